Source: an optimization exercise on an open RTL-to-GDS flow (aim: small area, a short achievable clock period and few clock cycles). Production flows keep margins and buffers that such runs may drop.
Where RTL was checked, it was by simulation tests only, not by an equivalence proof against the original.
The runs stand in the order in which they began. Some may have run side by side, so a run need not build on the results above it, and the first need not be the original design.
Not every run is shown, and edits may drop behaviour that the tests do not exercise.
The RTL of runs 2 to 20 was laid out without a check of its function.
Power figures rest on the tool's default switching activity, not on a simulated workload.

==> flow/design.v <==
module rs_serial #(
    parameter int unsigned COORD_BITS = 16
) (
    input  logic                       i_clk,
    input  logic                       i_rst_n,
    input  logic                       i_load,
    input  logic [3:0]                 i_mask,
    input  logic [3:0][COORD_BITS-1:0] i_x,
    input  logic [3:0][COORD_BITS-1:0] i_y,
    input  logic [3:0][COORD_BITS-1:0] i_width,
    input  logic [3:0][COORD_BITS-1:0] i_height,
    input  logic [3:0][2:0]            i_side,
    output logic                       o_free,
    output logic                       o_valid,
    input  logic                       i_ready,
    output logic [COORD_BITS-1:0]      o_x,
    output logic [COORD_BITS-1:0]      o_y,
    output logic [COORD_BITS-1:0]      o_width,
    output logic [COORD_BITS-1:0]      o_height,
    output logic [2:0]                 o_side,
    output logic                       o_last
);
    logic [3:0]                 r_mask;
    logic [3:0][COORD_BITS-1:0] r_x;
    logic [3:0][COORD_BITS-1:0] r_y;
    logic [3:0][COORD_BITS-1:0] r_width;
    logic [3:0][COORD_BITS-1:0] r_height;
    logic [3:0][2:0]            r_side;
    logic [1:0] sel;
    logic [3:0] n_mask;
    logic       last;
    logic       accept;
    always_comb begin
        if (r_mask[0]) begin
            sel = 2'd0;
        end else if (r_mask[1]) begin
            sel = 2'd1;
        end else if (r_mask[2]) begin
            sel = 2'd2;
        end else begin
            sel = 2'd3;
        end
    end
    assign n_mask = r_mask & ~(4'b0001 << sel);
    assign last   = (n_mask == 4'b0000);
    assign accept = o_valid && i_ready;
    assign o_free = (r_mask == 4'b0000) || (accept && last);
    assign o_valid  = (r_mask != 4'b0000);
    assign o_x      = r_x[sel];
    assign o_y      = r_y[sel];
    assign o_width  = r_width[sel];
    assign o_height = r_height[sel];
    assign o_side   = r_side[sel];
    assign o_last   = last;
    always_ff @(posedge i_clk) begin
        if (!i_rst_n) begin
            r_mask <= 4'b0000;
        end else if (i_load) begin
            r_mask <= i_mask;
        end else if (accept) begin
            r_mask <= n_mask;
        end
    end
    always_ff @(posedge i_clk) begin
        if (i_load) begin
            r_x      <= i_x;
            r_y      <= i_y;
            r_width  <= i_width;
            r_height <= i_height;
            r_side   <= i_side;
        end
    end
endmodule
module rectangle_subtract (
    input  logic        i_clk,
    input  logic        i_rst_n,
    input  logic        i_rect_valid,
    output logic        o_rect_ready,
    input  logic [15:0] i_rect_x,
    input  logic [15:0] i_rect_y,
    input  logic [15:0] i_rect_width,
    input  logic [15:0] i_rect_height,
    input  logic        i_cfg_valid,
    output logic        o_cfg_ready,
    input  logic [1:0]  i_cfg_index,
    input  logic [15:0] i_cfg_data,
    output logic        o_piece_valid,
    input  logic        i_piece_ready,
    output logic [15:0] o_piece_x,
    output logic [15:0] o_piece_y,
    output logic [15:0] o_piece_width,
    output logic [15:0] o_piece_height,
    output logic [2:0]  o_piece_side,
    output logic        o_piece_last
);
    localparam int unsigned COORD_BITS = 16;
    localparam int unsigned W = COORD_BITS;
    localparam int unsigned E = COORD_BITS + 1;
    localparam logic [1:0] REG_CUT_X      = 2'd0;
    localparam logic [1:0] REG_CUT_Y      = 2'd1;
    localparam logic [1:0] REG_CUT_WIDTH  = 2'd2;
    localparam logic [1:0] REG_CUT_HEIGHT = 2'd3;
    localparam logic [2:0] SIDE_WHOLE  = 3'd0;
    localparam logic [2:0] SIDE_TOP    = 3'd1;
    localparam logic [2:0] SIDE_BOTTOM = 3'd2;
    localparam logic [2:0] SIDE_LEFT   = 3'd3;
    localparam logic [2:0] SIDE_RIGHT  = 3'd4;
    logic [W-1:0] r_cut_x, r_cut_y, r_cut_w, r_cut_h;
    logic         r_v1;
    logic [W-1:0] r1_rx, r1_ry, r1_rw, r1_rh;
    logic [E-1:0] r1_rright, r1_rbot, r1_cright, r1_cbot;
    logic         r_v2;
    logic [W-1:0] r2_rx, r2_ry, r2_rw, r2_rh;
    logic [E-1:0] r2_rright, r2_rbot, r2_cright, r2_cbot;
    logic         r2_contain, r2_nolap, r2_top, r2_bot, r2_left, r2_right;
    logic [W-1:0] r2_ytop;
    logic [E-1:0] r2_ybot;
    logic            r_v3;
    logic [3:0]      r3_mask;
    logic [3:0][W-1:0] r3_x;
    logic [3:0][W-1:0] r3_y;
    logic [3:0][W-1:0] r3_w;
    logic [3:0][W-1:0] r3_h;
    logic [3:0][2:0]   r3_side;
    logic ld1, ld2, ld3, ser_free, ser_load;
    logic [3:0]        n_mask;
    logic [3:0][W-1:0] n_x;
    logic [3:0][W-1:0] n_y;
    logic [3:0][W-1:0] n_w;
    logic [3:0][W-1:0] n_h;
    logic [3:0][2:0]   n_side;
    logic [E-1:0]      side_diff;
    logic              side_pos;
    assign o_cfg_ready = 1'b1;
    always_ff @(posedge i_clk) begin
        if (!i_rst_n) begin
            r_cut_x <= '0;
            r_cut_y <= '0;
            r_cut_w <= '0;
            r_cut_h <= '0;
        end else if (i_cfg_valid) begin
            case (i_cfg_index)
                REG_CUT_X:      r_cut_x <= i_cfg_data;
                REG_CUT_Y:      r_cut_y <= i_cfg_data;
                REG_CUT_WIDTH:  r_cut_w <= i_cfg_data;
                REG_CUT_HEIGHT: r_cut_h <= i_cfg_data;
                default: ;
            endcase
        end
    end
    assign ser_load     = r_v3 && ser_free;
    assign ld3          = !r_v3 || ser_free;
    assign ld2          = !r_v2 || ld3;
    assign ld1          = !r_v1 || ld2;
    assign o_rect_ready = ld1;
    always_ff @(posedge i_clk) begin
        if (!i_rst_n) begin
            r_v1 <= 1'b0;
            r_v2 <= 1'b0;
            r_v3 <= 1'b0;
        end else begin
            if (ld1) begin
                r_v1 <= i_rect_valid;
            end
            if (ld2) begin
                r_v2 <= r_v1;
            end
            if (ld3) begin
                r_v3 <= r_v2;
            end
        end
    end
    always_ff @(posedge i_clk) begin
        if (ld1) begin
            r1_rx     <= i_rect_x;
            r1_ry     <= i_rect_y;
            r1_rw     <= i_rect_width;
            r1_rh     <= i_rect_height;
            r1_rright <= {1'b0, i_rect_x} + {1'b0, i_rect_width};
            r1_rbot   <= {1'b0, i_rect_y} + {1'b0, i_rect_height};
            r1_cright <= {1'b0, r_cut_x} + {1'b0, r_cut_w};
            r1_cbot   <= {1'b0, r_cut_y} + {1'b0, r_cut_h};
        end
    end
    always_ff @(posedge i_clk) begin
        if (ld2) begin
            r2_rx      <= r1_rx;
            r2_ry      <= r1_ry;
            r2_rw      <= r1_rw;
            r2_rh      <= r1_rh;
            r2_rright  <= r1_rright;
            r2_rbot    <= r1_rbot;
            r2_cright  <= r1_cright;
            r2_cbot    <= r1_cbot;
            r2_contain <= (r1_rx >= r_cut_x) && (r1_ry >= r_cut_y)
                          && (r1_rright <= r1_cright) && (r1_rbot <= r1_cbot);
            r2_nolap   <= (r1_rright <= {1'b0, r_cut_x}) || (r1_rbot <= {1'b0, r_cut_y})
                          || ({1'b0, r1_rx} >= r1_cright) || ({1'b0, r1_ry} >= r1_cbot);
            r2_top     <= (r_cut_y > r1_ry);
            r2_bot     <= (r1_rbot > r1_cbot);
            r2_left    <= (r_cut_x > r1_rx);
            r2_right   <= (r1_rright > r1_cright);
            r2_ytop    <= (r_cut_y > r1_ry) ? r_cut_y : r1_ry;
            r2_ybot    <= (r1_cbot < r1_rbot) ? r1_cbot : r1_rbot;
        end
    end
    assign side_diff = r2_ybot - {1'b0, r2_ytop};
    assign side_pos  = (r2_ybot > {1'b0, r2_ytop});
    always_comb begin
        n_x[1]    = r2_rx;
        n_y[1]    = r2_cbot[W-1:0];
        n_w[1]    = r2_rw;
        n_h[1]    = W'(r2_rbot - r2_cbot);
        n_side[1] = SIDE_BOTTOM;
        n_x[2]    = r2_rx;
        n_y[2]    = r2_ytop;
        n_w[2]    = r_cut_x - r2_rx;
        n_h[2]    = side_diff[W-1:0];
        n_side[2] = SIDE_LEFT;
        n_x[3]    = r2_cright[W-1:0];
        n_y[3]    = r2_ytop;
        n_w[3]    = W'(r2_rright - r2_cright);
        n_h[3]    = side_diff[W-1:0];
        n_side[3] = SIDE_RIGHT;
        n_x[0]    = r2_rx;
        n_y[0]    = r2_ry;
        n_w[0]    = r2_rw;
        if (r2_contain) begin
            n_mask    = 4'b0000;
            n_h[0]    = r2_rh;
            n_side[0] = SIDE_WHOLE;
        end else if (r2_nolap) begin
            n_mask    = 4'b0001;
            n_h[0]    = r2_rh;
            n_side[0] = SIDE_WHOLE;
        end else begin
            n_mask    = {r2_right && side_pos, r2_left && side_pos, r2_bot, r2_top};
            n_h[0]    = r_cut_y - r2_ry;
            n_side[0] = SIDE_TOP;
        end
    end
    always_ff @(posedge i_clk) begin
        if (ld3) begin
            r3_mask <= n_mask;
            r3_x    <= n_x;
            r3_y    <= n_y;
            r3_w    <= n_w;
            r3_h    <= n_h;
            r3_side <= n_side;
        end
    end
    rs_serial #(
        .COORD_BITS (COORD_BITS)
    ) u_rs_serial (
        .i_clk    (i_clk),
        .i_rst_n  (i_rst_n),
        .i_load   (ser_load),
        .i_mask   (r3_mask),
        .i_x      (r3_x),
        .i_y      (r3_y),
        .i_width  (r3_w),
        .i_height (r3_h),
        .i_side   (r3_side),
        .o_free   (ser_free),
        .o_valid  (o_piece_valid),
        .i_ready  (i_piece_ready),
        .o_x      (o_piece_x),
        .o_y      (o_piece_y),
        .o_width  (o_piece_width),
        .o_height (o_piece_height),
        .o_side   (o_piece_side),
        .o_last   (o_piece_last)
    );
endmodule
==> flow/run.sh <==
#!/bin/bash
# synth_recipe.tcl (not shown) runs the flow's synth.tcl, then flattens the netlist and writes it again
# the make line also repeats each setting of config.mk as NAME=value (left out here)
make -C /OpenROAD-flow-scripts/flow DESIGN_CONFIG=/design/flow/config.mk WORK_HOME=/design/flow/orfs CLKGATE_MAP_FILE= SYNTH_SCRIPT=/design/flow/synth_recipe.tcl finish
==> flow/config.mk <==
export PLATFORM = sky130hd
export DESIGN_NAME = rectangle_subtract
export DESIGN_NICKNAME = rectangle_subtract
export VERILOG_FILES = /design/flow/design.v
export SDC_FILE = /design/flow/constraint.sdc
export NUM_CORES = 4
export LEC_CHECK = 0
export CAP_MARGIN = 20
export CORE_MARGIN = 2
export CORE_UTILIZATION = 40
export SLEW_MARGIN = 20
==> flow/constraint.sdc <==
create_clock -name core_clock -period 5.0 [get_ports {i_clk}]
set_input_delay 1.0000 -clock core_clock [delete_from_list [all_inputs] [get_ports {i_clk}]]
set_output_delay 1.0000 -clock core_clock [all_outputs]
set_load 0.01 [all_outputs]
==> impl_results.md, run 1 <==
* Largest net degree at the start of global routing at between 150 and 200
* Die Area at slightly below 90000 um2
* Layout cell share with drive strength beyond 1 at under 10%
* Global-route wire length before repair at around 130000 um
* Post-CTS Setup Repair Bufs at 0
* Sequential area share after synthesis at just over 60%
* Fin. Hold Viols at 0
* Initial Util at 40.5%
* CTS Sinks at 728
* Inserted Diodes at 0
* Peak fanout along the critical path at 7
* Final Slew Violations at 0
* Remaining Overflow, GRT at 0
* Synth Flop Type: edfxtp_1
* Cells after DPL at 3885
* Core area at 83800 um2
* Number of global-route vias before repair at 20700
* Syn Inst Count at 2625
* Syn Area/Cell at 12.9 um2
* Synth warn at 2
* DIE WIDTH at roughly 300 um
* Worst setup path category: reg -> out
* Hold_buf cts at 0
* Synth-to-layout area growth at 16.2%
* Synthesized cell area at 34000 um2
* Standby leakage power at approximately 0.016 uW
* PD cells at just under 400 nW/um2
* Vias per cell at 5.18
* Synth top area share at between 50% and 60%
* Cell Count, Final, Fillers Out at 4024
* CTS Root Cell: clkbuf_16
* Period minus WS final at 4.42 ns
* Io pins at approximately 160
* Worst-margin pin slew at 1.06 ns
* Peak supply drop at 0.219 mV
* Max Clk Rate at 0.226 GHz
* Clock buffer count from CTS at 78
* Most common cell in the synthesized netlist: edfxtp_1
* DR DRC count at 0
* Post-cts resize count at 0
* Unrepaired setup endpoints after global routing: no
* Worst Setup Start Kind: register
* Gr usage total at approximately 20%
* Synth top area cells: edfxtp_1, ha_1, dfxtp_1, nand2_1, inv_1
* Clock latency on the worst-skew pair at 0.65 ns
* Synthesized net count at about 3000
* WP data required at 4.00 ns
* Clock Skews at about 0.040 ns
* Area leader, netlist: edfxtp_1
* Vias at 20900
* Routed WL at 84400 um
* H-tree Lvls at 3
* Clock buffer depth at 3
* EDFF count, synth at 657
* Ys async rst share at 0%
* GP Congestion at 0.890
* Layout net count at 3200
* Slew headroom at 28.8%
* CTS tree: done
* Drt first pass iters at 6
* Clock slew at reported path FFs at ~0.060 ns
* Row count at 106
* Setup Viol. Count Final at 0
* Iter 0 DRT Violations at 1982
* Initial antenna violation count at 0
* Hpwl dp at between 60000 and 70000 um
* Outcome: finished clean
* Drt wl/cell at about 21 um
* Port buffer count at ~160
* Final ANT Viol Nets at 0
* Top cells by count, synth: edfxtp_1, ha_1, nand2_1, inv_1, o21ai_0
* FILL cells at roughly 7500
* Yosys reg bits at 728
* Min-delay worst type: reg -> reg
* Synth unique cells at 73
* MaxCap Viol Count at 0
* DIE HEIGHT at 295 um
* CP endpoint kind: output pin
* Setup TNS Final at 0 ns
* WP data arrival at 3.42 ns
* Period utilisation layout at 88.4%
[final cells by class]
cell class	instances	area [um2]	area share, %
Sequential cell	728	21200	53.6
Clock inverter	38	377	0.954
Timing Repair Buffer	173	1760	4.46
Tap cell	1134	1420	3.59
Multi-Input combinational cell	1590	11700	29.6
Clock buffer	101	2110	5.35
Inverter	260	983	2.49
[final timing paths]
check,from,end,slack (ns),depth (start not counted)
setup / recovery,u_rs_serial.r_mask[1]$_SDFFE_PN0P_,o_rect_ready,0.58,9
hold / removal,r3_x[62]$_DFFE_PP_,u_rs_serial.r_x[62]$_DFFE_PP_,0.39,0
setup reg to reg,u_rs_serial.r_mask[1]$_SDFFE_PN0P_,r2_rh[2]$_DFFE_PP_,1.34,9
hold reg to reg,r3_x[62]$_DFFE_PP_,u_rs_serial.r_x[62]$_DFFE_PP_,0.39,0
[layout by cell type, fill, tap and decap left out, types with 16 or more instances in the layout]
| cell | synthesis | routed |
|---|---|---|
| a211oi_1 | 20 | 20 |
| ha_1 | 273 | 273 |
| nand2_1 | 262 | 261 |
| o21ai_0 | 152 | 152 |
| o21a_1 | 16 | 16 |
| nor2_1 | 97 | 97 |
| dfxtp_1 | 71 | 69 |
| clkbuf_16 | 0 | 80 |
| nand2b_1 | 17 | 17 |
| clkbuf_1 | 36 | 17 |
| nor3_1 | 18 | 18 |
| inv_1 | 258 | 256 |
| nand4_1 | 25 | 25 |
| mux2_2 | 17 | 17 |
| edfxtp_1 | 657 | 657 |
| xnor2_1 | 90 | 90 |
| nand3_1 | 28 | 28 |
| xor2_1 | 26 | 26 |
| a21boi_0 | 69 | 69 |
| a21oi_1 | 124 | 123 |
| clkdlybuf4s50_1 | 0 | 155 |
| nor2b_1 | 28 | 27 |
| a21o_1 | 64 | 64 |
| mux2i_1 | 82 | 82 |
[registers in the layout, summed over array words and instances, names as in the netlist, 17 cells and up]
| signal | flops |
|---|---|
| r3_w | 48 |
| r2_ybot | 17 |
| r1_cright | 17 |
| r1_rright | 17 |
| u_rs_serial.r_width | 48 |
| u_rs_serial.r_y | 48 |
| r1_rbot | 17 |
| r3_h | 48 |
| r3_y | 48 |
| r1_cbot | 17 |
| u_rs_serial.r_x | 32 |
| r3_x | 32 |
| u_rs_serial.r_height | 48 |
[metrics by stage]
step / util (%) / hold WS [ns] / total power, uW / worst slack (ns) / area, um2
3_3_place_gp: 44.1 / 0.401 / 9790 / 1.00 / 37000
2_1_floorplan: - / 0.400 / 9000 / 0.0278 / 34000
3_5_place_dp: 44.1 / 0.405 / 9870 / 0.915 / 37000
5_1_grt: 47.1 / 0.405 / 16000 / 0.442 / 39500
4_1_cts: 47.1 / 0.394 / 15400 / 0.569 / 39500
6_report: 47.1 / 0.394 / 15300 / 0.578 / 39500
[routing by layer]
layer | share of wire [%] | wire (um) | global-route usage (%) | vias up
met5 | 0 | 0 | 0 | -
met4 | 1.9 | 1610 | 4.74 | 0
met1 | 50 | 42000 | 30.0 | 10200
li1 | - | - | - | 10000
met2 | 42 | 35500 | 28.6 | 574
met3 | 6.2 | 5260 | 3.41 | 98
[kinds of logic after synthesis]
family	share of synthesized area [%]
buffers and inverters	3.47
other	0.0110
AOI/OAI and AO/OA	10.1
DFF	62.2
adders and majority gates	10.6
and+or+nand+nor	7.60
xor gates and xnor gates	2.99
muxes	2.98
[power breakdown]
group	internal [uW]	switching [uW]
Sequential	7370	377
Combinational	874	1140
Clock	3170	2380
[critical path: stages, from the launching register on]
cell	delay, ns
dfxtp_2	0.36
inv_1	0.04
a21oi_1	0.23
inv_1	0.12
ha_1	0.22
nand2b_1	0.16
a41oi_1	0.46
and3_1	0.50
nand2_8	0.16
clkdlybuf4s50_1	0.52
Testbench counts, summed over its fixed seeds: cycles 25,185.
==> inputs of run 2 (changes only) <==
==> flow/design.v (replaced) <==
module rs_serial (
    input  logic        i_clk,
    input  logic        i_rst_n,
    input  logic        i_load,
    input  logic [4:0]  i_pend,
    input  logic [15:0] i_x,
    input  logic [15:0] i_y,
    input  logic [15:0] i_right,
    input  logic [15:0] i_bottom,
    input  logic        i_top,
    input  logic        i_bot,
    input  logic [15:0] i_cx,
    input  logic [15:0] i_cy,
    input  logic [15:0] i_cr,
    input  logic [15:0] i_cb,
    output logic        o_valid,
    input  logic        i_ready,
    output logic [15:0] o_x,
    output logic [15:0] o_y,
    output logic [15:0] o_width,
    output logic [15:0] o_height,
    output logic [2:0]  o_side,
    output logic        o_last
);
    logic [15:0] r_x, r_y, r_r, r_b;
    logic        r_top, r_bot;
    logic [4:0]  r_cur;
    logic [4:1]  r_rest;
    logic [4:0]  ld_cur, nx_cur;
    logic [4:1]  ld_rest, nx_rest;
    function automatic logic [4:0] first(input logic [4:0] p);
        if (p[0])      first = 5'b00001;
        else if (p[1]) first = 5'b00010;
        else if (p[2]) first = 5'b00100;
        else if (p[3]) first = 5'b01000;
        else           first = {p[4], 4'b0000};
    endfunction
    assign ld_cur  = first(i_pend);
    assign ld_rest = i_pend[4:1] & ~ld_cur[4:1];
    assign nx_cur  = first({r_rest, 1'b0});
    assign nx_rest = r_rest & ~nx_cur[4:1];
    always_ff @(posedge i_clk) begin
        if (!i_rst_n) begin
            r_cur  <= '0;
            r_rest <= '0;
        end else if (i_load) begin
            r_cur  <= ld_cur;
            r_rest <= ld_rest;
        end else if (o_valid && i_ready) begin
            r_cur  <= nx_cur;
            r_rest <= nx_rest;
        end
    end
    always_ff @(posedge i_clk) begin
        if (i_load) begin
            r_x   <= i_x;
            r_y   <= i_y;
            r_r   <= i_right;
            r_b   <= i_bottom;
            r_top <= i_top;
            r_bot <= i_bot;
        end
    end
    logic lr;
    logic [15:0] wa, wb, ha;
    assign lr = r_cur[3] || r_cur[4];
    assign o_valid  = (r_cur != 5'b00000);
    assign o_last   = (r_rest == 4'b0000);
    assign o_side   = {r_cur[4], r_cur[2] || r_cur[3], r_cur[1] || r_cur[3]};
    assign o_x      = r_cur[4] ? i_cr : r_x;
    assign o_y      = r_cur[2] ? i_cb : (lr && r_top) ? i_cy : r_y;
    assign wa       = r_cur[3] ? i_cx : r_r;
    assign wb       = r_cur[4] ? i_cr : r_x;
    assign ha       = r_cur[1] ? i_cy : (lr && r_bot) ? i_cb : r_b;
    assign o_width  = wa - wb;
    assign o_height = ha - o_y;
endmodule
module rectangle_subtract (
    input  logic        i_clk,
    input  logic        i_rst_n,
    input  logic        i_rect_valid,
    output logic        o_rect_ready,
    input  logic [15:0] i_rect_x,
    input  logic [15:0] i_rect_y,
    input  logic [15:0] i_rect_width,
    input  logic [15:0] i_rect_height,
    input  logic        i_cfg_valid,
    output logic        o_cfg_ready,
    input  logic [1:0]  i_cfg_index,
    input  logic [15:0] i_cfg_data,
    output logic        o_piece_valid,
    input  logic        i_piece_ready,
    output logic [15:0] o_piece_x,
    output logic [15:0] o_piece_y,
    output logic [15:0] o_piece_width,
    output logic [15:0] o_piece_height,
    output logic [2:0]  o_piece_side,
    output logic        o_piece_last
);
    logic [15:0] r_cx, r_cy;
    logic [16:0] r_cr, r_cb;
    logic [15:0] cw, ch;
    assign cw = r_cr[15:0] - r_cx;
    assign ch = r_cb[15:0] - r_cy;
    assign o_cfg_ready = 1'b1;
    always_ff @(posedge i_clk) begin
        if (!i_rst_n) begin
            r_cx <= '0;
            r_cy <= '0;
            r_cr <= '0;
            r_cb <= '0;
        end else if (i_cfg_valid) begin
            case (i_cfg_index)
                2'd0: begin
                    r_cx <= i_cfg_data;
                    r_cr <= {1'b0, i_cfg_data} + {1'b0, cw};
                end
                2'd1: begin
                    r_cy <= i_cfg_data;
                    r_cb <= {1'b0, i_cfg_data} + {1'b0, ch};
                end
                2'd2: r_cr <= {1'b0, r_cx} + {1'b0, i_cfg_data};
                default: r_cb <= {1'b0, r_cy} + {1'b0, i_cfg_data};
            endcase
        end
    end
    logic [16:0] in_rr, in_rb;
    logic        in_top, in_bot, in_left, in_right, in_cont, in_ovl, in_hpos;
    logic [4:0]  in_pend;
    assign in_rr    = {1'b0, i_rect_x} + {1'b0, i_rect_width};
    assign in_rb    = {1'b0, i_rect_y} + {1'b0, i_rect_height};
    assign in_top   = r_cy > i_rect_y;
    assign in_left  = r_cx > i_rect_x;
    assign in_bot   = in_rb > r_cb;
    assign in_right = in_rr > r_cr;
    assign in_cont  = !in_top && !in_left && !in_bot && !in_right;
    assign in_ovl   = (in_rr > {1'b0, r_cx}) && (in_rb > {1'b0, r_cy})
                      && ({1'b0, i_rect_x} < r_cr) && ({1'b0, i_rect_y} < r_cb);
    assign in_hpos  = (r_cb != {1'b0, r_cy}) && (i_rect_height != 16'd0);
    assign in_pend  = in_cont ? 5'b00000 :
                      !in_ovl ? 5'b00001 :
                      {in_right && in_hpos, in_left && in_hpos, in_bot, in_top, 1'b0};
    logic       take, rfree, accept, busy;
    logic       r_cq;
    rs_serial u_rs_serial (
        .i_clk    (i_clk),
        .i_rst_n  (i_rst_n),
        .i_load   (accept),
        .i_pend   (in_pend),
        .i_x      (i_rect_x),
        .i_y      (i_rect_y),
        .i_right  (in_rr[15:0]),
        .i_bottom (in_rb[15:0]),
        .i_top    (in_top),
        .i_bot    (in_bot),
        .i_cx     (r_cx),
        .i_cy     (r_cy),
        .i_cr     (r_cr[15:0]),
        .i_cb     (r_cb[15:0]),
        .o_valid  (o_piece_valid),
        .i_ready  (i_piece_ready),
        .o_x      (o_piece_x),
        .o_y      (o_piece_y),
        .o_width  (o_piece_width),
        .o_height (o_piece_height),
        .o_side   (o_piece_side),
        .o_last   (o_piece_last)
    );
    assign take         = o_piece_valid && i_piece_ready;
    assign rfree        = !o_piece_valid || (take && o_piece_last);
    assign accept       = i_rect_valid && rfree;
    assign o_rect_ready = rfree || r_cq;
    always_ff @(posedge i_clk) begin
        if (!i_rst_n) begin
            r_cq <= 1'b0;
        end else begin
            r_cq <= i_rect_valid && !o_rect_ready && in_cont;
        end
    end
endmodule
==> run 2 against run 1 <==
  * Synthesized cell count fell by 30%
  * Sequential share of layout area decreased by 35 points
  * Sequential power decreased by 81%
  * Clock skew fell by 0.025 ns
  * Core utilization grew 4.4 points
  * Worst hold slack improved by 0.11 ns
  * Clock-buffer cell count shrank 81
  * Cell count shrank 35%
  * First-iteration DRC count shrank 59%
  * Critical path depth grew 9
  * Routed wire length down 44%
  * Largest cell class is now multi-input gates
  * Still clean
  * Fmax down 9.1%
==> impl_results.md, run 2 <==
* Remaining Overflow, GRT at 0 (unchanged)
* Worst reg2reg startpoint: r_cx[0]$_SDFFE_PN0P_
* Most common cell in the synthesized netlist: ha_1
* Worst setup path category: reg -> out
* Syn Inst Count at 1826 (-30%)
* MaxCap Viol Count at 0 (unchanged)
* DIE HEIGHT at 195 um (-34%)
* Number of global-route vias before repair at 14200 (-31%)
* Io pins at 158 (unchanged)
* Unrepaired setup endpoints after global routing: yes
* Setup Viol. Count Final at 0 (unchanged)
* Fin. Hold Viols at 0 (unchanged)
* Clk pwr share at 15.8% (-21 points)
* Cell Count, Final, Fillers Out at 2606 (-35%)
* Clock latency on the worst-skew pair at 0.43 ns (-0.22 ns)
* Slowest library cell on the worst path: dfxtp_4
* DIE WIDTH at 195 um (-34%)
* Min-delay worst type: reg -> reg
* Clock buffer count from CTS at 17 (-78%)
* Global-route wire length before repair at 73600 um (-42%)
* Largest registers: r_cb x17, r_cr x17
* Core area at 36300 um2 (-57%)
* Worst-margin pin slew at 0.780 ns (-0.284 ns)
* WP data required at 4.00 ns (about the same)
* Synth warn at 2 (unchanged)
* Hold Path Stages at 2 (+2)
* Routed WL at 47200 um (-44%)
* Clock Skews at 0.0150 ns (-0.0246 ns)
* Die Area at 38200 um2 (-56%)
* EDFF count, synth at 66 (-90%)
* P_sw at 3190 uW (-18%)
* Int Pwr at 4510 uW (-60%)
* CP startpoint: u_rs_serial.r_cur[4]$_SDFFE_PN0P_
* Switch share at 41.4% (+16 points)
* Ys async rst share at 0% (unchanged)
* Row count at 70 (-34%)
* Period utilisation layout at 97.3% (+8.8 points)
* Standby leakage power at 0.00814 uW (-48%)
* Synth top area share at 21.5% (-37 points)
* Largest net degree at the start of global routing at 43 (-76%)
* Most frequent cells in the layout: ha_1, nand2_1, a21oi_1
* CTS tree: done
* Drt wl/cell at 18.1 um (-14%)
* Hold_buf cts at 0 (unchanged)
* Max Clk Rate at 0.206 GHz (-9.1%)
* Crit-path cells: o21ai_4 -> buf_4 -> nor2_1 -> a21oi_2 -> o21ai_2 -> ha_2 -> fa_2 -> nor2b_1 -> o21ai_1 -> a21boi_1 -> o21ai_2 -> a211oi_1 -> buf_4 -> nor3_1 -> o41ai_2 -> a21oi_1 -> xnor2_1 -> clkdlybuf4s15_2
* H-tree Lvls at 4 (+1)
* Logic pwr share at 64.6% (+51 points)
* Synth top area cells: ha_1, edfxtp_1, dfxtp_1, a21oi_1, nand2_1
* Syn Area/Cell at 8.03 um2 (-38%)
* Layout cell share with drive strength beyond 1 at 13.4% (+7.1 points)
* Area leader, netlist: ha_1
* WP data arrival at 3.86 ns (+0.44 ns)
* PD cells at 411 nW/um2 (+6.1%)
* Period minus WS final at 4.86 ns (+0.442 ns)
* Sequential area share after synthesis at 23.9% (-38 points)
* Synth-to-layout area growth at 27.7%
* Outcome: finished clean
* Vias per cell at 5.41 (+4.4%)
* Initial antenna violation count at 5 (+5)
* Clock slew at reported path FFs at 0.06 ns (about the same)
* Layout net count at 2468 (-23%)
* CTS Root Cell: clkbuf_16
* Synth Flop Type: dfxtp_1
* Critical Path Max Stage Delay at 0.37 ns (-0.15 ns)
* Peak supply drop at 0.261 mV (+19%)
* Yosys reg bits at 142 (-80%)
* Final Slew Violations at 0 (unchanged)
* Hpwl dp at 38200 um (-41%)
* Setup TNS Final at 0 ns (unchanged)
* Reg2reg path depth at 19 (+10)
* Final ANT Viol Nets at 0 (unchanged)
* Initial Util at 40.3% (-0.20 points)
* Hold slack at 0.502 ns (+0.108 ns)
* Synthesized cell area at 14700 um2 (-57%)
* Min-delay src: r_cr[8]$_SDFFE_PN0P_
* Synthesized net count at 2173 (-27%)
* Peak fanout along the critical path at 3 (-4)
* Synth unique cells at 77 (+5.5%)
* Iter 0 DRT Violations at 815 (-59%)
* Worst Setup Start Kind: register
* CTS Sinks at 142 (-80%)
* GP Congestion at 0.900 (+1.1%)
* Vias at 14100 (-32%)
* Gr usage total at 24.4% (+4.9 points)
* Sequential power share at 19.6% (-31 points)
* Clock buffer depth at 2 (-1)
* Top cells by count, synth: ha_1, nand2_1, a21oi_1, inv_1, nor2_1
* CP endpoint kind: output pin
* Commonest non-fill, non-tap cell in the layout: ha_1
* Slew headroom at 47.9% (+19 points)
* Cells after DPL at 2561 (-34%)
* DR DRC count at 0 (unchanged)
* Drt first pass iters at 6 (unchanged)
* Port buffer count at 156 (unchanged)
* Power consumption at 7700 uW (-50%)
run 2: cell count changes after synthesis, moves of 12 or more:
| cell | previous run | this run |
|---|---|---|
| mux2i_1 | 82 | 18 |
| o21a_1 | 16 | 38 |
| edfxtp_1 | 657 | 66 |
| a21oi_1 | 124 | 195 |
| xnor2_1 | 90 | 74 |
| a21boi_0 | 69 | 3 |
| nor2_1 | 97 | 129 |
| o21ai_1 | 1 | 19 |
| inv_1 | 258 | 171 |
| o21ai_0 | 152 | 81 |
| ha_1 | 273 | 252 |
| nand2_1 | 262 | 218 |
| a21o_1 | 64 | 52 |
run 2: final timing paths:
path                                              end  slack (ns)
worst min-delay path             r_cr[8]$_SDFFE_PN0P_        0.50
worst max register to register  r_cr[13]$_SDFFE_PN0P_        0.48
worst min register to register   r_cr[8]$_SDFFE_PN0P_        0.50
worst max-delay path               o_piece_height[14]        0.14
run 2: power groups by stage:
stage	clock network (uW)	registers [uW]	logic, uW
floorplan	0	1480	3000
global placement	0	1520	4780
detailed placement	0	1530	4860
CTS	1240	1510	4930
global route	1270	1530	5470
finish	1220	1510	4970
run 2: per-layer routing:
layer	vias up	track usage, %	part of all wire [%]
li1	7120	-	-
met1	6599	29.5	44
met2	317	44.5	49
met3	70	2.25	3.1
met4	2	9.56	3.6
met5	-	0	0.028
run 2: timing repair:
item,CTS,global route
resized for setup,39,51
pin swaps,7,31
setup endpoints to repair,18,16
hold endpoints to repair,0,0
setup buffers,5,4
run 2: critical path, delay by kind of cell, from the launching register on:
family	cells	cell delay [ns]
compound gates	9	1.57
buf+inv	3	0.56
fa+ha+maj	2	0.54
flops	1	0.37
simple gates	3	0.24
xor+xnor	1	0.17
run 2: kinds of logic (layout without fill, tap and decap cells):
kind of cell,count (synthesis),count (layout),synth area share [%]
AOI/OAI and AO/OA,511,511,21.6
adders and majority gates,260,260,22.6
xor gates and xnor gates,95,95,5.67
buffers and inverters,222,530,5.82
and+or+nand+nor,559,559,17.7
other,1,5,0.0256
DFF,142,142,23.9
muxes,36,36,2.61
run 2: stage by stage:
| step | utilization [%] | cell area (um2) | worst slack (ns) |
|---|---|---|---|
| floorplan | - | 14700 | 0.312 |
| global route | 51.5 | 18700 | -0.0460 |
| detailed placement | 49.1 | 17800 | -0.735 |
| CTS | 50.9 | 18500 | -0.0331 |
| global placement | 49.1 | 17800 | -0.652 |
| finish | 51.5 | 18700 | 0.136 |
run 2: final cells by class:
type,count,area (um2)
multi-input cells,1462,10500
clock buffers,20,458
fillers,3537,17600
diodes,4,10.0
inverters,173,654
clock inverters,12,82.6
well taps,468,586
flip-flops and latches,142,3510
repair buffers,325,2880
==> inputs of run 3 (changes only) <==
--- a/flow/design.v
+++ b/flow/design.v
@@ -72,8 +72,63 @@
     assign wa       = r_cur[3] ? i_cx : r_r;
     assign wb       = r_cur[4] ? i_cr : r_x;
     assign ha       = r_cur[1] ? i_cy : (lr && r_bot) ? i_cb : r_b;
-    assign o_width  = wa - wb;
-    assign o_height = ha - o_y;
+    logic [16:0] ws, hs;
+    rs_add #(.N(16)) u_w (.i_a(wa), .i_b(~wb), .i_cin(1'b1), .o_s(ws));
+    rs_add #(.N(16)) u_h (.i_a(ha), .i_b(~o_y), .i_cin(1'b1), .o_s(hs));
+    assign o_width  = ws[15:0];
+    assign o_height = hs[15:0];
+endmodule
+module rs_carry #(
+    parameter int N = 16
+) (
+    input  logic [N-1:0] i_g,
+    input  logic [N-1:0] i_p,
+    input  logic         i_cin,
+    output logic [N:0]   o_c
+);
+    localparam int L = $clog2(N + 1);
+    logic [N:0] g [0:L];
+    logic [N:0] p [0:L];
+    always_comb begin
+        g[0] = {i_g, i_cin};
+        p[0] = {i_p, 1'b0};
+        for (int l = 0; l < L; l++) begin
+            for (int i = 0; i <= N; i++) begin
+                if (((i >> l) & 1) == 1) begin
+                    g[l+1][i] = g[l][i] | (p[l][i] & g[l][((i >> l) << l) - 1]);
+                    p[l+1][i] = p[l][i] & p[l][((i >> l) << l) - 1];
+                end else begin
+                    g[l+1][i] = g[l][i];
+                    p[l+1][i] = p[l][i];
+                end
+            end
+        end
+        o_c = g[L];
+    end
+endmodule
+module rs_add #(
+    parameter int N = 16
+) (
+    input  logic [N-1:0] i_a,
+    input  logic [N-1:0] i_b,
+    input  logic         i_cin,
+    output logic [N:0]   o_s
+);
+    logic [N:0] c;
+    rs_carry #(.N(N)) u_c (.i_g(i_a & i_b), .i_p(i_a ^ i_b), .i_cin(i_cin), .o_c(c));
+    assign o_s = {c[N], (i_a ^ i_b) ^ c[N-1:0]};
+endmodule
+module rs_cmp #(
+    parameter int N = 16
+) (
+    input  logic [N-1:0] i_a,
+    input  logic [N-1:0] i_b,
+    input  logic         i_ge,
+    output logic         o_gt
+);
+    logic [N:0] c;
+    rs_carry #(.N(N)) u_c (.i_g(i_a & ~i_b), .i_p(i_a | ~i_b), .i_cin(i_ge), .o_c(c));
+    assign o_gt = c[N];
 endmodule
 module rectangle_subtract (
     input  logic        i_clk,
@@ -100,8 +155,18 @@
     logic [15:0] r_cx, r_cy;
     logic [16:0] r_cr, r_cb;
     logic [15:0] cw, ch;
-    assign cw = r_cr[15:0] - r_cx;
-    assign ch = r_cb[15:0] - r_cy;
+    logic [16:0] cw_s, ch_s, ncr, ncb;
+    logic        wx, wy;
+    rs_add #(.N(16)) u_cw (.i_a(r_cr[15:0]), .i_b(~r_cx), .i_cin(1'b1), .o_s(cw_s));
+    rs_add #(.N(16)) u_ch (.i_a(r_cb[15:0]), .i_b(~r_cy), .i_cin(1'b1), .o_s(ch_s));
+    assign cw = cw_s[15:0];
+    assign ch = ch_s[15:0];
+    assign wx = (i_cfg_index == 2'd0);
+    assign wy = (i_cfg_index == 2'd1);
+    rs_add #(.N(16)) u_ncr (.i_a(wx ? i_cfg_data : r_cx), .i_b(wx ? cw : i_cfg_data),
+                            .i_cin(1'b0), .o_s(ncr));
+    rs_add #(.N(16)) u_ncb (.i_a(wy ? i_cfg_data : r_cy), .i_b(wy ? ch : i_cfg_data),
+                            .i_cin(1'b0), .o_s(ncb));
     assign o_cfg_ready = 1'b1;
     always_ff @(posedge i_clk) begin
         if (!i_rst_n) begin
@@ -113,29 +178,33 @@
             case (i_cfg_index)
                 2'd0: begin
                     r_cx <= i_cfg_data;
-                    r_cr <= {1'b0, i_cfg_data} + {1'b0, cw};
+                    r_cr <= ncr;
                 end
                 2'd1: begin
                     r_cy <= i_cfg_data;
-                    r_cb <= {1'b0, i_cfg_data} + {1'b0, ch};
+                    r_cb <= ncb;
                 end
-                2'd2: r_cr <= {1'b0, r_cx} + {1'b0, i_cfg_data};
-                default: r_cb <= {1'b0, r_cy} + {1'b0, i_cfg_data};
+                2'd2: r_cr <= ncr;
+                default: r_cb <= ncb;
             endcase
         end
     end
     logic [16:0] in_rr, in_rb;
     logic        in_top, in_bot, in_left, in_right, in_cont, in_ovl, in_hpos;
     logic [4:0]  in_pend;
-    assign in_rr    = {1'b0, i_rect_x} + {1'b0, i_rect_width};
-    assign in_rb    = {1'b0, i_rect_y} + {1'b0, i_rect_height};
-    assign in_top   = r_cy > i_rect_y;
-    assign in_left  = r_cx > i_rect_x;
-    assign in_bot   = in_rb > r_cb;
-    assign in_right = in_rr > r_cr;
+    logic        ov_l, ov_t, ov_r, ov_b;
+    rs_add #(.N(16)) u_rr (.i_a(i_rect_x), .i_b(i_rect_width), .i_cin(1'b0), .o_s(in_rr));
+    rs_add #(.N(16)) u_rb (.i_a(i_rect_y), .i_b(i_rect_height), .i_cin(1'b0), .o_s(in_rb));
+    rs_cmp #(.N(16)) u_top (.i_a(r_cy), .i_b(i_rect_y), .i_ge(1'b0), .o_gt(in_top));
+    rs_cmp #(.N(16)) u_lft (.i_a(r_cx), .i_b(i_rect_x), .i_ge(1'b0), .o_gt(in_left));
+    rs_cmp #(.N(17)) u_bot (.i_a(in_rb), .i_b(r_cb), .i_ge(1'b0), .o_gt(in_bot));
+    rs_cmp #(.N(17)) u_rgt (.i_a(in_rr), .i_b(r_cr), .i_ge(1'b0), .o_gt(in_right));
+    rs_cmp #(.N(17)) u_ovl (.i_a(in_rr), .i_b({1'b0, r_cx}), .i_ge(1'b0), .o_gt(ov_l));
+    rs_cmp #(.N(17)) u_ovt (.i_a(in_rb), .i_b({1'b0, r_cy}), .i_ge(1'b0), .o_gt(ov_t));
+    rs_cmp #(.N(17)) u_ovr (.i_a(r_cr), .i_b({1'b0, i_rect_x}), .i_ge(1'b0), .o_gt(ov_r));
+    rs_cmp #(.N(17)) u_ovb (.i_a(r_cb), .i_b({1'b0, i_rect_y}), .i_ge(1'b0), .o_gt(ov_b));
     assign in_cont  = !in_top && !in_left && !in_bot && !in_right;
-    assign in_ovl   = (in_rr > {1'b0, r_cx}) && (in_rb > {1'b0, r_cy})
-                      && ({1'b0, i_rect_x} < r_cr) && ({1'b0, i_rect_y} < r_cb);
+    assign in_ovl   = ov_l && ov_t && ov_r && ov_b;
     assign in_hpos  = (r_cb != {1'b0, r_cy}) && (i_rect_height != 16'd0);
     assign in_pend  = in_cont ? 5'b00000 :
                       !in_ovl ? 5'b00001 :
--- a/flow/config.mk
+++ b/flow/config.mk
@@ -5,6 +5,7 @@
 export SDC_FILE = /design/flow/constraint.sdc
 export NUM_CORES = 4
 export LEC_CHECK = 0
+export ABC_AREA = 1
 export CAP_MARGIN = 20
 export CORE_MARGIN = 2
 export CORE_UTILIZATION = 40
==> run 3 against run 2 <==
  * Synthesized cell count increased by 8.4%
  * Core utilization down 2.2 points
  * Clock power increased by 8%
  * Cell count up 0.19%
  * Clock-buffer cell count stayed put
==> impl_results.md, run 3 <==
* Final Core Density at 49.3% (-2.2 points)
* Period minus WS final at 4.70 ns (-0.166 ns)
* Gr usage total at 24.3% (-0.083 points)
* Setup Viol. Count Final at 0 (unchanged)
* Period utilisation layout at 94.0% (-3.3 points)
* Largest registers: r_cb x17, r_cr x17
* Multiplexer share of the synthesized area at 0% (-2.6 points)
* Clock slew at reported path FFs at 0.07 ns (about the same)
* CP Depth at 22 (+4)
* FILL cells at 3395 (-4.0%)
* Worst setup path category: reg -> out
* Number of global-route vias before repair at 13200 (-6.8%)
* Worst Setup Start Kind: register
* DR DRC count at 0 (unchanged)
* Most common cell in the synthesized netlist: nand2_1
* Worst-margin pin slew at 0.817 ns (+0.0370 ns)
* DIE WIDTH at 188 um (-3.9%)
* CTS Sinks at 142 (unchanged)
* Io pins at 158 (unchanged)
* Clock latency on the worst-skew pair at 0.44 ns (about the same)
* Hpwl dp at 33800 um (-11%)
* Min-delay worst type: reg -> reg
* Setup TNS Final at 0 ns (unchanged)
* Setup WS pre-CTS at -0.0229 ns (+0.712 ns)
* Flop2flop setup slack at 0.47 ns (about the same)
* Iter 0 DRT Violations at 1156 (+42%)
* Crit-path cells: inv_2 -> nand2_2 -> nand2_2 -> inv_4 -> o211ai_1 -> o21ai_0 -> inv_1 -> ha_1 -> nand3_1 -> nand2_1 -> nand3_1 -> nand2_1 -> a21oi_2 -> o21bai_1 -> nand3_1 -> nand2_1 -> a21oi_2 -> o21bai_2 -> nand3_1 -> o21a_1 -> xor2_1 -> dlygate4sd2_1
* Synth top area share at 14.7% (-6.8 points)
* DIE HEIGHT at 188 um (-3.9%)
* Inserted Diodes at 0 (-4)
* CP startpoint: u_rs_serial.r_cur[3]$_SDFFE_PN0P_
* Clock buffer depth at 2 (unchanged)
* Remaining Overflow, GRT at 0 (unchanged)
* Post-Place Cell Area at 15700 um2 (-12%)
* Row count at 67 (-4.3%)
* Int Pwr at 5520 uW (+22%)
* Hold Path Stages at 2 (unchanged)
* Switch share at 43.7% (+2.3 points)
* WP data arrival at 3.70 ns (-0.16 ns)
* H-tree Lvls at 4 (unchanged)
* Slowest library cell on the worst path: dfxtp_1
* Post-synthesis simple-gate area fraction at 22.4% (+4.7 points)
* Setup WS post-layout at 0.302 ns (+0.166 ns)
* Peak supply drop at 0.653 mV (+150%)
* Crit path max-delay family: compound AO/OA/AOI/OAI gates
* CP endpoint kind: output pin
* PD cells at 595 nW/um2 (+45%)
* Top cells by count, synth: nand2_1, inv_1, o21ai_0, a21oi_1, nand3_1
* Die Area at 35300 um2 (-7.7%)
* Critical Path Max Stage Delay at 0.36 ns (about the same)
* Compound-Gate Fraction of Synth Area at 21.3% (-0.38 points)
* Layout net count at 2385 (-3.4%)
* Clock Skews at 0.0147 ns (-0.000279 ns)
* Syn Area/Cell at 6.82 um2 (-15%)
* Synth Flop Type: dfxtp_1
* Largest family of logic cells by synthesized area: simple AND/OR/NAND/NOR gates
* Area leader, netlist: edfxtp_1
* Synth unique cells at 48 (-38%)
* Commonest non-fill, non-tap cell in the layout: nand2_1
* Buf/Inv on CP at 4 (+1)
* Final Slew Violations at 0 (unchanged)
* Synth-to-layout area growth at 21.8%
* Reg2reg path depth at 26 (+7)
* Clock buffer count from CTS at 17 (unchanged)
* Cell area after layout at 16500 um2 (-12%)
* Largest net degree at the start of global routing at 66 (+53%)
* Most frequent cells in the layout: nand2_1, inv_1, o21ai_0
* Layout cell share with drive strength beyond 1 at 6.84% (-6.5 points)
* Outcome: finished clean
* Core area at 33400 um2 (-8.2%)
* P_sw at 4280 uW (+34%)
* Synthesized net count at 2215 (+1.9%)
* Standby leakage power at 0.00789 uW (-3.0%)
* Drt wl/cell at 16.4 um (-9.5%)
* Max Clk Rate at 0.213 GHz (+3.5%)
* Crit path to: o_piece_height[15]
* Peak fanout along the critical path at 9 (+6)
* Min-delay src: u_rs_serial.r_rest[1]$_SDFFE_PN0P_
* CTS Root Cell: clkbuf_16
* CTS tree: done
* Logic pwr share at 69.9% (+5.3 points)
* EDFF count, synth at 66 (unchanged)
* Routed WL at 42800 um (-9.4%)
* Synth warn at 8 (+6)
* GP Congestion at 0.892 (-0.87%)
* Fin. Hold Viols at 0 (unchanged)
* Vias at 13700 (-2.7%)
* End of the worst register-to-register path: r_cb[15]$_SDFFE_PN0P_
* Adder-Cell Fraction of Synth Area at 15.3% (-7.3 points)
* Worst reg2reg startpoint: r_cy[1]$_SDFFE_PN0P_
* Sequential power share at 16.7% (-2.9 points)
* Initial Util at 40.5% (+0.15 points)
* Cell mode on critical path: nand3_1
* Yosys reg bits at 142 (unchanged)
* Sequential area share after synthesis at 25.9% (+2.0 points)
* Initial antenna violation count at 0 (-5)
* Global-route wire length before repair at 68700 um (-6.7%)
* WP data required at 4.00 ns (about the same)
* MaxCap Viol Count at 0 (unchanged)
* Synthesized-area fraction occupied by xor and xnor cells at 3.95% (-1.7 points)
* Vias per cell at 5.26 (-2.8%)
* Hold slack at 0.482 ns (-0.0194 ns)
* Port buffer count at 156 (unchanged)
* Slew headroom at 45.2% (-2.8 points)
* Syn Inst Count at 1980 (+8.4%)
* Synth top area cells: edfxtp_1, nand2_1, dfxtp_1, ha_1, inv_1
* Drt first pass iters at 6 (unchanged)
* Clk pwr share at 13.5% (-2.3 points)
* Final ANT Viol Nets at 0 (unchanged)
* Ys async rst share at 0% (unchanged)
* Synthesized cell area at 13500 um2 (-7.9%)
run 3: cell types whose count changed after synthesis, sizes merged, moves of 31 or more:
cell / before / now
a21o: 52 / 6
ha: 252 / 120
inv: 172 / 340
nand2: 220 / 431
nand3: 39 / 131
o21a: 38 / 3
o21ai: 100 / 244
o22ai: 4 / 35
xnor2: 74 / 27
run 3: worst register-to-register path, delay by kind of cell (launching register included):
family          cells  cell delay (ns)
compound gates      8             1.40
xor+xnor            1             0.11
fa+ha+maj           3             1.05
buf+inv             3             0.38
flops               1             0.42
simple gates       11             1.08
run 3: cell families (layout without fill, tap and decap cells):
group | count (synthesis) | after routing
other cells | 1 | 1
simple gates | 712 | 712
fa+ha+maj | 149 | 149
buf+inv | 396 | 579
compound gates | 519 | 519
xor+xnor | 61 | 61
flops | 142 | 142
run 3: through the flow:
step	cells	power, uW
floorplan	1980	5360
global placement	2572	8270
detailed placement	2572	8350
CTS	2605	9750
global route	2611	10600
finish	2611	9800
run 3: how the worst min path moves through the flow:
| stage | end |
|---|---|
| finish | u_rs_serial.r_rest[1]$_SDFFE_PN0P_ |
| floorplan | u_rs_serial.r_cur[0]$_SDFFE_PN0P_ |
| detailed placement | u_rs_serial.r_rest[1]$_SDFFE_PN0P_ |
| global route | u_rs_serial.r_rest[1]$_SDFFE_PN0P_ |
| global placement | u_rs_serial.r_rest[1]$_SDFFE_PN0P_ |
| CTS | u_rs_serial.r_rest[1]$_SDFFE_PN0P_ |
run 3: repair_timing:
item / in CTS / in global routing
pin swaps: 2 / 7
resized for setup: 8 / 24
setup buffers: 1 / 6
hold buffers: 0 / 0
cloned: 0 / 0
endpoints found under the setup margin: 8 / 14
run 3: power by group through the flow:
stage / Combinational [uW] / Sequential [uW] / Clock, uW
after floorplan: 3730 / 1630 / 0
after global placement: 6610 / 1650 / 0
after detailed placement: 6700 / 1650 / 0
after CTS: 6770 / 1630 / 1350
after global routing: 7580 / 1660 / 1390
final: 6840 / 1630 / 1320
run 3: cell type report:
class | count | area, um2 | area share, %
inverter | 347 | 1310 | 7.93
clock buffer | 20 | 458 | 2.78
multi-input combinational | 1442 | 8580 | 52.1
timing repair buffer | 200 | 1920 | 11.7
tap | 448 | 561 | 3.41
sequential | 142 | 3500 | 21.3
clock inverter | 12 | 133 | 0.806
run 3: layer usage:
metal	global-route usage, %	routed length [um]	up-vias
met1	31.6	19300	6308
met4	7.09	924	0
met2	42.1	20400	429
met3	3.22	2200	54
met5	0	0	-
li1	-	-	6942
==> inputs of run 4 (changes only) <==
--- a/flow/config.mk
+++ b/flow/config.mk
@@ -5,8 +5,9 @@
 export SDC_FILE = /design/flow/constraint.sdc
 export NUM_CORES = 4
 export LEC_CHECK = 0
-export ABC_AREA = 1
+export ABC_CLOCK_PERIOD_IN_PS = 3000
 export CAP_MARGIN = 20
 export CORE_MARGIN = 2
 export CORE_UTILIZATION = 40
+export SETUP_SLACK_MARGIN = 2.0
 export SLEW_MARGIN = 20
==> run 4 against run 3 <==
  * Clock-buffer cell count grew 1
  * Routed wire length grew 2.1%
  * Clock skew shrank 0.0013 ns
  * Sequential share of layout area shrank 3.6 points
  * Clock power grew 14%
  * Critical path depth shrank 5
  * Cell area grew 21%
  * Largest power group unchanged
==> impl_results.md, run 4 <==
* Period utilisation layout at 97.8% (+3.8 points)
* CTS tree: done
* Compound-Gate Fraction of Synth Area at 22.6% (+1.3 points)
* Clock buffer depth at 2 (unchanged)
* Clock slew at reported path FFs at 0.06 ns (about the same)
* PD cells at 317 nW/um2 (-47%)
* Multiplexer share of the synthesized area at 5.59% (+5.6 points)
* Routed WL at 43700 um (+2.1%)
* Fin. Hold Viols at 0 (unchanged)
* DIE WIDTH at 187 um (-0.40%)
* Area leader, netlist: edfxtp_1
* Worst setup path category: reg -> out
* Period minus WS final at 4.89 ns (+0.191 ns)
* Yosys reg bits at 142 (unchanged)
* Unrepaired setup endpoints after global routing: yes
* Gr usage total at 24.2% (-0.14 points)
* Synthesized net count at 1876 (-15%)
* Port buffer count at 156 (unchanged)
* Vias per cell at 5.41 (+2.8%)
* Vias at 13400 (-2.2%)
* MaxCap Viol Count at 0 (unchanged)
* EDFF count, synth at 66 (unchanged)
* Iter 0 DRT Violations at 889 (-23%)
* Row count at 67 (unchanged)
* Adder-Cell Fraction of Synth Area at 17.2% (+1.9 points)
* Largest net degree at the start of global routing at 71 (+7.6%)
* Clock latency on the worst-skew pair at 0.43 ns (about the same)
* Die Area at 35000 um2 (-0.81%)
* Initial Util at 40.3% (-0.23 points)
* Most common cell in the synthesized netlist: nand2_1
* Largest registers: r_cb x17, r_cr x17
* Reg area at 3530 um2 (+0.68%)
* Post-Place Cell Area at 16700 um2 (+6.3%)
* WP data arrival at 3.89 ns (+0.19 ns)
* Initial antenna violation count at 2 (+2)
* Synth warn at 8 (unchanged)
* Synth top area cells: edfxtp_1, dfxtp_1, ha_1, nand2_1, inv_1
* Hold slack at 0.493 ns (+0.0110 ns)
* Post-synthesis simple-gate area fraction at 16.6% (-5.8 points)
* Clock Skews at 0.0133 ns (-0.00135 ns)
* Reg2reg path depth at 20 (-23%)
* Cell area after layout at 20000 um2 (+21%)
* Worst Setup Start Kind: register
* Final ANT Viol Nets at 0 (unchanged)
* Slew headroom at 24.0% (-21 points)
* Hold_buf cts at 0 (unchanged)
* Final Slew Violations at 0 (unchanged)
* DR DRC count at 0 (unchanged)
* Drt wl/cell at 17.6 um (+7.4%)
* Min-delay worst type: reg -> reg
* Peak supply drop at 0.243 mV (-63%)
* Synth-to-layout area growth at 48.9%
* Sequential area share after synthesis at 26.1% (+0.22 points)
* FILL cells at 2908 (-14%)
* Synthesized-area fraction occupied by xor and xnor cells at 5.16% (+1.2 points)
* Standby leakage power at 0.00871 uW (+10%)
* Remaining Overflow, GRT at 0 (unchanged)
* Outcome: finished clean
* CTS Root Cell: clkbuf_16
* Syn Inst Count at 1641 (-17%)
* Global-route wire length before repair at 68600 um (-0.20%)
* Synth top area share at 14.8% (+0.12 points)
* Layout cell share with drive strength beyond 1 at 32.6% (+26 points)
* GP Congestion at 0.866 (-2.9%)
* H-tree Lvls at 4 (unchanged)
* Synth Flop Type: dfxtp_1
* Top cells by count, synth: nand2_1, inv_1, nor2_1, ha_1, o21ai_0
* Multi-input gate area at 10700 um2 (+24%)
* WP data required at 4.00 ns (about the same)
* Layout net count at 2256 (-5.4%)
* Core area at 33300 um2 (-0.25%)
* Synth unique cells at 81 (+69%)
* Peak fanout along the critical path at 6 (-3)
* Drt first pass iters at 7 (+1)
* Syn Area/Cell at 8.16 um2 (+20%)
* CP endpoint kind: output pin
* CTS Sinks at 142 (unchanged)
* DIE HEIGHT at 187 um (-0.40%)
* Worst-margin pin slew at 1.13 ns (+0.318 ns)
* Commonest non-fill, non-tap cell in the layout: buf_4
* Setup Viol. Count Final at 0 (unchanged)
* Hold Path Stages at 2 (unchanged)
* Io pins at 158 (unchanged)
* Most frequent cells in the layout: buf_4, nand2_1, inv_1
* Final Core Density at 60.0% (+11 points)
* Synthesized cell area at 13400 um2 (-0.82%)
* Largest family of logic cells by synthesized area: compound AO/OA/AOI/OAI gates
* Max Clk Rate at 0.205 GHz (-3.9%)
* Number of global-route vias before repair at 13200 (-0.40%)
* Clock buffer count from CTS at 17 (unchanged)
* Hpwl dp at 31600 um (-6.6%)
* Ys async rst share at 0% (unchanged)
## run 4: logic make-up after synthesis
family,Yosys count
fa+ha+maj,172
simple gates,483
flops,142
other cells,1
xor+xnor,79
mux,73
compound gates,463
buf+inv,228
## run 4: cell type report
class / count / share of cell area (%)
Inverter: 166 / 3.20
Timing Repair Buffer: 423 / 19.3
Clock inverter: 11 / 1.01
Tap cell: 448 / 2.81
Antenna cell: 2 / 0.0251
Sequential cell: 142 / 17.7
Multi-Input combinational cell: 1271 / 53.5
Clock buffer: 21 / 2.41
## run 4: per-layer routing
| metal | vias up | part of all wire, % | global-route usage (%) | routed length, um |
|---|---|---|---|---|
| met5 | - | 0 | 0 | 0 |
| met3 | 45 | 3.9 | 2.95 | 1690 |
| met1 | 6445 | 46 | 32.1 | 20100 |
| li1 | 6626 | - | - | - |
| met2 | 318 | 48 | 41.4 | 21000 |
| met4 | 0 | 1.9 | 6.75 | 824 |
## run 4: timing repair
item	4_1_cts	5_1_grt
setup buffers	79	52
pin swaps	123	124
resized for setup	338	321
setup endpoints to repair	181	175
## run 4: worst paths after layout
check | startpoint | to | slack [ns]
worst min register to register | r_cr[0]$_SDFFE_PN0P_ | r_cr[0]$_SDFFE_PN0P_ | 0.49
worst max-delay path | u_rs_serial.r_cur[3]$_SDFFE_PN0P_ | o_piece_height[15] | 0.11
worst min-delay path | r_cr[0]$_SDFFE_PN0P_ | r_cr[0]$_SDFFE_PN0P_ | 0.49
worst max register to register | r_cy[1]$_SDFFE_PN0P_ | r_cb[15]$_SDFFE_PN0P_ | 0.41
## run 4: per-stage QoR
stage                     setup slack (ns)  TNS [ns]  std cells  total power, uW
after floorplan                      0.446         0       1641             3180
after CTS                           0.0822         0       2430             5970
after global placement              -0.386     -2.63       2319             4220
after detailed placement            -0.436     -3.06       2319             4250
final                                0.112         0       2484             6320
after global routing                -0.116    -0.225       2484             6700
## run 4: worst max-delay path: stages (launching register included)
cell and delay [ns]:
dfxtp_4 0.37, o21ai_4 0.34, buf_6 0.15, mux2i_1 0.18
o21ai_1 0.12, ha_1 0.37, o21ai_2 0.10, a21boi_1 0.08
o21ai_1 0.22, a21boi_2 0.10, o21ai_2 0.17, a21boi_1 0.08
o21a_1 0.21, o221a_4 0.26, a211o_1 0.28, a21oi_2 0.15
xnor2_1 0.12, buf_2 0.15
## run 4: report_power, final
part           switching [uW]  leakage, uW  total, uW  internal, uW
registers                 110      0.00126       1460          1350
logic                    1640      0.00712       3360          1720
clock network             551     0.000330       1500           950
total                    2300      0.00871       6320          4020
==> inputs of run 5 (changes only) <==
==> flow/design.v (replaced) <==
module rs_serial #(
    parameter int AM = 2
) (
    input  logic        i_clk,
    input  logic        i_rst_n,
    input  logic        i_load,
    input  logic [4:0]  i_pend,
    input  logic [15:0] i_x,
    input  logic [15:0] i_y,
    input  logic [15:0] i_right,
    input  logic [15:0] i_bottom,
    input  logic [15:0] i_cx,
    input  logic [15:0] i_cy,
    input  logic [15:0] i_cr,
    input  logic [15:0] i_cb,
    output logic        o_valid,
    input  logic        i_ready,
    output logic [15:0] o_x,
    output logic [15:0] o_y,
    output logic [15:0] o_width,
    output logic [15:0] o_height,
    output logic [2:0]  o_side,
    output logic        o_last
);
    logic [15:0] r_x, r_y, r_r, r_b;
    logic [4:0]  r_cur;
    logic [4:1]  r_rest;
    logic [4:0]  ld_cur, nx_cur;
    logic [4:1]  ld_rest, nx_rest;
    logic        take;
    function automatic logic [4:0] first(input logic [4:0] p);
        if (p[0])      first = 5'b00001;
        else if (p[1]) first = 5'b00010;
        else if (p[2]) first = 5'b00100;
        else if (p[3]) first = 5'b01000;
        else           first = {p[4], 4'b0000};
    endfunction
    assign ld_cur  = first(i_pend);
    assign ld_rest = i_pend[4:1] & ~ld_cur[4:1];
    assign nx_cur  = first({r_rest, 1'b0});
    assign nx_rest = r_rest & ~nx_cur[4:1];
    assign take    = o_valid && i_ready;
    always_ff @(posedge i_clk) begin
        if (!i_rst_n) begin
            r_cur  <= '0;
            r_rest <= '0;
        end else if (i_load) begin
            r_cur  <= ld_cur;
            r_rest <= ld_rest;
        end else if (take) begin
            r_cur  <= nx_cur;
            r_rest <= nx_rest;
        end
    end
    always_ff @(posedge i_clk) begin
        if (i_load || (take && nx_cur[4])) r_x <= (i_load && !ld_cur[4]) ? i_x : i_cr;
        if (i_load || (take && r_cur[1]))  r_y <= i_load ? i_y : i_cy;
        if (i_load || (take && r_cur[2]))  r_b <= i_load ? i_bottom : i_cb;
        if (i_load)                        r_r <= i_right;
    end
    logic [15:0] wa, ha;
    logic [16:0] ws, hs;
    assign o_valid  = (r_cur != 5'b00000);
    assign o_last   = (r_rest == 4'b0000);
    assign o_side   = {r_cur[4], r_cur[2] || r_cur[3], r_cur[1] || r_cur[3]};
    assign o_x      = r_x;
    assign o_y      = r_cur[2] ? i_cb : r_y;
    assign wa       = r_cur[3] ? i_cx : r_r;
    assign ha       = r_cur[1] ? i_cy : r_b;
    rs_add #(.N(16), .MODE(AM)) u_w (.i_a(wa), .i_b(~r_x), .i_cin(1'b1), .o_s(ws));
    rs_add #(.N(16), .MODE(AM)) u_h (.i_a(ha), .i_b(~o_y), .i_cin(1'b1), .o_s(hs));
    assign o_width  = ws[15:0];
    assign o_height = hs[15:0];
endmodule
module rs_carry #(
    parameter int N    = 16,
    parameter int MODE = 0
) (
    input  logic [N-1:0] i_g,
    input  logic [N-1:0] i_p,
    input  logic         i_cin,
    output logic [N:0]   o_c
);
    localparam int L = $clog2(N + 1);
    logic [N:0] g;
    logic [N:0] p;
    always_comb begin
        g = {i_g, i_cin};
        p = {i_p, 1'b0};
        if (MODE == 0) begin
            for (int l = 0; l < L; l++) begin
                for (int i = N; i >= 0; i--) begin
                    if (((i >> l) & 1) == 1) begin
                        g[i] = g[i] | (p[i] & g[((i >> l) << l) - 1]);
                        p[i] = p[i] & p[((i >> l) << l) - 1];
                    end
                end
            end
        end else if (MODE == 1) begin
            for (int i = 1; i <= N; i++) begin
                g[i] = g[i] | (p[i] & g[i-1]);
            end
        end else begin
            for (int d = 1; d <= N; d = d * 2) begin
                for (int i = 2 * d - 1; i <= N; i = i + 2 * d) begin
                    g[i] = g[i] | (p[i] & g[i-d]);
                    p[i] = p[i] & p[i-d];
                end
            end
            for (int d = 1 << L; d >= 1; d = d / 2) begin
                for (int i = 3 * d - 1; i <= N; i = i + 2 * d) begin
                    g[i] = g[i] | (p[i] & g[i-d]);
                    p[i] = p[i] & p[i-d];
                end
            end
        end
        o_c = g;
    end
endmodule
module rs_add #(
    parameter int N    = 16,
    parameter int MODE = 0
) (
    input  logic [N-1:0] i_a,
    input  logic [N-1:0] i_b,
    input  logic         i_cin,
    output logic [N:0]   o_s
);
    logic [N:0] c;
    rs_carry #(.N(N), .MODE(MODE)) u_c (.i_g(i_a & i_b), .i_p(i_a ^ i_b), .i_cin(i_cin), .o_c(c));
    assign o_s = {c[N], (i_a ^ i_b) ^ c[N-1:0]};
endmodule
module rs_cmp #(
    parameter int N    = 16,
    parameter int MODE = 0
) (
    input  logic [N-1:0] i_a,
    input  logic [N-1:0] i_b,
    input  logic         i_ge,
    output logic         o_gt
);
    logic [N:0] c;
    rs_carry #(.N(N), .MODE(MODE)) u_c (.i_g(i_a & ~i_b), .i_p(i_a | ~i_b), .i_cin(i_ge), .o_c(c));
    assign o_gt = c[N];
endmodule
module rectangle_subtract (
    input  logic        i_clk,
    input  logic        i_rst_n,
    input  logic        i_rect_valid,
    output logic        o_rect_ready,
    input  logic [15:0] i_rect_x,
    input  logic [15:0] i_rect_y,
    input  logic [15:0] i_rect_width,
    input  logic [15:0] i_rect_height,
    input  logic        i_cfg_valid,
    output logic        o_cfg_ready,
    input  logic [1:0]  i_cfg_index,
    input  logic [15:0] i_cfg_data,
    output logic        o_piece_valid,
    input  logic        i_piece_ready,
    output logic [15:0] o_piece_x,
    output logic [15:0] o_piece_y,
    output logic [15:0] o_piece_width,
    output logic [15:0] o_piece_height,
    output logic [2:0]  o_piece_side,
    output logic        o_piece_last
);
    localparam int IM = 0;
    logic [15:0] r_cx, r_cy, r_cw, r_ch;
    logic [16:0] r_cb, cr_s, cb_s;
    logic        r_wr;
    assign o_cfg_ready = 1'b1;
    always_ff @(posedge i_clk) begin
        if (!i_rst_n || (i_cfg_valid && i_cfg_index == 2'd0)) r_cx <= i_rst_n ? i_cfg_data : '0;
        if (!i_rst_n || (i_cfg_valid && i_cfg_index == 2'd1)) r_cy <= i_rst_n ? i_cfg_data : '0;
        if (!i_rst_n || (i_cfg_valid && i_cfg_index == 2'd2)) r_cw <= i_rst_n ? i_cfg_data : '0;
        if (!i_rst_n || (i_cfg_valid && i_cfg_index == 2'd3)) r_ch <= i_rst_n ? i_cfg_data : '0;
    end
    rs_add #(.N(16), .MODE(2)) u_cr (.i_a(r_cx), .i_b(r_cw), .i_cin(1'b0), .o_s(cr_s));
    rs_add #(.N(16), .MODE(2)) u_cb (.i_a(r_cy), .i_b(r_ch), .i_cin(1'b0), .o_s(cb_s));
    always_ff @(posedge i_clk) begin
        r_cb <= cb_s;
        r_wr <= !i_rst_n || i_cfg_valid;
    end
    logic [16:0] in_rr, in_rb;
    logic        in_top, in_bot, in_left, in_right, in_cont, in_ovl, in_hpos;
    logic        ov_l, ov_t, ov_r, ov_b;
    logic [4:0]  in_pend;
    rs_add #(.N(16), .MODE(IM)) u_rr (.i_a(i_rect_x), .i_b(i_rect_width), .i_cin(1'b0), .o_s(in_rr));
    rs_add #(.N(16), .MODE(IM)) u_rb (.i_a(i_rect_y), .i_b(i_rect_height), .i_cin(1'b0), .o_s(in_rb));
    rs_cmp #(.N(16)) u_top (.i_a(r_cy), .i_b(i_rect_y), .i_ge(1'b0), .o_gt(in_top));
    rs_cmp #(.N(16)) u_lft (.i_a(r_cx), .i_b(i_rect_x), .i_ge(1'b0), .o_gt(in_left));
    rs_cmp #(.N(17)) u_bot (.i_a(in_rb), .i_b(r_cb), .i_ge(1'b0), .o_gt(in_bot));
    rs_cmp #(.N(17)) u_rgt (.i_a(in_rr), .i_b(cr_s), .i_ge(1'b0), .o_gt(in_right));
    rs_cmp #(.N(17)) u_ovl (.i_a(in_rr), .i_b({1'b0, r_cx}), .i_ge(1'b0), .o_gt(ov_l));
    rs_cmp #(.N(17)) u_ovt (.i_a(in_rb), .i_b({1'b0, r_cy}), .i_ge(1'b0), .o_gt(ov_t));
    rs_cmp #(.N(17)) u_ovr (.i_a(cr_s), .i_b({1'b0, i_rect_x}), .i_ge(1'b0), .o_gt(ov_r));
    rs_cmp #(.N(17)) u_ovb (.i_a(r_cb), .i_b({1'b0, i_rect_y}), .i_ge(1'b0), .o_gt(ov_b));
    assign in_cont  = !in_top && !in_left && !in_bot && !in_right;
    assign in_ovl   = ov_l && ov_t && ov_r && ov_b;
    assign in_hpos  = (r_ch != 16'd0) && (i_rect_height != 16'd0);
    assign in_pend  = in_cont ? 5'b00000 :
                      !in_ovl ? 5'b00001 :
                      {in_right && in_hpos, in_left && in_hpos, in_bot, in_top, 1'b0};
    logic       take, rfree, accept;
    logic       r_cq;
    rs_serial u_rs_serial (
        .i_clk    (i_clk),
        .i_rst_n  (i_rst_n),
        .i_load   (accept),
        .i_pend   (in_pend),
        .i_x      (i_rect_x),
        .i_y      (i_rect_y),
        .i_right  (in_rr[15:0]),
        .i_bottom (in_rb[15:0]),
        .i_cx     (r_cx),
        .i_cy     (r_cy),
        .i_cr     (cr_s[15:0]),
        .i_cb     (r_cb[15:0]),
        .o_valid  (o_piece_valid),
        .i_ready  (i_piece_ready),
        .o_x      (o_piece_x),
        .o_y      (o_piece_y),
        .o_width  (o_piece_width),
        .o_height (o_piece_height),
        .o_side   (o_piece_side),
        .o_last   (o_piece_last)
    );
    assign take         = o_piece_valid && i_piece_ready;
    assign rfree        = !r_wr && (!o_piece_valid || (take && o_piece_last));
    assign accept       = i_rect_valid && rfree;
    assign o_rect_ready = rfree || r_cq;
    always_ff @(posedge i_clk) begin
        if (!i_rst_n) begin
            r_cq <= 1'b0;
        end else begin
            r_cq <= i_rect_valid && !o_rect_ready && !r_wr && in_cont;
        end
    end
endmodule
--- a/flow/config.mk
+++ b/flow/config.mk
@@ -5,9 +5,8 @@
 export SDC_FILE = /design/flow/constraint.sdc
 export NUM_CORES = 4
 export LEC_CHECK = 0
-export ABC_CLOCK_PERIOD_IN_PS = 3000
 export CAP_MARGIN = 20
 export CORE_MARGIN = 2
 export CORE_UTILIZATION = 40
-export SETUP_SLACK_MARGIN = 2.0
+export SETUP_SLACK_MARGIN = 1.5
 export SLEW_MARGIN = 20
==> run 5 against run 4 <==
  * The layout now fails its checks (setup timing)
  * Largest power group unchanged
  * Critical path depth grew 11
  * Sequential power grew about 20%
  * Routed wire length shrank 18%
  * Clock skew shrank 0.0015 ns
  * Register-to-register slack lost 0.52 ns
  * Clock-buffer cell count shrank 3
==> impl_results.md, run 5 <==
* Routed WL at 35900 um (-18%)
* Fin. Hold Viols at 0 (unchanged)
* Max reg flops at 17
* Clk pwr share at 23.9% (about the same)
* Clock Skews at 0.0118 ns (-0.00151 ns)
* Drt first pass iters at 5 (-2)
* Synthesized cell area at 12200 um2 (-9.0%)
* Sequential power share at 30.4% (+7.3 points)
* Period utilisation layout at 102% (+4.3 points)
* H-tree Lvls at 4 (unchanged)
* Min-delay src: u_rs_serial.r_cur[0]$_SDFFE_PN0P_
* Clock latency on the worst-skew pair at 0.43 ns (about the same)
* Clock slew at reported path FFs at 0.06 ns (about the same)
* Flop2flop setup slack at -0.11 ns (-0.52 ns)
* Synth warn at 5 (-3)
* Max Clk Rate at 0.196 GHz (-4.3%)
* Syn Area/Cell at 9.87 um2 (+21%)
* Core area at 29800 um2 (-10%)
* Post-Place Cell Area at 15900 um2 (-5.2%)
* Die Area at 31900 um2 (-8.9%)
* DIE WIDTH at 179 um (-4.5%)
* Top cells by count, synth: inv_1, edfxtp_1, nand2_1, ha_1, o21ai_0
* Commonest non-fill, non-tap cell in the layout: buf_4
* Worst setup path category: reg -> reg
* Sequential area share after synthesis at 36.1% (+10 points)
* Unrepaired setup endpoints after global routing: yes
* Setup TNS Final at -1.23 ns (-1.23 ns)
* Global-route wire length before repair at 56900 um (-17%)
* Crit path to: u_rs_serial.r_cur[2]$_SDFFE_PN0P_
* Min-delay worst type: reg -> reg
* EDFF count, synth at 128 (+94%)
* DR DRC count at 0 (unchanged)
* Clock buffer depth at 2 (unchanged)
* Port buffer count at 156 (unchanged)
* Worst-margin pin slew at 0.782 ns (-0.353 ns)
* Critical Path Max Stage Delay at 0.47 ns (+0.10 ns)
* Largest net degree at the start of global routing at 41 (-42%)
* Final Slew Violations at 0 (unchanged)
* Largest reg by FF count: r_cb
* Synth top area share at 31.5% (+17 points)
* End of the worst register-to-register path: u_rs_serial.r_cur[2]$_SDFFE_PN0P_
* GP Congestion at 0.950 (+9.6%)
* CP startpoint: r_cw[1]$_DFFE_PP_
* P_sw at 2060 uW (-11%)
* Peak fanout along the critical path at 4 (-2)
* Reg2reg path depth at 28 (+40%)
* Syn Inst Count at 1235 (-25%)
* Area leader, netlist: edfxtp_1
* Most frequent cells in the layout: buf_4, inv_1, edfxtp_1
* Synth top area cells: edfxtp_1, ha_1, fa_1, inv_1, dfxtp_1
* MaxCap Viol Count at 0 (unchanged)
* Remaining Overflow, GRT at 0 (unchanged)
* CTS Sinks at 156 (+9.9%)
* Hold slack at 0.473 ns (-0.0199 ns)
* Layout cell share with drive strength beyond 1 at 30.2% (-2.4 points)
* CTS Root Cell: clkbuf_16
* Layout net count at 1846 (-18%)
* Vias at 10800 (-20%)
* Synthesized net count at 1450 (-23%)
* CP endpoint kind: register
* PD cells at 334 nW/um2 (+5.3%)
* Failing layout criteria: setup timing
* Final ANT Viol Nets at 0 (unchanged)
* Hpwl dp at 28200 um (-11%)
* Worst reg2reg startpoint: r_cw[1]$_DFFE_PP_
* Initial antenna violation count at 0 (-2)
* WP data required at 5.36 ns (+1.36 ns)
* Logic pwr share at 45.7% (-7.5 points)
* Cell mode on critical path: a21oi_2
* Outcome: failed layout checks
* DIE HEIGHT at 179 um (-4.5%)
* Peak supply drop at 0.246 mV (+1.5%)
* Gr usage total at 22.9% (-1.3 points)
* Clock buffer count from CTS at 17 (unchanged)
* Inserted Diodes at 0 (-2)
* Slowest library cell on the worst path: fa_2
* Switch share at 35.6% (-0.74 points)
* Initial Util at 40.9% (+0.64 points)
* Slew headroom at 47.7% (+24 points)
* Synth unique cells at 90 (+11%)
* Standby leakage power at 0.00735 uW (-16%)
* WP data arrival at 5.47 ns (+1.58 ns)
* Vias per cell at 5.31 (-1.8%)
* Int Pwr at 3720 uW (-7.6%)
* Period minus WS final at 5.11 ns (+0.217 ns)
* Setup WS pre-CTS at -0.735 ns (-0.300 ns)
* Synth Flop Type: edfxtp_1
* Cell area after layout at 17300 um2 (-13%)
* Ys async rst share at 0% (unchanged)
* Number of global-route vias before repair at 10900 (-18%)
* CTS tree: done
* Setup Viol. Count Final at 18 (+18)
* Setup WS post-layout at -0.106 ns (-0.217 ns)
* Io pins at 158 (unchanged)
* Iter 0 DRT Violations at 716 (-19%)
* Synth-to-layout area growth at 42.0%
* Yosys reg bits at 156 (+9.9%)
* Row count at 63 (-6.0%)
* Drt wl/cell at 17.6 um (+0.30%)
* Worst Setup Start Kind: register
* Most common cell in the synthesized netlist: inv_1
run 5: layout make-up:
type,instances,area [um2]
clock inverters,14,186
multi-input cells,879,7740
fillers,2610,12500
flip-flops and latches,156,4420
inverters,179,672
clock buffers,18,429
well taps,390,488
repair buffers,398,3370
run 5: kinds of logic after synthesis:
kind of cell | share of synthesized area, %
adder cells (fa/ha/maj) | 17.8
AO/OA/AOI/OAI | 18.6
buffers and inverters | 6.35
XOR/XNOR | 3.52
AND/OR/NAND/NOR | 11.8
other | 0.0308
multiplexers | 5.80
flip-flops | 36.1
run 5: worst min path at each step:
stage                                              to  cells after the start
global placement    u_rs_serial.r_cur[0]$_SDFFE_PN0P_                      2
CTS                 u_rs_serial.r_cur[0]$_SDFFE_PN0P_                      2
global route        u_rs_serial.r_cur[0]$_SDFFE_PN0P_                      2
finish              u_rs_serial.r_cur[0]$_SDFFE_PN0P_                      2
floorplan           u_rs_serial.r_cur[0]$_SDFFE_PN0P_                      2
detailed placement  u_rs_serial.r_cur[0]$_SDFFE_PN0P_                      2
run 5: worst max-delay path: cells and delay by family (launching register included):
| kind | cells | cell delay [ns] |
|---|---|---|
| flops | 1 | 0.40 |
| compound gates | 18 | 2.79 |
| simple gates | 4 | 0.52 |
| buf+inv | 4 | 0.54 |
| fa+ha+maj | 2 | 0.78 |
run 5: power groups by stage:
stage / Sequential, uW / Clock [uW] / Combinational (uW)
CTS: 1750 / 1400 / 2560
global placement: 1770 / 0 / 2320
global route: 1770 / 1450 / 2900
finish: 1750 / 1380 / 2640
floorplan: 1730 / 0 / 1390
detailed placement: 1770 / 0 / 2340
run 5: what timing repair did:
item                                    4_1_cts  5_1_grt
setup buffers                                34        8
pin swaps                                    86       29
hold buffers                                  0        0
cloned                                        0        0
endpoints found under the setup margin       61       56
gates resized for setup                     256       32
endpoints found under the hold margin         0        0
run 5: metrics by stage:
| step | total power, uW | instances | utilization, % |
|---|---|---|---|
| floorplan | 3120 | 1235 | - |
| global placement | 4090 | 1960 | 53.2 |
| detailed placement | 4120 | 1960 | 53.2 |
| CTS | 5710 | 2026 | 57.4 |
| global route | 6110 | 2034 | 58.1 |
| finish | 5770 | 2034 | 58.1 |
run 5: metal layers:
| layer | part of all wire (%) | vias up | global-route usage, % |
|---|---|---|---|
| li1 | - | 5292 | - |
| met1 | 45 | 5185 | 30.7 |
| met2 | 49 | 296 | 38.7 |
| met3 | 5.3 | 24 | 3.54 |
| met4 | 1.1 | 0 | 5.25 |
| met5 | 0 | - | 0 |
==> inputs of run 6 (changes only) <==
--- a/flow/design.v
+++ b/flow/design.v
@@ -13,6 +13,7 @@
     input  logic [15:0] i_cy,
     input  logic [15:0] i_cr,
     input  logic [15:0] i_cb,
+    output logic        o_free,
     output logic        o_valid,
     input  logic        i_ready,
     output logic [15:0] o_x,
@@ -27,7 +28,7 @@
     logic [4:1]  r_rest;
     logic [4:0]  ld_cur, nx_cur;
     logic [4:1]  ld_rest, nx_rest;
-    logic        take;
+    logic        busy, last, move;
     function automatic logic [4:0] first(input logic [4:0] p);
         if (p[0])      first = 5'b00001;
         else if (p[1]) first = 5'b00010;
@@ -39,7 +40,10 @@
     assign ld_rest = i_pend[4:1] & ~ld_cur[4:1];
     assign nx_cur  = first({r_rest, 1'b0});
     assign nx_rest = r_rest & ~nx_cur[4:1];
-    assign take    = o_valid && i_ready;
+    assign busy    = (r_cur != 5'b00000);
+    assign last    = (r_rest == 4'b0000);
+    assign move    = busy && (!o_valid || i_ready);
+    assign o_free  = !busy || (move && last);
     always_ff @(posedge i_clk) begin
         if (!i_rst_n) begin
             r_cur  <= '0;
@@ -47,30 +51,46 @@
         end else if (i_load) begin
             r_cur  <= ld_cur;
             r_rest <= ld_rest;
-        end else if (take) begin
+        end else if (move) begin
             r_cur  <= nx_cur;
             r_rest <= nx_rest;
         end
     end
     always_ff @(posedge i_clk) begin
-        if (i_load || (take && nx_cur[4])) r_x <= (i_load && !ld_cur[4]) ? i_x : i_cr;
-        if (i_load || (take && r_cur[1]))  r_y <= i_load ? i_y : i_cy;
-        if (i_load || (take && r_cur[2]))  r_b <= i_load ? i_bottom : i_cb;
-        if (i_load)                        r_r <= i_right;
-    end
-    logic [15:0] wa, ha;
+        if (i_load || (move && r_cur[1])) r_y <= i_load ? i_y : i_cy;
+        if (i_load || (move && r_cur[2])) r_b <= i_load ? i_bottom : i_cb;
+        if (i_load) begin
+            r_x <= i_x;
+            r_r <= i_right;
+        end
+    end
+    logic [15:0] n_x, n_y, wa, ha;
     logic [16:0] ws, hs;
-    assign o_valid  = (r_cur != 5'b00000);
-    assign o_last   = (r_rest == 4'b0000);
-    assign o_side   = {r_cur[4], r_cur[2] || r_cur[3], r_cur[1] || r_cur[3]};
-    assign o_x      = r_x;
-    assign o_y      = r_cur[2] ? i_cb : r_y;
-    assign wa       = r_cur[3] ? i_cx : r_r;
-    assign ha       = r_cur[1] ? i_cy : r_b;
-    rs_add #(.N(16), .MODE(AM)) u_w (.i_a(wa), .i_b(~r_x), .i_cin(1'b1), .o_s(ws));
-    rs_add #(.N(16), .MODE(AM)) u_h (.i_a(ha), .i_b(~o_y), .i_cin(1'b1), .o_s(hs));
-    assign o_width  = ws[15:0];
-    assign o_height = hs[15:0];
+    assign n_x = r_cur[4] ? i_cr : r_x;
+    assign n_y = r_cur[2] ? i_cb : r_y;
+    assign wa  = r_cur[3] ? i_cx : r_r;
+    assign ha  = r_cur[1] ? i_cy : r_b;
+    rs_add #(.N(16), .MODE(AM)) u_w (.i_a(wa), .i_b(~n_x), .i_cin(1'b1), .o_s(ws));
+    rs_add #(.N(16), .MODE(AM)) u_h (.i_a(ha), .i_b(~n_y), .i_cin(1'b1), .o_s(hs));
+    always_ff @(posedge i_clk) begin
+        if (!i_rst_n) begin
+            o_valid <= 1'b0;
+        end else if (move) begin
+            o_valid <= 1'b1;
+        end else if (i_ready) begin
+            o_valid <= 1'b0;
+        end
+    end
+    always_ff @(posedge i_clk) begin
+        if (move) begin
+            o_x      <= n_x;
+            o_y      <= n_y;
+            o_width  <= ws[15:0];
+            o_height <= hs[15:0];
+            o_side   <= {r_cur[4], r_cur[2] || r_cur[3], r_cur[1] || r_cur[3]};
+            o_last   <= last;
+        end
+    end
 endmodule
 module rs_carry #(
     parameter int N    = 16,
@@ -166,8 +186,9 @@
     output logic        o_piece_last
 );
     localparam int IM = 0;
+    localparam int CM = 2;
     logic [15:0] r_cx, r_cy, r_cw, r_ch;
-    logic [16:0] r_cb, cr_s, cb_s;
+    logic [16:0] r_cr, r_cb, cr_s, cb_s;
     logic        r_wr;
     assign o_cfg_ready = 1'b1;
     always_ff @(posedge i_clk) begin
@@ -176,9 +197,10 @@
         if (!i_rst_n || (i_cfg_valid && i_cfg_index == 2'd2)) r_cw <= i_rst_n ? i_cfg_data : '0;
         if (!i_rst_n || (i_cfg_valid && i_cfg_index == 2'd3)) r_ch <= i_rst_n ? i_cfg_data : '0;
     end
-    rs_add #(.N(16), .MODE(2)) u_cr (.i_a(r_cx), .i_b(r_cw), .i_cin(1'b0), .o_s(cr_s));
-    rs_add #(.N(16), .MODE(2)) u_cb (.i_a(r_cy), .i_b(r_ch), .i_cin(1'b0), .o_s(cb_s));
-    always_ff @(posedge i_clk) begin
+    rs_add #(.N(16), .MODE(CM)) u_cr (.i_a(r_cx), .i_b(r_cw), .i_cin(1'b0), .o_s(cr_s));
+    rs_add #(.N(16), .MODE(CM)) u_cb (.i_a(r_cy), .i_b(r_ch), .i_cin(1'b0), .o_s(cb_s));
+    always_ff @(posedge i_clk) begin
+        r_cr <= cr_s;
         r_cb <= cb_s;
         r_wr <= !i_rst_n || i_cfg_valid;
     end
@@ -191,10 +213,10 @@
     rs_cmp #(.N(16)) u_top (.i_a(r_cy), .i_b(i_rect_y), .i_ge(1'b0), .o_gt(in_top));
     rs_cmp #(.N(16)) u_lft (.i_a(r_cx), .i_b(i_rect_x), .i_ge(1'b0), .o_gt(in_left));
     rs_cmp #(.N(17)) u_bot (.i_a(in_rb), .i_b(r_cb), .i_ge(1'b0), .o_gt(in_bot));
-    rs_cmp #(.N(17)) u_rgt (.i_a(in_rr), .i_b(cr_s), .i_ge(1'b0), .o_gt(in_right));
+    rs_cmp #(.N(17)) u_rgt (.i_a(in_rr), .i_b(r_cr), .i_ge(1'b0), .o_gt(in_right));
     rs_cmp #(.N(17)) u_ovl (.i_a(in_rr), .i_b({1'b0, r_cx}), .i_ge(1'b0), .o_gt(ov_l));
     rs_cmp #(.N(17)) u_ovt (.i_a(in_rb), .i_b({1'b0, r_cy}), .i_ge(1'b0), .o_gt(ov_t));
-    rs_cmp #(.N(17)) u_ovr (.i_a(cr_s), .i_b({1'b0, i_rect_x}), .i_ge(1'b0), .o_gt(ov_r));
+    rs_cmp #(.N(17)) u_ovr (.i_a(r_cr), .i_b({1'b0, i_rect_x}), .i_ge(1'b0), .o_gt(ov_r));
     rs_cmp #(.N(17)) u_ovb (.i_a(r_cb), .i_b({1'b0, i_rect_y}), .i_ge(1'b0), .o_gt(ov_b));
     assign in_cont  = !in_top && !in_left && !in_bot && !in_right;
     assign in_ovl   = ov_l && ov_t && ov_r && ov_b;
@@ -202,7 +224,7 @@
     assign in_pend  = in_cont ? 5'b00000 :
                       !in_ovl ? 5'b00001 :
                       {in_right && in_hpos, in_left && in_hpos, in_bot, in_top, 1'b0};
-    logic       take, rfree, accept;
+    logic       rfree, accept;
     logic       r_cq;
     rs_serial u_rs_serial (
         .i_clk    (i_clk),
@@ -215,8 +237,9 @@
         .i_bottom (in_rb[15:0]),
         .i_cx     (r_cx),
         .i_cy     (r_cy),
-        .i_cr     (cr_s[15:0]),
+        .i_cr     (r_cr[15:0]),
         .i_cb     (r_cb[15:0]),
+        .o_free   (rfree),
         .o_valid  (o_piece_valid),
         .i_ready  (i_piece_ready),
         .o_x      (o_piece_x),
@@ -226,10 +249,8 @@
         .o_side   (o_piece_side),
         .o_last   (o_piece_last)
     );
-    assign take         = o_piece_valid && i_piece_ready;
-    assign rfree        = !r_wr && (!o_piece_valid || (take && o_piece_last));
-    assign accept       = i_rect_valid && rfree;
-    assign o_rect_ready = rfree || r_cq;
+    assign accept       = i_rect_valid && rfree && !r_wr;
+    assign o_rect_ready = (rfree && !r_wr) || r_cq;
     always_ff @(posedge i_clk) begin
         if (!i_rst_n) begin
             r_cq <= 1'b0;
--- a/flow/config.mk
+++ b/flow/config.mk
@@ -8,5 +8,5 @@
 export CAP_MARGIN = 20
 export CORE_MARGIN = 2
 export CORE_UTILIZATION = 40
-export SETUP_SLACK_MARGIN = 1.5
+export SETUP_SLACK_MARGIN = 2.0
 export SLEW_MARGIN = 20
==> run 6 against run 5 <==
  * Now clean on timing, DRC and antenna
  * Total power increased by 25%
  * Sequential share of layout area grew 9.3 points
  * Synthesized area is 18% higher
  * Routed wire length rose by 7.8%
  * First-iteration DRC count is 4.7% lower
  * Die area increased by 17%
  * Clock-buffer cell count rose by 20
  * Sequential power rose by 57%
  * Global-route usage shrank 2.6 points
  * Worst hold slack worse by 0.0032 ns
  * Critical path type is now in -> reg
  * Largest cell class unchanged
  * Highest routed layer unchanged
==> impl_results.md, run 6 <==
* Most frequent cells in the layout: edfxtp_1, inv_1, buf_4
* CTS Sinks at 242 (+55%)
* Largest net degree at the start of global routing at 68 (+66%)
* Period minus WS final at 4.07 ns (-1.04 ns)
* Sequential area share after synthesis at 47.4% (+11 points)
* Setup WS pre-CTS at -0.146 ns (+0.589 ns)
* Routed WL at 38700 um (+7.8%)
* Peak fanout along the critical path at 10 (+6)
* Top cells by count, synth: edfxtp_1, inv_1, ha_1, nand2_1, o21ai_0
* Outcome: finished clean
* Drt wl/cell at 18.5 um (+4.9%)
* Synthesized net count at 1510 (+4.1%)
* Worst-margin pin slew at 0.910 ns (+0.128 ns)
* H-tree Lvls at 1 (-3)
* Clock slew at reported path FFs at 0.06 ns (about the same)
* WP data required at 5.44 ns (+0.08 ns)
* CTS tree: done
* WP data arrival at 4.51 ns (-0.96 ns)
* Synth Flop Type: edfxtp_1
* Ys async rst share at 0% (unchanged)
* Row count at 69 (+9.5%)
* Synth warn at 5 (unchanged)
* Global routing usage on met1 at 26.5% (-4.2 points)
* Peak supply drop at 0.340 mV (+38%)
* Synth-to-layout area growth at 36.4%
* DIE WIDTH at 194 um (+8.4%)
* Port buffer count at 156 (unchanged)
* Global-route wire length before repair at 61000 um (+7.2%)
* Cell area after layout at 19600 um2 (+13%)
* GP Congestion at 0.871 (-8.2%)
* Area leader, netlist: edfxtp_1
* CP endpoint kind: register
* Commonest non-fill, non-tap cell in the layout: edfxtp_1
* Hold_buf cts at 0 (unchanged)
* Synthesized cell area at 14400 um2 (+18%)
* Setup WS post-layout at 0.931 ns (+1.04 ns)
* Core area at 35500 um2 (+19%)
* Worst setup path category: in -> reg
* DIE HEIGHT at 194 um (+8.4%)
* Post-Place Cell Area at 17200 um2 (+8.4%)
* EDFF count, synth at 196 (+53%)
* Layout cell share with drive strength beyond 1 at 24.0% (-6.3 points)
* Syn Inst Count at 1295 (+4.9%)
* Clock latency on the worst-skew pair at 0.55 ns (+0.12 ns)
* Met2 usage at 35.2% (-3.6 points)
* Synth top area share at 41.0% (+9.4 points)
* Gr busiest metal: met2
* Setup TNS Final at 0 ns (+1.23 ns)
* Die Area at 37500 um2 (+17%)
* Standby leakage power at 0.00787 uW (+7.0%)
* Syn Area/Cell at 11.1 um2 (+12%)
* Hold slack at 0.470 ns (-0.00317 ns)
* Final ANT Viol Nets at 0 (unchanged)
* Max Clk Rate at 0.246 GHz (+25%)
* CTS Root Cell: clkbuf_16
* Iter 0 DRT Violations at 682 (-4.7%)
* Fin. Hold Viols at 0 (unchanged)
* Yosys reg bits at 242 (+55%)
* Layout net count at 1820 (-1.4%)
* Setup Viol. Count Final at 0 (-18)
* Min-delay worst type: reg -> reg
* Vias per cell at 5.30 (-0.13%)
* Initial Util at 40.5% (-0.40 points)
* Slew headroom at 39.3% (-8.4 points)
* Most common cell in the synthesized netlist: edfxtp_1
* PD cells at 367 nW/um2 (+10%)
* Clock Skews at 0.0150 ns (+0.00318 ns)
* Flop2flop setup slack at 1.44 ns (+1.55 ns)
* DR DRC count at 0 (unchanged)
* M3 GR Usage at 2.77% (-0.77 points)
* Initial antenna violation count at 0 (unchanged)
* Final Slew Violations at 0 (unchanged)
* Remaining Overflow, GRT at 0 (unchanged)
* Synth top area cells: edfxtp_1, ha_1, dfxtp_1, fa_1, inv_1
* Gr usage total at 20.3% (-2.6 points)
* Largest registers: r_cb x17, r_cr x17
* Drt first pass iters at 5 (unchanged)
* Period utilisation layout at 81.4% (-21 points)
* Vias at 11100 (+2.6%)
* Synth unique cells at 75 (-17%)
* Hpwl dp at 28100 um (about the same)
* Clock buffer depth at 3 (+1)
* Inserted Diodes at 0 (unchanged)
* Worst Setup Start Kind: input port
* MaxCap Viol Count at 0 (unchanged)
* Io pins at 158 (unchanged)
* Unrepaired setup endpoints after global routing: yes
* Final Core Density at 55.2% (-2.8 points)
* Clock buffer count from CTS at 29 (+12)
* Number of global-route vias before repair at 11400 (+4.6%)
==> run 6: cell count changes after synthesis, moves of 6 or more <==
cell	change
a21oi_1	-10
clkbuf_1	+6
dfxtp_1	+18
edfxtp_1	+68
inv_1	-9
mux2i_1	+7
nand2_1	-13
nand2b_1	+7
nand3_1	-9
o31ai_1	+8
==> run 6: critical path: stages <==
cell	delay (ns)
dlygate4sd2_1	0.30
ha_4	0.31
buf_4	0.15
a31oi_2	0.12
fa_2	0.38
xor2_2	0.16
and2_4	0.18
nor3_2	0.03
or3_1	0.37
a221o_1	0.27
o211a_1	0.21
o41a_1	0.32
o2111ai_2	0.20
or2_4	0.16
buf_4	0.11
o22ai_1	0.08
and2_1	0.16
==> run 6: report_power, final <==
| group | total [uW] | internal [uW] | switching (uW) |
|---|---|---|---|
| Clock | 2440 | 1580 | 855 |
| Combinational | 2000 | 998 | 1010 |
| Sequential | 2750 | 2470 | 287 |
| Total | 7200 | 5050 | 2150 |
==> run 6: final timing paths <==
| path | end | depth (start not counted) | from |
|---|---|---|---|
| worst max register to register | u_rs_serial.r_cur[0]$_SDFFE_PN0P_ | 12 | r_cx[0]$_DFFE_PP_ |
| worst max-delay path | u_rs_serial.r_rest[2]$_SDFFE_PN0P_ | 17 | i_rect_height[6] |
| worst min register to register | r_cr[0]$_DFF_P_ | 1 | r_cw[0]$_DFFE_PP_ |
| worst min-delay path | r_cr[0]$_DFF_P_ | 1 | r_cw[0]$_DFFE_PP_ |
==> run 6: layout make-up <==
| type | count | area (um2) |
|---|---|---|
| Clock buffer | 38 | 800 |
| Clock inverter | 16 | 312 |
| Fill cell | 3033 | 15900 |
| Inverter | 168 | 632 |
| Multi-Input combinational cell | 861 | 7720 |
| Sequential cell | 242 | 6820 |
| Tap cell | 461 | 577 |
| Timing Repair Buffer | 303 | 2740 |
==> run 6: routing by layer <==
| metal | wire length, um | up-vias |
|---|---|---|
| met2 | 18800 | 282 |
| met5 | 0 | - |
| li1 | - | 5342 |
| met4 | 1060 | 0 |
| met1 | 16900 | 5381 |
| met3 | 1850 | 70 |
==> run 6: what timing repair did <==
item,4_1_cts,5_1_grt
gates resized for setup,205,84
endpoints found under the setup margin,136,40
setup buffers,53,21
endpoints found under the hold margin,0,0
pin swaps,70,57
==> run 6: kinds of logic (layout without fill, tap and decap cells) <==
kind of cell / count (synthesis) / count (layout) / share of synthesized area [%]
AND/OR/NAND/NOR: 287 / 287 / 10.4
AO/OA/AOI/OAI: 297 / 297 / 14.0
adder cells (fa/ha/maj): 155 / 155 / 15.1
flip-flops: 242 / 242 / 47.4
XOR/XNOR: 52 / 52 / 3.17
other: 1 / 1 / 0.0261
buffers and inverters: 192 / 525 / 5.05
multiplexers: 69 / 69 / 4.96
==> run 6: stage by stage <==
step / power, uW / instances
6_report: 7200 / 2089
5_1_grt: 7570 / 2089
4_1_cts: 7110 / 2068
3_5_place_dp: 4470 / 1961
3_3_place_gp: 4440 / 1961
2_1_floorplan: 3800 / 1295
==> inputs of run 7 (changes only) <==
--- a/flow/design.v
+++ b/flow/design.v
@@ -163,6 +163,25 @@
     rs_carry #(.N(N), .MODE(MODE)) u_c (.i_g(i_a & ~i_b), .i_p(i_a | ~i_b), .i_cin(i_ge), .o_c(c));
     assign o_gt = c[N];
 endmodule
+module rs_cmp3 #(
+    parameter int N    = 16,
+    parameter int MODE = 0
+) (
+    input  logic [N-1:0] i_a,
+    input  logic [N-1:0] i_b,
+    input  logic [N:0]   i_c,
+    input  logic         i_ge,
+    output logic         o_gt
+);
+    logic [N:0] n, s, k, k2;
+    logic [N+1:0] c;
+    assign n  = ~i_c;
+    assign s  = {1'b0, i_a} ^ {1'b0, i_b} ^ n;
+    assign k  = ({1'b0, i_a} & {1'b0, i_b}) | ({1'b0, i_a} & n) | ({1'b0, i_b} & n);
+    assign k2 = {k[N-1:0], 1'b0};
+    rs_carry #(.N(N+1), .MODE(MODE)) u_c (.i_g(s & k2), .i_p(s | k2), .i_cin(i_ge), .o_c(c));
+    assign o_gt = c[N+1];
+endmodule
 module rectangle_subtract (
     input  logic        i_clk,
     input  logic        i_rst_n,
@@ -212,10 +231,10 @@
     rs_add #(.N(16), .MODE(IM)) u_rb (.i_a(i_rect_y), .i_b(i_rect_height), .i_cin(1'b0), .o_s(in_rb));
     rs_cmp #(.N(16)) u_top (.i_a(r_cy), .i_b(i_rect_y), .i_ge(1'b0), .o_gt(in_top));
     rs_cmp #(.N(16)) u_lft (.i_a(r_cx), .i_b(i_rect_x), .i_ge(1'b0), .o_gt(in_left));
-    rs_cmp #(.N(17)) u_bot (.i_a(in_rb), .i_b(r_cb), .i_ge(1'b0), .o_gt(in_bot));
-    rs_cmp #(.N(17)) u_rgt (.i_a(in_rr), .i_b(r_cr), .i_ge(1'b0), .o_gt(in_right));
-    rs_cmp #(.N(17)) u_ovl (.i_a(in_rr), .i_b({1'b0, r_cx}), .i_ge(1'b0), .o_gt(ov_l));
-    rs_cmp #(.N(17)) u_ovt (.i_a(in_rb), .i_b({1'b0, r_cy}), .i_ge(1'b0), .o_gt(ov_t));
+    rs_cmp3 #(.N(16)) u_bot (.i_a(i_rect_y), .i_b(i_rect_height), .i_c(r_cb), .i_ge(1'b0), .o_gt(in_bot));
+    rs_cmp3 #(.N(16)) u_rgt (.i_a(i_rect_x), .i_b(i_rect_width), .i_c(r_cr), .i_ge(1'b0), .o_gt(in_right));
+    rs_cmp3 #(.N(16)) u_ovl (.i_a(i_rect_x), .i_b(i_rect_width), .i_c({1'b0, r_cx}), .i_ge(1'b0), .o_gt(ov_l));
+    rs_cmp3 #(.N(16)) u_ovt (.i_a(i_rect_y), .i_b(i_rect_height), .i_c({1'b0, r_cy}), .i_ge(1'b0), .o_gt(ov_t));
     rs_cmp #(.N(17)) u_ovr (.i_a(r_cr), .i_b({1'b0, i_rect_x}), .i_ge(1'b0), .o_gt(ov_r));
     rs_cmp #(.N(17)) u_ovb (.i_a(r_cb), .i_b({1'b0, i_rect_y}), .i_ge(1'b0), .o_gt(ov_b));
     assign in_cont  = !in_top && !in_left && !in_bot && !in_right;
--- a/flow/config.mk
+++ b/flow/config.mk
@@ -8,5 +8,5 @@
 export CAP_MARGIN = 20
 export CORE_MARGIN = 2
 export CORE_UTILIZATION = 40
-export SETUP_SLACK_MARGIN = 2.0
+export SETUP_SLACK_MARGIN = 2.2
 export SLEW_MARGIN = 20
==> run 7 against run 6 <==
  * Die area grew 6.6%
  * Largest power group unchanged
  * Fmax grew 20%
  * Global-route usage grew 0.20 points
  * Largest cell class unchanged
  * Non-clock buffer count shrank 68
  * Via count shrank 2.0%
  * Clock skew shrank 0.0018 ns
  * Sequential share of layout area is essentially flat
  * Clock power shrank 14%
  * Critical path type unchanged
  * Cell count grew 0.86%
==> impl_results.md, run 7 <==
* Synthesized cell area at 15300 um2 (+6.8%)
* Most common cell in the synthesized netlist: edfxtp_1
* Initial Util at 40.6% (+0.13 points)
* Synthesized net count at 1604 (+6.2%)
* FILL cells at 3374 (+11%)
* Port buffer count at 156 (unchanged)
* Min-delay worst type: reg -> reg
* Flop2flop setup slack at 1.74 ns (+0.30 ns)
* Setup WS pre-CTS at 0.512 ns (+0.658 ns)
* WP data arrival at 3.83 ns (-0.68 ns)
* Clock buffer count from CTS at 28 (-3.4%)
* Power consumption at 7200 uW (+0.11%)
* DR DRC count at 0 (unchanged)
* Drt first pass iters at 5 (unchanged)
* Io pins at 158 (unchanged)
* Slowest library cell on the worst path: fa_1
* Area leader, netlist: edfxtp_1
* MaxCap Viol Count at 0 (unchanged)
* Reg2reg path depth at 13 (+1)
* Hpwl dp at 30500 um (+8.5%)
* Die Area at 39900 um2 (+6.6%)
* Worst-margin pin slew at 0.769 ns (-0.141 ns)
* Routed WL at 40100 um (+3.6%)
* Clock slew at reported path FFs at 0.06 ns (about the same)
* Min-delay src: r_cw[0]$_DFFE_PP_
* Synth Flop Type: edfxtp_1
* Clock Skews at 0.0132 ns (-0.00183 ns)
* Sequential area share after synthesis at 44.4% (-3.0 points)
* Clock latency on the worst-skew pair at 0.55 ns (about the same)
* Ys async rst share at 0% (unchanged)
* Hold Path End: r_cr[0]$_DFF_P_
* Fin. Hold Viols at 0 (unchanged)
* Peak fanout along the critical path at 4 (-6)
* Initial antenna violation count at 0 (unchanged)
* Largest registers: r_cb x17, r_cr x17
* Worst setup path category: in -> reg
* Crit path max-delay family: compound AO/OA/AOI/OAI gates
* Iter 0 DRT Violations at 621 (-8.9%)
* Commonest non-fill, non-tap cell in the layout: edfxtp_1
* Period minus WS final at 3.39 ns (-0.676 ns)
* Row count at 71 (+2.9%)
* Gr usage total at 20.5% (+0.20 points)
* Reg area at 6820 um2 (about the same)
* Worst Setup Start Kind: input port
* Peak supply drop at 0.244 mV (-28%)
* Standby leakage power at 0.00785 uW (-0.29%)
* Core area at 37800 um2 (+6.4%)
* Setup WS post-layout at 1.61 ns (+0.676 ns)
* Buf/Inv on CP at 4 (+1)
* Setup Viol. Count Final at 0 (unchanged)
* Crit-path cells: buf_8 -> inv_4 -> fa_1 -> nand2b_4 -> o311ai_4 -> a222oi_1 -> o211ai_1 -> buf_4 -> a31o_4 -> a31oi_4 -> buf_6 -> nand3_4 -> nor4bb_2 -> o21a_1
* Synth top area share at 38.4% (-2.6 points)
* GP Congestion at 0.842 (-3.4%)
* End of the worst register-to-register path: u_rs_serial.o_height[13]$_DFFE_PP_
* Synth unique cells at 79 (+5.3%)
* EDFF count, synth at 196 (unchanged)
* PD cells at 368 nW/um2 (+0.15%)
* H-tree Lvls at 1 (unchanged)
* Vias at 10900 (-2.0%)
* Slew headroom at 48.3% (+9.0 points)
* CTS tree: done
* Most frequent cells in the layout: edfxtp_1, inv_1, clkdlybuf4s50_1
* CTS Sinks at 242 (unchanged)
* Outcome: finished clean
* Synth-to-layout area growth at 27.7%
* Max Clk Rate at 0.295 GHz (+20%)
* Top cells by count, synth: edfxtp_1, inv_1, fa_1, ha_1, nand2_1
* Final Slew Violations at 0 (unchanged)
* Global-route wire length before repair at 63100 um (+3.6%)
* Drt wl/cell at 19.0 um (+2.7%)
* Unrepaired setup endpoints after global routing: yes
* Worst reg2reg startpoint: r_cy[1]$_DFFE_PP_
* Period utilisation layout at 67.9% (-14 points)
* Setup TNS Final at 0 ns (unchanged)
* Syn Area/Cell at 11.5 um2 (+4.0%)
* Vias per cell at 5.15 (-2.8%)
* Largest net degree at the start of global routing at 43 (-37%)
* Layout net count at 1849 (+1.6%)
* CP endpoint kind: register
* Syn Inst Count at 1329 (+2.6%)
* Hold Path Stages at 1 (unchanged)
* Remaining Overflow, GRT at 0 (unchanged)
* Number of global-route vias before repair at 11300 (-0.41%)
* CTS Root Cell: clkbuf_16
* Layout cell share with drive strength beyond 1 at 19.7% (-4.3 points)
* DIE WIDTH at 200 um (+3.3%)
* Synth warn at 5 (unchanged)
* DIE HEIGHT at 200 um (+3.3%)
* Multi-input gate area at 8420 um2 (+9.0%)
* Yosys reg bits at 242 (unchanged)
* Critical Path Max Stage Delay at 0.55 ns (+0.17 ns)
* WP data required at 5.44 ns (about the same)
* Synth top area cells: edfxtp_1, fa_1, ha_1, dfxtp_1, inv_1
* Final ANT Viol Nets at 0 (unchanged)
* Inserted Diodes at 0 (unchanged)
* Clock buffer depth at 3 (unchanged)
## run 7: cell count changes after synthesis, sizes merged, moves of 7 or more
cell and change:
and2 -7, a21oi -9, clkbuf -11, nand2b -8, inv +7, o21ai -11, nor2 +10, fa +58
buf +7
## run 7: layout make-up
cell class | instances | share of cell area, %
clock buffer | 37 | 3.97
clock inverter | 15 | 0.824
inverter | 175 | 3.41
multi-input combinational | 892 | 43.0
sequential | 242 | 34.8
tap | 511 | 3.26
timing repair buffer | 235 | 10.8
## run 7: metrics by stage
stage / utilization (%) / cell area [um2] / hold WS, ns / cells
after floorplan: - / 15600 / 0.407 / 1329
after global placement: 47.1 / 17800 / 0.459 / 1990
after detailed placement: 47.1 / 17800 / 0.451 / 1990
after CTS: 50.9 / 19200 / 0.471 / 2081
after global routing: 51.9 / 19600 / 0.496 / 2107
final: 51.9 / 19600 / 0.464 / 2107
## run 7: report_power, final
part | internal, uW | total (uW) | switching [uW]
registers | 2500 | 2720 | 220
clock network | 1250 | 2100 | 847
logic | 1120 | 2380 | 1270
total | 4870 | 7200 | 2330
## run 7: how the worst max path moves through the flow
stage / slack [ns] / start / endpoint / cells past startpoint
floorplan: 1.49 / i_rect_y[2] / u_rs_serial.r_cur[3]$_SDFFE_PN0P_ / 11
global placement: 0.57 / i_rect_y[2] / u_rs_serial.r_cur[3]$_SDFFE_PN0P_ / 12
detailed placement: 0.51 / i_rect_y[2] / u_rs_serial.r_cur[4]$_SDFFE_PN0P_ / 12
CTS: 1.67 / i_rect_height[2] / u_rs_serial.r_cur[3]$_SDFFE_PN0P_ / 12
global route: 1.55 / i_rect_y[2] / u_rs_serial.r_rest[4]$_SDFFE_PN0P_ / 13
finish: 1.61 / i_rect_y[2] / u_rs_serial.r_rest[4]$_SDFFE_PN0P_ / 14
## run 7: cells by family after synthesis
group | after synthesis | share of synthesized area (%)
compound gates | 278 | 12.5
xor+xnor | 54 | 3.08
fa+ha+maj | 215 | 21.8
buf+inv | 195 | 4.82
flops | 242 | 44.4
mux | 65 | 4.40
other cells | 1 | 0.0244
simple gates | 279 | 8.96
## run 7: worst reg2reg max path: stages (launching register included)
cell	delay [ns]
edfxtp_1	0.51
mux2i_4	0.19
inv_1	0.06
ha_1	0.26
nor2b_1	0.12
o21a_1	0.17
o21a_1	0.15
nor3_2	0.05
o2111a_2	0.30
nor3_4	0.29
a41oi_2	0.19
nor2b_4	0.16
fa_2	0.52
inv_1	0.04
## run 7: timing repair
action,in CTS,in global routing
hold buffers,0,0
setup buffers,39,26
endpoints found under the setup margin,194,54
gates cloned,0,0
pin swaps,55,44
endpoints found under the hold margin,0,0
gates resized for setup,271,46
## run 7: layer usage
| metal | track usage, % | vias to the layer above | part of all wire (%) |
|---|---|---|---|
| met3 | 2.27 | 56 | 3.7 |
| met2 | 33.2 | 227 | 47 |
| met5 | 0 | - | 0 |
| met1 | 29.2 | 5293 | 47 |
| met4 | 5.90 | 0 | 2.4 |
| li1 | - | 5283 | - |
==> inputs of run 8 (changes only) <==
--- a/flow/config.mk
+++ b/flow/config.mk
@@ -5,6 +5,7 @@
 export SDC_FILE = /design/flow/constraint.sdc
 export NUM_CORES = 4
 export LEC_CHECK = 0
+export ABC_CLOCK_PERIOD_IN_PS = 2500
 export CAP_MARGIN = 20
 export CORE_MARGIN = 2
 export CORE_UTILIZATION = 40
==> run 8 against run 7 <==
  * Largest cell class unchanged
  * Cell count unchanged
  * Critical path depth unchanged
  * Routed wire length unchanged
  * Clock-buffer cell count unchanged
==> impl_results.md, run 8 <==
* Outcome: finished clean
* Clock buffer count from CTS at 28 (unchanged)
* Max Clk Rate at 0.295 GHz (unchanged)
* H-tree Lvls at 1 (unchanged)
* Peak supply drop at 0.244 mV (unchanged)
* Setup TNS Final at 0 ns (unchanged)
* CTS Root Cell: clkbuf_16
* Synth-to-layout area growth at 27.7% (unchanged)
* Setup Viol. Count Final at 0 (unchanged)
* Hold_buf cts at 0 (unchanged)
* Worst reg2reg startpoint: r_cy[1]$_DFFE_PP_
* Flop2flop setup slack at 1.74 ns (about the same)
* Cells after DPL at 1990 (unchanged)
* CTS tree: done
* WP data required at 5.44 ns (about the same)
* Compound-Gate Fraction of Synth Area at 12.5% (unchanged)
* Adder-Cell Fraction of Synth Area at 21.8% (unchanged)
* Top cells by count, synth: edfxtp_1, inv_1, fa_1, ha_1, nand2_1
* Syn Area/Cell at 11.5 um2 (unchanged)
* CTS Sinks at 242 (unchanged)
* Clock slew at reported path FFs at 0.06 ns (about the same)
* Unrepaired setup endpoints after global routing: yes
* Critical Path Max Stage Delay at 0.55 ns (about the same)
* Clock latency on the worst-skew pair at 0.55 ns (about the same)
* Layout cell share with drive strength beyond 1 at 19.7% (unchanged)
* Hpwl dp at 30500 um (unchanged)
* Vias at 10900 (unchanged)
* Commonest non-fill, non-tap cell in the layout: edfxtp_1
* End of the worst register-to-register path: u_rs_serial.o_height[13]$_DFFE_PP_
* Crit-path cells: buf_8 -> inv_4 -> fa_1 -> nand2b_4 -> o311ai_4 -> a222oi_1 -> o211ai_1 -> buf_4 -> a31o_4 -> a31oi_4 -> buf_6 -> nand3_4 -> nor4bb_2 -> o21a_1
* Clock buffer depth at 3 (unchanged)
* Synthesized net count at 1604 (unchanged)
* Sequential area share after synthesis at 44.4% (unchanged)
* Cell Count, Final, Fillers Out at 2107 (unchanged)
* Clock Skews at 0.0132 ns (unchanged)
* Hold slack at 0.464 ns (unchanged)
* Worst-margin pin slew at 0.769 ns (unchanged)
* Standby leakage power at 0.00785 uW (unchanged)
* Initial Util at 40.6% (unchanged)
* Ys async rst share at 0% (unchanged)
* Inserted Diodes at 0 (unchanged)
* PD cells at 368 nW/um2 (unchanged)
* Drt wl/cell at 19.0 um (unchanged)
* Slowest library cell on the worst path: fa_1
* Reg2reg path depth at 13 (unchanged)
* Area leader, netlist: edfxtp_1
* Synthesized cell area at 15300 um2 (unchanged)
* Gr usage total at 20.5% (unchanged)
* Drt first pass iters at 5 (unchanged)
* Most frequent cells in the layout: edfxtp_1, inv_1, clkdlybuf4s50_1
* Multiplexer share of the synthesized area at 4.40% (unchanged)
* CP endpoint kind: register
* Largest family of logic cells by synthesized area: adder cells
* Period minus WS final at 3.39 ns (unchanged)
* Initial antenna violation count at 0 (unchanged)
* Io pins at 158 (unchanged)
* Synth top area share at 38.4% (unchanged)
* Final Slew Violations at 0 (unchanged)
* Largest net degree at the start of global routing at 43 (unchanged)
* Layout net count at 1849 (unchanged)
* Largest registers: r_cb x17, r_cr x17
* FILL cells at 3374 (unchanged)
* Most common cell in the synthesized netlist: edfxtp_1
* Hold Path End: r_cr[0]$_DFF_P_
* Port buffer count at 156 (unchanged)
* Iter 0 DRT Violations at 621 (unchanged)
* Peak fanout along the critical path at 4 (unchanged)
* DR DRC count at 0 (unchanged)
* Min-delay worst type: reg -> reg
* GP Congestion at 0.842 (unchanged)
* Core area at 37800 um2 (unchanged)
* Routed WL at 40100 um (unchanged)
* Synth Flop Type: edfxtp_1
* Row count at 71 (unchanged)
* Crit path max-delay family: compound AO/OA/AOI/OAI gates
* Synth top area cells: edfxtp_1, fa_1, ha_1, dfxtp_1, inv_1
* Worst Setup Start Kind: input port
* Die Area at 39900 um2 (unchanged)
* Fin. Hold Viols at 0 (unchanged)
* Yosys reg bits at 242 (unchanged)
* WP data arrival at 3.83 ns (about the same)
* DIE WIDTH at 200 um (unchanged)
* Setup WS post-layout at 1.61 ns (unchanged)
* MaxCap Viol Count at 0 (unchanged)
* Setup WS pre-CTS at 0.512 ns (unchanged)
* Hold Path Stages at 1 (unchanged)
* Syn Inst Count at 1329 (unchanged)
* Slew headroom at 48.3% (unchanged)
* Synth unique cells at 79 (unchanged)
* Global-route wire length before repair at 63100 um (unchanged)
* Vias per cell at 5.15 (unchanged)
* Synthesized-area fraction occupied by xor and xnor cells at 3.08% (unchanged)
* Remaining Overflow, GRT at 0 (unchanged)
* Buf/Inv on CP at 4 (unchanged)
* Number of global-route vias before repair at 11300 (unchanged)
* Worst setup path category: in -> reg
* DIE HEIGHT at 200 um (unchanged)
* Synth warn at 5 (unchanged)
* Period utilisation layout at 67.9% (unchanged)
* Post-synthesis simple-gate area fraction at 8.96% (unchanged)
* EDFF count, synth at 196 (unchanged)
* Min-delay src: r_cw[0]$_DFFE_PP_
* Final ANT Viol Nets at 0 (unchanged)
[run 8: cell counts in the layout (fill, tap and decap cells not counted)]
Identical to the previous run, type by type.
[run 8: worst max path at each step]
stage                      from                                 end  cells past startpoint
2_1_floorplan       i_rect_y[2]   u_rs_serial.r_cur[3]$_SDFFE_PN0P_                     11
3_3_place_gp        i_rect_y[2]   u_rs_serial.r_cur[3]$_SDFFE_PN0P_                     12
3_5_place_dp        i_rect_y[2]   u_rs_serial.r_cur[4]$_SDFFE_PN0P_                     12
4_1_cts        i_rect_height[2]   u_rs_serial.r_cur[3]$_SDFFE_PN0P_                     12
5_1_grt             i_rect_y[2]  u_rs_serial.r_rest[4]$_SDFFE_PN0P_                     13
6_report            i_rect_y[2]  u_rs_serial.r_rest[4]$_SDFFE_PN0P_                     14
[run 8: power breakdown]
group / switching (uW) / internal (uW) / leakage (uW)
Combinational: 1270 / 1120 / 0.00516
Sequential: 220 / 2500 / 0.00223
Clock: 847 / 1250 / 0.000460
Total: 2330 / 4870 / 0.00785
[run 8: area by class of cell]
| class | count | area, um2 | share of cell area (%) |
|---|---|---|---|
| Sequential cell | 242 | 6820 | 34.8 |
| Clock inverter | 15 | 161 | 0.824 |
| Multi-Input combinational cell | 892 | 8420 | 43.0 |
| Tap cell | 511 | 639 | 3.26 |
| Inverter | 175 | 668 | 3.41 |
| Clock buffer | 37 | 777 | 3.97 |
| Timing Repair Buffer | 235 | 2110 | 10.8 |
[run 8: metal layers]
| layer | global-route usage [%] | part of all wire, % | up-vias |
|---|---|---|---|
| li1 | - | - | 5283 |
| met5 | 0 | 0 | - |
| met2 | 33.2 | 47 | 227 |
| met1 | 29.2 | 47 | 5293 |
| met4 | 5.90 | 2.4 | 0 |
| met3 | 2.27 | 3.7 | 56 |
[run 8: what timing repair did]
action | CTS | global route
endpoints found under the setup margin | 194 | 54
pin swaps | 55 | 44
resized for setup | 271 | 46
setup buffers | 39 | 26
[run 8: per-stage QoR]
step | utilization (%) | area [um2] | power (uW)
3_3_place_gp | 47.1 | 17800 | 4810
6_report | 51.9 | 19600 | 7200
2_1_floorplan | - | 15600 | 4100
5_1_grt | 51.9 | 19600 | 7630
3_5_place_dp | 47.1 | 17800 | 4840
4_1_cts | 50.9 | 19200 | 7160
[run 8: kinds of logic (layout without fill, tap and decap cells)]
kind of cell             count (synthesis)  after routing
AND/OR/NAND/NOR                        279            279
AO/OA/AOI/OAI                          278            278
flip-flops                             242            242
adder cells (fa/ha/maj)                215            215
buffers and inverters                  195            462
multiplexers                            65             65
XOR/XNOR                                54             54
other                                    1              1
==> inputs of run 9 (changes only) <==
--- a/flow/design.v
+++ b/flow/design.v
@@ -13,6 +13,11 @@
     input  logic [15:0] i_cy,
     input  logic [15:0] i_cr,
     input  logic [15:0] i_cb,
+    input  logic        i_sum,
+    input  logic [15:0] i_cw,
+    input  logic [15:0] i_ch,
+    output logic [16:0] o_cr,
+    output logic [16:0] o_cb,
     output logic        o_free,
     output logic        o_valid,
     input  logic        i_ready,
@@ -68,10 +73,12 @@
     logic [16:0] ws, hs;
     assign n_x = r_cur[4] ? i_cr : r_x;
     assign n_y = r_cur[2] ? i_cb : r_y;
-    assign wa  = r_cur[3] ? i_cx : r_r;
-    assign ha  = r_cur[1] ? i_cy : r_b;
-    rs_add #(.N(16), .MODE(AM)) u_w (.i_a(wa), .i_b(~n_x), .i_cin(1'b1), .o_s(ws));
-    rs_add #(.N(16), .MODE(AM)) u_h (.i_a(ha), .i_b(~n_y), .i_cin(1'b1), .o_s(hs));
+    assign wa  = (r_cur[3] || i_sum) ? i_cx : r_r;
+    assign ha  = (r_cur[1] || i_sum) ? i_cy : r_b;
+    rs_add #(.N(16), .MODE(AM)) u_w (.i_a(wa), .i_b(i_sum ? i_cw : ~n_x), .i_cin(!i_sum), .o_s(ws));
+    rs_add #(.N(16), .MODE(AM)) u_h (.i_a(ha), .i_b(i_sum ? i_ch : ~n_y), .i_cin(!i_sum), .o_s(hs));
+    assign o_cr = ws;
+    assign o_cb = hs;
     always_ff @(posedge i_clk) begin
         if (!i_rst_n) begin
             o_valid <= 1'b0;
@@ -205,7 +212,6 @@
     output logic        o_piece_last
 );
     localparam int IM = 0;
-    localparam int CM = 2;
     logic [15:0] r_cx, r_cy, r_cw, r_ch;
     logic [16:0] r_cr, r_cb, cr_s, cb_s;
     logic        r_wr;
@@ -216,11 +222,11 @@
         if (!i_rst_n || (i_cfg_valid && i_cfg_index == 2'd2)) r_cw <= i_rst_n ? i_cfg_data : '0;
         if (!i_rst_n || (i_cfg_valid && i_cfg_index == 2'd3)) r_ch <= i_rst_n ? i_cfg_data : '0;
     end
-    rs_add #(.N(16), .MODE(CM)) u_cr (.i_a(r_cx), .i_b(r_cw), .i_cin(1'b0), .o_s(cr_s));
-    rs_add #(.N(16), .MODE(CM)) u_cb (.i_a(r_cy), .i_b(r_ch), .i_cin(1'b0), .o_s(cb_s));
-    always_ff @(posedge i_clk) begin
-        r_cr <= cr_s;
-        r_cb <= cb_s;
+    always_ff @(posedge i_clk) begin
+        if (r_wr) begin
+            r_cr <= cr_s;
+            r_cb <= cb_s;
+        end
         r_wr <= !i_rst_n || i_cfg_valid;
     end
     logic [16:0] in_rr, in_rb;
@@ -258,6 +264,11 @@
         .i_cy     (r_cy),
         .i_cr     (r_cr[15:0]),
         .i_cb     (r_cb[15:0]),
+        .i_sum    (r_wr),
+        .i_cw     (r_cw),
+        .i_ch     (r_ch),
+        .o_cr     (cr_s),
+        .o_cb     (cb_s),
         .o_free   (rfree),
         .o_valid  (o_piece_valid),
         .i_ready  (i_piece_ready),
--- a/flow/config.mk
+++ b/flow/config.mk
@@ -5,9 +5,8 @@
 export SDC_FILE = /design/flow/constraint.sdc
 export NUM_CORES = 4
 export LEC_CHECK = 0
-export ABC_CLOCK_PERIOD_IN_PS = 2500
 export CAP_MARGIN = 20
 export CORE_MARGIN = 2
 export CORE_UTILIZATION = 40
-export SETUP_SLACK_MARGIN = 2.2
+export SETUP_SLACK_MARGIN = 2.5
 export SLEW_MARGIN = 20
==> run 9 against run 8 <==
  * Clock skew rose by 0.011 ns
  * Highest routed layer unchanged
  * Routed wire length grew 7.9%
  * Flip-flop and latch count did not move
  * Worst hold slack improved by 0.085 ns
  * Cell count is 3.7% lower
==> impl_results.md, run 9 <==
* DR DRC count at 0 (unchanged)
* Min-delay src: r_cq$_SDFF_PN0_
* Flop2flop setup slack at 1.61 ns (-0.13 ns)
* Sequential power share at 38.8% (+1.0 points)
* Clock buffer depth at 3 (unchanged)
* Reg2reg path depth at 13 (unchanged)
* Period minus WS final at 3.39 ns (-0.000170 ns)
* Syn Inst Count at 1282 (-3.5%)
* Final ANT Viol Nets at 0 (unchanged)
* Ys async rst share at 0% (unchanged)
* Area leader, netlist: edfxtp_1
* Port buffer count at 156 (unchanged)
* End of the worst register-to-register path: u_rs_serial.o_width[15]$_DFFE_PP_
* Worst setup path category: reg -> reg
* Clock latency on the worst-skew pair at 0.57 ns (+0.02 ns)
* DIE HEIGHT at 196 um (-1.8%)
* Number of global-route vias before repair at 11200 (-0.77%)
* Synthesized cell area at 14800 um2 (-3.7%)
* Setup Viol. Count Final at 0 (unchanged)
* Largest net degree at the start of global routing at 53 (+23%)
* Hold slack at 0.549 ns (+0.0851 ns)
* Setup TNS Final at 0 ns (unchanged)
* Worst reg2reg startpoint: u_rs_serial.r_cur[4]$_SDFFE_PN0P_
* CP endpoint kind: register
* Max Clk Rate at 0.295 GHz (about the same)
* Standby leakage power at 0.00753 uW (-4.1%)
* Period utilisation layout at 67.9% (about the same)
* Synth unique cells at 75 (-5.1%)
* P_sw at 2400 uW (+2.9%)
* Cells after DPL at 1897 (-4.7%)
* Gr usage total at 21.7% (+1.2 points)
* Io pins at 158 (unchanged)
* Most frequent cells in the layout: edfxtp_1, nand2_1, inv_1
* Hold Path End: r_cq$_SDFF_PN0_
* WP data arrival at 3.69 ns (-0.14 ns)
* Drt first pass iters at 6 (+1)
* MaxCap Viol Count at 0 (unchanged)
* Synth top area share at 46.8% (+8.4 points)
* Slowest library cell on the worst path: fa_2
* Clk pwr share at 27.0% (-2.1 points)
* Peak supply drop at 0.269 mV (+9.9%)
* GP Congestion at 0.882 (+4.7%)
* Synth warn at 5 (unchanged)
* Synth top area cells: edfxtp_1, fa_1, ha_1, o21ai_0, nand2_1
* Outcome: finished clean
* Sequential area share after synthesis at 48.4% (+4.0 points)
* Hpwl dp at 30500 um (about the same)
* CTS tree: done
* Switch share at 33.2% (+0.84 points)
* CTS Root Cell: clkbuf_16
* Vias at 11200 (+3.1%)
* Syn Area/Cell at 11.5 um2 (-0.20%)
* Commonest non-fill, non-tap cell in the layout: edfxtp_1
* Yosys reg bits at 242 (unchanged)
* Most common cell in the synthesized netlist: edfxtp_1
* Row count at 70 (-1.4%)
* Routed WL at 43200 um (+7.9%)
* Slew headroom at 48.5% (+0.18 points)
* Worst-margin pin slew at 0.766 ns (-0.00263 ns)
* DIE WIDTH at 196 um (-1.8%)
* Die Area at 38500 um2 (-3.7%)
* Unrepaired setup endpoints after global routing: yes
* Critical Path Max Stage Delay at 0.48 ns (-0.07 ns)
* Cell Count, Final, Fillers Out at 2029 (-3.7%)
* Inserted Diodes at 0 (unchanged)
* EDFF count, synth at 230 (+17%)
* Top cells by count, synth: edfxtp_1, nand2_1, o21ai_0, inv_1, fa_1
* WP data required at 5.30 ns (-0.14 ns)
* Int Pwr at 4820 uW (-0.95%)
* Initial Util at 40.4% (-0.19 points)
* Multi-input gate area at 8030 um2 (-4.7%)
* Global-route wire length before repair at 64000 um (+1.4%)
* Remaining Overflow, GRT at 0 (unchanged)
* Drt wl/cell at 21.3 um (+12%)
* Fin. Hold Viols at 0 (unchanged)
* Iter 0 DRT Violations at 905 (+46%)
* Synth Flop Type: edfxtp_1
* Worst Setup Start Kind: register
* Core area at 36500 um2 (-3.3%)
* Layout net count at 1772 (-4.2%)
* Clock slew at reported path FFs at 0.06 ns (about the same)
* PD cells at 371 nW/um2 (+0.91%)
* Buf/Inv on CP at 1 (-3)
* H-tree Lvls at 1 (unchanged)
* CTS Sinks at 242 (unchanged)
* Synth-to-layout area growth at 31.9%
* Min-delay worst type: reg -> reg
* Synthesized net count at 1513 (-5.7%)
* FILL cells at 3122 (-7.5%)
* Clock buffer count from CTS at 27 (-3.6%)
* Logic pwr share at 34.3% (+1.2 points)
* Reg area at 7160 um2 (+5.0%)
* Crit path max-delay family: compound AO/OA/AOI/OAI gates
* Crit-path cells: mux2_4 -> nor2_4 -> a21oi_2 -> fa_2 -> inv_2 -> a21o_1 -> a21o_1 -> a211oi_4 -> o311a_1 -> nor3_4 -> a41oi_2 -> a21oi_2 -> fa_2
* Layout cell share with drive strength beyond 1 at 25.9% (+6.2 points)
* Final Slew Violations at 0 (unchanged)
* Peak fanout along the critical path at 3 (-1)
* Hold Path Stages at 2 (+1)
* Largest registers: r_cb x17, r_cr x17
* Vias per cell at 5.52 (+7.1%)
* Clock Skews at 0.0239 ns (+0.0108 ns)
* Initial antenna violation count at 0 (unchanged)
[run 9: cell count changes after synthesis, moves of 9 or more]
cell and change:
clkbuf_1 +16, inv_1 -66, o21ai_0 +58, nand2_1 +59
xnor2_1 -19, mux2i_1 -43, nor2b_1 +10, dfxtp_1 -34
mux2_2 +15, edfxtp_1 +34, fa_1 -12, ha_1 -32
nor2_1 -9
[run 9: kinds of logic (layout without fill, tap and decap cells)]
logic type / after synthesis / in the layout / synth area share, %
adders and majority gates: 172 / 172 / 18.4
AOI/OAI and AO/OA: 319 / 319 / 13.8
buffers and inverters: 142 / 420 / 3.63
muxes: 37 / 37 / 2.80
xor gates and xnor gates: 37 / 37 / 2.19
DFF: 242 / 242 / 48.4
other: 1 / 1 / 0.0254
and+or+nand+nor: 332 / 333 / 10.8
[run 9: worst max-delay path by stage]
stage | from | to | depth (start not counted) | slack, ns
after global routing | r_wr$_DFF_P_ | r_cb[14]$_DFFE_PP_ | 13 | 1.49
after CTS | r_wr$_DFF_P_ | r_cb[14]$_DFFE_PP_ | 14 | 1.60
after floorplan | i_rect_x[2] | u_rs_serial.r_cur[0]$_SDFFE_PN0P_ | 10 | 1.61
after global placement | i_rect_x[2] | u_rs_serial.r_cur[0]$_SDFFE_PN0P_ | 11 | 0.64
after detailed placement | i_rect_x[2] | u_rs_serial.r_cur[0]$_SDFFE_PN0P_ | 11 | 0.48
final | u_rs_serial.r_cur[4]$_SDFFE_PN0P_ | u_rs_serial.o_width[15]$_DFFE_PP_ | 13 | 1.61
[run 9: metal layers]
layer | up-vias | track usage [%] | wire length (um)
met5 | - | 0 | 0
met4 | 0 | 7.07 | 1140
met3 | 67 | 3.09 | 2330
met2 | 343 | 36.3 | 20700
met1 | 5580 | 29.3 | 19100
li1 | 5206 | - | -
[run 9: area by class of cell]
cell class,count,area share (%)
Inverter,113,2.30
Multi-Input combinational cell,899,41.2
Clock inverter,15,0.713
Timing Repair Buffer,258,12.4
Tap cell,468,3.01
Sequential cell,242,36.8
Clock buffer,34,3.60
[run 9: worst register-to-register path, cell delays in order, from the launching register on]
cell and delay [ns]:
dfxtp_4 0.41, mux2_4 0.34, nor2_4 0.08, a21oi_2 0.04, fa_2 0.34, inv_2 0.07, a21o_1 0.11, a21o_1 0.21
a211oi_4 0.10, o311a_1 0.36, nor3_4 0.20, a41oi_2 0.17, a21oi_2 0.21, fa_2 0.49
[run 9: repair_timing]
item,CTS,global route
hold buffers,0,0
setup endpoints to repair,205,147
resized for setup,403,114
setup buffers,56,20
gates cloned,1,6
pin swaps,84,58
[run 9: stage by stage]
step	area [um2]	utilization (%)	power (uW)	worst slack [ns]
floorplan	15100	-	4090	1.61
global placement	17200	47.2	4830	0.643
detailed placement	17200	47.2	4870	0.481
CTS	19000	52.0	7070	1.60
global route	19500	53.3	7610	1.49
finish	19500	53.3	7230	1.61
[run 9: power by group through the flow]
| stage | Clock [uW] | Combinational [uW] | Sequential [uW] |
|---|---|---|---|
| 2_1_floorplan | 0 | 1290 | 2800 |
| 3_3_place_gp | 0 | 1990 | 2840 |
| 3_5_place_dp | 0 | 2030 | 2840 |
| 4_1_cts | 1980 | 2290 | 2800 |
| 5_1_grt | 2060 | 2720 | 2830 |
| 6_report | 1950 | 2480 | 2800 |
==> inputs of run 10 (changes only) <==
--- a/flow/design.v
+++ b/flow/design.v
@@ -4,7 +4,8 @@
     input  logic        i_clk,
     input  logic        i_rst_n,
     input  logic        i_load,
-    input  logic [4:0]  i_pend,
+    input  logic [4:0]  i_mask,
+    input  logic        i_some,
     input  logic [15:0] i_x,
     input  logic [15:0] i_y,
     input  logic [15:0] i_right,
@@ -29,10 +30,9 @@
     output logic        o_last
 );
     logic [15:0] r_x, r_y, r_r, r_b;
-    logic [4:0]  r_cur;
-    logic [4:1]  r_rest;
-    logic [4:0]  ld_cur, nx_cur;
-    logic [4:1]  ld_rest, nx_rest;
+    logic [4:0]  r_m, r_done;
+    logic        r_some;
+    logic [4:0]  pend, r_cur;
     logic        busy, last, move;
     function automatic logic [4:0] first(input logic [4:0] p);
         if (p[0])      first = 5'b00001;
@@ -41,25 +41,25 @@
         else if (p[3]) first = 5'b01000;
         else           first = {p[4], 4'b0000};
     endfunction
-    assign ld_cur  = first(i_pend);
-    assign ld_rest = i_pend[4:1] & ~ld_cur[4:1];
-    assign nx_cur  = first({r_rest, 1'b0});
-    assign nx_rest = r_rest & ~nx_cur[4:1];
-    assign busy    = (r_cur != 5'b00000);
-    assign last    = (r_rest == 4'b0000);
-    assign move    = busy && (!o_valid || i_ready);
-    assign o_free  = !busy || (move && last);
+    assign pend   = (!r_some ? 5'b00000 : r_m[0] ? 5'b00001 : {r_m[4:1], 1'b0}) & ~r_done;
+    assign r_cur  = first(pend);
+    assign busy   = (pend != 5'b00000);
+    assign last   = ((pend & ~r_cur) == 5'b00000);
+    assign move   = busy && (!o_valid || i_ready);
+    assign o_free = !busy || (move && last);
     always_ff @(posedge i_clk) begin
         if (!i_rst_n) begin
-            r_cur  <= '0;
-            r_rest <= '0;
+            r_some <= 1'b0;
+            r_done <= '0;
         end else if (i_load) begin
-            r_cur  <= ld_cur;
-            r_rest <= ld_rest;
+            r_some <= i_some;
+            r_done <= '0;
         end else if (move) begin
-            r_cur  <= nx_cur;
-            r_rest <= nx_rest;
-        end
+            r_done <= r_done | r_cur;
+        end
+    end
+    always_ff @(posedge i_clk) begin
+        if (i_load) r_m <= i_mask;
     end
     always_ff @(posedge i_clk) begin
         if (i_load || (move && r_cur[1])) r_y <= i_load ? i_y : i_cy;
@@ -246,16 +246,15 @@
     assign in_cont  = !in_top && !in_left && !in_bot && !in_right;
     assign in_ovl   = ov_l && ov_t && ov_r && ov_b;
     assign in_hpos  = (r_ch != 16'd0) && (i_rect_height != 16'd0);
-    assign in_pend  = in_cont ? 5'b00000 :
-                      !in_ovl ? 5'b00001 :
-                      {in_right && in_hpos, in_left && in_hpos, in_bot, in_top, 1'b0};
+    assign in_pend  = {in_right && in_hpos, in_left && in_hpos, in_bot, in_top, !in_ovl};
     logic       rfree, accept;
     logic       r_cq;
     rs_serial u_rs_serial (
         .i_clk    (i_clk),
         .i_rst_n  (i_rst_n),
         .i_load   (accept),
-        .i_pend   (in_pend),
+        .i_mask   (in_pend),
+        .i_some   (!in_cont),
         .i_x      (i_rect_x),
         .i_y      (i_rect_y),
         .i_right  (in_rr[15:0]),
==> run 10 against run 9 <==
  * Die area rose by 0.74%
  * Combinational power fell by 6%
  * Cell area rose by 2.1%
  * Total power rose by 0.73%
  * Sequential power barely moved
  * Largest cell class unchanged
  * Register-to-register slack got worse by 0.53 ns
  * First-iteration DRC count fell by 8.3%
  * Flip-flop and latch count rose by 2
==> impl_results.md, run 10 <==
* Remaining Overflow, GRT at 0 (unchanged)
* Io pins at 158 (unchanged)
* Core area at 36600 um2 (+0.24%)
* Power consumption at 7280 uW (+0.73%)
* Synth top area cells: edfxtp_1, fa_1, ha_1, inv_1, o21ai_0
* Final ANT Viol Nets at 0 (unchanged)
* Period minus WS final at 3.92 ns (+0.531 ns)
* Cell area after layout at 19900 um2 (+2.1%)
* Worst-margin pin slew at 0.995 ns (+0.229 ns)
* CTS Root Cell: clkbuf_16
* Syn Inst Count at 1307 (+2.0%)
* DIE HEIGHT at 197 um (+0.37%)
* Unrepaired setup endpoints after global routing: yes
* Min-delay worst type: reg -> reg
* Clock buffer depth at 3 (unchanged)
* Yosys reg bits at 244 (+0.83%)
* Standby leakage power at 0.00790 uW (+5.0%)
* Worst Setup Start Kind: register
* WP data required at 5.28 ns (-0.02 ns)
* CTS tree: done
* Crit path max-delay family: compound AO/OA/AOI/OAI gates
* Gr usage total at 22.0% (+0.26 points)
* DR DRC count at 0 (unchanged)
* Outcome: finished clean
* FILL cells at 3120 (-0.064%)
* Port buffer count at 156 (unchanged)
* Drt wl/cell at 21.3 um (about the same)
* Most frequent cells in the layout: edfxtp_1, nand2_1, inv_1
* Commonest non-fill, non-tap cell in the layout: edfxtp_1
* Fin. Hold Viols at 0 (unchanged)
* GP Congestion at 0.923 (+4.7%)
* Clock latency on the worst-skew pair at 0.56 ns (about the same)
* Clock Skews at 0.0166 ns (-0.00732 ns)
* Row count at 70 (unchanged)
* EDFF count, synth at 235 (+2.2%)
* Inserted Diodes at 0 (unchanged)
* Most common cell in the synthesized netlist: edfxtp_1
* H-tree Lvls at 1 (unchanged)
* Routed WL at 44100 um (+2.0%)
* Peak fanout along the critical path at 6 (+3)
* Reg2reg path depth at 15 (+2)
* CP endpoint kind: register
* Hold Path Stages at 2 (unchanged)
* Slowest library cell on the worst path: edfxtp_1
* MaxCap Viol Count at 0 (unchanged)
* Slew headroom at 33.7% (-15 points)
* Drt first pass iters at 5 (-1)
* Die Area at 38800 um2 (+0.74%)
* WP data arrival at 4.21 ns (+0.52 ns)
* Initial antenna violation count at 0 (unchanged)
* Layout net count at 1812 (+2.3%)
* Critical Path Max Stage Delay at 0.43 ns (-0.05 ns)
* PD cells at 366 nW/um2 (-1.3%)
* Worst setup path category: reg -> reg
* Synthesized net count at 1538 (+1.7%)
* Vias per cell at 5.47 (-0.84%)
* Vias at 11300 (+1.2%)
* Worst reg2reg startpoint: u_rs_serial.r_m[0]$_DFFE_PP_
* Number of global-route vias before repair at 11600 (+3.2%)
* Min-delay src: u_rs_serial.r_done[0]$_SDFFE_PP0P_
* Setup TNS Final at 0 ns (unchanged)
* CP Depth at 15 (+2)
* Period utilisation layout at 78.5% (+11 points)
* Iter 0 DRT Violations at 830 (-8.3%)
* Synth top area share at 47.4% (+0.66 points)
* Setup Viol. Count Final at 0 (unchanged)
* Hpwl dp at 31000 um (+1.5%)
* CTS Sinks at 244 (+0.83%)
* Setup WS post-layout at 1.08 ns (-0.531 ns)
* Sequential area share after synthesis at 48.6% (+0.24 points)
* Top cells by count, synth: edfxtp_1, inv_1, nand2_1, o21ai_0, fa_1
* DIE WIDTH at 197 um (+0.37%)
* Max Clk Rate at 0.255 GHz (-14%)
* Global-route wire length before repair at 64900 um (+1.3%)
* Final Slew Violations at 0 (unchanged)
* Largest registers: r_cb x17, r_cr x17
* Initial Util at 40.6% (+0.21 points)
* Synth warn at 5 (unchanged)
* Synth-to-layout area growth at 33.6%
* Synth Flop Type: edfxtp_1
* Area leader, netlist: edfxtp_1
* Layout cell share with drive strength beyond 1 at 27.1% (+1.2 points)
* Synthesized cell area at 14900 um2 (+0.75%)
* Crit-path cells: nor2b_4 -> and2_4 -> and3_4 -> nor2_4 -> mux2_4 -> ha_4 -> nor2b_4 -> o21ai_1 -> nand2b_1 -> a211o_1 -> a211oi_4 -> o311ai_4 -> a21o_1 -> a21o_1 -> fa_2
* Buf/Inv on CP at 0 (-1)
* Reg area at 7240 um2 (+1.1%)
* Synth unique cells at 71 (-5.3%)
* Post-Place Cell Area at 17300 um2 (+0.64%)
* Syn Area/Cell at 11.4 um2 (-1.2%)
* Clock buffer count from CTS at 28 (+3.7%)
* Clock slew at reported path FFs at 0.06 ns (about the same)
* Ys async rst share at 0% (unchanged)
* Peak supply drop at 0.270 mV (+0.48%)
* Multi-input gate area at 7960 um2 (-0.83%)
* Setup WS pre-CTS at 0.620 ns (+0.139 ns)
* CP startpoint: u_rs_serial.r_m[0]$_DFFE_PP_
* Largest net degree at the start of global routing at 69 (+30%)
[run 10: cell families after synthesis]
family	count (synthesis)	share of synthesized area, %
AO/OA/AOI/OAI	302	13.1
XOR/XNOR	35	2.06
adder cells (fa/ha/maj)	178	18.7
buffers and inverters	189	4.79
flip-flops	244	48.6
multiplexers	29	2.14
other	1	0.0252
AND/OR/NAND/NOR	329	10.5
[run 10: area by class of cell]
cell class                 instances  share of cell area [%]
tap                              468                    2.95
clock inverter                    17                    1.10
multi-input combinational        877                    40.0
clock buffer                      34                    3.75
timing repair buffer             266                    12.4
timing repair inverter             1                  0.0378
inverter                         163                    3.30
sequential                       244                    36.4
[run 10: through the flow]
step	hold WS (ns)	util, %	instances
2_1_floorplan	0.437	-	1307
3_3_place_gp	0.452	47.4	1918
3_5_place_dp	0.463	47.4	1918
4_1_cts	0.479	52.4	2036
5_1_grt	0.548	54.3	2070
6_report	0.495	54.3	2070
[run 10: path summary, 6_finish.rpt]
kind	to	slack (ns)
worst min-delay path	u_rs_serial.r_done[0]$_SDFFE_PP0P_	0.50
worst max-delay path	r_cr[15]$_DFFE_PP_	1.08
worst min register to register	u_rs_serial.r_done[0]$_SDFFE_PP0P_	0.50
worst max register to register	r_cr[15]$_DFFE_PP_	1.08
[run 10: what timing repair did]
action                     CTS  global route
gates cloned                 3             2
hold buffers                 0             0
setup buffers               64            32
setup endpoints to repair  188           159
pin swaps                   83            65
gates resized for setup    357           139
[run 10: where the power goes]
group	total, uW	leakage, uW	switching, uW	internal, uW
Clock	2170	0.000466	854	1310
Combinational	2320	0.00512	1230	1090
Sequential	2790	0.00231	210	2580
Total	7280	0.00790	2290	4980
[run 10: metal layers]
layer	share of wire, %	global-route usage (%)	vias up	wire [um]
met5	0	0	-	0
met4	2.7	6.91	0	1200
met3	5.5	2.74	75	2420
met2	48	37.1	372	21400
met1	43	29.6	5642	19100
li1	-	-	5237	-
[run 10: tightest hold or removal path, stage by stage (launching register included)]
cell     delay, ns
dfxtp_1       0.34
a31oi_1       0.05
nor2_1        0.07
==> inputs of run 11 (changes only) <==
--- a/flow/design.v
+++ b/flow/design.v
@@ -4,8 +4,7 @@
     input  logic        i_clk,
     input  logic        i_rst_n,
     input  logic        i_load,
-    input  logic [4:0]  i_mask,
-    input  logic        i_some,
+    input  logic [4:0]  i_pend,
     input  logic [15:0] i_x,
     input  logic [15:0] i_y,
     input  logic [15:0] i_right,
@@ -30,10 +29,12 @@
     output logic        o_last
 );
     logic [15:0] r_x, r_y, r_r, r_b;
-    logic [4:0]  r_m, r_done;
-    logic        r_some;
-    logic [4:0]  pend, r_cur;
+    logic [4:0]  r_cur;
+    logic [4:1]  r_rest;
+    logic [4:0]  ld_cur, nx_cur;
+    logic [4:1]  ld_rest, nx_rest;
     logic        busy, last, move;
+    logic        r_busy, r_last;
     function automatic logic [4:0] first(input logic [4:0] p);
         if (p[0])      first = 5'b00001;
         else if (p[1]) first = 5'b00010;
@@ -41,25 +42,31 @@
         else if (p[3]) first = 5'b01000;
         else           first = {p[4], 4'b0000};
     endfunction
-    assign pend   = (!r_some ? 5'b00000 : r_m[0] ? 5'b00001 : {r_m[4:1], 1'b0}) & ~r_done;
-    assign r_cur  = first(pend);
-    assign busy   = (pend != 5'b00000);
-    assign last   = ((pend & ~r_cur) == 5'b00000);
-    assign move   = busy && (!o_valid || i_ready);
-    assign o_free = !busy || (move && last);
+    assign ld_cur  = first(i_pend);
+    assign ld_rest = i_pend[4:1] & ~ld_cur[4:1];
+    assign nx_cur  = first({r_rest, 1'b0});
+    assign nx_rest = r_rest & ~nx_cur[4:1];
+    assign busy    = r_busy;
+    assign last    = r_last;
+    assign move    = busy && (!o_valid || i_ready);
+    assign o_free  = !busy || (move && last);
     always_ff @(posedge i_clk) begin
         if (!i_rst_n) begin
-            r_some <= 1'b0;
-            r_done <= '0;
+            r_cur  <= '0;
+            r_rest <= '0;
+            r_busy <= 1'b0;
+            r_last <= 1'b1;
         end else if (i_load) begin
-            r_some <= i_some;
-            r_done <= '0;
+            r_cur  <= ld_cur;
+            r_rest <= ld_rest;
+            r_busy <= (i_pend != 5'b00000);
+            r_last <= (ld_rest == 4'b0000);
         end else if (move) begin
-            r_done <= r_done | r_cur;
-        end
-    end
-    always_ff @(posedge i_clk) begin
-        if (i_load) r_m <= i_mask;
+            r_cur  <= nx_cur;
+            r_rest <= nx_rest;
+            r_busy <= !last;
+            r_last <= (nx_rest == 4'b0000);
+        end
     end
     always_ff @(posedge i_clk) begin
         if (i_load || (move && r_cur[1])) r_y <= i_load ? i_y : i_cy;
@@ -246,15 +253,16 @@
     assign in_cont  = !in_top && !in_left && !in_bot && !in_right;
     assign in_ovl   = ov_l && ov_t && ov_r && ov_b;
     assign in_hpos  = (r_ch != 16'd0) && (i_rect_height != 16'd0);
-    assign in_pend  = {in_right && in_hpos, in_left && in_hpos, in_bot, in_top, !in_ovl};
+    assign in_pend  = in_cont ? 5'b00000 :
+                      !in_ovl ? 5'b00001 :
+                      {in_right && in_hpos, in_left && in_hpos, in_bot, in_top, 1'b0};
     logic       rfree, accept;
     logic       r_cq;
     rs_serial u_rs_serial (
         .i_clk    (i_clk),
         .i_rst_n  (i_rst_n),
         .i_load   (accept),
-        .i_mask   (in_pend),
-        .i_some   (!in_cont),
+        .i_pend   (in_pend),
         .i_x      (i_rect_x),
         .i_y      (i_rect_y),
         .i_right  (in_rr[15:0]),
==> run 11 against run 10 <==
  * Flip-flop and latch count shrank 1
  * Routed wire length shrank 2.1%
  * Sequential power shrank 3%
  * Total power shrank 2.9%
  * Fmax grew 18%
==> impl_results.md, run 11 <==
* Commonest non-fill, non-tap cell in the layout: edfxtp_1
* Area leader, netlist: edfxtp_1
* Number of global-route vias before repair at 11300 (-2.2%)
* P_sw at 2310 uW (+0.78%)
* FILL cells at 3167 (+1.5%)
* Synthesized net count at 1509 (-1.9%)
* Post-synthesis simple-gate area fraction at 10.9% (+0.38 points)
* Clock buffer count from CTS at 26 (-7.1%)
* Vias at 11100 (-2.4%)
* Final Slew Violations at 0 (unchanged)
* Remaining Overflow, GRT at 0 (unchanged)
* Synth unique cells at 86 (+21%)
* Final ANT Viol Nets at 0 (unchanged)
* Setup TNS Final at 0 ns (unchanged)
* Io pins at 158 (unchanged)
* Largest family of logic cells by synthesized area: adder cells
* Port buffer count at 156 (unchanged)
* DR DRC count at 0 (unchanged)
* WP data arrival at 3.60 ns (-0.61 ns)
* Synth top area cells: edfxtp_1, fa_1, ha_1, o21ai_0, nand2_1
* Setup Viol. Count Final at 0 (unchanged)
* Fin. Hold Viols at 0 (unchanged)
* Power consumption at 7070 uW (-2.9%)
* Global-route wire length before repair at 66300 um (+2.3%)
* Post-Place Cell Area at 17100 um2 (-1.1%)
* Int Pwr at 4760 uW (-4.5%)
* MaxCap Viol Count at 0 (unchanged)
* Final Core Density at 53.9% (-0.42 points)
* Switch share at 32.7% (+1.2 points)
* Drt wl/cell at 21.3 um (about the same)
* Most common cell in the synthesized netlist: edfxtp_1
* DIE HEIGHT at 196 um (-0.26%)
* Synth-to-layout area growth at 32.9%
* Period minus WS final at 3.32 ns (-0.608 ns)
* PD cells at 359 nW/um2 (-1.9%)
* CTS Root Cell: clkbuf_16
* WL met3 at 2010 um (-17%)
* Yosys reg bits at 243 (-0.41%)
* Min-delay worst type: reg -> reg
* Die Area at 38600 um2 (-0.52%)
* Max Clk Rate at 0.302 GHz (+18%)
* EDFF count, synth at 230 (-2.1%)
* Cell area after layout at 19700 um2 (-1.0%)
* Synth warn at 5 (unchanged)
* Ys async rst share at 0% (unchanged)
* Row count at 70 (unchanged)
* Largest net degree at the start of global routing at 41 (-41%)
* Worst setup path category: reg -> reg
* Compound-Gate Fraction of Synth Area at 13.7% (+0.55 points)
* Hold slack at 0.544 ns (+0.0492 ns)
* DIE WIDTH at 196 um (-0.26%)
* Most frequent cells in the layout: edfxtp_1, nand2_1, inv_1
* Routed WL at 43100 um (-2.1%)
* GP Congestion at 0.863 (-6.6%)
* Standby leakage power at 0.00754 uW (-4.6%)
* Vias per cell at 5.46 (-0.30%)
* Synth Flop Type: edfxtp_1
* Peak supply drop at 0.250 mV (-7.4%)
* Drt first pass iters at 5 (unchanged)
* Layout net count at 1770 (-2.3%)
* Sequential power share at 38.1% (-0.2 points)
* Largest registers: r_cb x17, r_cr x17
* Initial antenna violation count at 0 (unchanged)
* Top cells by count, synth: edfxtp_1, nand2_1, o21ai_0, inv_1, fa_1
* Hpwl dp at 31200 um (+0.68%)
* Layout cell share with drive strength beyond 1 at 27.9% (+0.77 points)
* Top Layer Used: met4
* Clock latency on the worst-skew pair at 0.55 ns (about the same)
* Synthesized cell area at 14800 um2 (-0.53%)
* Syn Area/Cell at 11.6 um2 (+1.7%)
* Iter 0 DRT Violations at 734 (-12%)
* Peak fanout along the critical path at 7 (+1)
* Unrepaired setup endpoints after global routing: yes
* M1 WL at 19500 um (+2.3%)
* Gr usage total at 22.3% (+0.34 points)
* Period utilisation layout at 66.3% (-12 points)
* Slew headroom at 43.6% (+9.9 points)
* Sequential area share after synthesis at 48.4% (-0.21 points)
* CP endpoint kind: register
* Clk pwr share at 27.7% (-2.1 points)
* Met2 wirelength from detailed routing at 20600 um (-3.4%)
* H-tree Lvls at 1 (unchanged)
* Synth top area share at 46.7% (-0.76 points)
* Synthesized-area fraction occupied by xor and xnor cells at 1.95% (-0.11 points)
* CTS Sinks at 243 (-0.41%)
* Adder-Cell Fraction of Synth Area at 18.6% (-0.10 points)
* Syn Inst Count at 1278 (-2.2%)
* Outcome: finished clean
* CTS tree: done
* Clock buffer depth at 3 (unchanged)
* Worst Setup Start Kind: register
* WP data required at 5.29 ns (about the same)
* Inserted Diodes at 0 (unchanged)
* Clock Skews at 0.0146 ns (-0.00203 ns)
* Core area at 36500 um2 (-0.24%)
* Worst-margin pin slew at 0.841 ns (-0.154 ns)
* Initial Util at 40.5% (-0.12 points)
* Logic pwr share at 34.1% (+2.2 points)
* Multiplexer share of the synthesized area at 2.87% (+0.72 points)
* Clock slew at reported path FFs at 0.06 ns (about the same)
==> run 11: cell types whose count changed in the layout (fill, tap and decap cells not counted), moves of 9 or more <==
cell / change
ha_1: -11
a21oi_1: +16
mux2_2: +9
inv_1: -29
buf_6: -12
ha_4: +11
inv_2: -18
nand2_1: -10
buf_2: +10
==> run 11: layout make-up <==
cell class,instances,area (um2),area share (%)
repair inverters,1,5.00,0.0254
inverters,107,435,2.21
multi-input cells,899,8210,41.7
flip-flops and latches,243,7180,36.5
clock buffers,32,694,3.53
clock inverters,15,151,0.769
well taps,468,586,2.98
repair buffers,261,2410,12.3
==> run 11: cells by family (layout without fill, tap and decap cells) <==
kind of cell	after synthesis	in the layout
flops	243	243
xor+xnor	33	33
compound gates	321	321
fa+ha+maj	175	175
simple gates	331	331
buf+inv	136	416
mux	38	38
other cells	1	1
==> run 11: power by group through the flow <==
stage                     Sequential (uW)  Clock, uW  Combinational, uW
after floorplan                      2680          0               1260
after global placement               2740          0               1850
after detailed placement             2740          0               1870
after CTS                            2700       1990               2300
after global routing                 2720       2070               2650
final                                2700       1960               2410
==> run 11: worst max-delay path: stages (launching register included) <==
cell and delay, ns:
dfxtp_4 0.42, mux2_4 0.34, o21ai_4 0.17, ha_4 0.22
a21o_1 0.15, a21o_1 0.18, a21o_1 0.19, a31o_4 0.27
a41oi_4 0.21, a21oi_4 0.12, a21boi_4 0.21, inv_2 0.05
fa_2 0.35, xor2_2 0.17
==> run 11: worst paths after layout <==
path | startpoint | to | slack (ns) | cells after the start
setup / recovery | u_rs_serial.r_cur[4]$_SDFFE_PN0P_ | r_cr[14]$_DFFE_PP_ | 1.68 | 13
hold / removal | u_rs_serial.r_last$_SDFFE_PN1P_ | u_rs_serial.o_last$_DFFE_PP_ | 0.54 | 0
setup reg to reg | u_rs_serial.r_cur[4]$_SDFFE_PN0P_ | r_cr[14]$_DFFE_PP_ | 1.68 | 13
hold reg to reg | u_rs_serial.r_last$_SDFFE_PN1P_ | u_rs_serial.o_last$_DFFE_PP_ | 0.54 | 0
==> run 11: stage by stage <==
stage	std cells	setup WS [ns]
2_1_floorplan	1278	1.48
3_3_place_gp	1891	0.629
3_5_place_dp	1891	0.565
4_1_cts	2011	1.63
5_1_grt	2026	1.59
6_report	2026	1.68
==> run 11: routing by layer <==
layer	track usage, %	up-vias
li1	-	5204
met1	31.0	5515
met2	37.0	280
met3	2.84	53
met4	6.03	0
met5	0	-
==> run 11: timing repair <==
item	4_1_cts	5_1_grt
setup buffers	70	15
pin swaps	92	60
hold endpoints to repair	0	0
endpoints found under the setup margin	202	120
resized for setup	450	88
gates cloned	3	0
hold buffers	0	0
==> inputs of run 12 (changes only) <==
--- a/flow/design.v
+++ b/flow/design.v
@@ -82,8 +82,14 @@
     assign n_y = r_cur[2] ? i_cb : r_y;
     assign wa  = (r_cur[3] || i_sum) ? i_cx : r_r;
     assign ha  = (r_cur[1] || i_sum) ? i_cy : r_b;
-    rs_add #(.N(16), .MODE(AM)) u_w (.i_a(wa), .i_b(i_sum ? i_cw : ~n_x), .i_cin(!i_sum), .o_s(ws));
-    rs_add #(.N(16), .MODE(AM)) u_h (.i_a(ha), .i_b(i_sum ? i_ch : ~n_y), .i_cin(!i_sum), .o_s(hs));
+    logic [15:0] wb, hb;
+    assign wb = i_sum ? i_cw : ~n_x;
+    assign hb = i_sum ? i_ch : ~n_y;
+    logic [17:0] wt, ht;
+    assign wt = {1'b0, wa, 1'b1} + {1'b0, wb, !i_sum};
+    assign ht = {1'b0, ha, 1'b1} + {1'b0, hb, !i_sum};
+    assign ws = wt[17:1];
+    assign hs = ht[17:1];
     assign o_cr = ws;
     assign o_cb = hs;
     always_ff @(posedge i_clk) begin
==> run 12 against run 11 <==
  * Combinational power rose by 5%
  * Via count up 6.3%
  * Cell area rose by 2.3%
  * Routed wire length grew 5.1%
  * Critical path type is now in -> reg
==> impl_results.md, run 12 <==
* Largest registers: r_cb x17, r_cr x17
* H-tree Lvls at 1 (unchanged)
* Crit-path cells: buf_12 -> fa_1 -> nor2b_4 -> maj3_2 -> a311oi_2 -> a21oi_2 -> maj3_2 -> a31oi_4 -> or4_4 -> or4b_4 -> a21boi_1
* Synth-to-layout area growth at 33.7%
* Gr usage total at 22.7% (+0.42 points)
* Initial antenna violation count at 0 (unchanged)
* Hold slack at 0.526 ns (-0.0185 ns)
* Die Area at 39200 um2 (+1.6%)
* Initial Util at 40.3% (-0.19 points)
* Post-synthesis simple-gate area fraction at 12.4% (+1.5 points)
* FILL cells at 3322 (+4.9%)
* Number of global-route vias before repair at 11600 (+2.1%)
* Period utilisation layout at 66.9% (+0.63 points)
* Synthesized net count at 1584 (+5.0%)
* Synth warn at 4 (-1)
* Worst-margin pin slew at 1.02 ns (+0.175 ns)
* Multiplexer share of the synthesized area at 2.88% (+0.011 points)
* Cell mode on critical path: maj3_2
* Compound-Gate Fraction of Synth Area at 14.4% (+0.67 points)
* Clock buffer count from CTS at 28 (+7.7%)
* Iter 0 DRT Violations at 971 (+32%)
* Clk pwr share at 27.9% (+0.2 points)
* Global-route wire length before repair at 67500 um (+1.7%)
* Hold_buf cts at 0 (unchanged)
* Logic pwr share at 35.0% (+0.9 points)
* Setup Viol. Count Final at 0 (unchanged)
* Int Pwr at 4830 uW (+1.5%)
* Clock Skews at 0.0123 ns (-0.00232 ns)
* Final Slew Violations at 0 (unchanged)
* P_sw at 2380 uW (+2.9%)
* Peak fanout along the critical path at 2 (-5)
* Final ANT Viol Nets at 0 (unchanged)
* Syn Area/Cell at 11.0 um2 (-4.8%)
* Adder-Cell Fraction of Synth Area at 16.4% (-2.2 points)
* Peak supply drop at 0.243 mV (-2.6%)
* Area leader, netlist: edfxtp_1
* Synth top area cells: edfxtp_1, fa_1, ha_1, o21ai_0, nand2_1
* Layout net count at 1851 (+4.6%)
* Largest net degree at the start of global routing at 39 (-4.9%)
* GP Congestion at 0.905 (+4.9%)
* Remaining Overflow, GRT at 0 (unchanged)
* Routed WL at 45300 um (+5.1%)
* CP endpoint kind: register
* Most common cell in the synthesized netlist: edfxtp_1
* Vias at 11800 (+6.3%)
* CTS Sinks at 243 (unchanged)
* DIE HEIGHT at 198 um (+0.81%)
* Max Clk Rate at 0.299 GHz (-0.94%)
* Clock buffer depth at 3 (unchanged)
* Power consumption at 7210 uW (+2.0%)
* DIE WIDTH at 198 um (+0.81%)
* Setup WS pre-CTS at 0.490 ns (-0.0745 ns)
* CTS tree: done
* Hpwl dp at 31500 um (+0.94%)
* Sequential area share after synthesis at 47.6% (-0.80 points)
* Switch share at 33.0% (+0.31 points)
* Vias per cell at 5.52 (+1.2%)
* Period minus WS final at 3.35 ns (+0.0313 ns)
* Layout cell share with drive strength beyond 1 at 25.5% (-2.4 points)
* Fin. Hold Viols at 0 (unchanged)
* Core area at 37300 um2 (+2.2%)
* Row count at 71 (+1.4%)
* Slowest library cell on the worst path: or4_4
* Worst Setup Start Kind: input port
* PD cells at 358 nW/um2 (-0.28%)
* CTS Root Cell: clkbuf_16
* Drt first pass iters at 7 (+2)
* Clock latency on the worst-skew pair at 0.56 ns (about the same)
* Unrepaired setup endpoints after global routing: yes
* EDFF count, synth at 230 (unchanged)
* Standby leakage power at 0.00774 uW (+2.6%)
* DR DRC count at 0 (unchanged)
* WP data required at 5.50 ns (+0.21 ns)
* Largest family of logic cells by synthesized area: adder cells
* Drt wl/cell at 21.3 um (about the same)
* Worst setup path category: in -> reg
* Clock slew at reported path FFs at 0.06 ns (about the same)
* Most frequent cells in the layout: edfxtp_1, nand2_1, inv_1
* Synth Flop Type: edfxtp_1
* Critical Path Max Stage Delay at 0.59 ns (+0.17 ns)
* Outcome: finished clean
* MaxCap Viol Count at 0 (unchanged)
* Top cells by count, synth: edfxtp_1, nand2_1, o21ai_0, inv_1, fa_1
* Sequential power share at 37.1% (-1.0 points)
* Yosys reg bits at 243 (unchanged)
* Commonest non-fill, non-tap cell in the layout: edfxtp_1
* Min-delay worst type: reg -> reg
* Setup WS post-layout at 1.65 ns (-0.0313 ns)
* Synth unique cells at 81 (-5.8%)
* Synthesized-area fraction occupied by xor and xnor cells at 2.50% (+0.55 points)
* Setup TNS Final at 0 ns (unchanged)
* Io pins at 158 (unchanged)
* WP data arrival at 3.84 ns (+0.24 ns)
* Ys async rst share at 0% (unchanged)
* Slew headroom at 31.9% (-12 points)
* Synth top area share at 45.9% (-0.77 points)
* Syn Inst Count at 1365 (+6.8%)
* Final Core Density at 53.9% (about the same)
* Port buffer count at 156 (unchanged)
* Synthesized cell area at 15000 um2 (+1.7%)
-- run 12: cell count changes in the layout (fill, tap and decap cells not counted), moves of 12 or more --
cell and change:
nand2_1 +18, dlygate4sd2_1 +12, o21ai_0 +25, a21oi_1 -15, ha_1 +14, o21ai_1 -16, nand3_1 +14
-- run 12: path summary, 6_finish.rpt --
| path | startpoint | end | slack (ns) | cells past startpoint |
|---|---|---|---|---|
| max | i_rect_x[3] | u_rs_serial.r_rest[3]$_SDFFE_PN0P_ | 1.65 | 11 |
| min | u_rs_serial.r_cur[4]$_SDFFE_PN0P_ | u_rs_serial.o_side[2]$_DFFE_PP_ | 0.53 | 0 |
| max reg2reg | r_wr$_DFF_P_ | r_cr[14]$_DFFE_PP_ | 1.71 | 15 |
| min reg2reg | u_rs_serial.r_cur[4]$_SDFFE_PN0P_ | u_rs_serial.o_side[2]$_DFFE_PP_ | 0.53 | 0 |
-- run 12: cells by family after synthesis --
kind of cell,count (synthesis)
adder cells (fa/ha/maj),162
buffers and inverters,150
AND/OR/NAND/NOR,385
flip-flops,243
AO/OA/AOI/OAI,342
multiplexers,39
XOR/XNOR,43
other,1
-- run 12: final cells by class --
class	count	area, um2	share of cell area [%]
Sequential cell	243	7180	35.7
Antenna cell	1	2.50	0.0124
Timing Repair Buffer	268	2640	13.1
Multi-Input combinational cell	972	8350	41.5
Tap cell	474	593	2.95
Clock inverter	17	131	0.653
Inverter	118	459	2.28
Timing Repair inverter	1	5.00	0.0249
Clock buffer	35	748	3.72
-- run 12: power by group through the flow --
| stage | combinational, uW | sequential [uW] | clock, uW |
|---|---|---|---|
| after floorplan | 1360 | 2660 | 0 |
| after detailed placement | 1930 | 2720 | 0 |
| final | 2530 | 2680 | 2010 |
| after CTS | 2300 | 2680 | 2060 |
| after global routing | 2740 | 2700 | 2130 |
| after global placement | 1890 | 2720 | 0 |
-- run 12: critical path, delay by kind of cell --
| kind | cells | cell delay (ns) |
|---|---|---|
| buffers and inverters | 1 | 0.10 |
| AOI/OAI and AO/OA | 4 | 0.49 |
| adders and majority gates | 3 | 1.00 |
| and+or+nand+nor | 3 | 1.24 |
-- run 12: through the flow --
step / instances / area (um2)
6_report: 2129 / 20100
5_1_grt: 2128 / 20100
4_1_cts: 2105 / 19600
3_5_place_dp: 1984 / 17500
3_3_place_gp: 1984 / 17500
2_1_floorplan: 1365 / 15300
-- run 12: what timing repair did --
item	CTS	global route
setup buffers	64	22
pin swaps	104	68
resized for setup	399	104
cloned	5	1
endpoints found under the setup margin	209	157
-- run 12: routing by layer --
layer	track usage [%]	vias to the layer above	wire length [um]
li1	-	5539	-
met1	32.2	5824	20700
met2	37.3	332	21400
met3	2.74	57	2310
met4	5.65	0	957
met5	0	-	0
==> inputs of run 13 (changes only) <==
--- a/flow/design.v
+++ b/flow/design.v
@@ -13,9 +13,6 @@
     input  logic [15:0] i_cy,
     input  logic [15:0] i_cr,
     input  logic [15:0] i_cb,
-    input  logic        i_sum,
-    input  logic [15:0] i_cw,
-    input  logic [15:0] i_ch,
     output logic [16:0] o_cr,
     output logic [16:0] o_cb,
     output logic        o_free,
@@ -78,18 +75,12 @@
     end
     logic [15:0] n_x, n_y, wa, ha;
     logic [16:0] ws, hs;
-    assign n_x = r_cur[4] ? i_cr : r_x;
-    assign n_y = r_cur[2] ? i_cb : r_y;
-    assign wa  = (r_cur[3] || i_sum) ? i_cx : r_r;
-    assign ha  = (r_cur[1] || i_sum) ? i_cy : r_b;
-    logic [15:0] wb, hb;
-    assign wb = i_sum ? i_cw : ~n_x;
-    assign hb = i_sum ? i_ch : ~n_y;
-    logic [17:0] wt, ht;
-    assign wt = {1'b0, wa, 1'b1} + {1'b0, wb, !i_sum};
-    assign ht = {1'b0, ha, 1'b1} + {1'b0, hb, !i_sum};
-    assign ws = wt[17:1];
-    assign hs = ht[17:1];
+    assign n_x = (r_cur[4] || !r_busy) ? i_cr : r_x;
+    assign n_y = (r_cur[2] || !r_busy) ? i_cb : r_y;
+    assign wa  = (r_cur[3] || !r_busy) ? i_cx : r_r;
+    assign ha  = (r_cur[1] || !r_busy) ? i_cy : r_b;
+    rs_add #(.N(16), .MODE(AM)) u_w (.i_a(wa), .i_b(~n_x), .i_cin(r_busy), .o_s(ws));
+    rs_add #(.N(16), .MODE(AM)) u_h (.i_a(ha), .i_b(~n_y), .i_cin(r_busy), .o_s(hs));
     assign o_cr = ws;
     assign o_cb = hs;
     always_ff @(posedge i_clk) begin
@@ -225,23 +216,51 @@
     output logic        o_piece_last
 );
     localparam int IM = 0;
-    logic [15:0] r_cx, r_cy, r_cw, r_ch;
+    logic [15:0] r_cx, r_cy;
     logic [16:0] r_cr, r_cb, cr_s, cb_s;
-    logic        r_wr;
+    logic        r_fx, r_fy, r_chnz, r_wr;
+    logic        wx, ww, wy, wh;
     assign o_cfg_ready = 1'b1;
+    assign wx = i_cfg_valid && (i_cfg_index == 2'd0);
+    assign wy = i_cfg_valid && (i_cfg_index == 2'd1);
+    assign ww = i_cfg_valid && (i_cfg_index == 2'd2);
+    assign wh = i_cfg_valid && (i_cfg_index == 2'd3);
     always_ff @(posedge i_clk) begin
-        if (!i_rst_n || (i_cfg_valid && i_cfg_index == 2'd0)) r_cx <= i_rst_n ? i_cfg_data : '0;
-        if (!i_rst_n || (i_cfg_valid && i_cfg_index == 2'd1)) r_cy <= i_rst_n ? i_cfg_data : '0;
-        if (!i_rst_n || (i_cfg_valid && i_cfg_index == 2'd2)) r_cw <= i_rst_n ? i_cfg_data : '0;
-        if (!i_rst_n || (i_cfg_valid && i_cfg_index == 2'd3)) r_ch <= i_rst_n ? i_cfg_data : '0;
+        if (!i_rst_n || wx) r_cx <= i_rst_n ? i_cfg_data : '0;
+        if (!i_rst_n || wy) r_cy <= i_rst_n ? i_cfg_data : '0;
+        if (!i_rst_n || wh) r_chnz <= i_rst_n && (i_cfg_data != 16'd0);
     end
     always_ff @(posedge i_clk) begin
-        if (r_wr) begin
+        if (!i_rst_n) begin
+            r_cr <= '0;
+            r_fx <= 1'b0;
+        end else if (ww) begin
+            r_cr <= {1'b0, ~i_cfg_data};
+            r_fx <= 1'b1;
+        end else if (wx) begin
+            if (!r_fx) r_cr <= cr_s;
+            r_fx <= 1'b1;
+        end else if (r_fx) begin
             r_cr <= cr_s;
+            r_fx <= 1'b0;
+        end
+    end
+    always_ff @(posedge i_clk) begin
+        if (!i_rst_n) begin
+            r_cb <= '0;
+            r_fy <= 1'b0;
+        end else if (wh) begin
+            r_cb <= {1'b0, ~i_cfg_data};
+            r_fy <= 1'b1;
+        end else if (wy) begin
+            if (!r_fy) r_cb <= cb_s;
+            r_fy <= 1'b1;
+        end else if (r_fy) begin
             r_cb <= cb_s;
+            r_fy <= 1'b0;
         end
-        r_wr <= !i_rst_n || i_cfg_valid;
     end
+    assign r_wr = r_fx || r_fy;
     logic [16:0] in_rr, in_rb;
     logic        in_top, in_bot, in_left, in_right, in_cont, in_ovl, in_hpos;
     logic        ov_l, ov_t, ov_r, ov_b;
@@ -258,7 +277,7 @@
     rs_cmp #(.N(17)) u_ovb (.i_a(r_cb), .i_b({1'b0, i_rect_y}), .i_ge(1'b0), .o_gt(ov_b));
     assign in_cont  = !in_top && !in_left && !in_bot && !in_right;
     assign in_ovl   = ov_l && ov_t && ov_r && ov_b;
-    assign in_hpos  = (r_ch != 16'd0) && (i_rect_height != 16'd0);
+    assign in_hpos  = r_chnz && (i_rect_height != 16'd0);
     assign in_pend  = in_cont ? 5'b00000 :
                       !in_ovl ? 5'b00001 :
                       {in_right && in_hpos, in_left && in_hpos, in_bot, in_top, 1'b0};
@@ -277,9 +296,6 @@
         .i_cy     (r_cy),
         .i_cr     (r_cr[15:0]),
         .i_cb     (r_cb[15:0]),
-        .i_sum    (r_wr),
-        .i_cw     (r_cw),
-        .i_ch     (r_ch),
         .o_cr     (cr_s),
         .o_cb     (cb_s),
         .o_free   (rfree),
==> flow/flow/run.sh (new file) <==
#!/bin/bash
# Own layout flow: the standard layout (standard.sh, unchanged synthesis,
# floorplan, power grid, placement, CTS and routing), except that the port
# buffers that global placement inserts on every input and output are plain
# sky130_fd_sc_hd__buf_2 cells instead of the delay-buffer cell buffer_ports
# picks by default. The full output of the run goes to standard.log here;
# each ORFS step's own log is under orfs/logs/.
set -euo pipefail
export BUFFER_PORTS_ARGS="-buffer_cell sky130_fd_sc_hd__buf_2"
bash standard.sh > standard.log 2>&1
==> flow/standard.sh (new file) <==
#!/bin/bash
# synth_recipe.tcl (not shown) runs the flow's synth.tcl, then flattens the netlist and writes it again
# the make line also repeats each setting of config.mk as NAME=value (left out here)
make -C /OpenROAD-flow-scripts/flow DESIGN_CONFIG=/design/flow/config.mk WORK_HOME=/design/flow/orfs CLKGATE_MAP_FILE= SYNTH_SCRIPT=/design/flow/synth_recipe.tcl "${@:-finish}"
removed: flow/run.sh
==> run 13 against run 12 <==
  * Cell area is 7.9% lower
  * Non-clock buffer count up 2
  * Still clean
  * Clock-buffer cell count down 2
  * Sequential power shrank 14%
  * First-iteration DRC count increased by 6.2%
  * Core utilization decreased by 1.4 points
  * Highest routed layer unchanged
  * Critical path depth grew 7
  * Via count decreased by 1.1%
==> impl_results.md, run 13 <==
* Outcome: finished clean
* Number of global-route vias before repair at 11600 (+0.24%)
* Drt first pass iters at 6 (-1)
* Setup Viol. Count Final at 0 (unchanged)
* Remaining Overflow, GRT at 0 (unchanged)
* MaxCap Viol Count at 0 (unchanged)
* Fin. Hold Viols at 0 (unchanged)
* Unrepaired setup endpoints after global routing: yes
* Hpwl dp at 31800 um (+0.99%)
* Clock Skews at 0.00643 ns (-0.00585 ns)
* Slowest library cell on the worst path: dfxtp_4
* Vias at 11600 (-1.1%)
* Synth unique cells at 77 (-4.9%)
* Clock buffer depth at 3 (unchanged)
* Largest registers: r_cb x17, r_cr x17
* WP data arrival at 4.10 ns (+0.26 ns)
* Commonest non-fill, non-tap cell in the layout: edfxtp_1
* Clock slew at reported path FFs at 0.06 ns (about the same)
* Min-delay worst type: reg -> reg
* Syn Inst Count at 1370 (+0.37%)
* Yosys reg bits at 213 (-12%)
* Reg2reg path depth at 18 (+3)
* Cell mode on critical path: a21o_1
* Cell Count, Final, Fillers Out at 2113 (-0.75%)
* Standby leakage power at 0.00752 uW (-2.7%)
* End of the worst register-to-register path: r_cb[12]$_SDFFE_PN0P_
* Hold Path End: u_rs_serial.r_rest[1]$_SDFFE_PN0P_
* Period minus WS final at 3.67 ns (+0.328 ns)
* Top cells by count, synth: edfxtp_1, inv_1, nand2_1, nor2_1, fa_1
* PD cells at 363 nW/um2 (+1.3%)
* WP data required at 5.42 ns (-0.08 ns)
* CP startpoint: u_rs_serial.r_busy$_SDFFE_PN0P_
* Row count at 69 (-2.8%)
* Clock buffer count from CTS at 25 (-11%)
* Synth warn at 5 (+1)
* Io pins at 158 (unchanged)
* Initial antenna violation count at 3 (+3)
* Layout net count at 1866 (+0.81%)
* Peak fanout along the critical path at 5 (+3)
* Synth top area share at 34.9% (-11 points)
* EDFF count, synth at 165 (-28%)
* Initial Util at 40.3% (-0.078 points)
* Worst reg2reg startpoint: u_rs_serial.r_busy$_SDFFE_PN0P_
* Ys async rst share at 0% (unchanged)
* H-tree Lvls at 1 (unchanged)
* Setup TNS Final at 0 ns (unchanged)
* Largest net degree at the start of global routing at 51 (+31%)
* DR DRC count at 0 (unchanged)
* Most common cell in the synthesized netlist: edfxtp_1
* Global-route wire length before repair at 65000 um (-3.6%)
* Hold_buf cts at 0 (unchanged)
* Hold Path Stages at 2 (+2)
* Area leader, netlist: edfxtp_1
* CTS Sinks at 213 (-12%)
* CTS Root Cell: clkbuf_16
* Final Slew Violations at 0 (unchanged)
* CP endpoint kind: register
* Worst Setup Start Kind: register
* Slew headroom at 33.4% (+1.5 points)
* Max Clk Rate at 0.272 GHz (-8.9%)
* Sequential area share after synthesis at 41.6% (-6.0 points)
* Drt wl/cell at 20.5 um (-3.6%)
* DIE WIDTH at 192 um (-2.8%)
* Worst-margin pin slew at 0.999 ns (-0.0170 ns)
* Period utilisation layout at 73.5% (+6.6 points)
* Clock latency on the worst-skew pair at 0.53 ns (-0.03 ns)
* Synth top area cells: edfxtp_1, fa_1, dfxtp_1, ha_1, inv_1
* Synthesized cell area at 14200 um2 (-5.5%)
* Flop2flop setup slack at 1.33 ns (-0.38 ns)
* Synthesized net count at 1605 (+1.3%)
* Final ANT Viol Nets at 0 (unchanged)
* Crit-path cells: inv_8 -> nor2_4 -> mux2i_2 -> fa_2 -> inv_2 -> a21o_1 -> a21o_1 -> a21o_1 -> a21o_1 -> a21o_1 -> a211oi_4 -> buf_4 -> nor2_2 -> fa_2 -> xor2_2 -> mux2i_1 -> mux2i_1 -> and2_1
* Peak supply drop at 0.280 mV (+15%)
* Min-delay src: u_rs_serial.r_rest[1]$_SDFFE_PN0P_
* Iter 0 DRT Violations at 1031 (+6.2%)
* Layout cell share with drive strength beyond 1 at 31.1% (+5.7 points)
* Worst setup path category: reg -> reg
* GP Congestion at 0.922 (+1.9%)
* CTS tree: done
* Port buffer count at 156 (unchanged)
* Synth Flop Type: edfxtp_1
* Synth-to-layout area growth at 30.4%
* Syn Area/Cell at 10.4 um2 (-5.9%)
* Critical Path Max Stage Delay at 0.37 ns (-0.22 ns)
* Most frequent cells in the layout: edfxtp_1, inv_1, buf_2
* Vias per cell at 5.50 (-0.37%)
* Gr usage total at 23.0% (+0.29 points)
* DIE HEIGHT at 192 um (-2.8%)
* Die Area at 37100 um2 (-5.4%)
* Cells after DPL at 1964 (-1.0%)
* Core area at 35300 um2 (-5.4%)
* Routed WL at 43400 um (-4.3%)
run 13: cell count changes in the layout (fill, tap and decap cells not counted), moves of 33 or more:
cell             previous run  this run
dfxtp_1                     8        46
o21ai_0                    97        57
a21oi_1                    31        67
clkdlybuf4s50_1            87         0
edfxtp_1                  230       165
inv_1                      99       132
buf_2                      19       128
run 13: report_power, final:
group	internal, uW	switching [uW]	leakage [uW]	total [uW]
registers	2190	110	0.00198	2300
clock network	1070	772	0.000392	1840
logic	1200	1390	0.00515	2590
total	4460	2270	0.00752	6730
run 13: worst max-delay path: cells and delay by family, from the launching register on:
kind            cells  cell delay, ns
compound gates      6            1.27
xor+xnor            1            0.17
fa+ha+maj           2            0.62
buf+inv             3            0.27
flops               1            0.37
mux                 3            0.48
simple gates        3            0.38
run 13: worst max path at each step:
stage / cells after the start / endpoint / slack, ns
floorplan: 20 / r_cr[14]$_SDFFE_PN0P_ / 1.61
global placement: 17 / r_cb[15]$_SDFFE_PN0P_ / 1.02
detailed placement: 17 / r_cb[15]$_SDFFE_PN0P_ / 1.03
CTS: 17 / r_cb[15]$_SDFFE_PN0P_ / 1.28
global route: 18 / r_cb[12]$_SDFFE_PN0P_ / 1.13
finish: 18 / r_cb[12]$_SDFFE_PN0P_ / 1.33
run 13: what timing repair did:
item	4_1_cts	5_1_grt
hold endpoints to repair	0	0
pin swaps	78	93
setup endpoints to repair	112	85
cloned	2	0
setup buffers	63	36
gates resized for setup	141	117
run 13: metrics by stage:
step | setup WS (ns) | util, % | instance area, um2 | hold slack (ns) | power [uW]
after floorplan | 1.61 | - | 14600 | 0.453 | 3600
after global placement | 1.02 | 44.7 | 15800 | 0.516 | 4230
after detailed placement | 1.03 | 44.8 | 15800 | 0.530 | 4250
after CTS | 1.28 | 50.3 | 17800 | 0.538 | 6480
after global routing | 1.13 | 52.5 | 18500 | 0.567 | 7070
final | 1.33 | 52.5 | 18500 | 0.550 | 6730
run 13: per-layer routing:
metal | track usage (%) | vias to the layer above | wire (um)
li1 | - | 5415 | -
met1 | 31.7 | 5673 | 18900
met5 | 0 | - | 0
met3 | 2.87 | 89 | 2700
met4 | 8.04 | 0 | 1540
met2 | 37.5 | 444 | 20200
run 13: final cells by class:
type | instances | area (um2)
antenna | 3 | 7.51
clock buffer | 33 | 686
clock inverter | 12 | 130
fill | 3112 | 16800
inverter | 149 | 591
multi-input combinational | 972 | 8590
sequential | 213 | 5920
tap | 461 | 577
timing repair buffer | 270 | 2040
run 13: kinds of logic after synthesis:
kind of cell	count (synthesis)	share of synthesized area, %
compound gates	345	16.3
xor+xnor	35	2.16
fa+ha+maj	172	19.2
buf+inv	186	4.95
flops	213	41.6
mux	41	2.95
other cells	1	0.0264
simple gates	377	12.8
==> inputs of run 14 (changes only) <==
==> flow/run.sh (new file) <==
#!/bin/bash
# synth_recipe.tcl (not shown) runs the flow's synth.tcl, then flattens the netlist and writes it again
# the make line also repeats each setting of config.mk as NAME=value (left out here)
make -C /OpenROAD-flow-scripts/flow DESIGN_CONFIG=/design/flow/config.mk WORK_HOME=/design/flow/orfs CLKGATE_MAP_FILE= SYNTH_SCRIPT=/design/flow/synth_recipe.tcl finish
removed: flow/flow/run.sh
removed: flow/standard.sh
==> run 14 against run 13 <==
  * Still clean on timing, DRC and antenna
  * Fmax increased by 1.0%
  * Clock power increased by 2%
  * Clock-buffer cell count unchanged
  * Worst hold slack got worse by 0.013 ns
  * Clock skew increased by 0.0085 ns
  * Via count decreased by 0.61%
  * Largest cell class unchanged
  * Highest routed layer unchanged
==> impl_results.md, run 14 <==
* Worst reg2reg startpoint: u_rs_serial.r_busy$_SDFFE_PN0P_
* Peak supply drop at 0.236 mV (-16%)
* Synthesized-area fraction occupied by xor and xnor cells at 2.16% (unchanged)
* Ys async rst share at 0% (unchanged)
* Unrepaired setup endpoints after global routing: yes
* Largest net degree at the start of global routing at 43 (-16%)
* Synthesized net count at 1605 (unchanged)
* Period minus WS final at 3.64 ns (-0.0381 ns)
* Layout cell share with drive strength beyond 1 at 26.2% (-4.9 points)
* Synth unique cells at 77 (unchanged)
* PD cells at 355 nW/um2 (-2.2%)
* Synth Flop Type: edfxtp_1
* Period utilisation layout at 72.7% (-0.76 points)
* Commonest non-fill, non-tap cell in the layout: edfxtp_1
* CTS Root Cell: clkbuf_16
* Most frequent cells in the layout: edfxtp_1, inv_1, nand2_1
* Setup TNS Final at 0 ns (unchanged)
* Peak fanout along the critical path at 6 (+1)
* Largest registers: r_cb x17, r_cr x17
* Clock slew at reported path FFs at 0.06 ns (about the same)
* Vias per cell at 5.49 (-0.19%)
* Vias at 11600 (-0.61%)
* DIE HEIGHT at 192 um (unchanged)
* Clock latency on the worst-skew pair at 0.54 ns (about the same)
* Worst-margin pin slew at 1.00 ns (+0.00340 ns)
* Reg2reg path depth at 17 (-1)
* Hold slack at 0.537 ns (-0.0131 ns)
* Io pins at 158 (unchanged)
* Drt wl/cell at 20.9 um (+1.7%)
* Final Slew Violations at 0 (unchanged)
* Max Clk Rate at 0.275 GHz (+1.0%)
* Iter 0 DRT Violations at 883 (-14%)
* Layout net count at 1858 (-0.43%)
* Core area at 35300 um2 (unchanged)
* Post-Place Cell Area at 16600 um2 (+5.0%)
* Syn Inst Count at 1370 (unchanged)
* Power consumption at 6760 uW (+0.40%)
* Largest family of logic cells by synthesized area: adder cells
* Synth-to-layout area growth at 33.9%
* GP Congestion at 0.939 (+1.9%)
* Hold Path Stages at 2 (unchanged)
* Min-delay worst type: reg -> reg
* Initial Util at 40.3% (unchanged)
* Global-route wire length before repair at 66500 um (+2.3%)
* H-tree Lvls at 1 (unchanged)
* Hpwl dp at 32100 um (+0.79%)
* Adder-Cell Fraction of Synth Area at 19.2% (unchanged)
* Setup Viol. Count Final at 0 (unchanged)
* Remaining Overflow, GRT at 0 (unchanged)
* Multiplexer share of the synthesized area at 2.95% (unchanged)
* DIE WIDTH at 192 um (unchanged)
* Gr usage total at 23.6% (+0.58 points)
* CTS tree: done
* Number of global-route vias before repair at 11700 (+1.4%)
* Drt first pass iters at 6 (unchanged)
* MaxCap Viol Count at 0 (unchanged)
* Synthesized cell area at 14200 um2 (unchanged)
* DR DRC count at 0 (unchanged)
* Synth top area share at 34.9% (unchanged)
* Area leader, netlist: edfxtp_1
* Port buffer count at 156 (unchanged)
* CTS Sinks at 213 (unchanged)
* WP data required at 5.43 ns (about the same)
* Syn Area/Cell at 10.4 um2 (unchanged)
* Outcome: finished clean
* WP data arrival at 4.07 ns (-0.03 ns)
* Worst Setup Start Kind: register
* Slew headroom at 33.2% (-0.23 points)
* Yosys reg bits at 213 (unchanged)
* Cell area after layout at 19000 um2 (+2.7%)
* Most common cell in the synthesized netlist: edfxtp_1
* Routed WL at 43900 um (+1.2%)
* Compound-Gate Fraction of Synth Area at 16.3% (unchanged)
* Hold Path End: u_rs_serial.r_rest[4]$_SDFFE_PN0P_
* Flop2flop setup slack at 1.36 ns (+0.04 ns)
* Clock Skews at 0.0149 ns (+0.00850 ns)
* Final ANT Viol Nets at 0 (unchanged)
* Top cells by count, synth: edfxtp_1, inv_1, nand2_1, nor2_1, fa_1
* Post-synthesis simple-gate area fraction at 12.8% (unchanged)
* Hold_buf cts at 0 (unchanged)
* Die Area at 37100 um2 (unchanged)
* Clock buffer depth at 3 (unchanged)
* CP endpoint kind: register
* Standby leakage power at 0.00752 uW (about the same)
* Sequential area share after synthesis at 41.6% (unchanged)
* Initial antenna violation count at 1 (-2)
* End of the worst register-to-register path: r_cb[14]$_SDFFE_PN0P_
* Worst setup path category: reg -> reg
* EDFF count, synth at 165 (unchanged)
* Clock buffer count from CTS at 25 (unchanged)
* Synth top area cells: edfxtp_1, fa_1, dfxtp_1, ha_1, inv_1
* Fin. Hold Viols at 0 (unchanged)
* Synth warn at 5 (unchanged)
* Row count at 69 (unchanged)
* Min-delay src: u_rs_serial.r_rest[4]$_SDFFE_PN0P_
[run 14: layout make-up]
type / count / area [um2]
Tap cell: 461 / 577
Fill cell: 3093 / 16300
Sequential cell: 213 / 5920
Multi-Input combinational cell: 973 / 8670
Timing Repair inverter: 2 / 15.0
Antenna cell: 1 / 2.50
Timing Repair Buffer: 259 / 2420
Inverter: 149 / 593
Clock buffer: 33 / 687
Clock inverter: 13 / 144
[run 14: logic make-up after synthesis]
| group | Yosys count |
|---|---|
| and+or+nand+nor | 377 |
| xor gates and xnor gates | 35 |
| other | 1 |
| AOI/OAI and AO/OA | 345 |
| muxes | 41 |
| adders and majority gates | 172 |
| buffers and inverters | 186 |
| DFF | 213 |
[run 14: routing by layer]
layer / wire, um / vias to the layer above / global-route usage, %
met5: 0 / - / 0
met2: 21300 / 361 / 40.2
met3: 2350 / 73 / 2.87
li1: - / 5395 / -
met4: 1180 / 0 / 6.58
met1: 19100 / 5721 / 31.8
[run 14: critical path, cell delays in order, from the launching register on]
cell	delay [ns]
dfxtp_4	0.38
inv_8	0.06
nor2_4	0.19
mux2i_2	0.29
fa_2	0.26
inv_2	0.04
a21o_1	0.15
a21o_1	0.18
a21o_1	0.16
a21o_1	0.17
a21o_1	0.21
a211oi_4	0.33
o31ai_4	0.12
fa_2	0.42
xor2_4	0.19
mux2i_1	0.15
mux2i_1	0.08
and2_1	0.14
[run 14: power breakdown]
group	internal [uW]	total, uW	leakage, uW	switching (uW)
logic	1190	2580	0.00514	1390
registers	2190	2300	0.00198	107
clock network	1120	1880	0.000405	758
total	4500	6760	0.00752	2250
[run 14: timing repair]
item,CTS,global route
resized for setup,415,109
endpoints found under the setup margin,228,133
cloned,4,2
pin swaps,113,79
setup buffers,71,16
endpoints found under the hold margin,0,0
[run 14: how the worst max path moves through the flow]
stage | depth (start not counted) | end | startpoint
CTS | 17 | r_cb[15]$_SDFFE_PN0P_ | u_rs_serial.r_busy$_SDFFE_PN0P_
detailed placement | 10 | u_rs_serial.r_rest[4]$_SDFFE_PN0P_ | i_rect_x[14]
global route | 17 | r_cb[14]$_SDFFE_PN0P_ | u_rs_serial.r_busy$_SDFFE_PN0P_
floorplan | 20 | r_cr[14]$_SDFFE_PN0P_ | u_rs_serial.r_busy$_SDFFE_PN0P_
finish | 17 | r_cb[14]$_SDFFE_PN0P_ | u_rs_serial.r_busy$_SDFFE_PN0P_
global placement | 11 | u_rs_serial.r_rest[4]$_SDFFE_PN0P_ | i_rect_y[13]
[run 14: through the flow]
stage	setup WS (ns)	utilization [%]	instances
after floorplan	1.61	-	1370
after global placement	0.558	47.0	1964
after detailed placement	0.526	47.0	1964
after CTS	1.31	52.5	2085
after global routing	1.23	53.9	2104
final	1.36	53.9	2104
==> inputs of run 15 (changes only) <==
--- a/flow/design.v
+++ b/flow/design.v
@@ -32,6 +32,10 @@
     logic [4:1]  ld_rest, nx_rest;
     logic        busy, last, move;
     logic        r_busy, r_last;
+    logic [4:1]  r_sel;
+    function automatic logic [4:1] selof(input logic [4:0] c);
+        selof = c[4:1] | {4{c == 5'b00000}};
+    endfunction
     function automatic logic [4:0] first(input logic [4:0] p);
         if (p[0])      first = 5'b00001;
         else if (p[1]) first = 5'b00010;
@@ -53,16 +57,19 @@
             r_rest <= '0;
             r_busy <= 1'b0;
             r_last <= 1'b1;
+            r_sel  <= 4'b1111;
         end else if (i_load) begin
             r_cur  <= ld_cur;
             r_rest <= ld_rest;
             r_busy <= (i_pend != 5'b00000);
             r_last <= (ld_rest == 4'b0000);
+            r_sel  <= selof(ld_cur);
         end else if (move) begin
             r_cur  <= nx_cur;
             r_rest <= nx_rest;
             r_busy <= !last;
             r_last <= (nx_rest == 4'b0000);
+            r_sel  <= selof(nx_cur);
         end
     end
     always_ff @(posedge i_clk) begin
@@ -75,10 +82,10 @@
     end
     logic [15:0] n_x, n_y, wa, ha;
     logic [16:0] ws, hs;
-    assign n_x = (r_cur[4] || !r_busy) ? i_cr : r_x;
-    assign n_y = (r_cur[2] || !r_busy) ? i_cb : r_y;
-    assign wa  = (r_cur[3] || !r_busy) ? i_cx : r_r;
-    assign ha  = (r_cur[1] || !r_busy) ? i_cy : r_b;
+    assign n_x = r_sel[4] ? i_cr : r_x;
+    assign n_y = r_sel[2] ? i_cb : r_y;
+    assign wa  = r_sel[3] ? i_cx : r_r;
+    assign ha  = r_sel[1] ? i_cy : r_b;
     rs_add #(.N(16), .MODE(AM)) u_w (.i_a(wa), .i_b(~n_x), .i_cin(r_busy), .o_s(ws));
     rs_add #(.N(16), .MODE(AM)) u_h (.i_a(ha), .i_b(~n_y), .i_cin(r_busy), .o_s(hs));
     assign o_cr = ws;
@@ -231,11 +238,8 @@
         if (!i_rst_n || wh) r_chnz <= i_rst_n && (i_cfg_data != 16'd0);
     end
     always_ff @(posedge i_clk) begin
-        if (!i_rst_n) begin
-            r_cr <= '0;
-            r_fx <= 1'b0;
-        end else if (ww) begin
-            r_cr <= {1'b0, ~i_cfg_data};
+        if (!i_rst_n || ww) begin
+            r_cr <= {1'b0, ~(i_cfg_data & {16{i_rst_n}})};
             r_fx <= 1'b1;
         end else if (wx) begin
             if (!r_fx) r_cr <= cr_s;
@@ -246,11 +250,8 @@
         end
     end
     always_ff @(posedge i_clk) begin
-        if (!i_rst_n) begin
-            r_cb <= '0;
-            r_fy <= 1'b0;
-        end else if (wh) begin
-            r_cb <= {1'b0, ~i_cfg_data};
+        if (!i_rst_n || wh) begin
+            r_cb <= {1'b0, ~(i_cfg_data & {16{i_rst_n}})};
             r_fy <= 1'b1;
         end else if (wy) begin
             if (!r_fy) r_cb <= cb_s;
==> flow/flow/run.sh (new file) <==
#!/bin/bash
# Own layout flow: the standard layout (standard.sh, unchanged synthesis,
# floorplan, power grid, placement, CTS and routing), except that the port
# buffers that global placement inserts on every input and output are plain
# sky130_fd_sc_hd__buf_2 cells instead of the delay-buffer cell buffer_ports
# picks by default. The full output of the run goes to standard.log here;
# each ORFS step's own log is under orfs/logs/.
set -euo pipefail
export BUFFER_PORTS_ARGS="-buffer_cell sky130_fd_sc_hd__buf_2"
bash standard.sh > standard.log 2>&1
==> flow/standard.sh (new file) <==
#!/bin/bash
# synth_recipe.tcl (not shown) runs the flow's synth.tcl, then flattens the netlist and writes it again
# the make line also repeats each setting of config.mk as NAME=value (left out here)
make -C /OpenROAD-flow-scripts/flow DESIGN_CONFIG=/design/flow/config.mk WORK_HOME=/design/flow/orfs CLKGATE_MAP_FILE= SYNTH_SCRIPT=/design/flow/synth_recipe.tcl "${@:-finish}"
removed: flow/run.sh
==> run 15 against run 14 <==
  * Highest routed layer unchanged
  * Routed wire length is 2.5% lower
  * First-iteration DRC count is 5.2% higher
  * Worst hold slack worse by 0.019 ns
  * Sequential power is 11% higher
==> impl_results.md, run 15 <==
* Worst Setup Start Kind: register
* Routed WL at 42900 um (-2.5%)
* Top cells by count, synth: edfxtp_1, inv_1, nand2_1, fa_1, ha_1
* Worst setup path category: reg -> reg
* Max Clk Rate at 0.288 GHz (+4.6%)
* Io pins at 158 (unchanged)
* DIE WIDTH at 195 um (+1.1%)
* CTS Sinks at 217 (+1.9%)
* WP data arrival at 3.88 ns (-0.19 ns)
* Global-route wire length before repair at 65700 um (-1.2%)
* Largest registers: r_cb x17, r_cr x17
* DR DRC count at 0 (unchanged)
* Clock Skews at 0.0164 ns (+0.00151 ns)
* Crit-path cells: mux2_4 -> fa_2 -> a21o_1 -> a21oi_2 -> o21bai_2 -> a31oi_2 -> o2111ai_2 -> a21oi_2 -> o21bai_2 -> buf_4 -> buf_6 -> inv_2 -> fa_2 -> mux2_4 -> nand2_1
* Gr usage total at 22.4% (-1.3 points)
* Synth Flop Type: edfxtp_1
* Hpwl dp at 31600 um (-1.3%)
* EDFF count, synth at 197 (+19%)
* WP data required at 5.40 ns (-0.03 ns)
* Peak fanout along the critical path at 3 (-3)
* Outcome: finished clean
* Final ANT Viol Nets at 0 (unchanged)
* CTS Root Cell: clkbuf_16
* Largest net degree at the start of global routing at 54 (+26%)
* Row count at 69 (unchanged)
* Layout net count at 1841 (-0.91%)
* Clock buffer depth at 3 (unchanged)
* Iter 0 DRT Violations at 929 (+5.2%)
* Ys async rst share at 0% (unchanged)
* Remaining Overflow, GRT at 0 (unchanged)
* Clock buffer count from CTS at 27 (+8.0%)
* Min-delay worst type: reg -> reg
* GP Congestion at 0.897 (-4.5%)
* Inserted Diodes at 0 (-1)
* Synth top area share at 40.7% (+5.8 points)
* Port buffer count at 156 (unchanged)
* Hold_buf cts at 0 (unchanged)
* Clock latency on the worst-skew pair at 0.55 ns (about the same)
* Vias per cell at 5.46 (-0.62%)
* MaxCap Viol Count at 0 (unchanged)
* Unrepaired setup endpoints after global routing: yes
* Buf/Inv on CP at 3 (+1)
* Standby leakage power at 0.00807 uW (+7.3%)
* CP Depth at 15 (-2)
* Syn Area/Cell at 11.0 um2 (+6.1%)
* Sequential area share after synthesis at 43.4% (+1.8 points)
* DIE HEIGHT at 195 um (+1.1%)
* Clock slew at reported path FFs at 0.06 ns (about the same)
* Layout cell share with drive strength beyond 1 at 35.3% (+9.1 points)
* Initial Util at 40.8% (+0.53 points)
* FILL cells at 3119 (+0.84%)
* CTS tree: done
* Hold slack at 0.518 ns (-0.0192 ns)
* Slowest library cell on the worst path: fa_2
* Synth unique cells at 80 (+3.9%)
* Critical Path Max Stage Delay at 0.45 ns (+0.03 ns)
* Final Slew Violations at 0 (unchanged)
* H-tree Lvls at 1 (unchanged)
* Synth top area cells: edfxtp_1, fa_1, ha_1, inv_1, mux2i_1
* Synth warn at 5 (unchanged)
* Number of global-route vias before repair at 11600 (-1.2%)
* Worst-margin pin slew at 0.732 ns (-0.271 ns)
* Fin. Hold Viols at 0 (unchanged)
* Synthesized cell area at 14500 um2 (+2.3%)
* PD cells at 441 nW/um2 (+24%)
* Setup Viol. Count Final at 0 (unchanged)
* Commonest non-fill, non-tap cell in the layout: edfxtp_1
* Hold Path Stages at 0 (-2)
* Peak supply drop at 0.292 mV (+23%)
* Yosys reg bits at 217 (+1.9%)
* Vias at 11400 (-1.5%)
* Syn Inst Count at 1321 (-3.6%)
* CP endpoint kind: register
* Setup TNS Final at 0 ns (unchanged)
* Initial antenna violation count at 0 (-1)
* Synthesized net count at 1556 (-3.1%)
* Most common cell in the synthesized netlist: edfxtp_1
* Period utilisation layout at 69.5% (-3.2 points)
* Core area at 35700 um2 (+0.98%)
* Die Area at 37900 um2 (+2.3%)
* Drt wl/cell at 20.5 um (-1.6%)
* Period minus WS final at 3.48 ns (-0.161 ns)
* Slew headroom at 51.1% (+18 points)
* Synth-to-layout area growth at 31.7%
* Reg2reg path depth at 15 (-2)
* Drt first pass iters at 5 (-1)
* Area leader, netlist: edfxtp_1
* Most frequent cells in the layout: edfxtp_1, inv_1, buf_2
* Crit path max-delay family: compound AO/OA/AOI/OAI gates
## run 15: metrics by stage
| stage | instances | instance area, um2 | setup slack [ns] | power [uW] | util, % |
|---|---|---|---|---|---|
| finish | 2086 | 19200 | 1.52 | 8450 | 53.7 |
| global route | 2086 | 19200 | 1.42 | 8930 | 53.7 |
| CTS | 2054 | 18500 | 1.41 | 8040 | 51.8 |
| detailed placement | 1921 | 16200 | 0.907 | 5350 | 45.5 |
| global placement | 1921 | 16200 | 0.945 | 5320 | 45.5 |
| floorplan | 1321 | 15000 | 1.56 | 4470 | - |
## run 15: area by class of cell
cell class              count  area, um2  area share, %
well taps                 461        577           3.01
flip-flops and latches    217       6330           33.0
clock buffers              33        761           3.97
clock inverters            15        111          0.581
multi-input cells         894       8590           44.9
repair buffers            287       2100           10.9
inverters                 179        689           3.60
## run 15: cells by family (layout without fill, tap and decap cells)
group | after synthesis | after routing | synth area share (%)
xor gates and xnor gates | 30 | 30 | 1.81
buffers and inverters | 210 | 514 | 5.45
other | 1 | 1 | 0.0258
DFF | 217 | 217 | 43.4
and+or+nand+nor | 323 | 323 | 10.8
muxes | 81 | 81 | 5.85
adders and majority gates | 168 | 168 | 18.5
AOI/OAI and AO/OA | 291 | 291 | 14.1
## run 15: layer usage
metal	global-route usage, %	routed length (um)	vias to the layer above
met5	0	0	-
met4	5.07	772	0
met3	2.34	2140	44
met2	37.4	20800	350
met1	31.4	19200	5641
li1	-	-	5345
## run 15: repair_timing
action,4_1_cts,5_1_grt
resized for setup,168,96
cloned,0,0
pin swaps,97,63
setup endpoints to repair,116,148
setup buffers,85,32
## run 15: final timing paths
kind / startpoint / endpoint / slack (ns)
hold reg to reg: u_rs_serial.r_cur[4]$_SDFFE_PN0P_ / u_rs_serial.o_side[2]$_DFFE_PP_ / 0.52
hold / removal: u_rs_serial.r_cur[4]$_SDFFE_PN0P_ / u_rs_serial.o_side[2]$_DFFE_PP_ / 0.52
setup / recovery: u_rs_serial.r_sel[1]$_SDFFE_PN1P_ / r_cb[11]$_DFFE_PP_ / 1.52
setup reg to reg: u_rs_serial.r_sel[1]$_SDFFE_PN1P_ / r_cb[11]$_DFFE_PP_ / 1.52
## run 15: where the power goes
group | internal (uW) | total, uW | switching (uW)
Clock | 1130 | 1920 | 793
Sequential | 2330 | 2550 | 218
Combinational | 1980 | 3980 | 2000
Total | 5440 | 8450 | 3010
==> inputs of run 16 (changes only) <==
--- a/flow/config.mk
+++ b/flow/config.mk
@@ -8,5 +8,6 @@
 export CAP_MARGIN = 20
 export CORE_MARGIN = 2
 export CORE_UTILIZATION = 40
+export CTS_BUF_LIST = sky130_fd_sc_hd__clkbuf_8
 export SETUP_SLACK_MARGIN = 2.5
 export SLEW_MARGIN = 20
==> run 16 against run 15 <==
  * Still clean on timing, DRC and antenna
  * Die area unchanged
  * Cell area fell by 1.5%
  * Cell count is 0.38% higher
  * Critical path depth stayed put
  * Clock power down 14%
  * Worst setup slack got worse by 0.0066 ns
  * Routed wire length is 0.36% lower
  * Register-to-register slack barely moved
  * Core utilization is 0.78 points lower
  * Via count increased by 0.35%
  * Critical endpoint unchanged
  * Highest routed layer unchanged
==> impl_results.md, run 16 <==
* Vias at 11400 (+0.35%)
* Fin. Hold Viols at 0 (unchanged)
* Crit-path cells: mux2_4 -> fa_2 -> a21o_1 -> a21oi_2 -> o21bai_2 -> a31oi_2 -> o2111ai_2 -> a21oi_2 -> o21bai_2 -> buf_4 -> buf_6 -> inv_2 -> fa_2 -> mux2_4 -> nand2_1
* Synth top area share at 40.7% (unchanged)
* Clock buffer depth at 3 (unchanged)
* DR DRC count at 0 (unchanged)
* Setup WS pre-CTS at 0.907 ns (unchanged)
* Number of global-route vias before repair at 11600 (-0.13%)
* Core area at 35700 um2 (unchanged)
* Min-delay worst type: reg -> reg
* GP Congestion at 0.897 (unchanged)
* Layout net count at 1840 (-0.054%)
* Most common cell in the synthesized netlist: edfxtp_1
* Clock latency on the worst-skew pair at 0.59 ns (+0.04 ns)
* Largest registers: r_cb x17, r_cr x17
* Peak fanout along the critical path at 3 (unchanged)
* EDFF count, synth at 197 (unchanged)
* Clock Skews at 0.0280 ns (+0.0116 ns)
* Multi-input gate area at 8580 um2 (-0.19%)
* Initial antenna violation count at 1 (+1)
* Commonest non-fill, non-tap cell in the layout: edfxtp_1
* Hold slack at 0.530 ns (+0.0120 ns)
* Row count at 69 (unchanged)
* Layout cell share with drive strength beyond 1 at 34.3% (-1.0 points)
* Synth Flop Type: edfxtp_1
* Syn Area/Cell at 11.0 um2 (unchanged)
* Cell area after layout at 18900 um2 (-1.5%)
* Worst-margin pin slew at 0.792 ns (+0.0604 ns)
* Crit path max-delay family: compound AO/OA/AOI/OAI gates
* Outcome: finished clean
* Slew headroom at 47.0% (-4.1 points)
* Hpwl dp at 31600 um (unchanged)
* MaxCap Viol Count at 0 (unchanged)
* Buf/Inv on CP at 3 (unchanged)
* CP endpoint kind: register
* WP data required at 5.44 ns (+0.04 ns)
* Iter 0 DRT Violations at 939 (+1.1%)
* Port buffer count at 156 (unchanged)
* Worst Setup Start Kind: register
* Yosys reg bits at 217 (unchanged)
* Standby leakage power at 0.00797 uW (-1.3%)
* Period minus WS final at 3.48 ns (+0.00660 ns)
* Synth warn at 5 (unchanged)
* Gr usage total at 22.6% (+0.23 points)
* Synthesized net count at 1556 (unchanged)
* DIE WIDTH at 195 um (unchanged)
* Routed WL at 42700 um (-0.36%)
* CTS Sinks at 217 (unchanged)
* H-tree Lvls at 2 (+1)
* Top cells by count, synth: edfxtp_1, inv_1, nand2_1, fa_1, ha_1
* Slowest library cell on the worst path: fa_2
* Largest net degree at the start of global routing at 54 (unchanged)
* Remaining Overflow, GRT at 0 (unchanged)
* Critical Path Max Stage Delay at 0.45 ns (about the same)
* Clock slew at reported path FFs at 0.07 ns (about the same)
* Worst setup path category: reg -> reg
* Max Clk Rate at 0.287 GHz (-0.19%)
* Ys async rst share at 0% (unchanged)
* Drt first pass iters at 5 (unchanged)
* Unrepaired setup endpoints after global routing: yes
* PD cells at 428 nW/um2 (-3.0%)
* Drt wl/cell at 20.4 um (-0.74%)
* Synth top area cells: edfxtp_1, fa_1, ha_1, inv_1, mux2i_1
* Setup TNS Final at 0 ns (unchanged)
* Reg area at 6330 um2 (unchanged)
* Synthesized cell area at 14500 um2 (unchanged)
* Setup Viol. Count Final at 0 (unchanged)
* DIE HEIGHT at 195 um (unchanged)
* Global-route wire length before repair at 66000 um (+0.46%)
* FILL cells at 3145 (+0.83%)
* CTS tree: done
* Post-Place Cell Area at 16200 um2 (unchanged)
* Final ANT Viol Nets at 0 (unchanged)
* Area leader, netlist: edfxtp_1
* Die Area at 37900 um2 (unchanged)
* Final Slew Violations at 0 (unchanged)
* Clock buffer count from CTS at 39 (+44%)
* Syn Inst Count at 1321 (unchanged)
* Sequential area share after synthesis at 43.4% (unchanged)
* Setup WS post-layout at 1.52 ns (-0.00660 ns)
* Period utilisation layout at 69.7% (+0.13 points)
* CTS Root Cell: clkbuf_8
* Synth unique cells at 80 (unchanged)
* WP data arrival at 3.92 ns (+0.04 ns)
* Most frequent cells in the layout: edfxtp_1, inv_1, buf_2
* Vias per cell at 5.45 (about the same)
* Peak supply drop at 0.195 mV (-33%)
* Initial Util at 40.8% (unchanged)
* Synth-to-layout area growth at 29.8%
* Io pins at 158 (unchanged)
==> run 16: cell counts after synthesis <==
No cell type changed its count.
==> run 16: cell type report <==
type,instances,area share [%]
Clock buffer,42,3.06
Timing Repair Buffer,274,10.4
Inverter,179,3.61
Multi-Input combinational cell,894,45.4
Antenna cell,1,0.0133
Sequential cell,217,33.5
Clock inverter,26,0.862
Tap cell,461,3.06
==> run 16: repair_timing <==
action | 4_1_cts | 5_1_grt
endpoints found under the setup margin | 116 | 128
hold buffers | 0 | 0
pin swaps | 84 | 63
resized for setup | 161 | 83
setup buffers | 81 | 23
==> run 16: through the flow <==
step                      power [uW]  std cells  utilization, %
after CTS                       7770       2070            51.3
after floorplan                 4470       1321               -
after global placement          5320       1921            45.5
after global routing            8550       2094            52.9
final                           8080       2094            52.9
after detailed placement        5350       1921            45.5
==> run 16: path summary, 6_finish.rpt <==
path,startpoint,to,cells after the start,slack (ns)
worst max-delay path,u_rs_serial.r_sel[1]$_SDFFE_PN1P_,r_cb[11]$_DFFE_PP_,15,1.52
worst min-delay path,u_rs_serial.r_cur[4]$_SDFFE_PN0P_,u_rs_serial.o_side[2]$_DFFE_PP_,0,0.53
worst max register to register,u_rs_serial.r_sel[1]$_SDFFE_PN1P_,r_cb[11]$_DFFE_PP_,15,1.52
worst min register to register,u_rs_serial.r_cur[4]$_SDFFE_PN0P_,u_rs_serial.o_side[2]$_DFFE_PP_,0,0.53
==> run 16: worst register-to-register path: stages, from the launching register on <==
cell and delay, ns:
dfxtp_4 0.41, mux2_4 0.33, fa_2 0.37, a21o_1 0.17, a21oi_2 0.17, o21bai_2 0.10, a31oi_2 0.25, o2111ai_2 0.18
a21oi_2 0.18, o21bai_2 0.10, buf_4 0.15, buf_6 0.10, inv_2 0.04, fa_2 0.45, mux2_4 0.27, nand2_1 0.06
==> run 16: cell families after synthesis <==
group	after synthesis	share of synthesized area [%]
compound gates	291	14.1
xor+xnor	30	1.81
fa+ha+maj	168	18.5
buf+inv	210	5.45
flops	217	43.4
mux	81	5.85
other cells	1	0.0258
simple gates	323	10.8
==> run 16: metal layers <==
metal	share of wire, %	global-route usage (%)
met3	4.4	3.11
met1	45	31.4
met4	2.1	6.13
met2	48	37.2
met5	0	0
==> run 16: power breakdown <==
group	leakage, uW	switching, uW	internal (uW)
Sequential	0.00197	219	2330
Clock	0.000418	779	876
Combinational	0.00557	1970	1900
Total	0.00797	2970	5110
==> inputs of run 17 (changes only) <==
==> flow/design.v: back to that of run 11 <==
==> flow/run.sh (new file) <==
#!/bin/bash
# synth_recipe.tcl (not shown) runs the flow's synth.tcl, then flattens the netlist and writes it again
# the make line also repeats each setting of config.mk as NAME=value (left out here)
make -C /OpenROAD-flow-scripts/flow DESIGN_CONFIG=/design/flow/config.mk WORK_HOME=/design/flow/orfs CLKGATE_MAP_FILE= SYNTH_SCRIPT=/design/flow/synth_recipe.tcl finish
--- a/flow/config.mk
+++ b/flow/config.mk
@@ -8,6 +8,5 @@
 export CAP_MARGIN = 20
 export CORE_MARGIN = 2
 export CORE_UTILIZATION = 40
-export CTS_BUF_LIST = sky130_fd_sc_hd__clkbuf_8
-export SETUP_SLACK_MARGIN = 2.5
+export SETUP_SLACK_MARGIN = 2.0
 export SLEW_MARGIN = 20
removed: flow/flow/run.sh
removed: flow/standard.sh
==> run 17 against run 16 <==
  * Still clean
  * Cell count is 4.4% lower
  * Worst hold slack better by 0.013 ns
  * Sequential share of layout area rose by 4.1 points
  * Die area increased by 1.8%
  * Non-clock buffer count shrank 40
  * Clock-buffer cell count decreased by 7
  * Sequential power rose by 5%
  * Critical path depth fell by 3
  * Critical endpoint is now r_cr[15]$_DFFE_PP_
==> impl_results.md, run 17 <==
* Core area at 36500 um2 (+2.4%)
* Clock slew at reported path FFs at 0.07 ns (about the same)
* Synth-to-layout area growth at 29.0%
* WP data required at 5.28 ns (-0.16 ns)
* Vias per cell at 5.51 (+0.97%)
* Routed WL at 42800 um (+0.20%)
* Unrepaired setup endpoints after global routing: yes
* Synth warn at 5 (unchanged)
* Syn Area/Cell at 11.6 um2 (+5.2%)
* Remaining Overflow, GRT at 0 (unchanged)
* Synthesized net count at 1509 (-3.0%)
* Largest net degree at the start of global routing at 66 (+22%)
* Ys async rst share at 0% (unchanged)
* H-tree Lvls at 1 (-1)
* Final Slew Violations at 0 (unchanged)
* Iter 0 DRT Violations at 838 (-11%)
* Setup WS pre-CTS at 0.608 ns (-0.299 ns)
* Min-delay src: u_rs_serial.r_busy$_SDFFE_PN0P_
* Initial Util at 40.5% (-0.26 points)
* CTS tree: done
* Fin. Hold Viols at 0 (unchanged)
* Die Area at 38600 um2 (+1.8%)
* Synth unique cells at 86 (+7.5%)
* Final ANT Viol Nets at 0 (unchanged)
* CTS Sinks at 243 (+12%)
* Synthesized cell area at 14800 um2 (+1.8%)
* P_sw at 2230 uW (-25%)
* Clk pwr share at 30.2% (+9.7 points)
* CP startpoint: u_rs_serial.r_cur[4]$_SDFFE_PN0P_
* End of the worst register-to-register path: r_cr[15]$_DFFE_PP_
* CP endpoint kind: register
* Largest registers: r_cb x17, r_cr x17
* Standby leakage power at 0.00730 uW (-8.3%)
* Clock buffer count from CTS at 27 (-31%)
* Power consumption at 7060 uW (-13%)
* Layout net count at 1743 (-5.3%)
* Port buffer count at 156 (unchanged)
* Sequential area share after synthesis at 48.4% (+5.0 points)
* Number of global-route vias before repair at 10800 (-6.9%)
* Syn Inst Count at 1278 (-3.3%)
* Setup Viol. Count Final at 0 (unchanged)
* Vias at 11000 (-3.5%)
* Flop2flop setup slack at 1.74 ns (+0.22 ns)
* Global-route wire length before repair at 63500 um (-3.8%)
* Clock Skews at 0.0263 ns (-0.00177 ns)
* Logic pwr share at 31.6% (-16 points)
* Setup WS post-layout at 1.74 ns (+0.220 ns)
* EDFF count, synth at 230 (+17%)
* Slew headroom at 50.7% (+3.8 points)
* Period utilisation layout at 65.2% (-4.4 points)
* Hpwl dp at 31000 um (-2.2%)
* Setup TNS Final at 0 ns (unchanged)
* Most frequent cells in the layout: edfxtp_1, nand2_1, clkdlybuf4s50_1
* PD cells at 370 nW/um2 (-14%)
* Drt wl/cell at 21.4 um (+4.9%)
* Synth top area cells: edfxtp_1, fa_1, ha_1, o21ai_0, nand2_1
* Hold Path Stages at 2 (+2)
* Io pins at 158 (unchanged)
* Int Pwr at 4830 uW (-5.4%)
* Worst-margin pin slew at 0.732 ns (-0.0596 ns)
* Clock buffer depth at 3 (unchanged)
* Worst setup path category: reg -> reg
* Synth top area share at 46.7% (+6.0 points)
* Peak fanout along the critical path at 5 (+2)
* Sequential power share at 38.1% (+6.5 points)
* Clock latency on the worst-skew pair at 0.54 ns (-0.05 ns)
* Min-delay worst type: reg -> reg
* Hold_buf cts at 0 (unchanged)
* Commonest non-fill, non-tap cell in the layout: edfxtp_1
* Outcome: finished clean
* WP data arrival at 3.54 ns (-0.38 ns)
* Row count at 70 (+1.4%)
* CTS Root Cell: clkbuf_16
* Worst reg2reg startpoint: u_rs_serial.r_cur[4]$_SDFFE_PN0P_
* Gr usage total at 21.6% (-1.0 points)
* Synth Flop Type: edfxtp_1
* Initial antenna violation count at 1 (unchanged)
* Max Clk Rate at 0.307 GHz (+6.8%)
* Worst Setup Start Kind: register
* Peak supply drop at 0.259 mV (+33%)
* Switch share at 31.6% (-5.2 points)
* Top cells by count, synth: edfxtp_1, nand2_1, o21ai_0, inv_1, fa_1
* Reg2reg path depth at 12 (-3)
* Layout cell share with drive strength beyond 1 at 23.2% (-11 points)
* MaxCap Viol Count at 0 (unchanged)
* GP Congestion at 0.873 (-2.7%)
* Period minus WS final at 3.26 ns (-0.220 ns)
* DIE WIDTH at 196 um (+0.87%)
* Drt first pass iters at 5 (unchanged)
* Most common cell in the synthesized netlist: edfxtp_1
* DIE HEIGHT at 196 um (+0.87%)
* DR DRC count at 0 (unchanged)
* Yosys reg bits at 243 (+12%)
* Area leader, netlist: edfxtp_1
* Hold Path End: u_rs_serial.o_valid$_SDFFE_PN0P_
==> run 17: cell types whose count changed in the layout (fill, tap and decap cells not counted), sizes merged, moves of 12 or more <==
cell / change
a21oi: +12
a22oi: -14
buf: -165
o21ai: +73
clkdlybuf4s50: +90
edfxtp: +33
inv: -84
dlygate4sd2: +12
mux2i: -46
xor2: +13
o211ai: -25
==> run 17: worst max-delay path by stage <==
stage                                             end  slack [ns]  cells after the start
global route                       r_cr[15]$_DFFE_PP_        1.64                     11
detailed placement    u_rs_serial.r_last$_SDFFE_PN1P_        0.61                     10
global placement      u_rs_serial.r_last$_SDFFE_PN1P_        0.64                     10
finish                             r_cr[15]$_DFFE_PP_        1.74                     12
floorplan                          r_cr[14]$_DFFE_PP_        1.48                     17
CTS                 u_rs_serial.o_width[14]$_DFFE_PP_        1.67                     13
==> run 17: per-layer routing <==
metal  GRT usage [%]  vias to the layer above  routed length, um
met4            6.14                        0               1330
met5               0                        -                  0
li1                -                     5160                  -
met1            30.3                     5481              19200
met3            2.67                       62               2070
met2            35.3                      316              20200
==> run 17: metrics by stage <==
stage / std cells / instance area, um2 / util, % / hold WS [ns]
after floorplan: 1278 / 15000 / - / 0.407
after global placement: 1890 / 17100 / 46.9 / 0.454
after detailed placement: 1890 / 17100 / 46.9 / 0.453
after CTS: 1979 / 18700 / 51.2 / 0.538
after global routing: 2000 / 19100 / 52.3 / 0.559
final: 2001 / 19100 / 52.3 / 0.542
==> run 17: area by class of cell <==
| type | instances | area [um2] |
|---|---|---|
| fill | 3158 | 17400 |
| antenna | 1 | 2.50 |
| clock buffer | 35 | 716 |
| sequential | 243 | 7190 |
| tap | 468 | 586 |
| multi-input combinational | 899 | 7800 |
| timing repair buffer | 234 | 2150 |
| clock inverter | 14 | 221 |
| inverter | 107 | 428 |
==> run 17: cells by family (layout without fill, tap and decap cells) <==
family / after synthesis / in the layout / synth area share, %
AND/OR/NAND/NOR: 331 / 331 / 10.9
flip-flops: 243 / 243 / 48.4
adder cells (fa/ha/maj): 175 / 175 / 18.6
AO/OA/AOI/OAI: 321 / 321 / 13.7
buffers and inverters: 136 / 390 / 3.57
XOR/XNOR: 33 / 33 / 1.95
multiplexers: 38 / 38 / 2.87
other: 1 / 2 / 0.0253
==> run 17: worst max-delay path, stage by stage (launching register included) <==
cell      delay, ns
dfxtp_4        0.43
mux2_4         0.33
o21ai_2        0.13
ha_1           0.24
a21o_1         0.16
a21o_1         0.18
a21o_1         0.19
a31o_4         0.26
a41oi_4        0.20
a21oi_4        0.11
a21boi_4       0.20
o21ai_2        0.10
fa_2           0.47
==> run 17: power groups by stage <==
stage	Sequential [uW]	Combinational [uW]	Clock, uW
after floorplan	2680	1250	0
after global placement	2740	1830	0
after detailed placement	2740	1860	0
after CTS	2690	2100	2180
after global routing	2710	2460	2260
final	2690	2230	2140
==> run 17: what timing repair did <==
item / CTS / global route
gates cloned: 0 / 2
setup endpoints to repair: 77 / 55
gates resized for setup: 302 / 115
hold endpoints to repair: 0 / 0
setup buffers: 40 / 19
pin swaps: 60 / 49
==> inputs of run 18 (changes only) <==
--- a/flow/config.mk
+++ b/flow/config.mk
@@ -8,5 +8,5 @@
 export CAP_MARGIN = 20
 export CORE_MARGIN = 2
 export CORE_UTILIZATION = 40
-export SETUP_SLACK_MARGIN = 2.0
+export SETUP_SLACK_MARGIN = 1.5
 export SLEW_MARGIN = 20
==> run 18 against run 17 <==
  * Die area is the same
  * Synthesized cell count is the same
  * Cell area down 2.7%
  * Sequential power hardly changed
  * Via count shrank 3.0%
  * Combinational power is 11% lower
  * First-iteration DRC count shrank 1.2%
  * Synthesized area is the same
  * Core utilization decreased by 1.4 points
  * Critical endpoint is now r_cb[15]$_DFFE_PP_
  * Highest routed layer unchanged
==> impl_results.md, run 18 <==
* Outcome: finished clean
* DIE WIDTH at 196 um (unchanged)
* Clock slew at reported path FFs at 0.06 ns (about the same)
* WP data arrival at 3.74 ns (+0.20 ns)
* Sequential area share after synthesis at 48.4% (unchanged)
* Logic pwr share at 28.4% (-3.2 points)
* Initial antenna violation count at 0 (-1)
* CTS Sinks at 243 (unchanged)
* Power consumption at 7000 uW (-0.85%)
* Syn Inst Count at 1278 (unchanged)
* Ys async rst share at 0% (unchanged)
* Synthesized net count at 1509 (unchanged)
* DR DRC count at 0 (unchanged)
* Vias at 10700 (-3.0%)
* Clock Skews at 0.00923 ns (-0.0170 ns)
* Cell mode on critical path: a21o_1
* Routed WL at 40900 um (-4.4%)
* Final ANT Viol Nets at 0 (unchanged)
* Slowest library cell on the worst path: fa_1
* Drt wl/cell at 20.8 um (-2.8%)
* Top cells by count, synth: edfxtp_1, nand2_1, o21ai_0, inv_1, fa_1
* Max Clk Rate at 0.288 GHz (-6.0%)
* Standby leakage power at 0.00722 uW (-1.1%)
* Setup Viol. Count Final at 0 (unchanged)
* Initial Util at 40.5% (unchanged)
* Number of global-route vias before repair at 10800 (-0.046%)
* Drt first pass iters at 7 (+2)
* Slew headroom at 42.0% (-8.8 points)
* Inserted Diodes at 0 (-1)
* Final Slew Violations at 0 (unchanged)
* WP data required at 5.28 ns (about the same)
* Peak fanout along the critical path at 5 (unchanged)
* Remaining Overflow, GRT at 0 (unchanged)
* Vias per cell at 5.43 (-1.4%)
* Yosys reg bits at 243 (unchanged)
* Largest registers: r_cb x17, r_cr x17
* Most common cell in the synthesized netlist: edfxtp_1
* Fin. Hold Viols at 0 (unchanged)
* Synth-to-layout area growth at 25.6%
* P_sw at 2150 uW (-3.6%)
* Final Core Density at 50.9% (-1.4 points)
* Clock latency on the worst-skew pair at 0.55 ns (about the same)
* Hold_buf cts at 0 (unchanged)
* Cells after DPL at 1895 (+0.26%)
* Period utilisation layout at 69.4% (+4.1 points)
* Setup TNS Final at 0 ns (unchanged)
* Syn Area/Cell at 11.6 um2 (unchanged)
* Critical Path Max Stage Delay at 0.50 ns (+0.03 ns)
* Period minus WS final at 3.47 ns (+0.206 ns)
* Clk pwr share at 33.1% (+2.9 points)
* Synth top area share at 46.7% (unchanged)
* Synth top area cells: edfxtp_1, fa_1, ha_1, o21ai_0, nand2_1
* Global-route wire length before repair at 62300 um (-1.8%)
* Worst Setup Start Kind: register
* Synth unique cells at 86 (unchanged)
* Largest net degree at the start of global routing at 51 (-23%)
* Crit-path cells: buf_12 -> nor2_4 -> mux2i_2 -> fa_2 -> inv_2 -> a21o_1 -> a21o_1 -> a21o_1 -> a31o_4 -> a41oi_4 -> a21oi_4 -> a21boi_2 -> o21ai_2 -> fa_1
* FILL cells at 3200 (+1.3%)
* Cell Count, Final, Fillers Out at 1968 (-1.6%)
* Synthesized cell area at 14800 um2 (unchanged)
* EDFF count, synth at 230 (unchanged)
* Clock buffer depth at 3 (unchanged)
* Sequential power share at 38.5% (+0.4 points)
* Worst setup path category: reg -> reg
* Worst-margin pin slew at 0.868 ns (+0.136 ns)
* CTS Root Cell: clkbuf_16
* Peak supply drop at 0.303 mV (+17%)
* CTS tree: done
* Synth warn at 5 (unchanged)
* Port buffer count at 156 (unchanged)
* Layout cell share with drive strength beyond 1 at 14.1% (-9.2 points)
* Die Area at 38600 um2 (unchanged)
* Clock buffer count from CTS at 28 (+3.7%)
* MaxCap Viol Count at 0 (unchanged)
* H-tree Lvls at 1 (unchanged)
* CP endpoint kind: register
* Layout net count at 1709 (-2.0%)
* Unrepaired setup endpoints after global routing: yes
* Iter 0 DRT Violations at 828 (-1.2%)
* Int Pwr at 4850 uW (+0.41%)
* Core area at 36500 um2 (unchanged)
* Hpwl dp at 30800 um (-0.64%)
* Gr usage total at 21.0% (-0.56 points)
* DIE HEIGHT at 196 um (unchanged)
* Row count at 70 (unchanged)
* Io pins at 158 (unchanged)
* Area leader, netlist: edfxtp_1
* Switch share at 30.7% (-0.87 points)
* Commonest non-fill, non-tap cell in the layout: edfxtp_1
* PD cells at 377 nW/um2 (+1.9%)
* Synth Flop Type: edfxtp_1
* Min-delay worst type: reg -> reg
* GP Congestion at 0.886 (+1.4%)
* Most frequent cells in the layout: edfxtp_1, nand2_1, clkdlybuf4s50_1
## run 18: layer usage
| metal | vias to the layer above | track usage [%] | share of wire [%] | wire length [um] |
|---|---|---|---|---|
| met5 | - | 0 | 0 | 0 |
| met4 | 0 | 6.40 | 2.8 | 1170 |
| met3 | 73 | 3.29 | 5.4 | 2200 |
| met2 | 307 | 34.0 | 47 | 19100 |
| met1 | 5216 | 29.2 | 45 | 18400 |
| li1 | 5091 | - | - | - |
## run 18: critical path: cells and delay by family, from the launching register on
kind,cells,cell delay [ns]
flops,1,0.37
mux,1,0.31
simple gates,1,0.21
compound gates,8,1.39
buf+inv,2,0.17
fa+ha+maj,2,0.75
## run 18: power by group through the flow
stage	clock network, uW	registers (uW)	logic, uW
CTS	2360	2690	1900
finish	2320	2690	1990
detailed placement	0	2740	1830
floorplan	0	2680	1240
global placement	0	2740	1810
global route	2430	2720	2210
## run 18: path summary, 6_finish.rpt
kind | endpoint | cells past startpoint | slack (ns) | startpoint
hold / removal | u_rs_serial.o_last$_DFFE_PP_ | 0 | 0.50 | u_rs_serial.r_last$_SDFFE_PN1P_
setup reg to reg | r_cb[15]$_DFFE_PP_ | 14 | 1.53 | r_wr$_DFF_P_
setup / recovery | r_cb[15]$_DFFE_PP_ | 14 | 1.53 | r_wr$_DFF_P_
hold reg to reg | u_rs_serial.o_last$_DFFE_PP_ | 0 | 0.50 | u_rs_serial.r_last$_SDFFE_PN1P_
## run 18: final cells by class
class,count,area (um2),share of cell area [%]
clock buffers,33,741,3.99
inverters,107,419,2.26
clock inverters,19,297,1.60
flip-flops and latches,243,7180,38.6
repair buffers,199,1960,10.6
multi-input cells,899,7400,39.8
well taps,468,586,3.15
## run 18: logic make-up after synthesis
logic type | synth area share (%)
simple gates | 10.9
compound gates | 13.7
flops | 48.4
fa+ha+maj | 18.6
buf+inv | 3.57
mux | 2.87
xor+xnor | 1.95
other cells | 0.0253
## run 18: through the flow
step / instance area [um2] / worst slack, ns / hold WS, ns
2_1_floorplan: 14900 / 1.44 / 0.407
3_3_place_gp: 17100 / 0.625 / 0.470
3_5_place_dp: 17100 / 0.579 / 0.462
4_1_cts: 18300 / 1.50 / 0.494
5_1_grt: 18600 / 1.43 / 0.504
6_report: 18600 / 1.53 / 0.503
## run 18: repair_timing
action,4_1_cts,5_1_grt
gates resized for setup,60,57
pin swaps,11,30
setup buffers,8,12
endpoints found under the setup margin,48,28
endpoints found under the hold margin,0,0
cloned,0,1
==> inputs of run 19 (changes only) <==
==> flow/flow/run.sh (new file) <==
#!/bin/bash
# Own layout flow: the standard layout (standard.sh, unchanged synthesis,
# floorplan, power grid, placement, CTS and routing), except that the port
# buffers that global placement inserts on every input and output are plain
# sky130_fd_sc_hd__buf_2 cells instead of the delay-buffer cell buffer_ports
# picks by default. The full output of the run goes to standard.log here;
# each ORFS step's own log is under orfs/logs/.
set -euo pipefail
export BUFFER_PORTS_ARGS="-buffer_cell sky130_fd_sc_hd__buf_2"
bash standard.sh > standard.log 2>&1
==> flow/standard.sh (new file) <==
#!/bin/bash
# synth_recipe.tcl (not shown) runs the flow's synth.tcl, then flattens the netlist and writes it again
# the make line also repeats each setting of config.mk as NAME=value (left out here)
make -C /OpenROAD-flow-scripts/flow DESIGN_CONFIG=/design/flow/config.mk WORK_HOME=/design/flow/orfs CLKGATE_MAP_FILE= SYNTH_SCRIPT=/design/flow/synth_recipe.tcl "${@:-finish}"
--- a/flow/config.mk
+++ b/flow/config.mk
@@ -8,5 +8,6 @@
 export CAP_MARGIN = 20
 export CORE_MARGIN = 2
 export CORE_UTILIZATION = 40
-export SETUP_SLACK_MARGIN = 1.5
+export CTS_BUF_LIST = sky130_fd_sc_hd__clkbuf_8
+export SETUP_SLACK_MARGIN = 2.0
 export SLEW_MARGIN = 20
removed: flow/run.sh
==> run 19 against run 18 <==
  * Non-clock buffer count increased by 24
  * Synthesized area unchanged
  * Flip-flop and latch count unchanged
  * Core utilization decreased by 0.90 points
  * Routed wire length increased by 3.6%
  * First-iteration DRC count increased by 5.2%
  * Sequential share of layout area increased by 0.70 points
  * Via count increased by 3.0%
  * Clock skew increased by 0.011 ns
==> impl_results.md, run 19 <==
* Outcome: finished clean
* Period minus WS final at 3.27 ns (-0.203 ns)
* Hold_buf cts at 0 (unchanged)
* Setup Viol. Count Final at 0 (unchanged)
* PD cells at 366 nW/um2 (-2.9%)
* Standby leakage power at 0.00721 uW (-0.15%)
* Vias per cell at 5.45 (+0.40%)
* Cell area after layout at 18300 um2 (-1.8%)
* GP Congestion at 0.877 (-1.0%)
* Synth warn at 5 (unchanged)
* Area leader, netlist: edfxtp_1
* Peak fanout along the critical path at 5 (unchanged)
* Syn Area/Cell at 11.6 um2 (unchanged)
* Synth top area cells: edfxtp_1, fa_1, ha_1, o21ai_0, nand2_1
* Most frequent cells in the layout: edfxtp_1, buf_2, nand2_1
* H-tree Lvls at 2 (+1)
* Final ANT Viol Nets at 0 (unchanged)
* Drt wl/cell at 21.0 um (+0.99%)
* Gr usage total at 21.9% (+0.86 points)
* Iter 0 DRT Violations at 871 (+5.2%)
* Commonest non-fill, non-tap cell in the layout: edfxtp_1
* Period utilisation layout at 65.3% (-4.1 points)
* Worst Setup Start Kind: register
* CTS Root Cell: clkbuf_8
* Worst-margin pin slew at 0.689 ns (-0.179 ns)
* Largest net degree at the start of global routing at 51 (unchanged)
* DIE WIDTH at 196 um (unchanged)
* Initial Util at 40.5% (unchanged)
* Setup TNS Final at 0 ns (unchanged)
* Die Area at 38600 um2 (unchanged)
* Inserted Diodes at 0 (unchanged)
* Routed WL at 42400 um (+3.6%)
* Unrepaired setup endpoints after global routing: yes
* Synthesized net count at 1509 (unchanged)
* Synth-to-layout area growth at 23.3%
* Crit-path cells: mux2_4 -> o21ai_4 -> ha_4 -> a21o_1 -> a21o_1 -> a21o_1 -> a31o_4 -> a41oi_4 -> a21oi_4 -> a21boi_2 -> inv_1 -> fa_2 -> xor2_1
* Vias at 11000 (+3.0%)
* Synth Flop Type: edfxtp_1
* Post-Place Cell Area at 16300 um2 (-4.4%)
* Clock latency on the worst-skew pair at 0.57 ns (+0.02 ns)
* Clock Skews at 0.0199 ns (+0.0106 ns)
* Worst setup path category: reg -> reg
* Clock slew at reported path FFs at 0.06 ns (about the same)
* Slew headroom at 53.5% (+12 points)
* Top cells by count, synth: edfxtp_1, nand2_1, o21ai_0, inv_1, fa_1
* Cell mode on critical path: a21o_1
* Port buffer count at 156 (unchanged)
* Row count at 70 (unchanged)
* Synthesized cell area at 14800 um2 (unchanged)
* Synth top area share at 46.7% (unchanged)
* Yosys reg bits at 243 (unchanged)
* WP data arrival at 3.58 ns (-0.16 ns)
* Critical Path Max Stage Delay at 0.41 ns (-0.09 ns)
* Sequential area share after synthesis at 48.4% (unchanged)
* Core area at 36500 um2 (unchanged)
* CTS Sinks at 243 (unchanged)
* Max Clk Rate at 0.306 GHz (+6.2%)
* Remaining Overflow, GRT at 0 (unchanged)
* Largest registers: r_cb x17, r_cr x17
* Most common cell in the synthesized netlist: edfxtp_1
* DIE HEIGHT at 196 um (unchanged)
* CP endpoint kind: register
* Syn Inst Count at 1278 (unchanged)
* Drt first pass iters at 5 (-2)
* Slowest library cell on the worst path: dfxtp_4
* DR DRC count at 0 (unchanged)
* Min-delay worst type: reg -> reg
* Io pins at 158 (unchanged)
* Fin. Hold Viols at 0 (unchanged)
* Number of global-route vias before repair at 11100 (+2.5%)
* EDFF count, synth at 230 (unchanged)
* WP data required at 5.31 ns (+0.03 ns)
* Layout cell share with drive strength beyond 1 at 29.6% (+16 points)
* Global-route wire length before repair at 64000 um (+2.6%)
* Hold slack at 0.512 ns (+0.00867 ns)
* Synth unique cells at 86 (unchanged)
* Ys async rst share at 0% (unchanged)
* CTS tree: done
* MaxCap Viol Count at 0 (unchanged)
* Clock buffer depth at 3 (unchanged)
* Initial antenna violation count at 1 (+1)
* Hpwl dp at 31100 um (+1.2%)
* Final Slew Violations at 0 (unchanged)
* Power consumption at 6680 uW (-4.6%)
* Clock buffer count from CTS at 43 (+54%)
* Layout net count at 1748 (+2.3%)
* Peak supply drop at 0.186 mV (-39%)
-- run 19: cell counts after synthesis --
Identical to the previous run, type by type.
-- run 19: worst max-delay path: cells and delay by family, from the launching register on --
family                     cells  cell delay, ns
DFF                            1            0.41
buffers and inverters          1            0.08
adders and majority gates      2            0.55
xor gates and xnor gates       1            0.16
AOI/OAI and AO/OA              8            1.47
muxes                          1            0.34
-- run 19: path summary, 6_finish.rpt --
kind,to,from,cells past startpoint,slack [ns]
worst max-delay path,u_rs_serial.o_width[14]$_DFFE_PP_,u_rs_serial.r_cur[4]$_SDFFE_PN0P_,13,1.73
worst min-delay path,u_rs_serial.o_last$_DFFE_PP_,u_rs_serial.r_last$_SDFFE_PN1P_,0,0.51
worst max register to register,u_rs_serial.o_width[14]$_DFFE_PP_,u_rs_serial.r_cur[4]$_SDFFE_PN0P_,13,1.73
worst min register to register,u_rs_serial.o_last$_DFFE_PP_,u_rs_serial.r_last$_SDFFE_PN1P_,0,0.51
-- run 19: what timing repair did --
item                                   4_1_cts  5_1_grt
setup endpoints to repair                   56       54
pin swaps                                   52       37
resized for setup                           94       88
gates cloned                                 2        1
endpoints found under the hold margin        0        0
setup buffers                               33       15
-- run 19: stage by stage --
| step | std cells | util [%] | worst slack [ns] |
|---|---|---|---|
| after CTS | 2002 | 48.6 | 1.64 |
| after global placement | 1888 | 44.6 | 1.12 |
| after floorplan | 1278 | - | 1.48 |
| after detailed placement | 1888 | 44.6 | 1.09 |
| final | 2019 | 50.0 | 1.73 |
| after global routing | 2019 | 50.0 | 1.66 |
-- run 19: kinds of logic after synthesis --
logic type,share of synthesized area [%]
muxes,2.87
AOI/OAI and AO/OA,13.7
xor gates and xnor gates,1.95
other,0.0253
buffers and inverters,3.57
adders and majority gates,18.6
and+or+nand+nor,10.9
DFF,48.4
-- run 19: power breakdown --
| group | leakage (uW) | total [uW] | switching, uW | internal (uW) |
|---|---|---|---|---|
| clock | 0.000462 | 1830 | 885 | 949 |
| combinational | 0.00446 | 2150 | 1240 | 917 |
| sequential | 0.00229 | 2690 | 163 | 2530 |
-- run 19: final cells by class --
type	count	area [um2]
clock buffer	45	619
clock inverter	34	211
fill	3279	18300
inverter	107	423
multi-input combinational	899	7750
sequential	243	7180
tap	468	586
timing repair buffer	223	1490
-- run 19: metal layers --
metal | global-route usage [%] | share of wire (%) | vias to the layer above
met5 | 0 | 0 | -
li1 | - | - | 5161
met3 | 3.66 | 5.8 | 78
met2 | 35.8 | 47 | 350
met1 | 29.5 | 44 | 5419
met4 | 7.52 | 3.0 | 0
==> inputs of run 20 (changes only) <==
==> flow/design.v: back to that of run 15 <==
==> run 20 against run 19 <==
  * Fmax fell by 7.5%
  * Combinational power rose by about 70%
  * Routed wire length fell by 0.44%
  * Core utilization rose by 1.2 points
  * Register-to-register slack got worse by 0.26 ns
  * Critical path type unchanged
==> impl_results.md, run 20 <==
* Switch share at 37.2% (+3.0 points)
* CTS tree: done
* Multi-input gate area at 8280 um2 (+6.9%)
* Standby leakage power at 0.00774 uW (+7.4%)
* Hold_buf cts at 0 (unchanged)
* FILL cells at 3184 (-2.9%)
* CTS Sinks at 217 (-11%)
* Drt wl/cell at 20.4 um (-2.7%)
* Final Core Density at 51.2% (+1.2 points)
* Worst-margin pin slew at 0.745 ns (+0.0561 ns)
* Synth warn at 5 (unchanged)
* Post-synthesis simple-gate area fraction at 10.8% (-0.072 points)
* WL met3 at 2110 um (-15%)
* P_sw at 2910 uW (+28%)
* Top Layer Used: met4
* Outcome: finished clean
* Post-Place Cell Area at 16100 um2 (-1.4%)
* Worst Setup Start Kind: register
* H-tree Lvls at 2 (unchanged)
* Largest net degree at the start of global routing at 49 (-3.9%)
* CP endpoint kind: register
* Initial antenna violation count at 0 (-1)
* Reg area at 6320 um2 (-12%)
* Yosys reg bits at 217 (-11%)
* Flop2flop setup slack at 1.47 ns (-0.26 ns)
* Area leader, netlist: edfxtp_1
* Power consumption at 7840 uW (+17%)
* Final ANT Viol Nets at 0 (unchanged)
* Synth top area cells: edfxtp_1, fa_1, ha_1, inv_1, mux2i_1
* Top cells by count, synth: edfxtp_1, inv_1, nand2_1, fa_1, ha_1
* Hold Path Stages at 0 (unchanged)
* Largest registers: r_cb x17, r_cr x17
* Synth Flop Type: edfxtp_1
* Die Area at 37900 um2 (-1.7%)
* Commonest non-fill, non-tap cell in the layout: edfxtp_1
* Fin. Hold Viols at 0 (unchanged)
* CTS Root Cell: clkbuf_8
* Hold Path End: u_rs_serial.o_side[2]$_DFFE_PP_
* Logic pwr share at 46.7% (+15 points)
* Peak fanout along the critical path at 3 (-2)
* MaxCap Viol Count at 0 (unchanged)
* Hpwl dp at 32000 um (+2.7%)
* Clock buffer depth at 3 (unchanged)
* Period minus WS final at 3.53 ns (+0.263 ns)
* DIE HEIGHT at 195 um (-0.87%)
* M1 WL at 18700 um (+0.32%)
* Most common cell in the synthesized netlist: edfxtp_1
* Clock Skews at 0.0223 ns (+0.00240 ns)
* Adder-Cell Fraction of Synth Area at 18.5% (-0.11 points)
* Max Clk Rate at 0.283 GHz (-7.5%)
* Gr usage total at 22.1% (+0.24 points)
* Inserted Diodes at 0 (unchanged)
* Min-delay worst type: reg -> reg
* WP data required at 5.29 ns (-0.02 ns)
* DIE WIDTH at 195 um (-0.87%)
* Synth-to-layout area growth at 25.6%
* Multiplexer share of the synthesized area at 5.85% (+3.0 points)
* PD cells at 429 nW/um2 (+17%)
* Core area at 35700 um2 (-2.4%)
* Synthesized cell area at 14500 um2 (-1.8%)
* Most frequent cells in the layout: edfxtp_1, inv_1, buf_2
* Clock latency on the worst-skew pair at 0.56 ns (about the same)
* Number of global-route vias before repair at 11200 (+1.7%)
* Period utilisation layout at 70.6% (+5.3 points)
* Layout cell share with drive strength beyond 1 at 30.5% (+0.89 points)
* Setup TNS Final at 0 ns (unchanged)
* Min-delay src: u_rs_serial.r_cur[4]$_SDFFE_PN0P_
* Synth top area share at 40.7% (-6.0 points)
* Int Pwr at 4920 uW (+12%)
* Met2 wirelength from detailed routing at 20100 um (+0.74%)
* Setup Viol. Count Final at 0 (unchanged)
* Slew headroom at 50.3% (-3.2 points)
* Cells after DPL at 1921 (+1.7%)
* Clock slew at reported path FFs at 0.06 ns (about the same)
* Drt first pass iters at 5 (unchanged)
* Sequential power share at 32.4% (-7.9 points)
* Remaining Overflow, GRT at 0 (unchanged)
* Peak supply drop at 0.187 mV (+0.43%)
* Iter 0 DRT Violations at 913 (+4.8%)
* Vias at 11200 (+1.5%)
* Synth unique cells at 80 (-7.0%)
* WP data arrival at 3.81 ns (+0.23 ns)
* Sequential area share after synthesis at 43.4% (-5.0 points)
* Global-route wire length before repair at 64300 um (+0.48%)
* Synthesized-area fraction occupied by xor and xnor cells at 1.81% (-0.15 points)
* EDFF count, synth at 197 (-14%)
* Port buffer count at 156 (unchanged)
* Final Slew Violations at 0 (unchanged)
* Worst setup path category: reg -> reg
* Compound-Gate Fraction of Synth Area at 14.1% (+0.44 points)
* Unrepaired setup endpoints after global routing: yes
* Largest family of logic cells by synthesized area: adder cells
* Cell Count, Final, Fillers Out at 2065 (+2.3%)
* Routed WL at 42200 um (-0.44%)
* Synthesized net count at 1556 (+3.1%)
* Clk pwr share at 20.9% (-6.6 points)
* Cell area after layout at 18300 um2 (about the same)
* Initial Util at 40.8% (+0.26 points)
* Ys async rst share at 0% (unchanged)
* Clock buffer count from CTS at 40 (-7.0%)
* Vias per cell at 5.41 (-0.74%)
* Reg2reg path depth at 16 (+3)
* Io pins at 158 (unchanged)
* End of the worst register-to-register path: r_cr[15]$_DFFE_PP_
* Syn Inst Count at 1321 (+3.4%)
* DR DRC count at 0 (unchanged)
* Worst reg2reg startpoint: u_rs_serial.r_sel[3]$_SDFFE_PN1P_
* Layout net count at 1807 (+3.4%)
* Row count at 69 (-1.4%)
* GP Congestion at 0.905 (+3.3%)
* Syn Area/Cell at 11.0 um2 (-5.0%)
## run 20: metal layers
metal,track usage (%),up-vias
met5,0,-
met4,7.72,0
met3,2.93,73
met2,36.3,353
met1,30.1,5464
li1,-,5285
## run 20: what timing repair did
item / CTS / global route
pin swaps: 50 / 66
endpoints found under the setup margin: 59 / 56
resized for setup: 117 / 85
setup buffers: 44 / 26
## run 20: worst max path at each step
stage / depth (start not counted) / from / to / slack [ns]
floorplan: 10 / i_rect_x[13] / u_rs_serial.r_busy$_SDFFE_PN0P_ / 1.56
global placement: 14 / u_rs_serial.r_sel[3]$_SDFFE_PN1P_ / r_cr[15]$_DFFE_PP_ / 0.97
detailed placement: 14 / u_rs_serial.r_sel[3]$_SDFFE_PN1P_ / r_cr[15]$_DFFE_PP_ / 0.93
CTS: 17 / u_rs_serial.r_sel[1]$_SDFFE_PN1P_ / r_cb[13]$_DFFE_PP_ / 1.30
global route: 14 / r_cx[0]$_DFFE_PP_ / r_cr[15]$_DFFE_PP_ / 1.34
finish: 16 / u_rs_serial.r_sel[3]$_SDFFE_PN1P_ / r_cr[15]$_DFFE_PP_ / 1.47
## run 20: cell families (layout without fill, tap and decap cells)
kind of cell,Yosys count,in the layout
DFF,217,217
AOI/OAI and AO/OA,291,291
and+or+nand+nor,323,323
adders and majority gates,168,168
muxes,81,81
xor gates and xnor gates,30,30
buffers and inverters,210,493
other,1,1
## run 20: critical path: stages (launching register included)
cell and delay (ns):
dfxtp_4 0.40, buf_6 0.12, mux2i_4 0.21, inv_1 0.06
ha_1 0.27, a21o_1 0.19, a21oi_2 0.17, o21bai_2 0.12
a31oi_4 0.23, o2111ai_2 0.19, a21oi_2 0.20, o21bai_2 0.12
a31oi_4 0.24, o21ai_2 0.10, fa_2 0.47, nand2_1 0.07
o211ai_1 0.08
## run 20: stage by stage
step | setup WS [ns] | hold WS, ns
6_report | 1.47 | 0.515
5_1_grt | 1.34 | 0.527
4_1_cts | 1.30 | 0.529
3_5_place_dp | 0.928 | 0.512
3_3_place_gp | 0.965 | 0.512
2_1_floorplan | 1.56 | 0.409
## run 20: cell type report
type                            count  share of cell area [%]
Clock buffer                       47                    3.54
Clock inverter                     27                   0.603
Inverter                          179                    3.75
Multi-Input combinational cell    894                    45.4
Sequential cell                   217                    34.6
Tap cell                          461                    3.16
Timing Repair Buffer              240                    8.96
## run 20: power by group through the flow
| stage | Sequential (uW) | Combinational [uW] | Clock, uW |
|---|---|---|---|
| after floorplan | 2480 | 1910 | 0 |
| after global placement | 2570 | 2670 | 0 |
| after detailed placement | 2560 | 2720 | 0 |
| after CTS | 2530 | 3230 | 1690 |
| after global routing | 2560 | 4010 | 1760 |
| final | 2540 | 3660 | 1640 |
==> inputs of run 21 (changes only) <==
--- a/flow/design.v
+++ b/flow/design.v
@@ -13,6 +13,9 @@
     input  logic [15:0] i_cy,
     input  logic [15:0] i_cr,
     input  logic [15:0] i_cb,
+    input  logic        i_sum,
+    input  logic [15:0] i_cw,
+    input  logic [15:0] i_ch,
     output logic [16:0] o_cr,
     output logic [16:0] o_cb,
     output logic        o_free,
@@ -32,10 +35,6 @@
     logic [4:1]  ld_rest, nx_rest;
     logic        busy, last, move;
     logic        r_busy, r_last;
-    logic [4:1]  r_sel;
-    function automatic logic [4:1] selof(input logic [4:0] c);
-        selof = c[4:1] | {4{c == 5'b00000}};
-    endfunction
     function automatic logic [4:0] first(input logic [4:0] p);
         if (p[0])      first = 5'b00001;
         else if (p[1]) first = 5'b00010;
@@ -57,19 +56,16 @@
             r_rest <= '0;
             r_busy <= 1'b0;
             r_last <= 1'b1;
-            r_sel  <= 4'b1111;
         end else if (i_load) begin
             r_cur  <= ld_cur;
             r_rest <= ld_rest;
             r_busy <= (i_pend != 5'b00000);
             r_last <= (ld_rest == 4'b0000);
-            r_sel  <= selof(ld_cur);
         end else if (move) begin
             r_cur  <= nx_cur;
             r_rest <= nx_rest;
             r_busy <= !last;
             r_last <= (nx_rest == 4'b0000);
-            r_sel  <= selof(nx_cur);
         end
     end
     always_ff @(posedge i_clk) begin
@@ -82,12 +78,12 @@
     end
     logic [15:0] n_x, n_y, wa, ha;
     logic [16:0] ws, hs;
-    assign n_x = r_sel[4] ? i_cr : r_x;
-    assign n_y = r_sel[2] ? i_cb : r_y;
-    assign wa  = r_sel[3] ? i_cx : r_r;
-    assign ha  = r_sel[1] ? i_cy : r_b;
-    rs_add #(.N(16), .MODE(AM)) u_w (.i_a(wa), .i_b(~n_x), .i_cin(r_busy), .o_s(ws));
-    rs_add #(.N(16), .MODE(AM)) u_h (.i_a(ha), .i_b(~n_y), .i_cin(r_busy), .o_s(hs));
+    assign n_x = r_cur[4] ? i_cr : r_x;
+    assign n_y = r_cur[2] ? i_cb : r_y;
+    assign wa  = (r_cur[3] || i_sum) ? i_cx : r_r;
+    assign ha  = (r_cur[1] || i_sum) ? i_cy : r_b;
+    rs_add #(.N(16), .MODE(AM)) u_w (.i_a(wa), .i_b(i_sum ? i_cw : ~n_x), .i_cin(!i_sum), .o_s(ws));
+    rs_add #(.N(16), .MODE(AM)) u_h (.i_a(ha), .i_b(i_sum ? i_ch : ~n_y), .i_cin(!i_sum), .o_s(hs));
     assign o_cr = ws;
     assign o_cb = hs;
     always_ff @(posedge i_clk) begin
@@ -119,7 +115,8 @@
     input  logic         i_cin,
     output logic [N:0]   o_c
 );
-    localparam int L = $clog2(N + 1);
+    localparam int L = (N + 1 <= 2) ? 1 : (N + 1 <= 4) ? 2 : (N + 1 <= 8) ? 3 :
+                       (N + 1 <= 16) ? 4 : (N + 1 <= 32) ? 5 : 6;
     logic [N:0] g;
     logic [N:0] p;
     always_comb begin
@@ -223,45 +220,23 @@
     output logic        o_piece_last
 );
     localparam int IM = 0;
-    logic [15:0] r_cx, r_cy;
+    logic [15:0] r_cx, r_cy, r_cw, r_ch;
     logic [16:0] r_cr, r_cb, cr_s, cb_s;
-    logic        r_fx, r_fy, r_chnz, r_wr;
-    logic        wx, ww, wy, wh;
+    logic        r_wr;
     assign o_cfg_ready = 1'b1;
-    assign wx = i_cfg_valid && (i_cfg_index == 2'd0);
-    assign wy = i_cfg_valid && (i_cfg_index == 2'd1);
-    assign ww = i_cfg_valid && (i_cfg_index == 2'd2);
-    assign wh = i_cfg_valid && (i_cfg_index == 2'd3);
     always_ff @(posedge i_clk) begin
-        if (!i_rst_n || wx) r_cx <= i_rst_n ? i_cfg_data : '0;
-        if (!i_rst_n || wy) r_cy <= i_rst_n ? i_cfg_data : '0;
-        if (!i_rst_n || wh) r_chnz <= i_rst_n && (i_cfg_data != 16'd0);
+        if (!i_rst_n || (i_cfg_valid && i_cfg_index == 2'd0)) r_cx <= i_rst_n ? i_cfg_data : '0;
+        if (!i_rst_n || (i_cfg_valid && i_cfg_index == 2'd1)) r_cy <= i_rst_n ? i_cfg_data : '0;
+        if (!i_rst_n || (i_cfg_valid && i_cfg_index == 2'd2)) r_cw <= i_rst_n ? i_cfg_data : '0;
+        if (!i_rst_n || (i_cfg_valid && i_cfg_index == 2'd3)) r_ch <= i_rst_n ? i_cfg_data : '0;
     end
     always_ff @(posedge i_clk) begin
-        if (!i_rst_n || ww) begin
-            r_cr <= {1'b0, ~(i_cfg_data & {16{i_rst_n}})};
-            r_fx <= 1'b1;
-        end else if (wx) begin
-            if (!r_fx) r_cr <= cr_s;
-            r_fx <= 1'b1;
-        end else if (r_fx) begin
+        if (r_wr) begin
             r_cr <= cr_s;
-            r_fx <= 1'b0;
-        end
-    end
-    always_ff @(posedge i_clk) begin
-        if (!i_rst_n || wh) begin
-            r_cb <= {1'b0, ~(i_cfg_data & {16{i_rst_n}})};
-            r_fy <= 1'b1;
-        end else if (wy) begin
-            if (!r_fy) r_cb <= cb_s;
-            r_fy <= 1'b1;
-        end else if (r_fy) begin
             r_cb <= cb_s;
-            r_fy <= 1'b0;
         end
+        r_wr <= !i_rst_n || i_cfg_valid;
     end
-    assign r_wr = r_fx || r_fy;
     logic [16:0] in_rr, in_rb;
     logic        in_top, in_bot, in_left, in_right, in_cont, in_ovl, in_hpos;
     logic        ov_l, ov_t, ov_r, ov_b;
@@ -278,7 +253,7 @@
     rs_cmp #(.N(17)) u_ovb (.i_a(r_cb), .i_b({1'b0, i_rect_y}), .i_ge(1'b0), .o_gt(ov_b));
     assign in_cont  = !in_top && !in_left && !in_bot && !in_right;
     assign in_ovl   = ov_l && ov_t && ov_r && ov_b;
-    assign in_hpos  = r_chnz && (i_rect_height != 16'd0);
+    assign in_hpos  = (r_ch != 16'd0) && (i_rect_height != 16'd0);
     assign in_pend  = in_cont ? 5'b00000 :
                       !in_ovl ? 5'b00001 :
                       {in_right && in_hpos, in_left && in_hpos, in_bot, in_top, 1'b0};
@@ -297,6 +272,9 @@
         .i_cy     (r_cy),
         .i_cr     (r_cr[15:0]),
         .i_cb     (r_cb[15:0]),
+        .i_sum    (r_wr),
+        .i_cw     (r_cw),
+        .i_ch     (r_ch),
         .o_cr     (cr_s),
         .o_cb     (cb_s),
         .o_free   (rfree),
==> run 21 against run 20 <==
  * Flip-flop and latch count grew 26
  * Cell count decreased by 2.2%
  * Via count decreased by 1.5%
  * Sequential share of layout area increased by 4.7 points
  * Critical endpoint is now u_rs_serial.o_width[14]$_DFFE_PP_
  * Synthesized area is 1.8% higher
  * Register-to-register slack gained 0.26 ns
  * Fmax grew 8.1%
  * Clock-buffer cell count down 2
  * Core utilization decreased by 1.2 points
  * Global-route usage fell by 0.24 points
  * Sequential power is 6% higher
==> impl_results.md, run 21 <==
* Outcome: finished clean
* Global-route wire length before repair at 64000 um (-0.47%)
* Layout cell share with drive strength beyond 1 at 29.6% (-0.89 points)
* Hold Path End: u_rs_serial.o_last$_DFFE_PP_
* Initial Util at 40.5% (-0.26 points)
* Worst-margin pin slew at 0.689 ns (-0.0561 ns)
* Commonest non-fill, non-tap cell in the layout: edfxtp_1
* Flop2flop setup slack at 1.73 ns (+0.26 ns)
* Top cells by count, synth: edfxtp_1, nand2_1, o21ai_0, inv_1, fa_1
* Gr usage total at 21.9% (-0.24 points)
* Syn Area/Cell at 11.6 um2 (+5.2%)
* Yosys reg bits at 243 (+12%)
* Synth-to-layout area growth at 23.3%
* GP Congestion at 0.877 (-3.2%)
* Most frequent cells in the layout: edfxtp_1, buf_2, nand2_1
* Power consumption at 6680 uW (-15%)
* Final ANT Viol Nets at 0 (unchanged)
* Io pins at 158 (unchanged)
* Initial antenna violation count at 1 (+1)
* Number of global-route vias before repair at 11100 (-1.6%)
* Period minus WS final at 3.27 ns (-0.263 ns)
* Remaining Overflow, GRT at 0 (unchanged)
* Row count at 70 (+1.4%)
* Synth warn at 5 (unchanged)
* DIE HEIGHT at 196 um (+0.87%)
* Inserted Diodes at 0 (unchanged)
* MaxCap Viol Count at 0 (unchanged)
* Final Slew Violations at 0 (unchanged)
* Peak fanout along the critical path at 5 (+2)
* Worst Setup Start Kind: register
* Routed WL at 42400 um (+0.45%)
* Gr busiest metal: met2
* DR DRC count at 0 (unchanged)
* Iter 0 DRT Violations at 871 (-4.6%)
* Final Core Density at 50.0% (-1.2 points)
* Area leader, netlist: edfxtp_1
* Hold Path Stages at 0 (unchanged)
* Synth top area cells: edfxtp_1, fa_1, ha_1, o21ai_0, nand2_1
* Drt wl/cell at 21.0 um (+2.7%)
* Sequential area share after synthesis at 48.4% (+5.0 points)
* Clock buffer count from CTS at 43 (+7.5%)
* Standby leakage power at 0.00721 uW (-6.9%)
* Slew headroom at 53.5% (+3.2 points)
* WP data required at 5.31 ns (+0.02 ns)
* Reg2reg path depth at 13 (-3)
* Port buffer count at 156 (unchanged)
* Clock slew at reported path FFs at 0.06 ns (about the same)
* Syn Inst Count at 1278 (-3.3%)
* DIE WIDTH at 196 um (+0.87%)
* Vias per cell at 5.45 (+0.75%)
* Setup TNS Final at 0 ns (unchanged)
* End of the worst register-to-register path: u_rs_serial.o_width[14]$_DFFE_PP_
* Ys async rst share at 0% (unchanged)
* Clock Skews at 0.0199 ns (-0.00240 ns)
* Core area at 36500 um2 (+2.4%)
* Synth top area share at 46.7% (+6.0 points)
* Largest net degree at the start of global routing at 51 (+4.1%)
* Peak supply drop at 0.186 mV (-0.43%)
* Max Clk Rate at 0.306 GHz (+8.1%)
* Unrepaired setup endpoints after global routing: yes
* Setup Viol. Count Final at 0 (unchanged)
* Die Area at 38600 um2 (+1.8%)
* PD cells at 366 nW/um2 (-15%)
* FILL cells at 3279 (+3.0%)
* Hpwl dp at 31100 um (-2.6%)
* Synth Flop Type: edfxtp_1
* Vias at 11000 (-1.5%)
* CTS tree: done
* Synthesized net count at 1509 (-3.0%)
* Met2 usage at 35.8% (-0.45 points)
* Layout net count at 1748 (-3.3%)
* EDFF count, synth at 230 (+17%)
* CTS Root Cell: clkbuf_8
* Worst reg2reg startpoint: u_rs_serial.r_cur[4]$_SDFFE_PN0P_
* M3 GR Usage at 3.66% (+0.73 points)
* Min-delay worst type: reg -> reg
* Fin. Hold Viols at 0 (unchanged)
* WP data arrival at 3.58 ns (-0.23 ns)
* Synth unique cells at 86 (+7.5%)
* Drt first pass iters at 5 (unchanged)
* Global routing usage on met1 at 29.5% (-0.64 points)
* Min-delay src: u_rs_serial.r_last$_SDFFE_PN1P_
* Worst setup path category: reg -> reg
* H-tree Lvls at 2 (unchanged)
* Clock buffer depth at 3 (unchanged)
* Synthesized cell area at 14800 um2 (+1.8%)
* Most common cell in the synthesized netlist: edfxtp_1
* CTS Sinks at 243 (+12%)
* Largest registers: r_cb x17, r_cr x17
* Clock latency on the worst-skew pair at 0.57 ns (about the same)
* Period utilisation layout at 65.3% (-5.3 points)
* CP endpoint kind: register
* Hold slack at 0.512 ns (-0.00276 ns)
[run 21: cell types whose count changed after synthesis, moves of 13 or more]
cell and change:
o21ai_0 +55, inv_1 -80, edfxtp_1 +33, a21oi_1 +13
xor2_1 +13, a22oi_1 -14, o21ai_1 +18, o211ai_1 -25
mux2i_1 -46
[run 21: cells by family after synthesis]
logic type               Yosys count  share of synthesized area [%]
AND/OR/NAND/NOR                  331                           10.9
AO/OA/AOI/OAI                    321                           13.7
flip-flops                       243                           48.4
adder cells (fa/ha/maj)          175                           18.6
buffers and inverters            136                           3.57
multiplexers                      38                           2.87
XOR/XNOR                          33                           1.95
other                              1                         0.0253
[run 21: how the worst max path moves through the flow]
stage / to / startpoint / depth (start not counted)
global route: r_cr[14]$_DFFE_PP_ / r_wr$_DFF_P_ / 15
global placement: u_rs_serial.r_rest[3]$_SDFFE_PN0P_ / i_rect_x[13] / 9
finish: u_rs_serial.o_width[14]$_DFFE_PP_ / u_rs_serial.r_cur[4]$_SDFFE_PN0P_ / 13
floorplan: r_cr[14]$_DFFE_PP_ / r_wr$_DFF_P_ / 17
detailed placement: u_rs_serial.r_last$_SDFFE_PN1P_ / i_rect_x[13] / 10
CTS: u_rs_serial.o_width[15]$_DFFE_PP_ / u_rs_serial.r_cur[4]$_SDFFE_PN0P_ / 12
[run 21: worst max-delay path, stage by stage, from the launching register on]
cell and delay [ns]:
dfxtp_4 0.41, mux2_4 0.34, o21ai_4 0.16, ha_4 0.22
a21o_1 0.17, a21o_1 0.16, a21o_1 0.18, a31o_4 0.26
a41oi_4 0.21, a21oi_4 0.11, a21boi_2 0.22, inv_1 0.08
fa_2 0.33, xor2_1 0.16
[run 21: through the flow]
stage          instances  setup slack [ns]  cell area [um2]
6_report            2019              1.73            18300
3_3_place_gp        1888              1.12            16300
4_1_cts             2002              1.64            17700
3_5_place_dp        1888              1.09            16300
2_1_floorplan       1278              1.48            15000
5_1_grt             2019              1.66            18300
[run 21: cell type report]
cell class	instances	area, um2	area share [%]
Clock buffer	45	619	3.39
Clock inverter	34	211	1.16
Inverter	107	423	2.32
Multi-Input combinational cell	899	7750	42.5
Sequential cell	243	7180	39.3
Tap cell	468	586	3.21
Timing Repair Buffer	223	1490	8.14
[run 21: where the power goes]
part           switching (uW)  internal [uW]
logic                    1240            917
registers                 163           2530
clock network             885            949
[run 21: routing by layer]
metal / share of wire, % / vias to the layer above
met3: 5.8 / 78
met4: 3.0 / 0
li1: - / 5161
met2: 47 / 350
met1: 44 / 5419
met5: 0 / -
[run 21: timing repair]
item,CTS,global route
setup buffers,33,15
endpoints found under the hold margin,0,0
gates resized for setup,94,88
pin swaps,52,37
endpoints found under the setup margin,56,54
hold buffers,0,0
gates cloned,2,1
Testbench counts for the RTL of run 21, summed over its fixed seeds: cycles 25,044.
==> inputs of run 22 (changes only) <==
--- a/flow/config.mk
+++ b/flow/config.mk
@@ -7,7 +7,7 @@
 export LEC_CHECK = 0
 export CAP_MARGIN = 20
 export CORE_MARGIN = 2
-export CORE_UTILIZATION = 40
+export CORE_UTILIZATION = 55
 export CTS_BUF_LIST = sky130_fd_sc_hd__clkbuf_8
 export SETUP_SLACK_MARGIN = 2.0
 export SLEW_MARGIN = 20
==> run 22 against run 21 <==
  * Worst hold slack got worse by 0.019 ns
  * Global-route usage increased by 6.3 points
  * Non-clock buffer count decreased by 14
  * Still clean
  * Cell count decreased by 7.2%
  * Critical path depth increased by 1
  * Largest power group unchanged
  * Clock power decreased by 4%
  * Register-to-register slack got worse by 0.08 ns
==> impl_results.md, run 22 <==
* Outcome: finished clean
* Synth warn at 5 (unchanged)
* Final ANT Viol Nets at 0 (unchanged)
* Drt wl/cell at 21.1 um (+0.63%)
* Yosys reg bits at 243 (unchanged)
* Core area at 26700 um2 (-27%)
* Port buffer count at 156 (unchanged)
* Synth top area share at 46.7% (unchanged)
* Met2 usage at 46.1% (+10 points)
* Layout cell share with drive strength beyond 1 at 27.6% (-2.0 points)
* Clk pwr share at 26.8% (-0.7 points)
* Initial Util at 55.5% (+15 points)
* Number of global-route vias before repair at 10900 (-1.0%)
* Switch share at 33.4% (-0.76 points)
* Synthesized-area fraction occupied by xor and xnor cells at 1.95% (unchanged)
* Row count at 60 (-14%)
* Inserted Diodes at 0 (unchanged)
* Period utilisation layout at 67.0% (+1.7 points)
* Setup TNS Final at 0 ns (unchanged)
* Syn Inst Count at 1278 (unchanged)
* P_sw at 2190 uW (-4.1%)
* Fin. Hold Viols at 0 (unchanged)
* Post-synthesis simple-gate area fraction at 10.9% (unchanged)
* Period minus WS final at 3.35 ns (+0.0847 ns)
* Largest registers: r_cb x17, r_cr x17
* DIE HEIGHT at 168 um (-14%)
* M3 GR Usage at 4.07% (+0.40 points)
* Synth unique cells at 86 (unchanged)
* Worst setup path category: reg -> reg
* Ys async rst share at 0% (unchanged)
* Clock slew at reported path FFs at 0.06 ns (about the same)
* Largest family of logic cells by synthesized area: adder cells
* CTS tree: done
* Synth-to-layout area growth at 20.1%
* Iter 0 DRT Violations at 992 (+14%)
* Largest net degree at the start of global routing at 70 (+37%)
* PD cells at 369 nW/um2 (+0.76%)
* Gr busiest metal: met2
* Syn Area/Cell at 11.6 um2 (unchanged)
* Routed WL at 39600 um (-6.6%)
* Standby leakage power at 0.00708 uW (-1.8%)
* Clock Skews at 0.0220 ns (+0.00211 ns)
* Setup Viol. Count Final at 0 (unchanged)
* Top cells by count, synth: edfxtp_1, nand2_1, o21ai_0, inv_1, fa_1
* DIE WIDTH at 168 um (-14%)
* Multiplexer share of the synthesized area at 2.87% (unchanged)
* WP data arrival at 3.65 ns (+0.07 ns)
* WP data required at 5.30 ns (about the same)
* Vias at 11000 (-0.39%)
* Io pins at 158 (unchanged)
* Synth Flop Type: edfxtp_1
* CTS Sinks at 243 (unchanged)
* EDFF count, synth at 230 (unchanged)
* Synthesized cell area at 14800 um2 (unchanged)
* Die Area at 28200 um2 (-27%)
* Clock buffer depth at 3 (unchanged)
* Drt first pass iters at 6 (+1)
* Gr usage total at 28.1% (+6.3 points)
* Clock buffer count from CTS at 44 (+2.3%)
* Slew headroom at 33.1% (-20 points)
* Global-route wire length before repair at 60700 um (-5.2%)
* MaxCap Viol Count at 0 (unchanged)
* Vias per cell at 5.85 (+7.4%)
* Peak supply drop at 0.230 mV (+24%)
* Min-delay worst type: reg -> reg
* DR DRC count at 0 (unchanged)
* H-tree Lvls at 2 (unchanged)
* Compound-Gate Fraction of Synth Area at 13.7% (unchanged)
* Setup WS post-layout at 1.65 ns (-0.0847 ns)
* GP Congestion at 0.914 (+4.2%)
* Setup WS pre-CTS at 1.16 ns (+0.0727 ns)
* Initial antenna violation count at 0 (-1)
* Remaining Overflow, GRT at 0 (unchanged)
* Sequential power share at 41.2% (+0.9 points)
* Max Clk Rate at 0.299 GHz (-2.5%)
* Hpwl dp at 29000 um (-6.9%)
* Synthesized net count at 1509 (unchanged)
* Logic pwr share at 32.0% (-0.2 points)
* CTS Root Cell: clkbuf_8
* Hold_buf cts at 0 (unchanged)
* Unrepaired setup endpoints after global routing: yes
* Worst Setup Start Kind: register
* Most frequent cells in the layout: edfxtp_1, buf_2, nand2_1
* Adder-Cell Fraction of Synth Area at 18.6% (unchanged)
* CP endpoint kind: register
* Most common cell in the synthesized netlist: edfxtp_1
* Global routing usage on met1 at 39.7% (+10 points)
* Final Slew Violations at 0 (unchanged)
* Area leader, netlist: edfxtp_1
* Worst-margin pin slew at 1.00 ns (+0.314 ns)
* Layout net count at 1735 (-0.74%)
* Int Pwr at 4360 uW (-0.77%)
* Synth top area cells: edfxtp_1, fa_1, ha_1, o21ai_0, nand2_1
* Peak fanout along the critical path at 5 (unchanged)
* Commonest non-fill, non-tap cell in the layout: edfxtp_1
* Clock latency on the worst-skew pair at 0.55 ns (-0.02 ns)
* Sequential area share after synthesis at 48.4% (unchanged)
[run 22: final cells by class]
class	count	area, um2
clock inverters	29	174
clock buffers	45	619
inverters	107	423
repair buffers	209	1350
well taps	341	427
flip-flops and latches	243	7180
multi-input cells	899	7600
fillers	2083	8880
[run 22: cell families after synthesis]
family,after synthesis
flops,243
compound gates,321
xor+xnor,33
mux,38
simple gates,331
fa+ha+maj,175
buf+inv,136
other cells,1
[run 22: power groups by stage]
stage	clock network (uW)	logic, uW	registers, uW
after global routing	1870	2330	2720
after detailed placement	0	1790	2730
after floorplan	0	1250	2680
final	1760	2100	2700
after global placement	0	1760	2730
after CTS	1790	1960	2690
[run 22: critical path, cell delays in order (launching register included)]
cell and delay [ns]:
dfxtp_2 0.34, buf_8 0.13, mux2_4 0.32, o21ai_4 0.16, ha_1 0.24, a21o_1 0.20
a21o_1 0.17, a21o_1 0.18, a31o_4 0.25, a41oi_4 0.21, a21oi_4 0.11, a21boi_2 0.21
inv_1 0.08, fa_2 0.34, xor2_1 0.16
[run 22: worst paths after layout]
kind / from / to / slack (ns) / cells after the start
setup / recovery: u_rs_serial.r_cur[4]$_SDFFE_PN0P_ / r_cr[14]$_DFFE_PP_ / 1.65 / 14
hold / removal: u_rs_serial.r_busy$_SDFFE_PN0P_ / u_rs_serial.o_valid$_SDFFE_PN0P_ / 0.49 / 2
setup reg to reg: u_rs_serial.r_cur[4]$_SDFFE_PN0P_ / r_cr[14]$_DFFE_PP_ / 1.65 / 14
hold reg to reg: u_rs_serial.r_busy$_SDFFE_PN0P_ / u_rs_serial.o_valid$_SDFFE_PN0P_ / 0.49 / 2
[run 22: through the flow]
stage | cell area, um2 | cells | util (%) | total power [uW] | hold WS [ns]
floorplan | 15000 | 1278 | - | 3930 | 0.407
global placement | 16200 | 1762 | 60.6 | 4490 | 0.465
detailed placement | 16200 | 1762 | 60.6 | 4520 | 0.480
CTS | 17400 | 1861 | 65.3 | 6450 | 0.492
global route | 17800 | 1873 | 66.7 | 6910 | 0.514
finish | 17800 | 1873 | 66.7 | 6550 | 0.493
[run 22: what timing repair did]
action | CTS | global route
endpoints found under the setup margin | 55 | 52
hold endpoints to repair | 0 | 0
gates resized for setup | 71 | 72
pin swaps | 48 | 42
setup buffers | 25 | 12
[run 22: per-layer routing]
layer / share of wire, % / wire length, um
met1: 44 / 17600
met2: 48 / 18900
met3: 5.8 / 2290
met4: 2.2 / 870
met5: 0 / 0
==> inputs of run 23 (changes only) <==
--- a/flow/config.mk
+++ b/flow/config.mk
@@ -5,9 +5,10 @@
 export SDC_FILE = /design/flow/constraint.sdc
 export NUM_CORES = 4
 export LEC_CHECK = 0
+export ABC_AREA = 1
 export CAP_MARGIN = 20
 export CORE_MARGIN = 2
-export CORE_UTILIZATION = 55
+export CORE_UTILIZATION = 40
 export CTS_BUF_LIST = sky130_fd_sc_hd__clkbuf_8
 export SETUP_SLACK_MARGIN = 2.0
 export SLEW_MARGIN = 20
==> run 23 against run 22 <==
  * Register-to-register slack improved by 0.09 ns
  * Routed wire length increased by 6.3%
  * Synthesized cell count grew 24%
  * Flip-flop and latch count unchanged
  * Synthesized area grew 1.1%
  * Critical endpoint is now r_cb[14]$_DFFE_PP_
  * Largest cell class unchanged
==> impl_results.md, run 23 <==
* Outcome: finished clean
* Synthesized-area fraction occupied by xor and xnor cells at 2.11% (+0.15 points)
* Synth warn at 5 (unchanged)
* Min-delay src: r_cq$_SDFF_PN0_
* Gr usage total at 21.9% (-6.2 points)
* DIE WIDTH at 197 um (+17%)
* Vias per cell at 5.11 (-13%)
* Initial Util at 40.8% (-15 points)
* Adder-Cell Fraction of Synth Area at 16.3% (-2.3 points)
* Largest family of logic cells by synthesized area: simple AND/OR/NAND/NOR gates
* Clock Skews at 0.0251 ns (+0.00316 ns)
* Synth top area cells: edfxtp_1, fa_1, nand2_1, o21ai_0, ha_1
* Synth top area share at 46.1% (-0.52 points)
* DR DRC count at 0 (unchanged)
* Hold Path Stages at 3 (+1)
* Period minus WS final at 3.26 ns (-0.0876 ns)
* Flop2flop setup slack at 1.74 ns (+0.09 ns)
* Unrepaired setup endpoints after global routing: yes
* CTS tree: done
* Clock buffer depth at 3 (unchanged)
* Area leader, netlist: edfxtp_1
* Synth Flop Type: edfxtp_1
* Min-delay worst type: reg -> reg
* End of the worst register-to-register path: r_cb[14]$_DFFE_PP_
* Max Clk Rate at 0.307 GHz (+2.7%)
* Standby leakage power at 0.00807 uW (+14%)
* CTS Sinks at 243 (unchanged)
* MaxCap Viol Count at 0 (unchanged)
* Power consumption at 6860 uW (+4.6%)
* Sequential area share after synthesis at 47.9% (-0.54 points)
* Worst setup path category: reg -> reg
* Layout net count at 2049 (+18%)
* Drt wl/cell at 18.1 um (-14%)
* CTS Root Cell: clkbuf_8
* Largest net degree at the start of global routing at 91 (+30%)
* Hpwl dp at 30600 um (+5.6%)
* Setup Viol. Count Final at 0 (unchanged)
* Global-route wire length before repair at 64900 um (+7.0%)
* Drt first pass iters at 5 (-1)
* Number of global-route vias before repair at 11800 (+8.2%)
* Synthesized cell area at 15000 um2 (+1.1%)
* Syn Inst Count at 1582 (+24%)
* Synthesized net count at 1813 (+20%)
* Vias at 11900 (+8.2%)
* FILL cells at 3407 (+64%)
* Hold_buf cts at 0 (unchanged)
* Largest registers: r_cb x17, r_cr x17
* Clock buffer count from CTS at 45 (+2.3%)
* Most frequent cells in the layout: nand2_1, edfxtp_1, inv_1
* Inserted Diodes at 0 (unchanged)
* GP Congestion at 0.860 (-5.9%)
* Top cells by count, synth: nand2_1, edfxtp_1, inv_1, o21ai_0, nor2_1
* Peak supply drop at 0.173 mV (-25%)
* Port buffer count at 156 (unchanged)
* Commonest non-fill, non-tap cell in the layout: nand2_1
* Die Area at 39000 um2 (+38%)
* Core area at 36700 um2 (+38%)
* Worst-margin pin slew at 1.11 ns (+0.104 ns)
* Remaining Overflow, GRT at 0 (unchanged)
* Ys async rst share at 0% (unchanged)
* Post-synthesis simple-gate area fraction at 18.0% (+7.1 points)
* Clock latency on the worst-skew pair at 0.58 ns (+0.03 ns)
* Hold Path End: r_cq$_SDFF_PN0_
* Iter 0 DRT Violations at 968 (-2.4%)
* Synth-to-layout area growth at 21.4%
* Setup TNS Final at 0 ns (unchanged)
* Most common cell in the synthesized netlist: nand2_1
* Routed WL at 42100 um (+6.3%)
* Layout cell share with drive strength beyond 1 at 24.5% (-3.1 points)
* Initial antenna violation count at 0 (unchanged)
* Compound-Gate Fraction of Synth Area at 9.84% (-3.8 points)
* WP data arrival at 3.58 ns (-0.07 ns)
* Final Slew Violations at 0 (unchanged)
* WP data required at 5.32 ns (+0.02 ns)
* Synth unique cells at 47 (-45%)
* Worst reg2reg startpoint: u_rs_serial.r_cur[2]$_SDFFE_PN0P_
* Yosys reg bits at 243 (unchanged)
* Peak fanout along the critical path at 20 (+15)
* Reg2reg path depth at 16 (+2)
* Fin. Hold Viols at 0 (unchanged)
* Final ANT Viol Nets at 0 (unchanged)
* Syn Area/Cell at 9.46 um2 (-18%)
* Slew headroom at 26.2% (-6.9 points)
* EDFF count, synth at 230 (unchanged)
* PD cells at 377 nW/um2 (+2.3%)
* DIE HEIGHT at 197 um (+17%)
* CP endpoint kind: register
* Period utilisation layout at 65.2% (-1.8 points)
* Worst Setup Start Kind: register
* Clock slew at reported path FFs at 0.06 ns (about the same)
* Io pins at 158 (unchanged)
* Multiplexer share of the synthesized area at 0.0752% (-2.8 points)
* Row count at 70 (+17%)
* H-tree Lvls at 2 (unchanged)
## run 23: cell count changes after synthesis, moves of 34 or more
cell and delta:
nand3_1 +35, mux2_2 -34, inv_1 +80, nand2_1 +288, nor2_1 +73, o21ai_0 +44
## run 23: worst max-delay path by stage
stage	start	end
global route	u_rs_serial.r_cur[2]$_SDFFE_PN0P_	r_cb[14]$_DFFE_PP_
detailed placement	r_wr$_DFF_P_	r_cb[15]$_DFFE_PP_
floorplan	r_wr$_DFF_P_	r_cb[15]$_DFFE_PP_
finish	u_rs_serial.r_cur[2]$_SDFFE_PN0P_	r_cb[14]$_DFFE_PP_
CTS	u_rs_serial.r_cur[2]$_SDFFE_PN0P_	u_rs_serial.o_height[15]$_DFFE_PP_
global placement	r_wr$_DFF_P_	u_rs_serial.o_height[15]$_DFFE_PP_
## run 23: where the power goes
| part | leakage (uW) | total (uW) | internal (uW) | switching, uW |
|---|---|---|---|---|
| Clock | 0.000518 | 1850 | 978 | 871 |
| Combinational | 0.00526 | 2320 | 874 | 1440 |
| Sequential | 0.00229 | 2690 | 2550 | 137 |
| Total | 0.00807 | 6860 | 4410 | 2450 |
## run 23: layout make-up
type / instances / area (um2) / share of cell area (%)
flip-flops and latches: 243 / 7180 / 39.5
inverters: 200 / 763 / 4.20
clock buffers: 54 / 743 / 4.09
well taps: 468 / 586 / 3.22
clock inverters: 29 / 125 / 0.689
repair buffers: 217 / 1350 / 7.44
multi-input cells: 1109 / 7410 / 40.8
repair inverters: 2 / 15.0 / 0.0826
## run 23: cell families (layout without fill, tap and decap cells)
kind of cell	Yosys count	in the layout
compound gates	274	274
xor+xnor	36	36
fa+ha+maj	144	144
buf+inv	231	502
flops	243	243
mux	1	1
other cells	1	1
simple gates	652	653
## run 23: critical path: stages, from the launching register on
cell	delay, ns
dfxtp_4	0.38
clkinvlp_4	0.16
buf_4	0.17
buf_4	0.14
buf_4	0.22
o21ai_2	0.24
o21ai_0	0.12
ha_1	0.35
a21oi_1	0.21
o21ai_2	0.10
nand2_1	0.08
nand2_2	0.07
nand3_2	0.07
nand2_2	0.05
buf_4	0.13
fa_2	0.35
xor2_2	0.15
## run 23: layer usage
layer | track usage, % | up-vias | routed length, um | part of all wire [%]
li1 | - | 5731 | - | -
met1 | 30.6 | 5728 | 18800 | 45
met2 | 35.9 | 358 | 20200 | 48
met3 | 3.16 | 51 | 2360 | 5.6
met4 | 5.49 | 0 | 746 | 1.8
met5 | 0 | - | 0 | 0
## run 23: through the flow
stage / setup slack (ns) / hold slack [ns] / cell area, um2 / util (%) / cells
after floorplan: 1.61 / 0.408 / 15100 / - / 1582
after global placement: 1.04 / 0.416 / 16400 / 44.7 / 2185
after detailed placement: 0.962 / 0.428 / 16400 / 44.7 / 2185
after CTS: 1.72 / 0.504 / 17800 / 48.5 / 2308
after global routing: 1.59 / 0.519 / 18200 / 49.5 / 2322
final: 1.74 / 0.503 / 18200 / 49.5 / 2322
## run 23: what timing repair did
action | 4_1_cts | 5_1_grt
setup buffers | 37 | 14
pin swaps | 34 | 50
gates cloned | 3 | 0
gates resized for setup | 90 | 90
endpoints found under the setup margin | 49 | 37
==> inputs of run 24 (changes only) <==
==> flow/flow/run.sh (replaced) <==
#!/bin/bash
# Own layout flow: the standard layout (standard.sh, unchanged synthesis,
# floorplan, power grid, placement, CTS and routing), except that the port
# buffers that global placement inserts on every input and output are plain
# sky130_fd_sc_hd__buf_1 cells instead of the delay-buffer cell buffer_ports
# picks by default. The full output of the run goes to standard.log here;
# each ORFS step's own log is under orfs/logs/.
set -euo pipefail
export BUFFER_PORTS_ARGS="-buffer_cell sky130_fd_sc_hd__buf_1"
bash standard.sh > standard.log 2>&1
--- a/flow/config.mk
+++ b/flow/config.mk
@@ -5,7 +5,6 @@
 export SDC_FILE = /design/flow/constraint.sdc
 export NUM_CORES = 4
 export LEC_CHECK = 0
-export ABC_AREA = 1
 export CAP_MARGIN = 20
 export CORE_MARGIN = 2
 export CORE_UTILIZATION = 40
==> run 24 against run 23 <==
  * Flip-flop and latch count unchanged
  * Synthesized cell count shrank 19%
  * Clock skew fell by 0.0033 ns
  * Critical path type unchanged
  * Highest routed layer unchanged
==> impl_results.md, run 24 <==
* Period utilisation layout at 67.2% (+2.0 points)
* Synth-to-layout area growth at 22.9%
* Min-delay worst type: reg -> reg
* Worst setup path category: reg -> reg
* Area leader, netlist: edfxtp_1
* Drt wl/cell at 21.1 um (+17%)
* Synth Flop Type: edfxtp_1
* H-tree Lvls at 2 (unchanged)
* GP Congestion at 0.904 (+5.2%)
* Final Core Density at 49.8% (+0.26 points)
* Synth unique cells at 86 (+83%)
* Setup TNS Final at 0 ns (unchanged)
* Clock buffer count from CTS at 42 (-6.7%)
* Worst-margin pin slew at 0.766 ns (-0.340 ns)
* Final Slew Violations at 0 (unchanged)
* Flop2flop setup slack at 1.64 ns (-0.10 ns)
* Most frequent cells in the layout: edfxtp_1, nand2_1, buf_1
* Routed WL at 42800 um (+1.7%)
* Die Area at 38600 um2 (-1.1%)
* Period minus WS final at 3.36 ns (+0.100 ns)
* Fin. Hold Viols at 0 (unchanged)
* Synthesized net count at 1509 (-17%)
* Yosys reg bits at 243 (unchanged)
* End of the worst register-to-register path: r_cr[14]$_DFFE_PP_
* Row count at 70 (unchanged)
* Top cells by count, synth: edfxtp_1, nand2_1, o21ai_0, inv_1, fa_1
* Final ANT Viol Nets at 0 (unchanged)
* Layout cell share with drive strength beyond 1 at 22.0% (-2.6 points)
* Commonest non-fill, non-tap cell in the layout: edfxtp_1
* FILL cells at 3315 (-2.7%)
* Clock buffer depth at 3 (unchanged)
* Largest net degree at the start of global routing at 43 (-53%)
* DR DRC count at 0 (unchanged)
* Ys async rst share at 0% (unchanged)
* Synth top area share at 46.7% (+0.52 points)
* WP data required at 5.30 ns (-0.02 ns)
* Global-route wire length before repair at 64900 um (-0.11%)
* Core area at 36500 um2 (-0.48%)
* CTS Sinks at 243 (unchanged)
* Clock latency on the worst-skew pair at 0.55 ns (-0.03 ns)
* Hpwl dp at 31100 um (+1.6%)
* Vias per cell at 5.43 (+6.3%)
* Unrepaired setup endpoints after global routing: yes
* Peak fanout along the critical path at 6 (-70%)
* Syn Area/Cell at 11.6 um2 (+22%)
* Port buffer count at 156 (unchanged)
* WP data arrival at 3.66 ns (+0.08 ns)
* Min-delay src: u_rs_serial.r_last$_SDFFE_PN1P_
* MaxCap Viol Count at 0 (unchanged)
* CTS tree: done
* Clock slew at reported path FFs at 0.06 ns (about the same)
* Most common cell in the synthesized netlist: edfxtp_1
* CTS Root Cell: clkbuf_8
* Vias at 11000 (-7.3%)
* Initial Util at 40.5% (-0.26 points)
* Worst Setup Start Kind: register
* Sequential area share after synthesis at 48.4% (+0.54 points)
* Clock Skews at 0.0218 ns (-0.00331 ns)
* PD cells at 359 nW/um2 (-4.8%)
* Largest registers: r_cb x17, r_cr x17
* Initial antenna violation count at 0 (unchanged)
* Io pins at 158 (unchanged)
* Synthesized cell area at 14800 um2 (-1.1%)
* Drt first pass iters at 5 (unchanged)
* Inserted Diodes at 0 (unchanged)
* Max Clk Rate at 0.297 GHz (-3.0%)
* DIE HEIGHT at 196 um (-0.55%)
* DIE WIDTH at 196 um (-0.55%)
* Gr usage total at 22.1% (+0.25 points)
* Remaining Overflow, GRT at 0 (unchanged)
* Iter 0 DRT Violations at 881 (-9.0%)
* Reg2reg path depth at 13 (-3)
* Outcome: finished clean
* EDFF count, synth at 230 (unchanged)
* Synth warn at 5 (unchanged)
* Worst reg2reg startpoint: u_rs_serial.r_cur[4]$_SDFFE_PN0P_
* Syn Inst Count at 1278 (-19%)
* Synth top area cells: edfxtp_1, fa_1, ha_1, o21ai_0, nand2_1
* Number of global-route vias before repair at 11000 (-6.8%)
* Layout net count at 1758 (-14%)
* CP endpoint kind: register
* Peak supply drop at 0.180 mV (+4.3%)
* Standby leakage power at 0.00699 uW (-13%)
* Hold Path End: u_rs_serial.o_last$_DFFE_PP_
* Hold Path Stages at 0 (-3)
* Slew headroom at 48.3% (+22 points)
* Setup Viol. Count Final at 0 (unchanged)
## run 24: cell count changes in the layout (fill, tap and decap cells not counted), moves of 29 or more
cell,previous run,this run
buf_1,0,113
buf_2,144,17
inv_1,188,104
mux2_2,1,30
nand2_1,398,135
nand2_2,39,1
nand3_1,38,9
nor2_1,112,41
## run 24: kinds of logic after synthesis
| kind of cell | share of synthesized area, % |
|---|---|
| multiplexers | 2.87 |
| other | 0.0253 |
| AO/OA/AOI/OAI | 13.7 |
| flip-flops | 48.4 |
| buffers and inverters | 3.57 |
| adder cells (fa/ha/maj) | 18.6 |
| AND/OR/NAND/NOR | 10.9 |
| XOR/XNOR | 1.95 |
## run 24: worst max-delay path by stage
| stage | from | end | slack, ns |
|---|---|---|---|
| floorplan | r_wr$_DFF_P_ | r_cr[14]$_DFFE_PP_ | 1.48 |
| global placement | i_rect_x[13] | u_rs_serial.r_last$_SDFFE_PN1P_ | 1.00 |
| detailed placement | i_rect_x[13] | u_rs_serial.r_rest[3]$_SDFFE_PN0P_ | 0.92 |
| CTS | r_wr$_DFF_P_ | r_cr[14]$_DFFE_PP_ | 1.61 |
| global route | u_rs_serial.r_cur[4]$_SDFFE_PN0P_ | r_cr[14]$_DFFE_PP_ | 1.54 |
| finish | u_rs_serial.r_cur[4]$_SDFFE_PN0P_ | r_cr[14]$_DFFE_PP_ | 1.64 |
## run 24: per-stage QoR
stage / area (um2) / cells / power (uW) / setup slack [ns] / hold slack, ns
CTS: 17700 / 2002 / 6430 / 1.61 / 0.463
floorplan: 15000 / 1278 / 3930 / 1.48 / 0.407
global route: 18200 / 2026 / 6910 / 1.54 / 0.488
detailed placement: 16100 / 1889 / 4530 / 0.924 / 0.448
global placement: 16100 / 1889 / 4500 / 1.00 / 0.454
finish: 18200 / 2026 / 6530 / 1.64 / 0.495
## run 24: routing by layer
metal	track usage, %	wire length, um
met1	30.8	19400
met2	36.0	20200
met3	3.11	2090
met4	6.79	1080
met5	0	0
## run 24: cell type report
| type | instances | area, um2 | share of cell area [%] |
|---|---|---|---|
| tap | 468 | 586 | 3.22 |
| multi-input combinational | 899 | 7700 | 42.3 |
| inverter | 107 | 423 | 2.33 |
| clock buffer | 45 | 619 | 3.41 |
| timing repair buffer | 233 | 1530 | 8.39 |
| clock inverter | 30 | 146 | 0.805 |
| timing repair inverter | 1 | 5.00 | 0.0275 |
| sequential | 243 | 7180 | 39.5 |
## run 24: worst max-delay path, cell delays in order, from the launching register on
cell and delay [ns]:
dfxtp_4 0.42, mux2_4 0.34, o21ai_4 0.19, ha_4 0.22, a21o_1 0.17, a21o_1 0.20, a21o_1 0.21, a31o_4 0.24
a41oi_4 0.17, a21oi_2 0.12, a21boi_2 0.21, inv_1 0.08, fa_2 0.37, xor2_2 0.17
## run 24: timing repair
item	CTS	global route
cloned	4	1
setup buffers	34	23
gates resized for setup	133	90
endpoints found under the setup margin	67	57
hold buffers	0	0
pin swaps	42	43
## run 24: where the power goes
| part | internal [uW] | switching [uW] |
|---|---|---|
| clock | 879 | 824 |
| sequential | 2530 | 164 |
| combinational | 914 | 1220 |
==> inputs of run 25 (changes only) <==
==> flow/flow/run.sh (replaced) <==
#!/bin/bash
# Own layout flow: the standard layout (standard.sh, unchanged synthesis,
# floorplan, power grid, placement, CTS and routing), except that the port
# buffers that global placement inserts on every input and output are plain
# sky130_fd_sc_hd__buf_2 cells instead of the delay-buffer cell buffer_ports
# picks by default. The full output of the run goes to standard.log here;
# each ORFS step's own log is under orfs/logs/.
set -euo pipefail
export BUFFER_PORTS_ARGS="-buffer_cell sky130_fd_sc_hd__buf_2"
bash standard.sh > standard.log 2>&1
--- a/flow/config.mk
+++ b/flow/config.mk
@@ -9,5 +9,5 @@
 export CORE_MARGIN = 2
 export CORE_UTILIZATION = 40
 export CTS_BUF_LIST = sky130_fd_sc_hd__clkbuf_8
-export SETUP_SLACK_MARGIN = 2.0
+export SETUP_SLACK_MARGIN = 1.8
 export SLEW_MARGIN = 20
==> run 25 against run 24 <==
  * Register-to-register slack improved by 0.06 ns
  * Worst setup slack improved by 0.063 ns
  * Fmax rose by 1.9%
  * Critical path depth is the same
  * Core utilization fell by 0.94 points
  * First-iteration DRC count decreased by 9.0%
  * Sequential power about the same
  * Synthesized cell count stayed put
  * Critical path type unchanged
  * Highest routed layer is now met5
==> impl_results.md, run 25 <==
* Clock slew at reported path FFs at 0.06 ns (about the same)
* Synthesized net count at 1509 (unchanged)
* Hpwl dp at 31000 um (-0.36%)
* Cells after DPL at 1889 (unchanged)
* Ys async rst share at 0% (unchanged)
* Fin. Hold Viols at 0 (unchanged)
* Sequential power share at 41.0% (-0.3 points)
* MaxCap Viol Count at 0 (unchanged)
* Worst-margin pin slew at 0.928 ns (+0.162 ns)
* CP startpoint: u_rs_serial.r_cur[4]$_SDFFE_PN0P_
* Largest registers: r_cb x17, r_cr x17
* Drt first pass iters at 5 (unchanged)
* CP endpoint kind: register
* Commonest non-fill, non-tap cell in the layout: edfxtp_1
* Sequential area share after synthesis at 48.4% (unchanged)
* Core area at 36500 um2 (unchanged)
* Area leader, netlist: edfxtp_1
* Drt wl/cell at 20.8 um (-1.5%)
* Clock buffer depth at 3 (unchanged)
* H-tree Lvls at 2 (unchanged)
* Synth Flop Type: edfxtp_1
* Syn Inst Count at 1278 (unchanged)
* Final ANT Viol Nets at 0 (unchanged)
* Vias per cell at 5.45 (+0.32%)
* Switch share at 32.9% (-0.90 points)
* Standby leakage power at 0.00711 uW (+1.8%)
* Remaining Overflow, GRT at 0 (unchanged)
* EDFF count, synth at 230 (unchanged)
* Largest net degree at the start of global routing at 43 (unchanged)
* Io pins at 158 (unchanged)
* Peak supply drop at 0.172 mV (-4.8%)
* Setup Viol. Count Final at 0 (unchanged)
* Initial Util at 40.5% (unchanged)
* Number of global-route vias before repair at 10900 (-0.92%)
* Row count at 70 (unchanged)
* Hold_buf cts at 0 (unchanged)
* Die Area at 38600 um2 (unchanged)
* Clk pwr share at 28.9% (+2.8 points)
* Min-delay src: u_rs_serial.r_last$_SDFFE_PN1P_
* Synth-to-layout area growth at 20.5%
* Synthesized cell area at 14800 um2 (unchanged)
* Layout cell share with drive strength beyond 1 at 25.8% (+3.9 points)
* DIE HEIGHT at 196 um (unchanged)
* Port buffer count at 156 (unchanged)
* Most common cell in the synthesized netlist: edfxtp_1
* Yosys reg bits at 243 (unchanged)
* Global-route wire length before repair at 63100 um (-2.7%)
* Synth warn at 5 (unchanged)
* Worst reg2reg startpoint: u_rs_serial.r_cur[4]$_SDFFE_PN0P_
* CTS tree: done
* Period minus WS final at 3.30 ns (-0.0631 ns)
* Vias at 10900 (-0.87%)
* Clock buffer count from CTS at 43 (+2.4%)
* Setup TNS Final at 0 ns (unchanged)
* Max Clk Rate at 0.303 GHz (+1.9%)
* Final Slew Violations at 0 (unchanged)
* PD cells at 369 nW/um2 (+2.7%)
* Routed WL at 41600 um (-2.7%)
* Cell Count, Final, Fillers Out at 2002 (-1.2%)
* Period utilisation layout at 66.0% (-1.3 points)
* Clock Skews at 0.0215 ns (-0.000308 ns)
* Unrepaired setup endpoints after global routing: yes
* Synth top area cells: edfxtp_1, fa_1, ha_1, o21ai_0, nand2_1
* Peak fanout along the critical path at 7 (+1)
* Slew headroom at 38.0% (-10 points)
* Min-delay worst type: reg -> reg
* CTS Root Cell: clkbuf_8
* Outcome: finished clean
* WP data arrival at 3.60 ns (-0.06 ns)
* Worst Setup Start Kind: register
* WP data required at 5.30 ns (about the same)
* Cell area after layout at 17800 um2 (-1.9%)
* Logic pwr share at 30.1% (-2.6 points)
* GP Congestion at 0.871 (-3.6%)
* DIE WIDTH at 196 um (unchanged)
* CTS Sinks at 243 (unchanged)
* Initial antenna violation count at 1 (+1)
* Layout net count at 1733 (-1.4%)
* Most frequent cells in the layout: edfxtp_1, buf_2, nand2_1
* P_sw at 2170 uW (-1.9%)
* Synth top area share at 46.7% (unchanged)
* Synth unique cells at 86 (unchanged)
* Clock latency on the worst-skew pair at 0.57 ns (+0.02 ns)
* Post-Place Cell Area at 16200 um2 (+0.82%)
* Int Pwr at 4420 uW (+2.2%)
* Worst setup path category: reg -> reg
* Top cells by count, synth: edfxtp_1, nand2_1, o21ai_0, inv_1, fa_1
* FILL cells at 3330 (+0.45%)
* Gr usage total at 21.5% (-0.61 points)
* Syn Area/Cell at 11.6 um2 (unchanged)
* Inserted Diodes at 0 (unchanged)
* Iter 0 DRT Violations at 802 (-9.0%)
* DR DRC count at 0 (unchanged)
-- run 25: layer usage --
metal	routed length, um	global-route usage (%)
met1	19000	30.1
met2	19600	35.1
met3	2120	3.13
met4	794	5.95
met5	10	0
-- run 25: area by class of cell --
cell class                 count  area (um2)  share of cell area [%]
sequential                   243        7180                    40.2
inverter                     107         423                    2.37
clock inverter                31         235                    1.32
timing repair buffer         208        1290                    7.26
clock buffer                  46         633                    3.55
tap                          468         586                    3.28
multi-input combinational    899        7490                    42.0
-- run 25: final timing paths --
check	cells after the start	end	slack [ns]
worst max-delay path	13	r_cr[15]$_DFFE_PP_	1.70
worst min-delay path	0	u_rs_serial.o_last$_DFFE_PP_	0.48
worst max register to register	13	r_cr[15]$_DFFE_PP_	1.70
worst min register to register	0	u_rs_serial.o_last$_DFFE_PP_	0.48
-- run 25: worst max-delay path, stage by stage (launching register included) --
cell	delay (ns)
dfxtp_2	0.35
buf_12	0.14
mux2_4	0.32
o21ai_4	0.16
ha_4	0.21
a21o_1	0.15
a21o_1	0.16
a21o_1	0.20
a31o_4	0.24
a41oi_4	0.20
a21oi_4	0.11
a21boi_4	0.21
o21ai_2	0.10
fa_2	0.45
-- run 25: power by group through the flow --
stage	logic (uW)	registers (uW)	clock network, uW
2_1_floorplan	1250	2680	0
3_3_place_gp	1750	2740	0
3_5_place_dp	1790	2740	0
4_1_cts	1880	2700	1950
5_1_grt	2200	2720	2040
6_report	1980	2700	1910
-- run 25: per-stage QoR --
step                      total power (uW)  hold WS [ns]  worst slack [ns]  utilization [%]
after floorplan                       3920         0.407              1.48                -
after global placement                4490         0.454              1.19             44.5
after detailed placement              4530         0.458              1.14             44.5
after CTS                             6530         0.484              1.64             48.1
after global routing                  6960         0.518              1.58             48.8
final                                 6580         0.484              1.70             48.8
-- run 25: cells by family (layout without fill, tap and decap cells) --
family | Yosys count | after routing | share of synthesized area [%]
other | 1 | 1 | 0.0253
AO/OA/AOI/OAI | 321 | 321 | 13.7
buffers and inverters | 136 | 392 | 3.57
multiplexers | 38 | 38 | 2.87
AND/OR/NAND/NOR | 331 | 331 | 10.9
adder cells (fa/ha/maj) | 175 | 175 | 18.6
flip-flops | 243 | 243 | 48.4
XOR/XNOR | 33 | 33 | 1.95
-- run 25: repair_timing --
action,4_1_cts,5_1_grt
hold endpoints to repair,0,0
pin swaps,16,24
gates cloned,3,0
resized for setup,48,47
setup buffers,24,9
endpoints found under the setup margin,38,38
==> inputs of run 26 (changes only) <==
--- a/flow/config.mk
+++ b/flow/config.mk
@@ -9,5 +9,5 @@
 export CORE_MARGIN = 2
 export CORE_UTILIZATION = 40
 export CTS_BUF_LIST = sky130_fd_sc_hd__clkbuf_8
-export SETUP_SLACK_MARGIN = 1.8
+export SETUP_SLACK_MARGIN = 2.2
 export SLEW_MARGIN = 20
==> run 26 against run 25 <==
  * Core utilization is 2.2 points higher
  * Largest cell class unchanged
  * Combinational power is 14% higher
  * Via count up 1.5%
  * Total power up 3.7%
  * Still clean on timing, DRC and antenna
  * Critical path depth up 2
==> impl_results.md, run 26 <==
* Most frequent cells in the layout: edfxtp_1, buf_2, nand2_1
* Synth-to-layout area growth at 26.1%
* Outcome: finished clean
* Worst-margin pin slew at 0.714 ns (-0.214 ns)
* WP data arrival at 3.64 ns (+0.04 ns)
* Syn Area/Cell at 11.6 um2 (unchanged)
* PD cells at 366 nW/um2 (-0.89%)
* Synthesized-area fraction occupied by xor and xnor cells at 1.95% (unchanged)
* Fin. Hold Viols at 0 (unchanged)
* Iter 0 DRT Violations at 893 (+11%)
* Most common cell in the synthesized netlist: edfxtp_1
* Area leader, netlist: edfxtp_1
* FILL cells at 3195 (-4.1%)
* Vias at 11100 (+1.5%)
* Clock buffer depth at 3 (unchanged)
* MaxCap Viol Count at 0 (unchanged)
* Synth top area cells: edfxtp_1, fa_1, ha_1, o21ai_0, nand2_1
* Adder-Cell Fraction of Synth Area at 18.6% (unchanged)
* Hpwl dp at 30800 um (-0.57%)
* Vias per cell at 5.46 (+0.20%)
* Clock slew at reported path FFs at 0.06 ns (about the same)
* Hold_buf cts at 0 (unchanged)
* CTS tree: done
* Sequential area share after synthesis at 48.4% (unchanged)
* M1 WL at 19200 um (+0.65%)
* Drt wl/cell at 21.0 um (+1.2%)
* Worst setup path category: reg -> reg
* Port buffer count at 156 (unchanged)
* Setup TNS Final at 0 ns (unchanged)
* Number of global-route vias before repair at 11100 (+1.2%)
* Unrepaired setup endpoints after global routing: yes
* Largest net degree at the start of global routing at 52 (+21%)
* Synth top area share at 46.7% (unchanged)
* Max Clk Rate at 0.300 GHz (-0.91%)
* Setup Viol. Count Final at 0 (unchanged)
* Final ANT Viol Nets at 0 (unchanged)
* Clock Skews at 0.0230 ns (+0.00150 ns)
* Min-delay worst type: reg -> reg
* CTS Root Cell: clkbuf_8
* Hold slack at 0.541 ns (+0.0569 ns)
* DIE HEIGHT at 196 um (unchanged)
* Initial Util at 40.5% (unchanged)
* Synth warn at 5 (unchanged)
* GP Congestion at 0.893 (+2.5%)
* Largest family of logic cells by synthesized area: adder cells
* Layout cell share with drive strength beyond 1 at 31.6% (+5.8 points)
* Worst Setup Start Kind: register
* CP endpoint kind: register
* Remaining Overflow, GRT at 0 (unchanged)
* Yosys reg bits at 243 (unchanged)
* Setup WS pre-CTS at 1.05 ns (-0.0971 ns)
* Drt first pass iters at 7 (+2)
* Synthesized cell area at 14800 um2 (unchanged)
* Standby leakage power at 0.00736 uW (+3.5%)
* DR DRC count at 0 (unchanged)
* Top cells by count, synth: edfxtp_1, nand2_1, o21ai_0, inv_1, fa_1
* Period utilisation layout at 66.6% (+0.60 points)
* Layout net count at 1758 (+1.4%)
* Power consumption at 6820 uW (+3.7%)
* Syn Inst Count at 1278 (unchanged)
* Largest registers: r_cb x17, r_cr x17
* Commonest non-fill, non-tap cell in the layout: edfxtp_1
* Clock buffer count from CTS at 43 (unchanged)
* Initial antenna violation count at 0 (-1)
* Routed WL at 42700 um (+2.6%)
* Final Slew Violations at 0 (unchanged)
* Final Core Density at 51.1% (+2.2 points)
* Post-synthesis simple-gate area fraction at 10.9% (unchanged)
* Gr usage total at 22.1% (+0.57 points)
* Row count at 70 (unchanged)
* DIE WIDTH at 196 um (unchanged)
* Met2 wirelength from detailed routing at 19900 um (+1.2%)
* WL met3 at 2350 um (+11%)
* Ys async rst share at 0% (unchanged)
* Top Layer Used: met4
* Peak supply drop at 0.185 mV (+7.8%)
* Peak fanout along the critical path at 6 (-1)
* Synthesized net count at 1509 (unchanged)
* EDFF count, synth at 230 (unchanged)
* Period minus WS final at 3.33 ns (+0.0302 ns)
* Die Area at 38600 um2 (unchanged)
* Synth Flop Type: edfxtp_1
* Synth unique cells at 86 (unchanged)
* Core area at 36500 um2 (unchanged)
* Compound-Gate Fraction of Synth Area at 13.7% (unchanged)
* Multiplexer share of the synthesized area at 2.87% (unchanged)
* CTS Sinks at 243 (unchanged)
* H-tree Lvls at 2 (unchanged)
* Slew headroom at 51.9% (+14 points)
* Global-route wire length before repair at 64900 um (+2.8%)
* Clock latency on the worst-skew pair at 0.57 ns (about the same)
* Inserted Diodes at 0 (unchanged)
* Setup WS post-layout at 1.67 ns (-0.0302 ns)
* WP data required at 5.31 ns (about the same)
* Io pins at 158 (unchanged)
run 26: cell types whose count changed in the layout (fill, tap and decap cells not counted), sizes merged:
| cell | previous run | this run |
|---|---|---|
| clkinv | 12 | 13 |
| clkbuf | 47 | 49 |
| clkinvlp | 3 | 5 |
| bufinv | 5 | 4 |
| buf | 205 | 228 |
run 26: final cells by class:
| class | instances | area, um2 | area share [%] |
|---|---|---|---|
| well taps | 468 | 586 | 3.14 |
| inverters | 107 | 428 | 2.29 |
| repair buffers | 233 | 1710 | 9.17 |
| clock inverters | 33 | 230 | 1.23 |
| flip-flops and latches | 243 | 7180 | 38.5 |
| multi-input cells | 899 | 7890 | 42.3 |
| clock buffers | 46 | 633 | 3.39 |
run 26: final timing paths:
path         cells past startpoint                       startpoint  slack, ns                      endpoint
min                              0  u_rs_serial.r_last$_SDFFE_PN1P_       0.54  u_rs_serial.o_last$_DFFE_PP_
max reg2reg                     15                     r_wr$_DFF_P_       1.67            r_cr[14]$_DFFE_PP_
min reg2reg                      0  u_rs_serial.r_last$_SDFFE_PN1P_       0.54  u_rs_serial.o_last$_DFFE_PP_
max                             15                     r_wr$_DFF_P_       1.67            r_cr[14]$_DFFE_PP_
run 26: power by group:
group	switching [uW]	internal, uW
logic	1270	976
registers	160	2530
clock network	875	1010
total	2300	4520
run 26: critical path, cell delays in order (launching register included):
cell,delay (ns)
dfxtp_4,0.38
nor2_4,0.15
buf_6,0.14
mux2i_4,0.23
fa_2,0.22
inv_2,0.04
a21o_1,0.17
a21o_1,0.17
a21o_1,0.21
a31o_4,0.25
a41oi_4,0.20
a21oi_4,0.12
a21boi_4,0.22
inv_2,0.05
fa_2,0.35
xor2_2,0.16
run 26: logic make-up (layout without fill, tap and decap cells):
group                      Yosys count  in the layout
other                                1              1
DFF                                243            243
buffers and inverters              136            419
adders and majority gates          175            175
AOI/OAI and AO/OA                  321            321
muxes                               38             38
and+or+nand+nor                    331            331
xor gates and xnor gates            33             33
run 26: what timing repair did:
action | in CTS | in global routing
gates cloned | 4 | 1
resized for setup | 165 | 54
setup buffers | 49 | 10
setup endpoints to repair | 108 | 76
pin swaps | 69 | 32
run 26: through the flow:
step           instance area, um2  instances
6_report                    18700       2029
5_1_grt                     18700       2029
4_1_cts                     18300       2018
3_5_place_dp                16300       1886
3_3_place_gp                16300       1886
2_1_floorplan               15000       1278
run 26: metal layers:
layer | track usage, % | vias up
met5 | 0 | -
met4 | 6.93 | 0
met3 | 3.35 | 74
met2 | 35.1 | 356
met1 | 31.3 | 5453
li1 | - | 5197
==> inputs of run 27 (changes only) <==
--- a/flow/config.mk
+++ b/flow/config.mk
@@ -8,6 +8,6 @@
 export CAP_MARGIN = 20
 export CORE_MARGIN = 2
 export CORE_UTILIZATION = 40
-export CTS_BUF_LIST = sky130_fd_sc_hd__clkbuf_8
-export SETUP_SLACK_MARGIN = 2.2
+export CTS_BUF_LIST = sky130_fd_sc_hd__clkbuf_4
+export SETUP_SLACK_MARGIN = 1.8
 export SLEW_MARGIN = 20
==> run 27 against run 26 <==
  * Clock skew increased by 0.020 ns
  * Cell count increased by 0.94%
  * Largest cell class unchanged
  * Fmax about the same
==> impl_results.md, run 27 <==
* Outcome: finished clean
* Slew headroom at 42.0% (-9.9 points)
* Post-Place Cell Area at 16200 um2 (-0.45%)
* Period utilisation layout at 66.7% (about the same)
* MaxCap Viol Count at 0 (unchanged)
* Synth unique cells at 86 (unchanged)
* Cells after DPL at 1889 (+0.16%)
* Fin. Hold Viols at 0 (unchanged)
* DIE WIDTH at 196 um (unchanged)
* Synthesized net count at 1509 (unchanged)
* Row count at 70 (unchanged)
* Global-route wire length before repair at 63800 um (-1.6%)
* Worst-margin pin slew at 0.867 ns (+0.153 ns)
* Most frequent cells in the layout: edfxtp_1, buf_2, nand2_1
* Synth top area cells: edfxtp_1, fa_1, ha_1, o21ai_0, nand2_1
* DIE HEIGHT at 196 um (unchanged)
* Remaining Overflow, GRT at 0 (unchanged)
* CTS Root Cell: clkbuf_4
* Cell mode on critical path: a21o_1
* Initial antenna violation count at 2 (+2)
* DR DRC count at 0 (unchanged)
* Ys async rst share at 0% (unchanged)
* Drt first pass iters at 8 (+1)
* Synth-to-layout area growth at 20.5%
* Top cells by count, synth: edfxtp_1, nand2_1, o21ai_0, inv_1, fa_1
* Clock latency on the worst-skew pair at 0.72 ns (+0.15 ns)
* Max Clk Rate at 0.300 GHz (about the same)
* Setup Viol. Count Final at 0 (unchanged)
* Period minus WS final at 3.33 ns (+0.00331 ns)
* Setup TNS Final at 0 ns (unchanged)
* Crit-path cells: buf_12 -> mux2_4 -> o21ai_4 -> ha_4 -> a21o_1 -> a21o_1 -> a21o_1 -> a31o_4 -> a41oi_4 -> a21oi_4 -> a21boi_2 -> inv_1 -> fa_2 -> xor2_1
* Yosys reg bits at 243 (unchanged)
* Final ANT Viol Nets at 0 (unchanged)
* Most common cell in the synthesized netlist: edfxtp_1
* EDFF count, synth at 230 (unchanged)
* Slowest library cell on the worst path: dfxtp_2
* Min-delay worst type: reg -> reg
* Initial Util at 40.5% (unchanged)
* Die Area at 38600 um2 (unchanged)
* Commonest non-fill, non-tap cell in the layout: edfxtp_1
* GP Congestion at 0.871 (-2.5%)
* Drt wl/cell at 20.5 um (-2.5%)
* Clock Skews at 0.0427 ns (+0.0197 ns)
* Clock buffer count from CTS at 68 (+58%)
* Syn Inst Count at 1278 (unchanged)
* FILL cells at 3350 (+4.9%)
* Clock slew at reported path FFs at 0.07 ns (about the same)
* Vias per cell at 5.40 (-1.0%)
* Vias at 11100 (-0.12%)
* Area leader, netlist: edfxtp_1
* Core area at 36500 um2 (unchanged)
* PD cells at 368 nW/um2 (+0.47%)
* Syn Area/Cell at 11.6 um2 (unchanged)
* Crit path max-delay family: compound AO/OA/AOI/OAI gates
* Synth top area share at 46.7% (unchanged)
* WP data arrival at 3.77 ns (+0.13 ns)
* Synthesized cell area at 14800 um2 (unchanged)
* Synth warn at 5 (unchanged)
* Number of global-route vias before repair at 11200 (+1.2%)
* Peak supply drop at 0.140 mV (-24%)
* CTS Sinks at 243 (unchanged)
* Cell area after layout at 17800 um2 (-4.4%)
* Synth Flop Type: edfxtp_1
* Unrepaired setup endpoints after global routing: yes
* CP endpoint kind: register
* Clock buffer depth at 3 (unchanged)
* Worst Setup Start Kind: register
* Iter 0 DRT Violations at 781 (-13%)
* Standby leakage power at 0.00716 uW (-2.8%)
* Cell Count, Final, Fillers Out at 2048 (+0.94%)
* Io pins at 158 (unchanged)
* Gr usage total at 21.9% (-0.20 points)
* Layout net count at 1758 (unchanged)
* Hpwl dp at 31000 um (+0.58%)
* Buf/Inv on CP at 2 (-1)
* Sequential area share after synthesis at 48.4% (unchanged)
* Port buffer count at 156 (unchanged)
* Largest net degree at the start of global routing at 43 (-17%)
* Hold_buf cts at 0 (unchanged)
* Final Slew Violations at 0 (unchanged)
* Worst setup path category: reg -> reg
* H-tree Lvls at 3 (+1)
* WP data required at 5.44 ns (+0.13 ns)
* Critical Path Max Stage Delay at 0.35 ns (-0.03 ns)
* Routed WL at 42000 um (-1.6%)
* Largest registers: r_cb x17, r_cr x17
* Layout cell share with drive strength beyond 1 at 28.2% (-3.4 points)
* Peak fanout along the critical path at 7 (+1)
* CTS tree: done
-- run 27: cell counts after synthesis --
No cell type changed its count.
-- run 27: worst paths after layout --
path / startpoint / to / slack, ns / cells past startpoint
setup reg to reg: u_rs_serial.r_cur[4]$_SDFFE_PN0P_ / u_rs_serial.o_width[14]$_DFFE_PP_ / 1.67 / 14
hold reg to reg: u_rs_serial.r_last$_SDFFE_PN1P_ / u_rs_serial.o_last$_DFFE_PP_ / 0.48 / 0
setup / recovery: u_rs_serial.r_cur[4]$_SDFFE_PN0P_ / u_rs_serial.o_width[14]$_DFFE_PP_ / 1.67 / 14
hold / removal: u_rs_serial.r_last$_SDFFE_PN1P_ / u_rs_serial.o_last$_DFFE_PP_ / 0.48 / 0
-- run 27: logic make-up after synthesis --
family | after synthesis | share of synthesized area, %
xor+xnor | 33 | 1.95
simple gates | 331 | 10.9
other cells | 1 | 0.0253
fa+ha+maj | 175 | 18.6
mux | 38 | 2.87
flops | 243 | 48.4
compound gates | 321 | 13.7
buf+inv | 136 | 3.57
-- run 27: final cells by class --
cell class              count  area (um2)  area share [%]
clock inverters            22         143           0.800
well taps                 468         586            3.28
inverters                 107         423            2.37
multi-input cells         899        7440            41.7
flip-flops and latches    243        7180            40.2
repair buffers            208        1310            7.33
diodes                      1        2.50          0.0140
clock buffers             100         751            4.21
-- run 27: worst reg2reg max path, stage by stage (launching register included) --
cell,delay (ns)
dfxtp_2,0.35
buf_12,0.14
mux2_4,0.33
o21ai_4,0.16
ha_4,0.21
a21o_1,0.17
a21o_1,0.16
a21o_1,0.18
a31o_4,0.25
a41oi_4,0.20
a21oi_4,0.11
a21boi_2,0.22
inv_1,0.08
fa_2,0.33
xor2_1,0.17
-- run 27: metal layers --
| metal | track usage [%] | vias to the layer above | share of wire, % |
|---|---|---|---|
| li1 | - | 5232 | - |
| met1 | 30.0 | 5443 | 46 |
| met2 | 35.4 | 328 | 47 |
| met3 | 4.21 | 62 | 5.1 |
| met4 | 6.62 | 2 | 1.7 |
| met5 | 0 | - | 0.024 |
-- run 27: power by group --
part | switching, uW | internal, uW
clock network | 892 | 1020
logic | 1140 | 805
registers | 166 | 2530
total | 2190 | 4360
-- run 27: what timing repair did --
item	CTS	global route
setup endpoints to repair	40	27
gates resized for setup	55	32
gates cloned	3	0
pin swaps	23	16
setup buffers	27	6
-- run 27: per-stage QoR --
step | setup slack, ns | power [uW] | utilization (%) | hold slack (ns)
after global routing | 1.54 | 6960 | 48.8 | 0.491
after detailed placement | 1.14 | 4530 | 44.5 | 0.458
final | 1.67 | 6550 | 48.8 | 0.480
after global placement | 1.19 | 4490 | 44.5 | 0.454
after CTS | 1.62 | 6550 | 48.3 | 0.472
after floorplan | 1.48 | 3920 | - | 0.407
==> inputs of run 28 (changes only) <==
--- a/flow/config.mk
+++ b/flow/config.mk
@@ -7,7 +7,7 @@
 export LEC_CHECK = 0
 export CAP_MARGIN = 20
 export CORE_MARGIN = 2
-export CORE_UTILIZATION = 40
-export CTS_BUF_LIST = sky130_fd_sc_hd__clkbuf_4
+export CORE_UTILIZATION = 65
+export CTS_BUF_LIST = sky130_fd_sc_hd__clkbuf_8
 export SETUP_SLACK_MARGIN = 1.8
 export SLEW_MARGIN = 20
==> run 28 against run 27 <==
  * Clock skew decreased by 0.014 ns
  * First-iteration DRC count increased by 47%
  * Worst hold slack improved by 0.0088 ns
  * Total power decreased by 1.5%
  * Sequential power about the same
  * Worst setup slack improved by 0.055 ns
  * Core utilization increased by 28 points
  * Flip-flop and latch count unchanged
  * Sequential share of layout area increased by 1.0 points
  * Global-route usage increased by 11 points
  * Highest routed layer is now met4
  * Combinational power increased by 2%
==> impl_results.md, run 28 <==
* Outcome: finished clean
* Synthesized cell area at 14800 um2 (unchanged)
* Reg area at 7180 um2 (about the same)
* Drt wl/cell at 21.2 um (+3.4%)
* Initial antenna violation count at 0 (-2)
* Vias at 11200 (+1.2%)
* Most frequent cells in the layout: edfxtp_1, buf_2, nand2_1
* Global-route wire length before repair at 59900 um (-6.2%)
* Final Core Density at 77.3% (+28 points)
* WP data arrival at 3.58 ns (-0.19 ns)
* Clock buffer depth at 3 (unchanged)
* Yosys reg bits at 243 (unchanged)
* Peak fanout along the critical path at 3 (-4)
* H-tree Lvls at 2 (-1)
* Final ANT Viol Nets at 0 (unchanged)
* Synth unique cells at 86 (unchanged)
* Die Area at 24000 um2 (-38%)
* Syn Inst Count at 1278 (unchanged)
* Clock slew at reported path FFs at 0.06 ns (about the same)
* Vias per cell at 6.19 (+14%)
* Worst Setup Start Kind: register
* Clock buffer count from CTS at 42 (-38%)
* Period utilisation layout at 65.5% (-1.1 points)
* Io pins at 158 (unchanged)
* Unrepaired setup endpoints after global routing: yes
* Peak supply drop at 0.248 mV (+78%)
* Multi-input gate area at 7430 um2 (-0.19%)
* Synth-to-layout area growth at 17.5%
* Commonest non-fill, non-tap cell in the layout: edfxtp_1
* Core area at 22500 um2 (-38%)
* CP endpoint kind: register
* Period minus WS final at 3.28 ns (-0.0555 ns)
* Sequential area share after synthesis at 48.4% (unchanged)
* Standby leakage power at 0.00699 uW (-2.4%)
* Ys async rst share at 0% (unchanged)
* Synth top area cells: edfxtp_1, fa_1, ha_1, o21ai_0, nand2_1
* Routed WL at 38400 um (-8.5%)
* Drt first pass iters at 5 (-3)
* Layout net count at 1723 (-2.0%)
* Worst setup path category: reg -> reg
* Remaining Overflow, GRT at 0 (unchanged)
* Fin. Hold Viols at 0 (unchanged)
* Min-delay worst type: reg -> reg
* Port buffer count at 156 (unchanged)
* Largest net degree at the start of global routing at 65 (+51%)
* Most common cell in the synthesized netlist: edfxtp_1
* MaxCap Viol Count at 0 (unchanged)
* FILL cells at 1536 (-54%)
* CTS Sinks at 243 (unchanged)
* Synthesized net count at 1509 (unchanged)
* Hpwl dp at 27900 um (-9.9%)
* Synth warn at 5 (unchanged)
* Synth Flop Type: edfxtp_1
* PD cells at 371 nW/um2 (+1.0%)
* Setup Viol. Count Final at 0 (unchanged)
* Inserted Diodes at 0 (-1)
* Worst-margin pin slew at 0.878 ns (+0.0104 ns)
* Top cells by count, synth: edfxtp_1, nand2_1, o21ai_0, inv_1, fa_1
* Area leader, netlist: edfxtp_1
* Initial Util at 65.8% (+25 points)
* DIE WIDTH at 155 um (-21%)
* Largest registers: r_cb x17, r_cr x17
* Final Slew Violations at 0 (unchanged)
* DIE HEIGHT at 155 um (-21%)
* Iter 0 DRT Violations at 1148 (+47%)
* Setup TNS Final at 0 ns (unchanged)
* CTS tree: done
* EDFF count, synth at 230 (unchanged)
* Layout cell share with drive strength beyond 1 at 24.7% (-3.5 points)
* DR DRC count at 0 (unchanged)
* Clock latency on the worst-skew pair at 0.56 ns (-0.16 ns)
* Max Clk Rate at 0.305 GHz (+1.7%)
* Syn Area/Cell at 11.6 um2 (unchanged)
* Slew headroom at 41.3% (-0.69 points)
* Gr usage total at 32.5% (+11 points)
* WP data required at 5.30 ns (-0.14 ns)
* Clock Skews at 0.0287 ns (-0.0140 ns)
* Number of global-route vias before repair at 11200 (-0.40%)
* GP Congestion at 0.944 (+8.3%)
* Row count at 55 (-21%)
* Synth top area share at 46.7% (unchanged)
* CTS Root Cell: clkbuf_8
==> run 28: logic make-up (layout without fill, tap and decap cells) <==
family          count (synthesis)  in the layout  share of synthesized area [%]
buf+inv                       136            384                           3.57
fa+ha+maj                     175            175                           18.6
flops                         243            243                           48.4
other cells                     1              1                         0.0253
simple gates                  331            331                           10.9
compound gates                321            321                           13.7
xor+xnor                       33             33                           1.95
mux                            38             38                           2.87
==> run 28: layout make-up <==
| type | count | share of cell area (%) |
|---|---|---|
| multi-input cells | 899 | 42.7 |
| flip-flops and latches | 243 | 41.3 |
| repair buffers | 199 | 6.86 |
| clock buffers | 42 | 3.32 |
| inverters | 107 | 2.43 |
| well taps | 285 | 2.05 |
| clock inverters | 36 | 1.33 |
==> run 28: final timing paths <==
check	from	to	slack, ns	cells after the start
worst max-delay path	u_rs_serial.r_cur[4]$_SDFFE_PN0P_	r_cr[14]$_DFFE_PP_	1.72	13
worst min-delay path	u_rs_serial.r_busy$_SDFFE_PN0P_	u_rs_serial.o_valid$_SDFFE_PN0P_	0.49	2
worst max register to register	u_rs_serial.r_cur[4]$_SDFFE_PN0P_	r_cr[14]$_DFFE_PP_	1.72	13
worst min register to register	u_rs_serial.r_busy$_SDFFE_PN0P_	u_rs_serial.o_valid$_SDFFE_PN0P_	0.49	2
==> run 28: routing by layer <==
layer,up-vias,global-route usage [%],share of wire (%)
met2,549,53.2,48
li1,5120,-,-
met5,-,0,0
met1,5453,46.0,42
met3,83,4.09,7.8
met4,0,10.1,2.7
==> run 28: power by group <==
| part | switching (uW) | internal [uW] |
|---|---|---|
| sequential | 166 | 2530 |
| clock | 841 | 945 |
| combinational | 1150 | 822 |
| total | 2160 | 4300 |
==> run 28: stage by stage <==
| step | worst slack [ns] | area (um2) | instances | power [uW] | hold WS [ns] |
|---|---|---|---|---|---|
| after floorplan | 1.48 | 14900 | 1278 | 3920 | 0.407 |
| after global placement | 1.29 | 16000 | 1703 | 4450 | 0.469 |
| after detailed placement | 1.16 | 16000 | 1703 | 4510 | 0.471 |
| after CTS | 1.69 | 17200 | 1802 | 6360 | 0.484 |
| after global routing | 1.64 | 17400 | 1811 | 6770 | 0.499 |
| final | 1.72 | 17400 | 1811 | 6460 | 0.489 |
==> run 28: worst max-delay path, cell delays in order, from the launching register on <==
cell and delay (ns):
dfxtp_4 0.40, mux2_4 0.34, o21ai_4 0.14, ha_1 0.24
a21o_1 0.18, a21o_1 0.17, a21o_1 0.18, a31o_4 0.25
a41oi_4 0.21, a21oi_4 0.10, a21boi_2 0.20, inv_1 0.08
fa_2 0.34, xor2_1 0.15
==> run 28: timing repair <==
item                       4_1_cts  5_1_grt
pin swaps                       24       17
resized for setup               53       28
setup endpoints to repair       38       33
hold buffers                     0        0
setup buffers                   19        9
cloned                           2        0
==> inputs of run 29 (changes only) <==
--- a/flow/config.mk
+++ b/flow/config.mk
@@ -7,7 +7,8 @@
 export LEC_CHECK = 0
 export CAP_MARGIN = 20
 export CORE_MARGIN = 2
-export CORE_UTILIZATION = 65
+export CORE_UTILIZATION = 55
 export CTS_BUF_LIST = sky130_fd_sc_hd__clkbuf_8
-export SETUP_SLACK_MARGIN = 1.8
+export PLACE_DENSITY = 0.7
+export SETUP_SLACK_MARGIN = 2.0
 export SLEW_MARGIN = 20
==> run 29 against run 28 <==
  * Still clean
  * Fmax is 0.15% higher
  * Die area up 18%
  * Non-clock buffer count rose by 25
  * Synthesized area unchanged
  * Critical path depth unchanged
  * Synthesized cell count is the same
  * Global-route usage shrank 4.8 points
  * Clock power down 6%
  * Critical path type unchanged
  * Critical endpoint is now u_rs_serial.o_width[14]$_DFFE_PP_
==> impl_results.md, run 29 <==
* Outcome: finished clean
* Iter 0 DRT Violations at 1018 (-11%)
* Vias at 11200 (-0.13%)
* Period utilisation layout at 65.5% (-0.096 points)
* Clock latency on the worst-skew pair at 0.55 ns (about the same)
* Number of global-route vias before repair at 11000 (-1.2%)
* Crit-path cells: mux2_4 -> o21ai_4 -> ha_1 -> a21o_1 -> a21o_1 -> a21o_1 -> a31o_4 -> a41oi_4 -> a21oi_4 -> a21boi_2 -> inv_2 -> fa_2 -> xor2_1
* Die Area at 28200 um2 (+18%)
* Period minus WS final at 3.27 ns (-0.00481 ns)
* Gr usage total at 27.7% (-4.8 points)
* Hpwl dp at 28400 um (+1.7%)
* WP data required at 5.29 ns (about the same)
* CTS tree: done
* Most common cell in the synthesized netlist: edfxtp_1
* Final ANT Viol Nets at 0 (unchanged)
* Row count at 60 (+9.1%)
* Setup TNS Final at 0 ns (unchanged)
* Largest net degree at the start of global routing at 49 (-25%)
* DIE WIDTH at 168 um (+8.5%)
* Syn Area/Cell at 11.6 um2 (unchanged)
* GP Congestion at 0.914 (-3.2%)
* Drt wl/cell at 20.9 um (-1.5%)
* P_sw at 2220 uW (+2.7%)
* Layout net count at 1747 (+1.4%)
* MaxCap Viol Count at 0 (unchanged)
* Worst Setup Start Kind: register
* Clk pwr share at 25.7% (-1.9 points)
* Sequential area share after synthesis at 48.4% (unchanged)
* Routed WL at 39400 um (+2.6%)
* Gr busiest metal: met2
* EDFF count, synth at 230 (unchanged)
* Synth top area cells: edfxtp_1, fa_1, ha_1, o21ai_0, nand2_1
* Commonest non-fill, non-tap cell in the layout: edfxtp_1
* Int Pwr at 4340 uW (+1.1%)
* Area leader, netlist: edfxtp_1
* Synth unique cells at 86 (unchanged)
* Inserted Diodes at 0 (unchanged)
* Met2 usage at 45.2% (-8.0 points)
* CP endpoint kind: register
* Sequential power share at 41.1% (-0.7 points)
* Synth warn at 5 (unchanged)
* Drt first pass iters at 5 (unchanged)
* H-tree Lvls at 2 (unchanged)
* DR DRC count at 0 (unchanged)
* Clock buffer depth at 3 (unchanged)
* Synthesized cell area at 14800 um2 (unchanged)
* WP data arrival at 3.56 ns (-0.02 ns)
* Clock Skews at 0.0227 ns (-0.00600 ns)
* Unrepaired setup endpoints after global routing: yes
* Setup WS pre-CTS at 1.22 ns (+0.0569 ns)
* Switch share at 33.8% (+0.36 points)
* Standby leakage power at 0.00716 uW (+2.5%)
* Critical Path Max Stage Delay at 0.43 ns (+0.03 ns)
* Synthesized net count at 1509 (unchanged)
* Io pins at 158 (unchanged)
* Global routing usage on met1 at 38.3% (-7.8 points)
* Final Slew Violations at 0 (unchanged)
* Most frequent cells in the layout: edfxtp_1, buf_2, nand2_1
* Ys async rst share at 0% (unchanged)
* Min-delay worst type: reg -> reg
* Setup Viol. Count Final at 0 (unchanged)
* Syn Inst Count at 1278 (unchanged)
* Worst-margin pin slew at 1.03 ns (+0.156 ns)
* Core area at 26700 um2 (+18%)
* CTS Root Cell: clkbuf_8
* Top cells by count, synth: edfxtp_1, nand2_1, o21ai_0, inv_1, fa_1
* Layout cell share with drive strength beyond 1 at 29.5% (+4.8 points)
* FILL cells at 2011 (+31%)
* Fin. Hold Viols at 0 (unchanged)
* Setup WS post-layout at 1.73 ns (+0.00481 ns)
* Peak fanout along the critical path at 6 (+3)
* Hold_buf cts at 0 (unchanged)
* Power consumption at 6560 uW (+1.6%)
* Vias per cell at 5.93 (-4.1%)
* Yosys reg bits at 243 (unchanged)
* Logic pwr share at 33.2% (+2.6 points)
* Synth top area share at 46.7% (unchanged)
* Peak supply drop at 0.205 mV (-17%)
* Slowest library cell on the worst path: dfxtp_4
* Max Clk Rate at 0.306 GHz (+0.15%)
* Initial Util at 55.5% (-10 points)
* Port buffer count at 156 (unchanged)
* Cell mode on critical path: a21o_1
* Worst setup path category: reg -> reg
* CTS Sinks at 243 (unchanged)
* Clock buffer count from CTS at 41 (-2.4%)
* M3 GR Usage at 4.58% (+0.49 points)
* Largest registers: r_cb x17, r_cr x17
* Initial antenna violation count at 0 (unchanged)
* Slew headroom at 31.1% (-10 points)
* Remaining Overflow, GRT at 0 (unchanged)
* Clock slew at reported path FFs at 0.06 ns (about the same)
* Global-route wire length before repair at 60000 um (+0.27%)
* DIE HEIGHT at 168 um (+8.5%)
* PD cells at 364 nW/um2 (-2.0%)
* Synth Flop Type: edfxtp_1
* Synth-to-layout area growth at 21.8%
## run 29: per-layer routing
metal	share of wire [%]	up-vias
met5	0	-
met4	2.7	0
met3	6.5	74
met2	48	439
met1	43	5498
li1	-	5179
## run 29: area by class of cell
| type | count | area [um2] | share of cell area, % |
|---|---|---|---|
| clock buffer | 41 | 564 | 3.13 |
| clock inverter | 31 | 183 | 1.01 |
| inverter | 107 | 425 | 2.36 |
| multi-input combinational | 899 | 7780 | 43.2 |
| sequential | 243 | 7180 | 39.8 |
| tap | 341 | 427 | 2.37 |
| timing repair buffer | 224 | 1470 | 8.16 |
## run 29: path summary, 6_finish.rpt
path	from	endpoint	slack [ns]	cells past startpoint
hold / removal	u_rs_serial.r_last$_SDFFE_PN1P_	u_rs_serial.o_last$_DFFE_PP_	0.53	0
setup reg to reg	u_rs_serial.r_cur[4]$_SDFFE_PN0P_	u_rs_serial.o_width[14]$_DFFE_PP_	1.73	13
hold reg to reg	u_rs_serial.r_last$_SDFFE_PN1P_	u_rs_serial.o_last$_DFFE_PP_	0.53	0
setup / recovery	u_rs_serial.r_cur[4]$_SDFFE_PN0P_	u_rs_serial.o_width[14]$_DFFE_PP_	1.73	13
## run 29: cell families (layout without fill, tap and decap cells)
| family | after synthesis | after routing | synth area share [%] |
|---|---|---|---|
| buffers and inverters | 136 | 403 | 3.57 |
| other | 1 | 1 | 0.0253 |
| flip-flops | 243 | 243 | 48.4 |
| AO/OA/AOI/OAI | 321 | 321 | 13.7 |
| AND/OR/NAND/NOR | 331 | 331 | 10.9 |
| adder cells (fa/ha/maj) | 175 | 175 | 18.6 |
| multiplexers | 38 | 38 | 2.87 |
| XOR/XNOR | 33 | 33 | 1.95 |
## run 29: worst max-delay path: cells and delay by family (launching register included)
| kind | cells | cell delay, ns |
|---|---|---|
| buffers and inverters | 1 | 0.06 |
| DFF | 1 | 0.43 |
| adders and majority gates | 2 | 0.61 |
| xor gates and xnor gates | 1 | 0.16 |
| muxes | 1 | 0.34 |
| AOI/OAI and AO/OA | 8 | 1.42 |
## run 29: repair_timing
item,CTS,global route
gates cloned,2,0
pin swaps,43,48
gates resized for setup,92,91
setup buffers,34,19
endpoints found under the hold margin,0,0
endpoints found under the setup margin,95,88
## run 29: metrics by stage
step	utilization, %	hold slack [ns]	area, um2	cells
finish	67.7	0.531	18000	1886
global route	67.7	0.541	18000	1886
CTS	65.8	0.513	17500	1867
detailed placement	60.5	0.499	16100	1759
global placement	60.5	0.503	16100	1759
floorplan	-	0.407	15000	1278
## run 29: power groups by stage
| stage | Combinational [uW] | Sequential, uW | Clock [uW] |
|---|---|---|---|
| after floorplan | 1250 | 2680 | 0 |
| after global placement | 1730 | 2730 | 0 |
| after detailed placement | 1780 | 2740 | 0 |
| after CTS | 1990 | 2690 | 1710 |
| after global routing | 2400 | 2710 | 1800 |
| final | 2180 | 2690 | 1690 |
==> inputs of run 30 (changes only) <==
--- a/flow/config.mk
+++ b/flow/config.mk
@@ -9,6 +9,5 @@
 export CORE_MARGIN = 2
 export CORE_UTILIZATION = 55
 export CTS_BUF_LIST = sky130_fd_sc_hd__clkbuf_8
-export PLACE_DENSITY = 0.7
-export SETUP_SLACK_MARGIN = 2.0
+export SETUP_SLACK_MARGIN = 1.8
 export SLEW_MARGIN = 20
==> run 30 against run 29 <==
  * Still clean
  * Combinational power down 9%
  * Synthesized area is the same
  * Routed wire length is 0.92% lower
  * Largest power group unchanged
==> impl_results.md, run 30 <==
* Layout cell share with drive strength beyond 1 at 25.9% (-3.6 points)
* EDFF count, synth at 230 (unchanged)
* Ys async rst share at 0% (unchanged)
* Slew headroom at 35.4% (+4.3 points)
* Flop2flop setup slack at 1.73 ns (about the same)
* H-tree Lvls at 2 (unchanged)
* Io pins at 158 (unchanged)
* Drt wl/cell at 20.9 um (-0.12%)
* Remaining Overflow, GRT at 0 (unchanged)
* Worst-margin pin slew at 0.957 ns (-0.0766 ns)
* MaxCap Viol Count at 0 (unchanged)
* Synth-to-layout area growth at 18.2%
* Switch share at 33.2% (-0.58 points)
* Synth Flop Type: edfxtp_1
* Syn Area/Cell at 11.6 um2 (unchanged)
* FILL cells at 2141 (+6.5%)
* Hold_buf cts at 0 (unchanged)
* Clock latency on the worst-skew pair at 0.57 ns (+0.02 ns)
* Synth top area share at 46.7% (unchanged)
* Syn Inst Count at 1278 (unchanged)
* Unrepaired setup endpoints after global routing: yes
* WP data arrival at 3.56 ns (about the same)
* Clk pwr share at 27.4% (+1.7 points)
* Clock Skews at 0.0313 ns (+0.00857 ns)
* Period utilisation layout at 65.4% (about the same)
* Initial Util at 55.5% (unchanged)
* Top cells by count, synth: edfxtp_1, nand2_1, o21ai_0, inv_1, fa_1
* Outcome: finished clean
* CP endpoint kind: register
* DIE HEIGHT at 168 um (unchanged)
* Port buffer count at 156 (unchanged)
* WP data required at 5.29 ns (about the same)
* Row count at 60 (unchanged)
* Synthesized net count at 1509 (unchanged)
* Drt first pass iters at 7 (+2)
* Synth warn at 5 (unchanged)
* CTS Root Cell: clkbuf_8
* Post-Place Cell Area at 16100 um2 (-0.26%)
* Number of global-route vias before repair at 10800 (-2.3%)
* Largest net degree at the start of global routing at 63 (+29%)
* Worst setup path category: reg -> reg
* Logic pwr share at 30.8% (-2.4 points)
* Yosys reg bits at 243 (unchanged)
* Worst reg2reg startpoint: u_rs_serial.r_cur[3]$_SDFFE_PN0P_
* Int Pwr at 4310 uW (-0.72%)
* Hold Path Stages at 2 (+2)
* GP Congestion at 0.898 (-1.7%)
* Largest registers: r_cb x17, r_cr x17
* Min-delay src: u_rs_serial.r_busy$_SDFFE_PN0P_
* Gr usage total at 27.7% (+0.028 points)
* Power consumption at 6460 uW (-1.6%)
* Cell area after layout at 17500 um2 (-3.0%)
* Clock buffer depth at 3 (unchanged)
* Global-route wire length before repair at 59900 um (-0.15%)
* Clock buffer count from CTS at 42 (+2.4%)
* Layout net count at 1730 (-0.97%)
* Standby leakage power at 0.00705 uW (-1.6%)
* Final Core Density at 65.7% (-2.0 points)
* PD cells at 369 nW/um2 (+1.4%)
* Min-delay worst type: reg -> reg
* Max Clk Rate at 0.306 GHz (about the same)
* Initial antenna violation count at 0 (unchanged)
* Peak fanout along the critical path at 5 (-1)
* Fin. Hold Viols at 0 (unchanged)
* Sequential area share after synthesis at 48.4% (unchanged)
* Setup Viol. Count Final at 0 (unchanged)
* Vias per cell at 5.82 (-1.9%)
* CTS tree: done
* Final ANT Viol Nets at 0 (unchanged)
* DR DRC count at 0 (unchanged)
* Routed WL at 39100 um (-0.92%)
* Core area at 26700 um2 (unchanged)
* Commonest non-fill, non-tap cell in the layout: edfxtp_1
* Die Area at 28200 um2 (unchanged)
* Sequential power share at 41.7% (+0.6 points)
* Period minus WS final at 3.27 ns (-0.00269 ns)
* Hpwl dp at 28500 um (+0.57%)
* Area leader, netlist: edfxtp_1
* Worst Setup Start Kind: register
* DIE WIDTH at 168 um (unchanged)
* Setup TNS Final at 0 ns (unchanged)
* CTS Sinks at 243 (unchanged)
* Vias at 10900 (-2.7%)
* Reg2reg path depth at 11 (-2)
* Hold Path End: u_rs_serial.o_valid$_SDFFE_PN0P_
* Most frequent cells in the layout: edfxtp_1, buf_2, nand2_1
* Iter 0 DRT Violations at 753 (-26%)
* Final Slew Violations at 0 (unchanged)
* Most common cell in the synthesized netlist: edfxtp_1
* Synth top area cells: edfxtp_1, fa_1, ha_1, o21ai_0, nand2_1
* P_sw at 2150 uW (-3.3%)
* Peak supply drop at 0.221 mV (+7.5%)
* Synthesized cell area at 14800 um2 (unchanged)
* Clock slew at reported path FFs at 0.06 ns (about the same)
* End of the worst register-to-register path: u_rs_serial.o_width[15]$_DFFE_PP_
* Inserted Diodes at 0 (unchanged)
* Synth unique cells at 86 (unchanged)
run 30: repair_timing:
action | CTS | global route
setup endpoints to repair | 36 | 33
gates resized for setup | 37 | 51
cloned | 2 | 0
pin swaps | 13 | 17
setup buffers | 19 | 15
run 30: cell type report:
class | instances | area, um2 | area share (%)
timing repair buffer | 206 | 1250 | 7.14
sequential | 243 | 7180 | 41.0
inverter | 107 | 423 | 2.42
tap | 341 | 427 | 2.44
clock buffer | 46 | 633 | 3.62
clock inverter | 29 | 173 | 0.987
multi-input combinational | 899 | 7410 | 42.4
run 30: worst max path at each step:
stage | startpoint | endpoint | slack (ns) | cells past startpoint
finish | u_rs_serial.r_cur[3]$_SDFFE_PN0P_ | u_rs_serial.o_width[15]$_DFFE_PP_ | 1.73 | 11
global route | u_rs_serial.r_cur[3]$_SDFFE_PN0P_ | u_rs_serial.o_width[15]$_DFFE_PP_ | 1.65 | 13
CTS | r_wr$_DFF_P_ | u_rs_serial.o_width[14]$_DFFE_PP_ | 1.72 | 14
detailed placement | r_wr$_DFF_P_ | u_rs_serial.o_height[15]$_DFFE_PP_ | 1.23 | 14
global placement | r_wr$_DFF_P_ | u_rs_serial.o_height[14]$_DFFE_PP_ | 1.24 | 15
floorplan | r_wr$_DFF_P_ | r_cr[14]$_DFFE_PP_ | 1.48 | 17
run 30: cells by family (layout without fill, tap and decap cells):
group | Yosys count | count (layout) | share of synthesized area, %
multiplexers | 38 | 38 | 2.87
buffers and inverters | 136 | 388 | 3.57
other | 1 | 1 | 0.0253
flip-flops | 243 | 243 | 48.4
AND/OR/NAND/NOR | 331 | 331 | 10.9
adder cells (fa/ha/maj) | 175 | 175 | 18.6
AO/OA/AOI/OAI | 321 | 321 | 13.7
XOR/XNOR | 33 | 33 | 1.95
run 30: power by group through the flow:
stage | sequential [uW] | clock [uW] | combinational, uW
finish | 2690 | 1770 | 1990
global route | 2710 | 1880 | 2210
CTS | 2690 | 1810 | 1860
detailed placement | 2740 | 0 | 1780
global placement | 2740 | 0 | 1750
floorplan | 2680 | 0 | 1250
run 30: stage by stage:
stage	cells	hold slack, ns	setup slack [ns]
finish	1871	0.491	1.73
floorplan	1278	0.407	1.48
detailed placement	1760	0.467	1.23
global placement	1760	0.466	1.24
global route	1871	0.514	1.65
CTS	1856	0.488	1.72
run 30: critical path, cell delays in order, from the launching register on:
cell      delay, ns
dfxtp_4        0.36
nor2_4         0.24
mux2_2         0.37
ha_1           0.32
a21o_1         0.20
a21o_1         0.18
a31o_4         0.25
a41oi_4        0.20
a21oi_4        0.10
a21boi_2       0.20
o21ai_2        0.09
fa_2           0.48
run 30: layer usage:
metal	vias up	wire length, um	track usage [%]
met5	-	0	0
met4	0	865	7.07
met3	63	2030	3.34
met2	370	18400	45.8
met1	5318	17700	39.4
li1	5135	-	-
==> inputs of run 31 (changes only) <==
--- a/flow/config.mk
+++ b/flow/config.mk
@@ -9,5 +9,5 @@
 export CORE_MARGIN = 2
 export CORE_UTILIZATION = 55
 export CTS_BUF_LIST = sky130_fd_sc_hd__clkbuf_8
-export SETUP_SLACK_MARGIN = 1.8
+export SETUP_SLACK_MARGIN = 1.6
 export SLEW_MARGIN = 20
==> run 31 against run 30 <==
  * Combinational power fell by 7%
  * Fmax fell by 2.2%
  * Largest cell class unchanged
  * Clock skew fell by 0.011 ns
  * Synthesized cell count did not move
  * Cell area fell by 2.1%
  * Clock-buffer cell count fell by 1
  * Sequential share of layout area rose by 0.87 points
==> impl_results.md, run 31 <==
* Period minus WS final at 3.34 ns (+0.0722 ns)
* DR DRC count at 0 (unchanged)
* Global-route wire length before repair at 60300 um (+0.58%)
* Row count at 60 (unchanged)
* Layout net count at 1708 (-1.3%)
* Flop2flop setup slack at 1.66 ns (-0.07 ns)
* CTS Sinks at 243 (unchanged)
* Gr usage total at 27.9% (+0.22 points)
* CTS tree: done
* H-tree Lvls at 2 (unchanged)
* Hold Path Stages at 2 (unchanged)
* Worst-margin pin slew at 0.863 ns (-0.0943 ns)
* PD cells at 366 nW/um2 (-0.93%)
* Port buffer count at 156 (unchanged)
* Io pins at 158 (unchanged)
* Synth-to-layout area growth at 15.7%
* Largest registers: r_cb x17, r_cr x17
* Number of global-route vias before repair at 10800 (+0.56%)
* Most frequent cells in the layout: edfxtp_1, buf_2, nand2_1
* Largest net degree at the start of global routing at 60 (-4.8%)
* Hold_buf cts at 0 (unchanged)
* M3 GR Usage at 3.76% (+0.42 points)
* Most common cell in the synthesized netlist: edfxtp_1
* Synth warn at 5 (unchanged)
* GP Congestion at 0.866 (-3.5%)
* Synth Flop Type: edfxtp_1
* Gr busiest metal: met2
* Ys async rst share at 0% (unchanged)
* Drt wl/cell at 21.0 um (+0.50%)
* Unrepaired setup endpoints after global routing: yes
* Min-delay worst type: reg -> reg
* Synthesized cell area at 14800 um2 (unchanged)
* Outcome: finished clean
* Syn Area/Cell at 11.6 um2 (unchanged)
* Clock buffer depth at 3 (unchanged)
* Top cells by count, synth: edfxtp_1, nand2_1, o21ai_0, inv_1, fa_1
* Iter 0 DRT Violations at 772 (+2.5%)
* Remaining Overflow, GRT at 0 (unchanged)
* Drt first pass iters at 5 (-2)
* Setup TNS Final at 0 ns (unchanged)
* Sequential area share after synthesis at 48.4% (unchanged)
* Reg2reg path depth at 14 (+3)
* Commonest non-fill, non-tap cell in the layout: edfxtp_1
* Clock buffer count from CTS at 42 (unchanged)
* Final ANT Viol Nets at 0 (unchanged)
* Hpwl dp at 28800 um (+0.78%)
* Max Clk Rate at 0.299 GHz (-2.2%)
* EDFF count, synth at 230 (unchanged)
* Core area at 26700 um2 (unchanged)
* Peak fanout along the critical path at 7 (+2)
* Peak supply drop at 0.255 mV (+15%)
* Clock Skews at 0.0199 ns (-0.0114 ns)
* Clock slew at reported path FFs at 0.06 ns (about the same)
* Vias at 10800 (-0.96%)
* Yosys reg bits at 243 (unchanged)
* Vias per cell at 5.83 (+0.17%)
* Worst setup path category: reg -> reg
* Synth top area share at 46.7% (unchanged)
* Synth unique cells at 86 (unchanged)
* DIE HEIGHT at 168 um (unchanged)
* Hold slack at 0.493 ns (+0.00144 ns)
* MaxCap Viol Count at 0 (unchanged)
* Inserted Diodes at 0 (unchanged)
* WP data required at 5.29 ns (about the same)
* Synth top area cells: edfxtp_1, fa_1, ha_1, o21ai_0, nand2_1
* Met2 usage at 45.6% (-0.16 points)
* Syn Inst Count at 1278 (unchanged)
* Area leader, netlist: edfxtp_1
* Slew headroom at 42.3% (+7.0 points)
* FILL cells at 2141 (unchanged)
* CP endpoint kind: register
* WP data arrival at 3.63 ns (+0.07 ns)
* Final Slew Violations at 0 (unchanged)
* End of the worst register-to-register path: r_cr[14]$_DFFE_PP_
* Worst Setup Start Kind: register
* Global routing usage on met1 at 39.7% (+0.26 points)
* Worst reg2reg startpoint: r_wr$_DFF_P_
* Layout cell share with drive strength beyond 1 at 23.2% (-2.7 points)
* Fin. Hold Viols at 0 (unchanged)
* Routed WL at 38800 um (-0.63%)
* Clock latency on the worst-skew pair at 0.55 ns (-0.02 ns)
* Period utilisation layout at 66.8% (+1.4 points)
* Initial Util at 55.5% (unchanged)
* Hold Path End: u_rs_serial.o_valid$_SDFFE_PN0P_
* Die Area at 28200 um2 (unchanged)
* Standby leakage power at 0.00688 uW (-2.3%)
* Synthesized net count at 1509 (unchanged)
* CTS Root Cell: clkbuf_8
* Power consumption at 6260 uW (-3.0%)
* Initial antenna violation count at 0 (unchanged)
* DIE WIDTH at 168 um (unchanged)
* Setup Viol. Count Final at 0 (unchanged)
* Min-delay src: u_rs_serial.r_busy$_SDFFE_PN0P_
[run 31: cells by family after synthesis]
| logic type | count (synthesis) | synth area share (%) |
|---|---|---|
| compound gates | 321 | 13.7 |
| xor+xnor | 33 | 1.95 |
| fa+ha+maj | 175 | 18.6 |
| buf+inv | 136 | 3.57 |
| flops | 243 | 48.4 |
| mux | 38 | 2.87 |
| other cells | 1 | 0.0253 |
| simple gates | 331 | 10.9 |
[run 31: where the power goes]
part           internal [uW]  total, uW  switching (uW)
Sequential              2530       2690             163
Clock                    883       1710             822
Combinational            764       1860            1100
[run 31: timing repair]
item | 4_1_cts | 5_1_grt
pin swaps | 6 | 14
resized for setup | 21 | 29
setup buffers | 6 | 7
cloned | 1 | 0
setup endpoints to repair | 36 | 25
[run 31: how the worst max path moves through the flow]
| stage | start | to | slack (ns) |
|---|---|---|---|
| after floorplan | r_wr$_DFF_P_ | r_cr[14]$_DFFE_PP_ | 1.44 |
| after global placement | r_wr$_DFF_P_ | u_rs_serial.o_width[14]$_DFFE_PP_ | 1.15 |
| after detailed placement | r_wr$_DFF_P_ | u_rs_serial.o_width[15]$_DFFE_PP_ | 1.06 |
| after CTS | u_rs_serial.r_cur[4]$_SDFFE_PN0P_ | r_cr[15]$_DFFE_PP_ | 1.58 |
| after global routing | r_wr$_DFF_P_ | r_cb[14]$_DFFE_PP_ | 1.54 |
| final | r_wr$_DFF_P_ | r_cr[14]$_DFFE_PP_ | 1.66 |
[run 31: metal layers]
layer  vias to the layer above  part of all wire (%)
met1                      5296                    46
met4                         0                   2.4
met5                         -                     0
met2                       325                    46
li1                       5097                     -
met3                        64                   5.3
[run 31: worst max-delay path: stages, from the launching register on]
cell and delay, ns:
dfxtp_4 0.43, nor2_4 0.21, mux2i_2 0.28, fa_2 0.24, inv_2 0.04, a21o_1 0.18
a21o_1 0.17, a21o_1 0.17, a31o_2 0.25, a41oi_2 0.22, a21oi_2 0.14, a21boi_2 0.21
inv_2 0.05, fa_2 0.34, xor2_2 0.16
[run 31: final cells by class]
cell class / instances / area, um2 / area share, %
inverters: 107 / 419 / 2.45
well taps: 341 / 427 / 2.49
flip-flops and latches: 243 / 7180 / 41.9
repair buffers: 184 / 1080 / 6.28
clock buffers: 45 / 619 / 3.62
clock inverters: 31 / 158 / 0.920
multi-input cells: 899 / 7250 / 42.3
[run 31: through the flow]
stage,utilization (%),cell area [um2],std cells,setup WS (ns)
finish,64.3,17100,1850,1.66
global route,64.3,17100,1850,1.54
CTS,63.7,17000,1843,1.58
detailed placement,60.2,16100,1760,1.06
global placement,60.2,16100,1760,1.15
floorplan,-,14900,1278,1.44
==> inputs of run 32 (changes only) <==
--- a/flow/config.mk
+++ b/flow/config.mk
@@ -5,9 +5,11 @@
 export SDC_FILE = /design/flow/constraint.sdc
 export NUM_CORES = 4
 export LEC_CHECK = 0
+export ABC_AREA = 1
 export CAP_MARGIN = 20
 export CORE_MARGIN = 2
 export CORE_UTILIZATION = 55
 export CTS_BUF_LIST = sky130_fd_sc_hd__clkbuf_8
-export SETUP_SLACK_MARGIN = 1.6
+export CTS_CLUSTER_SIZE = 30
+export SETUP_SLACK_MARGIN = 1.8
 export SLEW_MARGIN = 20
==> run 32 against run 31 <==
  * Still clean on timing, DRC and antenna
  * Cell count increased by 18%
  * Register-to-register slack improved by 0.16 ns
  * Synthesized area increased by 1.1%
  * Flip-flop and latch count unchanged
  * First-iteration DRC count increased by 27%
  * Global-route usage increased by 0.85 points
  * Synthesized cell count increased by 24%
  * Worst setup slack improved by 0.16 ns
  * Die area increased by 1.1%
  * Clock power increased by 5%
  * Critical endpoint is now u_rs_serial.o_height[15]$_DFFE_PP_
==> impl_results.md, run 32 <==
* Outcome: finished clean
* Port buffer count at 156 (unchanged)
* Layout cell share with drive strength beyond 1 at 21.2% (-2.0 points)
* Top cells by count, synth: nand2_1, edfxtp_1, inv_1, o21ai_0, nor2_1
* Number of global-route vias before repair at 11600 (+6.9%)
* EDFF count, synth at 230 (unchanged)
* Gr busiest metal: met2
* Final Slew Violations at 0 (unchanged)
* CTS Root Cell: clkbuf_8
* CP endpoint kind: register
* Standby leakage power at 0.00804 uW (+17%)
* Most frequent cells in the layout: nand2_1, edfxtp_1, inv_1
* Synth warn at 5 (unchanged)
* Fin. Hold Viols at 0 (unchanged)
* Commonest non-fill, non-tap cell in the layout: nand2_1
* Global routing usage on met1 at 39.1% (-0.59 points)
* Clock buffer count from CTS at 42 (unchanged)
* Syn Area/Cell at 9.46 um2 (-18%)
* Setup Viol. Count Final at 0 (unchanged)
* Vias at 11900 (+10%)
* Hold Path End: u_rs_serial.o_side[2]$_DFFE_PP_
* Initial antenna violation count at 0 (unchanged)
* Io pins at 158 (unchanged)
* H-tree Lvls at 2 (unchanged)
* Worst setup path category: reg -> reg
* Clock buffer depth at 3 (unchanged)
* Global-route wire length before repair at 62400 um (+3.6%)
* Layout net count at 2038 (+19%)
* Remaining Overflow, GRT at 0 (unchanged)
* Peak supply drop at 0.192 mV (-25%)
* M3 GR Usage at 4.51% (+0.75 points)
* Drt wl/cell at 18.8 um (-11%)
* Sequential area share after synthesis at 47.9% (-0.54 points)
* WP data arrival at 3.46 ns (-0.17 ns)
* Min-delay src: u_rs_serial.r_cur[4]$_SDFFE_PN0P_
* End of the worst register-to-register path: u_rs_serial.o_height[15]$_DFFE_PP_
* Setup TNS Final at 0 ns (unchanged)
* Hold Path Stages at 0 (-2)
* Clock Skews at 0.0142 ns (-0.00570 ns)
* Synth-to-layout area growth at 18.9%
* Most common cell in the synthesized netlist: nand2_1
* Peak fanout along the critical path at 4 (-3)
* Die Area at 28500 um2 (+1.1%)
* Worst Setup Start Kind: register
* Synthesized cell area at 15000 um2 (+1.1%)
* DR DRC count at 0 (unchanged)
* DIE WIDTH at 169 um (+0.55%)
* Period minus WS final at 3.19 ns (-0.156 ns)
* Hpwl dp at 29200 um (+1.7%)
* Row count at 60 (unchanged)
* Core area at 26800 um2 (+0.56%)
* Max Clk Rate at 0.314 GHz (+4.9%)
* Slew headroom at 42.3% (-0.051 points)
* Unrepaired setup endpoints after global routing: yes
* Area leader, netlist: edfxtp_1
* Yosys reg bits at 243 (unchanged)
* Synth top area cells: edfxtp_1, fa_1, nand2_1, o21ai_0, ha_1
* FILL cells at 2214 (+3.4%)
* WP data required at 5.28 ns (about the same)
* Synth Flop Type: edfxtp_1
* Cell Count, Final, Fillers Out at 2178 (+18%)
* Inserted Diodes at 0 (unchanged)
* Drt first pass iters at 5 (unchanged)
* Iter 0 DRT Violations at 982 (+27%)
* Min-delay worst type: reg -> reg
* Synth top area share at 46.1% (-0.52 points)
* Cells after DPL at 2060 (+17%)
* Gr usage total at 28.8% (+0.85 points)
* Worst reg2reg startpoint: u_rs_serial.r_cur[1]$_SDFFE_PN0P_
* Final Core Density at 66.4% (+2.1 points)
* Flop2flop setup slack at 1.81 ns (+0.16 ns)
* Routed WL at 40900 um (+5.3%)
* CTS Sinks at 243 (unchanged)
* Reg2reg path depth at 19 (+5)
* DIE HEIGHT at 169 um (+0.55%)
* Met2 usage at 47.9% (+2.3 points)
* GP Congestion at 0.859 (-0.79%)
* Largest net degree at the start of global routing at 51 (-15%)
* Clock latency on the worst-skew pair at 0.55 ns (about the same)
* CTS tree: done
* Clock slew at reported path FFs at 0.06 ns (about the same)
* Period utilisation layout at 63.7% (-3.1 points)
* Synth unique cells at 47 (-45%)
* Synthesized net count at 1813 (+20%)
* MaxCap Viol Count at 0 (unchanged)
* Initial Util at 55.8% (+0.31 points)
* PD cells at 375 nW/um2 (+2.7%)
* Largest registers: r_cb x17, r_cr x17
* Vias per cell at 5.47 (-6.2%)
* Ys async rst share at 0% (unchanged)
* Syn Inst Count at 1582 (+24%)
* Final ANT Viol Nets at 0 (unchanged)
* Worst-margin pin slew at 0.864 ns (+0.000807 ns)
[run 32: power by group]
part / internal, uW / switching (uW)
Sequential: 2550 / 132
Clock: 975 / 826
Combinational: 824 / 1370
[run 32: stage by stage]
stage	hold WS, ns	total power, uW	area, um2	setup WS (ns)
6_report	0.466	6680	17800	1.81
5_1_grt	0.464	7100	17800	1.65
4_1_cts	0.490	6600	17400	1.80
3_5_place_dp	0.427	4720	16300	0.951
3_3_place_gp	0.421	4680	16300	1.08
2_1_floorplan	0.408	4090	15100	1.61
[run 32: area by class of cell]
cell class | count | area (um2) | area share [%]
Clock inverter | 26 | 155 | 0.872
Timing Repair Buffer | 210 | 1370 | 7.71
Sequential cell | 243 | 7180 | 40.4
Multi-Input combinational cell | 1109 | 7230 | 40.6
Timing Repair inverter | 1 | 7.51 | 0.0422
Tap cell | 341 | 427 | 2.40
Inverter | 200 | 762 | 4.28
Clock buffer | 48 | 661 | 3.71
[run 32: repair_timing]
action,4_1_cts,5_1_grt
setup buffers,14,24
resized for setup,53,50
gates cloned,5,1
pin swaps,10,26
endpoints found under the setup margin,42,16
hold buffers,0,0
[run 32: logic make-up after synthesis]
family          share of synthesized area, %
other cells                           0.0251
buf+inv                                 5.83
fa+ha+maj                               16.3
mux                                   0.0752
simple gates                            18.0
compound gates                          9.84
xor+xnor                                2.11
flops                                   47.9
[run 32: worst max-delay path, stage by stage, from the launching register on]
cell and delay (ns):
dfxtp_4 0.36, nor2_4 0.21, buf_6 0.13, a21oi_2 0.06, fa_2 0.38, inv_2 0.07
nand3_2 0.06, nand2_2 0.08, a31o_4 0.15, a21oi_2 0.05, o21bai_1 0.17, nand2_1 0.09
o21ai_2 0.21, nand2_1 0.10, nand2_2 0.09, nand3_2 0.07, nand2_2 0.08, nand2_1 0.05
nand2_1 0.07, fa_1 0.43
[run 32: how the worst max path moves through the flow]
| stage | from | end | slack [ns] | cells after the start |
|---|---|---|---|---|
| floorplan | r_wr$_DFF_P_ | r_cb[15]$_DFFE_PP_ | 1.61 | 21 |
| global placement | r_wr$_DFF_P_ | r_cr[15]$_DFFE_PP_ | 1.08 | 14 |
| detailed placement | r_wr$_DFF_P_ | r_cr[15]$_DFFE_PP_ | 0.95 | 14 |
| CTS | r_wr$_DFF_P_ | u_rs_serial.o_height[15]$_DFFE_PP_ | 1.80 | 17 |
| global route | r_wr$_DFF_P_ | u_rs_serial.o_height[15]$_DFFE_PP_ | 1.65 | 20 |
| finish | u_rs_serial.r_cur[1]$_SDFFE_PN0P_ | u_rs_serial.o_height[15]$_DFFE_PP_ | 1.81 | 19 |
[run 32: per-layer routing]
metal | up-vias | part of all wire [%]
met3 | 89 | 6.3
met5 | - | 0
met4 | 0 | 2.8
met1 | 5647 | 43
met2 | 451 | 48
li1 | 5716 | -
==> inputs of run 33 (changes only) <==
--- a/flow/config.mk
+++ b/flow/config.mk
@@ -10,6 +10,7 @@
 export CORE_MARGIN = 2
 export CORE_UTILIZATION = 55
 export CTS_BUF_LIST = sky130_fd_sc_hd__clkbuf_8
-export CTS_CLUSTER_SIZE = 30
+export CTS_CLUSTER_DIAMETER = 50
+export CTS_CLUSTER_SIZE = 40
 export SETUP_SLACK_MARGIN = 1.8
 export SLEW_MARGIN = 20
==> run 33 against run 32 <==
  * Via count down 0.97%
  * Routed wire length down 0.19%
  * Cell count down 0.83%
  * Clock skew up 0.034 ns
  * Total power down 0.13%
  * Fmax down 1.3%
  * Die area unchanged
  * Global-route usage down 0.21 points
  * Sequential share of layout area down 0.13 points
  * Critical path depth unchanged
  * Worst hold slack better by 0.030 ns
  * Largest cell class unchanged
==> impl_results.md, run 33 <==
* Outcome: finished clean
* Core area at 26800 um2 (unchanged)
* DIE WIDTH at 169 um (unchanged)
* CTS tree: done
* Compound-Gate Fraction of Synth Area at 9.84% (unchanged)
* Synth warn at 5 (unchanged)
* PD cells at 374 nW/um2 (-0.42%)
* Synth-to-layout area growth at 19.2%
* M3 GR Usage at 3.86% (-0.65 points)
* Number of global-route vias before repair at 11500 (-0.37%)
* Ys async rst share at 0% (unchanged)
* Peak fanout along the critical path at 7 (+3)
* Clock slew at reported path FFs at 0.12 ns (+0.06 ns)
* Worst Setup Start Kind: register
* MaxCap Viol Count at 0 (unchanged)
* Min-delay worst type: reg -> reg
* Met2 usage at 48.0% (+0.11 points)
* Setup Viol. Count Final at 0 (unchanged)
* Sequential area share after synthesis at 47.9% (unchanged)
* Vias per cell at 5.46 (-0.15%)
* Clock latency on the worst-skew pair at 0.63 ns (+0.08 ns)
* Initial Util at 55.8% (unchanged)
* Setup WS post-layout at 1.77 ns (-0.0428 ns)
* Critical Path Max Stage Delay at 0.43 ns (about the same)
* Final ANT Viol Nets at 0 (unchanged)
* Gr usage total at 28.6% (-0.21 points)
* Initial antenna violation count at 0 (unchanged)
* Synthesized net count at 1813 (unchanged)
* Yosys reg bits at 243 (unchanged)
* Peak supply drop at 0.240 mV (+25%)
* Crit-path cells: nor2_4 -> buf_6 -> a21oi_4 -> fa_2 -> inv_2 -> nand3_2 -> nand2_2 -> a31o_4 -> a21oi_2 -> o21bai_1 -> nand2_1 -> o21ai_2 -> nand2_1 -> nand2_2 -> nand3_2 -> nand2_2 -> nand2_2 -> nand2_2 -> fa_1
* Syn Inst Count at 1582 (unchanged)
* DR DRC count at 0 (unchanged)
* Worst setup path category: reg -> reg
* Synth Flop Type: edfxtp_1
* Multiplexer share of the synthesized area at 0.0752% (unchanged)
* Port buffer count at 156 (unchanged)
* Iter 0 DRT Violations at 940 (-4.3%)
* Setup WS pre-CTS at 0.951 ns (unchanged)
* Gr busiest metal: met2
* Row count at 60 (unchanged)
* Top cells by count, synth: nand2_1, edfxtp_1, inv_1, o21ai_0, nor2_1
* WP data arrival at 3.56 ns (+0.10 ns)
* Global-route wire length before repair at 62300 um (-0.19%)
* Unrepaired setup endpoints after global routing: yes
* Vias at 11800 (-0.97%)
* Commonest non-fill, non-tap cell in the layout: nand2_1
* Hpwl dp at 29200 um (unchanged)
* Synth unique cells at 47 (unchanged)
* EDFF count, synth at 230 (unchanged)
* Synthesized-area fraction occupied by xor and xnor cells at 2.11% (unchanged)
* Post-synthesis simple-gate area fraction at 18.0% (unchanged)
* Layout net count at 2026 (-0.59%)
* Crit path max-delay family: simple AND/OR/NAND/NOR gates
* Clock buffer depth at 3 (unchanged)
* CTS Sinks at 243 (unchanged)
* Period utilisation layout at 64.6% (+0.86 points)
* Hold_buf cts at 0 (unchanged)
* Slew headroom at 42.7% (+0.40 points)
* DIE HEIGHT at 169 um (unchanged)
* FILL cells at 2163 (-2.3%)
* Io pins at 158 (unchanged)
* Period minus WS final at 3.23 ns (+0.0428 ns)
* H-tree Lvls at 1 (-1)
* Synth top area share at 46.1% (unchanged)
* Cell Count, Final, Fillers Out at 2160 (-0.83%)
* Syn Area/Cell at 9.46 um2 (unchanged)
* Max Clk Rate at 0.310 GHz (-1.3%)
* Setup TNS Final at 0 ns (unchanged)
* Global routing usage on met1 at 39.3% (+0.20 points)
* Clock Skews at 0.0478 ns (+0.0336 ns)
* WP data required at 5.33 ns (+0.05 ns)
* CP endpoint kind: register
* Synth top area cells: edfxtp_1, fa_1, nand2_1, o21ai_0, ha_1
* Die Area at 28500 um2 (unchanged)
* Layout cell share with drive strength beyond 1 at 22.1% (+0.92 points)
* Area leader, netlist: edfxtp_1
* Most common cell in the synthesized netlist: nand2_1
* GP Congestion at 0.859 (unchanged)
* Final Slew Violations at 0 (unchanged)
* CTS Root Cell: clkbuf_8
* Remaining Overflow, GRT at 0 (unchanged)
* Drt wl/cell at 18.9 um (+0.64%)
* Inserted Diodes at 0 (unchanged)
* Cell mode on critical path: nand2_2
* Worst-margin pin slew at 0.858 ns (-0.00606 ns)
* Clock buffer count from CTS at 30 (-29%)
* Largest family of logic cells by synthesized area: simple AND/OR/NAND/NOR gates
* Largest registers: r_cb x17, r_cr x17
* Routed WL at 40800 um (-0.19%)
* Fin. Hold Viols at 0 (unchanged)
* Synthesized cell area at 15000 um2 (unchanged)
* Adder-Cell Fraction of Synth Area at 16.3% (unchanged)
* Cells after DPL at 2060 (unchanged)
* Drt first pass iters at 7 (+2)
* Most frequent cells in the layout: nand2_1, edfxtp_1, inv_1
* Largest net degree at the start of global routing at 51 (unchanged)
* Slowest library cell on the worst path: fa_1
* Standby leakage power at 0.00797 uW (-0.81%)
* Buf/Inv on CP at 2 (unchanged)
-- run 33: cell counts after synthesis --
No cell type changed its count.
-- run 33: report_power, final --
| group | internal (uW) | switching [uW] |
|---|---|---|
| Combinational | 838 | 1380 |
| Sequential | 2550 | 134 |
| Clock | 797 | 975 |
| Total | 4180 | 2490 |
-- run 33: per-layer routing --
| metal | wire (um) | vias to the layer above | share of wire [%] |
|---|---|---|---|
| met1 | 17500 | 5631 | 43 |
| li1 | - | 5691 | - |
| met5 | 0 | - | 0 |
| met3 | 2560 | 75 | 6.3 |
| met4 | 1040 | 0 | 2.5 |
| met2 | 19700 | 390 | 48 |
-- run 33: cells by family (layout without fill, tap and decap cells) --
kind of cell,Yosys count,count (layout)
other cells,1,1
compound gates,274,274
flops,243,243
fa+ha+maj,144,144
simple gates,652,653
mux,1,1
xor+xnor,36,36
buf+inv,231,467
-- run 33: timing repair --
action	4_1_cts	5_1_grt
endpoints found under the setup margin	45	20
setup buffers	22	15
pin swaps	17	28
gates resized for setup	69	55
gates cloned	5	2
-- run 33: area by class of cell --
class / instances / area, um2 / share of cell area (%)
inverter: 200 / 762 / 4.27
clock inverter: 24 / 329 / 1.84
tap: 341 / 427 / 2.39
sequential: 243 / 7180 / 40.2
timing repair buffer: 210 / 1400 / 7.84
multi-input combinational: 1109 / 7300 / 40.9
timing repair inverter: 1 / 7.51 / 0.0421
clock buffer: 32 / 440 / 2.47
-- run 33: final timing paths --
kind | startpoint | to | slack, ns | cells after the start
worst min-delay path | u_rs_serial.r_cur[4]$_SDFFE_PN0P_ | u_rs_serial.o_side[2]$_DFFE_PP_ | 0.50 | 0
worst min register to register | u_rs_serial.r_cur[4]$_SDFFE_PN0P_ | u_rs_serial.o_side[2]$_DFFE_PP_ | 0.50 | 0
worst max register to register | r_wr$_DFF_P_ | u_rs_serial.o_height[15]$_DFFE_PP_ | 1.77 | 19
worst max-delay path | r_wr$_DFF_P_ | u_rs_serial.o_height[15]$_DFFE_PP_ | 1.77 | 19
-- run 33: through the flow --
step	hold WS [ns]	area [um2]	power, uW	util [%]
after global routing	0.504	17800	7080	66.6
after detailed placement	0.427	16300	4720	60.6
after floorplan	0.408	15100	4090	-
after CTS	0.522	17500	6600	65.2
final	0.497	17800	6670	66.6
after global placement	0.421	16300	4680	60.6
==> inputs of run 34 (changes only) <==
--- a/flow/config.mk
+++ b/flow/config.mk
@@ -10,7 +10,5 @@
 export CORE_MARGIN = 2
 export CORE_UTILIZATION = 55
 export CTS_BUF_LIST = sky130_fd_sc_hd__clkbuf_8
-export CTS_CLUSTER_DIAMETER = 50
-export CTS_CLUSTER_SIZE = 40
 export SETUP_SLACK_MARGIN = 1.8
 export SLEW_MARGIN = 20
==> run 34 against run 33 <==
  * Synthesized cell count is the same
  * Worst setup slack better by 0.043 ns
  * Die area unchanged
  * First-iteration DRC count is 4.5% higher
  * Largest cell class unchanged
  * Largest power group unchanged
==> impl_results.md, run 34 <==
* Outcome: finished clean
* Synth top area cells: edfxtp_1, fa_1, nand2_1, o21ai_0, ha_1
* Synth unique cells at 47 (unchanged)
* DIE WIDTH at 169 um (unchanged)
* Worst reg2reg startpoint: u_rs_serial.r_cur[1]$_SDFFE_PN0P_
* Initial Util at 55.8% (unchanged)
* Final ANT Viol Nets at 0 (unchanged)
* Worst setup path category: reg -> reg
* Standby leakage power at 0.00804 uW (+0.81%)
* Syn Inst Count at 1582 (unchanged)
* Global-route wire length before repair at 62400 um (+0.19%)
* Synth warn at 5 (unchanged)
* Final Slew Violations at 0 (unchanged)
* DIE HEIGHT at 169 um (unchanged)
* CTS Sinks at 243 (unchanged)
* Iter 0 DRT Violations at 982 (+4.5%)
* Port buffer count at 156 (unchanged)
* Multi-input gate area at 7230 um2 (-0.98%)
* MaxCap Viol Count at 0 (unchanged)
* Io pins at 158 (unchanged)
* Yosys reg bits at 243 (unchanged)
* Synth top area share at 46.1% (unchanged)
* Clock buffer count from CTS at 42 (+40%)
* Unrepaired setup endpoints after global routing: yes
* Largest net degree at the start of global routing at 51 (unchanged)
* Layout net count at 2038 (+0.59%)
* CP startpoint: u_rs_serial.r_cur[1]$_SDFFE_PN0P_
* Min-delay worst type: reg -> reg
* Die Area at 28500 um2 (unchanged)
* Hold slack at 0.466 ns (-0.0305 ns)
* Top cells by count, synth: nand2_1, edfxtp_1, inv_1, o21ai_0, nor2_1
* Worst-margin pin slew at 0.864 ns (+0.00606 ns)
* Power consumption at 6680 uW (+0.13%)
* Cell Count, Final, Fillers Out at 2178 (+0.83%)
* WP data required at 5.28 ns (-0.05 ns)
* Sequential area share after synthesis at 47.9% (unchanged)
* Layout cell share with drive strength beyond 1 at 21.2% (-0.92 points)
* Core area at 26800 um2 (unchanged)
* Synthesized net count at 1813 (unchanged)
* Peak supply drop at 0.192 mV (-20%)
* Synth Flop Type: edfxtp_1
* Hpwl dp at 29200 um (unchanged)
* Clock Skews at 0.0142 ns (-0.0336 ns)
* Clock buffer depth at 3 (unchanged)
* Ys async rst share at 0% (unchanged)
* Slew headroom at 42.3% (-0.40 points)
* DR DRC count at 0 (unchanged)
* Clock slew at reported path FFs at 0.06 ns (-0.06 ns)
* EDFF count, synth at 230 (unchanged)
* Synth-to-layout area growth at 18.9%
* Syn Area/Cell at 9.46 um2 (unchanged)
* Gr usage total at 28.8% (+0.21 points)
* Most common cell in the synthesized netlist: nand2_1
* Clock latency on the worst-skew pair at 0.55 ns (-0.08 ns)
* Peak fanout along the critical path at 4 (-3)
* Commonest non-fill, non-tap cell in the layout: nand2_1
* Post-Place Cell Area at 16300 um2 (unchanged)
* Hold_buf cts at 0 (unchanged)
* Drt first pass iters at 5 (-2)
* Period utilisation layout at 63.7% (-0.86 points)
* Inserted Diodes at 0 (unchanged)
* Number of global-route vias before repair at 11600 (+0.37%)
* H-tree Lvls at 2 (+1)
* Setup Viol. Count Final at 0 (unchanged)
* WP data arrival at 3.46 ns (-0.10 ns)
* Largest registers: r_cb x17, r_cr x17
* Row count at 60 (unchanged)
* Initial antenna violation count at 0 (unchanged)
* Area leader, netlist: edfxtp_1
* GP Congestion at 0.859 (unchanged)
* Period minus WS final at 3.19 ns (-0.0428 ns)
* CP endpoint kind: register
* PD cells at 375 nW/um2 (+0.42%)
* Vias at 11900 (+0.98%)
* FILL cells at 2214 (+2.4%)
* Setup TNS Final at 0 ns (unchanged)
* CTS Root Cell: clkbuf_8
* Cell area after layout at 17800 um2 (-0.29%)
* Worst Setup Start Kind: register
* Synthesized cell area at 15000 um2 (unchanged)
* Vias per cell at 5.47 (+0.15%)
* Min-delay src: u_rs_serial.r_cur[4]$_SDFFE_PN0P_
* Cells after DPL at 2060 (unchanged)
* Most frequent cells in the layout: nand2_1, edfxtp_1, inv_1
* CTS tree: done
* Routed WL at 40900 um (+0.19%)
* Reg area at 7180 um2 (about the same)
* Remaining Overflow, GRT at 0 (unchanged)
* Max Clk Rate at 0.314 GHz (+1.3%)
* Drt wl/cell at 18.8 um (-0.64%)
* Fin. Hold Viols at 0 (unchanged)
==> run 34: final timing paths <==
| path | to | depth (start not counted) | slack (ns) |
|---|---|---|---|
| worst max-delay path | u_rs_serial.o_height[15]$_DFFE_PP_ | 19 | 1.81 |
| worst min-delay path | u_rs_serial.o_side[2]$_DFFE_PP_ | 0 | 0.47 |
| worst max register to register | u_rs_serial.o_height[15]$_DFFE_PP_ | 19 | 1.81 |
| worst min register to register | u_rs_serial.o_side[2]$_DFFE_PP_ | 0 | 0.47 |
==> run 34: metal layers <==
metal	up-vias	global-route usage, %	part of all wire [%]
li1	5716	-	-
met1	5647	39.1	43
met2	451	47.9	48
met3	89	4.51	6.3
met4	0	9.00	2.8
met5	-	0	0
==> run 34: per-stage QoR <==
| step | setup slack [ns] | utilization (%) |
|---|---|---|
| after global placement | 1.08 | 60.6 |
| after detailed placement | 0.951 | 60.6 |
| after CTS | 1.80 | 65.0 |
| after global routing | 1.65 | 66.4 |
| final | 1.81 | 66.4 |
| after floorplan | 1.61 | - |
==> run 34: area by class of cell <==
class / count / area share (%)
Clock buffer: 48 / 3.71
Clock inverter: 26 / 0.872
Inverter: 200 / 4.28
Multi-Input combinational cell: 1109 / 40.6
Sequential cell: 243 / 40.4
Tap cell: 341 / 2.40
Timing Repair Buffer: 210 / 7.71
Timing Repair inverter: 1 / 0.0422
==> run 34: cells by family after synthesis <==
group,share of synthesized area (%)
multiplexers,0.0752
flip-flops,47.9
AO/OA/AOI/OAI,9.84
AND/OR/NAND/NOR,18.0
buffers and inverters,5.83
adder cells (fa/ha/maj),16.3
XOR/XNOR,2.11
other,0.0251
==> run 34: critical path, cell delays in order, from the launching register on <==
cell and delay (ns):
dfxtp_4 0.36, nor2_4 0.21, buf_6 0.13, a21oi_2 0.06, fa_2 0.38, inv_2 0.07
nand3_2 0.06, nand2_2 0.08, a31o_4 0.15, a21oi_2 0.05, o21bai_1 0.17, nand2_1 0.09
o21ai_2 0.21, nand2_1 0.10, nand2_2 0.09, nand3_2 0.07, nand2_2 0.08, nand2_1 0.05
nand2_1 0.07, fa_1 0.43
==> run 34: power by group <==
part	internal, uW	leakage [uW]	switching, uW
sequential	2550	0.00230	132
clock	975	0.000465	826
combinational	824	0.00528	1370
==> run 34: timing repair <==
action,CTS,global route
pin swaps,10,26
setup buffers,14,24
endpoints found under the hold margin,0,0
cloned,5,1
gates resized for setup,53,50
setup endpoints to repair,42,16
==> inputs of run 35 (changes only) <==
--- a/flow/config.mk
+++ b/flow/config.mk
@@ -10,5 +10,5 @@
 export CORE_MARGIN = 2
 export CORE_UTILIZATION = 55
 export CTS_BUF_LIST = sky130_fd_sc_hd__clkbuf_8
-export SETUP_SLACK_MARGIN = 1.8
+export SETUP_SLACK_MARGIN = 1.6
 export SLEW_MARGIN = 20
==> run 35 against run 34 <==
  * Critical endpoint unchanged
  * First-iteration DRC count rose by 2.5%
  * Flip-flop and latch count unchanged
  * Clock-buffer cell count fell by 2
  * Total power fell by 1.4%
  * Synthesized area is the same
  * Routed wire length down 6.9%
  * Cell count shrank 1.1%
  * Register-to-register slack worse by 0.09 ns
  * Cell area shrank 2.4%
==> impl_results.md, run 35 <==
* Io pins at 158 (unchanged)
* Number of global-route vias before repair at 11300 (-2.7%)
* Compound-Gate Fraction of Synth Area at 9.84% (unchanged)
* CTS Sinks at 243 (unchanged)
* Most frequent cells in the layout: nand2_1, edfxtp_1, inv_1
* Clock buffer count from CTS at 41 (-2.4%)
* DIE WIDTH at 169 um (unchanged)
* Remaining Overflow, GRT at 0 (unchanged)
* Hpwl dp at 28100 um (-3.9%)
* Largest registers: r_cb x17, r_cr x17
* PD cells at 379 nW/um2 (+0.98%)
* Global-route wire length before repair at 59200 um (-5.2%)
* Synthesized net count at 1813 (unchanged)
* Iter 0 DRT Violations at 1007 (+2.5%)
* Sequential area share after synthesis at 47.9% (unchanged)
* GP Congestion at 0.859 (about the same)
* Inserted Diodes at 0 (unchanged)
* Port buffer count at 156 (unchanged)
* Drt first pass iters at 6 (+1)
* Post-synthesis simple-gate area fraction at 18.0% (unchanged)
* Syn Area/Cell at 9.46 um2 (unchanged)
* Drt wl/cell at 17.7 um (-5.8%)
* Slew headroom at 27.5% (-15 points)
* Initial antenna violation count at 1 (+1)
* Vias at 11600 (-2.6%)
* Synth unique cells at 47 (unchanged)
* Largest net degree at the start of global routing at 74 (+45%)
* Met2 wirelength from detailed routing at 17800 um (-8.9%)
* Layout cell share with drive strength beyond 1 at 18.5% (-2.7 points)
* Flop2flop setup slack at 1.73 ns (-0.09 ns)
* Setup Viol. Count Final at 0 (unchanged)
* Synth warn at 5 (unchanged)
* Vias per cell at 5.38 (-1.5%)
* Most common cell in the synthesized netlist: nand2_1
* Worst setup path category: reg -> reg
* CP startpoint: r_wr$_DFF_P_
* Synth Flop Type: edfxtp_1
* Hold_buf cts at 0 (unchanged)
* Final ANT Viol Nets at 0 (unchanged)
* EDFF count, synth at 230 (unchanged)
* Multiplexer share of the synthesized area at 0.0752% (unchanged)
* M1 WL at 17000 um (-3.5%)
* Synth top area cells: edfxtp_1, fa_1, nand2_1, o21ai_0, ha_1
* Clock slew at reported path FFs at 0.06 ns (about the same)
* Layout net count at 2014 (-1.2%)
* Synthesized-area fraction occupied by xor and xnor cells at 2.11% (unchanged)
* Hold Path End: u_rs_serial.o_side[2]$_DFFE_PP_
* Max Clk Rate at 0.305 GHz (-2.7%)
* WP data arrival at 3.57 ns (+0.11 ns)
* Period minus WS final at 3.27 ns (+0.0875 ns)
* Area leader, netlist: edfxtp_1
* End of the worst register-to-register path: u_rs_serial.o_height[15]$_DFFE_PP_
* Clock buffer depth at 3 (unchanged)
* Routed WL at 38100 um (-6.9%)
* Reg2reg path depth at 18 (-1)
* Top Layer Used: met4
* DR DRC count at 0 (unchanged)
* H-tree Lvls at 2 (unchanged)
* Period utilisation layout at 65.5% (+1.7 points)
* Die Area at 28500 um2 (unchanged)
* Ys async rst share at 0% (unchanged)
* Synth-to-layout area growth at 16.1%
* Yosys reg bits at 243 (unchanged)
* Fin. Hold Viols at 0 (unchanged)
* Min-delay worst type: reg -> reg
* Peak fanout along the critical path at 16 (+12)
* Synthesized cell area at 15000 um2 (unchanged)
* FILL cells at 2276 (+2.8%)
* Core area at 26800 um2 (unchanged)
* Setup TNS Final at 0 ns (unchanged)
* Row count at 60 (unchanged)
* Synth top area share at 46.1% (unchanged)
* Worst reg2reg startpoint: r_wr$_DFF_P_
* Adder-Cell Fraction of Synth Area at 16.3% (unchanged)
* CP endpoint kind: register
* Unrepaired setup endpoints after global routing: yes
* Worst Setup Start Kind: register
* Worst-margin pin slew at 1.09 ns (+0.224 ns)
* Gr usage total at 27.1% (-1.6 points)
* CTS Root Cell: clkbuf_8
* Multi-input gate area at 7050 um2 (-2.4%)
* Min-delay src: u_rs_serial.r_cur[4]$_SDFFE_PN0P_
* Commonest non-fill, non-tap cell in the layout: nand2_1
* CTS tree: done
* WL met3 at 2280 um (-12%)
* Peak supply drop at 0.228 mV (+19%)
* Clock latency on the worst-skew pair at 0.56 ns (about the same)
* Standby leakage power at 0.00784 uW (-2.5%)
* WP data required at 5.29 ns (about the same)
* Syn Inst Count at 1582 (unchanged)
* MaxCap Viol Count at 0 (unchanged)
* Hold Path Stages at 0 (unchanged)
* DIE HEIGHT at 169 um (unchanged)
* Clock Skews at 0.0315 ns (+0.0173 ns)
* Reg area at 7170 um2 (-0.10%)
* Largest family of logic cells by synthesized area: simple AND/OR/NAND/NOR gates
* Final Slew Violations at 0 (unchanged)
* Top cells by count, synth: nand2_1, edfxtp_1, inv_1, o21ai_0, nor2_1
* Power consumption at 6580 uW (-1.4%)
* Outcome: finished clean
* Initial Util at 55.8% (unchanged)
==> run 35: layout make-up <==
cell class                      instances  area share [%]
Sequential cell                       243            41.3
Multi-Input combinational cell       1108            40.6
Timing Repair Buffer                  188            6.52
Inverter                              200            4.36
Clock buffer                           46            3.64
Tap cell                              341            2.46
Clock inverter                         27            1.10
Timing Repair inverter                  1          0.0288
==> run 35: how the worst max path moves through the flow <==
stage	slack, ns	cells after the start	endpoint
after CTS	1.62	19	u_rs_serial.o_height[15]$_DFFE_PP_
after detailed placement	1.10	20	r_cb[15]$_DFFE_PP_
after global routing	1.52	21	u_rs_serial.o_height[15]$_DFFE_PP_
after global placement	1.18	20	r_cb[15]$_DFFE_PP_
final	1.73	18	u_rs_serial.o_height[15]$_DFFE_PP_
after floorplan	1.42	4	u_rs_serial.r_b[0]$_DFFE_PP_
==> run 35: per-layer routing <==
layer,track usage (%),up-vias
met5,0,-
met3,3.90,59
met2,43.7,360
met4,9.00,0
met1,38.2,5513
li1,-,5661
==> run 35: cell families (layout without fill, tap and decap cells) <==
logic type | after synthesis | count (layout)
buf+inv | 231 | 462
other cells | 1 | 1
fa+ha+maj | 144 | 144
flops | 243 | 243
xor+xnor | 36 | 36
simple gates | 652 | 652
compound gates | 274 | 274
mux | 1 | 1
==> run 35: worst max-delay path: stages (launching register included) <==
cell	delay, ns
dfxtp_4	0.37
nor2_4	0.14
buf_12	0.15
mux2_2	0.36
ha_4	0.30
nand3_2	0.08
nand2_2	0.09
a31o_4	0.16
a21oi_2	0.04
o21bai_1	0.18
nand2_1	0.10
o21ai_2	0.18
nand2_1	0.08
nand2_2	0.09
nand3_2	0.08
nand2_2	0.08
nand2_1	0.05
nand2_1	0.06
fa_1	0.42
==> run 35: power breakdown <==
group          internal [uW]  leakage (uW)  switching (uW)
Clock                    998      0.000471             827
Combinational            756       0.00508            1310
Sequential              2550       0.00229             136
==> run 35: per-stage QoR <==
step	hold WS, ns	util, %	instances	worst slack (ns)	area, um2
after floorplan	0.408	-	1582	1.42	15000
after global placement	0.414	60.5	2063	1.18	16200
after detailed placement	0.417	60.5	2063	1.10	16200
after CTS	0.431	64.3	2149	1.62	17200
after global routing	0.498	64.8	2154	1.52	17400
final	0.489	64.8	2154	1.73	17400
==> run 35: repair_timing <==
| action | in CTS | in global routing |
|---|---|---|
| setup buffers | 11 | 4 |
| pin swaps | 4 | 12 |
| cloned | 2 | 1 |
| resized for setup | 19 | 35 |
| endpoints found under the setup margin | 26 | 14 |

[afterwards: timing with drivers on the ports]
In the flow no input, the clock included, has a driving cell. The finished layouts below were timed again as built, in two steps.
Step 1, drivers: a clkbuf_16 drives i_clk and a buf_2 each remaining input, both assumed.
Step 2, shift: input delay + t, output delay - t, t = (earliest + latest rising clock arrival at the registers) / 2. This alone moves slack from input paths to output paths.
a / b / c = no drivers / after step 1 / after step 2; a / b = the first two.
run | t (ns) | slack for setup (ns) | worst setup path at the end | worst data-port slew with drivers (ns) | pins driven straight from the clock port
run 1 | 0.690 | 0.578 / 0.514 / 0.861 | input to output | 0.05 | 1
run 2 | 0.475 | 0.136 / 0.085 / -0.265 | input to register | 0.10 | 1
run 3 | 0.488 | 0.302 / 0.250 / -0.032 | input to register | 0.05 | 1
run 4 | 0.476 | 0.112 / 0.061 / 0.113 | input to register | 0.09 | 1
run 5 | 0.470 | -0.106 / -0.106 / -0.511 | input to register | 0.04 | 1
run 6 | 0.596 | 0.931 / 0.958 / 0.362 | input to register | 0.06 | 1
run 7 | 0.593 | 1.607 / 1.607 / 1.014 | input to register | 0.07 | 1
run 8 | 0.593 | 1.607 / 1.607 / 1.014 | input to register | 0.07 | 1
run 9 | 0.610 | 1.607 / 1.607 / 1.330 | input to register | 0.08 | 1
run 10 | 0.603 | 1.077 / 1.077 / 1.077 | register to register | 0.08 | 1
run 11 | 0.593 | 1.684 / 1.684 / 1.294 | input to register | 0.07 | 1
run 12 | 0.609 | 1.653 / 1.645 / 1.036 | input to register | 0.08 | 1
run 13 | 0.579 | 1.325 / 1.325 / 1.221 | input to register | 0.08 | 1
run 14 | 0.583 | 1.363 / 1.363 / 1.339 | input to register | 0.09 | 1
run 15 | 0.587 | 1.524 / 1.524 / 1.086 | input to register | 0.07 | 1
run 16 | 0.616 | 1.517 / 1.517 / 1.120 | input to register | 0.07 | 1
run 17 | 0.582 | 1.738 / 1.738 / 1.328 | input to register | 0.09 | 1
run 18 | 0.599 | 1.531 / 1.531 / 0.992 | input to register | 0.08 | 1
run 19 | 0.611 | 1.735 / 1.735 / 1.388 | input to register | 0.06 | 1
run 20 | 0.593 | 1.472 / 1.472 / 1.148 | input to register | 0.07 | 1
run 21 | 0.611 | 1.735 / 1.735 / 1.388 | input to register | 0.06 | 1
run 22 | 0.590 | 1.650 / 1.650 / 1.428 | input to register | 0.07 | 1
run 23 | 0.619 | 1.738 / 1.738 / 1.561 | input to register | 0.05 | 1
run 24 | 0.591 | 1.638 / 1.638 / 1.315 | input to register | 0.07 | 1
run 25 | 0.611 | 1.701 / 1.701 / 1.281 | input to register | 0.04 | 1
run 26 | 0.607 | 1.671 / 1.671 / 1.414 | input to register | 0.07 | 1
run 27 | 0.744 | 1.667 / 1.667 / 1.152 | input to register | 0.04 | 1
run 28 | 0.595 | 1.723 / 1.723 / 1.260 | input to register | 0.04 | 1
run 29 | 0.579 | 1.727 / 1.727 / 1.340 | input to register | 0.06 | 1
run 30 | 0.597 | 1.730 / 1.730 / 1.290 | input to register | 0.04 | 1
run 31 | 0.584 | 1.658 / 1.658 / 1.153 | input to register | 0.04 | 1
run 32 | 0.589 | 1.814 / 1.811 / 1.457 | input to register | 0.04 | 1
run 33 | 0.657 | 1.771 / 1.771 / 1.477 | input to register | 0.04 | 1
run 34 | 0.589 | 1.814 / 1.811 / 1.457 | input to register | 0.04 | 1
run 35 | 0.591 | 1.726 / 1.726 / 1.459 | input to register | 0.04 | 1
With both steps, setup timing fails in run 2 and run 3, where it was met with ideal ports. The setup slack of run 12, which loses most, moves by -0.008 ns with the drivers and by -0.617 ns with both steps.
